Source: an optimization exercise on an open RTL-to-GDS flow (aim: small area, a short achievable clock period and few clock cycles). Production flows keep margins and buffers that such runs may drop. At most, simulation tests tie the RTL to the original design; equivalence was not proved. Runs are listed by start time; runs that overlapped did not see each other's results, and the first one shown may already differ from the original design. The series may have gaps, and a smaller design here may also do less where the tests do not look. No functional check of the RTL was part of runs 1 and 2.

--- flow/config.mk ---
export PLATFORM = sky130hd
export DESIGN_NAME = five_channel_median_ema_conditioner
export DESIGN_NICKNAME = five_channel_median_ema_conditioner
export VERILOG_FILES = /design/flow/design.v
export SDC_FILE = /design/flow/constraint.sdc
export NUM_CORES = 4
export LEC_CHECK = 0
export CAP_MARGIN = 20
export CORE_MARGIN = 2
export CORE_UTILIZATION = 40
export SLEW_MARGIN = 20
--- flow/constraint.sdc ---
create_clock -name core_clock -period 10.0 [get_ports {clk}]
set_input_delay 2.0000 -clock core_clock [delete_from_list [all_inputs] [get_ports {clk}]]
set_output_delay 2.0000 -clock core_clock [all_outputs]
set_load 0.01 [all_outputs]
--- flow/design.v ---
package medema_pkg;
	localparam int NCH          = 5;
	localparam int SAMPLE_W     = 16;
	localparam int ALPHA_W      = 9;
	localparam int ALPHA_SHIFT  = 8;
	localparam int ROUND_HALF   = 128;
	typedef logic signed [SAMPLE_W-1:0] sample_t;
	typedef logic [SAMPLE_W-1:0]        bend_t;
	typedef logic [ALPHA_W-1:0]         alpha_t;
	localparam alpha_t ALPHA_ONE   = 9'd256;
	localparam alpha_t ALPHA_RESET = 9'd77;
	localparam logic REQ_STREAM = 1'b0;
	localparam logic REQ_CAL    = 1'b1;
	localparam logic KIND_BEND = 1'b0;
	localparam logic KIND_REST = 1'b1;
	typedef struct packed {
		logic    req_type;
		sample_t sample_thumb;
		sample_t sample_index;
		sample_t sample_middle;
		sample_t sample_ring;
		sample_t sample_pinky;
	} req_t;
	typedef struct packed {
		logic    result_kind;
		bend_t   bend_thumb;
		bend_t   bend_index;
		bend_t   bend_middle;
		bend_t   bend_ring;
		bend_t   bend_pinky;
		sample_t rest_thumb;
		sample_t rest_index;
		sample_t rest_middle;
		sample_t rest_ring;
		sample_t rest_pinky;
	} rsp_t;
endpackage
module medema_median #(
	parameter int WINDOW = 5,
	localparam int CW = $clog2(WINDOW + 1),
	localparam int JW = (WINDOW > 1) ? $clog2(WINDOW) : 1
) (
	input  logic                clk,
	input  logic                arst_n,
	input  logic                start,
	input  logic [WINDOW-1:0][medema_pkg::SAMPLE_W-1:0] ent,
	input  logic [CW-1:0]       fill,
	output logic                done,
	output medema_pkg::sample_t median
);
	logic                busy_q;
	logic                done_q;
	logic [JW-1:0]       j_q;
	medema_pkg::sample_t median_q;
	medema_pkg::sample_t cand;
	logic [CW-1:0]       rank;
	logic                hit;
	logic                last;
	assign cand = ent[j_q];
	assign last = (j_q == JW'(WINDOW - 1));
	always_comb begin
		rank = '0;
		for (int i = 0; i < WINDOW; i++) begin
			if (CW'(i) < fill) begin
				if ($signed(ent[i]) < cand) begin
					rank = rank + CW'(1);
				end else if (($signed(ent[i]) == cand) && (JW'(i) < j_q)) begin
					rank = rank + CW'(1);
				end
			end
		end
	end
	assign hit = (CW'(j_q) < fill) && (rank == (fill >> 1));
	always_ff @(posedge clk or negedge arst_n) begin
		if (!arst_n) begin
			busy_q <= 1'b0;
			done_q <= 1'b0;
			j_q    <= '0;
		end else begin
			done_q <= 1'b0;
			if (start) begin
				busy_q <= 1'b1;
				j_q    <= '0;
			end else if (busy_q) begin
				if (last) begin
					busy_q <= 1'b0;
					done_q <= 1'b1;
				end else begin
					j_q <= j_q + JW'(1);
				end
			end
		end
	end
	always_ff @(posedge clk) begin
		if (busy_q && hit) begin
			median_q <= cand;
		end
	end
	assign done   = done_q;
	assign median = median_q;
endmodule
module medema_div #(
	parameter int DW      = 23,
	parameter int DIVISOR = 60,
	localparam int KW = DW + $clog2(DIVISOR),
	localparam int MW = DW + 2,
	localparam int PW = DW + MW
) (
	input  logic                clk,
	input  logic                arst_n,
	input  logic                start,
	input  logic [DW-1:0]       dividend,
	output logic                done,
	output medema_pkg::sample_t quotient
);
	localparam logic [63:0]   RECIP   = ((64'd1 << KW) + 64'(DIVISOR - 1)) / 64'(DIVISOR);
	localparam logic [MW-1:0] RECIP_M = RECIP[MW-1:0];
	logic          busy_q;
	logic          done_q;
	logic          neg_q;
	logic [DW-1:0] mag_q;
	logic [PW-1:0] prod_q;
	logic [medema_pkg::SAMPLE_W-1:0] mag;
	always_ff @(posedge clk or negedge arst_n) begin
		if (!arst_n) begin
			busy_q <= 1'b0;
			done_q <= 1'b0;
		end else begin
			done_q <= 1'b0;
			if (start) begin
				busy_q <= 1'b1;
			end else if (busy_q) begin
				busy_q <= 1'b0;
				done_q <= 1'b1;
			end
		end
	end
	always_ff @(posedge clk) begin
		if (start) begin
			neg_q <= dividend[DW-1];
			mag_q <= dividend[DW-1] ? (DW'(0) - dividend) : dividend;
		end
		if (busy_q) begin
			prod_q <= PW'(mag_q) * PW'(RECIP_M);
		end
	end
	assign mag      = prod_q[KW +: medema_pkg::SAMPLE_W];
	assign quotient = neg_q ? medema_pkg::sample_t'(16'd0 - mag) : medema_pkg::sample_t'(mag);
	assign done     = done_q;
endmodule
module five_channel_median_ema_conditioner #(
	parameter int WINDOW      = 5,
	parameter int CAL_SAMPLES = 60,
	parameter int FRAC_BITS   = 8
) (
	input  logic                              clk,
	input  logic                              arst_n,
	input  logic                              req_valid,
	output logic                              req_ready,
	input  logic                              req_type,
	input  logic signed [medema_pkg::SAMPLE_W-1:0] req_thumb,
	input  logic signed [medema_pkg::SAMPLE_W-1:0] req_index,
	input  logic signed [medema_pkg::SAMPLE_W-1:0] req_middle,
	input  logic signed [medema_pkg::SAMPLE_W-1:0] req_ring,
	input  logic signed [medema_pkg::SAMPLE_W-1:0] req_pinky,
	output logic                              rsp_valid,
	input  logic                              rsp_ready,
	output logic                              rsp_kind,
	output logic [medema_pkg::SAMPLE_W-1:0]   rsp_bend_thumb,
	output logic [medema_pkg::SAMPLE_W-1:0]   rsp_bend_index,
	output logic [medema_pkg::SAMPLE_W-1:0]   rsp_bend_middle,
	output logic [medema_pkg::SAMPLE_W-1:0]   rsp_bend_ring,
	output logic [medema_pkg::SAMPLE_W-1:0]   rsp_bend_pinky,
	output logic signed [medema_pkg::SAMPLE_W-1:0] rsp_rest_thumb,
	output logic signed [medema_pkg::SAMPLE_W-1:0] rsp_rest_index,
	output logic signed [medema_pkg::SAMPLE_W-1:0] rsp_rest_middle,
	output logic signed [medema_pkg::SAMPLE_W-1:0] rsp_rest_ring,
	output logic signed [medema_pkg::SAMPLE_W-1:0] rsp_rest_pinky,
	input  logic                              cfg_valid,
	output logic                              cfg_ready,
	input  logic [medema_pkg::ALPHA_W-1:0]    cfg_alpha
);
	localparam int NCH  = medema_pkg::NCH;
	localparam int SW   = medema_pkg::SAMPLE_W + FRAC_BITS;
	localparam int SUMW = medema_pkg::SAMPLE_W + 1 + $clog2(CAL_SAMPLES);
	localparam int PW   = SW + 1 + medema_pkg::ALPHA_W + 1;
	localparam int FW   = $clog2(WINDOW + 1);
	localparam int CCW  = $clog2(CAL_SAMPLES + 1);
	localparam int CHW  = $clog2(NCH);
	typedef enum logic [7:0] {
		ST_IDLE    = 8'b0000_0001,
		ST_CAL_ADD = 8'b0000_0010,
		ST_DIV     = 8'b0000_0100,
		ST_MED     = 8'b0000_1000,
		ST_MUL     = 8'b0001_0000,
		ST_UPD     = 8'b0010_0000,
		ST_BEND    = 8'b0100_0000,
		ST_OUT     = 8'b1000_0000
	} state_t;
	state_t                      state_q;
	logic [CHW-1:0]              ch_q;
	medema_pkg::alpha_t          alpha_q;
	logic [CCW-1:0]              cal_cnt_q;
	logic [FW-1:0]               fill_q;
	logic                        med_start_q;
	logic                        div_start_q;
	logic                        kind_q;
	logic [NCH-1:0][medema_pkg::SAMPLE_W-1:0] smp_q;
	logic [NCH-1:0][SUMW-1:0]    sum_q;
	logic [NCH-1:0][medema_pkg::SAMPLE_W-1:0] off_q;
	logic [NCH-1:0][SW-1:0]      ema_q;
	logic [NCH-1:0][WINDOW-1:0][medema_pkg::SAMPLE_W-1:0] win_q;
	logic [NCH-1:0][medema_pkg::SAMPLE_W-1:0] res_q;
	logic signed [PW-1:0]        prod_q;
	logic [NCH-1:0][medema_pkg::SAMPLE_W-1:0] in_smp;
	logic                        last_ch;
	logic                        med_done;
	medema_pkg::sample_t         med;
	logic                        div_done;
	medema_pkg::sample_t         quo;
	medema_pkg::alpha_t          a_sat;
	logic signed [medema_pkg::ALPHA_W:0] a_s;
	logic signed [SW-1:0]        med_fx;
	logic signed [SW:0]          diff;
	logic signed [PW-1:0]        acc;
	logic signed [SW-1:0]        ema_new;
	logic signed [SW-1:0]        ema0;
	medema_pkg::sample_t         off0;
	logic [medema_pkg::SAMPLE_W-1:0] trunc_v;
	logic                        round_up;
	logic [medema_pkg::SAMPLE_W:0]   dev;
	logic [medema_pkg::SAMPLE_W:0]   mag;
	medema_pkg::bend_t           bend;
	assign in_smp[0] = req_thumb;
	assign in_smp[1] = req_index;
	assign in_smp[2] = req_middle;
	assign in_smp[3] = req_ring;
	assign in_smp[4] = req_pinky;
	assign ema0      = $signed(ema_q[0]);
	assign off0      = $signed(off_q[0]);
	assign last_ch = (ch_q == CHW'(NCH - 1));
	medema_median #(
		.WINDOW (WINDOW)
	) u_median (
		.clk    (clk),
		.arst_n (arst_n),
		.start  (med_start_q),
		.ent    (win_q[0]),
		.fill   (fill_q),
		.done   (med_done),
		.median (med)
	);
	medema_div #(
		.DW      (SUMW),
		.DIVISOR (CAL_SAMPLES)
	) u_div (
		.clk      (clk),
		.arst_n   (arst_n),
		.start    (div_start_q),
		.dividend (sum_q[0]),
		.done     (div_done),
		.quotient (quo)
	);
	assign a_sat   = (alpha_q > medema_pkg::ALPHA_ONE) ? medema_pkg::ALPHA_ONE : alpha_q;
	assign a_s     = $signed({1'b0, a_sat});
	assign med_fx  = {med, {FRAC_BITS{1'b0}}};
	assign diff    = (SW + 1)'(med_fx) - (SW + 1)'(ema0);
	assign acc     = prod_q + (PW'(ema0) <<< medema_pkg::ALPHA_SHIFT)
	               + PW'(medema_pkg::ROUND_HALF);
	assign ema_new = acc[SW-1+medema_pkg::ALPHA_SHIFT:medema_pkg::ALPHA_SHIFT];
	assign round_up = ema_q[0][SW-1] && (|ema_q[0][FRAC_BITS-1:0]);
	assign trunc_v  = ema_q[0][SW-1:FRAC_BITS] + {{(medema_pkg::SAMPLE_W-1){1'b0}}, round_up};
	assign dev      = {trunc_v[medema_pkg::SAMPLE_W-1], trunc_v}
	                - {off0[medema_pkg::SAMPLE_W-1], off0};
	assign mag      = dev[medema_pkg::SAMPLE_W] ? ((medema_pkg::SAMPLE_W + 1)'(0) - dev) : dev;
	assign bend     = mag[medema_pkg::SAMPLE_W] ? '1 : mag[medema_pkg::SAMPLE_W-1:0];
	always_ff @(posedge clk or negedge arst_n) begin
		if (!arst_n) begin
			state_q     <= ST_IDLE;
			ch_q        <= '0;
			alpha_q     <= medema_pkg::ALPHA_RESET;
			cal_cnt_q   <= '0;
			fill_q      <= '0;
			med_start_q <= 1'b0;
			div_start_q <= 1'b0;
			for (int c = 0; c < NCH; c++) begin
				sum_q[c] <= '0;
				off_q[c] <= '0;
				ema_q[c] <= '0;
			end
		end else begin
			med_start_q <= 1'b0;
			div_start_q <= 1'b0;
			if (cfg_valid && cfg_ready) begin
				alpha_q <= cfg_alpha;
			end
			unique case (state_q)
				ST_IDLE: begin
					if (req_valid) begin
						ch_q <= '0;
						if (req_type == medema_pkg::REQ_CAL) begin
							state_q <= ST_CAL_ADD;
						end else begin
							state_q     <= ST_MED;
							med_start_q <= 1'b1;
							if (fill_q != FW'(WINDOW)) begin
								fill_q <= fill_q + FW'(1);
							end
						end
					end
				end
				ST_CAL_ADD: begin
					for (int c = 0; c < NCH - 1; c++) begin
						sum_q[c] <= sum_q[c+1];
					end
					sum_q[NCH-1] <= sum_q[0] + SUMW'($signed(smp_q[0]));
					if (last_ch) begin
						ch_q <= '0;
						if (cal_cnt_q == CCW'(CAL_SAMPLES - 1)) begin
							cal_cnt_q   <= '0;
							state_q     <= ST_DIV;
							div_start_q <= 1'b1;
						end else begin
							cal_cnt_q <= cal_cnt_q + CCW'(1);
							state_q   <= ST_IDLE;
						end
					end else begin
						ch_q <= ch_q + CHW'(1);
					end
				end
				ST_DIV: begin
					if (div_done) begin
						for (int c = 0; c < NCH - 1; c++) begin
							sum_q[c] <= sum_q[c+1];
							off_q[c] <= off_q[c+1];
							ema_q[c] <= ema_q[c+1];
						end
						sum_q[NCH-1] <= '0;
						off_q[NCH-1] <= quo;
						ema_q[NCH-1] <= {quo, {FRAC_BITS{1'b0}}};
						if (last_ch) begin
							state_q <= ST_OUT;
						end else begin
							ch_q        <= ch_q + CHW'(1);
							div_start_q <= 1'b1;
						end
					end
				end
				ST_MED: begin
					if (med_done) begin
						state_q <= ST_MUL;
					end
				end
				ST_MUL: begin
					state_q <= ST_UPD;
				end
				ST_UPD: begin
					ema_q[0] <= ema_new;
					state_q  <= ST_BEND;
				end
				ST_BEND: begin
					for (int c = 0; c < NCH - 1; c++) begin
						off_q[c] <= off_q[c+1];
						ema_q[c] <= ema_q[c+1];
					end
					off_q[NCH-1] <= off_q[0];
					ema_q[NCH-1] <= ema_q[0];
					if (last_ch) begin
						state_q <= ST_OUT;
					end else begin
						ch_q        <= ch_q + CHW'(1);
						state_q     <= ST_MED;
						med_start_q <= 1'b1;
					end
				end
				ST_OUT: begin
					if (rsp_ready) begin
						state_q <= ST_IDLE;
					end
				end
				default: begin
					state_q <= ST_IDLE;
				end
			endcase
		end
	end
	always_ff @(posedge clk) begin
		case (state_q)
			ST_IDLE: begin
				if (req_valid) begin
					kind_q <= (req_type == medema_pkg::REQ_CAL) ?
					          medema_pkg::KIND_REST : medema_pkg::KIND_BEND;
					for (int c = 0; c < NCH; c++) begin
						smp_q[c] <= in_smp[c];
					end
					if (req_type == medema_pkg::REQ_STREAM) begin
						for (int c = 0; c < NCH; c++) begin
							win_q[c][0] <= in_smp[c];
							for (int k = 1; k < WINDOW; k++) begin
								win_q[c][k] <= win_q[c][k-1];
							end
						end
					end
				end
			end
			ST_CAL_ADD: begin
				for (int c = 0; c < NCH - 1; c++) begin
					smp_q[c] <= smp_q[c+1];
				end
				smp_q[NCH-1] <= smp_q[0];
			end
			ST_DIV: begin
				if (div_done) begin
					for (int c = 0; c < NCH - 1; c++) begin
						res_q[c] <= res_q[c+1];
					end
					res_q[NCH-1] <= medema_pkg::bend_t'(quo);
				end
			end
			ST_MUL: begin
				prod_q <= diff * a_s;
			end
			ST_BEND: begin
				for (int c = 0; c < NCH - 1; c++) begin
					res_q[c] <= res_q[c+1];
					win_q[c] <= win_q[c+1];
				end
				res_q[NCH-1] <= bend;
				win_q[NCH-1] <= win_q[0];
			end
			default: begin
			end
		endcase
	end
	always_comb begin
		rsp_kind        = kind_q;
		rsp_bend_thumb  = '0;
		rsp_bend_index  = '0;
		rsp_bend_middle = '0;
		rsp_bend_ring   = '0;
		rsp_bend_pinky  = '0;
		rsp_rest_thumb  = '0;
		rsp_rest_index  = '0;
		rsp_rest_middle = '0;
		rsp_rest_ring   = '0;
		rsp_rest_pinky  = '0;
		if (kind_q == medema_pkg::KIND_BEND) begin
			rsp_bend_thumb  = res_q[0];
			rsp_bend_index  = res_q[1];
			rsp_bend_middle = res_q[2];
			rsp_bend_ring   = res_q[3];
			rsp_bend_pinky  = res_q[4];
		end else begin
			rsp_rest_thumb  = res_q[0];
			rsp_rest_index  = res_q[1];
			rsp_rest_middle = res_q[2];
			rsp_rest_ring   = res_q[3];
			rsp_rest_pinky  = res_q[4];
		end
	end
	assign req_ready = (state_q == ST_IDLE);
	assign cfg_ready = 1'b1;
	assign rsp_valid = (state_q == ST_OUT);
endmodule
--- flow/run.sh ---
#!/bin/bash
# synth_recipe.tcl (not shown) runs the flow's synth.tcl, then flattens the netlist and writes it again
# the make line also repeats each setting of config.mk as NAME=value (left out here)
make -C /OpenROAD-flow-scripts/flow DESIGN_CONFIG=/design/flow/config.mk WORK_HOME=/design/flow/orfs CLKGATE_MAP_FILE= SYNTH_SCRIPT=/design/flow/synth_recipe.tcl finish
==> run summary, run 1 <==
# TYPE chip_impl_metric gauge
chip_impl_metric{name="remaining_drc_errors",unit=""} 0
chip_impl_metric{name="timing.slew.headroom",unit=""} 0.207
chip_impl_metric{name="synthesis.yosys.warnings",unit=""} 3
chip_impl_metric{name="synth_async_sr_flop_share",unit=""} 0.355
chip_impl_metric{name="post_synth_num_cell_types",unit=""} 82
chip_impl_metric{name="finish.net_count",unit=""} 7076
chip_impl_info{name="ys.flop_type",value="sky130_fd_sc_hd__edfxtp_1"} 1
chip_impl_info{name="synth_largest_area_cell",value="sky130_fd_sc_hd__edfxtp_1"} 1
chip_impl_metric{name="place_hpwl",unit="mm"} 105
chip_impl_metric{name="clkLatencyLatePin",unit="ns"} 0.75
chip_impl_metric{name="synth_top_area_frac",unit=""} 0.325
chip_impl_metric{name="start_util",unit=""} 0.402
chip_impl_metric{name="fmax",unit="MHz"} 112
chip_impl_metric{name="synth-seq-area-share",unit=""} 0.475
chip_impl_metric{name="synth_seq_cells",unit=""} 995
chip_impl_metric{name="cts_hold_buffers",unit=""} 0
chip_impl_info{name="setup.worst_path.start_class",value="flip-flop"} 1
chip_impl_metric{name="routed-via-count",unit=""} 42168
chip_impl_metric{name="crit_path_max_fanout",unit=""} 5
chip_impl_metric{name="clkSlewWorstSetupHoldPaths",unit="ns"} 0.06
chip_impl_metric{name="cts.sink_count",unit=""} 995
chip_impl_metric{name="number_of_cts_inserted_buffers",unit=""} 107
chip_impl_metric{name="grt_max_degree",unit=""} 228
chip_impl_metric{name="grt_antenna_before_repair",unit=""} 6
chip_impl_metric{name="timing_hold_violations_final",unit=""} 0
chip_impl_metric{name="postCtsResizedCells",unit=""} 0
chip_impl_metric{name="setup_viol",unit=""} 0
chip_impl_metric{name="postSynthCellCount",unit=""} 6201
chip_impl_metric{name="synth_fp_nets",unit=""} 6926
chip_impl_metric{name="finalMaxSlewViolations",unit=""} 0
chip_impl_info{name="layout.cells.most_common_list",value="sky130_fd_sc_hd__nand2_1 (2324), sky130_fd_sc_hd__edfxtp_1 (642), sky130_fd_sc_hd__ha_1 (393)"} 1
chip_impl_metric{name="global_route_wire_length_before_repair",unit="mm"} 233
chip_impl_info{name="final_common_cell",value="sky130_fd_sc_hd__nand2_1"} 1
chip_impl_metric{name="post_cts_buffers",unit=""} 0
chip_impl_metric{name="worst_clock_skew",unit="ns"} 0.0615
chip_impl_metric{name="globalplace.congestion",unit=""} 0.876
chip_impl_info{name="grt_setup_unrepaired",value="false"} 1
chip_impl_metric{name="vias_per_cell",unit=""} 5.03
chip_impl_metric{name="max-clock-path-buffers",unit=""} 3
chip_impl_metric{name="drtIter0Drc",unit=""} 2939
chip_impl_metric{name="arrival",unit="ns"} 9.41
chip_impl_metric{name="data_required_time_of_the_worst_path",unit="ns"} 10.46
chip_impl_metric{name="io_pins",unit=""} 259
chip_impl_metric{name="core.rowCount",unit=""} 141
chip_impl_metric{name="period_needed",unit="ns"} 8.95
chip_impl_metric{name="die_h",unit="µm"} 389
chip_impl_info{name="outcome",value="finished clean"} 1
chip_impl_metric{name="max_slew.worst_pin.slew",unit="ns"} 1.19
chip_impl_info{name="critPathSlowestCell",value="sky130_fd_sc_hd__fa_1"} 1
chip_impl_metric{name="min_period_over_period",unit=""} 0.895
chip_impl_metric{name="grt_util_all_layers",unit=""} 0.193
chip_impl_info{name="clock-root-buffer",value="sky130_fd_sc_hd__clkbuf_16"} 1
chip_impl_metric{name="syn-cell-area",unit="µm²"} 59200
chip_impl_metric{name="critPathMaxStageDelay",unit="ns"} 0.55
chip_impl_info{name="path_class",value="flip-flop to flip-flop"} 1
chip_impl_metric{name="die_area",unit="µm²"} 151000
chip_impl_info{name="cp-end-kind",value="flip-flop"} 1
chip_impl_metric{name="syn_area_per_cell",unit="µm²"} 9.55
chip_impl_metric{name="synth-edff-count",unit=""} 642
chip_impl_metric{name="vias_in_the_first_global_route",unit=""} 41241
chip_impl_metric{name="route.final.wire_length",unit="mm"} 147
chip_impl_metric{name="grt_ovf",unit=""} 0
chip_impl_metric{name="layout-drive-gt1-share",unit=""} 0.0416
chip_impl_info{name="top_post_synthesis_cells_by_area",value="sky130_fd_sc_hd__edfxtp_1 (33%), sky130_fd_sc_hd__nand2_1 (15%), sky130_fd_sc_hd__dfrtp_1 (15%)"} 1
chip_impl_metric{name="setup_tns",unit="ns"} 0
chip_impl_info{name="clock_tree_from_tritoncts",value="done"} 1
chip_impl_metric{name="drt-wirelength-per-cell",unit="µm"} 17.5
chip_impl_metric{name="detail_route.first_pass.iterations",unit=""} 7
chip_impl_metric{name="core-area",unit="µm²"} 147000
chip_impl_metric{name="ctsHtreeMaxLevel",unit=""} 3
chip_impl_metric{name="buffer_ports.inserted",unit=""} 257
chip_impl_metric{name="area_growth_syn_to_layout",unit="%"} 13.9
chip_impl_metric{name="die_x",unit="µm"} 389
chip_impl_metric{name="cap_violations",unit=""} 0
chip_impl_metric{name="detail-route-antenna-nets",unit=""} 0
chip_impl_info{name="worst_min_delay_path_class",value="flip-flop to flip-flop"} 1
[worst max-delay path, delay by kind of cell, from the launching register on]
kind            cells  cell delay, ns
fa+ha+maj           7            3.22
compound gates     12            2.48
simple gates        5            1.41
xor+xnor            4            0.85
flops               1            0.42
buf+inv             5            0.28
[final cells by class]
class	instances	area, µm²
inverters	376	1420
flip-flops and latches	995	28100
diodes	5	12.5
clock buffers	149	3080
repair buffers	300	2970
fillers	13992	79800
multi-input cells	4571	28800
clock inverters	50	653
well taps	1930	2410
[sequential cells by signal (all words and copies together) (netlist names), 6 cells and up]
name               cells
alpha_q                9
cal_cnt_q              6
ema_q                120
off_q                 80
prod_q                25
res_q                 80
smp_q                 80
state_q                8
sum_q                115
u_div.mag_q           23
u_div.prod_q          16
u_median.median_q     16
win_q                400
[worst paths after layout]
path                            from         end  slack, ns  cells past startpoint
setup reg to reg            ema_q[8]  prod_q[31]       1.05                     33
setup / recovery            ema_q[8]  prod_q[31]       1.05                     33
hold / removal             off_q[70]   off_q[54]       0.44                      2
hold reg to reg            off_q[70]   off_q[54]       0.44                      2
min in group asynchronous     arst_n  alpha_q[1]       1.23                      1
max in group asynchronous     arst_n   sum_q[19]       6.92                      3
[synthesized netlist by cell type, types with 10 or more instances]
cell type	count
sky130_fd_sc_hd__o22a_1	16
sky130_fd_sc_hd__fa_1	237
sky130_fd_sc_hd__o211ai_1	16
sky130_fd_sc_hd__dfrtp_1	348
sky130_fd_sc_hd__a31oi_1	15
sky130_fd_sc_hd__o21ai_1	18
sky130_fd_sc_hd__a21oi_1	168
sky130_fd_sc_hd__o21ai_0	152
sky130_fd_sc_hd__nand2_1	2327
sky130_fd_sc_hd__nand2b_1	29
sky130_fd_sc_hd__o31ai_1	22
sky130_fd_sc_hd__mux2_2	14
sky130_fd_sc_hd__a21o_1	76
sky130_fd_sc_hd__edfxtp_1	642
sky130_fd_sc_hd__and3_1	13
sky130_fd_sc_hd__and2_1	119
sky130_fd_sc_hd__or3_1	23
sky130_fd_sc_hd__inv_1	375
sky130_fd_sc_hd__nand4_1	22
sky130_fd_sc_hd__nor2b_1	119
sky130_fd_sc_hd__nor4_1	19
sky130_fd_sc_hd__a211oi_1	15
sky130_fd_sc_hd__nand3_1	45
sky130_fd_sc_hd__buf_1	10
sky130_fd_sc_hd__o21a_1	20
sky130_fd_sc_hd__nor2_1	246
sky130_fd_sc_hd__xnor2_1	126
sky130_fd_sc_hd__mux2i_1	50
sky130_fd_sc_hd__ha_1	393
sky130_fd_sc_hd__clkbuf_1	245
sky130_fd_sc_hd__o21bai_1	10
sky130_fd_sc_hd__xor2_1	77
sky130_fd_sc_hd__a22o_1	10
sky130_fd_sc_hd__nor3_1	39
[per-stage QoR]
stage               utilization  worst slack, ns  hold slack, ns  cell area, µm²  std cells
floorplan                     -             1.90           0.423           59200       6201
global placement          0.432             1.30           0.442           63700       8170
finish                    0.458             1.05           0.444           67500       8376
CTS                       0.458             1.10           0.433           67400       8369
global route              0.458            0.447           0.477           67500       8375
detailed placement        0.432             1.19           0.446           63700       8170
[logic make-up after synthesis]
kind of cell | after synthesis | share of synthesized area
AND/OR/NAND/NOR | 3053 | 0.214
buffers and inverters | 635 | 0.0404
other | 1 | 0.0000633
flip-flops | 995 | 0.475
multiplexers | 64 | 0.0111
adder cells (fa/ha/maj) | 630 | 0.163
AO/OA/AOI/OAI | 619 | 0.0666
XOR/XNOR | 204 | 0.0303
[per-layer routing]
metal  global-route usage  routed length [µm]
met4               0.0446                3260
met2                0.315               68700
met1                0.272               68500
met3               0.0262                6050
met5                    0                  13
Power of run 1 is not shown: the default activity estimate is doubtful for this run.
==> inputs of run 2 (changes only) <==
==> flow/design.v (replaced) <==
package medema_pkg;
	localparam int NCH          = 5;
	localparam int SAMPLE_W     = 16;
	localparam int ALPHA_W      = 9;
	localparam int ALPHA_SHIFT  = 8;
	localparam int ROUND_HALF   = 128;
	typedef logic signed [SAMPLE_W-1:0] sample_t;
	typedef logic [SAMPLE_W-1:0]        bend_t;
	typedef logic [ALPHA_W-1:0]         alpha_t;
	localparam alpha_t ALPHA_ONE   = 9'd256;
	localparam alpha_t ALPHA_RESET = 9'd77;
	localparam logic REQ_STREAM = 1'b0;
	localparam logic REQ_CAL    = 1'b1;
	localparam logic KIND_BEND = 1'b0;
	localparam logic KIND_REST = 1'b1;
	typedef struct packed {
		logic    req_type;
		sample_t sample_thumb;
		sample_t sample_index;
		sample_t sample_middle;
		sample_t sample_ring;
		sample_t sample_pinky;
	} req_t;
	typedef struct packed {
		logic    result_kind;
		bend_t   bend_thumb;
		bend_t   bend_index;
		bend_t   bend_middle;
		bend_t   bend_ring;
		bend_t   bend_pinky;
		sample_t rest_thumb;
		sample_t rest_index;
		sample_t rest_middle;
		sample_t rest_ring;
		sample_t rest_pinky;
	} rsp_t;
endpackage
module medema_median (
	input  logic [15:0]      x,
	input  logic [3:0][15:0] win,
	input  logic [5:0]       ord,
	input  logic [3:0]       is_hi,
	input  logic [3:0]       is_lo,
	output logic [3:0]       lt,       
	output logic [15:0]      median
);
	logic [3:0][3:0] bf;
	assign bf[0][1] =  ord[0];
	assign bf[1][0] = ~ord[0];
	assign bf[0][2] =  ord[1];
	assign bf[2][0] = ~ord[1];
	assign bf[0][3] =  ord[2];
	assign bf[3][0] = ~ord[2];
	assign bf[1][2] =  ord[3];
	assign bf[2][1] = ~ord[3];
	assign bf[1][3] =  ord[4];
	assign bf[3][1] = ~ord[4];
	assign bf[2][3] =  ord[5];
	assign bf[3][2] = ~ord[5];
	for (genvar i = 0; i < 4; i++) begin : g_diag
		assign bf[i][i] = 1'b0;
	end
	logic [3:0] r1, r2;
	for (genvar i = 0; i < 4; i++) begin : g_rank
		logic a, b, c;
		if (i == 0) begin : g0
			assign a = bf[1][0]; assign b = bf[2][0]; assign c = bf[3][0];
		end else if (i == 1) begin : g1
			assign a = bf[0][1]; assign b = bf[2][1]; assign c = bf[3][1];
		end else if (i == 2) begin : g2
			assign a = bf[0][2]; assign b = bf[1][2]; assign c = bf[3][2];
		end else begin : g3
			assign a = bf[0][3]; assign b = bf[1][3]; assign c = bf[2][3];
		end
		assign r1[i] = (a ^ b ^ c) & ~(a & b & c);
		assign r2[i] = (a & b & ~c) | (a & ~b & c) | (~a & b & c);
	end
	logic [15:0] s1, s2;
	always_comb begin
		s1 = '0;
		s2 = '0;
		for (int j = 0; j < 4; j++) begin
			s1 = s1 | ({16{r1[j]}} & win[j]);
			s2 = s2 | ({16{r2[j]}} & win[j]);
		end
	end
	for (genvar j = 0; j < 4; j++) begin : g_lt
		assign lt[j] = is_hi[j] | (~is_lo[j] & ($signed(x) < $signed(win[j])));
	end
	logic x_lt_s1, x_lt_s2;
	assign x_lt_s1 = |(r1 & lt);
	assign x_lt_s2 = |(r2 & lt);
	assign median  = x_lt_s1 ? s1 : (x_lt_s2 ? x : s2);
endmodule
module medema_ema_step (
	input  logic [23:0] e,
	input  logic [23:0] q,
	input  logic [4:0]  one,
	input  logic [3:0]  two,
	input  logic [3:0]  neg,
	output logic [23:0] e_next
);
	logic es1, es2, es3, es4, es5, es6, es7, es8, es9, es10, es11, es12, es13, es14, es15, es16;
	logic es17, es18, es19, es20, es21, es22, es23, es24, es25, es26, es27, es28, es29, es30, es31, es32;
	logic es33, es34, es35, es36, es37, es38, es39, es40, es41, es42, es43, es44, es45, es46, es47, es48;
	logic es49, es50, es51, es52, es53, es54, es55, es56, es57, es58, es59, es60, es61, es62, es63, es64;
	logic es65, es66, es67, es68, es69, es70, es71, es72, es73, es74, es75, es76, es77, es78, es79, es80;
	logic es81, es82, es83, es84, es85, es86, es87, es88, es89, es90, es91, es92, es93, es94, es95, es96;
	logic es97, es98, es99, es100, es101, es102, es103, es104, es105, es106, es107, es108, es109, es110, es111, es112;
	logic es113, es114, es115, es116, es117, es118, es119, es120, es121, es122, es123, es124, es125, es126, es127, es128;
	logic es129, es130, es131, es132, es133, es134, es135, es136, es137, es138, es139, es140, es141, es142, es143, es144;
	logic es145, es146, es147, es148, es149, es150, es151, es152, es153, es154, es155, es156, es157, es158, es159, es160;
	logic es161, es162, es163, es164, es165, es166, es167, es168, es169, es170, es171, es172, es173, es174, es175, es176;
	logic es177, es178, es179, es180, es181, es182, es183, es184, es185, es186, es187, es188, es189, es190, es191, es192;
	logic es193, es194, es195, es196, es197, es198, es199, es200, es201, es202, es203, es204, es205, es206, es207, es208;
	logic es209, es210, es211, es212, es213, es214, es215, es216, es217, es218, es219, es220, es221, es222, es223, es224;
	logic es225, es226, es227, es228, es229, es230, es231, es232, es233, es234, es235, es236, es237, es238, es239, es240;
	logic es241, es242, es243, es244, es245, es246, es247, es248, es249, es250, es251, es252, es253, es254, es255, es256;
	logic es257, es258, es259, es260, es261, es262, es263, es264, es265, es266, es267, es268, es269, es270, es271, es272;
	logic es273, es274, es275, es276, es277, es278, es279, es280, es281, es282, es283, es284, es285, es286, es287, es288;
	logic es289, es290, es291, es292, es293, es294, es295, es296, es297, es298, es299, es300, es301, es302, es303, es304;
	logic es305, es306, es307, es308, es309, es310, es311, es312, es313, es314, es315, es316, es317, es318, es319, es320;
	logic es321, es322, es323, es324, es325, es326, es327;
	assign es1 = (one[0] & e[0]) ^ neg[0];
	assign es2 = ((one[0] & e[1]) | (two[0] & e[0])) ^ neg[0];
	assign es3 = ((one[0] & e[2]) | (two[0] & e[1])) ^ neg[0];
	assign es4 = ((one[0] & e[3]) | (two[0] & e[2])) ^ neg[0];
	assign es5 = ((one[0] & e[4]) | (two[0] & e[3])) ^ neg[0];
	assign es6 = ((one[0] & e[5]) | (two[0] & e[4])) ^ neg[0];
	assign es7 = ((one[0] & e[6]) | (two[0] & e[5])) ^ neg[0];
	assign es8 = ((one[0] & e[7]) | (two[0] & e[6])) ^ neg[0];
	assign es9 = ((one[0] & e[8]) | (two[0] & e[7])) ^ neg[0];
	assign es10 = ((one[0] & e[9]) | (two[0] & e[8])) ^ neg[0];
	assign es11 = ((one[0] & e[10]) | (two[0] & e[9])) ^ neg[0];
	assign es12 = ((one[0] & e[11]) | (two[0] & e[10])) ^ neg[0];
	assign es13 = ((one[0] & e[12]) | (two[0] & e[11])) ^ neg[0];
	assign es14 = ((one[0] & e[13]) | (two[0] & e[12])) ^ neg[0];
	assign es15 = ((one[0] & e[14]) | (two[0] & e[13])) ^ neg[0];
	assign es16 = ((one[0] & e[15]) | (two[0] & e[14])) ^ neg[0];
	assign es17 = ((one[0] & e[16]) | (two[0] & e[15])) ^ neg[0];
	assign es18 = ((one[0] & e[17]) | (two[0] & e[16])) ^ neg[0];
	assign es19 = ((one[0] & e[18]) | (two[0] & e[17])) ^ neg[0];
	assign es20 = ((one[0] & e[19]) | (two[0] & e[18])) ^ neg[0];
	assign es21 = ((one[0] & e[20]) | (two[0] & e[19])) ^ neg[0];
	assign es22 = ((one[0] & e[21]) | (two[0] & e[20])) ^ neg[0];
	assign es23 = ((one[0] & e[22]) | (two[0] & e[21])) ^ neg[0];
	assign es24 = ((one[0] & e[23]) | (two[0] & e[22])) ^ neg[0];
	assign es25 = ((one[0] & e[23]) | (two[0] & e[23])) ^ neg[0];
	assign es26 = ~es25;
	assign es27 = (one[1] & e[0]) ^ neg[1];
	assign es28 = ((one[1] & e[1]) | (two[1] & e[0])) ^ neg[1];
	assign es29 = ((one[1] & e[2]) | (two[1] & e[1])) ^ neg[1];
	assign es30 = ((one[1] & e[3]) | (two[1] & e[2])) ^ neg[1];
	assign es31 = ((one[1] & e[4]) | (two[1] & e[3])) ^ neg[1];
	assign es32 = ((one[1] & e[5]) | (two[1] & e[4])) ^ neg[1];
	assign es33 = ((one[1] & e[6]) | (two[1] & e[5])) ^ neg[1];
	assign es34 = ((one[1] & e[7]) | (two[1] & e[6])) ^ neg[1];
	assign es35 = ((one[1] & e[8]) | (two[1] & e[7])) ^ neg[1];
	assign es36 = ((one[1] & e[9]) | (two[1] & e[8])) ^ neg[1];
	assign es37 = ((one[1] & e[10]) | (two[1] & e[9])) ^ neg[1];
	assign es38 = ((one[1] & e[11]) | (two[1] & e[10])) ^ neg[1];
	assign es39 = ((one[1] & e[12]) | (two[1] & e[11])) ^ neg[1];
	assign es40 = ((one[1] & e[13]) | (two[1] & e[12])) ^ neg[1];
	assign es41 = ((one[1] & e[14]) | (two[1] & e[13])) ^ neg[1];
	assign es42 = ((one[1] & e[15]) | (two[1] & e[14])) ^ neg[1];
	assign es43 = ((one[1] & e[16]) | (two[1] & e[15])) ^ neg[1];
	assign es44 = ((one[1] & e[17]) | (two[1] & e[16])) ^ neg[1];
	assign es45 = ((one[1] & e[18]) | (two[1] & e[17])) ^ neg[1];
	assign es46 = ((one[1] & e[19]) | (two[1] & e[18])) ^ neg[1];
	assign es47 = ((one[1] & e[20]) | (two[1] & e[19])) ^ neg[1];
	assign es48 = ((one[1] & e[21]) | (two[1] & e[20])) ^ neg[1];
	assign es49 = ((one[1] & e[22]) | (two[1] & e[21])) ^ neg[1];
	assign es50 = ((one[1] & e[23]) | (two[1] & e[22])) ^ neg[1];
	assign es51 = ((one[1] & e[23]) | (two[1] & e[23])) ^ neg[1];
	assign es52 = ~es51;
	assign es53 = (one[2] & e[0]) ^ neg[2];
	assign es54 = ((one[2] & e[1]) | (two[2] & e[0])) ^ neg[2];
	assign es55 = ((one[2] & e[2]) | (two[2] & e[1])) ^ neg[2];
	assign es56 = ((one[2] & e[3]) | (two[2] & e[2])) ^ neg[2];
	assign es57 = ((one[2] & e[4]) | (two[2] & e[3])) ^ neg[2];
	assign es58 = ((one[2] & e[5]) | (two[2] & e[4])) ^ neg[2];
	assign es59 = ((one[2] & e[6]) | (two[2] & e[5])) ^ neg[2];
	assign es60 = ((one[2] & e[7]) | (two[2] & e[6])) ^ neg[2];
	assign es61 = ((one[2] & e[8]) | (two[2] & e[7])) ^ neg[2];
	assign es62 = ((one[2] & e[9]) | (two[2] & e[8])) ^ neg[2];
	assign es63 = ((one[2] & e[10]) | (two[2] & e[9])) ^ neg[2];
	assign es64 = ((one[2] & e[11]) | (two[2] & e[10])) ^ neg[2];
	assign es65 = ((one[2] & e[12]) | (two[2] & e[11])) ^ neg[2];
	assign es66 = ((one[2] & e[13]) | (two[2] & e[12])) ^ neg[2];
	assign es67 = ((one[2] & e[14]) | (two[2] & e[13])) ^ neg[2];
	assign es68 = ((one[2] & e[15]) | (two[2] & e[14])) ^ neg[2];
	assign es69 = ((one[2] & e[16]) | (two[2] & e[15])) ^ neg[2];
	assign es70 = ((one[2] & e[17]) | (two[2] & e[16])) ^ neg[2];
	assign es71 = ((one[2] & e[18]) | (two[2] & e[17])) ^ neg[2];
	assign es72 = ((one[2] & e[19]) | (two[2] & e[18])) ^ neg[2];
	assign es73 = ((one[2] & e[20]) | (two[2] & e[19])) ^ neg[2];
	assign es74 = ((one[2] & e[21]) | (two[2] & e[20])) ^ neg[2];
	assign es75 = ((one[2] & e[22]) | (two[2] & e[21])) ^ neg[2];
	assign es76 = ((one[2] & e[23]) | (two[2] & e[22])) ^ neg[2];
	assign es77 = ((one[2] & e[23]) | (two[2] & e[23])) ^ neg[2];
	assign es78 = ~es77;
	assign es79 = (one[3] & e[0]) ^ neg[3];
	assign es80 = ((one[3] & e[1]) | (two[3] & e[0])) ^ neg[3];
	assign es81 = ((one[3] & e[2]) | (two[3] & e[1])) ^ neg[3];
	assign es82 = ((one[3] & e[3]) | (two[3] & e[2])) ^ neg[3];
	assign es83 = ((one[3] & e[4]) | (two[3] & e[3])) ^ neg[3];
	assign es84 = ((one[3] & e[5]) | (two[3] & e[4])) ^ neg[3];
	assign es85 = ((one[3] & e[6]) | (two[3] & e[5])) ^ neg[3];
	assign es86 = ((one[3] & e[7]) | (two[3] & e[6])) ^ neg[3];
	assign es87 = ((one[3] & e[8]) | (two[3] & e[7])) ^ neg[3];
	assign es88 = ((one[3] & e[9]) | (two[3] & e[8])) ^ neg[3];
	assign es89 = ((one[3] & e[10]) | (two[3] & e[9])) ^ neg[3];
	assign es90 = ((one[3] & e[11]) | (two[3] & e[10])) ^ neg[3];
	assign es91 = ((one[3] & e[12]) | (two[3] & e[11])) ^ neg[3];
	assign es92 = ((one[3] & e[13]) | (two[3] & e[12])) ^ neg[3];
	assign es93 = ((one[3] & e[14]) | (two[3] & e[13])) ^ neg[3];
	assign es94 = ((one[3] & e[15]) | (two[3] & e[14])) ^ neg[3];
	assign es95 = ((one[3] & e[16]) | (two[3] & e[15])) ^ neg[3];
	assign es96 = ((one[3] & e[17]) | (two[3] & e[16])) ^ neg[3];
	assign es97 = ((one[3] & e[18]) | (two[3] & e[17])) ^ neg[3];
	assign es98 = ((one[3] & e[19]) | (two[3] & e[18])) ^ neg[3];
	assign es99 = ((one[3] & e[20]) | (two[3] & e[19])) ^ neg[3];
	assign es100 = ((one[3] & e[21]) | (two[3] & e[20])) ^ neg[3];
	assign es101 = ((one[3] & e[22]) | (two[3] & e[21])) ^ neg[3];
	assign es102 = ((one[3] & e[23]) | (two[3] & e[22])) ^ neg[3];
	assign es103 = ((one[3] & e[23]) | (two[3] & e[23])) ^ neg[3];
	assign es104 = ~es103;
	assign es105 = one[4] & e[0];
	assign es106 = one[4] & e[1];
	assign es107 = one[4] & e[2];
	assign es108 = one[4] & e[3];
	assign es109 = one[4] & e[4];
	assign es110 = one[4] & e[5];
	assign es111 = one[4] & e[6];
	assign es112 = one[4] & e[7];
	assign es113 = one[4] & e[8];
	assign es114 = one[4] & e[9];
	assign es115 = one[4] & e[10];
	assign es116 = one[4] & e[11];
	assign es117 = one[4] & e[12];
	assign es118 = one[4] & e[13];
	assign es119 = one[4] & e[14];
	assign es120 = one[4] & e[15];
	assign es121 = one[4] & e[16];
	assign es122 = one[4] & e[17];
	assign es123 = one[4] & e[18];
	assign es124 = one[4] & e[19];
	assign es125 = one[4] & e[20];
	assign es126 = one[4] & e[21];
	assign es127 = one[4] & e[22];
	assign es128 = one[4] & e[23];
	assign es129 = ~es128;
	assign es130 = es7 ^ es31;
	assign es131 = es7 & es31;
	assign es132 = es8 ^ es32 ^ es56;
	assign es133 = (es8 & es32) | (es8 & es56) | (es32 & es56);
	assign es134 = es9 ^ es33 ^ es57;
	assign es135 = (es9 & es33) | (es9 & es57) | (es33 & es57);
	assign es136 = es81 ^ es105;
	assign es137 = es81 & es105;
	assign es138 = es10 ^ es34 ^ es58;
	assign es139 = (es10 & es34) | (es10 & es58) | (es34 & es58);
	assign es140 = es82 ^ es106 ^ q[1];
	assign es141 = (es82 & es106) | (es82 & q[1]) | (es106 & q[1]);
	assign es142 = es11 ^ es35 ^ es59;
	assign es143 = (es11 & es35) | (es11 & es59) | (es35 & es59);
	assign es144 = es83 ^ es107 ^ q[2];
	assign es145 = (es83 & es107) | (es83 & q[2]) | (es107 & q[2]);
	assign es146 = es12 ^ es36 ^ es60;
	assign es147 = (es12 & es36) | (es12 & es60) | (es36 & es60);
	assign es148 = es84 ^ es108 ^ q[3];
	assign es149 = (es84 & es108) | (es84 & q[3]) | (es108 & q[3]);
	assign es150 = es13 ^ es37 ^ es61;
	assign es151 = (es13 & es37) | (es13 & es61) | (es37 & es61);
	assign es152 = es85 ^ es109 ^ q[4];
	assign es153 = (es85 & es109) | (es85 & q[4]) | (es109 & q[4]);
	assign es154 = es14 ^ es38 ^ es62;
	assign es155 = (es14 & es38) | (es14 & es62) | (es38 & es62);
	assign es156 = es86 ^ es110 ^ q[5];
	assign es157 = (es86 & es110) | (es86 & q[5]) | (es110 & q[5]);
	assign es158 = es15 ^ es39 ^ es63;
	assign es159 = (es15 & es39) | (es15 & es63) | (es39 & es63);
	assign es160 = es87 ^ es111 ^ q[6];
	assign es161 = (es87 & es111) | (es87 & q[6]) | (es111 & q[6]);
	assign es162 = es16 ^ es40 ^ es64;
	assign es163 = (es16 & es40) | (es16 & es64) | (es40 & es64);
	assign es164 = es88 ^ es112 ^ q[7];
	assign es165 = (es88 & es112) | (es88 & q[7]) | (es112 & q[7]);
	assign es166 = es17 ^ es41 ^ es65;
	assign es167 = (es17 & es41) | (es17 & es65) | (es41 & es65);
	assign es168 = es89 ^ es113 ^ q[8];
	assign es169 = (es89 & es113) | (es89 & q[8]) | (es113 & q[8]);
	assign es170 = es18 ^ es42 ^ es66;
	assign es171 = (es18 & es42) | (es18 & es66) | (es42 & es66);
	assign es172 = es90 ^ es114 ^ q[9];
	assign es173 = (es90 & es114) | (es90 & q[9]) | (es114 & q[9]);
	assign es174 = es19 ^ es43 ^ es67;
	assign es175 = (es19 & es43) | (es19 & es67) | (es43 & es67);
	assign es176 = es91 ^ es115 ^ q[10];
	assign es177 = (es91 & es115) | (es91 & q[10]) | (es115 & q[10]);
	assign es178 = es20 ^ es44 ^ es68;
	assign es179 = (es20 & es44) | (es20 & es68) | (es44 & es68);
	assign es180 = es92 ^ es116 ^ q[11];
	assign es181 = (es92 & es116) | (es92 & q[11]) | (es116 & q[11]);
	assign es182 = es21 ^ es45 ^ es69;
	assign es183 = (es21 & es45) | (es21 & es69) | (es45 & es69);
	assign es184 = es93 ^ es117 ^ q[12];
	assign es185 = (es93 & es117) | (es93 & q[12]) | (es117 & q[12]);
	assign es186 = es22 ^ es46 ^ es70;
	assign es187 = (es22 & es46) | (es22 & es70) | (es46 & es70);
	assign es188 = es94 ^ es118 ^ q[13];
	assign es189 = (es94 & es118) | (es94 & q[13]) | (es118 & q[13]);
	assign es190 = es23 ^ es47 ^ es71;
	assign es191 = (es23 & es47) | (es23 & es71) | (es47 & es71);
	assign es192 = es95 ^ es119 ^ q[14];
	assign es193 = (es95 & es119) | (es95 & q[14]) | (es119 & q[14]);
	assign es194 = es24 ^ es48 ^ es72;
	assign es195 = (es24 & es48) | (es24 & es72) | (es48 & es72);
	assign es196 = es96 ^ es120 ^ q[15];
	assign es197 = (es96 & es120) | (es96 & q[15]) | (es120 & q[15]);
	assign es198 = es26 ^ es49 ^ es73;
	assign es199 = (es26 & es49) | (es26 & es73) | (es49 & es73);
	assign es200 = es97 ^ es121 ^ q[16];
	assign es201 = (es97 & es121) | (es97 & q[16]) | (es121 & q[16]);
	assign es202 = es50 ^ es74 ^ es98;
	assign es203 = (es50 & es74) | (es50 & es98) | (es74 & es98);
	assign es204 = es122 ^ q[17];
	assign es205 = es122 & q[17];
	assign es206 = es52 ^ es75 ^ es99;
	assign es207 = (es52 & es75) | (es52 & es99) | (es75 & es99);
	assign es208 = es123 ^ q[18];
	assign es209 = es123 & q[18];
	assign es210 = es76 ^ es100 ^ es124;
	assign es211 = (es76 & es100) | (es76 & es124) | (es100 & es124);
	assign es212 = es78 ^ es101;
	assign es213 = es78 & es101;
	assign es214 = es5 ^ es29;
	assign es215 = es5 & es29;
	assign es216 = es6 ^ es30;
	assign es217 = es6 & es30;
	assign es218 = es55 ^ es79 ^ neg[3];
	assign es219 = (es55 & es79) | (es55 & neg[3]) | (es79 & neg[3]);
	assign es220 = es80 ^ 1'b1 ^ es131;
	assign es221 = (es80 & 1'b1) | (es80 & es131) | (1'b1 & es131);
	assign es222 = q[0] ^ es133 ^ es134;
	assign es223 = (q[0] & es133) | (q[0] & es134) | (es133 & es134);
	assign es224 = es135 ^ es137 ^ es138;
	assign es225 = (es135 & es137) | (es135 & es138) | (es137 & es138);
	assign es226 = es139 ^ es141 ^ es142;
	assign es227 = (es139 & es141) | (es139 & es142) | (es141 & es142);
	assign es228 = es143 ^ es145 ^ es146;
	assign es229 = (es143 & es145) | (es143 & es146) | (es145 & es146);
	assign es230 = es147 ^ es149 ^ es150;
	assign es231 = (es147 & es149) | (es147 & es150) | (es149 & es150);
	assign es232 = es151 ^ es153 ^ es154;
	assign es233 = (es151 & es153) | (es151 & es154) | (es153 & es154);
	assign es234 = es155 ^ es157 ^ es158;
	assign es235 = (es155 & es157) | (es155 & es158) | (es157 & es158);
	assign es236 = es159 ^ es161 ^ es162;
	assign es237 = (es159 & es161) | (es159 & es162) | (es161 & es162);
	assign es238 = es163 ^ es165 ^ es166;
	assign es239 = (es163 & es165) | (es163 & es166) | (es165 & es166);
	assign es240 = es167 ^ es169 ^ es170;
	assign es241 = (es167 & es169) | (es167 & es170) | (es169 & es170);
	assign es242 = es171 ^ es173 ^ es174;
	assign es243 = (es171 & es173) | (es171 & es174) | (es173 & es174);
	assign es244 = es175 ^ es177 ^ es178;
	assign es245 = (es175 & es177) | (es175 & es178) | (es177 & es178);
	assign es246 = es179 ^ es181 ^ es182;
	assign es247 = (es179 & es181) | (es179 & es182) | (es181 & es182);
	assign es248 = es183 ^ es185 ^ es186;
	assign es249 = (es183 & es185) | (es183 & es186) | (es185 & es186);
	assign es250 = es187 ^ es189 ^ es190;
	assign es251 = (es187 & es189) | (es187 & es190) | (es189 & es190);
	assign es252 = es191 ^ es193 ^ es194;
	assign es253 = (es191 & es193) | (es191 & es194) | (es193 & es194);
	assign es254 = es195 ^ es197 ^ es198;
	assign es255 = (es195 & es197) | (es195 & es198) | (es197 & es198);
	assign es256 = es199 ^ es201 ^ es202;
	assign es257 = (es199 & es201) | (es199 & es202) | (es201 & es202);
	assign es258 = es203 ^ es205 ^ es206;
	assign es259 = (es203 & es205) | (es203 & es206) | (es205 & es206);
	assign es260 = q[19] ^ es207 ^ es209;
	assign es261 = (q[19] & es207) | (q[19] & es209) | (es207 & es209);
	assign es262 = es125 ^ q[20] ^ es211;
	assign es263 = (es125 & q[20]) | (es125 & es211) | (q[20] & es211);
	assign es264 = es102 ^ es126 ^ q[21];
	assign es265 = (es102 & es126) | (es102 & q[21]) | (es126 & q[21]);
	assign es266 = es104 ^ es127;
	assign es267 = es104 & es127;
	assign es268 = es3 ^ es27;
	assign es269 = es3 & es27;
	assign es270 = es4 ^ es28;
	assign es271 = es4 & es28;
	assign es272 = es53 ^ neg[2] ^ es214;
	assign es273 = (es53 & neg[2]) | (es53 & es214) | (neg[2] & es214);
	assign es274 = es54 ^ es215 ^ es216;
	assign es275 = (es54 & es215) | (es54 & es216) | (es215 & es216);
	assign es276 = es130 ^ es217 ^ es218;
	assign es277 = (es130 & es217) | (es130 & es218) | (es217 & es218);
	assign es278 = es132 ^ es219 ^ es220;
	assign es279 = (es132 & es219) | (es132 & es220) | (es219 & es220);
	assign es280 = es136 ^ es221 ^ es222;
	assign es281 = (es136 & es221) | (es136 & es222) | (es221 & es222);
	assign es282 = es140 ^ es223 ^ es224;
	assign es283 = (es140 & es223) | (es140 & es224) | (es223 & es224);
	assign es284 = es144 ^ es225 ^ es226;
	assign es285 = (es144 & es225) | (es144 & es226) | (es225 & es226);
	assign es286 = es148 ^ es227 ^ es228;
	assign es287 = (es148 & es227) | (es148 & es228) | (es227 & es228);
	assign es288 = es152 ^ es229 ^ es230;
	assign es289 = (es152 & es229) | (es152 & es230) | (es229 & es230);
	assign es290 = es156 ^ es231 ^ es232;
	assign es291 = (es156 & es231) | (es156 & es232) | (es231 & es232);
	assign es292 = es160 ^ es233 ^ es234;
	assign es293 = (es160 & es233) | (es160 & es234) | (es233 & es234);
	assign es294 = es164 ^ es235 ^ es236;
	assign es295 = (es164 & es235) | (es164 & es236) | (es235 & es236);
	assign es296 = es168 ^ es237 ^ es238;
	assign es297 = (es168 & es237) | (es168 & es238) | (es237 & es238);
	assign es298 = es172 ^ es239 ^ es240;
	assign es299 = (es172 & es239) | (es172 & es240) | (es239 & es240);
	assign es300 = es176 ^ es241 ^ es242;
	assign es301 = (es176 & es241) | (es176 & es242) | (es241 & es242);
	assign es302 = es180 ^ es243 ^ es244;
	assign es303 = (es180 & es243) | (es180 & es244) | (es243 & es244);
	assign es304 = es184 ^ es245 ^ es246;
	assign es305 = (es184 & es245) | (es184 & es246) | (es245 & es246);
	assign es306 = es188 ^ es247 ^ es248;
	assign es307 = (es188 & es247) | (es188 & es248) | (es247 & es248);
	assign es308 = es192 ^ es249 ^ es250;
	assign es309 = (es192 & es249) | (es192 & es250) | (es249 & es250);
	assign es310 = es196 ^ es251 ^ es252;
	assign es311 = (es196 & es251) | (es196 & es252) | (es251 & es252);
	assign es312 = es200 ^ es253 ^ es254;
	assign es313 = (es200 & es253) | (es200 & es254) | (es253 & es254);
	assign es314 = es204 ^ es255 ^ es256;
	assign es315 = (es204 & es255) | (es204 & es256) | (es255 & es256);
	assign es316 = es208 ^ es257 ^ es258;
	assign es317 = (es208 & es257) | (es208 & es258) | (es257 & es258);
	assign es318 = es210 ^ es259 ^ es260;
	assign es319 = (es210 & es259) | (es210 & es260) | (es259 & es260);
	assign es320 = es212 ^ es261 ^ es262;
	assign es321 = (es212 & es261) | (es212 & es262) | (es261 & es262);
	assign es322 = es213 ^ es263 ^ es264;
	assign es323 = (es213 & es263) | (es213 & es264) | (es263 & es264);
	assign es324 = q[22] ^ es265 ^ es266;
	assign es325 = (q[22] & es265) | (q[22] & es266) | (es265 & es266);
	assign es326 = es129 ^ q[23] ^ es267;
	assign es327 = (es129 & q[23]) | (es129 & es267) | (q[23] & es267);
	logic [31:0] esra, esrb, ess;
	assign esra = {es325, es323, es321, es319, es317, es315, es313, es311, es309, es307, es305, es303, es301, es299, es297, es295, es293, es291, es289, es287, es285, es283, es281, es279, es277, es275, es273, es271, es269, neg[1], es2, es1};
	assign esrb = {es326, es324, es322, es320, es318, es316, es314, es312, es310, es308, es306, es304, es302, es300, es298, es296, es294, es292, es290, es288, es286, es284, es282, es280, es278, es276, es274, es272, es270, es268, 1'b0, neg[0]};
	assign ess = esra + esrb;
	assign e_next = ess[31:8];
endmodule
module medema_amul (
	input  logic [15:0] m,
	input  logic [4:0]  one,
	input  logic [3:0]  two,
	input  logic [3:0]  neg,
	output logic [23:0] q
);
	logic am1, am2, am3, am4, am5, am6, am7, am8, am9, am10, am11, am12, am13, am14, am15, am16;
	logic am17, am18, am19, am20, am21, am22, am23, am24, am25, am26, am27, am28, am29, am30, am31, am32;
	logic am33, am34, am35, am36, am37, am38, am39, am40, am41, am42, am43, am44, am45, am46, am47, am48;
	logic am49, am50, am51, am52, am53, am54, am55, am56, am57, am58, am59, am60, am61, am62, am63, am64;
	logic am65, am66, am67, am68, am69, am70, am71, am72, am73, am74, am75, am76, am77, am78, am79, am80;
	logic am81, am82, am83, am84, am85, am86, am87, am88, am89, am90, am91, am92, am93, am94, am95, am96;
	logic am97, am98, am99, am100, am101, am102, am103, am104, am105, am106, am107, am108, am109, am110, am111, am112;
	logic am113, am114, am115, am116, am117, am118, am119, am120, am121, am122, am123, am124, am125, am126, am127, am128;
	logic am129, am130, am131, am132, am133, am134, am135, am136, am137, am138, am139, am140, am141, am142, am143, am144;
	logic am145, am146, am147, am148, am149, am150, am151, am152, am153, am154, am155, am156, am157, am158, am159, am160;
	logic am161, am162, am163, am164, am165, am166, am167, am168, am169, am170, am171, am172, am173, am174, am175, am176;
	logic am177, am178, am179, am180, am181, am182, am183, am184, am185, am186, am187, am188, am189, am190, am191;
	assign am1 = (one[0] & m[0]) ^ neg[0];
	assign am2 = ((one[0] & m[1]) | (two[0] & m[0])) ^ neg[0];
	assign am3 = ((one[0] & m[2]) | (two[0] & m[1])) ^ neg[0];
	assign am4 = ((one[0] & m[3]) | (two[0] & m[2])) ^ neg[0];
	assign am5 = ((one[0] & m[4]) | (two[0] & m[3])) ^ neg[0];
	assign am6 = ((one[0] & m[5]) | (two[0] & m[4])) ^ neg[0];
	assign am7 = ((one[0] & m[6]) | (two[0] & m[5])) ^ neg[0];
	assign am8 = ((one[0] & m[7]) | (two[0] & m[6])) ^ neg[0];
	assign am9 = ((one[0] & m[8]) | (two[0] & m[7])) ^ neg[0];
	assign am10 = ((one[0] & m[9]) | (two[0] & m[8])) ^ neg[0];
	assign am11 = ((one[0] & m[10]) | (two[0] & m[9])) ^ neg[0];
	assign am12 = ((one[0] & m[11]) | (two[0] & m[10])) ^ neg[0];
	assign am13 = ((one[0] & m[12]) | (two[0] & m[11])) ^ neg[0];
	assign am14 = ((one[0] & m[13]) | (two[0] & m[12])) ^ neg[0];
	assign am15 = ((one[0] & m[14]) | (two[0] & m[13])) ^ neg[0];
	assign am16 = ((one[0] & m[15]) | (two[0] & m[14])) ^ neg[0];
	assign am17 = ((one[0] & m[15]) | (two[0] & m[15])) ^ neg[0];
	assign am18 = ~am17;
	assign am19 = (one[1] & m[0]) ^ neg[1];
	assign am20 = ((one[1] & m[1]) | (two[1] & m[0])) ^ neg[1];
	assign am21 = ((one[1] & m[2]) | (two[1] & m[1])) ^ neg[1];
	assign am22 = ((one[1] & m[3]) | (two[1] & m[2])) ^ neg[1];
	assign am23 = ((one[1] & m[4]) | (two[1] & m[3])) ^ neg[1];
	assign am24 = ((one[1] & m[5]) | (two[1] & m[4])) ^ neg[1];
	assign am25 = ((one[1] & m[6]) | (two[1] & m[5])) ^ neg[1];
	assign am26 = ((one[1] & m[7]) | (two[1] & m[6])) ^ neg[1];
	assign am27 = ((one[1] & m[8]) | (two[1] & m[7])) ^ neg[1];
	assign am28 = ((one[1] & m[9]) | (two[1] & m[8])) ^ neg[1];
	assign am29 = ((one[1] & m[10]) | (two[1] & m[9])) ^ neg[1];
	assign am30 = ((one[1] & m[11]) | (two[1] & m[10])) ^ neg[1];
	assign am31 = ((one[1] & m[12]) | (two[1] & m[11])) ^ neg[1];
	assign am32 = ((one[1] & m[13]) | (two[1] & m[12])) ^ neg[1];
	assign am33 = ((one[1] & m[14]) | (two[1] & m[13])) ^ neg[1];
	assign am34 = ((one[1] & m[15]) | (two[1] & m[14])) ^ neg[1];
	assign am35 = ((one[1] & m[15]) | (two[1] & m[15])) ^ neg[1];
	assign am36 = ~am35;
	assign am37 = (one[2] & m[0]) ^ neg[2];
	assign am38 = ((one[2] & m[1]) | (two[2] & m[0])) ^ neg[2];
	assign am39 = ((one[2] & m[2]) | (two[2] & m[1])) ^ neg[2];
	assign am40 = ((one[2] & m[3]) | (two[2] & m[2])) ^ neg[2];
	assign am41 = ((one[2] & m[4]) | (two[2] & m[3])) ^ neg[2];
	assign am42 = ((one[2] & m[5]) | (two[2] & m[4])) ^ neg[2];
	assign am43 = ((one[2] & m[6]) | (two[2] & m[5])) ^ neg[2];
	assign am44 = ((one[2] & m[7]) | (two[2] & m[6])) ^ neg[2];
	assign am45 = ((one[2] & m[8]) | (two[2] & m[7])) ^ neg[2];
	assign am46 = ((one[2] & m[9]) | (two[2] & m[8])) ^ neg[2];
	assign am47 = ((one[2] & m[10]) | (two[2] & m[9])) ^ neg[2];
	assign am48 = ((one[2] & m[11]) | (two[2] & m[10])) ^ neg[2];
	assign am49 = ((one[2] & m[12]) | (two[2] & m[11])) ^ neg[2];
	assign am50 = ((one[2] & m[13]) | (two[2] & m[12])) ^ neg[2];
	assign am51 = ((one[2] & m[14]) | (two[2] & m[13])) ^ neg[2];
	assign am52 = ((one[2] & m[15]) | (two[2] & m[14])) ^ neg[2];
	assign am53 = ((one[2] & m[15]) | (two[2] & m[15])) ^ neg[2];
	assign am54 = ~am53;
	assign am55 = (one[3] & m[0]) ^ neg[3];
	assign am56 = ((one[3] & m[1]) | (two[3] & m[0])) ^ neg[3];
	assign am57 = ((one[3] & m[2]) | (two[3] & m[1])) ^ neg[3];
	assign am58 = ((one[3] & m[3]) | (two[3] & m[2])) ^ neg[3];
	assign am59 = ((one[3] & m[4]) | (two[3] & m[3])) ^ neg[3];
	assign am60 = ((one[3] & m[5]) | (two[3] & m[4])) ^ neg[3];
	assign am61 = ((one[3] & m[6]) | (two[3] & m[5])) ^ neg[3];
	assign am62 = ((one[3] & m[7]) | (two[3] & m[6])) ^ neg[3];
	assign am63 = ((one[3] & m[8]) | (two[3] & m[7])) ^ neg[3];
	assign am64 = ((one[3] & m[9]) | (two[3] & m[8])) ^ neg[3];
	assign am65 = ((one[3] & m[10]) | (two[3] & m[9])) ^ neg[3];
	assign am66 = ((one[3] & m[11]) | (two[3] & m[10])) ^ neg[3];
	assign am67 = ((one[3] & m[12]) | (two[3] & m[11])) ^ neg[3];
	assign am68 = ((one[3] & m[13]) | (two[3] & m[12])) ^ neg[3];
	assign am69 = ((one[3] & m[14]) | (two[3] & m[13])) ^ neg[3];
	assign am70 = ((one[3] & m[15]) | (two[3] & m[14])) ^ neg[3];
	assign am71 = ((one[3] & m[15]) | (two[3] & m[15])) ^ neg[3];
	assign am72 = ~am71;
	assign am73 = one[4] & m[0];
	assign am74 = one[4] & m[1];
	assign am75 = one[4] & m[2];
	assign am76 = one[4] & m[3];
	assign am77 = one[4] & m[4];
	assign am78 = one[4] & m[5];
	assign am79 = one[4] & m[6];
	assign am80 = one[4] & m[7];
	assign am81 = one[4] & m[8];
	assign am82 = one[4] & m[9];
	assign am83 = one[4] & m[10];
	assign am84 = one[4] & m[11];
	assign am85 = one[4] & m[12];
	assign am86 = one[4] & m[13];
	assign am87 = one[4] & m[14];
	assign am88 = one[4] & m[15];
	assign am89 = ~am88;
	assign am90 = am7 ^ am23;
	assign am91 = am7 & am23;
	assign am92 = am8 ^ am24;
	assign am93 = am8 & am24;
	assign am94 = am9 ^ am25 ^ am41;
	assign am95 = (am9 & am25) | (am9 & am41) | (am25 & am41);
	assign am96 = am10 ^ am26 ^ am42;
	assign am97 = (am10 & am26) | (am10 & am42) | (am26 & am42);
	assign am98 = am11 ^ am27 ^ am43;
	assign am99 = (am11 & am27) | (am11 & am43) | (am27 & am43);
	assign am100 = am12 ^ am28 ^ am44;
	assign am101 = (am12 & am28) | (am12 & am44) | (am28 & am44);
	assign am102 = am13 ^ am29 ^ am45;
	assign am103 = (am13 & am29) | (am13 & am45) | (am29 & am45);
	assign am104 = am14 ^ am30 ^ am46;
	assign am105 = (am14 & am30) | (am14 & am46) | (am30 & am46);
	assign am106 = am15 ^ am31 ^ am47;
	assign am107 = (am15 & am31) | (am15 & am47) | (am31 & am47);
	assign am108 = am16 ^ am32 ^ am48;
	assign am109 = (am16 & am32) | (am16 & am48) | (am32 & am48);
	assign am110 = am18 ^ am33 ^ am49;
	assign am111 = (am18 & am33) | (am18 & am49) | (am33 & am49);
	assign am112 = am34 ^ am50 ^ am66;
	assign am113 = (am34 & am50) | (am34 & am66) | (am50 & am66);
	assign am114 = am36 ^ am51 ^ am67;
	assign am115 = (am36 & am51) | (am36 & am67) | (am51 & am67);
	assign am116 = am5 ^ am21;
	assign am117 = am5 & am21;
	assign am118 = am6 ^ am22;
	assign am119 = am6 & am22;
	assign am120 = am39 ^ am55 ^ neg[3];
	assign am121 = (am39 & am55) | (am39 & neg[3]) | (am55 & neg[3]);
	assign am122 = am40 ^ am56 ^ am91;
	assign am123 = (am40 & am56) | (am40 & am91) | (am56 & am91);
	assign am124 = am57 ^ am73 ^ am93;
	assign am125 = (am57 & am73) | (am57 & am93) | (am73 & am93);
	assign am126 = am58 ^ am74 ^ am95;
	assign am127 = (am58 & am74) | (am58 & am95) | (am74 & am95);
	assign am128 = am59 ^ am75 ^ am97;
	assign am129 = (am59 & am75) | (am59 & am97) | (am75 & am97);
	assign am130 = am60 ^ am76 ^ am99;
	assign am131 = (am60 & am76) | (am60 & am99) | (am76 & am99);
	assign am132 = am61 ^ am77 ^ am101;
	assign am133 = (am61 & am77) | (am61 & am101) | (am77 & am101);
	assign am134 = am62 ^ am78 ^ am103;
	assign am135 = (am62 & am78) | (am62 & am103) | (am78 & am103);
	assign am136 = am63 ^ am79 ^ am105;
	assign am137 = (am63 & am79) | (am63 & am105) | (am79 & am105);
	assign am138 = am64 ^ am80 ^ am107;
	assign am139 = (am64 & am80) | (am64 & am107) | (am80 & am107);
	assign am140 = am65 ^ am81 ^ am109;
	assign am141 = (am65 & am81) | (am65 & am109) | (am81 & am109);
	assign am142 = am82 ^ 1'b1 ^ am111;
	assign am143 = (am82 & 1'b1) | (am82 & am111) | (1'b1 & am111);
	assign am144 = am83 ^ 1'b1 ^ am113;
	assign am145 = (am83 & 1'b1) | (am83 & am113) | (1'b1 & am113);
	assign am146 = am52 ^ am68 ^ am84;
	assign am147 = (am52 & am68) | (am52 & am84) | (am68 & am84);
	assign am148 = am54 ^ am69 ^ am85;
	assign am149 = (am54 & am69) | (am54 & am85) | (am69 & am85);
	assign am150 = am3 ^ am19;
	assign am151 = am3 & am19;
	assign am152 = am4 ^ am20;
	assign am153 = am4 & am20;
	assign am154 = am37 ^ neg[2] ^ am116;
	assign am155 = (am37 & neg[2]) | (am37 & am116) | (neg[2] & am116);
	assign am156 = am38 ^ am117 ^ am118;
	assign am157 = (am38 & am117) | (am38 & am118) | (am117 & am118);
	assign am158 = am90 ^ am119 ^ am120;
	assign am159 = (am90 & am119) | (am90 & am120) | (am119 & am120);
	assign am160 = am92 ^ am121 ^ am122;
	assign am161 = (am92 & am121) | (am92 & am122) | (am121 & am122);
	assign am162 = am94 ^ am123 ^ am124;
	assign am163 = (am94 & am123) | (am94 & am124) | (am123 & am124);
	assign am164 = am96 ^ am125 ^ am126;
	assign am165 = (am96 & am125) | (am96 & am126) | (am125 & am126);
	assign am166 = am98 ^ am127 ^ am128;
	assign am167 = (am98 & am127) | (am98 & am128) | (am127 & am128);
	assign am168 = am100 ^ am129 ^ am130;
	assign am169 = (am100 & am129) | (am100 & am130) | (am129 & am130);
	assign am170 = am102 ^ am131 ^ am132;
	assign am171 = (am102 & am131) | (am102 & am132) | (am131 & am132);
	assign am172 = am104 ^ am133 ^ am134;
	assign am173 = (am104 & am133) | (am104 & am134) | (am133 & am134);
	assign am174 = am106 ^ am135 ^ am136;
	assign am175 = (am106 & am135) | (am106 & am136) | (am135 & am136);
	assign am176 = am108 ^ am137 ^ am138;
	assign am177 = (am108 & am137) | (am108 & am138) | (am137 & am138);
	assign am178 = am110 ^ am139 ^ am140;
	assign am179 = (am110 & am139) | (am110 & am140) | (am139 & am140);
	assign am180 = am112 ^ am141 ^ am142;
	assign am181 = (am112 & am141) | (am112 & am142) | (am141 & am142);
	assign am182 = am114 ^ am143 ^ am144;
	assign am183 = (am114 & am143) | (am114 & am144) | (am143 & am144);
	assign am184 = am115 ^ am145 ^ am146;
	assign am185 = (am115 & am145) | (am115 & am146) | (am145 & am146);
	assign am186 = 1'b1 ^ am147 ^ am148;
	assign am187 = (1'b1 & am147) | (1'b1 & am148) | (am147 & am148);
	assign am188 = am70 ^ am86 ^ am149;
	assign am189 = (am70 & am86) | (am70 & am149) | (am86 & am149);
	assign am190 = am72 ^ am87 ^ 1'b1;
	assign am191 = (am72 & am87) | (am72 & 1'b1) | (am87 & 1'b1);
	logic [23:0] amra, amrb, ams;
	assign amra = {am89, am189, am187, am185, am183, am181, am179, am177, am175, am173, am171, am169, am167, am165, am163, am161, am159, am157, am155, am153, am151, neg[1], am2, am1};
	assign amrb = {am191, am190, am188, am186, am184, am182, am180, am178, am176, am174, am172, am170, am168, am166, am164, am162, am160, am158, am156, am154, am152, am150, 1'b0, neg[0]};
	assign ams = amra + amrb;
	assign q = ams[23:0];
endmodule
module medema_div (
	input  logic [22:0] sum,
	output logic [15:0] quotient
);
	logic nsign;
	assign nsign = ~sum[22];
	logic dv1, dv2, dv3, dv4, dv5, dv6, dv7, dv8, dv9, dv10, dv11, dv12, dv13, dv14, dv15, dv16;
	logic dv17, dv18, dv19, dv20, dv21, dv22, dv23, dv24, dv25, dv26, dv27, dv28, dv29, dv30, dv31, dv32;
	logic dv33, dv34, dv35, dv36, dv37, dv38, dv39, dv40, dv41, dv42, dv43, dv44, dv45, dv46, dv47, dv48;
	logic dv49, dv50, dv51, dv52, dv53, dv54, dv55, dv56, dv57, dv58, dv59, dv60, dv61, dv62, dv63, dv64;
	logic dv65, dv66, dv67, dv68, dv69, dv70, dv71, dv72, dv73, dv74, dv75, dv76, dv77, dv78, dv79, dv80;
	logic dv81, dv82, dv83, dv84, dv85, dv86, dv87, dv88, dv89, dv90, dv91, dv92, dv93, dv94, dv95, dv96;
	logic dv97, dv98, dv99, dv100, dv101, dv102, dv103, dv104, dv105, dv106, dv107, dv108, dv109, dv110, dv111, dv112;
	logic dv113, dv114, dv115, dv116, dv117, dv118, dv119, dv120, dv121, dv122, dv123, dv124, dv125, dv126, dv127, dv128;
	logic dv129, dv130, dv131, dv132, dv133, dv134, dv135, dv136, dv137, dv138, dv139, dv140, dv141, dv142, dv143, dv144;
	logic dv145, dv146, dv147, dv148, dv149, dv150, dv151, dv152, dv153, dv154, dv155, dv156, dv157, dv158, dv159, dv160;
	logic dv161, dv162, dv163, dv164, dv165, dv166, dv167, dv168, dv169, dv170, dv171, dv172, dv173, dv174, dv175, dv176;
	logic dv177, dv178, dv179, dv180, dv181, dv182, dv183, dv184, dv185, dv186, dv187, dv188, dv189, dv190, dv191, dv192;
	logic dv193, dv194, dv195, dv196, dv197, dv198, dv199, dv200, dv201, dv202, dv203, dv204, dv205, dv206, dv207, dv208;
	logic dv209, dv210, dv211, dv212, dv213, dv214, dv215, dv216, dv217, dv218, dv219, dv220, dv221, dv222, dv223, dv224;
	logic dv225, dv226, dv227, dv228, dv229, dv230, dv231, dv232, dv233, dv234, dv235, dv236, dv237, dv238, dv239, dv240;
	logic dv241, dv242, dv243, dv244, dv245, dv246, dv247, dv248, dv249, dv250, dv251, dv252, dv253, dv254, dv255, dv256;
	logic dv257, dv258, dv259, dv260, dv261, dv262, dv263, dv264, dv265, dv266, dv267, dv268;
	assign dv1 = sum[20] ^ sum[17] ^ sum[13];
	assign dv2 = (sum[20] & sum[17]) | (sum[20] & sum[13]) | (sum[17] & sum[13]);
	assign dv3 = sum[21] ^ sum[18] ^ sum[14];
	assign dv4 = (sum[21] & sum[18]) | (sum[21] & sum[14]) | (sum[18] & sum[14]);
	assign dv5 = nsign ^ sum[19] ^ sum[15];
	assign dv6 = (nsign & sum[19]) | (nsign & sum[15]) | (sum[19] & sum[15]);
	assign dv7 = sum[11] ^ sum[7];
	assign dv8 = sum[11] & sum[7];
	assign dv9 = sum[20] ^ sum[16] ^ sum[12];
	assign dv10 = (sum[20] & sum[16]) | (sum[20] & sum[12]) | (sum[16] & sum[12]);
	assign dv11 = sum[8] ^ sum[4];
	assign dv12 = sum[8] & sum[4];
	assign dv13 = sum[21] ^ sum[17] ^ sum[13];
	assign dv14 = (sum[21] & sum[17]) | (sum[21] & sum[13]) | (sum[17] & sum[13]);
	assign dv15 = sum[9] ^ sum[5] ^ sum[1];
	assign dv16 = (sum[9] & sum[5]) | (sum[9] & sum[1]) | (sum[5] & sum[1]);
	assign dv17 = nsign ^ sum[18] ^ sum[14];
	assign dv18 = (nsign & sum[18]) | (nsign & sum[14]) | (sum[18] & sum[14]);
	assign dv19 = sum[10] ^ sum[6];
	assign dv20 = sum[10] & sum[6];
	assign dv21 = sum[19] ^ sum[15] ^ sum[11];
	assign dv22 = (sum[19] & sum[15]) | (sum[19] & sum[11]) | (sum[15] & sum[11]);
	assign dv23 = sum[7] ^ sum[3];
	assign dv24 = sum[7] & sum[3];
	assign dv25 = sum[20] ^ sum[16] ^ sum[12];
	assign dv26 = (sum[20] & sum[16]) | (sum[20] & sum[12]) | (sum[16] & sum[12]);
	assign dv27 = sum[8] ^ sum[4];
	assign dv28 = sum[8] & sum[4];
	assign dv29 = sum[21] ^ sum[17] ^ sum[13];
	assign dv30 = (sum[21] & sum[17]) | (sum[21] & sum[13]) | (sum[17] & sum[13]);
	assign dv31 = sum[9] ^ sum[5];
	assign dv32 = sum[9] & sum[5];
	assign dv33 = nsign ^ sum[18];
	assign dv34 = nsign & sum[18];
	assign dv35 = sum[12] ^ sum[9];
	assign dv36 = sum[12] & sum[9];
	assign dv37 = sum[13] ^ sum[10] ^ sum[6];
	assign dv38 = (sum[13] & sum[10]) | (sum[13] & sum[6]) | (sum[10] & sum[6]);
	assign dv39 = sum[14] ^ sum[11] ^ sum[7];
	assign dv40 = (sum[14] & sum[11]) | (sum[14] & sum[7]) | (sum[11] & sum[7]);
	assign dv41 = sum[15] ^ sum[12] ^ sum[8];
	assign dv42 = (sum[15] & sum[12]) | (sum[15] & sum[8]) | (sum[12] & sum[8]);
	assign dv43 = sum[16] ^ sum[13] ^ sum[9];
	assign dv44 = (sum[16] & sum[13]) | (sum[16] & sum[9]) | (sum[13] & sum[9]);
	assign dv45 = sum[5] ^ sum[1];
	assign dv46 = sum[5] & sum[1];
	assign dv47 = sum[17] ^ sum[14] ^ sum[10];
	assign dv48 = (sum[17] & sum[14]) | (sum[17] & sum[10]) | (sum[14] & sum[10]);
	assign dv49 = sum[6] ^ sum[2] ^ sum[22];
	assign dv50 = (sum[6] & sum[2]) | (sum[6] & sum[22]) | (sum[2] & sum[22]);
	assign dv51 = sum[18] ^ sum[15] ^ sum[11];
	assign dv52 = (sum[18] & sum[15]) | (sum[18] & sum[11]) | (sum[15] & sum[11]);
	assign dv53 = sum[7] ^ sum[3] ^ sum[22];
	assign dv54 = (sum[7] & sum[3]) | (sum[7] & sum[22]) | (sum[3] & sum[22]);
	assign dv55 = sum[19] ^ sum[16] ^ sum[12];
	assign dv56 = (sum[19] & sum[16]) | (sum[19] & sum[12]) | (sum[16] & sum[12]);
	assign dv57 = sum[8] ^ sum[4] ^ sum[0];
	assign dv58 = (sum[8] & sum[4]) | (sum[8] & sum[0]) | (sum[4] & sum[0]);
	assign dv59 = sum[9] ^ sum[5] ^ sum[1];
	assign dv60 = (sum[9] & sum[5]) | (sum[9] & sum[1]) | (sum[5] & sum[1]);
	assign dv61 = sum[22] ^ 1'b1 ^ dv1;
	assign dv62 = (sum[22] & 1'b1) | (sum[22] & dv1) | (1'b1 & dv1);
	assign dv63 = sum[10] ^ sum[6] ^ sum[2];
	assign dv64 = (sum[10] & sum[6]) | (sum[10] & sum[2]) | (sum[6] & sum[2]);
	assign dv65 = sum[22] ^ dv2 ^ dv3;
	assign dv66 = (sum[22] & dv2) | (sum[22] & dv3) | (dv2 & dv3);
	assign dv67 = sum[3] ^ sum[22] ^ 1'b1;
	assign dv68 = (sum[3] & sum[22]) | (sum[3] & 1'b1) | (sum[22] & 1'b1);
	assign dv69 = dv4 ^ dv5 ^ dv7;
	assign dv70 = (dv4 & dv5) | (dv4 & dv7) | (dv5 & dv7);
	assign dv71 = sum[0] ^ 1'b1 ^ dv6;
	assign dv72 = (sum[0] & 1'b1) | (sum[0] & dv6) | (1'b1 & dv6);
	assign dv73 = dv8 ^ dv9 ^ dv11;
	assign dv74 = (dv8 & dv9) | (dv8 & dv11) | (dv9 & dv11);
	assign dv75 = sum[22] ^ 1'b1 ^ dv10;
	assign dv76 = (sum[22] & 1'b1) | (sum[22] & dv10) | (1'b1 & dv10);
	assign dv77 = dv12 ^ dv13 ^ dv15;
	assign dv78 = (dv12 & dv13) | (dv12 & dv15) | (dv13 & dv15);
	assign dv79 = sum[2] ^ sum[22] ^ dv14;
	assign dv80 = (sum[2] & sum[22]) | (sum[2] & dv14) | (sum[22] & dv14);
	assign dv81 = dv16 ^ dv17 ^ dv19;
	assign dv82 = (dv16 & dv17) | (dv16 & dv19) | (dv17 & dv19);
	assign dv83 = sum[22] ^ 1'b1 ^ dv18;
	assign dv84 = (sum[22] & 1'b1) | (sum[22] & dv18) | (1'b1 & dv18);
	assign dv85 = dv20 ^ dv21 ^ dv23;
	assign dv86 = (dv20 & dv21) | (dv20 & dv23) | (dv21 & dv23);
	assign dv87 = sum[22] ^ 1'b1 ^ dv22;
	assign dv88 = (sum[22] & 1'b1) | (sum[22] & dv22) | (1'b1 & dv22);
	assign dv89 = dv24 ^ dv25 ^ dv27;
	assign dv90 = (dv24 & dv25) | (dv24 & dv27) | (dv25 & dv27);
	assign dv91 = sum[22] ^ 1'b1 ^ dv26;
	assign dv92 = (sum[22] & 1'b1) | (sum[22] & dv26) | (1'b1 & dv26);
	assign dv93 = dv28 ^ dv29 ^ dv31;
	assign dv94 = (dv28 & dv29) | (dv28 & dv31) | (dv29 & dv31);
	assign dv95 = sum[14] ^ sum[10] ^ sum[6];
	assign dv96 = (sum[14] & sum[10]) | (sum[14] & sum[6]) | (sum[10] & sum[6]);
	assign dv97 = dv30 ^ dv32 ^ dv33;
	assign dv98 = (dv30 & dv32) | (dv30 & dv33) | (dv32 & dv33);
	assign dv99 = sum[19] ^ sum[15] ^ sum[11];
	assign dv100 = (sum[19] & sum[15]) | (sum[19] & sum[11]) | (sum[15] & sum[11]);
	assign dv101 = sum[7] ^ 1'b1 ^ dv34;
	assign dv102 = (sum[7] & 1'b1) | (sum[7] & dv34) | (1'b1 & dv34);
	assign dv103 = sum[20] ^ sum[16] ^ sum[12];
	assign dv104 = (sum[20] & sum[16]) | (sum[20] & sum[12]) | (sum[16] & sum[12]);
	assign dv105 = sum[8] ^ 1'b1;
	assign dv106 = sum[8] & 1'b1;
	assign dv107 = sum[21] ^ sum[17] ^ sum[13];
	assign dv108 = (sum[21] & sum[17]) | (sum[21] & sum[13]) | (sum[17] & sum[13]);
	assign dv109 = sum[9] ^ 1'b1;
	assign dv110 = sum[9] & 1'b1;
	assign dv111 = nsign ^ sum[18] ^ sum[14];
	assign dv112 = (nsign & sum[18]) | (nsign & sum[14]) | (sum[18] & sum[14]);
	assign dv113 = sum[19] ^ sum[15];
	assign dv114 = sum[19] & sum[15];
	assign dv115 = sum[20] ^ sum[16];
	assign dv116 = sum[20] & sum[16];
	assign dv117 = sum[21] ^ sum[17];
	assign dv118 = sum[21] & sum[17];
	assign dv119 = sum[7] ^ sum[4];
	assign dv120 = sum[7] & sum[4];
	assign dv121 = sum[8] ^ sum[5] ^ sum[1];
	assign dv122 = (sum[8] & sum[5]) | (sum[8] & sum[1]) | (sum[5] & sum[1]);
	assign dv123 = sum[9] ^ sum[6] ^ sum[2];
	assign dv124 = (sum[9] & sum[6]) | (sum[9] & sum[2]) | (sum[6] & sum[2]);
	assign dv125 = sum[10] ^ sum[7] ^ sum[3];
	assign dv126 = (sum[10] & sum[7]) | (sum[10] & sum[3]) | (sum[7] & sum[3]);
	assign dv127 = sum[11] ^ sum[8] ^ sum[4];
	assign dv128 = (sum[11] & sum[8]) | (sum[11] & sum[4]) | (sum[8] & sum[4]);
	assign dv129 = sum[5] ^ sum[1] ^ sum[22];
	assign dv130 = (sum[5] & sum[1]) | (sum[5] & sum[22]) | (sum[1] & sum[22]);
	assign dv131 = sum[2] ^ sum[22] ^ dv36;
	assign dv132 = (sum[2] & sum[22]) | (sum[2] & dv36) | (sum[22] & dv36);
	assign dv133 = sum[3] ^ sum[22] ^ dv38;
	assign dv134 = (sum[3] & sum[22]) | (sum[3] & dv38) | (sum[22] & dv38);
	assign dv135 = sum[4] ^ sum[0] ^ dv40;
	assign dv136 = (sum[4] & sum[0]) | (sum[4] & dv40) | (sum[0] & dv40);
	assign dv137 = sum[22] ^ dv42 ^ dv43;
	assign dv138 = (sum[22] & dv42) | (sum[22] & dv43) | (dv42 & dv43);
	assign dv139 = dv44 ^ dv46 ^ dv47;
	assign dv140 = (dv44 & dv46) | (dv44 & dv47) | (dv46 & dv47);
	assign dv141 = dv48 ^ dv50 ^ dv51;
	assign dv142 = (dv48 & dv50) | (dv48 & dv51) | (dv50 & dv51);
	assign dv143 = dv52 ^ dv54 ^ dv55;
	assign dv144 = (dv52 & dv54) | (dv52 & dv55) | (dv54 & dv55);
	assign dv145 = dv56 ^ dv58 ^ dv59;
	assign dv146 = (dv56 & dv58) | (dv56 & dv59) | (dv58 & dv59);
	assign dv147 = dv60 ^ dv62 ^ dv63;
	assign dv148 = (dv60 & dv62) | (dv60 & dv63) | (dv62 & dv63);
	assign dv149 = dv64 ^ dv66 ^ dv67;
	assign dv150 = (dv64 & dv66) | (dv64 & dv67) | (dv66 & dv67);
	assign dv151 = dv68 ^ dv70 ^ dv71;
	assign dv152 = (dv68 & dv70) | (dv68 & dv71) | (dv70 & dv71);
	assign dv153 = dv72 ^ dv74 ^ dv75;
	assign dv154 = (dv72 & dv74) | (dv72 & dv75) | (dv74 & dv75);
	assign dv155 = dv76 ^ dv78 ^ dv79;
	assign dv156 = (dv76 & dv78) | (dv76 & dv79) | (dv78 & dv79);
	assign dv157 = dv80 ^ dv82 ^ dv83;
	assign dv158 = (dv80 & dv82) | (dv80 & dv83) | (dv82 & dv83);
	assign dv159 = dv84 ^ dv86 ^ dv87;
	assign dv160 = (dv84 & dv86) | (dv84 & dv87) | (dv86 & dv87);
	assign dv161 = dv88 ^ dv90 ^ dv91;
	assign dv162 = (dv88 & dv90) | (dv88 & dv91) | (dv90 & dv91);
	assign dv163 = dv92 ^ dv94 ^ dv95;
	assign dv164 = (dv92 & dv94) | (dv92 & dv95) | (dv94 & dv95);
	assign dv165 = dv96 ^ dv98 ^ dv99;
	assign dv166 = (dv96 & dv98) | (dv96 & dv99) | (dv98 & dv99);
	assign dv167 = dv100 ^ dv102 ^ dv103;
	assign dv168 = (dv100 & dv102) | (dv100 & dv103) | (dv102 & dv103);
	assign dv169 = dv104 ^ dv106 ^ dv107;
	assign dv170 = (dv104 & dv106) | (dv104 & dv107) | (dv106 & dv107);
	assign dv171 = sum[10] ^ dv108 ^ dv110;
	assign dv172 = (sum[10] & dv108) | (sum[10] & dv110) | (dv108 & dv110);
	assign dv173 = sum[11] ^ 1'b1 ^ dv112;
	assign dv174 = (sum[11] & 1'b1) | (sum[11] & dv112) | (1'b1 & dv112);
	assign dv175 = sum[12] ^ 1'b1 ^ dv114;
	assign dv176 = (sum[12] & 1'b1) | (sum[12] & dv114) | (1'b1 & dv114);
	assign dv177 = sum[13] ^ 1'b1 ^ dv116;
	assign dv178 = (sum[13] & 1'b1) | (sum[13] & dv116) | (1'b1 & dv116);
	assign dv179 = nsign ^ sum[18] ^ sum[14];
	assign dv180 = (nsign & sum[18]) | (nsign & sum[14]) | (sum[18] & sum[14]);
	assign dv181 = sum[19] ^ sum[15];
	assign dv182 = sum[19] & sum[15];
	assign dv183 = sum[20] ^ sum[16];
	assign dv184 = sum[20] & sum[16];
	assign dv185 = sum[21] ^ sum[17];
	assign dv186 = sum[21] & sum[17];
	assign dv187 = sum[4] ^ sum[1];
	assign dv188 = sum[4] & sum[1];
	assign dv189 = sum[5] ^ sum[2];
	assign dv190 = sum[5] & sum[2];
	assign dv191 = sum[6] ^ sum[3];
	assign dv192 = sum[6] & sum[3];
	assign dv193 = sum[0] ^ sum[22] ^ dv119;
	assign dv194 = (sum[0] & sum[22]) | (sum[0] & dv119) | (sum[22] & dv119);
	assign dv195 = sum[22] ^ dv120 ^ dv121;
	assign dv196 = (sum[22] & dv120) | (sum[22] & dv121) | (dv120 & dv121);
	assign dv197 = sum[22] ^ dv122 ^ dv123;
	assign dv198 = (sum[22] & dv122) | (sum[22] & dv123) | (dv122 & dv123);
	assign dv199 = sum[22] ^ dv124 ^ dv125;
	assign dv200 = (sum[22] & dv124) | (sum[22] & dv125) | (dv124 & dv125);
	assign dv201 = sum[0] ^ dv126 ^ dv127;
	assign dv202 = (sum[0] & dv126) | (sum[0] & dv127) | (dv126 & dv127);
	assign dv203 = dv35 ^ dv128 ^ dv129;
	assign dv204 = (dv35 & dv128) | (dv35 & dv129) | (dv128 & dv129);
	assign dv205 = dv37 ^ dv130 ^ dv131;
	assign dv206 = (dv37 & dv130) | (dv37 & dv131) | (dv130 & dv131);
	assign dv207 = dv39 ^ dv132 ^ dv133;
	assign dv208 = (dv39 & dv132) | (dv39 & dv133) | (dv132 & dv133);
	assign dv209 = dv41 ^ dv134 ^ dv135;
	assign dv210 = (dv41 & dv134) | (dv41 & dv135) | (dv134 & dv135);
	assign dv211 = dv45 ^ dv136 ^ dv137;
	assign dv212 = (dv45 & dv136) | (dv45 & dv137) | (dv136 & dv137);
	assign dv213 = dv49 ^ dv138 ^ dv139;
	assign dv214 = (dv49 & dv138) | (dv49 & dv139) | (dv138 & dv139);
	assign dv215 = dv53 ^ dv140 ^ dv141;
	assign dv216 = (dv53 & dv140) | (dv53 & dv141) | (dv140 & dv141);
	assign dv217 = dv57 ^ dv142 ^ dv143;
	assign dv218 = (dv57 & dv142) | (dv57 & dv143) | (dv142 & dv143);
	assign dv219 = dv61 ^ dv144 ^ dv145;
	assign dv220 = (dv61 & dv144) | (dv61 & dv145) | (dv144 & dv145);
	assign dv221 = dv65 ^ dv146 ^ dv147;
	assign dv222 = (dv65 & dv146) | (dv65 & dv147) | (dv146 & dv147);
	assign dv223 = dv69 ^ dv148 ^ dv149;
	assign dv224 = (dv69 & dv148) | (dv69 & dv149) | (dv148 & dv149);
	assign dv225 = dv73 ^ dv150 ^ dv151;
	assign dv226 = (dv73 & dv150) | (dv73 & dv151) | (dv150 & dv151);
	assign dv227 = dv77 ^ dv152 ^ dv153;
	assign dv228 = (dv77 & dv152) | (dv77 & dv153) | (dv152 & dv153);
	assign dv229 = dv81 ^ dv154 ^ dv155;
	assign dv230 = (dv81 & dv154) | (dv81 & dv155) | (dv154 & dv155);
	assign dv231 = dv85 ^ dv156 ^ dv157;
	assign dv232 = (dv85 & dv156) | (dv85 & dv157) | (dv156 & dv157);
	assign dv233 = dv89 ^ dv158 ^ dv159;
	assign dv234 = (dv89 & dv158) | (dv89 & dv159) | (dv158 & dv159);
	assign dv235 = dv93 ^ dv160 ^ dv161;
	assign dv236 = (dv93 & dv160) | (dv93 & dv161) | (dv160 & dv161);
	assign dv237 = dv97 ^ dv162 ^ dv163;
	assign dv238 = (dv97 & dv162) | (dv97 & dv163) | (dv162 & dv163);
	assign dv239 = dv101 ^ dv164 ^ dv165;
	assign dv240 = (dv101 & dv164) | (dv101 & dv165) | (dv164 & dv165);
	assign dv241 = dv105 ^ dv166 ^ dv167;
	assign dv242 = (dv105 & dv166) | (dv105 & dv167) | (dv166 & dv167);
	assign dv243 = dv109 ^ dv168 ^ dv169;
	assign dv244 = (dv109 & dv168) | (dv109 & dv169) | (dv168 & dv169);
	assign dv245 = dv111 ^ dv170 ^ dv171;
	assign dv246 = (dv111 & dv170) | (dv111 & dv171) | (dv170 & dv171);
	assign dv247 = dv113 ^ dv172 ^ dv173;
	assign dv248 = (dv113 & dv172) | (dv113 & dv173) | (dv172 & dv173);
	assign dv249 = dv115 ^ dv174 ^ dv175;
	assign dv250 = (dv115 & dv174) | (dv115 & dv175) | (dv174 & dv175);
	assign dv251 = dv117 ^ dv176 ^ dv177;
	assign dv252 = (dv117 & dv176) | (dv117 & dv177) | (dv176 & dv177);
	assign dv253 = dv118 ^ dv178 ^ dv179;
	assign dv254 = (dv118 & dv178) | (dv118 & dv179) | (dv178 & dv179);
	assign dv255 = 1'b1 ^ dv180 ^ dv181;
	assign dv256 = (1'b1 & dv180) | (1'b1 & dv181) | (dv180 & dv181);
	assign dv257 = 1'b1 ^ dv182 ^ dv183;
	assign dv258 = (1'b1 & dv182) | (1'b1 & dv183) | (dv182 & dv183);
	assign dv259 = 1'b1 ^ dv184 ^ dv185;
	assign dv260 = (1'b1 & dv184) | (1'b1 & dv185) | (dv184 & dv185);
	assign dv261 = nsign ^ sum[18] ^ dv186;
	assign dv262 = (nsign & sum[18]) | (nsign & dv186) | (sum[18] & dv186);
	assign dv263 = sum[19] ^ 1'b1;
	assign dv264 = sum[19] & 1'b1;
	assign dv265 = sum[20] ^ 1'b1;
	assign dv266 = sum[20] & 1'b1;
	assign dv267 = sum[21] ^ 1'b1;
	assign dv268 = sum[21] & 1'b1;
	logic [44:0] dvra, dvrb, dvs;
	assign dvra = {dv266, dv264, dv262, dv260, dv258, dv256, dv254, dv252, dv250, dv248, dv246, dv244, dv242, dv240, dv238, dv236, dv234, dv232, dv230, dv228, dv226, dv224, dv222, dv220, dv218, dv216, dv214, dv212, dv210, dv208, dv206, dv204, dv202, dv200, dv198, dv196, dv194, dv192, dv190, dv188, sum[22], sum[3], sum[2], sum[1], sum[0]};
	assign dvrb = {dv267, dv265, dv263, dv261, dv259, dv257, dv255, dv253, dv251, dv249, dv247, dv245, dv243, dv241, dv239, dv237, dv235, dv233, dv231, dv229, dv227, dv225, dv223, dv221, dv219, dv217, dv215, dv213, dv211, dv209, dv207, dv205, dv203, dv201, dv199, dv197, dv195, dv193, dv191, dv189, dv187, sum[0], 1'b0, sum[22], sum[22]};
	assign dvs = dvra + dvrb;
	assign quotient = dvs[44:29];
endmodule
module five_channel_median_ema_conditioner #(
	parameter int WINDOW      = 5,
	parameter int CAL_SAMPLES = 60,
	parameter int FRAC_BITS   = 8
) (
	input  logic                              clk,
	input  logic                              arst_n,
	input  logic                              req_valid,
	output logic                              req_ready,
	input  logic                              req_type,
	input  logic signed [medema_pkg::SAMPLE_W-1:0] req_thumb,
	input  logic signed [medema_pkg::SAMPLE_W-1:0] req_index,
	input  logic signed [medema_pkg::SAMPLE_W-1:0] req_middle,
	input  logic signed [medema_pkg::SAMPLE_W-1:0] req_ring,
	input  logic signed [medema_pkg::SAMPLE_W-1:0] req_pinky,
	output logic                              rsp_valid,
	input  logic                              rsp_ready,
	output logic                              rsp_kind,
	output logic [medema_pkg::SAMPLE_W-1:0]   rsp_bend_thumb,
	output logic [medema_pkg::SAMPLE_W-1:0]   rsp_bend_index,
	output logic [medema_pkg::SAMPLE_W-1:0]   rsp_bend_middle,
	output logic [medema_pkg::SAMPLE_W-1:0]   rsp_bend_ring,
	output logic [medema_pkg::SAMPLE_W-1:0]   rsp_bend_pinky,
	output logic signed [medema_pkg::SAMPLE_W-1:0] rsp_rest_thumb,
	output logic signed [medema_pkg::SAMPLE_W-1:0] rsp_rest_index,
	output logic signed [medema_pkg::SAMPLE_W-1:0] rsp_rest_middle,
	output logic signed [medema_pkg::SAMPLE_W-1:0] rsp_rest_ring,
	output logic signed [medema_pkg::SAMPLE_W-1:0] rsp_rest_pinky,
	input  logic                              cfg_valid,
	output logic                              cfg_ready,
	input  logic [medema_pkg::ALPHA_W-1:0]    cfg_alpha
);
	localparam int NCH = 5;
	logic              ready_q;
	logic              anz_q;
	logic [4:0]        a_one_q, b_one_q;
	logic [3:0]        a_two_q, b_two_q, a_neg_q, b_neg_q;
	logic [3:0]        pad_hi_q, pad_lo_q;    
	logic [5:0]        cal_cnt_q;
	logic              va_q, ka_q, vb_q, kb_q, vc_q, kc_q;
	logic              dact_q;
	logic [2:0]        dcnt_q;
	logic              o1v_q, o1k_q, o2v_q, o2k_q;
	logic [NCH-1:0][15:0] o1d_q, o2d_q;
	logic [NCH-1:0][3:0][15:0] win_q;
	logic [NCH-1:0][5:0]       ord_q;
	logic [NCH-1:0][15:0]      m_q;
	logic [NCH-1:0][23:0]      q_q;
	logic [NCH-1:0][23:0]      ema_q;
	logic [NCH-1:0][15:0]      off_q;
	logic [NCH-1:0][22:0]      sum_q;
	logic [NCH-1:0][15:0] in_smp;
	assign in_smp[0] = req_thumb;
	assign in_smp[1] = req_index;
	assign in_smp[2] = req_middle;
	assign in_smp[3] = req_ring;
	assign in_smp[4] = req_pinky;
	logic [8:0] cfg_a;
	logic [7:0] cfg_b;
	assign cfg_a = (cfg_alpha > 9'd256) ? 9'd256 : cfg_alpha;
	assign cfg_b = 8'(9'd256 - cfg_a);
	logic [8:0] xa, xb;
	logic [3:0] ca_one, ca_two, ca_neg, cb_one, cb_two, cb_neg;
	assign xa = {cfg_a[7:0], 1'b0};
	assign xb = {cfg_b, 1'b0};
	for (genvar i = 0; i < 4; i++) begin : g_booth
		assign ca_one[i] = xa[2*i+1] ^ xa[2*i];
		assign ca_two[i] = (xa[2*i+2] & ~xa[2*i+1] & ~xa[2*i]) | (~xa[2*i+2] & xa[2*i+1] & xa[2*i]);
		assign ca_neg[i] = xa[2*i+2] & ~(xa[2*i+1] & xa[2*i]);
		assign cb_one[i] = xb[2*i+1] ^ xb[2*i];
		assign cb_two[i] = (xb[2*i+2] & ~xb[2*i+1] & ~xb[2*i]) | (~xb[2*i+2] & xb[2*i+1] & xb[2*i]);
		assign cb_neg[i] = xb[2*i+2] & ~(xb[2*i+1] & xb[2*i]);
	end
	logic accept, acc_stream, acc_cal, acc_calc;
	logic mC, freeC, div_done, mB, freeB, mA;
	logic pop, push;
	logic va_n, ka_n, vb_n, kb_n, vc_n, kc_n, o1v_n, o2v_n, dact_n;
	assign accept     = req_valid & ready_q;
	assign acc_stream = accept & ~req_type;
	assign acc_cal    = accept & req_type;
	assign acc_calc   = acc_cal & (cal_cnt_q == 6'(CAL_SAMPLES - 1));
	assign mC       = vc_q & ~o2v_q;
	assign freeC    = ~vc_q | mC;
	assign div_done = (dcnt_q == 3'd5);
	assign mB       = vb_q & freeC & (~kb_q | div_done);
	assign freeB    = ~vb_q | mB;
	assign mA       = va_q & freeB;
	assign pop      = o1v_q & rsp_ready;
	assign push     = mC;
	always_comb begin
		va_n = (acc_stream | acc_calc) ? 1'b1 : (mA ? 1'b0 : va_q);
		ka_n = (acc_stream | acc_calc) ? acc_calc : ka_q;
		vb_n = mA ? 1'b1 : (mB ? 1'b0 : vb_q);
		kb_n = mA ? ka_q : kb_q;
		vc_n = mB ? 1'b1 : (mC ? 1'b0 : vc_q);
		kc_n = mB ? kb_q : kc_q;
		o1v_n = (~o1v_q | pop) ? (o2v_q | push) : 1'b1;
		o2v_n = o2v_q ? (pop ? push : 1'b1) : (push & o1v_q & ~pop);
		dact_n = acc_calc | (dact_q & ~(mB & kb_q));
	end
	always_ff @(posedge clk or negedge arst_n) begin
		if (!arst_n) begin
			ready_q   <= 1'b1;
			anz_q     <= 1'b1;
			a_one_q   <= 5'b01111;
			a_two_q   <= 4'b0000;
			a_neg_q   <= 4'b0010;
			b_one_q   <= 5'b11111;
			b_two_q   <= 4'b0000;
			b_neg_q   <= 4'b1101;
			pad_hi_q  <= 4'b0101;
			pad_lo_q  <= 4'b1010;
			for (int c = 0; c < NCH; c++)
				ord_q[c] <= 6'b001000;
			cal_cnt_q <= '0;
			va_q <= 1'b0; ka_q <= 1'b0;
			vb_q <= 1'b0; kb_q <= 1'b0;
			vc_q <= 1'b0; kc_q <= 1'b0;
			o1v_q <= 1'b0; o2v_q <= 1'b0;
			dact_q <= 1'b0;
			dcnt_q <= '0;
		end else begin
			va_q <= va_n; ka_q <= ka_n;
			vb_q <= vb_n; kb_q <= kb_n;
			vc_q <= vc_n; kc_q <= kc_n;
			o1v_q <= o1v_n; o2v_q <= o2v_n;
			dact_q <= dact_n;
			ready_q <= ~dact_n & (~va_n | ~vb_n | ~vc_n | ~o2v_n);
			if (cfg_valid) begin
				anz_q <= (cfg_alpha != 9'd0);
				a_one_q <= {cfg_a[8] | cfg_a[7], ca_one};
				a_two_q <= ca_two;
				a_neg_q <= ca_neg;
				b_one_q <= {cfg_b[7], cb_one};
				b_two_q <= cb_two;
				b_neg_q <= cb_neg;
			end
			if (acc_stream) begin
				pad_hi_q <= {pad_hi_q[2:0], 1'b0};
				pad_lo_q <= {pad_lo_q[2:0], 1'b0};
				for (int c = 0; c < NCH; c++) begin
					ord_q[c][0] <= lt[c][0];
					ord_q[c][1] <= lt[c][1];
					ord_q[c][2] <= lt[c][2];
					ord_q[c][3] <= ord_q[c][0];  
					ord_q[c][4] <= ord_q[c][1];  
					ord_q[c][5] <= ord_q[c][3];  
				end
			end
			if (acc_cal)
				cal_cnt_q <= acc_calc ? 6'd0 : cal_cnt_q + 6'd1;
			if (acc_calc)
				dcnt_q <= '0;
			else if (dact_q && !div_done)
				dcnt_q <= dcnt_q + 3'd1;
		end
	end
	logic [NCH-1:0][3:0]  lt;
	logic [NCH-1:0][15:0] med;
	for (genvar c = 0; c < NCH; c++) begin : g_med
		medema_median u_med (
			.x      (in_smp[c]),
			.win    (win_q[c]),
			.ord    (ord_q[c]),
			.is_hi  (pad_hi_q),
			.is_lo  (pad_lo_q),
			.lt     (lt[c]),
			.median (med[c])
		);
	end
	always_ff @(posedge clk) begin
		if (acc_stream) begin
			for (int c = 0; c < NCH; c++) begin
				m_q[c]      <= med[c];
				win_q[c][0] <= in_smp[c];
				for (int k = 1; k < 4; k++)
					win_q[c][k] <= win_q[c][k-1];
			end
		end
	end
	logic [NCH-1:0][23:0] qa;
	for (genvar c = 0; c < NCH; c++) begin : g_amul
		medema_amul u_amul (
			.m   (m_q[c]),
			.one (a_one_q),
			.two (a_two_q),
			.neg (a_neg_q),
			.q   (qa[c])
		);
	end
	always_ff @(posedge clk) begin
		if (mA) begin
			for (int c = 0; c < NCH; c++)
				q_q[c] <= qa[c];
		end
	end
	logic [NCH-1:0][23:0] enext;
	logic [NCH-1:0][15:0] quo;
	for (genvar c = 0; c < NCH; c++) begin : g_ema
		medema_ema_step u_ema (
			.e      (ema_q[c]),
			.q      (q_q[c]),
			.one    (b_one_q),
			.two    (b_two_q),
			.neg    (b_neg_q),
			.e_next (enext[c])
		);
	end
	medema_div u_div (
		.sum      (sum_q[0]),
		.quotient (quo[0])
	);
	for (genvar c = 1; c < NCH; c++) begin : g_quo
		assign quo[c] = '0;
	end
	always_ff @(posedge clk or negedge arst_n) begin
		if (!arst_n) begin
			ema_q <= '0;
			off_q <= '0;
			sum_q <= '0;
		end else begin
			if (mB && kb_q) begin
				for (int c = 0; c < NCH; c++) begin
					off_q[c] <= sum_q[c][15:0];
					ema_q[c] <= {sum_q[c][15:0], 8'h00};
					sum_q[c] <= '0;
				end
			end else begin
				if (mB && anz_q) begin
					for (int c = 0; c < NCH; c++)
						ema_q[c] <= enext[c];
				end
				if (acc_cal) begin
					for (int c = 0; c < NCH; c++)
						sum_q[c] <= sum_q[c] + {{7{in_smp[c][15]}}, in_smp[c]};
				end else if (dact_q && !div_done) begin
					for (int c = 0; c < NCH - 1; c++)
						sum_q[c] <= sum_q[c+1];
					sum_q[NCH-1] <= {{7{quo[0][15]}}, quo[0]};
				end
			end
		end
	end
	logic [NCH-1:0][15:0] cval;
	for (genvar c = 0; c < NCH; c++) begin : g_bend
		logic        rnd;
		logic [16:0] eh, off, dev, ndev;
		assign rnd  = ema_q[c][23] & (|ema_q[c][7:0]);
		assign eh   = {ema_q[c][23], ema_q[c][23:8]};
		assign off  = {off_q[c][15], off_q[c]};
		assign dev  = eh - off + {16'b0, rnd};
		assign ndev = off - eh - {16'b0, rnd};
		assign cval[c] = kc_q ? off_q[c] : (dev[16] ? ndev[15:0] : dev[15:0]);
	end
	always_ff @(posedge clk) begin
		if (!o1v_q || pop) begin
			o1d_q <= o2v_q ? o2d_q : cval;
			o1k_q <= o2v_q ? o2k_q : kc_q;
		end
		if (!o2v_q || pop) begin
			o2d_q <= cval;
			o2k_q <= kc_q;
		end
	end
	assign rsp_valid       = o1v_q;
	assign rsp_kind        = o1k_q;
	assign rsp_bend_thumb  = o1k_q ? 16'h0 : o1d_q[0];
	assign rsp_bend_index  = o1k_q ? 16'h0 : o1d_q[1];
	assign rsp_bend_middle = o1k_q ? 16'h0 : o1d_q[2];
	assign rsp_bend_ring   = o1k_q ? 16'h0 : o1d_q[3];
	assign rsp_bend_pinky  = o1k_q ? 16'h0 : o1d_q[4];
	assign rsp_rest_thumb  = o1k_q ? o1d_q[0] : 16'h0;
	assign rsp_rest_index  = o1k_q ? o1d_q[1] : 16'h0;
	assign rsp_rest_middle = o1k_q ? o1d_q[2] : 16'h0;
	assign rsp_rest_ring   = o1k_q ? o1d_q[3] : 16'h0;
	assign rsp_rest_pinky  = o1k_q ? o1d_q[4] : 16'h0;
	assign req_ready       = ready_q;
	assign cfg_ready       = 1'b1;
endmodule
--- a/flow/config.mk
+++ b/flow/config.mk
@@ -9,3 +9,4 @@
 export CORE_MARGIN = 2
 export CORE_UTILIZATION = 40
+export SETUP_SLACK_MARGIN = 5
 export SLEW_MARGIN = 20
==> run 2 against run 1 <==
  * Routed wire length rose to 2.7 times the previous value
  * Via count rose by 130%
  * First-iteration DRC count grew to 2.9 times the previous value
  * Critical endpoint is now ema_q[113]
  * Synthesized area increased by 97%
  * Fmax grew 65%
  * Register-to-register slack improved by 3.5 ns
  * Critical path depth fell by 9
  * Die area increased by 95%
==> run summary, run 2 <==
# TYPE chip_impl_metric gauge
chip_impl_metric{name="grt_ovf",unit=""} 0
chip_impl_metric{name="grt_max_degree",unit=""} 178
chip_impl_metric{name="clkSlewWorstSetupHoldPaths",unit="ns"} 0.06
chip_impl_metric{name="postSynthCellCount",unit=""} 12711
chip_impl_metric{name="hold_ws",unit="ns"} 0.472
chip_impl_metric{name="synth-edff-count",unit=""} 682
chip_impl_metric{name="layout_setup_ws",unit="ns"} 4.59
chip_impl_info{name="cp-end-kind",value="flip-flop"} 1
chip_impl_metric{name="min_period_over_period",unit=""} 0.541
chip_impl_metric{name="place_hpwl",unit="mm"} 264
chip_impl_metric{name="route.final.wire_length",unit="mm"} 392
chip_impl_metric{name="cts.sink_count",unit=""} 1075
chip_impl_metric{name="post-place-cells",unit=""} 16235
chip_impl_metric{name="number_of_cts_inserted_buffers",unit=""} 146
chip_impl_metric{name="setup_tns",unit="ns"} 0
chip_impl_metric{name="ctsHtreeMaxLevel",unit=""} 4
chip_impl_metric{name="hold_depth",unit=""} 0
chip_impl_info{name="grt_setup_unrepaired",value="true"} 1
chip_impl_metric{name="routed-via-count",unit=""} 95741
chip_impl_metric{name="syn_area_per_cell",unit="µm²"} 9.16
chip_impl_info{name="layout.cells.most_common_list",value="sky130_fd_sc_hd__inv_1 (1853), sky130_fd_sc_hd__ha_1 (1051), sky130_fd_sc_hd__a22oi_1 (891)"} 1
chip_impl_metric{name="synth_fp_nets",unit=""} 14688
chip_impl_metric{name="vias_in_the_first_global_route",unit=""} 91908
chip_impl_metric{name="detail-route-antenna-nets",unit=""} 0
chip_impl_metric{name="die_area",unit="µm²"} 295000
chip_impl_metric{name="remaining_drc_errors",unit=""} 0
chip_impl_metric{name="multi_input_comb_area",unit="µm²"} 79700
chip_impl_metric{name="global_route_wire_length_before_repair",unit="mm"} 583
chip_impl_info{name="critical_path.reg2reg.startpoint",value="a_one_q[0]"} 1
chip_impl_metric{name="drt-met1-wl",unit="mm"} 168
chip_impl_metric{name="flip_flop_count_of_the_largest_register_after_layout",unit=""} 320
chip_impl_info{name="min_from",value="win_q[155]"} 1
chip_impl_metric{name="max-clock-path-buffers",unit=""} 4
chip_impl_metric{name="data_required_time_of_the_worst_path",unit="ns"} 10.75
chip_impl_metric{name="area_growth_syn_to_layout",unit="%"} 17.4
chip_impl_metric{name="detail_route.first_pass.iterations",unit=""} 6
chip_impl_info{name="clock-root-buffer",value="sky130_fd_sc_hd__clkbuf_16"} 1
chip_impl_metric{name="buffer_ports.inserted",unit=""} 257
chip_impl_info{name="worst_min_delay_path_class",value="flip-flop to flip-flop"} 1
chip_impl_metric{name="crit_path_max_fanout",unit=""} 6
chip_impl_info{name="synth_common_cells",value="sky130_fd_sc_hd__inv_1 (1950), sky130_fd_sc_hd__ha_1 (1156), sky130_fd_sc_hd__a22oi_1 (950)"} 1
chip_impl_metric{name="dp_worst_setup_slack",unit="ns"} 3.50
chip_impl_info{name="top_layer",value="met5"} 1
chip_impl_metric{name="synth_seq_cells",unit=""} 1075
chip_impl_metric{name="finish.net_count",unit=""} 14877
chip_impl_metric{name="finalNonFillerCells",unit=""} 16921
chip_impl_metric{name="grt_util_all_layers",unit=""} 0.257
chip_impl_metric{name="cts_hold_buffers",unit=""} 0
chip_impl_metric{name="layout-drive-gt1-share",unit=""} 0.129
chip_impl_metric{name="core.rowCount",unit=""} 198
chip_impl_info{name="leading_registers_by_flop_count",value="win_q x320, ema_q x120, q_q x120"} 1
chip_impl_info{name="top_register",value="win_q"} 1
chip_impl_metric{name="synth_async_sr_flop_share",unit=""} 0.366
chip_impl_metric{name="worst_clock_skew",unit="ns"} 0.0903
chip_impl_metric{name="post_synth_num_cell_types",unit=""} 101
chip_impl_metric{name="start_util",unit=""} 0.401
chip_impl_metric{name="synth-seq-area-share",unit=""} 0.261
chip_impl_metric{name="drtIter0Drc",unit=""} 8646
chip_impl_info{name="ys.flop_type",value="sky130_fd_sc_hd__edfxtp_1"} 1
chip_impl_metric{name="synthesis.yosys.warnings",unit=""} 2
chip_impl_metric{name="die_h",unit="µm"} 544
chip_impl_metric{name="grt_antenna_before_repair",unit=""} 33
chip_impl_metric{name="timing.slew.headroom",unit=""} 0.262
chip_impl_metric{name="r2r.worst_path.cells",unit=""} 24
chip_impl_info{name="critPathLaunch",value="a_one_q[0]"} 1
chip_impl_metric{name="max_slew.worst_pin.slew",unit="ns"} 1.11
chip_impl_metric{name="dr_wl_met3",unit="mm"} 37.1
chip_impl_metric{name="cap_violations",unit=""} 0
chip_impl_info{name="path_class",value="flip-flop to flip-flop"} 1
chip_impl_info{name="setup.worst_path.start_class",value="flip-flop"} 1
chip_impl_info{name="final_common_cell",value="sky130_fd_sc_hd__inv_1"} 1
chip_impl_metric{name="fmax",unit="MHz"} 185
chip_impl_metric{name="timing_hold_violations_final",unit=""} 0
chip_impl_metric{name="globalplace.congestion",unit=""} 0.920
chip_impl_info{name="clock_tree_from_tritoncts",value="done"} 1
chip_impl_info{name="yosys.cell_count.top_type",value="sky130_fd_sc_hd__inv_1"} 1
chip_impl_metric{name="finalMaxSlewViolations",unit=""} 0
chip_impl_metric{name="drt-wirelength-per-cell",unit="µm"} 23.2
chip_impl_info{name="synth_largest_area_cell",value="sky130_fd_sc_hd__edfxtp_1"} 1
chip_impl_info{name="top_post_synthesis_cells_by_area",value="sky130_fd_sc_hd__edfxtp_1 (18%), sky130_fd_sc_hd__fa_1 (12%), sky130_fd_sc_hd__ha_1 (12%)"} 1
chip_impl_metric{name="nFillCells",unit=""} 27291
chip_impl_metric{name="seq_area",unit="µm²"} 30500
chip_impl_metric{name="detailroute.wirelength.met2",unit="mm"} 170
chip_impl_metric{name="io_pins",unit=""} 259
chip_impl_info{name="outcome",value="finished clean"} 1
chip_impl_metric{name="clkLatencyLatePin",unit="ns"} 0.87
chip_impl_metric{name="period_needed",unit="ns"} 5.41
chip_impl_metric{name="syn-cell-area",unit="µm²"} 116000
chip_impl_metric{name="arrival",unit="ns"} 6.17
chip_impl_metric{name="vias_per_cell",unit=""} 5.66
chip_impl_metric{name="die_x",unit="µm"} 544
chip_impl_metric{name="synth_top_area_frac",unit=""} 0.176
chip_impl_metric{name="setup_viol",unit=""} 0
chip_impl_metric{name="core-area",unit="µm²"} 290000
==> run 2: changes by cell type after synthesis, moves of 392 or more <==
cell,change
sky130_fd_sc_hd__a22oi_1,+948
sky130_fd_sc_hd__fa_1,+489
sky130_fd_sc_hd__inv_1,+1575
sky130_fd_sc_hd__xor2_1,+392
sky130_fd_sc_hd__ha_1,+763
sky130_fd_sc_hd__xnor2_1,+660
sky130_fd_sc_hd__clkbuf_1,+407
sky130_fd_sc_hd__nand2_1,-1437
==> run 2: cell families (layout without fill, tap and decap cells) <==
group	count (synthesis)	after routing	share of synthesized area
DFF	1075	1075	0.261
adders and majority gates	1882	1882	0.249
and+or+nand+nor	2402	2403	0.0985
other	1	14	0.0000322
xor gates and xnor gates	1256	1256	0.0945
AOI/OAI and AO/OA	3110	3110	0.185
buffers and inverters	2709	3005	0.0879
muxes	276	276	0.0249
==> run 2: stage by stage <==
step | util | instance area, µm²
final | 0.471 | 137000
after global routing | 0.471 | 137000
after CTS | 0.458 | 133000
after detailed placement | 0.423 | 123000
after global placement | 0.423 | 123000
after floorplan | - | 117000
==> run 2: per-layer routing <==
metal	GRT usage	vias to the layer above
met4	0.0901	22
met5	0	-
met1	0.354	46739
li1	-	44120
met2	0.392	4062
met3	0.0590	798
==> run 2: timing repair <==
item / CTS / global route
setup buffers: 220 / 151
endpoints found under the hold margin: 0 / 0
gates resized for setup: 449 / 546
endpoints found under the setup margin: 315 / 281
cloned: 36 / 10
pin swaps: 212 / 413
==> run 2: path summary, 6_finish.rpt <==
check,endpoint,slack (ns)
setup / recovery,ema_q[113],4.59
hold / removal,win_q[171],0.47
setup reg to reg,ema_q[113],4.59
hold reg to reg,win_q[171],0.47
max in group asynchronous,sum_q[101],6.91
min in group asynchronous,ord_q[5],1.16
==> run 2: cell type report <==
cell class / count / share of cell area
multi-input cells: 8928 / 0.583
flip-flops and latches: 1075 / 0.223
repair buffers: 795 / 0.0684
inverters: 1953 / 0.0540
well taps: 3900 / 0.0357
clock buffers: 187 / 0.0288
clock inverters: 69 / 0.00634
diodes: 13 / 0.000238
repair inverters: 1 / 0.0000641
==> run 2: critical path: stages (launching register included) <==
cell                       delay, ns
sky130_fd_sc_hd__dfstp_4        0.65
sky130_fd_sc_hd__buf_12         0.16
sky130_fd_sc_hd__buf_16         0.15
sky130_fd_sc_hd__buf_6          0.10
sky130_fd_sc_hd__a22oi_2        0.07
sky130_fd_sc_hd__xor2_1         0.19
sky130_fd_sc_hd__fa_1           0.50
sky130_fd_sc_hd__inv_1          0.05
sky130_fd_sc_hd__fa_1           0.48
sky130_fd_sc_hd__inv_1          0.05
sky130_fd_sc_hd__fa_1           0.49
sky130_fd_sc_hd__inv_2          0.05
sky130_fd_sc_hd__ha_4           0.28
sky130_fd_sc_hd__nand3_4        0.07
sky130_fd_sc_hd__or3_4          0.38
sky130_fd_sc_hd__a211oi_4       0.22
sky130_fd_sc_hd__o21ai_2        0.11
sky130_fd_sc_hd__a211o_1        0.32
sky130_fd_sc_hd__a31o_4         0.26
sky130_fd_sc_hd__buf_6          0.12
sky130_fd_sc_hd__buf_6          0.10
sky130_fd_sc_hd__nand2_1        0.04
sky130_fd_sc_hd__nor2_1         0.03
sky130_fd_sc_hd__or3_1          0.30
sky130_fd_sc_hd__a31oi_1        0.16
Power of run 2 is not shown: default switching activity piles up to over one toggle a cycle in this logic, so the estimate is an artifact.
==> inputs of run 3 (changes only) <==
--- a/flow/design.v
+++ b/flow/design.v
@@ -85,6 +85,29 @@
 		end
 	end
+	function automatic logic slt16(logic [15:0] a, logic [15:0] b);
+		logic [15:0] ua, ub, l1, g1;
+		logic [7:0]  l2, g2;
+		logic [3:0]  l3, g3;
+		logic [1:0]  l4, g4;
+		ua = {~a[15], a[14:0]};
+		ub = {~b[15], b[14:0]};
+		l1 = ~ua & ub;
+		g1 = ua & ~ub;
+		for (int k = 0; k < 8; k++) begin
+			l2[k] = l1[2*k+1] | (~g1[2*k+1] & l1[2*k]);
+			g2[k] = g1[2*k+1] | (~l1[2*k+1] & g1[2*k]);
+		end
+		for (int k = 0; k < 4; k++) begin
+			l3[k] = l2[2*k+1] | (~g2[2*k+1] & l2[2*k]);
+			g3[k] = g2[2*k+1] | (~l2[2*k+1] & g2[2*k]);
+		end
+		for (int k = 0; k < 2; k++) begin
+			l4[k] = l3[2*k+1] | (~g3[2*k+1] & l3[2*k]);
+			g4[k] = g3[2*k+1] | (~l3[2*k+1] & g3[2*k]);
+		end
+		slt16 = l4[1] | (~g4[1] & l4[0]);
+	endfunction
 	for (genvar j = 0; j < 4; j++) begin : g_lt
-		assign lt[j] = is_hi[j] | (~is_lo[j] & ($signed(x) < $signed(win[j])));
+		assign lt[j] = is_hi[j] | (~is_lo[j] & slt16(x, win[j]));
 	end
 	logic x_lt_s1, x_lt_s2;
@@ -1001,5 +1024,4 @@
 );
 	localparam int NCH = 5;
-	logic              ready_q;
 	logic              anz_q;
 	logic [4:0]        a_one_q, b_one_q;
@@ -1010,6 +1032,6 @@
 	logic              dact_q;
 	logic [2:0]        dcnt_q;
-	logic              o1v_q, o1k_q, o2v_q, o2k_q;
-	logic [NCH-1:0][15:0] o1d_q, o2d_q;
+	logic              o1v_q, o1k_q;
+	logic [NCH-1:0][15:0] o1d_q;
 	logic [NCH-1:0][3:0][15:0] win_q;
 	logic [NCH-1:0][5:0]       ord_q;
@@ -1042,33 +1064,18 @@
 	end
 	logic accept, acc_stream, acc_cal, acc_calc;
-	logic mC, freeC, div_done, mB, freeB, mA;
-	logic pop, push;
-	logic va_n, ka_n, vb_n, kb_n, vc_n, kc_n, o1v_n, o2v_n, dact_n;
-	assign accept     = req_valid & ready_q;
+	logic stall, div_last, div_step, hold_b, adv_b, cal_load;
+	assign stall      = o1v_q & ~rsp_ready;
+	assign req_ready  = ~dact_q & ~stall;
+	assign accept     = req_valid & req_ready;
 	assign acc_stream = accept & ~req_type;
 	assign acc_cal    = accept & req_type;
 	assign acc_calc   = acc_cal & (cal_cnt_q == 6'(CAL_SAMPLES - 1));
-	assign mC       = vc_q & ~o2v_q;
-	assign freeC    = ~vc_q | mC;
-	assign div_done = (dcnt_q == 3'd5);
-	assign mB       = vb_q & freeC & (~kb_q | div_done);
-	assign freeB    = ~vb_q | mB;
-	assign mA       = va_q & freeB;
-	assign pop      = o1v_q & rsp_ready;
-	assign push     = mC;
-	always_comb begin
-		va_n = (acc_stream | acc_calc) ? 1'b1 : (mA ? 1'b0 : va_q);
-		ka_n = (acc_stream | acc_calc) ? acc_calc : ka_q;
-		vb_n = mA ? 1'b1 : (mB ? 1'b0 : vb_q);
-		kb_n = mA ? ka_q : kb_q;
-		vc_n = mB ? 1'b1 : (mC ? 1'b0 : vc_q);
-		kc_n = mB ? kb_q : kc_q;
-		o1v_n = (~o1v_q | pop) ? (o2v_q | push) : 1'b1;
-		o2v_n = o2v_q ? (pop ? push : 1'b1) : (push & o1v_q & ~pop);
-		dact_n = acc_calc | (dact_q & ~(mB & kb_q));
-	end
+	assign div_step   = dact_q & (dcnt_q != 3'd4);
+	assign div_last   = dcnt_q == 3'd4;
+	assign hold_b     = vb_q & kb_q & ~div_last;
+	assign adv_b      = ~stall & ~hold_b;
+	assign cal_load   = adv_b & vb_q & kb_q;
 	always_ff @(posedge clk or negedge arst_n) begin
 		if (!arst_n) begin
-			ready_q   <= 1'b1;
 			anz_q     <= 1'b1;
 			a_one_q   <= 5'b01111;
@@ -1080,22 +1087,14 @@
 			pad_hi_q  <= 4'b0101;
 			pad_lo_q  <= 4'b1010;
-			for (int c = 0; c < NCH; c++)
-				ord_q[c] <= 6'b001000;
 			cal_cnt_q <= '0;
 			va_q <= 1'b0; ka_q <= 1'b0;
 			vb_q <= 1'b0; kb_q <= 1'b0;
 			vc_q <= 1'b0; kc_q <= 1'b0;
-			o1v_q <= 1'b0; o2v_q <= 1'b0;
+			o1v_q  <= 1'b0;
 			dact_q <= 1'b0;
 			dcnt_q <= '0;
 		end else begin
-			va_q <= va_n; ka_q <= ka_n;
-			vb_q <= vb_n; kb_q <= kb_n;
-			vc_q <= vc_n; kc_q <= kc_n;
-			o1v_q <= o1v_n; o2v_q <= o2v_n;
-			dact_q <= dact_n;
-			ready_q <= ~dact_n & (~va_n | ~vb_n | ~vc_n | ~o2v_n);
 			if (cfg_valid) begin
-				anz_q <= (cfg_alpha != 9'd0);
+				anz_q   <= (cfg_alpha != 9'd0);
 				a_one_q <= {cfg_a[8] | cfg_a[7], ca_one};
 				a_two_q <= ca_two;
@@ -1108,18 +1107,25 @@
 				pad_hi_q <= {pad_hi_q[2:0], 1'b0};
 				pad_lo_q <= {pad_lo_q[2:0], 1'b0};
-				for (int c = 0; c < NCH; c++) begin
-					ord_q[c][0] <= lt[c][0];
-					ord_q[c][1] <= lt[c][1];
-					ord_q[c][2] <= lt[c][2];
-					ord_q[c][3] <= ord_q[c][0];  
-					ord_q[c][4] <= ord_q[c][1];  
-					ord_q[c][5] <= ord_q[c][3];  
-				end
 			end
 			if (acc_cal)
 				cal_cnt_q <= acc_calc ? 6'd0 : cal_cnt_q + 6'd1;
+			if (!stall) begin
+				o1v_q <= vc_q;
+				vc_q  <= vb_q & adv_b;
+				kc_q  <= kb_q;
+			end
+			if (adv_b) begin
+				vb_q <= va_q;
+				kb_q <= ka_q;
+				va_q <= acc_stream | acc_calc;
+				ka_q <= acc_calc;
+			end
+			if (acc_calc)
+				dact_q <= 1'b1;
+			else if (cal_load)
+				dact_q <= 1'b0;
 			if (acc_calc)
 				dcnt_q <= '0;
-			else if (dact_q && !div_done)
+			else if (div_step)
 				dcnt_q <= dcnt_q + 3'd1;
 		end
@@ -1138,4 +1144,19 @@
 		);
 	end
+	always_ff @(posedge clk or negedge arst_n) begin
+		if (!arst_n) begin
+			for (int c = 0; c < NCH; c++)
+				ord_q[c] <= 6'b001000;
+		end else if (acc_stream) begin
+			for (int c = 0; c < NCH; c++) begin
+				ord_q[c][0] <= lt[c][0];
+				ord_q[c][1] <= lt[c][1];
+				ord_q[c][2] <= lt[c][2];
+				ord_q[c][3] <= ord_q[c][0];  
+				ord_q[c][4] <= ord_q[c][1];  
+				ord_q[c][5] <= ord_q[c][3];  
+			end
+		end
+	end
 	always_ff @(posedge clk) begin
 		if (acc_stream) begin
@@ -1159,5 +1180,5 @@
 	end
 	always_ff @(posedge clk) begin
-		if (mA) begin
+		if (adv_b) begin
 			for (int c = 0; c < NCH; c++)
 				q_q[c] <= qa[c];
@@ -1165,5 +1186,4 @@
 	end
 	logic [NCH-1:0][23:0] enext;
-	logic [NCH-1:0][15:0] quo;
 	for (genvar c = 0; c < NCH; c++) begin : g_ema
 		medema_ema_step u_ema (
@@ -1176,10 +1196,14 @@
 		);
 	end
+	logic [15:0] quo;
+	logic [NCH-1:0][22:0] sum_rot;
 	medema_div u_div (
 		.sum      (sum_q[0]),
-		.quotient (quo[0])
+		.quotient (quo)
 	);
-	for (genvar c = 1; c < NCH; c++) begin : g_quo
-		assign quo[c] = '0;
+	always_comb begin
+		for (int c = 0; c < NCH - 1; c++)
+			sum_rot[c] = sum_q[c+1];
+		sum_rot[NCH-1] = {{7{quo[15]}}, quo};
 	end
 	always_ff @(posedge clk or negedge arst_n) begin
@@ -1189,12 +1213,12 @@
 			sum_q <= '0;
 		end else begin
-			if (mB && kb_q) begin
+			if (cal_load) begin
 				for (int c = 0; c < NCH; c++) begin
-					off_q[c] <= sum_q[c][15:0];
-					ema_q[c] <= {sum_q[c][15:0], 8'h00};
+					off_q[c] <= sum_rot[c][15:0];
+					ema_q[c] <= {sum_rot[c][15:0], 8'h00};
 					sum_q[c] <= '0;
 				end
 			end else begin
-				if (mB && anz_q) begin
+				if (adv_b && vb_q && anz_q) begin
 					for (int c = 0; c < NCH; c++)
 						ema_q[c] <= enext[c];
@@ -1203,8 +1227,6 @@
 					for (int c = 0; c < NCH; c++)
 						sum_q[c] <= sum_q[c] + {{7{in_smp[c][15]}}, in_smp[c]};
-				end else if (dact_q && !div_done) begin
-					for (int c = 0; c < NCH - 1; c++)
-						sum_q[c] <= sum_q[c+1];
-					sum_q[NCH-1] <= {{7{quo[0][15]}}, quo[0]};
+				end else if (div_step) begin
+					sum_q <= sum_rot;
 				end
 			end
@@ -1213,21 +1235,14 @@
 	logic [NCH-1:0][15:0] cval;
 	for (genvar c = 0; c < NCH; c++) begin : g_bend
-		logic        rnd;
-		logic [16:0] eh, off, dev, ndev;
-		assign rnd  = ema_q[c][23] & (|ema_q[c][7:0]);
-		assign eh   = {ema_q[c][23], ema_q[c][23:8]};
-		assign off  = {off_q[c][15], off_q[c]};
-		assign dev  = eh - off + {16'b0, rnd};
-		assign ndev = off - eh - {16'b0, rnd};
-		assign cval[c] = kc_q ? off_q[c] : (dev[16] ? ndev[15:0] : dev[15:0]);
+		logic [15:0] t;
+		logic [16:0] dev;
+		assign t   = ema_q[c][23:8] + {15'b0, ema_q[c][23] & (|ema_q[c][7:0])};
+		assign dev = {t[15], t} - {off_q[c][15], off_q[c]};
+		assign cval[c] = kc_q ? off_q[c] : (dev[16] ? (16'd0 - dev[15:0]) : dev[15:0]);
 	end
 	always_ff @(posedge clk) begin
-		if (!o1v_q || pop) begin
-			o1d_q <= o2v_q ? o2d_q : cval;
-			o1k_q <= o2v_q ? o2k_q : kc_q;
-		end
-		if (!o2v_q || pop) begin
-			o2d_q <= cval;
-			o2k_q <= kc_q;
+		if (!stall) begin
+			o1d_q <= cval;
+			o1k_q <= kc_q;
 		end
 	end
@@ -1244,5 +1259,4 @@
 	assign rsp_rest_ring   = o1k_q ? o1d_q[3] : 16'h0;
 	assign rsp_rest_pinky  = o1k_q ? o1d_q[4] : 16'h0;
-	assign req_ready       = ready_q;
 	assign cfg_ready       = 1'b1;
 endmodule
==> run 3 against run 2 <==
  * Critical path depth down 1
  * Register-to-register slack worse by 0.36 ns
  * Synthesized cell count down 6.7%
  * Global-route usage is 2.0 points higher
  * Count of clock-buffer cells in the layout down 17
  * Via count decreased by 2.4%
  * Critical path type unchanged
  * Critical endpoint is now ema_q[117]
==> run summary, run 3 <==
# TYPE chip_impl_metric gauge
chip_impl_metric{name="r2r.worst_path.cells",unit=""} 23
chip_impl_info{name="clock_tree_from_tritoncts",value="done"} 1
chip_impl_metric{name="drt-wirelength-per-cell",unit="µm"} 24.7
chip_impl_metric{name="vias_per_cell",unit=""} 5.89
chip_impl_metric{name="start_util",unit=""} 0.403
chip_impl_metric{name="post_synth_num_cell_types",unit=""} 105
chip_impl_metric{name="crit_path_max_fanout",unit=""} 12
chip_impl_metric{name="max-clock-path-buffers",unit=""} 3
chip_impl_info{name="top_post_synthesis_cells_by_area",value="sky130_fd_sc_hd__edfxtp_1 (17%), sky130_fd_sc_hd__fa_1 (13%), sky130_fd_sc_hd__dfrtp_1 (8.6%)"} 1
chip_impl_metric{name="core-area",unit="µm²"} 268000
chip_impl_metric{name="cts.sink_count",unit=""} 992
chip_impl_metric{name="grt_util_all_layers",unit=""} 0.277
chip_impl_info{name="yosys.cell_count.top_type",value="sky130_fd_sc_hd__inv_1"} 1
chip_impl_metric{name="routed-via-count",unit=""} 93404
chip_impl_info{name="critical_path.reg2reg.startpoint",value="b_one_q[2]"} 1
chip_impl_metric{name="drtIter0Drc",unit=""} 9117
chip_impl_metric{name="synth_fp_nets",unit=""} 13379
chip_impl_metric{name="cts_hold_buffers",unit=""} 0
chip_impl_metric{name="min_period_over_period",unit=""} 0.577
chip_impl_metric{name="max_slew.worst_pin.slew",unit="ns"} 1.18
chip_impl_info{name="top_register",value="win_q"} 1
chip_impl_metric{name="timing_hold_violations_final",unit=""} 0
chip_impl_metric{name="grt_ovf",unit=""} 0
chip_impl_metric{name="detail_route.first_pass.iterations",unit=""} 6
chip_impl_info{name="ys.flop_type",value="sky130_fd_sc_hd__edfxtp_1"} 1
chip_impl_metric{name="die_area",unit="µm²"} 274000
chip_impl_metric{name="finalMaxSlewViolations",unit=""} 0
chip_impl_metric{name="finalNonFillerCells",unit=""} 15853
chip_impl_info{name="synth_common_cells",value="sky130_fd_sc_hd__inv_1 (1571), sky130_fd_sc_hd__a22oi_1 (988), sky130_fd_sc_hd__nand2_1 (764)"} 1
chip_impl_metric{name="cap_violations",unit=""} 0
chip_impl_metric{name="clkSlewWorstSetupHoldPaths",unit="ns"} 0.07
chip_impl_metric{name="die_x",unit="µm"} 523
chip_impl_info{name="synth_largest_area_cell",value="sky130_fd_sc_hd__edfxtp_1"} 1
chip_impl_info{name="worst_min_delay_path_class",value="flip-flop to flip-flop"} 1
chip_impl_metric{name="dp_worst_setup_slack",unit="ns"} 3.23
chip_impl_metric{name="arrival",unit="ns"} 6.47
chip_impl_metric{name="detail-route-antenna-nets",unit=""} 0
chip_impl_info{name="setup.worst_path.start_class",value="flip-flop"} 1
chip_impl_info{name="final_common_cell",value="sky130_fd_sc_hd__inv_1"} 1
chip_impl_info{name="outcome",value="finished clean"} 1
chip_impl_metric{name="global_route_wire_length_before_repair",unit="mm"} 581
chip_impl_metric{name="globalplace.congestion",unit=""} 0.953
chip_impl_metric{name="postSynthCellCount",unit=""} 11855
chip_impl_metric{name="syn-cell-area",unit="µm²"} 108000
chip_impl_metric{name="setup_viol",unit=""} 0
chip_impl_metric{name="hold_depth",unit=""} 1
chip_impl_metric{name="finish.net_count",unit=""} 13704
chip_impl_metric{name="place_hpwl",unit="mm"} 261
chip_impl_info{name="min_from",value="off_q[74]"} 1
chip_impl_info{name="grt_setup_unrepaired",value="true"} 1
chip_impl_metric{name="synth_top_area_frac",unit=""} 0.167
chip_impl_metric{name="buffer_ports.inserted",unit=""} 257
chip_impl_info{name="path_class",value="flip-flop to flip-flop"} 1
chip_impl_metric{name="synth_async_sr_flop_share",unit=""} 0.394
chip_impl_info{name="cp-end-kind",value="flip-flop"} 1
chip_impl_metric{name="ctsHtreeMaxLevel",unit=""} 4
chip_impl_metric{name="remaining_drc_errors",unit=""} 0
chip_impl_metric{name="clkLatencyLatePin",unit="ns"} 0.84
chip_impl_metric{name="route.final.wire_length",unit="mm"} 392
chip_impl_metric{name="die_h",unit="µm"} 523
chip_impl_metric{name="io_pins",unit=""} 259
chip_impl_info{name="clock-root-buffer",value="sky130_fd_sc_hd__clkbuf_16"} 1
chip_impl_info{name="leading_registers_by_flop_count",value="win_q x320, ema_q x120, q_q x120"} 1
chip_impl_metric{name="timing.reg2reg.setup_slack",unit="ns"} 4.23
chip_impl_metric{name="fmax",unit="MHz"} 173
chip_impl_metric{name="area_growth_syn_to_layout",unit="%"} 19.7
chip_impl_metric{name="grt_antenna_before_repair",unit=""} 48
chip_impl_metric{name="synthesis.yosys.warnings",unit=""} 2
chip_impl_metric{name="core.rowCount",unit=""} 190
chip_impl_metric{name="layout-drive-gt1-share",unit=""} 0.159
chip_impl_metric{name="grt_max_degree",unit=""} 185
chip_impl_metric{name="timing.slew.headroom",unit=""} 0.217
chip_impl_metric{name="setup_tns",unit="ns"} 0
chip_impl_info{name="min_delay_worst_endpoint",value="off_q[74]"} 1
chip_impl_info{name="r2r-end",value="ema_q[117]"} 1
chip_impl_metric{name="layout_setup_ws",unit="ns"} 4.23
chip_impl_metric{name="post-place-cells",unit=""} 15049
chip_impl_metric{name="vias_in_the_first_global_route",unit=""} 92491
chip_impl_metric{name="synth_seq_cells",unit=""} 992
chip_impl_info{name="layout.cells.most_common_list",value="sky130_fd_sc_hd__inv_1 (1453), sky130_fd_sc_hd__a22oi_1 (927), sky130_fd_sc_hd__nand2_1 (744)"} 1
chip_impl_metric{name="number_of_cts_inserted_buffers",unit=""} 132
chip_impl_metric{name="flip_flop_count_of_the_largest_register_after_layout",unit=""} 320
chip_impl_metric{name="synth-seq-area-share",unit=""} 0.258
chip_impl_metric{name="data_required_time_of_the_worst_path",unit="ns"} 10.69
chip_impl_metric{name="worst_clock_skew",unit="ns"} 0.0522
chip_impl_metric{name="synth-edff-count",unit=""} 601
chip_impl_metric{name="syn_area_per_cell",unit="µm²"} 9.11
chip_impl_metric{name="period_needed",unit="ns"} 5.77
## run 3: cell types whose count changed after synthesis, moves of 99 or more
cell and change:
sky130_fd_sc_hd__ha_1 -440, sky130_fd_sc_hd__inv_1 -379, sky130_fd_sc_hd__maj3_1 +184, sky130_fd_sc_hd__nand2_1 -126, sky130_fd_sc_hd__xor2_1 +112, sky130_fd_sc_hd__nor2b_1 +99
## run 3: final cells by class
class / instances / area, µm²
antenna: 11 / 27.5
clock buffer: 170 / 3650
clock inverter: 74 / 950
fill: 24585 / 139000
inverter: 1581 / 5960
multi-input combinational: 8549 / 76300
sequential: 992 / 28000
tap: 3552 / 4440
timing repair buffer: 924 / 9890
## run 3: worst max-delay path by stage
stage	from	slack [ns]	depth (start not counted)	to
global placement	a_one_q[0]	3.39	22	ema_q[117]
global route	a_one_q[0]	4.08	25	ema_q[117]
finish	b_one_q[2]	4.23	23	ema_q[117]
floorplan	a_one_q[0]	4.39	25	ema_q[47]
detailed placement	req_index[4]	3.23	12	m_q[28]
CTS	a_one_q[0]	4.31	23	ema_q[47]
## run 3: metal layers
metal / part of all wire / up-vias / global-route usage / routed length, µm
met2: 0.44 / 4558 / 0.430 / 173000
met4: 0.056 / 38 / 0.137 / 22100
met1: 0.40 / 46233 / 0.358 / 158000
met3: 0.099 / 1028 / 0.0686 / 38700
li1: - / 41547 / - / -
met5: 0.00071 / - / 0 / 279
## run 3: critical path: stages (launching register included)
cell and delay [ns]:
sky130_fd_sc_hd__dfstp_4 0.64, sky130_fd_sc_hd__buf_12 0.16, sky130_fd_sc_hd__buf_16 0.16, sky130_fd_sc_hd__buf_12 0.15, sky130_fd_sc_hd__buf_4 0.15, sky130_fd_sc_hd__a22oi_1 0.10
sky130_fd_sc_hd__xor2_1 0.20, sky130_fd_sc_hd__fa_1 0.56, sky130_fd_sc_hd__inv_1 0.05, sky130_fd_sc_hd__fa_1 0.49, sky130_fd_sc_hd__inv_2 0.04, sky130_fd_sc_hd__fa_2 0.56
sky130_fd_sc_hd__inv_2 0.05, sky130_fd_sc_hd__ha_4 0.26, sky130_fd_sc_hd__a21oi_4 0.19, sky130_fd_sc_hd__o2111ai_4 0.15, sky130_fd_sc_hd__nor3_4 0.24, sky130_fd_sc_hd__o31ai_4 0.13
sky130_fd_sc_hd__o41ai_4 0.43, sky130_fd_sc_hd__o21bai_1 0.18, sky130_fd_sc_hd__and2_4 0.17, sky130_fd_sc_hd__or4_4 0.42, sky130_fd_sc_hd__nand3_2 0.09, sky130_fd_sc_hd__a21oi_2 0.05
## run 3: cells by family (layout without fill, tap and decap cells)
family                     Yosys count  in the layout  synth area share
and+or+nand+nor                   2446           2447             0.111
xor gates and xnor gates          1311           1311             0.106
adders and majority gates         1637           1637             0.235
other                                1             12         0.0000347
muxes                              249            249            0.0236
DFF                                992            992             0.258
AOI/OAI and AO/OA                 2903           2904             0.185
buffers and inverters             2316           2749            0.0812
## run 3: stage by stage
stage | util | instance area, µm² | hold WS (ns)
2_1_floorplan | - | 108000 | 0.423
3_3_place_gp | 0.424 | 114000 | 0.465
3_5_place_dp | 0.424 | 114000 | 0.468
4_1_cts | 0.468 | 126000 | 0.488
6_report | 0.482 | 129000 | 0.488
5_1_grt | 0.482 | 129000 | 0.510
## run 3: repair_timing
| item | CTS | global route |
|---|---|---|
| setup buffers | 345 | 176 |
| gates cloned | 27 | 1 |
| pin swaps | 320 | 447 |
| gates resized for setup | 794 | 593 |
| endpoints found under the setup margin | 485 | 357 |
Testbench counts for the RTL of run 3, summed over its fixed seeds: cycles 2,472.
Power of run 3 is left out for the same reason.
==> inputs of run 4 (changes only) <==
--- a/flow/design.v
+++ b/flow/design.v
@@ -698,6 +698,7 @@
 	output logic [15:0] quotient
 );
-	logic nsign;
+	logic nsign, cy;
 	assign nsign = ~sum[22];
+	assign cy    = sum[22] & (sum[1] | sum[0]);
 	logic dv1, dv2, dv3, dv4, dv5, dv6, dv7, dv8, dv9, dv10, dv11, dv12, dv13, dv14, dv15, dv16;
 	logic dv17, dv18, dv19, dv20, dv21, dv22, dv23, dv24, dv25, dv26, dv27, dv28, dv29, dv30, dv31, dv32;
@@ -713,10 +714,7 @@
 	logic dv177, dv178, dv179, dv180, dv181, dv182, dv183, dv184, dv185, dv186, dv187, dv188, dv189, dv190, dv191, dv192;
 	logic dv193, dv194, dv195, dv196, dv197, dv198, dv199, dv200, dv201, dv202, dv203, dv204, dv205, dv206, dv207, dv208;
-	logic dv209, dv210, dv211, dv212, dv213, dv214, dv215, dv216, dv217, dv218, dv219, dv220, dv221, dv222, dv223, dv224;
-	logic dv225, dv226, dv227, dv228, dv229, dv230, dv231, dv232, dv233, dv234, dv235, dv236, dv237, dv238, dv239, dv240;
-	logic dv241, dv242, dv243, dv244, dv245, dv246, dv247, dv248, dv249, dv250, dv251, dv252, dv253, dv254, dv255, dv256;
-	logic dv257, dv258, dv259, dv260, dv261, dv262, dv263, dv264, dv265, dv266, dv267, dv268;
-	assign dv1 = sum[20] ^ sum[17] ^ sum[13];
-	assign dv2 = (sum[20] & sum[17]) | (sum[20] & sum[13]) | (sum[17] & sum[13]);
+	logic dv209, dv210, dv211, dv212, dv213, dv214, dv215, dv216, dv217, dv218;
+	assign dv1 = sum[20] ^ sum[17];
+	assign dv2 = sum[20] & sum[17];
 	assign dv3 = sum[21] ^ sum[18] ^ sum[14];
 	assign dv4 = (sum[21] & sum[18]) | (sum[21] & sum[14]) | (sum[18] & sum[14]);
@@ -731,263 +729,213 @@
 	assign dv13 = sum[21] ^ sum[17] ^ sum[13];
 	assign dv14 = (sum[21] & sum[17]) | (sum[21] & sum[13]) | (sum[17] & sum[13]);
-	assign dv15 = sum[9] ^ sum[5] ^ sum[1];
-	assign dv16 = (sum[9] & sum[5]) | (sum[9] & sum[1]) | (sum[5] & sum[1]);
-	assign dv17 = nsign ^ sum[18] ^ sum[14];
-	assign dv18 = (nsign & sum[18]) | (nsign & sum[14]) | (sum[18] & sum[14]);
-	assign dv19 = sum[10] ^ sum[6];
-	assign dv20 = sum[10] & sum[6];
-	assign dv21 = sum[19] ^ sum[15] ^ sum[11];
-	assign dv22 = (sum[19] & sum[15]) | (sum[19] & sum[11]) | (sum[15] & sum[11]);
-	assign dv23 = sum[7] ^ sum[3];
-	assign dv24 = sum[7] & sum[3];
-	assign dv25 = sum[20] ^ sum[16] ^ sum[12];
-	assign dv26 = (sum[20] & sum[16]) | (sum[20] & sum[12]) | (sum[16] & sum[12]);
-	assign dv27 = sum[8] ^ sum[4];
-	assign dv28 = sum[8] & sum[4];
-	assign dv29 = sum[21] ^ sum[17] ^ sum[13];
-	assign dv30 = (sum[21] & sum[17]) | (sum[21] & sum[13]) | (sum[17] & sum[13]);
-	assign dv31 = sum[9] ^ sum[5];
-	assign dv32 = sum[9] & sum[5];
-	assign dv33 = nsign ^ sum[18];
-	assign dv34 = nsign & sum[18];
-	assign dv35 = sum[12] ^ sum[9];
-	assign dv36 = sum[12] & sum[9];
-	assign dv37 = sum[13] ^ sum[10] ^ sum[6];
-	assign dv38 = (sum[13] & sum[10]) | (sum[13] & sum[6]) | (sum[10] & sum[6]);
-	assign dv39 = sum[14] ^ sum[11] ^ sum[7];
-	assign dv40 = (sum[14] & sum[11]) | (sum[14] & sum[7]) | (sum[11] & sum[7]);
-	assign dv41 = sum[15] ^ sum[12] ^ sum[8];
-	assign dv42 = (sum[15] & sum[12]) | (sum[15] & sum[8]) | (sum[12] & sum[8]);
-	assign dv43 = sum[16] ^ sum[13] ^ sum[9];
-	assign dv44 = (sum[16] & sum[13]) | (sum[16] & sum[9]) | (sum[13] & sum[9]);
-	assign dv45 = sum[5] ^ sum[1];
-	assign dv46 = sum[5] & sum[1];
-	assign dv47 = sum[17] ^ sum[14] ^ sum[10];
-	assign dv48 = (sum[17] & sum[14]) | (sum[17] & sum[10]) | (sum[14] & sum[10]);
-	assign dv49 = sum[6] ^ sum[2] ^ sum[22];
-	assign dv50 = (sum[6] & sum[2]) | (sum[6] & sum[22]) | (sum[2] & sum[22]);
-	assign dv51 = sum[18] ^ sum[15] ^ sum[11];
-	assign dv52 = (sum[18] & sum[15]) | (sum[18] & sum[11]) | (sum[15] & sum[11]);
-	assign dv53 = sum[7] ^ sum[3] ^ sum[22];
-	assign dv54 = (sum[7] & sum[3]) | (sum[7] & sum[22]) | (sum[3] & sum[22]);
-	assign dv55 = sum[19] ^ sum[16] ^ sum[12];
-	assign dv56 = (sum[19] & sum[16]) | (sum[19] & sum[12]) | (sum[16] & sum[12]);
-	assign dv57 = sum[8] ^ sum[4] ^ sum[0];
-	assign dv58 = (sum[8] & sum[4]) | (sum[8] & sum[0]) | (sum[4] & sum[0]);
-	assign dv59 = sum[9] ^ sum[5] ^ sum[1];
-	assign dv60 = (sum[9] & sum[5]) | (sum[9] & sum[1]) | (sum[5] & sum[1]);
-	assign dv61 = sum[22] ^ 1'b1 ^ dv1;
-	assign dv62 = (sum[22] & 1'b1) | (sum[22] & dv1) | (1'b1 & dv1);
-	assign dv63 = sum[10] ^ sum[6] ^ sum[2];
-	assign dv64 = (sum[10] & sum[6]) | (sum[10] & sum[2]) | (sum[6] & sum[2]);
-	assign dv65 = sum[22] ^ dv2 ^ dv3;
-	assign dv66 = (sum[22] & dv2) | (sum[22] & dv3) | (dv2 & dv3);
-	assign dv67 = sum[3] ^ sum[22] ^ 1'b1;
-	assign dv68 = (sum[3] & sum[22]) | (sum[3] & 1'b1) | (sum[22] & 1'b1);
-	assign dv69 = dv4 ^ dv5 ^ dv7;
-	assign dv70 = (dv4 & dv5) | (dv4 & dv7) | (dv5 & dv7);
-	assign dv71 = sum[0] ^ 1'b1 ^ dv6;
-	assign dv72 = (sum[0] & 1'b1) | (sum[0] & dv6) | (1'b1 & dv6);
-	assign dv73 = dv8 ^ dv9 ^ dv11;
-	assign dv74 = (dv8 & dv9) | (dv8 & dv11) | (dv9 & dv11);
-	assign dv75 = sum[22] ^ 1'b1 ^ dv10;
-	assign dv76 = (sum[22] & 1'b1) | (sum[22] & dv10) | (1'b1 & dv10);
-	assign dv77 = dv12 ^ dv13 ^ dv15;
-	assign dv78 = (dv12 & dv13) | (dv12 & dv15) | (dv13 & dv15);
-	assign dv79 = sum[2] ^ sum[22] ^ dv14;
-	assign dv80 = (sum[2] & sum[22]) | (sum[2] & dv14) | (sum[22] & dv14);
-	assign dv81 = dv16 ^ dv17 ^ dv19;
-	assign dv82 = (dv16 & dv17) | (dv16 & dv19) | (dv17 & dv19);
-	assign dv83 = sum[22] ^ 1'b1 ^ dv18;
-	assign dv84 = (sum[22] & 1'b1) | (sum[22] & dv18) | (1'b1 & dv18);
-	assign dv85 = dv20 ^ dv21 ^ dv23;
-	assign dv86 = (dv20 & dv21) | (dv20 & dv23) | (dv21 & dv23);
-	assign dv87 = sum[22] ^ 1'b1 ^ dv22;
-	assign dv88 = (sum[22] & 1'b1) | (sum[22] & dv22) | (1'b1 & dv22);
-	assign dv89 = dv24 ^ dv25 ^ dv27;
-	assign dv90 = (dv24 & dv25) | (dv24 & dv27) | (dv25 & dv27);
-	assign dv91 = sum[22] ^ 1'b1 ^ dv26;
-	assign dv92 = (sum[22] & 1'b1) | (sum[22] & dv26) | (1'b1 & dv26);
-	assign dv93 = dv28 ^ dv29 ^ dv31;
-	assign dv94 = (dv28 & dv29) | (dv28 & dv31) | (dv29 & dv31);
-	assign dv95 = sum[14] ^ sum[10] ^ sum[6];
-	assign dv96 = (sum[14] & sum[10]) | (sum[14] & sum[6]) | (sum[10] & sum[6]);
-	assign dv97 = dv30 ^ dv32 ^ dv33;
-	assign dv98 = (dv30 & dv32) | (dv30 & dv33) | (dv32 & dv33);
-	assign dv99 = sum[19] ^ sum[15] ^ sum[11];
-	assign dv100 = (sum[19] & sum[15]) | (sum[19] & sum[11]) | (sum[15] & sum[11]);
-	assign dv101 = sum[7] ^ 1'b1 ^ dv34;
-	assign dv102 = (sum[7] & 1'b1) | (sum[7] & dv34) | (1'b1 & dv34);
-	assign dv103 = sum[20] ^ sum[16] ^ sum[12];
-	assign dv104 = (sum[20] & sum[16]) | (sum[20] & sum[12]) | (sum[16] & sum[12]);
-	assign dv105 = sum[8] ^ 1'b1;
-	assign dv106 = sum[8] & 1'b1;
-	assign dv107 = sum[21] ^ sum[17] ^ sum[13];
-	assign dv108 = (sum[21] & sum[17]) | (sum[21] & sum[13]) | (sum[17] & sum[13]);
-	assign dv109 = sum[9] ^ 1'b1;
-	assign dv110 = sum[9] & 1'b1;
-	assign dv111 = nsign ^ sum[18] ^ sum[14];
-	assign dv112 = (nsign & sum[18]) | (nsign & sum[14]) | (sum[18] & sum[14]);
-	assign dv113 = sum[19] ^ sum[15];
-	assign dv114 = sum[19] & sum[15];
-	assign dv115 = sum[20] ^ sum[16];
-	assign dv116 = sum[20] & sum[16];
-	assign dv117 = sum[21] ^ sum[17];
-	assign dv118 = sum[21] & sum[17];
-	assign dv119 = sum[7] ^ sum[4];
-	assign dv120 = sum[7] & sum[4];
-	assign dv121 = sum[8] ^ sum[5] ^ sum[1];
-	assign dv122 = (sum[8] & sum[5]) | (sum[8] & sum[1]) | (sum[5] & sum[1]);
-	assign dv123 = sum[9] ^ sum[6] ^ sum[2];
-	assign dv124 = (sum[9] & sum[6]) | (sum[9] & sum[2]) | (sum[6] & sum[2]);
-	assign dv125 = sum[10] ^ sum[7] ^ sum[3];
-	assign dv126 = (sum[10] & sum[7]) | (sum[10] & sum[3]) | (sum[7] & sum[3]);
-	assign dv127 = sum[11] ^ sum[8] ^ sum[4];
-	assign dv128 = (sum[11] & sum[8]) | (sum[11] & sum[4]) | (sum[8] & sum[4]);
-	assign dv129 = sum[5] ^ sum[1] ^ sum[22];
-	assign dv130 = (sum[5] & sum[1]) | (sum[5] & sum[22]) | (sum[1] & sum[22]);
-	assign dv131 = sum[2] ^ sum[22] ^ dv36;
-	assign dv132 = (sum[2] & sum[22]) | (sum[2] & dv36) | (sum[22] & dv36);
-	assign dv133 = sum[3] ^ sum[22] ^ dv38;
-	assign dv134 = (sum[3] & sum[22]) | (sum[3] & dv38) | (sum[22] & dv38);
-	assign dv135 = sum[4] ^ sum[0] ^ dv40;
-	assign dv136 = (sum[4] & sum[0]) | (sum[4] & dv40) | (sum[0] & dv40);
-	assign dv137 = sum[22] ^ dv42 ^ dv43;
-	assign dv138 = (sum[22] & dv42) | (sum[22] & dv43) | (dv42 & dv43);
-	assign dv139 = dv44 ^ dv46 ^ dv47;
-	assign dv140 = (dv44 & dv46) | (dv44 & dv47) | (dv46 & dv47);
-	assign dv141 = dv48 ^ dv50 ^ dv51;
-	assign dv142 = (dv48 & dv50) | (dv48 & dv51) | (dv50 & dv51);
-	assign dv143 = dv52 ^ dv54 ^ dv55;
-	assign dv144 = (dv52 & dv54) | (dv52 & dv55) | (dv54 & dv55);
-	assign dv145 = dv56 ^ dv58 ^ dv59;
-	assign dv146 = (dv56 & dv58) | (dv56 & dv59) | (dv58 & dv59);
-	assign dv147 = dv60 ^ dv62 ^ dv63;
-	assign dv148 = (dv60 & dv62) | (dv60 & dv63) | (dv62 & dv63);
-	assign dv149 = dv64 ^ dv66 ^ dv67;
-	assign dv150 = (dv64 & dv66) | (dv64 & dv67) | (dv66 & dv67);
-	assign dv151 = dv68 ^ dv70 ^ dv71;
-	assign dv152 = (dv68 & dv70) | (dv68 & dv71) | (dv70 & dv71);
-	assign dv153 = dv72 ^ dv74 ^ dv75;
-	assign dv154 = (dv72 & dv74) | (dv72 & dv75) | (dv74 & dv75);
-	assign dv155 = dv76 ^ dv78 ^ dv79;
-	assign dv156 = (dv76 & dv78) | (dv76 & dv79) | (dv78 & dv79);
-	assign dv157 = dv80 ^ dv82 ^ dv83;
-	assign dv158 = (dv80 & dv82) | (dv80 & dv83) | (dv82 & dv83);
-	assign dv159 = dv84 ^ dv86 ^ dv87;
-	assign dv160 = (dv84 & dv86) | (dv84 & dv87) | (dv86 & dv87);
-	assign dv161 = dv88 ^ dv90 ^ dv91;
-	assign dv162 = (dv88 & dv90) | (dv88 & dv91) | (dv90 & dv91);
-	assign dv163 = dv92 ^ dv94 ^ dv95;
-	assign dv164 = (dv92 & dv94) | (dv92 & dv95) | (dv94 & dv95);
-	assign dv165 = dv96 ^ dv98 ^ dv99;
-	assign dv166 = (dv96 & dv98) | (dv96 & dv99) | (dv98 & dv99);
-	assign dv167 = dv100 ^ dv102 ^ dv103;
-	assign dv168 = (dv100 & dv102) | (dv100 & dv103) | (dv102 & dv103);
-	assign dv169 = dv104 ^ dv106 ^ dv107;
-	assign dv170 = (dv104 & dv106) | (dv104 & dv107) | (dv106 & dv107);
-	assign dv171 = sum[10] ^ dv108 ^ dv110;
-	assign dv172 = (sum[10] & dv108) | (sum[10] & dv110) | (dv108 & dv110);
-	assign dv173 = sum[11] ^ 1'b1 ^ dv112;
-	assign dv174 = (sum[11] & 1'b1) | (sum[11] & dv112) | (1'b1 & dv112);
-	assign dv175 = sum[12] ^ 1'b1 ^ dv114;
-	assign dv176 = (sum[12] & 1'b1) | (sum[12] & dv114) | (1'b1 & dv114);
-	assign dv177 = sum[13] ^ 1'b1 ^ dv116;
-	assign dv178 = (sum[13] & 1'b1) | (sum[13] & dv116) | (1'b1 & dv116);
-	assign dv179 = nsign ^ sum[18] ^ sum[14];
-	assign dv180 = (nsign & sum[18]) | (nsign & sum[14]) | (sum[18] & sum[14]);
-	assign dv181 = sum[19] ^ sum[15];
-	assign dv182 = sum[19] & sum[15];
-	assign dv183 = sum[20] ^ sum[16];
-	assign dv184 = sum[20] & sum[16];
-	assign dv185 = sum[21] ^ sum[17];
-	assign dv186 = sum[21] & sum[17];
-	assign dv187 = sum[4] ^ sum[1];
-	assign dv188 = sum[4] & sum[1];
-	assign dv189 = sum[5] ^ sum[2];
-	assign dv190 = sum[5] & sum[2];
-	assign dv191 = sum[6] ^ sum[3];
-	assign dv192 = sum[6] & sum[3];
-	assign dv193 = sum[0] ^ sum[22] ^ dv119;
-	assign dv194 = (sum[0] & sum[22]) | (sum[0] & dv119) | (sum[22] & dv119);
-	assign dv195 = sum[22] ^ dv120 ^ dv121;
-	assign dv196 = (sum[22] & dv120) | (sum[22] & dv121) | (dv120 & dv121);
-	assign dv197 = sum[22] ^ dv122 ^ dv123;
-	assign dv198 = (sum[22] & dv122) | (sum[22] & dv123) | (dv122 & dv123);
-	assign dv199 = sum[22] ^ dv124 ^ dv125;
-	assign dv200 = (sum[22] & dv124) | (sum[22] & dv125) | (dv124 & dv125);
-	assign dv201 = sum[0] ^ dv126 ^ dv127;
-	assign dv202 = (sum[0] & dv126) | (sum[0] & dv127) | (dv126 & dv127);
-	assign dv203 = dv35 ^ dv128 ^ dv129;
-	assign dv204 = (dv35 & dv128) | (dv35 & dv129) | (dv128 & dv129);
-	assign dv205 = dv37 ^ dv130 ^ dv131;
-	assign dv206 = (dv37 & dv130) | (dv37 & dv131) | (dv130 & dv131);
-	assign dv207 = dv39 ^ dv132 ^ dv133;
-	assign dv208 = (dv39 & dv132) | (dv39 & dv133) | (dv132 & dv133);
-	assign dv209 = dv41 ^ dv134 ^ dv135;
-	assign dv210 = (dv41 & dv134) | (dv41 & dv135) | (dv134 & dv135);
-	assign dv211 = dv45 ^ dv136 ^ dv137;
-	assign dv212 = (dv45 & dv136) | (dv45 & dv137) | (dv136 & dv137);
-	assign dv213 = dv49 ^ dv138 ^ dv139;
-	assign dv214 = (dv49 & dv138) | (dv49 & dv139) | (dv138 & dv139);
-	assign dv215 = dv53 ^ dv140 ^ dv141;
-	assign dv216 = (dv53 & dv140) | (dv53 & dv141) | (dv140 & dv141);
-	assign dv217 = dv57 ^ dv142 ^ dv143;
-	assign dv218 = (dv57 & dv142) | (dv57 & dv143) | (dv142 & dv143);
-	assign dv219 = dv61 ^ dv144 ^ dv145;
-	assign dv220 = (dv61 & dv144) | (dv61 & dv145) | (dv144 & dv145);
-	assign dv221 = dv65 ^ dv146 ^ dv147;
-	assign dv222 = (dv65 & dv146) | (dv65 & dv147) | (dv146 & dv147);
-	assign dv223 = dv69 ^ dv148 ^ dv149;
-	assign dv224 = (dv69 & dv148) | (dv69 & dv149) | (dv148 & dv149);
-	assign dv225 = dv73 ^ dv150 ^ dv151;
-	assign dv226 = (dv73 & dv150) | (dv73 & dv151) | (dv150 & dv151);
-	assign dv227 = dv77 ^ dv152 ^ dv153;
-	assign dv228 = (dv77 & dv152) | (dv77 & dv153) | (dv152 & dv153);
-	assign dv229 = dv81 ^ dv154 ^ dv155;
-	assign dv230 = (dv81 & dv154) | (dv81 & dv155) | (dv154 & dv155);
-	assign dv231 = dv85 ^ dv156 ^ dv157;
-	assign dv232 = (dv85 & dv156) | (dv85 & dv157) | (dv156 & dv157);
-	assign dv233 = dv89 ^ dv158 ^ dv159;
-	assign dv234 = (dv89 & dv158) | (dv89 & dv159) | (dv158 & dv159);
-	assign dv235 = dv93 ^ dv160 ^ dv161;
-	assign dv236 = (dv93 & dv160) | (dv93 & dv161) | (dv160 & dv161);
-	assign dv237 = dv97 ^ dv162 ^ dv163;
-	assign dv238 = (dv97 & dv162) | (dv97 & dv163) | (dv162 & dv163);
-	assign dv239 = dv101 ^ dv164 ^ dv165;
-	assign dv240 = (dv101 & dv164) | (dv101 & dv165) | (dv164 & dv165);
-	assign dv241 = dv105 ^ dv166 ^ dv167;
-	assign dv242 = (dv105 & dv166) | (dv105 & dv167) | (dv166 & dv167);
-	assign dv243 = dv109 ^ dv168 ^ dv169;
-	assign dv244 = (dv109 & dv168) | (dv109 & dv169) | (dv168 & dv169);
-	assign dv245 = dv111 ^ dv170 ^ dv171;
-	assign dv246 = (dv111 & dv170) | (dv111 & dv171) | (dv170 & dv171);
-	assign dv247 = dv113 ^ dv172 ^ dv173;
-	assign dv248 = (dv113 & dv172) | (dv113 & dv173) | (dv172 & dv173);
-	assign dv249 = dv115 ^ dv174 ^ dv175;
-	assign dv250 = (dv115 & dv174) | (dv115 & dv175) | (dv174 & dv175);
-	assign dv251 = dv117 ^ dv176 ^ dv177;
-	assign dv252 = (dv117 & dv176) | (dv117 & dv177) | (dv176 & dv177);
-	assign dv253 = dv118 ^ dv178 ^ dv179;
-	assign dv254 = (dv118 & dv178) | (dv118 & dv179) | (dv178 & dv179);
-	assign dv255 = 1'b1 ^ dv180 ^ dv181;
-	assign dv256 = (1'b1 & dv180) | (1'b1 & dv181) | (dv180 & dv181);
-	assign dv257 = 1'b1 ^ dv182 ^ dv183;
-	assign dv258 = (1'b1 & dv182) | (1'b1 & dv183) | (dv182 & dv183);
-	assign dv259 = 1'b1 ^ dv184 ^ dv185;
-	assign dv260 = (1'b1 & dv184) | (1'b1 & dv185) | (dv184 & dv185);
-	assign dv261 = nsign ^ sum[18] ^ dv186;
-	assign dv262 = (nsign & sum[18]) | (nsign & dv186) | (sum[18] & dv186);
-	assign dv263 = sum[19] ^ 1'b1;
-	assign dv264 = sum[19] & 1'b1;
-	assign dv265 = sum[20] ^ 1'b1;
-	assign dv266 = sum[20] & 1'b1;
-	assign dv267 = sum[21] ^ 1'b1;
-	assign dv268 = sum[21] & 1'b1;
-	logic [44:0] dvra, dvrb, dvs;
-	assign dvra = {dv266, dv264, dv262, dv260, dv258, dv256, dv254, dv252, dv250, dv248, dv246, dv244, dv242, dv240, dv238, dv236, dv234, dv232, dv230, dv228, dv226, dv224, dv222, dv220, dv218, dv216, dv214, dv212, dv210, dv208, dv206, dv204, dv202, dv200, dv198, dv196, dv194, dv192, dv190, dv188, sum[22], sum[3], sum[2], sum[1], sum[0]};
-	assign dvrb = {dv267, dv265, dv263, dv261, dv259, dv257, dv255, dv253, dv251, dv249, dv247, dv245, dv243, dv241, dv239, dv237, dv235, dv233, dv231, dv229, dv227, dv225, dv223, dv221, dv219, dv217, dv215, dv213, dv211, dv209, dv207, dv205, dv203, dv201, dv199, dv197, dv195, dv193, dv191, dv189, dv187, sum[0], 1'b0, sum[22], sum[22]};
+	assign dv15 = sum[9] ^ sum[5];
+	assign dv16 = sum[9] & sum[5];
+	assign dv17 = nsign ^ sum[18];
+	assign dv18 = nsign & sum[18];
+	assign dv19 = sum[13] ^ sum[10];
+	assign dv20 = sum[13] & sum[10];
+	assign dv21 = sum[14] ^ sum[11] ^ sum[7];
+	assign dv22 = (sum[14] & sum[11]) | (sum[14] & sum[7]) | (sum[11] & sum[7]);
+	assign dv23 = sum[15] ^ sum[12] ^ sum[8];
+	assign dv24 = (sum[15] & sum[12]) | (sum[15] & sum[8]) | (sum[12] & sum[8]);
+	assign dv25 = sum[16] ^ sum[13] ^ sum[9];
+	assign dv26 = (sum[16] & sum[13]) | (sum[16] & sum[9]) | (sum[13] & sum[9]);
+	assign dv27 = sum[17] ^ sum[14] ^ sum[10];
+	assign dv28 = (sum[17] & sum[14]) | (sum[17] & sum[10]) | (sum[14] & sum[10]);
+	assign dv29 = sum[6] ^ sum[2];
+	assign dv30 = sum[6] & sum[2];
+	assign dv31 = sum[18] ^ sum[15] ^ sum[11];
+	assign dv32 = (sum[18] & sum[15]) | (sum[18] & sum[11]) | (sum[15] & sum[11]);
+	assign dv33 = sum[7] ^ sum[3] ^ sum[22];
+	assign dv34 = (sum[7] & sum[3]) | (sum[7] & sum[22]) | (sum[3] & sum[22]);
+	assign dv35 = sum[19] ^ sum[16] ^ sum[12];
+	assign dv36 = (sum[19] & sum[16]) | (sum[19] & sum[12]) | (sum[16] & sum[12]);
+	assign dv37 = sum[8] ^ sum[4] ^ sum[22];
+	assign dv38 = (sum[8] & sum[4]) | (sum[8] & sum[22]) | (sum[4] & sum[22]);
+	assign dv39 = sum[13] ^ sum[9] ^ sum[5];
+	assign dv40 = (sum[13] & sum[9]) | (sum[13] & sum[5]) | (sum[9] & sum[5]);
+	assign dv41 = sum[22] ^ 1'b1 ^ dv1;
+	assign dv42 = (sum[22] & 1'b1) | (sum[22] & dv1) | (1'b1 & dv1);
+	assign dv43 = sum[10] ^ sum[6] ^ sum[2];
+	assign dv44 = (sum[10] & sum[6]) | (sum[10] & sum[2]) | (sum[6] & sum[2]);
+	assign dv45 = cy ^ dv2 ^ dv3;
+	assign dv46 = (cy & dv2) | (cy & dv3) | (dv2 & dv3);
+	assign dv47 = sum[3] ^ sum[22] ^ 1'b1;
+	assign dv48 = (sum[3] & sum[22]) | (sum[3] & 1'b1) | (sum[22] & 1'b1);
+	assign dv49 = dv4 ^ dv5 ^ dv7;
+	assign dv50 = (dv4 & dv5) | (dv4 & dv7) | (dv5 & dv7);
+	assign dv51 = sum[22] ^ 1'b1 ^ dv6;
+	assign dv52 = (sum[22] & 1'b1) | (sum[22] & dv6) | (1'b1 & dv6);
+	assign dv53 = dv8 ^ dv9 ^ dv11;
+	assign dv54 = (dv8 & dv9) | (dv8 & dv11) | (dv9 & dv11);
+	assign dv55 = sum[22] ^ 1'b1 ^ dv10;
+	assign dv56 = (sum[22] & 1'b1) | (sum[22] & dv10) | (1'b1 & dv10);
+	assign dv57 = dv12 ^ dv13 ^ dv15;
+	assign dv58 = (dv12 & dv13) | (dv12 & dv15) | (dv13 & dv15);
+	assign dv59 = sum[14] ^ sum[10] ^ sum[6];
+	assign dv60 = (sum[14] & sum[10]) | (sum[14] & sum[6]) | (sum[10] & sum[6]);
+	assign dv61 = dv14 ^ dv16 ^ dv17;
+	assign dv62 = (dv14 & dv16) | (dv14 & dv17) | (dv16 & dv17);
+	assign dv63 = sum[19] ^ sum[15] ^ sum[11];
+	assign dv64 = (sum[19] & sum[15]) | (sum[19] & sum[11]) | (sum[15] & sum[11]);
+	assign dv65 = sum[7] ^ 1'b1 ^ dv18;
+	assign dv66 = (sum[7] & 1'b1) | (sum[7] & dv18) | (1'b1 & dv18);
+	assign dv67 = sum[20] ^ sum[16] ^ sum[12];
+	assign dv68 = (sum[20] & sum[16]) | (sum[20] & sum[12]) | (sum[16] & sum[12]);
+	assign dv69 = sum[8] ^ 1'b1;
+	assign dv70 = sum[8] & 1'b1;
+	assign dv71 = sum[21] ^ sum[17] ^ sum[13];
+	assign dv72 = (sum[21] & sum[17]) | (sum[21] & sum[13]) | (sum[17] & sum[13]);
+	assign dv73 = sum[9] ^ 1'b1;
+	assign dv74 = sum[9] & 1'b1;
+	assign dv75 = nsign ^ sum[18] ^ sum[14];
+	assign dv76 = (nsign & sum[18]) | (nsign & sum[14]) | (sum[18] & sum[14]);
+	assign dv77 = sum[19] ^ sum[15];
+	assign dv78 = sum[19] & sum[15];
+	assign dv79 = sum[20] ^ sum[16];
+	assign dv80 = sum[20] & sum[16];
+	assign dv81 = sum[21] ^ sum[17];
+	assign dv82 = sum[21] & sum[17];
+	assign dv83 = sum[5] ^ sum[2];
+	assign dv84 = sum[5] & sum[2];
+	assign dv85 = sum[6] ^ sum[3];
+	assign dv86 = sum[6] & sum[3];
+	assign dv87 = sum[7] ^ sum[4];
+	assign dv88 = sum[7] & sum[4];
+	assign dv89 = sum[8] ^ sum[5];
+	assign dv90 = sum[8] & sum[5];
+	assign dv91 = sum[9] ^ sum[6] ^ sum[2];
+	assign dv92 = (sum[9] & sum[6]) | (sum[9] & sum[2]) | (sum[6] & sum[2]);
+	assign dv93 = sum[10] ^ sum[7] ^ sum[3];
+	assign dv94 = (sum[10] & sum[7]) | (sum[10] & sum[3]) | (sum[7] & sum[3]);
+	assign dv95 = sum[11] ^ sum[8] ^ sum[4];
+	assign dv96 = (sum[11] & sum[8]) | (sum[11] & sum[4]) | (sum[8] & sum[4]);
+	assign dv97 = sum[12] ^ sum[9] ^ sum[5];
+	assign dv98 = (sum[12] & sum[9]) | (sum[12] & sum[5]) | (sum[9] & sum[5]);
+	assign dv99 = sum[6] ^ sum[2] ^ cy;
+	assign dv100 = (sum[6] & sum[2]) | (sum[6] & cy) | (sum[2] & cy);
+	assign dv101 = sum[3] ^ sum[22] ^ dv20;
+	assign dv102 = (sum[3] & sum[22]) | (sum[3] & dv20) | (sum[22] & dv20);
+	assign dv103 = sum[4] ^ sum[22] ^ dv22;
+	assign dv104 = (sum[4] & sum[22]) | (sum[4] & dv22) | (sum[22] & dv22);
+	assign dv105 = sum[5] ^ sum[22] ^ dv24;
+	assign dv106 = (sum[5] & sum[22]) | (sum[5] & dv24) | (sum[22] & dv24);
+	assign dv107 = cy ^ dv26 ^ dv27;
+	assign dv108 = (cy & dv26) | (cy & dv27) | (dv26 & dv27);
+	assign dv109 = dv28 ^ dv30 ^ dv31;
+	assign dv110 = (dv28 & dv30) | (dv28 & dv31) | (dv30 & dv31);
+	assign dv111 = dv32 ^ dv34 ^ dv35;
+	assign dv112 = (dv32 & dv34) | (dv32 & dv35) | (dv34 & dv35);
+	assign dv113 = dv36 ^ dv38 ^ dv39;
+	assign dv114 = (dv36 & dv38) | (dv36 & dv39) | (dv38 & dv39);
+	assign dv115 = dv40 ^ dv42 ^ dv43;
+	assign dv116 = (dv40 & dv42) | (dv40 & dv43) | (dv42 & dv43);
+	assign dv117 = dv44 ^ dv46 ^ dv47;
+	assign dv118 = (dv44 & dv46) | (dv44 & dv47) | (dv46 & dv47);
+	assign dv119 = dv48 ^ dv50 ^ dv51;
+	assign dv120 = (dv48 & dv50) | (dv48 & dv51) | (dv50 & dv51);
+	assign dv121 = dv52 ^ dv54 ^ dv55;
+	assign dv122 = (dv52 & dv54) | (dv52 & dv55) | (dv54 & dv55);
+	assign dv123 = dv56 ^ dv58 ^ dv59;
+	assign dv124 = (dv56 & dv58) | (dv56 & dv59) | (dv58 & dv59);
+	assign dv125 = dv60 ^ dv62 ^ dv63;
+	assign dv126 = (dv60 & dv62) | (dv60 & dv63) | (dv62 & dv63);
+	assign dv127 = dv64 ^ dv66 ^ dv67;
+	assign dv128 = (dv64 & dv66) | (dv64 & dv67) | (dv66 & dv67);
+	assign dv129 = dv68 ^ dv70 ^ dv71;
+	assign dv130 = (dv68 & dv70) | (dv68 & dv71) | (dv70 & dv71);
+	assign dv131 = sum[10] ^ dv72 ^ dv74;
+	assign dv132 = (sum[10] & dv72) | (sum[10] & dv74) | (dv72 & dv74);
+	assign dv133 = sum[11] ^ 1'b1 ^ dv76;
+	assign dv134 = (sum[11] & 1'b1) | (sum[11] & dv76) | (1'b1 & dv76);
+	assign dv135 = sum[12] ^ 1'b1 ^ dv78;
+	assign dv136 = (sum[12] & 1'b1) | (sum[12] & dv78) | (1'b1 & dv78);
+	assign dv137 = sum[13] ^ 1'b1 ^ dv80;
+	assign dv138 = (sum[13] & 1'b1) | (sum[13] & dv80) | (1'b1 & dv80);
+	assign dv139 = nsign ^ sum[18] ^ sum[14];
+	assign dv140 = (nsign & sum[18]) | (nsign & sum[14]) | (sum[18] & sum[14]);
+	assign dv141 = sum[19] ^ sum[15];
+	assign dv142 = sum[19] & sum[15];
+	assign dv143 = sum[20] ^ sum[16];
+	assign dv144 = sum[20] & sum[16];
+	assign dv145 = sum[21] ^ sum[17];
+	assign dv146 = sum[21] & sum[17];
+	assign dv147 = sum[22] ^ cy;
+	assign dv148 = sum[22] & cy;
+	assign dv149 = sum[22] ^ dv84 ^ dv85;
+	assign dv150 = (sum[22] & dv84) | (sum[22] & dv85) | (dv84 & dv85);
+	assign dv151 = sum[22] ^ dv86 ^ dv87;
+	assign dv152 = (sum[22] & dv86) | (sum[22] & dv87) | (dv86 & dv87);
+	assign dv153 = sum[22] ^ dv88 ^ dv89;
+	assign dv154 = (sum[22] & dv88) | (sum[22] & dv89) | (dv88 & dv89);
+	assign dv155 = cy ^ dv90 ^ dv91;
+	assign dv156 = (cy & dv90) | (cy & dv91) | (dv90 & dv91);
+	assign dv157 = sum[22] ^ dv92 ^ dv93;
+	assign dv158 = (sum[22] & dv92) | (sum[22] & dv93) | (dv92 & dv93);
+	assign dv159 = sum[22] ^ dv94 ^ dv95;
+	assign dv160 = (sum[22] & dv94) | (sum[22] & dv95) | (dv94 & dv95);
+	assign dv161 = sum[22] ^ dv96 ^ dv97;
+	assign dv162 = (sum[22] & dv96) | (sum[22] & dv97) | (dv96 & dv97);
+	assign dv163 = dv19 ^ dv98 ^ dv99;
+	assign dv164 = (dv19 & dv98) | (dv19 & dv99) | (dv98 & dv99);
+	assign dv165 = dv21 ^ dv100 ^ dv101;
+	assign dv166 = (dv21 & dv100) | (dv21 & dv101) | (dv100 & dv101);
+	assign dv167 = dv23 ^ dv102 ^ dv103;
+	assign dv168 = (dv23 & dv102) | (dv23 & dv103) | (dv102 & dv103);
+	assign dv169 = dv25 ^ dv104 ^ dv105;
+	assign dv170 = (dv25 & dv104) | (dv25 & dv105) | (dv104 & dv105);
+	assign dv171 = dv29 ^ dv106 ^ dv107;
+	assign dv172 = (dv29 & dv106) | (dv29 & dv107) | (dv106 & dv107);
+	assign dv173 = dv33 ^ dv108 ^ dv109;
+	assign dv174 = (dv33 & dv108) | (dv33 & dv109) | (dv108 & dv109);
+	assign dv175 = dv37 ^ dv110 ^ dv111;
+	assign dv176 = (dv37 & dv110) | (dv37 & dv111) | (dv110 & dv111);
+	assign dv177 = dv41 ^ dv112 ^ dv113;
+	assign dv178 = (dv41 & dv112) | (dv41 & dv113) | (dv112 & dv113);
+	assign dv179 = dv45 ^ dv114 ^ dv115;
+	assign dv180 = (dv45 & dv114) | (dv45 & dv115) | (dv114 & dv115);
+	assign dv181 = dv49 ^ dv116 ^ dv117;
+	assign dv182 = (dv49 & dv116) | (dv49 & dv117) | (dv116 & dv117);
+	assign dv183 = dv53 ^ dv118 ^ dv119;
+	assign dv184 = (dv53 & dv118) | (dv53 & dv119) | (dv118 & dv119);
+	assign dv185 = dv57 ^ dv120 ^ dv121;
+	assign dv186 = (dv57 & dv120) | (dv57 & dv121) | (dv120 & dv121);
+	assign dv187 = dv61 ^ dv122 ^ dv123;
+	assign dv188 = (dv61 & dv122) | (dv61 & dv123) | (dv122 & dv123);
+	assign dv189 = dv65 ^ dv124 ^ dv125;
+	assign dv190 = (dv65 & dv124) | (dv65 & dv125) | (dv124 & dv125);
+	assign dv191 = dv69 ^ dv126 ^ dv127;
+	assign dv192 = (dv69 & dv126) | (dv69 & dv127) | (dv126 & dv127);
+	assign dv193 = dv73 ^ dv128 ^ dv129;
+	assign dv194 = (dv73 & dv128) | (dv73 & dv129) | (dv128 & dv129);
+	assign dv195 = dv75 ^ dv130 ^ dv131;
+	assign dv196 = (dv75 & dv130) | (dv75 & dv131) | (dv130 & dv131);
+	assign dv197 = dv77 ^ dv132 ^ dv133;
+	assign dv198 = (dv77 & dv132) | (dv77 & dv133) | (dv132 & dv133);
+	assign dv199 = dv79 ^ dv134 ^ dv135;
+	assign dv200 = (dv79 & dv134) | (dv79 & dv135) | (dv134 & dv135);
+	assign dv201 = dv81 ^ dv136 ^ dv137;
+	assign dv202 = (dv81 & dv136) | (dv81 & dv137) | (dv136 & dv137);
+	assign dv203 = dv82 ^ dv138 ^ dv139;
+	assign dv204 = (dv82 & dv138) | (dv82 & dv139) | (dv138 & dv139);
+	assign dv205 = 1'b1 ^ dv140 ^ dv141;
+	assign dv206 = (1'b1 & dv140) | (1'b1 & dv141) | (dv140 & dv141);
+	assign dv207 = 1'b1 ^ dv142 ^ dv143;
+	assign dv208 = (1'b1 & dv142) | (1'b1 & dv143) | (dv142 & dv143);
+	assign dv209 = 1'b1 ^ dv144 ^ dv145;
+	assign dv210 = (1'b1 & dv144) | (1'b1 & dv145) | (dv144 & dv145);
+	assign dv211 = nsign ^ sum[18] ^ dv146;
+	assign dv212 = (nsign & sum[18]) | (nsign & dv146) | (sum[18] & dv146);
+	assign dv213 = sum[19] ^ 1'b1;
+	assign dv214 = sum[19] & 1'b1;
+	assign dv215 = sum[20] ^ 1'b1;
+	assign dv216 = sum[20] & 1'b1;
+	assign dv217 = sum[21] ^ 1'b1;
+	assign dv218 = sum[21] & 1'b1;
+	logic [38:0] dvra, dvrb, dvs;
+	assign dvra = {dv216, dv214, dv212, dv210, dv208, dv206, dv204, dv202, dv200, dv198, dv196, dv194, dv192, dv190, dv188, dv186, dv184, dv182, dv180, dv178, dv176, dv174, dv172, dv170, dv168, dv166, dv164, dv162, dv160, dv158, dv156, dv154, dv152, dv150, dv148, dv83, sum[4], sum[3], sum[2]};
+	assign dvrb = {dv217, dv215, dv213, dv211, dv209, dv207, dv205, dv203, dv201, dv199, dv197, dv195, dv193, dv191, dv189, dv187, dv185, dv183, dv181, dv179, dv177, dv175, dv173, dv171, dv169, dv167, dv165, dv163, dv161, dv159, dv157, dv155, dv153, dv151, dv149, dv147, sum[22], sum[22], cy};
 	assign dvs = dvra + dvrb;
-	assign quotient = dvs[44:29];
+	assign quotient = dvs[38:23];
 endmodule
 module five_channel_median_ema_conditioner #(
@@ -1025,6 +973,7 @@
 	localparam int NCH = 5;
 	logic              anz_q;
-	logic [4:0]        a_one_q, b_one_q;
+	logic [4:0]        a_one_q, b_one_q, ae_one_q, be_one_q;
 	logic [3:0]        a_two_q, b_two_q, a_neg_q, b_neg_q;
+	logic [3:0]        ae_two_q, be_two_q, ae_neg_q, be_neg_q;
 	logic [3:0]        pad_hi_q, pad_lo_q;    
 	logic [5:0]        cal_cnt_q;
@@ -1064,5 +1013,6 @@
 	end
 	logic accept, acc_stream, acc_cal, acc_calc;
-	logic stall, div_last, div_step, hold_b, adv_b, cal_load;
+	logic stall, adv, div_step, div_done, hold_a, move_a, cal_load;
+	logic va_n, ka_n, vb_n, kb_n;
 	assign stall      = o1v_q & ~rsp_ready;
 	assign req_ready  = ~dact_q & ~stall;
@@ -1071,9 +1021,21 @@
 	assign acc_cal    = accept & req_type;
 	assign acc_calc   = acc_cal & (cal_cnt_q == 6'(CAL_SAMPLES - 1));
-	assign div_step   = dact_q & (dcnt_q != 3'd4);
-	assign div_last   = dcnt_q == 3'd4;
-	assign hold_b     = vb_q & kb_q & ~div_last;
-	assign adv_b      = ~stall & ~hold_b;
-	assign cal_load   = adv_b & vb_q & kb_q;
+	assign div_step   = dact_q & (dcnt_q != 3'd5);
+	assign div_done   = dcnt_q == 3'd5;
+	assign adv        = ~stall;
+	assign hold_a     = ka_q & ~div_done;
+	assign move_a     = adv & va_q & ~hold_a;
+	assign cal_load   = adv & vb_q & kb_q;
+	always_comb begin
+		va_n = va_q; ka_n = ka_q; vb_n = vb_q; kb_n = kb_q;
+		if (adv) begin
+			vb_n = move_a;
+			kb_n = ka_q;
+			if (!(va_q && hold_a)) begin
+				va_n = acc_stream | acc_calc;
+				ka_n = acc_calc;
+			end
+		end
+	end
 	always_ff @(posedge clk or negedge arst_n) begin
 		if (!arst_n) begin
@@ -1085,4 +1047,10 @@
 			b_two_q   <= 4'b0000;
 			b_neg_q   <= 4'b1101;
+			ae_one_q  <= 5'b01111;
+			ae_two_q  <= 4'b0000;
+			ae_neg_q  <= 4'b0010;
+			be_one_q  <= 5'b11111;
+			be_two_q  <= 4'b0000;
+			be_neg_q  <= 4'b1101;
 			pad_hi_q  <= 4'b0101;
 			pad_lo_q  <= 4'b1010;
@@ -1110,14 +1078,36 @@
 			if (acc_cal)
 				cal_cnt_q <= acc_calc ? 6'd0 : cal_cnt_q + 6'd1;
-			if (!stall) begin
+			if (adv) begin
 				o1v_q <= vc_q;
-				vc_q  <= vb_q & adv_b;
+				vc_q  <= vb_q;
 				kc_q  <= kb_q;
 			end
-			if (adv_b) begin
-				vb_q <= va_q;
-				kb_q <= ka_q;
-				va_q <= acc_stream | acc_calc;
-				ka_q <= acc_calc;
+			va_q <= va_n; ka_q <= ka_n;
+			vb_q <= vb_n; kb_q <= kb_n;
+			if (va_n && ka_n) begin
+				ae_one_q <= 5'b10000;
+				ae_two_q <= 4'b0000;
+				ae_neg_q <= 4'b0000;
+			end else if (cfg_valid) begin
+				ae_one_q <= {cfg_a[8] | cfg_a[7], ca_one};
+				ae_two_q <= ca_two;
+				ae_neg_q <= ca_neg;
+			end else begin
+				ae_one_q <= a_one_q;
+				ae_two_q <= a_two_q;
+				ae_neg_q <= a_neg_q;
+			end
+			if (vb_n && kb_n) begin
+				be_one_q <= 5'b00000;
+				be_two_q <= 4'b0000;
+				be_neg_q <= 4'b0000;
+			end else if (cfg_valid) begin
+				be_one_q <= {cfg_b[7], cb_one};
+				be_two_q <= cb_two;
+				be_neg_q <= cb_neg;
+			end else begin
+				be_one_q <= b_one_q;
+				be_two_q <= b_two_q;
+				be_neg_q <= b_neg_q;
 			end
 			if (acc_calc)
@@ -1161,6 +1151,12 @@
 	always_ff @(posedge clk) begin
 		if (acc_stream) begin
+			for (int c = 0; c < NCH; c++)
+				m_q[c] <= med[c];
+		end else if (dact_q && dcnt_q == 3'd4) begin
+			for (int c = 0; c < NCH; c++)
+				m_q[c] <= sum_rot[c][15:0];
+		end
+		if (acc_stream) begin
 			for (int c = 0; c < NCH; c++) begin
-				m_q[c]      <= med[c];
 				win_q[c][0] <= in_smp[c];
 				for (int k = 1; k < 4; k++)
@@ -1173,12 +1169,12 @@
 		medema_amul u_amul (
 			.m   (m_q[c]),
-			.one (a_one_q),
-			.two (a_two_q),
-			.neg (a_neg_q),
+			.one (ae_one_q),
+			.two (ae_two_q),
+			.neg (ae_neg_q),
 			.q   (qa[c])
 		);
 	end
 	always_ff @(posedge clk) begin
-		if (adv_b) begin
+		if (move_a) begin
 			for (int c = 0; c < NCH; c++)
 				q_q[c] <= qa[c];
@@ -1190,7 +1186,7 @@
 			.e      (ema_q[c]),
 			.q      (q_q[c]),
-			.one    (b_one_q),
-			.two    (b_two_q),
-			.neg    (b_neg_q),
+			.one    (be_one_q),
+			.two    (be_two_q),
+			.neg    (be_neg_q),
 			.e_next (enext[c])
 		);
@@ -1213,15 +1209,14 @@
 			sum_q <= '0;
 		end else begin
+			if (adv && vb_q && (anz_q || kb_q)) begin
+				for (int c = 0; c < NCH; c++)
+					ema_q[c] <= enext[c];
+			end
 			if (cal_load) begin
 				for (int c = 0; c < NCH; c++) begin
-					off_q[c] <= sum_rot[c][15:0];
-					ema_q[c] <= {sum_rot[c][15:0], 8'h00};
+					off_q[c] <= sum_q[c][15:0];
 					sum_q[c] <= '0;
 				end
 			end else begin
-				if (adv_b && vb_q && anz_q) begin
-					for (int c = 0; c < NCH; c++)
-						ema_q[c] <= enext[c];
-				end
 				if (acc_cal) begin
 					for (int c = 0; c < NCH; c++)
@@ -1239,5 +1234,5 @@
 		assign t   = ema_q[c][23:8] + {15'b0, ema_q[c][23] & (|ema_q[c][7:0])};
 		assign dev = {t[15], t} - {off_q[c][15], off_q[c]};
-		assign cval[c] = kc_q ? off_q[c] : (dev[16] ? (16'd0 - dev[15:0]) : dev[15:0]);
+		assign cval[c] = {16{~kc_q}} & (dev[16] ? (16'd0 - dev[15:0]) : dev[15:0]);
 	end
 	always_ff @(posedge clk) begin
@@ -1249,14 +1244,14 @@
 	assign rsp_valid       = o1v_q;
 	assign rsp_kind        = o1k_q;
-	assign rsp_bend_thumb  = o1k_q ? 16'h0 : o1d_q[0];
-	assign rsp_bend_index  = o1k_q ? 16'h0 : o1d_q[1];
-	assign rsp_bend_middle = o1k_q ? 16'h0 : o1d_q[2];
-	assign rsp_bend_ring   = o1k_q ? 16'h0 : o1d_q[3];
-	assign rsp_bend_pinky  = o1k_q ? 16'h0 : o1d_q[4];
-	assign rsp_rest_thumb  = o1k_q ? o1d_q[0] : 16'h0;
-	assign rsp_rest_index  = o1k_q ? o1d_q[1] : 16'h0;
-	assign rsp_rest_middle = o1k_q ? o1d_q[2] : 16'h0;
-	assign rsp_rest_ring   = o1k_q ? o1d_q[3] : 16'h0;
-	assign rsp_rest_pinky  = o1k_q ? o1d_q[4] : 16'h0;
+	assign rsp_bend_thumb  = o1d_q[0];
+	assign rsp_bend_index  = o1d_q[1];
+	assign rsp_bend_middle = o1d_q[2];
+	assign rsp_bend_ring   = o1d_q[3];
+	assign rsp_bend_pinky  = o1d_q[4];
+	assign rsp_rest_thumb  = o1k_q ? off_q[0] : 16'h0;
+	assign rsp_rest_index  = o1k_q ? off_q[1] : 16'h0;
+	assign rsp_rest_middle = o1k_q ? off_q[2] : 16'h0;
+	assign rsp_rest_ring   = o1k_q ? off_q[3] : 16'h0;
+	assign rsp_rest_pinky  = o1k_q ? off_q[4] : 16'h0;
 	assign cfg_ready       = 1'b1;
 endmodule
--- a/flow/config.mk
+++ b/flow/config.mk
@@ -8,5 +8,5 @@
 export CAP_MARGIN = 20
 export CORE_MARGIN = 2
-export CORE_UTILIZATION = 40
+export CORE_UTILIZATION = 50
 export SETUP_SLACK_MARGIN = 5
 export SLEW_MARGIN = 20
==> run 4 against run 3 <==
  * Die area down 20%
  * Global-route usage increased by 6.3 points
  * First-iteration DRC count rose by 18%
  * Sequential share of layout area up 1.0 points
  * Via count barely moved
  * Synthesized cell count rose by 0.32%
  * Cell area down 2.0%
  * Routed wire length fell by 0.49%
  * Flip-flop and latch count increased by 28
  * Synthesized area shrank 0.35%
  * Register-to-register slack improved by 0.08 ns
  * Critical path depth shrank 1
  * Critical path type unchanged
  * Highest routed layer unchanged
==> run summary, run 4 <==
# TYPE chip_impl_metric gauge
chip_impl_info{name="outcome",value="finished clean"} 1
chip_impl_metric{name="vias_per_cell",unit=""} 6.17
chip_impl_metric{name="core-area",unit="µm²"} 214000
chip_impl_info{name="worst_min_delay_path_class",value="flip-flop to flip-flop"} 1
chip_impl_info{name="path_class",value="flip-flop to flip-flop"} 1
chip_impl_metric{name="route.final.wire_length",unit="mm"} 390
chip_impl_metric{name="postSynthCellCount",unit=""} 11893
chip_impl_metric{name="setup_viol",unit=""} 0
chip_impl_metric{name="global_route_wire_length_before_repair",unit="mm"} 568
chip_impl_metric{name="globalplace.congestion",unit=""} 0.972
chip_impl_metric{name="synth-seq-area-share",unit=""} 0.266
chip_impl_metric{name="arrival",unit="ns"} 6.43
chip_impl_metric{name="syn-cell-area",unit="µm²"} 108000
chip_impl_metric{name="clkLatencyLatePin",unit="ns"} 0.83
chip_impl_metric{name="cp_num_buf_inv",unit=""} 5
chip_impl_info{name="setup.worst_path.start_class",value="flip-flop"} 1
chip_impl_metric{name="grt_max_degree",unit=""} 177
chip_impl_info{name="yosys.cell_count.top_type",value="sky130_fd_sc_hd__inv_1"} 1
chip_impl_metric{name="detail-route-antenna-nets",unit=""} 0
chip_impl_metric{name="drtIter0Drc",unit=""} 10749
chip_impl_metric{name="routed-via-count",unit=""} 93390
chip_impl_metric{name="die_x",unit="µm"} 468
chip_impl_info{name="clock-root-buffer",value="sky130_fd_sc_hd__clkbuf_16"} 1
chip_impl_metric{name="synth-edff-count",unit=""} 601
chip_impl_metric{name="buffer_ports.inserted",unit=""} 257
chip_impl_metric{name="post_synth_num_cell_types",unit=""} 102
chip_impl_metric{name="grt_util_all_layers",unit=""} 0.340
chip_impl_metric{name="syn_area_per_cell",unit="µm²"} 9.05
chip_impl_info{name="top_post_synthesis_cells_by_area",value="sky130_fd_sc_hd__edfxtp_1 (17%), sky130_fd_sc_hd__fa_1 (13%), sky130_fd_sc_hd__dfrtp_1 (9.0%)"} 1
chip_impl_metric{name="finish.net_count",unit=""} 13676
chip_impl_info{name="cell_chain_of_the_critical_path",value="buf_12, buf_12, a22oi_2, xor2_1, fa_1, inv_2, fa_1, inv_1, fa_1, inv_2, ha_4, a21o_1, a21o_1, a221o_1, nand3_1, nand3_2, or2_4, a221o_1, a311o_1, a21o_1, or4_1, nand3_1"} 1
chip_impl_metric{name="area_growth_syn_to_layout",unit="%"} 17.7
chip_impl_metric{name="timing.slew.headroom",unit=""} 0.212
chip_impl_metric{name="worst_clock_skew",unit="ns"} 0.0401
chip_impl_metric{name="data_required_time_of_the_worst_path",unit="ns"} 10.73
chip_impl_metric{name="synthesis.yosys.warnings",unit=""} 2
chip_impl_metric{name="io_pins",unit=""} 259
chip_impl_metric{name="start_util",unit=""} 0.502
chip_impl_metric{name="min_period_over_period",unit=""} 0.570
chip_impl_metric{name="finalMaxSlewViolations",unit=""} 0
chip_impl_metric{name="nFillCells",unit=""} 18307
chip_impl_metric{name="max-clock-path-buffers",unit=""} 3
chip_impl_metric{name="max_slew.worst_pin.slew",unit="ns"} 1.18
chip_impl_metric{name="layout-drive-gt1-share",unit=""} 0.144
chip_impl_info{name="critical_path.top_delay_family",value="adder cells"} 1
chip_impl_metric{name="die_area",unit="µm²"} 219000
chip_impl_info{name="final_common_cell",value="sky130_fd_sc_hd__inv_1"} 1
chip_impl_metric{name="grt_antenna_before_repair",unit=""} 15
chip_impl_metric{name="period_needed",unit="ns"} 5.70
chip_impl_metric{name="clkSlewWorstSetupHoldPaths",unit="ns"} 0.06
chip_impl_metric{name="cap_violations",unit=""} 0
chip_impl_metric{name="cts.sink_count",unit=""} 1020
chip_impl_metric{name="crit_path_max_fanout",unit=""} 4
chip_impl_info{name="cp-end-kind",value="flip-flop"} 1
chip_impl_metric{name="drt-wirelength-per-cell",unit="µm"} 25.8
chip_impl_metric{name="number_of_cts_inserted_buffers",unit=""} 131
chip_impl_info{name="critPathSlowestCell",value="sky130_fd_sc_hd__dfstp_4"} 1
chip_impl_metric{name="flip_flop_count_of_the_largest_register_after_layout",unit=""} 320
chip_impl_metric{name="critPathMaxStageDelay",unit="ns"} 0.65
chip_impl_metric{name="synth_seq_cells",unit=""} 1020
chip_impl_info{name="clock_tree_from_tritoncts",value="done"} 1
chip_impl_metric{name="detail_route.first_pass.iterations",unit=""} 6
chip_impl_info{name="synth_largest_area_cell",value="sky130_fd_sc_hd__edfxtp_1"} 1
chip_impl_metric{name="cts_hold_buffers",unit=""} 0
chip_impl_info{name="grt_setup_unrepaired",value="true"} 1
chip_impl_info{name="ys.flop_type",value="sky130_fd_sc_hd__edfxtp_1"} 1
chip_impl_metric{name="core.rowCount",unit=""} 170
chip_impl_info{name="synth_common_cells",value="sky130_fd_sc_hd__inv_1 (1633), sky130_fd_sc_hd__a22oi_1 (1003), sky130_fd_sc_hd__nand2_1 (882)"} 1
chip_impl_metric{name="synth_top_area_frac",unit=""} 0.168
chip_impl_info{name="leading_registers_by_flop_count",value="win_q x320, ema_q x120, q_q x120"} 1
chip_impl_metric{name="synth_fp_nets",unit=""} 13397
chip_impl_metric{name="place_hpwl",unit="mm"} 262
chip_impl_metric{name="vias_in_the_first_global_route",unit=""} 90218
chip_impl_metric{name="remaining_drc_errors",unit=""} 0
chip_impl_metric{name="timing_hold_violations_final",unit=""} 0
chip_impl_info{name="top_register",value="win_q"} 1
chip_impl_info{name="layout.cells.most_common_list",value="sky130_fd_sc_hd__inv_1 (1542), sky130_fd_sc_hd__a22oi_1 (957), sky130_fd_sc_hd__nand2_1 (871)"} 1
chip_impl_metric{name="ctsHtreeMaxLevel",unit=""} 4
chip_impl_metric{name="grt_ovf",unit=""} 0
chip_impl_metric{name="die_h",unit="µm"} 468
chip_impl_metric{name="synth_async_sr_flop_share",unit=""} 0.411
chip_impl_metric{name="setup_tns",unit="ns"} 0
chip_impl_metric{name="fmax",unit="MHz"} 175
-- run 4: changes by cell type after synthesis, sizes merged, moves of 37 or more --
cell / delta
a21oi: -39
a311oi: +48
a221oi: -37
nand2: +118
o21ai: +177
mux2i: -176
inv: +60
xor2: +62
nor2b: -68
a31oi: -40
nor3: -47
-- run 4: what timing repair did --
| action | 4_1_cts | 5_1_grt |
|---|---|---|
| setup endpoints to repair | 336 | 287 |
| pin swaps | 173 | 428 |
| cloned | 18 | 14 |
| resized for setup | 518 | 634 |
| setup buffers | 223 | 263 |
-- run 4: kinds of logic after synthesis --
family | count (synthesis) | synth area share
muxes | 64 | 0.00635
xor gates and xnor gates | 1339 | 0.109
buffers and inverters | 2378 | 0.0837
other | 1 | 0.0000349
adders and majority gates | 1594 | 0.230
and+or+nand+nor | 2405 | 0.107
AOI/OAI and AO/OA | 3092 | 0.198
DFF | 1020 | 0.266
-- run 4: final timing paths --
path / start / end / slack, ns / depth (start not counted)
setup / recovery: be_one_q[2] / ema_q[68] / 4.30 / 22
hold / removal: win_q[10] / win_q[26] / 0.50 / 0
setup reg to reg: be_one_q[2] / ema_q[68] / 4.30 / 22
hold reg to reg: win_q[10] / win_q[26] / 0.50 / 0
max in group asynchronous: arst_n / sum_q[22] / 6.89 / 3
min in group asynchronous: arst_n / ema_q[73] / 1.14 / 1
-- run 4: per-layer routing --
layer,track usage,vias up,wire length (µm)
li1,-,41492,-
met1,0.471,46299,160000
met2,0.518,4696,171000
met3,0.0588,891,36800
met4,0.154,12,22800
met5,0,-,76
-- run 4: per-stage QoR --
stage	instances	instance area [µm²]	utilization	hold WS (ns)	setup WS [ns]
after floorplan	11893	108000	-	0.423	4.41
after global placement	14357	112000	0.524	0.467	3.19
after detailed placement	14358	112000	0.524	0.480	3.13
after CTS	14842	122000	0.568	0.494	4.38
after global routing	15123	127000	0.591	0.522	4.16
final	15130	127000	0.591	0.499	4.30
-- run 4: worst reg2reg max path: stages (launching register included) --
cell	delay, ns
sky130_fd_sc_hd__dfstp_4	0.65
sky130_fd_sc_hd__buf_12	0.14
sky130_fd_sc_hd__buf_12	0.12
sky130_fd_sc_hd__a22oi_2	0.07
sky130_fd_sc_hd__xor2_1	0.18
sky130_fd_sc_hd__fa_1	0.50
sky130_fd_sc_hd__inv_2	0.04
sky130_fd_sc_hd__fa_1	0.53
sky130_fd_sc_hd__inv_1	0.05
sky130_fd_sc_hd__fa_1	0.52
sky130_fd_sc_hd__inv_2	0.05
sky130_fd_sc_hd__ha_4	0.21
sky130_fd_sc_hd__a21o_1	0.17
sky130_fd_sc_hd__a21o_1	0.16
sky130_fd_sc_hd__a221o_1	0.36
sky130_fd_sc_hd__nand3_1	0.11
sky130_fd_sc_hd__nand3_2	0.09
sky130_fd_sc_hd__or2_4	0.27
sky130_fd_sc_hd__a221o_1	0.34
sky130_fd_sc_hd__a311o_1	0.39
sky130_fd_sc_hd__a21o_1	0.19
sky130_fd_sc_hd__or4_1	0.39
sky130_fd_sc_hd__nand3_1	0.08
-- run 4: cell type report --
cell class                      count  area [µm²]  share of cell area
Antenna cell                       10        25.0            0.000198
Clock buffer                      186        3750              0.0296
Clock inverter                     57         752             0.00594
Inverter                         1644        6210              0.0491
Multi-Input combinational cell   8495       73900               0.584
Sequential cell                  1020       28800               0.227
Tap cell                         2838        3550              0.0280
Timing Repair Buffer              880        9650              0.0762
Testbench counts for the RTL of run 4, summed over its fixed seeds: cycles 2,488.
Power of run 4 is left out for the same reason.
==> inputs of run 5 (changes only) <==
--- a/flow/design.v
+++ b/flow/design.v
@@ -976,4 +976,6 @@
 	logic [3:0]        a_two_q, b_two_q, a_neg_q, b_neg_q;
 	logic [3:0]        ae_two_q, be_two_q, ae_neg_q, be_neg_q;
+	logic [4:0]        ai_one_q, bi_one_q;
+	logic [3:0]        ai_two_q, bi_two_q, ai_neg_q, bi_neg_q;
 	logic [3:0]        pad_hi_q, pad_lo_q;    
 	logic [5:0]        cal_cnt_q;
@@ -1013,8 +1015,8 @@
 	end
 	logic accept, acc_stream, acc_cal, acc_calc;
-	logic stall, adv, div_step, div_done, hold_a, move_a, cal_load;
+	logic stall, adv, div_step, div_done, cal_go, hold_a, move_a, cal_move;
 	logic va_n, ka_n, vb_n, kb_n;
 	assign stall      = o1v_q & ~rsp_ready;
-	assign req_ready  = ~dact_q & ~stall;
+	assign req_ready  = ~stall & (~dact_q | (va_q & ka_q & cal_go));
 	assign accept     = req_valid & req_ready;
 	assign acc_stream = accept & ~req_type;
@@ -1024,7 +1026,38 @@
 	assign div_done   = dcnt_q == 3'd5;
 	assign adv        = ~stall;
-	assign hold_a     = ka_q & ~div_done;
+	assign cal_go     = div_done & ~vb_q & ~vc_q;
+	assign hold_a     = ka_q & ~cal_go;
 	assign move_a     = adv & va_q & ~hold_a;
-	assign cal_load   = adv & vb_q & kb_q;
+	assign cal_move   = move_a & ka_q;
+	logic [4:0] ae_one_n, be_one_n;
+	logic [3:0] ae_two_n, be_two_n, ae_neg_n, be_neg_n;
+	always_comb begin
+		if (va_n && ka_n) begin
+			ae_one_n = 5'b10000;
+			ae_two_n = 4'b0000;
+			ae_neg_n = 4'b0000;
+		end else if (cfg_valid) begin
+			ae_one_n = {cfg_a[8] | cfg_a[7], ca_one};
+			ae_two_n = ca_two;
+			ae_neg_n = ca_neg;
+		end else begin
+			ae_one_n = a_one_q;
+			ae_two_n = a_two_q;
+			ae_neg_n = a_neg_q;
+		end
+		if (vb_n && kb_n) begin
+			be_one_n = 5'b00000;
+			be_two_n = 4'b0000;
+			be_neg_n = 4'b0000;
+		end else if (cfg_valid) begin
+			be_one_n = {cfg_b[7], cb_one};
+			be_two_n = cb_two;
+			be_neg_n = cb_neg;
+		end else begin
+			be_one_n = b_one_q;
+			be_two_n = b_two_q;
+			be_neg_n = b_neg_q;
+		end
+	end
 	always_comb begin
 		va_n = va_q; ka_n = ka_q; vb_n = vb_q; kb_n = kb_q;
@@ -1053,4 +1086,10 @@
 			be_two_q  <= 4'b0000;
 			be_neg_q  <= 4'b1101;
+			ai_one_q  <= ~5'b01111;
+			ai_two_q  <= ~4'b0000;
+			ai_neg_q  <= ~4'b0010;
+			bi_one_q  <= ~5'b11111;
+			bi_two_q  <= ~4'b0000;
+			bi_neg_q  <= ~4'b1101;
 			pad_hi_q  <= 4'b0101;
 			pad_lo_q  <= 4'b1010;
@@ -1085,33 +1124,19 @@
 			va_q <= va_n; ka_q <= ka_n;
 			vb_q <= vb_n; kb_q <= kb_n;
-			if (va_n && ka_n) begin
-				ae_one_q <= 5'b10000;
-				ae_two_q <= 4'b0000;
-				ae_neg_q <= 4'b0000;
-			end else if (cfg_valid) begin
-				ae_one_q <= {cfg_a[8] | cfg_a[7], ca_one};
-				ae_two_q <= ca_two;
-				ae_neg_q <= ca_neg;
-			end else begin
-				ae_one_q <= a_one_q;
-				ae_two_q <= a_two_q;
-				ae_neg_q <= a_neg_q;
-			end
-			if (vb_n && kb_n) begin
-				be_one_q <= 5'b00000;
-				be_two_q <= 4'b0000;
-				be_neg_q <= 4'b0000;
-			end else if (cfg_valid) begin
-				be_one_q <= {cfg_b[7], cb_one};
-				be_two_q <= cb_two;
-				be_neg_q <= cb_neg;
-			end else begin
-				be_one_q <= b_one_q;
-				be_two_q <= b_two_q;
-				be_neg_q <= b_neg_q;
-			end
+			ae_one_q <= ae_one_n;
+			ae_two_q <= ae_two_n;
+			ae_neg_q <= ae_neg_n;
+			be_one_q <= be_one_n;
+			be_two_q <= be_two_n;
+			be_neg_q <= be_neg_n;
+			ai_one_q <= ~ae_one_n;
+			ai_two_q <= ~ae_two_n;
+			ai_neg_q <= ~ae_neg_n;
+			bi_one_q <= ~be_one_n;
+			bi_two_q <= ~be_two_n;
+			bi_neg_q <= ~be_neg_n;
 			if (acc_calc)
 				dact_q <= 1'b1;
-			else if (cal_load)
+			else if (cal_move)
 				dact_q <= 1'b0;
 			if (acc_calc)
@@ -1169,7 +1194,7 @@
 		medema_amul u_amul (
 			.m   (m_q[c]),
-			.one (ae_one_q),
-			.two (ae_two_q),
-			.neg (ae_neg_q),
+			.one ((c < 3) ? ae_one_q : ~ai_one_q),
+			.two ((c < 3) ? ae_two_q : ~ai_two_q),
+			.neg ((c < 3) ? ae_neg_q : ~ai_neg_q),
 			.q   (qa[c])
 		);
@@ -1186,7 +1211,7 @@
 			.e      (ema_q[c]),
 			.q      (q_q[c]),
-			.one    (be_one_q),
-			.two    (be_two_q),
-			.neg    (be_neg_q),
+			.one    ((c < 3) ? be_one_q : ~bi_one_q),
+			.two    ((c < 3) ? be_two_q : ~bi_two_q),
+			.neg    ((c < 3) ? be_neg_q : ~bi_neg_q),
 			.e_next (enext[c])
 		);
@@ -1213,16 +1238,15 @@
 					ema_q[c] <= enext[c];
 			end
-			if (cal_load) begin
-				for (int c = 0; c < NCH; c++) begin
+			if (cal_move) begin
+				for (int c = 0; c < NCH; c++)
 					off_q[c] <= sum_q[c][15:0];
-					sum_q[c] <= '0;
-				end
-			end else begin
-				if (acc_cal) begin
-					for (int c = 0; c < NCH; c++)
-						sum_q[c] <= sum_q[c] + {{7{in_smp[c][15]}}, in_smp[c]};
-				end else if (div_step) begin
-					sum_q <= sum_rot;
-				end
+			end
+			if (acc_cal) begin
+				for (int c = 0; c < NCH; c++)
+					sum_q[c] <= (cal_move ? 23'd0 : sum_q[c]) + {{7{in_smp[c][15]}}, in_smp[c]};
+			end else if (cal_move) begin
+				sum_q <= '0;
+			end else if (div_step) begin
+				sum_q <= sum_rot;
 			end
 		end
==> run 5 against run 4 <==
  * Synthesized cell count is 1.2% higher
  * Routed wire length is 0.44% higher
  * Core utilization increased by 0.094 points
  * Global-route usage is 0.39 points higher
  * Final cell count grew 1.1%
  * Cell area grew 1.2%
  * Flip-flop and latch count up 26
  * Register-to-register slack better by 0.12 ns
  * Die area rose by 0.98%
  * Sequential share of layout area up 0.25 points
  * Synthesized area rose by 0.99%
  * Worst setup slack improved by 0.12 ns
==> run summary, run 5 <==
# TYPE chip_impl_metric gauge
chip_impl_info{name="synth_common_cells",value="sky130_fd_sc_hd__inv_1 (1555), sky130_fd_sc_hd__nand2_1 (934), sky130_fd_sc_hd__xnor2_1 (786)"} 1
chip_impl_info{name="cp-end-kind",value="flip-flop"} 1
chip_impl_info{name="grt_setup_unrepaired",value="true"} 1
chip_impl_info{name="outcome",value="finished clean"} 1
chip_impl_info{name="layout.cells.most_common_list",value="sky130_fd_sc_hd__inv_1 (1462), sky130_fd_sc_hd__nand2_1 (911), sky130_fd_sc_hd__xnor2_1 (737)"} 1
chip_impl_metric{name="critPathMaxStageDelay",unit="ns"} 0.70
chip_impl_metric{name="period_needed",unit="ns"} 5.58
chip_impl_metric{name="remaining_drc_errors",unit=""} 0
chip_impl_metric{name="cap_violations",unit=""} 0
chip_impl_metric{name="grt_max_degree",unit=""} 171
chip_impl_metric{name="synth-edff-count",unit=""} 601
chip_impl_metric{name="cts.sink_count",unit=""} 1046
chip_impl_info{name="final_common_cell",value="sky130_fd_sc_hd__inv_1"} 1
chip_impl_metric{name="ctsHtreeMaxLevel",unit=""} 4
chip_impl_metric{name="synth_top_area_frac",unit=""} 0.166
chip_impl_metric{name="crit_path_max_fanout",unit=""} 4
chip_impl_metric{name="vias_per_cell",unit=""} 6.17
chip_impl_metric{name="start_util",unit=""} 0.502
chip_impl_metric{name="setup_viol",unit=""} 0
chip_impl_metric{name="die_x",unit="µm"} 470
chip_impl_metric{name="finalMaxSlewViolations",unit=""} 0
chip_impl_metric{name="die_area",unit="µm²"} 221000
chip_impl_info{name="cell_chain_of_the_critical_path",value="buf_12, a22oi_2, xnor2_2, fa_2, fa_1, inv_1, fa_1, inv_2, ha_4, a21o_1, a21o_1, or3b_4, a41oi_4, nor3_2, o31a_1, o21a_1, or4_4, a2111o_1, o211a_1"} 1
chip_impl_metric{name="finish.net_count",unit=""} 13817
chip_impl_info{name="yosys.cell_count.top_type",value="sky130_fd_sc_hd__inv_1"} 1
chip_impl_metric{name="multi_input_comb_area",unit="µm²"} 75100
chip_impl_metric{name="detail-route-antenna-nets",unit=""} 0
chip_impl_metric{name="timing.slew.headroom",unit=""} 0.269
chip_impl_info{name="top_post_synthesis_cells_by_area",value="sky130_fd_sc_hd__edfxtp_1 (17%), sky130_fd_sc_hd__fa_1 (13%), sky130_fd_sc_hd__dfrtp_1 (9.2%)"} 1
chip_impl_metric{name="globalplace.congestion",unit=""} 0.957
chip_impl_metric{name="detail_route.first_pass.iterations",unit=""} 10
chip_impl_metric{name="die_h",unit="µm"} 470
chip_impl_metric{name="synthesis.yosys.warnings",unit=""} 2
chip_impl_info{name="clock_tree_from_tritoncts",value="done"} 1
chip_impl_metric{name="synth-seq-area-share",unit=""} 0.269
chip_impl_info{name="path_class",value="flip-flop to flip-flop"} 1
chip_impl_metric{name="syn-cell-area",unit="µm²"} 109000
chip_impl_metric{name="drtIter0Drc",unit=""} 9714
chip_impl_info{name="leading_registers_by_flop_count",value="win_q x320, ema_q x120, q_q x120"} 1
chip_impl_metric{name="clkLatencyLatePin",unit="ns"} 0.85
chip_impl_info{name="synth_largest_area_cell",value="sky130_fd_sc_hd__edfxtp_1"} 1
chip_impl_info{name="top_register",value="win_q"} 1
chip_impl_metric{name="routed-via-count",unit=""} 94311
chip_impl_metric{name="core.rowCount",unit=""} 171
chip_impl_metric{name="arrival",unit="ns"} 6.16
chip_impl_metric{name="place_hpwl",unit="mm"} 271
chip_impl_metric{name="layout-drive-gt1-share",unit=""} 0.143
chip_impl_metric{name="postSynthCellCount",unit=""} 12035
chip_impl_info{name="clock-root-buffer",value="sky130_fd_sc_hd__clkbuf_16"} 1
chip_impl_metric{name="vias_in_the_first_global_route",unit=""} 91868
chip_impl_metric{name="cts_hold_buffers",unit=""} 0
chip_impl_metric{name="placed_area",unit="µm²"} 114000
chip_impl_metric{name="fmax",unit="MHz"} 179
chip_impl_metric{name="drt-wirelength-per-cell",unit="µm"} 25.6
chip_impl_metric{name="grt_util_all_layers",unit=""} 0.344
chip_impl_metric{name="post_synth_num_cell_types",unit=""} 108
chip_impl_info{name="critPathSlowestCell",value="sky130_fd_sc_hd__dfstp_4"} 1
chip_impl_metric{name="grt_ovf",unit=""} 0
chip_impl_info{name="worst_min_delay_path_class",value="flip-flop to flip-flop"} 1
chip_impl_metric{name="flip_flop_count_of_the_largest_register_after_layout",unit=""} 320
chip_impl_metric{name="clkSlewWorstSetupHoldPaths",unit="ns"} 0.06
chip_impl_info{name="setup.worst_path.start_class",value="flip-flop"} 1
chip_impl_metric{name="buffer_ports.inserted",unit=""} 257
chip_impl_metric{name="fin_area",unit="µm²"} 128000
chip_impl_metric{name="core-area",unit="µm²"} 217000
chip_impl_metric{name="data_required_time_of_the_worst_path",unit="ns"} 10.58
chip_impl_metric{name="synth_fp_nets",unit=""} 13539
chip_impl_metric{name="area_growth_syn_to_layout",unit="%"} 18.0
chip_impl_metric{name="global_route_wire_length_before_repair",unit="mm"} 583
chip_impl_info{name="ys.flop_type",value="sky130_fd_sc_hd__edfxtp_1"} 1
chip_impl_metric{name="setup_tns",unit="ns"} 0
chip_impl_metric{name="worst_clock_skew",unit="ns"} 0.0453
chip_impl_metric{name="timing_hold_violations_final",unit=""} 0
chip_impl_metric{name="number_of_cts_inserted_buffers",unit=""} 138
chip_impl_metric{name="min_period_over_period",unit=""} 0.558
chip_impl_metric{name="max_slew.worst_pin.slew",unit="ns"} 1.09
chip_impl_metric{name="io_pins",unit=""} 259
chip_impl_metric{name="syn_area_per_cell",unit="µm²"} 9.03
chip_impl_metric{name="seq_area",unit="µm²"} 29400
chip_impl_metric{name="max-clock-path-buffers",unit=""} 3
chip_impl_metric{name="synth_seq_cells",unit=""} 1046
chip_impl_metric{name="nFillCells",unit=""} 18695
chip_impl_metric{name="route.final.wire_length",unit="mm"} 392
chip_impl_metric{name="grt_antenna_before_repair",unit=""} 26
chip_impl_metric{name="synth_async_sr_flop_share",unit=""} 0.425
-- run 5: cell count changes in the layout (fill, tap and decap cells not counted), sizes merged, moves of 82 or more --
cell / previous run / this run
a22oi: 1023 / 603
o22ai: 38 / 333
xnor2: 696 / 786
nor2: 465 / 552
xor2: 643 / 556
nor2b: 171 / 253
-- run 5: metrics by stage --
| step | hold slack, ns | instances | setup slack (ns) | utilization |
|---|---|---|---|---|
| 2_1_floorplan | 0.444 | 12035 | 4.66 | - |
| 3_3_place_gp | 0.468 | 14590 | 3.12 | 0.526 |
| 3_5_place_dp | 0.466 | 14590 | 3.09 | 0.526 |
| 4_1_cts | 0.480 | 15138 | 4.45 | 0.577 |
| 5_1_grt | 0.513 | 15286 | 4.30 | 0.592 |
| 6_report | 0.478 | 15294 | 4.42 | 0.592 |
-- run 5: cell families (layout without fill, tap and decap cells) --
kind of cell / count (synthesis) / count (layout) / share of synthesized area
AOI/OAI and AO/OA: 2968 / 2968 / 0.184
and+or+nand+nor: 2663 / 2663 / 0.117
buffers and inverters: 2286 / 2678 / 0.0799
adders and majority gates: 1590 / 1590 / 0.228
xor gates and xnor gates: 1342 / 1342 / 0.108
DFF: 1046 / 1046 / 0.269
muxes: 139 / 139 / 0.0133
other: 1 / 14 / 0.0000345
-- run 5: routing by layer --
| metal | wire length (µm) | vias to the layer above | share of wire | track usage |
|---|---|---|---|---|
| met2 | 172000 | 4497 | 0.44 | 0.519 |
| met4 | 21800 | 12 | 0.056 | 0.164 |
| met1 | 162000 | 46900 | 0.41 | 0.478 |
| li1 | - | 42001 | - | - |
| met3 | 35300 | 901 | 0.090 | 0.0605 |
| met5 | 70 | - | 0.00018 | 0 |
-- run 5: worst paths after layout --
kind,from,endpoint,slack [ns],depth (start not counted)
min reg2reg,vc_q,o1v_q,0.48,1
min,vc_q,o1v_q,0.48,1
max,ae_one_q[0],q_q[47],4.42,19
max in group asynchronous,arst_n,sum_q[2],6.92,3
max reg2reg,ae_one_q[0],q_q[47],4.42,19
min in group asynchronous,arst_n,ema_q[102],1.10,1
-- run 5: cell type report --
class	count	area share
inverter	1611	0.0485
timing repair buffer	810	0.0706
clock inverter	69	0.00682
clock buffer	185	0.0306
antenna	13	0.000254
timing repair inverter	3	0.000322
sequential	1046	0.230
tap	2854	0.0279
multi-input combinational	8703	0.585
-- run 5: worst max-delay path: cells and delay by family (launching register included) --
family                     cells  cell delay (ns)
AOI/OAI and AO/OA              8             1.69
xor gates and xnor gates       1             0.18
adders and majority gates      4             1.59
buffers and inverters          3             0.24
DFF                            1             0.70
and+or+nand+nor                3             0.92
-- run 5: timing repair --
item,in CTS,in global routing
pin swaps,236,324
cloned,34,5
resized for setup,725,523
setup buffers,260,138
endpoints found under the setup margin,687,270
Testbench counts for the RTL of run 5, summed over its fixed seeds: cycles 2,472.
Power of run 5 is left out for the same reason.
==> inputs of run 6 (changes only) <==
--- a/flow/design.v
+++ b/flow/design.v
@@ -475,5 +475,333 @@
 	assign esra = {es325, es323, es321, es319, es317, es315, es313, es311, es309, es307, es305, es303, es301, es299, es297, es295, es293, es291, es289, es287, es285, es283, es281, es279, es277, es275, es273, es271, es269, neg[1], es2, es1};
 	assign esrb = {es326, es324, es322, es320, es318, es316, es314, es312, es310, es308, es306, es304, es302, es300, es298, es296, es294, es292, es290, es288, es286, es284, es282, es280, es278, es276, es274, es272, es270, es268, 1'b0, neg[0]};
-	assign ess = esra + esrb;
+	logic [31:0] esg0, esp0;
+	assign esg0 = esra & esrb;
+	assign esp0 = esra ^ esrb;
+	logic [31:0] esg1, esp1;
+	assign esg1[0] = esg0[0];
+	assign esp1[0] = esp0[0];
+	assign esg1[1] = esg0[1] | (esp0[1] & esg0[0]);
+	assign esp1[1] = esp0[1] & esp0[0];
+	assign esg1[2] = esg0[2] | (esp0[2] & esg0[1]);
+	assign esp1[2] = esp0[2] & esp0[1];
+	assign esg1[3] = esg0[3] | (esp0[3] & esg0[2]);
+	assign esp1[3] = esp0[3] & esp0[2];
+	assign esg1[4] = esg0[4] | (esp0[4] & esg0[3]);
+	assign esp1[4] = esp0[4] & esp0[3];
+	assign esg1[5] = esg0[5] | (esp0[5] & esg0[4]);
+	assign esp1[5] = esp0[5] & esp0[4];
+	assign esg1[6] = esg0[6] | (esp0[6] & esg0[5]);
+	assign esp1[6] = esp0[6] & esp0[5];
+	assign esg1[7] = esg0[7] | (esp0[7] & esg0[6]);
+	assign esp1[7] = esp0[7] & esp0[6];
+	assign esg1[8] = esg0[8] | (esp0[8] & esg0[7]);
+	assign esp1[8] = esp0[8] & esp0[7];
+	assign esg1[9] = esg0[9] | (esp0[9] & esg0[8]);
+	assign esp1[9] = esp0[9] & esp0[8];
+	assign esg1[10] = esg0[10] | (esp0[10] & esg0[9]);
+	assign esp1[10] = esp0[10] & esp0[9];
+	assign esg1[11] = esg0[11] | (esp0[11] & esg0[10]);
+	assign esp1[11] = esp0[11] & esp0[10];
+	assign esg1[12] = esg0[12] | (esp0[12] & esg0[11]);
+	assign esp1[12] = esp0[12] & esp0[11];
+	assign esg1[13] = esg0[13] | (esp0[13] & esg0[12]);
+	assign esp1[13] = esp0[13] & esp0[12];
+	assign esg1[14] = esg0[14] | (esp0[14] & esg0[13]);
+	assign esp1[14] = esp0[14] & esp0[13];
+	assign esg1[15] = esg0[15] | (esp0[15] & esg0[14]);
+	assign esp1[15] = esp0[15] & esp0[14];
+	assign esg1[16] = esg0[16] | (esp0[16] & esg0[15]);
+	assign esp1[16] = esp0[16] & esp0[15];
+	assign esg1[17] = esg0[17] | (esp0[17] & esg0[16]);
+	assign esp1[17] = esp0[17] & esp0[16];
+	assign esg1[18] = esg0[18] | (esp0[18] & esg0[17]);
+	assign esp1[18] = esp0[18] & esp0[17];
+	assign esg1[19] = esg0[19] | (esp0[19] & esg0[18]);
+	assign esp1[19] = esp0[19] & esp0[18];
+	assign esg1[20] = esg0[20] | (esp0[20] & esg0[19]);
+	assign esp1[20] = esp0[20] & esp0[19];
+	assign esg1[21] = esg0[21] | (esp0[21] & esg0[20]);
+	assign esp1[21] = esp0[21] & esp0[20];
+	assign esg1[22] = esg0[22] | (esp0[22] & esg0[21]);
+	assign esp1[22] = esp0[22] & esp0[21];
+	assign esg1[23] = esg0[23] | (esp0[23] & esg0[22]);
+	assign esp1[23] = esp0[23] & esp0[22];
+	assign esg1[24] = esg0[24] | (esp0[24] & esg0[23]);
+	assign esp1[24] = esp0[24] & esp0[23];
+	assign esg1[25] = esg0[25] | (esp0[25] & esg0[24]);
+	assign esp1[25] = esp0[25] & esp0[24];
+	assign esg1[26] = esg0[26] | (esp0[26] & esg0[25]);
+	assign esp1[26] = esp0[26] & esp0[25];
+	assign esg1[27] = esg0[27] | (esp0[27] & esg0[26]);
+	assign esp1[27] = esp0[27] & esp0[26];
+	assign esg1[28] = esg0[28] | (esp0[28] & esg0[27]);
+	assign esp1[28] = esp0[28] & esp0[27];
+	assign esg1[29] = esg0[29] | (esp0[29] & esg0[28]);
+	assign esp1[29] = esp0[29] & esp0[28];
+	assign esg1[30] = esg0[30] | (esp0[30] & esg0[29]);
+	assign esp1[30] = esp0[30] & esp0[29];
+	assign esg1[31] = esg0[31] | (esp0[31] & esg0[30]);
+	assign esp1[31] = esp0[31] & esp0[30];
+	logic [31:0] esg2, esp2;
+	assign esg2[0] = esg1[0];
+	assign esp2[0] = esp1[0];
+	assign esg2[1] = esg1[1];
+	assign esp2[1] = esp1[1];
+	assign esg2[2] = esg1[2] | (esp1[2] & esg1[0]);
+	assign esp2[2] = esp1[2] & esp1[0];
+	assign esg2[3] = esg1[3] | (esp1[3] & esg1[1]);
+	assign esp2[3] = esp1[3] & esp1[1];
+	assign esg2[4] = esg1[4] | (esp1[4] & esg1[2]);
+	assign esp2[4] = esp1[4] & esp1[2];
+	assign esg2[5] = esg1[5] | (esp1[5] & esg1[3]);
+	assign esp2[5] = esp1[5] & esp1[3];
+	assign esg2[6] = esg1[6] | (esp1[6] & esg1[4]);
+	assign esp2[6] = esp1[6] & esp1[4];
+	assign esg2[7] = esg1[7] | (esp1[7] & esg1[5]);
+	assign esp2[7] = esp1[7] & esp1[5];
+	assign esg2[8] = esg1[8] | (esp1[8] & esg1[6]);
+	assign esp2[8] = esp1[8] & esp1[6];
+	assign esg2[9] = esg1[9] | (esp1[9] & esg1[7]);
+	assign esp2[9] = esp1[9] & esp1[7];
+	assign esg2[10] = esg1[10] | (esp1[10] & esg1[8]);
+	assign esp2[10] = esp1[10] & esp1[8];
+	assign esg2[11] = esg1[11] | (esp1[11] & esg1[9]);
+	assign esp2[11] = esp1[11] & esp1[9];
+	assign esg2[12] = esg1[12] | (esp1[12] & esg1[10]);
+	assign esp2[12] = esp1[12] & esp1[10];
+	assign esg2[13] = esg1[13] | (esp1[13] & esg1[11]);
+	assign esp2[13] = esp1[13] & esp1[11];
+	assign esg2[14] = esg1[14] | (esp1[14] & esg1[12]);
+	assign esp2[14] = esp1[14] & esp1[12];
+	assign esg2[15] = esg1[15] | (esp1[15] & esg1[13]);
+	assign esp2[15] = esp1[15] & esp1[13];
+	assign esg2[16] = esg1[16] | (esp1[16] & esg1[14]);
+	assign esp2[16] = esp1[16] & esp1[14];
+	assign esg2[17] = esg1[17] | (esp1[17] & esg1[15]);
+	assign esp2[17] = esp1[17] & esp1[15];
+	assign esg2[18] = esg1[18] | (esp1[18] & esg1[16]);
+	assign esp2[18] = esp1[18] & esp1[16];
+	assign esg2[19] = esg1[19] | (esp1[19] & esg1[17]);
+	assign esp2[19] = esp1[19] & esp1[17];
+	assign esg2[20] = esg1[20] | (esp1[20] & esg1[18]);
+	assign esp2[20] = esp1[20] & esp1[18];
+	assign esg2[21] = esg1[21] | (esp1[21] & esg1[19]);
+	assign esp2[21] = esp1[21] & esp1[19];
+	assign esg2[22] = esg1[22] | (esp1[22] & esg1[20]);
+	assign esp2[22] = esp1[22] & esp1[20];
+	assign esg2[23] = esg1[23] | (esp1[23] & esg1[21]);
+	assign esp2[23] = esp1[23] & esp1[21];
+	assign esg2[24] = esg1[24] | (esp1[24] & esg1[22]);
+	assign esp2[24] = esp1[24] & esp1[22];
+	assign esg2[25] = esg1[25] | (esp1[25] & esg1[23]);
+	assign esp2[25] = esp1[25] & esp1[23];
+	assign esg2[26] = esg1[26] | (esp1[26] & esg1[24]);
+	assign esp2[26] = esp1[26] & esp1[24];
+	assign esg2[27] = esg1[27] | (esp1[27] & esg1[25]);
+	assign esp2[27] = esp1[27] & esp1[25];
+	assign esg2[28] = esg1[28] | (esp1[28] & esg1[26]);
+	assign esp2[28] = esp1[28] & esp1[26];
+	assign esg2[29] = esg1[29] | (esp1[29] & esg1[27]);
+	assign esp2[29] = esp1[29] & esp1[27];
+	assign esg2[30] = esg1[30] | (esp1[30] & esg1[28]);
+	assign esp2[30] = esp1[30] & esp1[28];
+	assign esg2[31] = esg1[31] | (esp1[31] & esg1[29]);
+	assign esp2[31] = esp1[31] & esp1[29];
+	logic [31:0] esg3, esp3;
+	assign esg3[0] = esg2[0];
+	assign esp3[0] = esp2[0];
+	assign esg3[1] = esg2[1];
+	assign esp3[1] = esp2[1];
+	assign esg3[2] = esg2[2];
+	assign esp3[2] = esp2[2];
+	assign esg3[3] = esg2[3];
+	assign esp3[3] = esp2[3];
+	assign esg3[4] = esg2[4] | (esp2[4] & esg2[0]);
+	assign esp3[4] = esp2[4] & esp2[0];
+	assign esg3[5] = esg2[5] | (esp2[5] & esg2[1]);
+	assign esp3[5] = esp2[5] & esp2[1];
+	assign esg3[6] = esg2[6] | (esp2[6] & esg2[2]);
+	assign esp3[6] = esp2[6] & esp2[2];
+	assign esg3[7] = esg2[7] | (esp2[7] & esg2[3]);
+	assign esp3[7] = esp2[7] & esp2[3];
+	assign esg3[8] = esg2[8] | (esp2[8] & esg2[4]);
+	assign esp3[8] = esp2[8] & esp2[4];
+	assign esg3[9] = esg2[9] | (esp2[9] & esg2[5]);
+	assign esp3[9] = esp2[9] & esp2[5];
+	assign esg3[10] = esg2[10] | (esp2[10] & esg2[6]);
+	assign esp3[10] = esp2[10] & esp2[6];
+	assign esg3[11] = esg2[11] | (esp2[11] & esg2[7]);
+	assign esp3[11] = esp2[11] & esp2[7];
+	assign esg3[12] = esg2[12] | (esp2[12] & esg2[8]);
+	assign esp3[12] = esp2[12] & esp2[8];
+	assign esg3[13] = esg2[13] | (esp2[13] & esg2[9]);
+	assign esp3[13] = esp2[13] & esp2[9];
+	assign esg3[14] = esg2[14] | (esp2[14] & esg2[10]);
+	assign esp3[14] = esp2[14] & esp2[10];
+	assign esg3[15] = esg2[15] | (esp2[15] & esg2[11]);
+	assign esp3[15] = esp2[15] & esp2[11];
+	assign esg3[16] = esg2[16] | (esp2[16] & esg2[12]);
+	assign esp3[16] = esp2[16] & esp2[12];
+	assign esg3[17] = esg2[17] | (esp2[17] & esg2[13]);
+	assign esp3[17] = esp2[17] & esp2[13];
+	assign esg3[18] = esg2[18] | (esp2[18] & esg2[14]);
+	assign esp3[18] = esp2[18] & esp2[14];
+	assign esg3[19] = esg2[19] | (esp2[19] & esg2[15]);
+	assign esp3[19] = esp2[19] & esp2[15];
+	assign esg3[20] = esg2[20] | (esp2[20] & esg2[16]);
+	assign esp3[20] = esp2[20] & esp2[16];
+	assign esg3[21] = esg2[21] | (esp2[21] & esg2[17]);
+	assign esp3[21] = esp2[21] & esp2[17];
+	assign esg3[22] = esg2[22] | (esp2[22] & esg2[18]);
+	assign esp3[22] = esp2[22] & esp2[18];
+	assign esg3[23] = esg2[23] | (esp2[23] & esg2[19]);
+	assign esp3[23] = esp2[23] & esp2[19];
+	assign esg3[24] = esg2[24] | (esp2[24] & esg2[20]);
+	assign esp3[24] = esp2[24] & esp2[20];
+	assign esg3[25] = esg2[25] | (esp2[25] & esg2[21]);
+	assign esp3[25] = esp2[25] & esp2[21];
+	assign esg3[26] = esg2[26] | (esp2[26] & esg2[22]);
+	assign esp3[26] = esp2[26] & esp2[22];
+	assign esg3[27] = esg2[27] | (esp2[27] & esg2[23]);
+	assign esp3[27] = esp2[27] & esp2[23];
+	assign esg3[28] = esg2[28] | (esp2[28] & esg2[24]);
+	assign esp3[28] = esp2[28] & esp2[24];
+	assign esg3[29] = esg2[29] | (esp2[29] & esg2[25]);
+	assign esp3[29] = esp2[29] & esp2[25];
+	assign esg3[30] = esg2[30] | (esp2[30] & esg2[26]);
+	assign esp3[30] = esp2[30] & esp2[26];
+	assign esg3[31] = esg2[31] | (esp2[31] & esg2[27]);
+	assign esp3[31] = esp2[31] & esp2[27];
+	logic [31:0] esg4, esp4;
+	assign esg4[0] = esg3[0];
+	assign esp4[0] = esp3[0];
+	assign esg4[1] = esg3[1];
+	assign esp4[1] = esp3[1];
+	assign esg4[2] = esg3[2];
+	assign esp4[2] = esp3[2];
+	assign esg4[3] = esg3[3];
+	assign esp4[3] = esp3[3];
+	assign esg4[4] = esg3[4];
+	assign esp4[4] = esp3[4];
+	assign esg4[5] = esg3[5];
+	assign esp4[5] = esp3[5];
+	assign esg4[6] = esg3[6];
+	assign esp4[6] = esp3[6];
+	assign esg4[7] = esg3[7];
+	assign esp4[7] = esp3[7];
+	assign esg4[8] = esg3[8] | (esp3[8] & esg3[0]);
+	assign esp4[8] = esp3[8] & esp3[0];
+	assign esg4[9] = esg3[9] | (esp3[9] & esg3[1]);
+	assign esp4[9] = esp3[9] & esp3[1];
+	assign esg4[10] = esg3[10] | (esp3[10] & esg3[2]);
+	assign esp4[10] = esp3[10] & esp3[2];
+	assign esg4[11] = esg3[11] | (esp3[11] & esg3[3]);
+	assign esp4[11] = esp3[11] & esp3[3];
+	assign esg4[12] = esg3[12] | (esp3[12] & esg3[4]);
+	assign esp4[12] = esp3[12] & esp3[4];
+	assign esg4[13] = esg3[13] | (esp3[13] & esg3[5]);
+	assign esp4[13] = esp3[13] & esp3[5];
+	assign esg4[14] = esg3[14] | (esp3[14] & esg3[6]);
+	assign esp4[14] = esp3[14] & esp3[6];
+	assign esg4[15] = esg3[15] | (esp3[15] & esg3[7]);
+	assign esp4[15] = esp3[15] & esp3[7];
+	assign esg4[16] = esg3[16] | (esp3[16] & esg3[8]);
+	assign esp4[16] = esp3[16] & esp3[8];
+	assign esg4[17] = esg3[17] | (esp3[17] & esg3[9]);
+	assign esp4[17] = esp3[17] & esp3[9];
+	assign esg4[18] = esg3[18] | (esp3[18] & esg3[10]);
+	assign esp4[18] = esp3[18] & esp3[10];
+	assign esg4[19] = esg3[19] | (esp3[19] & esg3[11]);
+	assign esp4[19] = esp3[19] & esp3[11];
+	assign esg4[20] = esg3[20] | (esp3[20] & esg3[12]);
+	assign esp4[20] = esp3[20] & esp3[12];
+	assign esg4[21] = esg3[21] | (esp3[21] & esg3[13]);
+	assign esp4[21] = esp3[21] & esp3[13];
+	assign esg4[22] = esg3[22] | (esp3[22] & esg3[14]);
+	assign esp4[22] = esp3[22] & esp3[14];
+	assign esg4[23] = esg3[23] | (esp3[23] & esg3[15]);
+	assign esp4[23] = esp3[23] & esp3[15];
+	assign esg4[24] = esg3[24] | (esp3[24] & esg3[16]);
+	assign esp4[24] = esp3[24] & esp3[16];
+	assign esg4[25] = esg3[25] | (esp3[25] & esg3[17]);
+	assign esp4[25] = esp3[25] & esp3[17];
+	assign esg4[26] = esg3[26] | (esp3[26] & esg3[18]);
+	assign esp4[26] = esp3[26] & esp3[18];
+	assign esg4[27] = esg3[27] | (esp3[27] & esg3[19]);
+	assign esp4[27] = esp3[27] & esp3[19];
+	assign esg4[28] = esg3[28] | (esp3[28] & esg3[20]);
+	assign esp4[28] = esp3[28] & esp3[20];
+	assign esg4[29] = esg3[29] | (esp3[29] & esg3[21]);
+	assign esp4[29] = esp3[29] & esp3[21];
+	assign esg4[30] = esg3[30] | (esp3[30] & esg3[22]);
+	assign esp4[30] = esp3[30] & esp3[22];
+	assign esg4[31] = esg3[31] | (esp3[31] & esg3[23]);
+	assign esp4[31] = esp3[31] & esp3[23];
+	logic [31:0] esg5, esp5;
+	assign esg5[0] = esg4[0];
+	assign esp5[0] = esp4[0];
+	assign esg5[1] = esg4[1];
+	assign esp5[1] = esp4[1];
+	assign esg5[2] = esg4[2];
+	assign esp5[2] = esp4[2];
+	assign esg5[3] = esg4[3];
+	assign esp5[3] = esp4[3];
+	assign esg5[4] = esg4[4];
+	assign esp5[4] = esp4[4];
+	assign esg5[5] = esg4[5];
+	assign esp5[5] = esp4[5];
+	assign esg5[6] = esg4[6];
+	assign esp5[6] = esp4[6];
+	assign esg5[7] = esg4[7];
+	assign esp5[7] = esp4[7];
+	assign esg5[8] = esg4[8];
+	assign esp5[8] = esp4[8];
+	assign esg5[9] = esg4[9];
+	assign esp5[9] = esp4[9];
+	assign esg5[10] = esg4[10];
+	assign esp5[10] = esp4[10];
+	assign esg5[11] = esg4[11];
+	assign esp5[11] = esp4[11];
+	assign esg5[12] = esg4[12];
+	assign esp5[12] = esp4[12];
+	assign esg5[13] = esg4[13];
+	assign esp5[13] = esp4[13];
+	assign esg5[14] = esg4[14];
+	assign esp5[14] = esp4[14];
+	assign esg5[15] = esg4[15];
+	assign esp5[15] = esp4[15];
+	assign esg5[16] = esg4[16] | (esp4[16] & esg4[0]);
+	assign esp5[16] = esp4[16] & esp4[0];
+	assign esg5[17] = esg4[17] | (esp4[17] & esg4[1]);
+	assign esp5[17] = esp4[17] & esp4[1];
+	assign esg5[18] = esg4[18] | (esp4[18] & esg4[2]);
+	assign esp5[18] = esp4[18] & esp4[2];
+	assign esg5[19] = esg4[19] | (esp4[19] & esg4[3]);
+	assign esp5[19] = esp4[19] & esp4[3];
+	assign esg5[20] = esg4[20] | (esp4[20] & esg4[4]);
+	assign esp5[20] = esp4[20] & esp4[4];
+	assign esg5[21] = esg4[21] | (esp4[21] & esg4[5]);
+	assign esp5[21] = esp4[21] & esp4[5];
+	assign esg5[22] = esg4[22] | (esp4[22] & esg4[6]);
+	assign esp5[22] = esp4[22] & esp4[6];
+	assign esg5[23] = esg4[23] | (esp4[23] & esg4[7]);
+	assign esp5[23] = esp4[23] & esp4[7];
+	assign esg5[24] = esg4[24] | (esp4[24] & esg4[8]);
+	assign esp5[24] = esp4[24] & esp4[8];
+	assign esg5[25] = esg4[25] | (esp4[25] & esg4[9]);
+	assign esp5[25] = esp4[25] & esp4[9];
+	assign esg5[26] = esg4[26] | (esp4[26] & esg4[10]);
+	assign esp5[26] = esp4[26] & esp4[10];
+	assign esg5[27] = esg4[27] | (esp4[27] & esg4[11]);
+	assign esp5[27] = esp4[27] & esp4[11];
+	assign esg5[28] = esg4[28] | (esp4[28] & esg4[12]);
+	assign esp5[28] = esp4[28] & esp4[12];
+	assign esg5[29] = esg4[29] | (esp4[29] & esg4[13]);
+	assign esp5[29] = esp4[29] & esp4[13];
+	assign esg5[30] = esg4[30] | (esp4[30] & esg4[14]);
+	assign esp5[30] = esp4[30] & esp4[14];
+	assign esg5[31] = esg4[31] | (esp4[31] & esg4[15]);
+	assign esp5[31] = esp4[31] & esp4[15];
+	assign ess = esp0 ^ {esg5[30:0], 1'b0};
 	assign e_next = ess[31:8];
 endmodule
@@ -691,5 +1019,253 @@
 	assign amra = {am89, am189, am187, am185, am183, am181, am179, am177, am175, am173, am171, am169, am167, am165, am163, am161, am159, am157, am155, am153, am151, neg[1], am2, am1};
 	assign amrb = {am191, am190, am188, am186, am184, am182, am180, am178, am176, am174, am172, am170, am168, am166, am164, am162, am160, am158, am156, am154, am152, am150, 1'b0, neg[0]};
-	assign ams = amra + amrb;
+	logic [23:0] amg0, amp0;
+	assign amg0 = amra & amrb;
+	assign amp0 = amra ^ amrb;
+	logic [23:0] amg1, amp1;
+	assign amg1[0] = amg0[0];
+	assign amp1[0] = amp0[0];
+	assign amg1[1] = amg0[1] | (amp0[1] & amg0[0]);
+	assign amp1[1] = amp0[1] & amp0[0];
+	assign amg1[2] = amg0[2] | (amp0[2] & amg0[1]);
+	assign amp1[2] = amp0[2] & amp0[1];
+	assign amg1[3] = amg0[3] | (amp0[3] & amg0[2]);
+	assign amp1[3] = amp0[3] & amp0[2];
+	assign amg1[4] = amg0[4] | (amp0[4] & amg0[3]);
+	assign amp1[4] = amp0[4] & amp0[3];
+	assign amg1[5] = amg0[5] | (amp0[5] & amg0[4]);
+	assign amp1[5] = amp0[5] & amp0[4];
+	assign amg1[6] = amg0[6] | (amp0[6] & amg0[5]);
+	assign amp1[6] = amp0[6] & amp0[5];
+	assign amg1[7] = amg0[7] | (amp0[7] & amg0[6]);
+	assign amp1[7] = amp0[7] & amp0[6];
+	assign amg1[8] = amg0[8] | (amp0[8] & amg0[7]);
+	assign amp1[8] = amp0[8] & amp0[7];
+	assign amg1[9] = amg0[9] | (amp0[9] & amg0[8]);
+	assign amp1[9] = amp0[9] & amp0[8];
+	assign amg1[10] = amg0[10] | (amp0[10] & amg0[9]);
+	assign amp1[10] = amp0[10] & amp0[9];
+	assign amg1[11] = amg0[11] | (amp0[11] & amg0[10]);
+	assign amp1[11] = amp0[11] & amp0[10];
+	assign amg1[12] = amg0[12] | (amp0[12] & amg0[11]);
+	assign amp1[12] = amp0[12] & amp0[11];
+	assign amg1[13] = amg0[13] | (amp0[13] & amg0[12]);
+	assign amp1[13] = amp0[13] & amp0[12];
+	assign amg1[14] = amg0[14] | (amp0[14] & amg0[13]);
+	assign amp1[14] = amp0[14] & amp0[13];
+	assign amg1[15] = amg0[15] | (amp0[15] & amg0[14]);
+	assign amp1[15] = amp0[15] & amp0[14];
+	assign amg1[16] = amg0[16] | (amp0[16] & amg0[15]);
+	assign amp1[16] = amp0[16] & amp0[15];
+	assign amg1[17] = amg0[17] | (amp0[17] & amg0[16]);
+	assign amp1[17] = amp0[17] & amp0[16];
+	assign amg1[18] = amg0[18] | (amp0[18] & amg0[17]);
+	assign amp1[18] = amp0[18] & amp0[17];
+	assign amg1[19] = amg0[19] | (amp0[19] & amg0[18]);
+	assign amp1[19] = amp0[19] & amp0[18];
+	assign amg1[20] = amg0[20] | (amp0[20] & amg0[19]);
+	assign amp1[20] = amp0[20] & amp0[19];
+	assign amg1[21] = amg0[21] | (amp0[21] & amg0[20]);
+	assign amp1[21] = amp0[21] & amp0[20];
+	assign amg1[22] = amg0[22] | (amp0[22] & amg0[21]);
+	assign amp1[22] = amp0[22] & amp0[21];
+	assign amg1[23] = amg0[23] | (amp0[23] & amg0[22]);
+	assign amp1[23] = amp0[23] & amp0[22];
+	logic [23:0] amg2, amp2;
+	assign amg2[0] = amg1[0];
+	assign amp2[0] = amp1[0];
+	assign amg2[1] = amg1[1];
+	assign amp2[1] = amp1[1];
+	assign amg2[2] = amg1[2] | (amp1[2] & amg1[0]);
+	assign amp2[2] = amp1[2] & amp1[0];
+	assign amg2[3] = amg1[3] | (amp1[3] & amg1[1]);
+	assign amp2[3] = amp1[3] & amp1[1];
+	assign amg2[4] = amg1[4] | (amp1[4] & amg1[2]);
+	assign amp2[4] = amp1[4] & amp1[2];
+	assign amg2[5] = amg1[5] | (amp1[5] & amg1[3]);
+	assign amp2[5] = amp1[5] & amp1[3];
+	assign amg2[6] = amg1[6] | (amp1[6] & amg1[4]);
+	assign amp2[6] = amp1[6] & amp1[4];
+	assign amg2[7] = amg1[7] | (amp1[7] & amg1[5]);
+	assign amp2[7] = amp1[7] & amp1[5];
+	assign amg2[8] = amg1[8] | (amp1[8] & amg1[6]);
+	assign amp2[8] = amp1[8] & amp1[6];
+	assign amg2[9] = amg1[9] | (amp1[9] & amg1[7]);
+	assign amp2[9] = amp1[9] & amp1[7];
+	assign amg2[10] = amg1[10] | (amp1[10] & amg1[8]);
+	assign amp2[10] = amp1[10] & amp1[8];
+	assign amg2[11] = amg1[11] | (amp1[11] & amg1[9]);
+	assign amp2[11] = amp1[11] & amp1[9];
+	assign amg2[12] = amg1[12] | (amp1[12] & amg1[10]);
+	assign amp2[12] = amp1[12] & amp1[10];
+	assign amg2[13] = amg1[13] | (amp1[13] & amg1[11]);
+	assign amp2[13] = amp1[13] & amp1[11];
+	assign amg2[14] = amg1[14] | (amp1[14] & amg1[12]);
+	assign amp2[14] = amp1[14] & amp1[12];
+	assign amg2[15] = amg1[15] | (amp1[15] & amg1[13]);
+	assign amp2[15] = amp1[15] & amp1[13];
+	assign amg2[16] = amg1[16] | (amp1[16] & amg1[14]);
+	assign amp2[16] = amp1[16] & amp1[14];
+	assign amg2[17] = amg1[17] | (amp1[17] & amg1[15]);
+	assign amp2[17] = amp1[17] & amp1[15];
+	assign amg2[18] = amg1[18] | (amp1[18] & amg1[16]);
+	assign amp2[18] = amp1[18] & amp1[16];
+	assign amg2[19] = amg1[19] | (amp1[19] & amg1[17]);
+	assign amp2[19] = amp1[19] & amp1[17];
+	assign amg2[20] = amg1[20] | (amp1[20] & amg1[18]);
+	assign amp2[20] = amp1[20] & amp1[18];
+	assign amg2[21] = amg1[21] | (amp1[21] & amg1[19]);
+	assign amp2[21] = amp1[21] & amp1[19];
+	assign amg2[22] = amg1[22] | (amp1[22] & amg1[20]);
+	assign amp2[22] = amp1[22] & amp1[20];
+	assign amg2[23] = amg1[23] | (amp1[23] & amg1[21]);
+	assign amp2[23] = amp1[23] & amp1[21];
+	logic [23:0] amg3, amp3;
+	assign amg3[0] = amg2[0];
+	assign amp3[0] = amp2[0];
+	assign amg3[1] = amg2[1];
+	assign amp3[1] = amp2[1];
+	assign amg3[2] = amg2[2];
+	assign amp3[2] = amp2[2];
+	assign amg3[3] = amg2[3];
+	assign amp3[3] = amp2[3];
+	assign amg3[4] = amg2[4] | (amp2[4] & amg2[0]);
+	assign amp3[4] = amp2[4] & amp2[0];
+	assign amg3[5] = amg2[5] | (amp2[5] & amg2[1]);
+	assign amp3[5] = amp2[5] & amp2[1];
+	assign amg3[6] = amg2[6] | (amp2[6] & amg2[2]);
+	assign amp3[6] = amp2[6] & amp2[2];
+	assign amg3[7] = amg2[7] | (amp2[7] & amg2[3]);
+	assign amp3[7] = amp2[7] & amp2[3];
+	assign amg3[8] = amg2[8] | (amp2[8] & amg2[4]);
+	assign amp3[8] = amp2[8] & amp2[4];
+	assign amg3[9] = amg2[9] | (amp2[9] & amg2[5]);
+	assign amp3[9] = amp2[9] & amp2[5];
+	assign amg3[10] = amg2[10] | (amp2[10] & amg2[6]);
+	assign amp3[10] = amp2[10] & amp2[6];
+	assign amg3[11] = amg2[11] | (amp2[11] & amg2[7]);
+	assign amp3[11] = amp2[11] & amp2[7];
+	assign amg3[12] = amg2[12] | (amp2[12] & amg2[8]);
+	assign amp3[12] = amp2[12] & amp2[8];
+	assign amg3[13] = amg2[13] | (amp2[13] & amg2[9]);
+	assign amp3[13] = amp2[13] & amp2[9];
+	assign amg3[14] = amg2[14] | (amp2[14] & amg2[10]);
+	assign amp3[14] = amp2[14] & amp2[10];
+	assign amg3[15] = amg2[15] | (amp2[15] & amg2[11]);
+	assign amp3[15] = amp2[15] & amp2[11];
+	assign amg3[16] = amg2[16] | (amp2[16] & amg2[12]);
+	assign amp3[16] = amp2[16] & amp2[12];
+	assign amg3[17] = amg2[17] | (amp2[17] & amg2[13]);
+	assign amp3[17] = amp2[17] & amp2[13];
+	assign amg3[18] = amg2[18] | (amp2[18] & amg2[14]);
+	assign amp3[18] = amp2[18] & amp2[14];
+	assign amg3[19] = amg2[19] | (amp2[19] & amg2[15]);
+	assign amp3[19] = amp2[19] & amp2[15];
+	assign amg3[20] = amg2[20] | (amp2[20] & amg2[16]);
+	assign amp3[20] = amp2[20] & amp2[16];
+	assign amg3[21] = amg2[21] | (amp2[21] & amg2[17]);
+	assign amp3[21] = amp2[21] & amp2[17];
+	assign amg3[22] = amg2[22] | (amp2[22] & amg2[18]);
+	assign amp3[22] = amp2[22] & amp2[18];
+	assign amg3[23] = amg2[23] | (amp2[23] & amg2[19]);
+	assign amp3[23] = amp2[23] & amp2[19];
+	logic [23:0] amg4, amp4;
+	assign amg4[0] = amg3[0];
+	assign amp4[0] = amp3[0];
+	assign amg4[1] = amg3[1];
+	assign amp4[1] = amp3[1];
+	assign amg4[2] = amg3[2];
+	assign amp4[2] = amp3[2];
+	assign amg4[3] = amg3[3];
+	assign amp4[3] = amp3[3];
+	assign amg4[4] = amg3[4];
+	assign amp4[4] = amp3[4];
+	assign amg4[5] = amg3[5];
+	assign amp4[5] = amp3[5];
+	assign amg4[6] = amg3[6];
+	assign amp4[6] = amp3[6];
+	assign amg4[7] = amg3[7];
+	assign amp4[7] = amp3[7];
+	assign amg4[8] = amg3[8] | (amp3[8] & amg3[0]);
+	assign amp4[8] = amp3[8] & amp3[0];
+	assign amg4[9] = amg3[9] | (amp3[9] & amg3[1]);
+	assign amp4[9] = amp3[9] & amp3[1];
+	assign amg4[10] = amg3[10] | (amp3[10] & amg3[2]);
+	assign amp4[10] = amp3[10] & amp3[2];
+	assign amg4[11] = amg3[11] | (amp3[11] & amg3[3]);
+	assign amp4[11] = amp3[11] & amp3[3];
+	assign amg4[12] = amg3[12] | (amp3[12] & amg3[4]);
+	assign amp4[12] = amp3[12] & amp3[4];
+	assign amg4[13] = amg3[13] | (amp3[13] & amg3[5]);
+	assign amp4[13] = amp3[13] & amp3[5];
+	assign amg4[14] = amg3[14] | (amp3[14] & amg3[6]);
+	assign amp4[14] = amp3[14] & amp3[6];
+	assign amg4[15] = amg3[15] | (amp3[15] & amg3[7]);
+	assign amp4[15] = amp3[15] & amp3[7];
+	assign amg4[16] = amg3[16] | (amp3[16] & amg3[8]);
+	assign amp4[16] = amp3[16] & amp3[8];
+	assign amg4[17] = amg3[17] | (amp3[17] & amg3[9]);
+	assign amp4[17] = amp3[17] & amp3[9];
+	assign amg4[18] = amg3[18] | (amp3[18] & amg3[10]);
+	assign amp4[18] = amp3[18] & amp3[10];
+	assign amg4[19] = amg3[19] | (amp3[19] & amg3[11]);
+	assign amp4[19] = amp3[19] & amp3[11];
+	assign amg4[20] = amg3[20] | (amp3[20] & amg3[12]);
+	assign amp4[20] = amp3[20] & amp3[12];
+	assign amg4[21] = amg3[21] | (amp3[21] & amg3[13]);
+	assign amp4[21] = amp3[21] & amp3[13];
+	assign amg4[22] = amg3[22] | (amp3[22] & amg3[14]);
+	assign amp4[22] = amp3[22] & amp3[14];
+	assign amg4[23] = amg3[23] | (amp3[23] & amg3[15]);
+	assign amp4[23] = amp3[23] & amp3[15];
+	logic [23:0] amg5, amp5;
+	assign amg5[0] = amg4[0];
+	assign amp5[0] = amp4[0];
+	assign amg5[1] = amg4[1];
+	assign amp5[1] = amp4[1];
+	assign amg5[2] = amg4[2];
+	assign amp5[2] = amp4[2];
+	assign amg5[3] = amg4[3];
+	assign amp5[3] = amp4[3];
+	assign amg5[4] = amg4[4];
+	assign amp5[4] = amp4[4];
+	assign amg5[5] = amg4[5];
+	assign amp5[5] = amp4[5];
+	assign amg5[6] = amg4[6];
+	assign amp5[6] = amp4[6];
+	assign amg5[7] = amg4[7];
+	assign amp5[7] = amp4[7];
+	assign amg5[8] = amg4[8];
+	assign amp5[8] = amp4[8];
+	assign amg5[9] = amg4[9];
+	assign amp5[9] = amp4[9];
+	assign amg5[10] = amg4[10];
+	assign amp5[10] = amp4[10];
+	assign amg5[11] = amg4[11];
+	assign amp5[11] = amp4[11];
+	assign amg5[12] = amg4[12];
+	assign amp5[12] = amp4[12];
+	assign amg5[13] = amg4[13];
+	assign amp5[13] = amp4[13];
+	assign amg5[14] = amg4[14];
+	assign amp5[14] = amp4[14];
+	assign amg5[15] = amg4[15];
+	assign amp5[15] = amp4[15];
+	assign amg5[16] = amg4[16] | (amp4[16] & amg4[0]);
+	assign amp5[16] = amp4[16] & amp4[0];
+	assign amg5[17] = amg4[17] | (amp4[17] & amg4[1]);
+	assign amp5[17] = amp4[17] & amp4[1];
+	assign amg5[18] = amg4[18] | (amp4[18] & amg4[2]);
+	assign amp5[18] = amp4[18] & amp4[2];
+	assign amg5[19] = amg4[19] | (amp4[19] & amg4[3]);
+	assign amp5[19] = amp4[19] & amp4[3];
+	assign amg5[20] = amg4[20] | (amp4[20] & amg4[4]);
+	assign amp5[20] = amp4[20] & amp4[4];
+	assign amg5[21] = amg4[21] | (amp4[21] & amg4[5]);
+	assign amp5[21] = amp4[21] & amp4[5];
+	assign amg5[22] = amg4[22] | (amp4[22] & amg4[6]);
+	assign amp5[22] = amp4[22] & amp4[6];
+	assign amg5[23] = amg4[23] | (amp4[23] & amg4[7]);
+	assign amp5[23] = amp4[23] & amp4[7];
+	assign ams = amp0 ^ {amg5[22:0], 1'b0};
 	assign q = ams[23:0];
 endmodule
==> run 6 against run 5 <==
  * Register-to-register slack better by 0.20 ns
  * First-iteration DRC count is 0.90% higher
  * Cell area is 3.1% lower
  * Core utilization is 0.14 points higher
  * Via count is 3.7% lower
  * Critical path depth is 4 higher
  * Largest cell class unchanged
  * Fmax is 3.7% higher
  * Final cell count is 4.9% lower
  * Sequential share of layout area is 0.71 points higher
==> run summary, run 6 <==
# TYPE chip_impl_metric gauge
chip_impl_info{name="top_register",value="win_q"} 1
chip_impl_info{name="min_from",value="win_q[229]"} 1
chip_impl_metric{name="place_hpwl",unit="mm"} 256
chip_impl_metric{name="crit_path_max_fanout",unit=""} 6
chip_impl_metric{name="min_period_over_period",unit=""} 0.538
chip_impl_metric{name="area_growth_syn_to_layout",unit="%"} 18.1
chip_impl_metric{name="post_synth_num_cell_types",unit=""} 97
chip_impl_metric{name="post_synth_fa_ha_maj_area_fraction",unit=""} 0.231
chip_impl_metric{name="drtIter0Drc",unit=""} 9801
chip_impl_metric{name="remaining_drc_errors",unit=""} 0
chip_impl_metric{name="globalplace.congestion",unit=""} 0.937
chip_impl_metric{name="die_x",unit="µm"} 463
chip_impl_info{name="yosys.cell_count.top_type",value="sky130_fd_sc_hd__inv_1"} 1
chip_impl_metric{name="die_h",unit="µm"} 463
chip_impl_info{name="critical_path.reg2reg.startpoint",value="bi_two_q[0]"} 1
chip_impl_info{name="final_common_cell",value="sky130_fd_sc_hd__inv_1"} 1
chip_impl_metric{name="synth_async_sr_flop_share",unit=""} 0.425
chip_impl_info{name="leading_registers_by_flop_count",value="win_q x320, ema_q x120, q_q x120"} 1
chip_impl_metric{name="vias_per_cell",unit=""} 6.24
chip_impl_metric{name="finalMaxSlewViolations",unit=""} 0
chip_impl_metric{name="number_of_cts_inserted_buffers",unit=""} 136
chip_impl_metric{name="clkLatencyLatePin",unit="ns"} 0.84
chip_impl_metric{name="grt_ovf",unit=""} 0
chip_impl_info{name="grt_setup_unrepaired",value="true"} 1
chip_impl_metric{name="worst_clock_skew",unit="ns"} 0.0370
chip_impl_metric{name="synth-edff-count",unit=""} 601
chip_impl_metric{name="routed-via-count",unit=""} 90857
chip_impl_metric{name="seq_area",unit="µm²"} 29400
chip_impl_metric{name="cts_hold_buffers",unit=""} 0
chip_impl_metric{name="vias_in_the_first_global_route",unit=""} 88020
chip_impl_info{name="clock_tree_from_tritoncts",value="done"} 1
chip_impl_metric{name="setup_tns",unit="ns"} 0
chip_impl_metric{name="cts.sink_count",unit=""} 1046
chip_impl_metric{name="global_route_wire_length_before_repair",unit="mm"} 560
chip_impl_metric{name="finish.net_count",unit=""} 13129
chip_impl_metric{name="synth_top_area_frac",unit=""} 0.172
chip_impl_metric{name="syn-cell-area",unit="µm²"} 105000
chip_impl_info{name="top_post_synthesis_cells_by_area",value="sky130_fd_sc_hd__edfxtp_1 (17%), sky130_fd_sc_hd__fa_1 (13%), sky130_fd_sc_hd__dfrtp_1 (9.5%)"} 1
chip_impl_info{name="cell_chain_of_the_critical_path",value="buf_12, buf_8, o22ai_1, xor2_1, fa_1, inv_1, fa_2, fa_2, ha_2, a21o_1, a21o_1, a21oi_2, o22ai_2, o21ai_1, o211ai_1, buf_4, o31ai_4, buf_6, a21oi_4, o41ai_2, xnor2_1, mux2i_1, o21a_1"} 1
chip_impl_metric{name="synth_seq_cells",unit=""} 1046
chip_impl_metric{name="nFillCells",unit=""} 18068
chip_impl_info{name="critPathLaunch",value="bi_two_q[0]"} 1
chip_impl_metric{name="timing_hold_violations_final",unit=""} 0
chip_impl_metric{name="max_slew.worst_pin.slew",unit="ns"} 1.21
chip_impl_metric{name="cap_violations",unit=""} 0
chip_impl_info{name="path_class",value="flip-flop to flip-flop"} 1
chip_impl_metric{name="timing.reg2reg.setup_slack",unit="ns"} 4.62
chip_impl_info{name="ys.flop_type",value="sky130_fd_sc_hd__edfxtp_1"} 1
chip_impl_metric{name="buffer_ports.inserted",unit=""} 257
chip_impl_metric{name="start_util",unit=""} 0.503
chip_impl_metric{name="postSynthCellCount",unit=""} 11337
chip_impl_metric{name="syn_area_per_cell",unit="µm²"} 9.28
chip_impl_metric{name="synthesis.yosys.warnings",unit=""} 2
chip_impl_metric{name="detail-route-antenna-nets",unit=""} 0
chip_impl_info{name="cp-end-kind",value="flip-flop"} 1
chip_impl_metric{name="synth-seq-area-share",unit=""} 0.278
chip_impl_info{name="critPathSlowestCell",value="sky130_fd_sc_hd__fa_2"} 1
chip_impl_info{name="setup.worst_path.start_class",value="flip-flop"} 1
chip_impl_metric{name="max-clock-path-buffers",unit=""} 3
chip_impl_metric{name="core-area",unit="µm²"} 209000
chip_impl_metric{name="die_area",unit="µm²"} 214000
chip_impl_metric{name="grt_util_all_layers",unit=""} 0.339
chip_impl_metric{name="detail_route.first_pass.iterations",unit=""} 7
chip_impl_metric{name="multi_input_comb_area",unit="µm²"} 73400
chip_impl_metric{name="synth.mux.area_fraction",unit=""} 0.00931
chip_impl_metric{name="synthXorXnorAreaFrac",unit=""} 0.111
chip_impl_metric{name="core.rowCount",unit=""} 168
chip_impl_metric{name="synth-simple-area-share",unit=""} 0.115
chip_impl_info{name="outcome",value="finished clean"} 1
chip_impl_metric{name="drt-wirelength-per-cell",unit="µm"} 25.9
chip_impl_metric{name="data_required_time_of_the_worst_path",unit="ns"} 10.71
chip_impl_metric{name="grt_max_degree",unit=""} 235
chip_impl_metric{name="layout-drive-gt1-share",unit=""} 0.142
chip_impl_info{name="worst_min_delay_path_class",value="flip-flop to flip-flop"} 1
chip_impl_info{name="synth_common_cells",value="sky130_fd_sc_hd__inv_1 (1030), sky130_fd_sc_hd__nand2_1 (818), sky130_fd_sc_hd__xnor2_1 (799)"} 1
chip_impl_metric{name="route.final.wire_length",unit="mm"} 377
chip_impl_metric{name="period_needed",unit="ns"} 5.38
chip_impl_metric{name="grt_antenna_before_repair",unit=""} 26
chip_impl_info{name="layout.cells.most_common_list",value="sky130_fd_sc_hd__inv_1 (975), sky130_fd_sc_hd__nand2_1 (806), sky130_fd_sc_hd__xnor2_1 (764)"} 1
chip_impl_metric{name="clkSlewWorstSetupHoldPaths",unit="ns"} 0.06
chip_impl_metric{name="setup_viol",unit=""} 0
chip_impl_metric{name="fmax",unit="MHz"} 186
chip_impl_metric{name="synth_fp_nets",unit=""} 12840
chip_impl_metric{name="synth_compound_area_frac",unit=""} 0.193
chip_impl_metric{name="critPathMaxStageDelay",unit="ns"} 0.59
chip_impl_info{name="synth_comb_area_leader",value="adder cells"} 1
chip_impl_metric{name="io_pins",unit=""} 259
chip_impl_metric{name="flip_flop_count_of_the_largest_register_after_layout",unit=""} 320
chip_impl_info{name="clock-root-buffer",value="sky130_fd_sc_hd__clkbuf_16"} 1
chip_impl_info{name="synth_largest_area_cell",value="sky130_fd_sc_hd__edfxtp_1"} 1
chip_impl_metric{name="ctsHtreeMaxLevel",unit=""} 4
chip_impl_metric{name="timing.slew.headroom",unit=""} 0.196
chip_impl_metric{name="arrival",unit="ns"} 6.09
## run 6: path summary, 6_finish.rpt
| kind | end | depth (start not counted) |
|---|---|---|
| max | ema_q[95] | 23 |
| max in group asynchronous | sum_q[2] | 3 |
| min reg2reg | win_q[245] | 0 |
| min in group asynchronous | ema_q[100] | 1 |
| min | win_q[245] | 0 |
| max reg2reg | ema_q[95] | 23 |
## run 6: final cells by class
class,instances,area share
multi-input combinational,8533,0.591
sequential,1046,0.237
timing repair buffer,820,0.0727
inverter,1086,0.0345
clock buffer,180,0.0302
tap,2805,0.0282
clock inverter,72,0.00658
timing repair inverter,3,0.000393
antenna,7,0.000141
## run 6: logic make-up after synthesis
| group | after synthesis |
|---|---|
| xor+xnor | 1332 |
| buf+inv | 1761 |
| flops | 1046 |
| compound gates | 3038 |
| simple gates | 2519 |
| fa+ha+maj | 1546 |
| mux | 94 |
| other cells | 1 |
## run 6: what timing repair did
item,in CTS,in global routing
setup endpoints to repair,803,325
cloned,31,12
pin swaps,272,271
setup buffers,230,182
resized for setup,638,547
## run 6: worst max-delay path, delay by kind of cell, from the launching register on
family | cells | cell delay, ns
DFF | 1 | 0.56
xor gates and xnor gates | 2 | 0.39
muxes | 1 | 0.11
adders and majority gates | 4 | 1.75
AOI/OAI and AO/OA | 11 | 1.79
buffers and inverters | 5 | 0.67
## run 6: metal layers
| metal | vias up | track usage | wire (µm) |
|---|---|---|---|
| met5 | - | 0 | 140 |
| met4 | 20 | 0.146 | 18700 |
| met3 | 744 | 0.0590 | 33700 |
| met2 | 4295 | 0.504 | 163000 |
| met1 | 45397 | 0.486 | 161000 |
| li1 | 40401 | - | - |
## run 6: through the flow
stage               hold slack [ns]  utilization  instances  instance area (µm²)  setup slack, ns
floorplan                     0.443            -      11337               106000             4.14
global route                  0.488        0.593      14548               124000             4.46
detailed placement            0.465        0.527      13838               110000             2.27
CTS                           0.478        0.576      14351               121000             4.69
finish                        0.483        0.593      14552               124000             4.62
global placement              0.461        0.527      13837               110000             2.35
Testbench counts for the RTL of run 6, summed over its fixed seeds: cycles 2,472.
Power of run 6 is left out for the same reason.
==> inputs of run 7 (changes only) <==
--- a/flow/config.mk
+++ b/flow/config.mk
@@ -8,5 +8,5 @@
 export CAP_MARGIN = 20
 export CORE_MARGIN = 2
-export CORE_UTILIZATION = 50
+export CORE_UTILIZATION = 40
 export SETUP_SLACK_MARGIN = 5
 export SLEW_MARGIN = 20
==> run 7 against run 6 <==
  * Synthesized area unchanged
  * Largest cell class unchanged
  * Sequential share of layout area decreased by 0.060 points
  * Critical endpoint is now m_q[77]
  * Worst hold slack lost 0.011 ns
  * Register-to-register slack worse by 0.03 ns
  * Routed wire length rose by 2.2%
  * Worst setup slack lost 0.031 ns
==> run summary, run 7 <==
# TYPE chip_impl_metric gauge
chip_impl_metric{name="remaining_drc_errors",unit=""} 0
chip_impl_metric{name="globalplace.congestion",unit=""} 0.937
chip_impl_info{name="layout.cells.most_common_list",value="sky130_fd_sc_hd__inv_1 (977), sky130_fd_sc_hd__nand2_1 (804), sky130_fd_sc_hd__xnor2_1 (759)"} 1
chip_impl_metric{name="start_util",unit=""} 0.402
chip_impl_info{name="ys.flop_type",value="sky130_fd_sc_hd__edfxtp_1"} 1
chip_impl_metric{name="setup_tns",unit="ns"} 0
chip_impl_metric{name="io_pins",unit=""} 259
chip_impl_metric{name="postSynthCellCount",unit=""} 11337
chip_impl_metric{name="cts.sink_count",unit=""} 1046
chip_impl_metric{name="area_growth_syn_to_layout",unit="%"} 18.4
chip_impl_metric{name="clkLatencyLatePin",unit="ns"} 0.84
chip_impl_metric{name="min_period_over_period",unit=""} 0.541
chip_impl_info{name="clock_tree_from_tritoncts",value="done"} 1
chip_impl_info{name="final_common_cell",value="sky130_fd_sc_hd__inv_1"} 1
chip_impl_metric{name="flip_flop_count_of_the_largest_register_after_layout",unit=""} 320
chip_impl_info{name="clock-root-buffer",value="sky130_fd_sc_hd__clkbuf_16"} 1
chip_impl_metric{name="buffer_ports.inserted",unit=""} 257
chip_impl_info{name="top_register",value="win_q"} 1
chip_impl_metric{name="die_x",unit="µm"} 517
chip_impl_metric{name="clkSlewWorstSetupHoldPaths",unit="ns"} 0.06
chip_impl_metric{name="fmax",unit="MHz"} 185
chip_impl_info{name="synth_common_cells",value="sky130_fd_sc_hd__inv_1 (1030), sky130_fd_sc_hd__nand2_1 (818), sky130_fd_sc_hd__xnor2_1 (799)"} 1
chip_impl_info{name="cp-end-kind",value="flip-flop"} 1
chip_impl_metric{name="syn_area_per_cell",unit="µm²"} 9.28
chip_impl_metric{name="layout-drive-gt1-share",unit=""} 0.142
chip_impl_metric{name="synth_seq_cells",unit=""} 1046
chip_impl_metric{name="synth_top_area_frac",unit=""} 0.172
chip_impl_metric{name="core.rowCount",unit=""} 188
chip_impl_metric{name="routed-via-count",unit=""} 90768
chip_impl_info{name="worst_min_delay_path_class",value="flip-flop to flip-flop"} 1
chip_impl_metric{name="grt_util_all_layers",unit=""} 0.280
chip_impl_metric{name="nFillCells",unit=""} 24335
chip_impl_metric{name="worst_clock_skew",unit="ns"} 0.0802
chip_impl_metric{name="detail-route-antenna-nets",unit=""} 0
chip_impl_metric{name="synth_async_sr_flop_share",unit=""} 0.425
chip_impl_metric{name="synth-seq-area-share",unit=""} 0.278
chip_impl_metric{name="synth-edff-count",unit=""} 601
chip_impl_metric{name="arrival",unit="ns"} 5.98
chip_impl_metric{name="post_synth_num_cell_types",unit=""} 97
chip_impl_metric{name="grt_ovf",unit=""} 0
chip_impl_metric{name="finalMaxSlewViolations",unit=""} 0
chip_impl_metric{name="synthesis.yosys.warnings",unit=""} 2
chip_impl_metric{name="max_slew.worst_pin.slew",unit="ns"} 1.17
chip_impl_info{name="setup.worst_path.start_class",value="flip-flop"} 1
chip_impl_metric{name="seq_area",unit="µm²"} 29400
chip_impl_metric{name="data_required_time_of_the_worst_path",unit="ns"} 10.57
chip_impl_metric{name="max-clock-path-buffers",unit=""} 3
chip_impl_metric{name="setup_viol",unit=""} 0
chip_impl_metric{name="crit_path_max_fanout",unit=""} 3
chip_impl_metric{name="cap_violations",unit=""} 0
chip_impl_metric{name="die_h",unit="µm"} 517
chip_impl_info{name="top_post_synthesis_cells_by_area",value="sky130_fd_sc_hd__edfxtp_1 (17%), sky130_fd_sc_hd__fa_1 (13%), sky130_fd_sc_hd__dfrtp_1 (9.5%)"} 1
chip_impl_metric{name="place_hpwl",unit="mm"} 267
chip_impl_metric{name="ctsHtreeMaxLevel",unit=""} 4
chip_impl_metric{name="grt_antenna_before_repair",unit=""} 29
chip_impl_metric{name="detail_route.first_pass.iterations",unit=""} 9
chip_impl_metric{name="global_route_wire_length_before_repair",unit="mm"} 570
chip_impl_metric{name="timing_hold_violations_final",unit=""} 0
chip_impl_info{name="synth_largest_area_cell",value="sky130_fd_sc_hd__edfxtp_1"} 1
chip_impl_metric{name="grt_max_degree",unit=""} 158
chip_impl_metric{name="timing.slew.headroom",unit=""} 0.217
chip_impl_info{name="path_class",value="flip-flop to flip-flop"} 1
chip_impl_metric{name="route.final.wire_length",unit="mm"} 386
chip_impl_metric{name="vias_per_cell",unit=""} 5.94
chip_impl_info{name="outcome",value="finished clean"} 1
chip_impl_metric{name="drtIter0Drc",unit=""} 10257
chip_impl_info{name="grt_setup_unrepaired",value="true"} 1
chip_impl_info{name="leading_registers_by_flop_count",value="win_q x320, ema_q x120, q_q x120"} 1
chip_impl_metric{name="drt-wirelength-per-cell",unit="µm"} 25.3
chip_impl_metric{name="vias_in_the_first_global_route",unit=""} 88338
chip_impl_metric{name="die_area",unit="µm²"} 267000
chip_impl_metric{name="synth_fp_nets",unit=""} 12840
chip_impl_info{name="yosys.cell_count.top_type",value="sky130_fd_sc_hd__inv_1"} 1
chip_impl_metric{name="multi_input_comb_area",unit="µm²"} 73200
chip_impl_metric{name="period_needed",unit="ns"} 5.41
chip_impl_metric{name="finish.net_count",unit=""} 13144
chip_impl_metric{name="syn-cell-area",unit="µm²"} 105000
chip_impl_metric{name="core-area",unit="µm²"} 262000
chip_impl_metric{name="number_of_cts_inserted_buffers",unit=""} 135
==> run 7: changes by cell type in the layout (fill, tap and decap cells not counted), sizes merged, moves of 2 or more <==
cell	delta
buf	+19
bufbuf	+4
clkbuf	-12
clkdlybuf4s50	+2
clkinv	+10
diode	+8
dlygate4sd2	+3
dlymetal6s2s	-7
inv	-5
==> run 7: cell families (layout without fill, tap and decap cells) <==
logic type / count (synthesis) / in the layout / share of synthesized area
compound gates: 3038 / 3041 / 0.193
xor+xnor: 1332 / 1332 / 0.111
fa+ha+maj: 1546 / 1546 / 0.231
buf+inv: 1761 / 2173 / 0.0631
flops: 1046 / 1046 / 0.278
mux: 94 / 94 / 0.00931
other cells: 1 / 16 / 0.0000356
simple gates: 2519 / 2519 / 0.115
==> run 7: area by class of cell <==
type                            count  share of cell area
Timing Repair Buffer              838              0.0704
Inverter                         1086              0.0341
Antenna cell                       15            0.000301
Tap cell                         3515              0.0353
Multi-Input combinational cell   8533               0.587
Sequential cell                  1046               0.236
Clock buffer                      170              0.0296
Clock inverter                     78             0.00700
Timing Repair inverter              1           0.0000703
==> run 7: final timing paths <==
kind	cells past startpoint	slack [ns]	end	from
max	19	4.59	m_q[77]	sum_q[20]
min	0	0.47	win_q[245]	win_q[229]
max reg2reg	19	4.59	m_q[77]	sum_q[20]
min reg2reg	0	0.47	win_q[245]	win_q[229]
max in group asynchronous	3	6.79	bi_neg_q[2]	arst_n
min in group asynchronous	1	1.18	ord_q[22]	arst_n
==> run 7: metrics by stage <==
stage / cell area (µm²) / worst slack, ns / utilization / hold slack [ns] / std cells
2_1_floorplan: 106000 / 4.14 / - / 0.443 / 11337
3_3_place_gp: 111000 / 2.47 / 0.424 / 0.467 / 14554
3_5_place_dp: 111000 / 2.45 / 0.424 / 0.462 / 14554
4_1_cts: 121000 / 4.67 / 0.463 / 0.471 / 15069
5_1_grt: 125000 / 4.41 / 0.475 / 0.479 / 15270
6_report: 125000 / 4.59 / 0.475 / 0.472 / 15282
==> run 7: critical path: stages (launching register included) <==
cell and delay (ns):
sky130_fd_sc_hd__dfrtp_2 0.45, sky130_fd_sc_hd__fa_1 0.59, sky130_fd_sc_hd__inv_1 0.06, sky130_fd_sc_hd__fa_2 0.33
sky130_fd_sc_hd__inv_2 0.06, sky130_fd_sc_hd__fa_1 0.42, sky130_fd_sc_hd__fa_1 0.54, sky130_fd_sc_hd__ha_4 0.22
sky130_fd_sc_hd__a21o_1 0.16, sky130_fd_sc_hd__a21o_1 0.17, sky130_fd_sc_hd__a221oi_2 0.32, sky130_fd_sc_hd__o21ai_2 0.13
sky130_fd_sc_hd__o31a_1 0.28, sky130_fd_sc_hd__o31a_1 0.35, sky130_fd_sc_hd__o41ai_4 0.37, sky130_fd_sc_hd__o21bai_2 0.16
sky130_fd_sc_hd__a21oi_2 0.19, sky130_fd_sc_hd__xor2_2 0.16, sky130_fd_sc_hd__buf_6 0.14, sky130_fd_sc_hd__o21ai_2 0.05
==> run 7: metal layers <==
layer  part of all wire  wire length, µm  vias to the layer above  track usage
li1                   -                -                    40448            -
met1               0.42           161000                    45221        0.382
met2               0.44           171000                     4219        0.429
met3              0.082            31500                      858       0.0478
met4              0.057            22000                       22        0.142
met5            0.00036              139                        -            0
==> run 7: repair_timing <==
action                     in CTS  in global routing
pin swaps                     217                282
cloned                         22                  5
setup buffers                 245                192
resized for setup             601                502
hold buffers                    0                  0
setup endpoints to repair     783                316
Power of run 7 is left out for the same reason.
==> inputs of run 8 (changes only) <==
--- a/flow/config.mk
+++ b/flow/config.mk
@@ -8,5 +8,5 @@
 export CAP_MARGIN = 20
 export CORE_MARGIN = 2
-export CORE_UTILIZATION = 40
-export SETUP_SLACK_MARGIN = 5
+export CORE_UTILIZATION = 50
+export SETUP_SLACK_MARGIN = 4.4
 export SLEW_MARGIN = 20
==> run 8 against run 7 <==
  * Still clean on timing, DRC and antenna
  * Highest routed layer unchanged
  * First-iteration DRC count down 8.4%
  * Via count down 1.9%
  * Cell area down 5.3%
  * Global-route usage up 5.0 points
==> run summary, run 8 <==
# TYPE chip_impl_metric gauge
chip_impl_info{name="outcome",value="finished clean"} 1
chip_impl_metric{name="synth-edff-count",unit=""} 601
chip_impl_metric{name="core.rowCount",unit=""} 168
chip_impl_metric{name="synth_seq_cells",unit=""} 1046
chip_impl_metric{name="cts.sink_count",unit=""} 1046
chip_impl_metric{name="crit_path_max_fanout",unit=""} 4
chip_impl_metric{name="grt_ovf",unit=""} 0
chip_impl_metric{name="syn_area_per_cell",unit="µm²"} 9.28
chip_impl_metric{name="max-clock-path-buffers",unit=""} 3
chip_impl_metric{name="start_util",unit=""} 0.503
chip_impl_metric{name="synth_async_sr_flop_share",unit=""} 0.425
chip_impl_info{name="grt_setup_unrepaired",value="true"} 1
chip_impl_metric{name="min_period_over_period",unit=""} 0.560
chip_impl_metric{name="layout-drive-gt1-share",unit=""} 0.0765
chip_impl_metric{name="vias_in_the_first_global_route",unit=""} 86434
chip_impl_metric{name="die_area",unit="µm²"} 214000
chip_impl_metric{name="synthesis.yosys.warnings",unit=""} 2
chip_impl_metric{name="synth_top_area_frac",unit=""} 0.172
chip_impl_metric{name="fmax",unit="MHz"} 179
chip_impl_metric{name="buffer_ports.inserted",unit=""} 257
chip_impl_info{name="top_register",value="win_q"} 1
chip_impl_metric{name="grt_antenna_before_repair",unit=""} 15
chip_impl_info{name="min_from",value="win_q[239]"} 1
chip_impl_info{name="cp-end-kind",value="flip-flop"} 1
chip_impl_metric{name="cap_violations",unit=""} 0
chip_impl_metric{name="max_slew.worst_pin.slew",unit="ns"} 1.10
chip_impl_info{name="critical_path.top_delay_family",value="compound AO/OA/AOI/OAI gates"} 1
chip_impl_metric{name="timing_hold_violations_final",unit=""} 0
chip_impl_metric{name="postSynthCellCount",unit=""} 11337
chip_impl_info{name="critPathLaunch",value="be_one_q[0]"} 1
chip_impl_info{name="path_class",value="flip-flop to flip-flop"} 1
chip_impl_info{name="ys.flop_type",value="sky130_fd_sc_hd__edfxtp_1"} 1
chip_impl_metric{name="synth-seq-area-share",unit=""} 0.278
chip_impl_info{name="setup.worst_path.start_class",value="flip-flop"} 1
chip_impl_info{name="leading_registers_by_flop_count",value="win_q x320, ema_q x120, q_q x120"} 1
chip_impl_metric{name="core-area",unit="µm²"} 209000
chip_impl_metric{name="clkSlewWorstSetupHoldPaths",unit="ns"} 0.06
chip_impl_metric{name="timing.reg2reg.setup_slack",unit="ns"} 4.40
chip_impl_metric{name="critPathMaxStageDelay",unit="ns"} 0.69
chip_impl_info{name="top_post_synthesis_cells_by_area",value="sky130_fd_sc_hd__edfxtp_1 (17%), sky130_fd_sc_hd__fa_1 (13%), sky130_fd_sc_hd__dfrtp_1 (9.5%)"} 1
chip_impl_metric{name="die_h",unit="µm"} 463
chip_impl_metric{name="flip_flop_count_of_the_largest_register_after_layout",unit=""} 320
chip_impl_metric{name="number_of_cts_inserted_buffers",unit=""} 136
chip_impl_info{name="r2r-end",value="ema_q[47]"} 1
chip_impl_metric{name="place_hpwl",unit="mm"} 259
chip_impl_info{name="final_common_cell",value="sky130_fd_sc_hd__inv_1"} 1
chip_impl_metric{name="detail_route.first_pass.iterations",unit=""} 7
chip_impl_metric{name="period_needed",unit="ns"} 5.60
chip_impl_metric{name="global_route_wire_length_before_repair",unit="mm"} 547
chip_impl_info{name="worstSetupEndpoint",value="ema_q[47]"} 1
chip_impl_metric{name="globalplace.congestion",unit=""} 0.961
chip_impl_info{name="clock-root-buffer",value="sky130_fd_sc_hd__clkbuf_16"} 1
chip_impl_metric{name="cp_num_buf_inv",unit=""} 5
chip_impl_metric{name="nFillCells",unit=""} 18743
chip_impl_metric{name="post_synth_num_cell_types",unit=""} 97
chip_impl_metric{name="ctsHtreeMaxLevel",unit=""} 4
chip_impl_metric{name="r2r.worst_path.cells",unit=""} 22
chip_impl_info{name="critical_path.reg2reg.startpoint",value="be_one_q[0]"} 1
chip_impl_metric{name="arrival",unit="ns"} 6.25
chip_impl_metric{name="setup_tns",unit="ns"} 0
chip_impl_metric{name="detail-route-antenna-nets",unit=""} 0
chip_impl_metric{name="clkLatencyLatePin",unit="ns"} 0.83
chip_impl_metric{name="worst_clock_skew",unit="ns"} 0.0582
chip_impl_metric{name="grt_max_degree",unit=""} 187
chip_impl_info{name="clock_tree_from_tritoncts",value="done"} 1
chip_impl_info{name="synth_common_cells",value="sky130_fd_sc_hd__inv_1 (1030), sky130_fd_sc_hd__nand2_1 (818), sky130_fd_sc_hd__xnor2_1 (799)"} 1
chip_impl_metric{name="io_pins",unit=""} 259
chip_impl_metric{name="area_growth_syn_to_layout",unit="%"} 12.2
chip_impl_metric{name="seq_area",unit="µm²"} 29400
chip_impl_info{name="yosys.cell_count.top_type",value="sky130_fd_sc_hd__inv_1"} 1
chip_impl_metric{name="finalMaxSlewViolations",unit=""} 0
chip_impl_metric{name="drt-wirelength-per-cell",unit="µm"} 25.6
chip_impl_metric{name="remaining_drc_errors",unit=""} 0
chip_impl_metric{name="syn-cell-area",unit="µm²"} 105000
chip_impl_info{name="cell_chain_of_the_critical_path",value="buf_12, buf_4, buf_8, a22oi_2, xor2_1, fa_1, fa_1, inv_2, ha_4, o2111ai_2, or3_1, o211ai_1, a31oi_2, or3_4, a32oi_4, buf_6, a31oi_4, o21ai_4, a211oi_2, o21bai_1, xnor2_1, o21ai_1"} 1
chip_impl_metric{name="route.final.wire_length",unit="mm"} 366
chip_impl_metric{name="grt_util_all_layers",unit=""} 0.330
chip_impl_metric{name="critical_path_cell_count",unit=""} 22
chip_impl_metric{name="data_required_time_of_the_worst_path",unit="ns"} 10.65
chip_impl_info{name="cp_common_cell",value="sky130_fd_sc_hd__fa_1"} 1
chip_impl_metric{name="vias_per_cell",unit=""} 6.23
chip_impl_info{name="worst_min_delay_path_class",value="flip-flop to flip-flop"} 1
chip_impl_metric{name="drtIter0Drc",unit=""} 9400
chip_impl_metric{name="routed-via-count",unit=""} 89034
chip_impl_info{name="synth_largest_area_cell",value="sky130_fd_sc_hd__edfxtp_1"} 1
chip_impl_metric{name="multi_input_comb_area",unit="µm²"} 70300
chip_impl_metric{name="timing.slew.headroom",unit=""} 0.266
chip_impl_metric{name="die_x",unit="µm"} 463
chip_impl_info{name="layout.cells.most_common_list",value="sky130_fd_sc_hd__inv_1 (1013), sky130_fd_sc_hd__nand2_1 (814), sky130_fd_sc_hd__xnor2_1 (795)"} 1
chip_impl_info{name="critPathSlowestCell",value="sky130_fd_sc_hd__dfstp_4"} 1
chip_impl_metric{name="setup_viol",unit=""} 0
chip_impl_metric{name="finish.net_count",unit=""} 12874
chip_impl_metric{name="synth_fp_nets",unit=""} 12840
run 8: cell counts after synthesis:
Identical to the previous run, type by type.
run 8: layout make-up:
type,instances,area share
diodes,7,0.000148
clock buffers,187,0.0321
clock inverters,67,0.00686
inverters,1086,0.0356
multi-input cells,8531,0.595
flip-flops and latches,1046,0.249
well taps,2805,0.0297
repair buffers,565,0.0508
repair inverters,5,0.000403
run 8: per-layer routing:
metal | GRT usage | share of wire | up-vias
li1 | - | - | 39881
met1 | 0.462 | 0.42 | 44293
met5 | 0 | 0.00011 | -
met4 | 0.149 | 0.053 | 6
met3 | 0.0585 | 0.087 | 751
met2 | 0.500 | 0.44 | 4103
run 8: worst register-to-register path, delay by kind of cell (launching register included):
family / cells / cell delay (ns)
buf+inv: 5 / 0.56
compound gates: 10 / 1.70
flops: 1 / 0.69
simple gates: 2 / 0.78
xor+xnor: 2 / 0.34
fa+ha+maj: 3 / 1.35
run 8: kinds of logic (layout without fill, tap and decap cells):
family          after synthesis  count (layout)  share of synthesized area
compound gates             3038            3038                      0.193
flops                      1046            1046                      0.278
simple gates               2519            2520                      0.115
buf+inv                    1761            1910                     0.0631
xor+xnor                   1332            1332                      0.111
mux                          94              94                    0.00931
fa+ha+maj                  1546            1546                      0.231
other cells                   1               8                  0.0000356
run 8: worst min path at each step:
stage / to / slack (ns) / cells past startpoint
2_1_floorplan: o1k_q / 0.44 / 0
3_3_place_gp: win_q[119] / 0.46 / 0
3_5_place_dp: win_q[255] / 0.47 / 0
4_1_cts: win_q[255] / 0.48 / 0
5_1_grt: win_q[249] / 0.50 / 0
6_report: win_q[255] / 0.48 / 0
run 8: repair_timing:
action | 4_1_cts | 5_1_grt
resized for setup | 142 | 181
pin swaps | 17 | 74
setup buffers | 62 | 113
cloned | 11 | 11
hold buffers | 0 | 0
setup endpoints to repair | 207 | 145
run 8: metrics by stage:
| step | hold slack, ns | cells | cell area, µm² | worst slack, ns | util |
|---|---|---|---|---|---|
| after floorplan | 0.443 | 11337 | 105000 | 4.11 | - |
| after global placement | 0.459 | 13841 | 110000 | 2.46 | 0.525 |
| after detailed placement | 0.468 | 13841 | 110000 | 2.37 | 0.525 |
| after CTS | 0.481 | 14168 | 116000 | 4.40 | 0.554 |
| after global routing | 0.500 | 14295 | 118000 | 4.18 | 0.564 |
| final | 0.479 | 14299 | 118000 | 4.40 | 0.564 |
Power of run 8 is left out for the same reason.
==> inputs of run 9 (changes only) <==
--- a/flow/config.mk
+++ b/flow/config.mk
@@ -9,4 +9,5 @@
 export CORE_MARGIN = 2
 export CORE_UTILIZATION = 50
-export SETUP_SLACK_MARGIN = 4.4
+export PLACE_DENSITY = 0.7
+export SETUP_SLACK_MARGIN = 5
 export SLEW_MARGIN = 20
==> run 9 against run 8 <==
  * Still clean on timing, DRC and antenna
  * Sequential share of layout area down 1.3 points
  * Routed wire length up 4.3%
  * Worst hold slack worse by 0.012 ns
  * Fmax up 3.4%
  * Worst setup slack better by 0.18 ns
  * Register-to-register slack better by 0.18 ns
  * Critical path type unchanged
  * Critical endpoint is now ema_q[95]
  * Highest routed layer unchanged
==> run summary, run 9 <==
# TYPE chip_impl_metric gauge
chip_impl_info{name="outcome",value="finished clean"} 1
chip_impl_metric{name="place_hpwl",unit="mm"} 255
chip_impl_metric{name="cts.sink_count",unit=""} 1046
chip_impl_metric{name="crit_path_max_fanout",unit=""} 6
chip_impl_metric{name="drtIter0Drc",unit=""} 10862
chip_impl_metric{name="syn-cell-area",unit="µm²"} 105000
chip_impl_metric{name="grt_max_degree",unit=""} 235
chip_impl_metric{name="globalplace.congestion",unit=""} 0.984
chip_impl_metric{name="ctsHtreeMaxLevel",unit=""} 4
chip_impl_metric{name="number_of_cts_inserted_buffers",unit=""} 134
chip_impl_metric{name="io_pins",unit=""} 259
chip_impl_metric{name="flip_flop_count_of_the_largest_register_after_layout",unit=""} 320
chip_impl_info{name="clock-root-buffer",value="sky130_fd_sc_hd__clkbuf_16"} 1
chip_impl_info{name="setup.worst_path.start_class",value="flip-flop"} 1
chip_impl_info{name="leading_registers_by_flop_count",value="win_q x320, ema_q x120, q_q x120"} 1
chip_impl_metric{name="die_area",unit="µm²"} 214000
chip_impl_metric{name="nFillCells",unit=""} 17181
chip_impl_metric{name="global_route_wire_length_before_repair",unit="mm"} 564
chip_impl_metric{name="finish.net_count",unit=""} 13147
chip_impl_info{name="path_class",value="flip-flop to flip-flop"} 1
chip_impl_metric{name="grt_antenna_before_repair",unit=""} 26
chip_impl_metric{name="worst_clock_skew",unit="ns"} 0.0602
chip_impl_metric{name="cts_hold_buffers",unit=""} 0
chip_impl_metric{name="core-area",unit="µm²"} 209000
chip_impl_info{name="synth_common_cells",value="sky130_fd_sc_hd__inv_1 (1030), sky130_fd_sc_hd__nand2_1 (818), sky130_fd_sc_hd__xnor2_1 (799)"} 1
chip_impl_metric{name="vias_per_cell",unit=""} 6.36
chip_impl_metric{name="synth-seq-area-share",unit=""} 0.278
chip_impl_metric{name="synth_seq_cells",unit=""} 1046
chip_impl_metric{name="synth-edff-count",unit=""} 601
chip_impl_info{name="ys.flop_type",value="sky130_fd_sc_hd__edfxtp_1"} 1
chip_impl_metric{name="critPathMaxStageDelay",unit="ns"} 0.65
chip_impl_metric{name="setup_tns",unit="ns"} 0
chip_impl_info{name="worst_min_delay_path_class",value="flip-flop to flip-flop"} 1
chip_impl_info{name="critPathSlowestCell",value="sky130_fd_sc_hd__dfstp_4"} 1
chip_impl_metric{name="drt-wirelength-per-cell",unit="µm"} 26.2
chip_impl_info{name="layout.cells.most_common_list",value="sky130_fd_sc_hd__inv_1 (964), sky130_fd_sc_hd__nand2_1 (804), sky130_fd_sc_hd__xnor2_1 (760)"} 1
chip_impl_metric{name="synth_async_sr_flop_share",unit=""} 0.425
chip_impl_metric{name="die_h",unit="µm"} 463
chip_impl_metric{name="layout-drive-gt1-share",unit=""} 0.145
chip_impl_metric{name="routed-via-count",unit=""} 92733
chip_impl_metric{name="syn_area_per_cell",unit="µm²"} 9.28
chip_impl_info{name="synth_largest_area_cell",value="sky130_fd_sc_hd__edfxtp_1"} 1
chip_impl_metric{name="postSynthCellCount",unit=""} 11337
chip_impl_info{name="top_register",value="win_q"} 1
chip_impl_metric{name="detail_route.first_pass.iterations",unit=""} 9
chip_impl_metric{name="grt_util_all_layers",unit=""} 0.341
chip_impl_metric{name="finalMaxSlewViolations",unit=""} 0
chip_impl_info{name="cp-end-kind",value="flip-flop"} 1
chip_impl_info{name="clock_tree_from_tritoncts",value="done"} 1
chip_impl_metric{name="core.rowCount",unit=""} 168
chip_impl_metric{name="die_x",unit="µm"} 463
chip_impl_metric{name="route.final.wire_length",unit="mm"} 381
chip_impl_metric{name="arrival",unit="ns"} 6.15
chip_impl_info{name="final_common_cell",value="sky130_fd_sc_hd__inv_1"} 1
chip_impl_metric{name="vias_in_the_first_global_route",unit=""} 90203
chip_impl_metric{name="clkSlewWorstSetupHoldPaths",unit="ns"} 0.06
chip_impl_info{name="cell_chain_of_the_critical_path",value="buf_12, buf_16, o22ai_4, xor2_2, fa_1, inv_2, fa_2, fa_2, ha_4, a21o_1, a21o_1, a21oi_2, o22ai_2, o21ai_1, o211ai_1, buf_4, o31ai_4, a21oi_4, o41ai_2, xnor2_1, mux2i_1, o21a_1"} 1
chip_impl_metric{name="fmax",unit="MHz"} 185
chip_impl_metric{name="synth_top_area_frac",unit=""} 0.172
chip_impl_metric{name="post_synth_num_cell_types",unit=""} 97
chip_impl_metric{name="max_slew.worst_pin.slew",unit="ns"} 1.15
chip_impl_metric{name="max-clock-path-buffers",unit=""} 3
chip_impl_info{name="yosys.cell_count.top_type",value="sky130_fd_sc_hd__inv_1"} 1
chip_impl_metric{name="timing.slew.headroom",unit=""} 0.230
chip_impl_metric{name="synthesis.yosys.warnings",unit=""} 2
chip_impl_metric{name="clkLatencyLatePin",unit="ns"} 0.86
chip_impl_metric{name="min_period_over_period",unit=""} 0.541
chip_impl_metric{name="cap_violations",unit=""} 0
chip_impl_metric{name="grt_ovf",unit=""} 0
chip_impl_metric{name="synth_fp_nets",unit=""} 12840
chip_impl_metric{name="detail-route-antenna-nets",unit=""} 0
chip_impl_metric{name="remaining_drc_errors",unit=""} 0
chip_impl_info{name="top_post_synthesis_cells_by_area",value="sky130_fd_sc_hd__edfxtp_1 (17%), sky130_fd_sc_hd__fa_1 (13%), sky130_fd_sc_hd__dfrtp_1 (9.5%)"} 1
chip_impl_info{name="grt_setup_unrepaired",value="true"} 1
chip_impl_metric{name="start_util",unit=""} 0.503
chip_impl_metric{name="timing_hold_violations_final",unit=""} 0
chip_impl_metric{name="setup_viol",unit=""} 0
chip_impl_metric{name="buffer_ports.inserted",unit=""} 257
chip_impl_metric{name="period_needed",unit="ns"} 5.41
chip_impl_metric{name="data_required_time_of_the_worst_path",unit="ns"} 10.74
chip_impl_metric{name="area_growth_syn_to_layout",unit="%"} 18.4
[run 9: cell types whose count changed in the layout (fill, tap and decap cells not counted), moves of 65 or more]
| cell | previous run | this run |
|---|---|---|
| sky130_fd_sc_hd__ha_4 | 13 | 88 |
| sky130_fd_sc_hd__a21oi_1 | 457 | 388 |
| sky130_fd_sc_hd__ha_1 | 689 | 600 |
| sky130_fd_sc_hd__o21ai_0 | 577 | 494 |
| sky130_fd_sc_hd__buf_4 | 220 | 389 |
| sky130_fd_sc_hd__o21ai_1 | 42 | 107 |
[run 9: cell type report]
type,count,area (µm²),share of cell area
tap,2805,3510,0.0282
clock buffer,174,3720,0.0298
timing repair inverter,4,57.6,0.000462
clock inverter,72,1000,0.00805
antenna,12,30.0,0.000241
multi-input combinational,8534,73600,0.591
timing repair buffer,838,9000,0.0722
inverter,1086,4290,0.0344
sequential,1046,29400,0.236
[run 9: critical path: cells and delay by family (launching register included)]
family	cells	cell delay, ns
buffers and inverters	4	0.46
DFF	1	0.65
adders and majority gates	4	1.79
xor gates and xnor gates	2	0.38
AOI/OAI and AO/OA	11	1.91
muxes	1	0.12
[run 9: layer usage]
metal | vias to the layer above | GRT usage | share of wire
li1 | 40384 | - | -
met1 | 45381 | 0.447 | 0.38
met2 | 5638 | 0.508 | 0.43
met3 | 1308 | 0.0781 | 0.11
met4 | 22 | 0.216 | 0.080
met5 | - | 0 | 0.00036
[run 9: worst paths after layout]
check                           slack [ns]   endpoint  cells past startpoint         from
worst max register to register        4.59  ema_q[95]                     22  bi_two_q[0]
min in group asynchronous             1.13  ord_q[28]                      1       arst_n
worst min register to register        0.47  win_q[60]                      0    win_q[44]
worst min-delay path                  0.47  win_q[60]                      0    win_q[44]
worst max-delay path                  4.59  ema_q[95]                     22  bi_two_q[0]
max in group asynchronous             6.84  ema_q[26]                      3       arst_n
[run 9: repair_timing]
item | CTS | global route
pin swaps | 240 | 296
setup buffers | 237 | 190
cloned | 31 | 9
gates resized for setup | 637 | 541
endpoints found under the setup margin | 732 | 282
[run 9: kinds of logic (layout without fill, tap and decap cells)]
| logic type | count (synthesis) | count (layout) | synth area share |
|---|---|---|---|
| compound gates | 3038 | 3040 | 0.193 |
| simple gates | 2519 | 2521 | 0.115 |
| buf+inv | 1761 | 2174 | 0.0631 |
| fa+ha+maj | 1546 | 1546 | 0.231 |
| xor+xnor | 1332 | 1332 | 0.111 |
| flops | 1046 | 1046 | 0.278 |
| mux | 94 | 94 | 0.00931 |
| other cells | 1 | 13 | 0.0000356 |
[run 9: per-stage QoR]
stage	instance area, µm²	utilization	hold slack (ns)	std cells	worst slack (ns)
after floorplan	106000	-	0.443	11337	4.14
after global placement	110000	0.527	0.461	13845	2.38
after detailed placement	110000	0.527	0.470	13845	2.31
after CTS	121000	0.576	0.463	14359	4.65
after global routing	125000	0.595	0.493	14565	4.43
final	125000	0.595	0.466	14571	4.59
Power of run 9 is left out for the same reason.
==> inputs of run 10 (changes only) <==
--- a/flow/config.mk
+++ b/flow/config.mk
@@ -9,5 +9,4 @@
 export CORE_MARGIN = 2
 export CORE_UTILIZATION = 50
-export PLACE_DENSITY = 0.7
-export SETUP_SLACK_MARGIN = 5
+export SETUP_SLACK_MARGIN = 4.0
 export SLEW_MARGIN = 20
==> run 10 against run 9 <==
  * Still clean on timing, DRC and antenna
  * Non-clock buffer count decreased by 379
  * Synthesized area unchanged
  * Critical path depth decreased by 14
  * First-iteration DRC count decreased by 14%
  * Critical path type is now input pin to output pin
==> run summary, run 10 <==
# TYPE chip_impl_metric gauge
chip_impl_info{name="outcome",value="finished clean"} 1
chip_impl_metric{name="grt_max_degree",unit=""} 179
chip_impl_metric{name="syn-cell-area",unit="µm²"} 105000
chip_impl_info{name="synth_common_cells",value="sky130_fd_sc_hd__inv_1 (1030), sky130_fd_sc_hd__nand2_1 (818), sky130_fd_sc_hd__xnor2_1 (799)"} 1
chip_impl_metric{name="worst_clock_skew",unit="ns"} 0.0522
chip_impl_metric{name="timing_hold_violations_final",unit=""} 0
chip_impl_info{name="min_from",value="ema_q[94]"} 1
chip_impl_info{name="leading_registers_by_flop_count",value="win_q x320, ema_q x120, q_q x120"} 1
chip_impl_metric{name="ctsHtreeMaxLevel",unit=""} 4
chip_impl_metric{name="seq_area",unit="µm²"} 29300
chip_impl_metric{name="remaining_drc_errors",unit=""} 0
chip_impl_info{name="yosys.cell_count.top_type",value="sky130_fd_sc_hd__inv_1"} 1
chip_impl_info{name="setup.worst_path.start_class",value="input pin"} 1
chip_impl_metric{name="finalMaxSlewViolations",unit=""} 0
chip_impl_metric{name="synth_async_sr_flop_share",unit=""} 0.425
chip_impl_metric{name="detail-route-antenna-nets",unit=""} 0
chip_impl_info{name="grt_setup_unrepaired",value="true"} 1
chip_impl_metric{name="drtIter0Drc",unit=""} 9391
chip_impl_metric{name="grt_antenna_before_repair",unit=""} 25
chip_impl_metric{name="vias_in_the_first_global_route",unit=""} 85676
chip_impl_info{name="r2r-end",value="ema_q[23]"} 1
chip_impl_metric{name="start_util",unit=""} 0.503
chip_impl_metric{name="finish.net_count",unit=""} 12763
chip_impl_metric{name="grt_util_all_layers",unit=""} 0.325
chip_impl_info{name="cp-end-kind",value="output pin"} 1
chip_impl_metric{name="synth-edff-count",unit=""} 601
chip_impl_metric{name="cap_violations",unit=""} 0
chip_impl_metric{name="post_synth_num_cell_types",unit=""} 97
chip_impl_metric{name="cts.sink_count",unit=""} 1046
chip_impl_metric{name="flip_flop_count_of_the_largest_register_after_layout",unit=""} 320
chip_impl_info{name="clock_tree_from_tritoncts",value="done"} 1
chip_impl_metric{name="r2r.worst_path.cells",unit=""} 23
chip_impl_metric{name="synth_seq_cells",unit=""} 1046
chip_impl_info{name="layout.cells.most_common_list",value="sky130_fd_sc_hd__inv_1 (1022), sky130_fd_sc_hd__nand2_1 (815), sky130_fd_sc_hd__xnor2_1 (798)"} 1
chip_impl_metric{name="globalplace.congestion",unit=""} 0.941
chip_impl_metric{name="multi_input_comb_area",unit="µm²"} 69700
chip_impl_metric{name="detail_route.first_pass.iterations",unit=""} 8
chip_impl_metric{name="layout-drive-gt1-share",unit=""} 0.0599
chip_impl_metric{name="data_required_time_of_the_worst_path",unit="ns"} 8.00
chip_impl_metric{name="max_slew.worst_pin.slew",unit="ns"} 1.22
chip_impl_metric{name="drt-wirelength-per-cell",unit="µm"} 25.2
chip_impl_info{name="top_register",value="win_q"} 1
chip_impl_metric{name="timing.slew.headroom",unit=""} 0.186
chip_impl_metric{name="setup_viol",unit=""} 0
chip_impl_metric{name="routed-via-count",unit=""} 87910
chip_impl_metric{name="postSynthCellCount",unit=""} 11337
chip_impl_metric{name="place_hpwl",unit="mm"} 256
chip_impl_metric{name="synth_top_area_frac",unit=""} 0.172
chip_impl_metric{name="crit_path_max_fanout",unit=""} 45
chip_impl_metric{name="arrival",unit="ns"} 3.88
chip_impl_metric{name="core-area",unit="µm²"} 209000
chip_impl_metric{name="max-clock-path-buffers",unit=""} 3
chip_impl_metric{name="syn_area_per_cell",unit="µm²"} 9.28
chip_impl_metric{name="grt_ovf",unit=""} 0
chip_impl_metric{name="hold_depth",unit=""} 2
chip_impl_metric{name="die_h",unit="µm"} 463
chip_impl_metric{name="global_route_wire_length_before_repair",unit="mm"} 537
chip_impl_metric{name="clkLatencyLatePin",unit="ns"} 0.84
chip_impl_info{name="worst_min_delay_path_class",value="flip-flop to flip-flop"} 1
chip_impl_metric{name="synth_fp_nets",unit=""} 12840
chip_impl_metric{name="nFillCells",unit=""} 18877
chip_impl_info{name="clock-root-buffer",value="sky130_fd_sc_hd__clkbuf_16"} 1
chip_impl_metric{name="min_period_over_period",unit=""} 0.588
chip_impl_metric{name="route.final.wire_length",unit="mm"} 358
chip_impl_metric{name="vias_per_cell",unit=""} 6.19
chip_impl_metric{name="area_growth_syn_to_layout",unit="%"} 10.4
chip_impl_metric{name="io_pins",unit=""} 259
chip_impl_metric{name="fmax",unit="MHz"} 170
chip_impl_metric{name="core.rowCount",unit=""} 168
chip_impl_info{name="final_common_cell",value="sky130_fd_sc_hd__inv_1"} 1
chip_impl_metric{name="timing.reg2reg.setup_slack",unit="ns"} 4.20
chip_impl_info{name="synth_largest_area_cell",value="sky130_fd_sc_hd__edfxtp_1"} 1
chip_impl_metric{name="clkSlewWorstSetupHoldPaths",unit="ns"} 0.05
chip_impl_metric{name="die_x",unit="µm"} 463
chip_impl_info{name="critical_path.reg2reg.startpoint",value="be_one_q[2]"} 1
chip_impl_metric{name="number_of_cts_inserted_buffers",unit=""} 136
chip_impl_info{name="ys.flop_type",value="sky130_fd_sc_hd__edfxtp_1"} 1
chip_impl_metric{name="period_needed",unit="ns"} 5.88
chip_impl_info{name="min_delay_worst_endpoint",value="ema_q[94]"} 1
chip_impl_metric{name="cts_hold_buffers",unit=""} 0
chip_impl_metric{name="synth-seq-area-share",unit=""} 0.278
chip_impl_info{name="top_post_synthesis_cells_by_area",value="sky130_fd_sc_hd__edfxtp_1 (17%), sky130_fd_sc_hd__fa_1 (13%), sky130_fd_sc_hd__dfrtp_1 (9.5%)"} 1
chip_impl_metric{name="buffer_ports.inserted",unit=""} 257
chip_impl_metric{name="setup_tns",unit="ns"} 0
chip_impl_metric{name="synthesis.yosys.warnings",unit=""} 2
chip_impl_info{name="path_class",value="input pin to output pin"} 1
chip_impl_metric{name="die_area",unit="µm²"} 214000
[run 10: cell types whose count changed in the layout (fill, tap and decap cells not counted), sizes merged]
cell,previous run,this run
a31o,20,18
buf,564,195
bufbuf,10,2
clkbuf,197,184
clkdlybuf4s15,12,0
clkdlybuf4s50,202,255
clkinv,87,101
clkinvlp,34,14
diode,12,13
dlygate4sd2,16,1
dlymetal6s2s,11,0
inv,1028,1035
nand3,121,120
nor2,551,550
[run 10: how the worst max path moves through the flow]
stage / start / to / slack (ns) / cells past startpoint
floorplan: rsp_ready / sum_q[16] / 4.01 / 21
global placement: rsp_ready / sum_q[66] / 2.43 / 19
detailed placement: rsp_ready / sum_q[66] / 2.33 / 19
CTS: bi_two_q[1] / ema_q[95] / 4.01 / 21
global route: be_two_q[0] / ema_q[23] / 3.95 / 23
finish: rsp_ready / req_ready / 4.12 / 8
[run 10: final cells by class]
| class | instances | share of cell area |
|---|---|---|
| Tap cell | 2805 | 0.0302 |
| Timing Repair inverter | 1 | 0.000140 |
| Sequential cell | 1046 | 0.252 |
| Timing Repair Buffer | 459 | 0.0404 |
| Multi-Input combinational cell | 8530 | 0.600 |
| Antenna cell | 13 | 0.000280 |
| Inverter | 1086 | 0.0356 |
| Clock buffer | 178 | 0.0325 |
| Clock inverter | 76 | 0.00839 |
[run 10: kinds of logic (layout without fill, tap and decap cells)]
family / count (synthesis) / in the layout / share of synthesized area
flops: 1046 / 1046 / 0.278
mux: 94 / 94 / 0.00931
fa+ha+maj: 1546 / 1546 / 0.231
buf+inv: 1761 / 1800 / 0.0631
simple gates: 2519 / 2519 / 0.115
compound gates: 3038 / 3038 / 0.193
xor+xnor: 1332 / 1332 / 0.111
other cells: 1 / 14 / 0.0000356
[run 10: routing by layer]
metal  vias up  part of all wire  GRT usage
met2      3935              0.43      0.481
met1     43602              0.43      0.461
met5         -           0.00038          0
met4        22             0.046      0.139
met3       709             0.088     0.0632
li1      39642                 -          -
[run 10: stage by stage]
stage	worst slack [ns]	cells	utilization	cell area, µm²	hold slack [ns]
3_3_place_gp	2.43	13840	0.525	110000	0.463
4_1_cts	4.01	14123	0.550	115000	0.484
3_5_place_dp	2.33	13840	0.525	110000	0.474
2_1_floorplan	4.01	11337	-	105000	0.443
6_report	4.12	14194	0.555	116000	0.485
5_1_grt	3.95	14189	0.555	116000	0.500
[run 10: critical path, cell delays in order]
cell and delay [ns]:
sky130_fd_sc_hd__clkdlybuf4s50_1 0.51, sky130_fd_sc_hd__nor2b_4 0.06, sky130_fd_sc_hd__buf_12 0.14, sky130_fd_sc_hd__clkinv_16 0.13, sky130_fd_sc_hd__nand4_1 0.20, sky130_fd_sc_hd__buf_12 0.24
sky130_fd_sc_hd__a21oi_4 0.27, sky130_fd_sc_hd__dlygate4sd2_1 0.32
[run 10: what timing repair did]
item | CTS | global route
gates cloned | 3 | 4
endpoints found under the setup margin | 118 | 85
resized for setup | 54 | 82
pin swaps | 5 | 13
endpoints found under the hold margin | 0 | 0
setup buffers | 26 | 53
Power of run 10 is left out for the same reason.

static timing again, ports no longer ideal:
In the flow no input, the clock included, has a driving cell. The finished layouts below were timed again as built, in two steps. Step 1 sets driving cells, clkbuf_16 on the clock port and buf_2 on the other inputs (assumed; they add their load-dependent delay and slew). Step 2 adds t to the input delays and takes it off the output delays; t is the mean of the earliest and latest rising clock arrival at the registers after step 1. Input paths then give back, and output paths get back, about the clock's delay inside the block. a / b / c = ideal / step 1 / step 2; a / b = the first two.
| run | t, ns | setup WS [ns] | worst setup path after step 2 | pins driven straight from the clock port |
|---|---|---|---|---|
| run 1 | 0.796 | 1.047 / 1.047 / 1.047 | register to register | 1 |
| run 2 | 0.927 | 4.586 / 4.586 / 4.245 | input to register | 1 |
| run 3 | 0.917 | 4.225 / 4.225 / 4.158 | input to register | 1 |
| run 4 | 0.913 | 4.301 / 4.301 / 4.146 | input to register | 1 |
| run 5 | 0.907 | 4.419 / 4.419 / 4.074 | input to register | 1 |
| run 6 | 0.915 | 4.619 / 4.619 / 4.089 | input to register | 1 |
| run 7 | 0.898 | 4.588 / 4.588 / 4.142 | input to register | 1 |
| run 8 | 0.900 | 4.403 / 4.403 / 3.658 | input to register | 1 |
| run 9 | 0.922 | 4.587 / 4.587 / 4.128 | input to register | 1 |
| run 10 | 0.912 | 4.123 / 3.982 / 3.270 | input to register | 1 |
After both steps every run listed still meets setup and hold. For run 10, which loses most, drivers alone change the setup slack by -0.141 ns; drivers and shift together by -0.853 ns.
